This is an optimization exercise on Yosys and OpenROAD, whose aim is small area, a short achievable clock period and few clock cycles, not a production implementation.
RTL that was checked went through simulation tests only; none was proved equivalent to the original.
Order is by start time. A run may have started before the one above it ended, and the first run may already hold edits.
Some runs may be left out. An edit can pass the tests and still lose a function that they never use.
Only the layout flow was run in runs 5 to 8, 14, 18 to 21 and 30; the RTL was not checked for function there.
The flow treats the clock pin as an ideal source. Dropping or thinning the clock tree relies on that and would not hold on a real chip.

<file path="flow/design.v">
`default_nettype none
package friet_pkg;
    parameter int block_width = 128;
    parameter int lane_width = 32;
    typedef logic [block_width-1:0] block_t;
    typedef enum logic [3:0] {
        inst_load_key = 4'd1,
        inst_encrypt  = 4'd2,
        inst_decrypt  = 4'd3,
        inst_tag      = 4'd4,
        inst_verify   = 4'd5
    } inst_t;
    typedef enum logic [1:0] {
        core_load    = 2'd0,
        core_encrypt = 2'd1,
        core_decrypt = 2'd2,
        core_squeeze = 2'd3
    } core_oper_t;
    parameter logic [2:0] verdict_fixed_bits = 3'b111;
endpackage
`default_nettype wire
`timescale 1ns/10ps
`default_nettype none
module stream_buffer_in #(
    parameter int DIN_DOUT_WIDTH = 32
) (
    input  wire                       clk,
    input  wire                       reg_compare_tag_rst,
    input  wire [DIN_DOUT_WIDTH-1:0]  din,
    input  wire                       din_last,
    input  wire                       din_valid,
    output logic                      din_ready,
    output friet_pkg::block_t         in_block,
    output logic                      in_block_last,
    output logic                      in_block_valid,
    input  wire                       in_block_ready
);
    localparam int words = friet_pkg::block_width / DIN_DOUT_WIDTH;
    localparam int cnt_width = $clog2(words);
    logic [cnt_width-1:0] cnt;
    logic din_xfer;
    logic final_word;
    assign din_ready = ~in_block_valid;
    assign din_xfer = din_valid & din_ready;
    assign final_word = (cnt == cnt_width'(words - 1));
    always_ff @(posedge clk) begin
        if (reg_compare_tag_rst) begin
            cnt <= '0;
            in_block_valid <= 1'b0;
            in_block_last <= 1'b0;
        end else if (din_xfer) begin
            if (final_word) begin
                cnt <= '0;
                in_block_valid <= 1'b1;
                in_block_last <= din_last;
            end else begin
                cnt <= cnt + 1'b1;
            end
        end else if (in_block_valid && in_block_ready) begin
            in_block_valid <= 1'b0;
        end
    end
    always_ff @(posedge clk) begin
        if (din_xfer) begin
            in_block <= {in_block[friet_pkg::block_width-DIN_DOUT_WIDTH-1:0], din};
        end
    end
endmodule
`default_nettype wire
`timescale 1ns/10ps
`default_nettype none
module stream_buffer_out #(
    parameter int DIN_DOUT_WIDTH = 32
) (
    input  wire                       clk,
    input  wire                       reg_compare_tag_rst,
    input  wire friet_pkg::block_t    out_block,
    input  wire                       out_block_last,
    input  wire                       out_block_valid,
    output logic                      out_block_ready,
    output logic [DIN_DOUT_WIDTH-1:0] buf_dout,
    output logic                      buf_dout_last,
    output logic                      buf_dout_valid,
    input  wire                       buf_dout_ready
);
    localparam int words = friet_pkg::block_width / DIN_DOUT_WIDTH;
    localparam int cnt_width = $clog2(words);
    friet_pkg::block_t shift;
    logic [cnt_width-1:0] cnt;
    logic busy;
    logic block_last;
    logic word_xfer;
    logic final_word;
    logic block_take;
    assign final_word = (cnt == cnt_width'(words - 1));
    assign word_xfer = busy & buf_dout_ready;
    assign out_block_ready = ~busy | (word_xfer & final_word);
    assign block_take = out_block_valid & out_block_ready;
    assign buf_dout = shift[friet_pkg::block_width-1 -: DIN_DOUT_WIDTH];
    assign buf_dout_valid = busy;
    assign buf_dout_last = block_last & final_word;
    always_ff @(posedge clk) begin
        if (reg_compare_tag_rst) begin
            busy <= 1'b0;
            cnt <= '0;
            block_last <= 1'b0;
        end else if (block_take) begin
            busy <= 1'b1;
            cnt <= '0;
            block_last <= out_block_last;
        end else if (word_xfer) begin
            cnt <= cnt + 1'b1;
            if (final_word) begin
                busy <= 1'b0;
            end
        end
    end
    always_ff @(posedge clk) begin
        if (block_take) begin
            shift <= out_block;
        end else if (word_xfer) begin
            shift <= shift << DIN_DOUT_WIDTH;
        end
    end
endmodule
`default_nettype wire
`timescale 1ns/10ps
`default_nettype none
module duplex_core (
    input  wire                        clk,
    input  wire                        reg_compare_tag_rst,
    input  wire friet_pkg::core_oper_t core_oper,
    input  wire                        core_start,
    input  wire                        verify_mode,
    input  wire friet_pkg::block_t     in_block,
    input  wire                        in_block_last,
    input  wire                        in_block_valid,
    output logic                       in_block_ready,
    output friet_pkg::block_t          out_block,
    output logic                       out_block_last,
    output logic                       out_block_valid,
    input  wire                        out_block_ready
);
    localparam int bw = friet_pkg::block_width;
    localparam int lw = friet_pkg::lane_width;
    friet_pkg::block_t state;
    friet_pkg::block_t mixed;
    logic slot_valid;
    logic take;
    friet_pkg::block_t rot_mixed;
    friet_pkg::block_t rot_in;
    assign rot_mixed = {mixed[bw-lw-1:0], mixed[bw-1:bw-lw]};
    assign rot_in = {in_block[bw-lw-1:0], in_block[bw-1:bw-lw]};
    always_comb begin
        if (verify_mode) begin
            in_block_ready = slot_valid;
        end else if (core_oper == friet_pkg::core_squeeze) begin
            in_block_ready = 1'b0;
        end else begin
            in_block_ready = ~slot_valid | out_block_ready;
        end
    end
    assign take = in_block_valid & in_block_ready;
    assign mixed = state ^ in_block;
    assign out_block_valid = slot_valid & ~verify_mode;
    always_ff @(posedge clk) begin
        if (reg_compare_tag_rst) begin
            state <= '0;
        end else if (take && !verify_mode) begin
            case (core_oper)
                friet_pkg::core_load:    state <= in_block;
                friet_pkg::core_encrypt: state <= rot_mixed;
                friet_pkg::core_decrypt: state <= rot_in;
                default:                 state <= state;
            endcase
        end
    end
    always_ff @(posedge clk) begin
        if (reg_compare_tag_rst) begin
            slot_valid <= 1'b0;
            out_block_last <= 1'b0;
        end else if (core_start) begin
            slot_valid <= 1'b1;
            out_block_last <= 1'b1;
        end else if (take && verify_mode) begin
            slot_valid <= 1'b0;
        end else if (take && core_oper != friet_pkg::core_load) begin
            slot_valid <= 1'b1;
            out_block_last <= in_block_last;
        end else if (out_block_valid && out_block_ready) begin
            slot_valid <= 1'b0;
        end
    end
    always_ff @(posedge clk) begin
        if (core_start) begin
            out_block <= state;
        end else if (take) begin
            out_block <= mixed;
        end
    end
endmodule
`default_nettype wire
`timescale 1ns/10ps
`default_nettype none
module stream_controller #(
    parameter int DIN_DOUT_WIDTH = 32
) (
    input  wire                    clk,
    input  wire                    reg_compare_tag_rst,
    input  wire friet_pkg::inst_t  inst,
    input  wire                    inst_valid,
    output logic                   inst_ready,
    input  wire                    din_valid,
    input  wire                    din_ready_int,
    output logic                   din_ready,
    output logic                   in_enable,
    input  wire                    in_block_valid,
    input  wire                    in_block_ready,
    input  wire                    in_block_last,
    output friet_pkg::core_oper_t  core_oper,
    output logic                   core_start,
    output logic                   verify_mode,
    output logic                   clear_compare,
    output logic                   verdict_select,
    input  wire                    dout_valid,
    input  wire                    dout_ready,
    input  wire                    dout_last
);
    typedef enum logic [2:0] {
        ph_idle, ph_stream, ph_squeeze, ph_verify, ph_verdict
    } phase_t;
    phase_t phase;
    friet_pkg::inst_t reg_inst;
    logic started;
    logic input_done;
    logic input_open;
    logic block_xfer;
    logic dout_end;
    assign block_xfer = in_block_valid & in_block_ready;
    assign dout_end = dout_valid & dout_ready & dout_last;
    assign input_open = ((phase == ph_stream) & ~input_done) | (phase == ph_verify);
    assign in_enable = din_valid & input_open;
    assign din_ready = din_ready_int & input_open;
    assign inst_ready = (phase == ph_idle);
    assign core_start = ((phase == ph_squeeze) | (phase == ph_verify)) & ~started;
    assign clear_compare = (phase == ph_verify) & ~started;
    assign verify_mode = (phase == ph_verify);
    assign verdict_select = (phase == ph_verdict);
    always_comb begin
        case (reg_inst)
            friet_pkg::inst_load_key: core_oper = friet_pkg::core_load;
            friet_pkg::inst_encrypt:  core_oper = friet_pkg::core_encrypt;
            friet_pkg::inst_decrypt:  core_oper = friet_pkg::core_decrypt;
            default:                  core_oper = friet_pkg::core_squeeze;
        endcase
    end
    always_ff @(posedge clk) begin
        if (reg_compare_tag_rst) begin
            phase <= ph_idle;
            reg_inst <= friet_pkg::inst_load_key;
            started <= 1'b0;
            input_done <= 1'b0;
        end else begin
            case (phase)
                ph_idle: begin
                    started <= 1'b0;
                    input_done <= 1'b0;
                    if (inst_valid) begin
                        reg_inst <= inst;
                        case (inst)
                            friet_pkg::inst_load_key,
                            friet_pkg::inst_encrypt,
                            friet_pkg::inst_decrypt: phase <= ph_stream;
                            friet_pkg::inst_tag:     phase <= ph_squeeze;
                            friet_pkg::inst_verify:  phase <= ph_verify;
                            default:                 phase <= ph_idle;
                        endcase
                    end
                end
                ph_stream: begin
                    if (block_xfer && in_block_last) begin
                        input_done <= 1'b1;
                    end
                    if (reg_inst == friet_pkg::inst_load_key) begin
                        if (block_xfer && in_block_last) begin
                            phase <= ph_idle;
                        end
                    end else if (dout_end) begin
                        phase <= ph_idle;
                    end
                end
                ph_squeeze: begin
                    started <= 1'b1;
                    if (dout_end) begin
                        phase <= ph_idle;
                    end
                end
                ph_verify: begin
                    started <= 1'b1;
                    if (block_xfer) begin
                        phase <= ph_verdict;
                    end
                end
                ph_verdict: begin
                    if (dout_valid && dout_ready) begin
                        phase <= ph_idle;
                    end
                end
                default: phase <= ph_idle;
            endcase
        end
    end
endmodule
`default_nettype wire
`timescale 1ns/10ps
`default_nettype none
module tag_verify #(
    parameter int DIN_DOUT_WIDTH = 32
) (
    input  wire                       clk,
    input  wire                       reg_compare_tag_rst,
    input  wire                       clear_compare,
    input  wire                       verify_mode,
    input  wire                       verdict_select,
    input  wire friet_pkg::block_t    out_block,
    input  wire                       out_block_valid,
    input  wire friet_pkg::block_t    in_block,
    input  wire                       in_block_valid,
    input  wire [DIN_DOUT_WIDTH-1:0]  buf_dout,
    input  wire                       buf_dout_last,
    input  wire                       buf_dout_valid,
    output logic                      buf_dout_ready,
    output logic [DIN_DOUT_WIDTH-1:0] dout,
    output logic                      dout_last,
    output logic                      dout_valid,
    input  wire                       dout_ready
);
    friet_pkg::block_t compare_tag;
    logic [DIN_DOUT_WIDTH-1:0] verdict_word;
    always_ff @(posedge clk) begin
        if (reg_compare_tag_rst || clear_compare) begin
            compare_tag <= '0;
        end else if (verify_mode && out_block_valid && in_block_valid) begin
            compare_tag <= compare_tag | (out_block ^ in_block);
        end
    end
    assign verdict_word = {{(DIN_DOUT_WIDTH-4){1'b0}}, friet_pkg::verdict_fixed_bits,
                           |compare_tag};
    always_comb begin
        if (verdict_select) begin
            dout = verdict_word;
            dout_last = 1'b1;
            dout_valid = 1'b1;
            buf_dout_ready = 1'b0;
        end else begin
            dout = buf_dout;
            dout_last = buf_dout_last;
            dout_valid = buf_dout_valid;
            buf_dout_ready = dout_ready;
        end
    end
endmodule
`default_nettype wire
`timescale 1ns/10ps
`default_nettype none
module friet_stream_top #(
    parameter int DIN_DOUT_WIDTH = 32
) (
    input  wire                        clk,
    input  wire                        reg_compare_tag_rst,
    input  wire friet_pkg::inst_t      inst,
    input  wire                        inst_valid,
    output logic                       inst_ready,
    input  wire [DIN_DOUT_WIDTH-1:0]   din,
    input  wire                        din_last,
    input  wire                        din_valid,
    output logic                       din_ready,
    output logic [DIN_DOUT_WIDTH-1:0]  dout,
    output logic                       dout_last,
    output logic                       dout_valid,
    input  wire                        dout_ready
);
    logic in_enable;
    logic din_ready_int;
    friet_pkg::block_t in_block;
    logic in_block_last;
    logic in_block_valid;
    logic in_block_ready;
    friet_pkg::block_t out_block;
    logic out_block_last;
    logic out_block_valid;
    logic out_block_ready;
    logic [DIN_DOUT_WIDTH-1:0] buf_dout;
    logic buf_dout_last;
    logic buf_dout_valid;
    logic buf_dout_ready;
    friet_pkg::core_oper_t core_oper;
    logic core_start;
    logic verify_mode;
    logic clear_compare;
    logic verdict_select;
    stream_controller #(.DIN_DOUT_WIDTH(DIN_DOUT_WIDTH)) controller (
        .clk(clk), .reg_compare_tag_rst(reg_compare_tag_rst),
        .inst(inst), .inst_valid(inst_valid), .inst_ready(inst_ready),
        .din_valid(din_valid), .din_ready_int(din_ready_int),
        .din_ready(din_ready), .in_enable(in_enable),
        .in_block_valid(in_block_valid), .in_block_ready(in_block_ready),
        .in_block_last(in_block_last),
        .core_oper(core_oper), .core_start(core_start),
        .verify_mode(verify_mode), .clear_compare(clear_compare),
        .verdict_select(verdict_select),
        .dout_valid(dout_valid), .dout_ready(dout_ready), .dout_last(dout_last)
    );
    stream_buffer_in #(.DIN_DOUT_WIDTH(DIN_DOUT_WIDTH)) buffer_in (
        .clk(clk), .reg_compare_tag_rst(reg_compare_tag_rst),
        .din(din), .din_last(din_last), .din_valid(in_enable),
        .din_ready(din_ready_int),
        .in_block(in_block), .in_block_last(in_block_last),
        .in_block_valid(in_block_valid), .in_block_ready(in_block_ready)
    );
    duplex_core core (
        .clk(clk), .reg_compare_tag_rst(reg_compare_tag_rst),
        .core_oper(core_oper), .core_start(core_start), .verify_mode(verify_mode),
        .in_block(in_block), .in_block_last(in_block_last),
        .in_block_valid(in_block_valid), .in_block_ready(in_block_ready),
        .out_block(out_block), .out_block_last(out_block_last),
        .out_block_valid(out_block_valid), .out_block_ready(out_block_ready)
    );
    stream_buffer_out #(.DIN_DOUT_WIDTH(DIN_DOUT_WIDTH)) buffer_out (
        .clk(clk), .reg_compare_tag_rst(reg_compare_tag_rst),
        .out_block(out_block), .out_block_last(out_block_last),
        .out_block_valid(out_block_valid), .out_block_ready(out_block_ready),
        .buf_dout(buf_dout), .buf_dout_last(buf_dout_last),
        .buf_dout_valid(buf_dout_valid), .buf_dout_ready(buf_dout_ready)
    );
    tag_verify #(.DIN_DOUT_WIDTH(DIN_DOUT_WIDTH)) verify (
        .clk(clk), .reg_compare_tag_rst(reg_compare_tag_rst),
        .clear_compare(clear_compare), .verify_mode(verify_mode),
        .verdict_select(verdict_select),
        .out_block(out_block), .out_block_valid(in_block_ready),
        .in_block(in_block), .in_block_valid(in_block_valid),
        .buf_dout(buf_dout), .buf_dout_last(buf_dout_last),
        .buf_dout_valid(buf_dout_valid), .buf_dout_ready(buf_dout_ready),
        .dout(dout), .dout_last(dout_last), .dout_valid(dout_valid),
        .dout_ready(dout_ready)
    );
endmodule
`default_nettype wire
</file>
<file path="flow/run.sh">
#!/bin/bash
# synth_recipe.tcl (not shown) runs the flow's synth.tcl, then flattens the netlist and writes it again
# the make line also repeats each setting of config.mk as NAME=value (left out here)
make -C /OpenROAD-flow-scripts/flow DESIGN_CONFIG=/design/flow/config.mk WORK_HOME=/design/flow/orfs CLKGATE_MAP_FILE= SYNTH_SCRIPT=/design/flow/synth_recipe.tcl finish
</file>
<file path="flow/config.mk">
export PLATFORM = sky130hd
export DESIGN_NAME = friet_stream_top
export DESIGN_NICKNAME = friet_stream_top
export VERILOG_FILES = /design/flow/design.v
export SDC_FILE = /design/flow/constraint.sdc
export NUM_CORES = 4
export LEC_CHECK = 0
export CAP_MARGIN = 20
export CORE_MARGIN = 2
export CORE_UTILIZATION = 40
export SLEW_MARGIN = 20
</file>
<file path="flow/constraint.sdc">
create_clock -name core_clock -period 6.0 [get_ports {clk}]
set_input_delay 1.2000 -clock core_clock [delete_from_list [all_inputs] [get_ports {clk}]]
set_output_delay 1.2000 -clock core_clock [all_outputs]
set_load 0.01 [all_outputs]
</file>
==> reports/metrics.cfg, run 1 <==
[timing]
fin_tns_setup_ns = 0
clock.fmax_mhz = 210.3
rsz0062_at_grt = false
finalHoldViolations = 0
worst_slew_pin_slew_ns = 1.054
drv_slew = 0
whs_ns = 0.4628
finalClockSkew_ns = 0.04144
setup_viol = 0
min_period_ns = 4.756
maxSlewHeadroom_pct = 29.71
finalCritPeriodShare_pct = 79.27

[clock_network]
clk_latency_ns = 0.61
clkTransAtPathRegs_ns = 0.06
cts_buffers = 73
tritoncts = built
postCtsHoldBufs = 0
cts_root_buf = clkbuf_16
htree_levels = 3
cts.sinks = 659
cts-resized-gates = 0
cts_buffer_depth = 3
postCtsSetupBuffers = 0

[critical_path]
cp_cell_sequence = nor4_1 -> nand4_1 -> or4_1 -> nor3_1 -> a21oi_1 -> clkdlybuf4s50_1
timing.critical_path.buf_inv = 1
cp_slowest_cell = nor4_1
cp.required_ns = 4.80
max_stage_delay_ns = 0.75
worstSetupPathType = reg2out
path_max_fanout = 2
critPathTopFamily = simple AND/OR/NAND/NOR gates
arrival_ns = 3.56
end_kind = output port
rr_startpoint = controller.phase[2]
r2r_setup_slack_ns = 1.84
reg2regPathDepth = 8
worst_setup_path_start_kind = flop
r2r-end = core.state[109]

[logic_synthesis]
async_flop_share_pct = 0
synth_top_area_share_pct = 40.03
ys_ff_latch = 659
ys_seq_area_share_pct = 59.15
syn_area_per_cell_um2 = 10.29
netlist_top_cells_count = nand2_1, edfxtp_1, dfxtp_1
synth_nets = 2847
synthFlopType = edfxtp_1
synth.distinct_cells = 47
yosysWarningCount = 5
synth_top_area_cell = edfxtp_1
synth_cells = 2800
synth_edf_count = 384
synth.most_common_cell = nand2_1
netlist_area_mm2 = 0.02880
synth.area.top_cells = edfxtp_1, dfxtp_1, nand2_1, xor2_1, a21oi_1

[finish]
seqCellArea_mm2 = 0.01704
fillCellCount = 6609
nets = 2850
fin_util_pct = 45.98
syn_to_final_growth_pct = 13.93
diodes = 0
finalInstanceArea_mm2 = 0.03282
multi_input_area_mm2 = 0.01108
drive_above_1_share_pct = 5.484

[worst_hold_path]
hold_depth = 2
holdCritStartpoint = core.out_block_last
min_path_type = reg2reg
min_to = buffer_out.block_last

[drt]
post-route-drc-count = 0
routed_wirelength_um = 73010
viasPerCell = 5.289
dr.pass1.iters = 6
drtAntennaViolNets = 0
via_count = 20166
avgRoutedWirePerCell_um = 19.15
drt_first_iter_violations = 1585

[global_route]
grt_max_degree = 132
grt_usage_pct = 19.57
grt_pass1_vias = 20180
gr-total-overflow = 0
grt_pass1_wl_um = 114400
antenna_found_initial = 0

[floorplanning]
io_pins = 78
die_h_um = 272.3
die_area_mm2 = 0.07417
chipWidth_um = 272.3
rows = 98
core_mm2 = 0.07136
start_util_pct = 40.36

[place]
post_dp_cell_area_mm2 = 0.03040
place_hpwl_um = 40490
io_buffers = 77
place_congestion = 0.7636

[outcome]
outcome = finished clean

[job]
maxCapViolations = 0

layout by cell type, fill, tap and decap left out, types with 2 or more instances in the layout:
cell type,netlist,layout
a211oi_1,2,2
a21oi_1,265,265
a221o_1,39,39
a22oi_1,90,90
and2_1,34,34
and3_1,2,2
buf_12,0,9
buf_4,9,17
clkbuf_1,122,22
clkbuf_16,0,78
clkbuf_8,0,15
clkdlybuf4s50_1,0,76
clkinv_1,0,4
clkinv_2,0,10
dfxtp_1,275,275
edfxtp_1,384,384
ha_1,5,3
ha_4,0,2
inv_1,9,9
mux2i_1,9,9
nand2_1,731,731
nand2b_1,3,3
nand3_1,7,5
nand3_4,0,2
nand4_1,8,8
nor2_1,144,143
nor2b_1,32,31
nor3_1,9,9
nor4_1,33,33
o211ai_1,43,43
o21ai_0,94,93
or2_2,6,5
xnor2_1,129,129
xor2_1,254,254
state kept, by name, summed over array words and instances, names as in the netlist, 3 cells and up:
signal,flops
buffer_in.in_block,128
buffer_out.shift,128
core.out_block,128
core.state,128
verify.compare_tag,128
controller.reg_inst,4
controller.phase,3
metrics by stage:
stage                     std cells  setup slack (ns)
after CTS                      3812             1.157
after global placement         3677             1.531
final                          3813             1.244
after floorplan                2800           -0.1680
after detailed placement       3677             1.476
after global routing           3813             1.111
how the worst max path moves through the flow:
| stage | cells past startpoint | start | slack [ns] | end |
|---|---|---|---|---|
| 6_report | 6 | verify.compare_tag[11] | 1.24 | dout[0] |
| 5_1_grt | 6 | verify.compare_tag[11] | 1.11 | dout[0] |
| 4_1_cts | 6 | verify.compare_tag[11] | 1.16 | dout[0] |
| 3_5_place_dp | 6 | dout_ready | 1.48 | buffer_out.shift[13] |
| 3_3_place_gp | 6 | dout_ready | 1.53 | buffer_out.shift[13] |
| 2_1_floorplan | 4 | din_valid | -0.17 | buffer_in.in_block_last |
tightest hold or removal path: stages, from the launching register on:
cell and delay (ns):
dfxtp_1 0.31, nand2_1 0.05, a21oi_1 0.05
layer usage:
| layer | part of all wire, % | track usage [%] |
|---|---|---|
| met1 | 44 | 25.71 |
| met2 | 48 | 33.01 |
| met3 | 6.0 | 2.997 |
| met4 | 2.4 | 6.521 |
| met5 | 0 | 0 |
cell families (layout without fill, tap and decap cells):
kind of cell | after synthesis | after routing | synth area share [%]
xor gates and xnor gates | 383 | 383 | 11.65
and+or+nand+nor | 1017 | 1017 | 14.52
DFF | 659 | 659 | 59.15
adders and majority gates | 5 | 5 | 0.2172
muxes | 9 | 9 | 0.3128
AOI/OAI and AO/OA | 543 | 543 | 11.39
buffers and inverters | 184 | 247 | 2.771
layout make-up:
| class | instances | share of cell area (%) |
|---|---|---|
| Clock inverter | 20 | 0.4347 |
| Tap cell | 950 | 3.622 |
| Clock buffer | 115 | 6.829 |
| Multi-Input combinational cell | 1957 | 33.76 |
| Inverter | 9 | 0.1029 |
| Sequential cell | 659 | 51.92 |
| Timing Repair Buffer | 103 | 3.340 |
Testbench counts, summed over its fixed seeds: cycles 24,705.
Power of run 1 is not shown: the default activity estimate is doubtful for this run.
==> run 2, diff against run 1 <==
==> flow/design.v (replaced) <==
`default_nettype none
package friet_pkg;
    parameter int block_width = 128;
    parameter int lane_width = 32;
    typedef logic [block_width-1:0] block_t;
    typedef enum logic [3:0] {
        inst_load_key = 4'd1,
        inst_encrypt  = 4'd2,
        inst_decrypt  = 4'd3,
        inst_tag      = 4'd4,
        inst_verify   = 4'd5
    } inst_t;
    typedef enum logic [1:0] {
        core_load    = 2'd0,
        core_encrypt = 2'd1,
        core_decrypt = 2'd2,
        core_squeeze = 2'd3
    } core_oper_t;
    parameter logic [2:0] verdict_fixed_bits = 3'b111;
endpackage
`default_nettype wire
`timescale 1ns/10ps
`default_nettype none
module friet_stream_top #(
    parameter int DIN_DOUT_WIDTH = 32
) (
    input  wire                        clk,
    input  wire                        reg_compare_tag_rst,
    input  wire friet_pkg::inst_t      inst,
    input  wire                        inst_valid,
    output logic                       inst_ready,
    input  wire [DIN_DOUT_WIDTH-1:0]   din,
    input  wire                        din_last,
    input  wire                        din_valid,
    output logic                       din_ready,
    output logic [DIN_DOUT_WIDTH-1:0]  dout,
    output logic                       dout_last,
    output logic                       dout_valid,
    input  wire                        dout_ready
);
    localparam int W = DIN_DOUT_WIDTH;
    logic [W-1:0] lane [0:3];
    logic [1:0] ptr;
    logic [1:0] wcnt;
    logic zero;              
    logic op_ld, op_en, op_de, op_tg, op_vf;
    logic active;
    logic vpend;
    logic diff;
    logic [W-1:0] rd;
    logic [W-1:0] x;
    logic [W-1:0] wdata;
    logic step;
    logic fin;
    logic blk_end;
    logic gate;
    assign active = op_ld | op_en | op_de | op_tg | op_vf;
    assign gate = zero | vpend;
    always_comb begin
        rd = '0;
        for (int i = 0; i < 4; i++) begin
            if (!gate && ptr == 2'(i)) rd = lane[i];
        end
    end
    assign x = rd ^ (din & {W{(op_en | op_de | op_vf) & ~vpend}});
    assign wdata = din ^ (rd & {W{op_en}});
    assign din_ready = op_ld | (op_vf & ~vpend) | ((op_en | op_de) & ~vpend & dout_ready);
    assign step = op_tg ? (~vpend & dout_ready) : (din_valid & din_ready);
    assign blk_end = step & (wcnt == 2'd3);
    assign fin = op_tg ? blk_end : (step & din_last);
    assign inst_ready = ~active | fin;
    assign dout_valid = vpend | (op_tg | ((op_en | op_de) & din_valid));
    assign dout_last = vpend | (op_tg & (wcnt == 2'd3)) | ((op_en | op_de) & din_last);
    assign dout = {x[W-1:4], x[3:1] | {3{vpend}}, x[0] | (vpend & diff)};
    always_ff @(posedge clk) begin
        if (reg_compare_tag_rst) begin
            op_ld <= 1'b0;
            op_en <= 1'b0;
            op_de <= 1'b0;
            op_tg <= 1'b0;
            op_vf <= 1'b0;
        end else if (inst_valid && inst_ready) begin
            op_ld <= (inst == friet_pkg::inst_load_key);
            op_en <= (inst == friet_pkg::inst_encrypt);
            op_de <= (inst == friet_pkg::inst_decrypt);
            op_tg <= (inst == friet_pkg::inst_tag);
            op_vf <= (inst == friet_pkg::inst_verify);
        end else if (fin) begin
            op_ld <= 1'b0;
            op_en <= 1'b0;
            op_de <= 1'b0;
            op_tg <= 1'b0;
            op_vf <= 1'b0;
        end
    end
    always_ff @(posedge clk) begin
        if (reg_compare_tag_rst) begin
            ptr <= 2'd0;
            wcnt <= 2'd0;
            zero <= 1'b1;
        end else if (step) begin
            wcnt <= wcnt + 2'd1;
            ptr <= ptr + ((blk_end && (op_en || op_de)) ? 2'd2 : 2'd1);
            if (blk_end && (op_ld || op_en || op_de)) zero <= 1'b0;
        end
    end
    always_ff @(posedge clk) begin
        if (reg_compare_tag_rst) begin
            vpend <= 1'b0;
        end else if (step && op_vf && wcnt == 2'd3) begin
            vpend <= 1'b1;
        end else if (dout_ready) begin
            vpend <= 1'b0;
        end
    end
    always_ff @(posedge clk) begin
        if (step && op_vf) begin
            diff <= ((wcnt != 2'd0) & diff) | (|x);
        end
    end
    always_ff @(posedge clk) begin
        for (int i = 0; i < 4; i++) begin
            if (step && (op_ld || op_en || op_de) && ptr == 2'(i)) lane[i] <= wdata;
        end
    end
endmodule
`default_nettype wire
==> run 2 against run 1 <==
Compared with the run above:
- via count down 77%
- sequential share of layout area down 4.5 points
- cell area down 74%
- critical path depth up 1
- count of clock-buffer cells in the layout down 92
- first-iteration DRC count down 77%
- global-route usage down 1.4 points
- synthesized cell count down 81%
- die area down 75%
- largest cell class unchanged
==> reports/metrics.cfg, run 2 <==
[outcome]
outcome = finished clean

[finish]
regMostFlops = lane
largest_reg_flops = 128
drive_above_1_share_pct = 13.23  ; +7.7 points
reg_top3 = lane: 128 flops, ptr: 2 flops, wcnt: 2 flops
diodes = 0  ; unchanged
fillCellCount = 1524  ; -77%
syn_to_final_growth_pct = 22.21
final_cell_mix = edfxtp_1, nand2_1, clkdlybuf4s50_1
final_common_cell = edfxtp_1
nets = 667  ; -77%

[logic_synthesis]
synth_edf_count = 129  ; -66%
ys_ff_latch = 140  ; -79%
syn_area_per_cell_um2 = 13.06  ; +27%
async_flop_share_pct = 0  ; unchanged
ys_seq_area_share_pct = 57.96  ; -1.2 points
synth_top_area_cell = edfxtp_1
yosysWarningCount = 2  ; -3
synth.area.top_cells = edfxtp_1, mux4_2, xnor2_1, nand2_1, xor2_1
synthFlopType = edfxtp_1
synth.distinct_cells = 48  ; +2.1%
synth_top_area_share_pct = 54.84  ; +15 points
synth_nets = 586  ; -79%
netlist_area_mm2 = 0.007063  ; -75%
synth_cells = 541  ; -81%
synth.most_common_cell = edfxtp_1
netlist_top_cells_count = edfxtp_1, nand2_1, xnor2_1

[critical_path]
endpoint = dout[1]
worstSetupPathType = reg2out
arrival_ns = 3.62  ; +0.06 ns
crit_path_start = op_en
cp.required_ns = 4.80  ; about the same
path_max_fanout = 24  ; +22
worst_setup_path_start_kind = flop
r2r_setup_slack_ns = 2.67  ; +0.83 ns
end_kind = output port
r2r-end = diff
rr_startpoint = ptr[0]
reg2regPathDepth = 7  ; -1

[floorplanning]
chipWidth_um = 136.9  ; -50%
die_h_um = 136.9  ; -50%
start_util_pct = 40.83  ; +0.47 points
io_pins = 78  ; unchanged
core_mm2 = 0.01730  ; -76%
die_area_mm2 = 0.01874  ; -75%
rows = 48  ; -51%

[drt]
drtAntennaViolNets = 0  ; unchanged
avgRoutedWirePerCell_um = 18.89  ; -1.3%
viasPerCell = 5.466  ; +3.4%
drt_first_iter_violations = 360  ; -77%
via_count = 4701  ; -77%
post-route-drc-count = 0  ; unchanged
dr.pass1.iters = 4  ; -2
routed_wirelength_um = 16250  ; -78%

[timing]
finalCritPeriodShare_pct = 80.36  ; +1.1 points
drv_slew = 0  ; unchanged
setup_viol = 0  ; unchanged
clock.fmax_mhz = 207.4  ; -1.4%
min_period_ns = 4.821  ; +0.06528 ns
maxSlewHeadroom_pct = 34.73  ; +5.0 points
worst_slew_pin_slew_ns = 0.9790  ; -0.07536 ns
whs_ns = 0.5301  ; +0.06730 ns
finalHoldViolations = 0  ; unchanged
fin_tns_setup_ns = 0  ; unchanged
rsz0062_at_grt = false
finalClockSkew_ns = 0.007616  ; -0.03383 ns

[global_route]
grt_pass1_vias = 4709  ; -77%
grt_usage_pct = 18.20  ; -1.4 points
antenna_found_initial = 0  ; unchanged
grt_max_degree = 53  ; -60%
gr-total-overflow = 0  ; unchanged
grt_pass1_wl_um = 25320  ; -78%

[clock_network]
cts_buffer_depth = 2  ; -1
tritoncts = built
clk_latency_ns = 0.42  ; -0.19 ns
cts-resized-gates = 0  ; unchanged
postCtsSetupBuffers = 0  ; unchanged
cts.sinks = 140  ; -79%
cts_buffers = 17  ; -77%
postCtsHoldBufs = 0  ; unchanged
htree_levels = 4  ; +1
cts_root_buf = clkbuf_16
clkTransAtPathRegs_ns = 0.06  ; about the same

[worst_hold_path]
holdCritStartpoint = op_ld
min_path_type = reg2reg

[job]
maxCapViolations = 0  ; unchanged

[place]
place_hpwl_um = 10340  ; -74%
place_congestion = 0.7945  ; +4.0%
io_buffers = 77  ; unchanged

run 2: metal layers:
layer | vias to the layer above | track usage [%] | routed length, um
li1 | 2192 | - | -
met1 | 2361 | 23.58 | 7304
met2 | 128 | 29.89 | 7946
met3 | 20 | 4.593 | 772
met4 | 0 | 6.300 | 226
met5 | - | 0 | 0
run 2: how the worst min path moves through the flow:
stage / end / cells past startpoint
after global routing: op_ld / 2
after CTS: op_ld / 2
after global placement: op_ld / 2
after floorplan: op_ld / 2
final: op_ld / 2
after detailed placement: op_ld / 2
run 2: layout make-up:
cell class,instances,area [um^2],share of cell area [%]
timing repair buffer,87,858.3,9.943
sequential,140,4095,47.44
tap,225,281.5,3.261
multi-input combinational,369,2853,33.05
inverter,7,26.28,0.3044
clock inverter,9,50.05,0.5798
clock buffer,23,467.9,5.421
run 2: worst max-delay path, stage by stage (launching register included):
cell and delay, ns:
dfxtp_1 0.93, nor3_2 0.29, nor2_2 0.68, buf_4 0.41, nand2_1 0.11, xnor2_1 0.22
nand2b_1 0.08, clkdlybuf4s50_1 0.48
run 2: per-stage QoR:
stage,cells,util (%),cell area (um^2),worst slack [ns]
after floorplan,541,-,7063,1.209
after global placement,828,46.88,8108,1.492
after detailed placement,828,46.91,8114,1.402
after CTS,860,49.91,8632,1.182
after global routing,860,49.91,8632,1.013
final,860,49.91,8632,1.179
run 2: kinds of logic after synthesis:
family / synth area share [%]
AO/OA/AOI/OAI: 5.474
flip-flops: 57.96
multiplexers: 10.49
AND/OR/NAND/NOR: 13.36
buffers and inverters: 2.144
XOR/XNOR: 10.04
adder cells (fa/ha/maj): 0.5315
Testbench counts for the RTL of run 2, summed over its fixed seeds: cycles 15,691.
Power of run 2 is not shown: the default activity estimate is doubtful for this run.
==> run 3, diff against run 2 <==
--- a/flow/config.mk
+++ b/flow/config.mk
@@ -10,2 +10,3 @@
 export CORE_UTILIZATION = 40
+export SETUP_SLACK_MARGIN = 3.3
 export SLEW_MARGIN = 20
==> run 3 against run 2 <==
Compared with the run above:
- first-iteration DRC count is 8.3% lower
- routed wire length is 12% higher
- highest routed layer unchanged
- worst hold slack better by 0.0013 ns
- worst setup slack better by 1.5 ns
- cell area is 13% higher
- non-clock buffer count is 78 higher
- global-route usage is 2.4 points higher
- synthesized cell count stayed put
- die area stayed put
- synthesized area stayed put
- register-to-register slack better by 0.61 ns
- critical path depth stayed put
==> reports/metrics.cfg, run 3 <==
[clock_network]
htree_levels = 4  ; unchanged
cts_root_buf = clkbuf_16
clk_latency_ns = 0.41  ; about the same
cts_buffer_depth = 2  ; unchanged
cts.sinks = 140  ; unchanged
clkTransAtPathRegs_ns = 0.06  ; about the same
cts_buffers = 17  ; unchanged
tritoncts = built

[finish]
syn_to_final_growth_pct = 38.03
reg_top3 = lane: 128 flops, ptr: 2 flops, wcnt: 2 flops
regMostFlops = lane
final_cell_mix = edfxtp_1, nand2_1, buf_4
fin_util_pct = 56.37  ; +6.5 points
nets = 746  ; +12%
largest_reg_flops = 128  ; unchanged
drive_above_1_share_pct = 39.78  ; +27 points
final_common_cell = edfxtp_1

[logic_synthesis]
ys_ff_latch = 140  ; unchanged
netlist_top_cells_count = edfxtp_1, nand2_1, xnor2_1
synth_top_area_share_pct = 54.84  ; unchanged
synth_cells = 541  ; unchanged
synthFlopType = edfxtp_1
ys_seq_area_share_pct = 57.96  ; unchanged
synth_nets = 586  ; unchanged
syn_area_per_cell_um2 = 13.06  ; unchanged
synth.distinct_cells = 48  ; unchanged
async_flop_share_pct = 0  ; unchanged
synth_edf_count = 129  ; unchanged
netlist_area_mm2 = 0.007063  ; unchanged
synth.most_common_cell = edfxtp_1
synth.area.top_cells = edfxtp_1, mux4_2, xnor2_1, nand2_1, xor2_1
synth_top_area_cell = edfxtp_1
yosysWarningCount = 2  ; unchanged

[drt]
viasPerCell = 5.402  ; -1.2%
drtAntennaViolNets = 0  ; unchanged
avgRoutedWirePerCell_um = 19.29  ; +2.1%
drt_first_iter_violations = 330  ; -8.3%
routed_wirelength_um = 18130  ; +12%
post-route-drc-count = 0  ; unchanged
via_count = 5078  ; +8.0%
dr.pass1.iters = 5  ; +1

[global_route]
grt_usage_pct = 20.59  ; +2.4 points
antenna_found_initial = 1  ; +1
grt_pass1_wl_um = 28370  ; +12%
gr-total-overflow = 0  ; unchanged
grt_pass1_vias = 5118  ; +8.7%
grt_max_degree = 36  ; -32%

[critical_path]
cp_slowest_cell = mux4_2
crit_top_cell = buf_12
crit_path_start = ptr[0]
cp.required_ns = 4.80  ; about the same
cp_cell_sequence = buf_12 -> buf_12 -> buf_6 -> mux4_2 -> and2_4 -> xnor2_2 -> buf_2
worst_setup_path_start_kind = flop
worstSetupPathType = reg2out
timing.critical_path.buf_inv = 4  ; +2
max_stage_delay_ns = 0.50  ; -0.43 ns
rr_startpoint = ptr[0]
path_max_fanout = 7  ; -71%
end_kind = output port
critPathTopFamily = multiplexers
arrival_ns = 2.08  ; -1.54 ns

[timing]
finalCritPeriodShare_pct = 54.70  ; -26 points
finalHoldViolations = 0  ; unchanged
rsz0062_at_grt = true
setup_viol = 0  ; unchanged
clock.fmax_mhz = 304.7  ; +47%
worst_slew_pin_slew_ns = 1.005  ; +0.02555 ns
min_period_ns = 3.282  ; -1.539 ns
fin_tns_setup_ns = 0  ; unchanged
drv_slew = 0  ; unchanged
setup_ws_ns = 2.718  ; +1.539 ns
finalClockSkew_ns = 0.01038  ; +0.002762 ns
maxSlewHeadroom_pct = 32.66  ; -2.1 points

[floorplanning]
io_pins = 78  ; unchanged
start_util_pct = 40.83  ; unchanged
die_area_mm2 = 0.01874  ; unchanged
die_h_um = 136.9  ; unchanged
chipWidth_um = 136.9  ; unchanged
core_mm2 = 0.01730  ; unchanged
rows = 48  ; unchanged

[place]
place_congestion = 0.7683  ; -3.3%
place_hpwl_um = 10460  ; +1.1%
dp_slack_ns = 1.788  ; +0.3854 ns
io_buffers = 77  ; unchanged

[worst_hold_path]
holdCritStartpoint = op_de
min_path_type = reg2reg

[outcome]
outcome = finished clean

[job]
maxCapViolations = 0  ; unchanged

run 3: cell types whose count changed in the layout (fill, tap and decap cells not counted), sizes merged, moves of 3 or more:
| cell | before | now |
|---|---|---|
| clkinv | 7 | 4 |
| clkdlybuf4s15 | 0 | 9 |
| dlygate4sd2 | 0 | 19 |
| clkdlybuf4s50 | 77 | 6 |
| clkbuf | 23 | 20 |
| buf | 10 | 127 |
| bufinv | 0 | 5 |
run 3: area by class of cell:
| type | count | area [um^2] |
|---|---|---|
| Fill cell | 1423 | 7547 |
| Sequential cell | 140 | 4108 |
| Multi-Input combinational cell | 370 | 3234 |
| Timing Repair Buffer | 165 | 1451 |
| Clock buffer | 17 | 425.4 |
| Tap cell | 225 | 281.5 |
| Clock inverter | 15 | 220.2 |
| Inverter | 7 | 26.28 |
| Antenna cell | 1 | 2.502 |
run 3: what timing repair did:
item / CTS / global route
pin swaps: 33 / 22
hold buffers: 0 / 0
endpoints found under the setup margin: 242 / 69
setup buffers: 61 / 17
gates cloned: 2 / 0
resized for setup: 276 / 41
hold endpoints to repair: 0 / 0
run 3: per-stage QoR:
stage                     cells  instance area [um^2]  hold WS (ns)
final                       940                  9749        0.5314
after global routing        939                  9747        0.5648
after CTS                   922                  9469        0.5248
after detailed placement    827                  8222        0.5054
after global placement      827                  8222        0.4988
after floorplan             541                  7251        0.4650
run 3: layer usage:
layer,global-route usage [%],up-vias,part of all wire (%)
met3,4.519,18,5.9
met1,26.75,2548,42
met2,34.14,164,51
met5,0,-,0
met4,7.388,0,1.5
li1,-,2348,-
run 3: final timing paths:
path,to,cells past startpoint,slack (ns)
max,dout[13],7,2.72
min,op_de,2,0.53
max reg2reg,diff,11,3.28
min reg2reg,op_de,2,0.53
run 3: kinds of logic (layout without fill, tap and decap cells):
kind of cell	count (synthesis)	count (layout)	share of synthesized area (%)
compound gates	59	59	5.474
xor+xnor	81	81	10.04
fa+ha+maj	3	3	0.5315
buf+inv	32	204	2.144
flops	140	140	57.96
mux	34	34	10.49
other cells	0	1	0
simple gates	192	193	13.36
run 3: worst min-delay path: cells and delay by family, from the launching register on:
kind / cells / cell delay, ns
DFF: 1 / 0.37
and+or+nand+nor: 1 / 0.07
AOI/OAI and AO/OA: 1 / 0.05
Power of run 3 is not shown: the default activity estimate is doubtful for this run.
==> run 4, diff against run 3 <==
--- a/flow/config.mk
+++ b/flow/config.mk
@@ -10,2 +10,3 @@
 export CORE_UTILIZATION = 40
+export CTS_BUF_LIST = sky130_fd_sc_hd__clkbuf_4 sky130_fd_sc_hd__clkbuf_8
 export SETUP_SLACK_MARGIN = 3.3
==> run 4 against run 3 <==
Compared with the run above:
- still clean
- critical path depth fell by 2
- utilization fell by 1.1 points
- first-iteration DRC count fell by 3.0%
- synthesized cell count did not move
- worst hold slack barely moved
==> reports/metrics.cfg, run 4 <==
[outcome]
outcome = finished clean

[logic_synthesis]
async_flop_share_pct = 0  ; unchanged
synth_top_area_cell = edfxtp_1
synth.most_common_cell = edfxtp_1
netlist_area_mm2 = 0.007063  ; unchanged
synth.area.top_cells = edfxtp_1, mux4_2, xnor2_1, nand2_1, xor2_1
synthFlopType = edfxtp_1
synth_cells = 541  ; unchanged
synth_edf_count = 129  ; unchanged
yosysWarningCount = 2  ; unchanged
synth_nets = 586  ; unchanged
ys_ff_latch = 140  ; unchanged
synth.distinct_cells = 48  ; unchanged
syn_area_per_cell_um2 = 13.06  ; unchanged
synth_top_area_share_pct = 54.84  ; unchanged
netlist_top_cells_count = edfxtp_1, nand2_1, xnor2_1
ys_seq_area_share_pct = 57.96  ; unchanged

[floorplanning]
die_area_mm2 = 0.01874  ; unchanged
core_mm2 = 0.01730  ; unchanged
die_h_um = 136.9  ; unchanged
start_util_pct = 40.83  ; unchanged
io_pins = 78  ; unchanged
rows = 48  ; unchanged
chipWidth_um = 136.9  ; unchanged

[clock_network]
htree_levels = 4  ; unchanged
cts_root_buf = clkbuf_8
clk_latency_ns = 0.45  ; +0.04 ns
cts.sinks = 140  ; unchanged
cts_buffer_depth = 2  ; unchanged
postCtsHoldBufs = 0  ; unchanged
clkTransAtPathRegs_ns = 0.08  ; +0.02 ns
cts_buffers = 17  ; unchanged
tritoncts = built

[timing]
whs_ns = 0.5310  ; -0.0003540 ns
worst_slew_pin_slew_ns = 1.014  ; +0.009052 ns
finalHoldViolations = 0  ; unchanged
maxSlewHeadroom_pct = 32.06  ; -0.61 points
finalCritPeriodShare_pct = 55.94  ; +1.2 points
fin_tns_setup_ns = 0  ; unchanged
setup_viol = 0  ; unchanged
finalClockSkew_ns = 0.01586  ; +0.005484 ns
drv_slew = 0  ; unchanged
min_period_ns = 3.356  ; +0.07409 ns
clock.fmax_mhz = 298.0  ; -2.2%
rsz0062_at_grt = true

[finish]
final_common_cell = edfxtp_1
regMostFlops = lane
largest_reg_flops = 128  ; unchanged
nets = 750  ; +0.54%
seqCellArea_mm2 = 0.004108  ; unchanged
reg_top3 = lane: 128 flops, ptr: 2 flops, wcnt: 2 flops
multi_input_area_mm2 = 0.003178  ; -1.7%
fillCellCount = 1463  ; +2.8%
drive_above_1_share_pct = 38.58  ; -1.2 points
final_cell_mix = edfxtp_1, nand2_1, buf_4
syn_to_final_growth_pct = 35.29

[drt]
wl_met2_um = 9072  ; -1.3%
top_layer = met4
drtAntennaViolNets = 0  ; unchanged
post-route-drc-count = 0  ; unchanged
via_count = 5072  ; -0.12%
routed_wirelength_um = 17940  ; -1.1%
met1_length_um = 7658  ; +0.83%
dr.pass1.iters = 5  ; unchanged
wl_met3_um = 912  ; -15%
drt_first_iter_violations = 320  ; -3.0%
avgRoutedWirePerCell_um = 19.00  ; -1.5%
viasPerCell = 5.373  ; -0.54%

[critical_path]
end_kind = output port
worst_setup_path_start_kind = flop
arrival_ns = 2.16  ; +0.08 ns
worstSetupPathType = reg2out
cp.required_ns = 4.80  ; about the same
path_max_fanout = 5  ; -2

[place]
io_buffers = 77  ; unchanged
place_hpwl_um = 10460  ; unchanged
place_congestion = 0.7683  ; unchanged

[global_route]
antenna_found_initial = 1  ; unchanged
grt_pass1_vias = 5044  ; -1.4%
grt_usage_pct = 20.25  ; -0.34 points
grt_pass1_wl_um = 27880  ; -1.7%
gr-total-overflow = 0  ; unchanged
grt_max_degree = 36  ; unchanged

[job]
maxCapViolations = 0  ; unchanged

[worst_hold_path]
min_path_type = reg2reg

==> run 4: cell types whose count changed in the layout (fill, tap and decap cells not counted), sizes merged <==
cell	delta
clkdlybuf4s50	+1
buf	-2
dlygate4sd2	+7
clkbuf	-2
==> run 4: cell type report <==
type,instances,area share (%)
Sequential cell,140,42.99
Clock buffer,17,2.449
Clock inverter,15,2.305
Timing Repair Buffer,169,15.75
Multi-Input combinational cell,370,33.26
Antenna cell,1,0.02619
Tap cell,225,2.946
Inverter,7,0.2750
==> run 4: worst paths after layout <==
path,startpoint,endpoint,slack (ns),cells past startpoint
setup / recovery,ptr[0],dout[27],2.64,5
setup reg to reg,ptr[0],diff,3.21,10
hold / removal,op_de,op_de,0.53,2
hold reg to reg,op_de,op_de,0.53,2
==> run 4: what timing repair did <==
| item | in CTS | in global routing |
|---|---|---|
| setup endpoints to repair | 242 | 37 |
| setup buffers | 63 | 18 |
| pin swaps | 38 | 17 |
| cloned | 2 | 1 |
| resized for setup | 260 | 20 |
==> run 4: kinds of logic after synthesis <==
logic type,synth area share [%]
multiplexers,10.49
AND/OR/NAND/NOR,13.36
XOR/XNOR,10.04
flip-flops,57.96
AO/OA/AOI/OAI,5.474
adder cells (fa/ha/maj),0.5315
buffers and inverters,2.144
==> run 4: per-stage QoR <==
step                area (um^2)  util, %  setup WS (ns)  std cells
finish                     9555    55.24          2.644        944
global route               9553    55.23          2.554        943
CTS                        9315    53.86          2.603        924
detailed placement         8222    47.53          1.788        827
global placement           8222    47.53          1.828        827
floorplan                  7251        -          2.888        541
==> run 4: critical path, cell delays in order (launching register included) <==
cell             delay, ns
dfxtp_4               0.41
buf_4                 0.16
mux4_2                0.48
and2_2                0.25
xnor2_1               0.16
clkdlybuf4s15_2       0.24
==> run 4: routing by layer <==
layer / vias up / track usage [%]
met5: - / 0
met4: 0 / 7.216
met3: 26 / 4.259
met2: 159 / 33.36
met1: 2538 / 26.65
li1: 2349 / -
Power of run 4 is not shown: the default activity estimate is doubtful for this run.
==> run 5, diff against run 4 <==
==> flow/design.v (replaced) <==
`default_nettype none
package friet_pkg;
    parameter int block_width = 128;
    parameter int lane_width = 32;
    typedef logic [block_width-1:0] block_t;
    typedef enum logic [3:0] {
        inst_load_key = 4'd1,
        inst_encrypt  = 4'd2,
        inst_decrypt  = 4'd3,
        inst_tag      = 4'd4,
        inst_verify   = 4'd5
    } inst_t;
    typedef enum logic [1:0] {
        core_load    = 2'd0,
        core_encrypt = 2'd1,
        core_decrypt = 2'd2,
        core_squeeze = 2'd3
    } core_oper_t;
    parameter logic [2:0] verdict_fixed_bits = 3'b111;
endpackage
`default_nettype wire
`timescale 1ns/10ps
`default_nettype none
module friet_stream_top #(
    parameter int DIN_DOUT_WIDTH = 32
) (
    input  wire                        clk,
    input  wire                        reg_compare_tag_rst,
    input  wire friet_pkg::inst_t      inst,
    input  wire                        inst_valid,
    output logic                       inst_ready,
    input  wire [DIN_DOUT_WIDTH-1:0]   din,
    input  wire                        din_last,
    input  wire                        din_valid,
    output logic                       din_ready,
    output logic [DIN_DOUT_WIDTH-1:0]  dout,
    output logic                       dout_last,
    output logic                       dout_valid,
    input  wire                        dout_ready
);
    localparam int W = DIN_DOUT_WIDTH;
    logic [W-1:0] lane [0:3];
    logic [3:0] p, p_n;          
    logic [3:0] rsel, rsel_n;    
    logic [1:0] wcnt, wcnt_n;
    logic zero, zero_n;          
    logic op_ld, op_en, op_de, op_tg, op_vf;
    logic ld_n, en_n, de_n, tg_n, vf_n;
    logic vpend, vpend_n;
    logic diff;
    logic dmask, dmask_n;        
    logic [W-1:0] rd;
    logic [W-1:0] x;
    logic [W-1:0] wdata;
    logic step;
    logic fin;
    logic blk_end;
    logic wr;
    always_comb begin
        rd = '0;
        for (int i = 0; i < 4; i++) begin
            rd = rd | (lane[i] & {W{rsel[i]}});
        end
    end
    assign x = rd ^ (din & {W{dmask}});
    assign wdata = din ^ (rd & {W{op_en}});
    assign din_ready = op_ld | (op_vf & ~vpend) | ((op_en | op_de) & ~vpend & dout_ready);
    assign step = op_tg ? (~vpend & dout_ready) : (din_valid & din_ready);
    assign blk_end = step & (wcnt == 2'd3);
    assign fin = op_tg ? blk_end : (step & din_last);
    assign inst_ready = ~(op_ld | op_en | op_de | op_tg | op_vf) | fin;
    assign wr = op_ld | op_en | op_de;
    assign dout_valid = vpend | op_tg | ((op_en | op_de) & din_valid);
    assign dout_last = vpend | (op_tg & (wcnt == 2'd3)) | ((op_en | op_de) & din_last);
    assign dout = {x[W-1:4], x[3:1] | {3{vpend}}, x[0] | (vpend & diff)};
    always_comb begin
        ld_n = op_ld;
        en_n = op_en;
        de_n = op_de;
        tg_n = op_tg;
        vf_n = op_vf;
        if (inst_valid && inst_ready) begin
            ld_n = (inst == friet_pkg::inst_load_key);
            en_n = (inst == friet_pkg::inst_encrypt);
            de_n = (inst == friet_pkg::inst_decrypt);
            tg_n = (inst == friet_pkg::inst_tag);
            vf_n = (inst == friet_pkg::inst_verify);
        end else if (fin) begin
            ld_n = 1'b0;
            en_n = 1'b0;
            de_n = 1'b0;
            tg_n = 1'b0;
            vf_n = 1'b0;
        end
        p_n = p;
        wcnt_n = wcnt;
        zero_n = zero;
        if (step) begin
            wcnt_n = wcnt + 2'd1;
            if (blk_end && (op_en || op_de)) p_n = {p[1:0], p[3:2]};
            else p_n = {p[2:0], p[3]};
            if (blk_end && wr) zero_n = 1'b0;
        end
        vpend_n = vpend;
        if (step && op_vf && wcnt == 2'd3) vpend_n = 1'b1;
        else if (dout_ready) vpend_n = 1'b0;
        if (reg_compare_tag_rst) begin
            ld_n = 1'b0;
            en_n = 1'b0;
            de_n = 1'b0;
            tg_n = 1'b0;
            vf_n = 1'b0;
            p_n = 4'b0001;
            wcnt_n = 2'd0;
            zero_n = 1'b1;
            vpend_n = 1'b0;
        end
        rsel_n = p_n & {4{~(zero_n | vpend_n)}};
        dmask_n = (en_n | de_n | vf_n) & ~vpend_n;
    end
    always_ff @(posedge clk) begin
        op_ld <= ld_n;
        op_en <= en_n;
        op_de <= de_n;
        op_tg <= tg_n;
        op_vf <= vf_n;
        p <= p_n;
        wcnt <= wcnt_n;
        zero <= zero_n;
        vpend <= vpend_n;
        rsel <= rsel_n;
        dmask <= dmask_n;
    end
    always_ff @(posedge clk) begin
        if (step && op_vf) begin
            diff <= ((wcnt != 2'd0) & diff) | (|x);
        end
    end
    always_ff @(posedge clk) begin
        for (int i = 0; i < 4; i++) begin
            if (step && wr && p[i]) lane[i] <= wdata;
        end
    end
endmodule
`default_nettype wire
==> run 5 against run 4 <==
Compared with the run above:
- highest routed layer unchanged
- worst setup slack gained 0.057 ns
- register-to-register slack gained 0.10 ns
- routed wire length shrank 2.3%
- global-route usage grew 0.23 points
- via count shrank 6.9%
- die area shrank 8.7%
- cell area grew 2.8%
- synthesized area shrank 9.0%
- count of clock-buffer cells in the layout grew 1
- still clean on timing, DRC and antenna
- worst hold slack gained 0.011 ns
- cell count shrank 2.8%
==> reports/metrics.cfg, run 5 <==
[logic_synthesis]
ys_seq_area_share_pct = 65.85  ; +7.9 points
yosysWarningCount = 2  ; unchanged
synth.distinct_cells = 49  ; +2.1%
synthFlopType = edfxtp_1
synth.area.top_cells = edfxtp_1, xnor2_1, a22oi_1, nand2_1, dfxtp_1
synth_top_area_share_pct = 60.25  ; +5.4 points
ys_ff_latch = 147  ; +5.0%
async_flop_share_pct = 0  ; unchanged
synth_nets = 541  ; -7.7%
netlist_area_mm2 = 0.006430  ; -9.0%
netlist_top_cells_count = edfxtp_1, nand2_1, a22oi_1, xnor2_1, dfxtp_1
synth_edf_count = 129  ; unchanged
synth_cells = 497  ; -8.1%
synth_top_area_cell = edfxtp_1
synth.most_common_cell = edfxtp_1
syn_area_per_cell_um2 = 12.94  ; -0.90%

[drt]
routed_wirelength_um = 17520  ; -2.3%
post-route-drc-count = 0  ; unchanged
viasPerCell = 5.143  ; -4.3%
dr.pass1.iters = 4  ; -1
avgRoutedWirePerCell_um = 19.09  ; +0.45%
drt_first_iter_violations = 382  ; +19%
drtAntennaViolNets = 0  ; unchanged
via_count = 4721  ; -6.9%

[finish]
diodes = 0  ; -1
syn_to_final_growth_pct = 52.75
final_cell_mix = edfxtp_1, buf_4, a22oi_2
regMostFlops = lane
seqCellArea_mm2 = 0.004253  ; +3.5%
multi_input_area_mm2 = 0.002939  ; -7.5%
reg_top3 = lane: 128 flops, p: 4 flops, rsel: 4 flops
nets = 734  ; -2.1%
fillCellCount = 1201  ; -18%
largest_reg_flops = 128  ; unchanged
drive_above_1_share_pct = 54.42  ; +16 points
final_common_cell = edfxtp_1

[global_route]
gr-total-overflow = 0  ; unchanged
grt_usage_pct = 20.48  ; +0.23 points
grt_max_degree = 33  ; -8.3%
grt_pass1_wl_um = 25430  ; -8.8%
grt_pass1_vias = 4566  ; -9.5%
antenna_found_initial = 0  ; -1

[critical_path]
path_max_fanout = 3  ; -2
critPathTopFamily = compound AO/OA/AOI/OAI gates
cp.required_ns = 4.80  ; about the same
worst_setup_path_start_kind = input port
max_stage_delay_ns = 0.42  ; -0.06 ns
worstSetupPathType = in2out
timing.critical_path.buf_inv = 2  ; unchanged
arrival_ns = 2.10  ; -0.06 ns
cp_slowest_cell = a2111o_1
end_kind = output port
cp_cell_sequence = buf_8 -> o21ai_4 -> a2111o_1 -> nand2_4 -> a21o_1 -> buf_2

[place]
place_congestion = 0.8248  ; +7.4%
io_buffers = 77  ; unchanged
place_hpwl_um = 8650  ; -17%

[floorplanning]
core_mm2 = 0.01577  ; -8.8%
chipWidth_um = 130.8  ; -4.5%
rows = 46  ; -4.2%
start_util_pct = 40.77  ; -0.062 points
die_area_mm2 = 0.01710  ; -8.7%
io_pins = 78  ; unchanged
die_h_um = 130.8  ; -4.5%

[timing]
fin_tns_setup_ns = 0  ; unchanged
maxSlewHeadroom_pct = 60.48  ; +28 points
clock.fmax_mhz = 303.1  ; +1.7%
worst_slew_pin_slew_ns = 0.5910  ; -0.4226 ns
finalHoldViolations = 0  ; unchanged
drv_slew = 0  ; unchanged
min_period_ns = 3.299  ; -0.05692 ns
finalCritPeriodShare_pct = 54.99  ; -0.95 points
whs_ns = 0.5424  ; +0.01142 ns
rsz0062_at_grt = true
finalClockSkew_ns = 0.01036  ; -0.005507 ns
setup_viol = 0  ; unchanged

[clock_network]
htree_levels = 4  ; unchanged
cts_buffer_depth = 2  ; unchanged
cts_buffers = 17  ; unchanged
postCtsHoldBufs = 0  ; unchanged
clkTransAtPathRegs_ns = 0.07  ; about the same
clk_latency_ns = 0.44  ; about the same
cts.sinks = 147  ; +5.0%
cts_root_buf = clkbuf_8
tritoncts = built

[job]
maxCapViolations = 0  ; unchanged

[worst_hold_path]
min_path_type = reg2reg

[outcome]
outcome = finished clean

-- run 5: cell count changes after synthesis, moves of 9 or more --
cell,before,now
xor2_1,27,4
mux4_2,32,0
clkbuf_1,16,7
o21ai_0,18,4
nand3b_1,10,0
a22oi_1,10,61
-- run 5: area by class of cell --
cell class | instances | area share (%)
Clock inverter | 13 | 1.682
Timing Repair Buffer | 198 | 19.58
Multi-Input combinational cell | 318 | 29.92
Tap cell | 216 | 2.752
Sequential cell | 147 | 43.30
Inverter | 8 | 0.3057
Clock buffer | 18 | 2.459
-- run 5: cells by family after synthesis --
family / share of synthesized area (%)
and+or+nand+nor: 11.05
buffers and inverters: 2.666
xor gates and xnor gates: 8.854
DFF: 65.85
adders and majority gates: 0.3891
muxes: 0.3308
AOI/OAI and AO/OA: 10.86
-- run 5: worst reg2reg max path: cells and delay by family (launching register included) --
family | cells | cell delay [ns]
flops | 1 | 0.37
compound gates | 1 | 0.15
buf+inv | 7 | 0.72
simple gates | 4 | 0.97
xor+xnor | 1 | 0.15
-- run 5: path summary, 6_finish.rpt --
kind              cells after the start  slack, ns         end  startpoint
setup / recovery                      6       2.70  inst_ready  dout_ready
hold reg to reg                       3       0.54        zero        zero
hold / removal                        3       0.54        zero        zero
setup reg to reg                     13       3.31        diff     rsel[0]
-- run 5: per-layer routing --
layer  global-route usage, %  up-vias  wire length [um]
li1                        -     2232                 -
met1                   26.40     2346              7640
met2                   35.02      128              8817
met3                   4.479       15               892
met4                   5.945        0               171
met5                       0        -                 0
-- run 5: metrics by stage --
| step | utilization (%) | cell area [um^2] | setup WS, ns | std cells |
|---|---|---|---|---|
| floorplan | - | 6701 | 2.814 | 497 |
| global placement | 48.33 | 7621 | 1.468 | 768 |
| detailed placement | 48.33 | 7621 | 1.445 | 768 |
| CTS | 58.64 | 9248 | 2.711 | 884 |
| global route | 62.28 | 9822 | 2.651 | 918 |
| finish | 62.28 | 9822 | 2.701 | 918 |
-- run 5: what timing repair did --
action | 4_1_cts | 5_1_grt
cloned | 2 | 2
pin swaps | 57 | 53
setup buffers | 83 | 32
gates resized for setup | 484 | 70
endpoints found under the setup margin | 168 | 37
Power of run 5 is not shown: the default activity estimate is doubtful for this run.
==> run 6, diff against run 5 <==
==> flow/flow/run.sh (new file) <==
#!/bin/bash
# Standard layout, with plain buffers (not delay cells) on the ports.
set -euo pipefail
bash standard.sh "BUFFER_PORTS_ARGS=-buffer_cell sky130_fd_sc_hd__buf_2" finish > standard.log 2>&1
==> flow/standard.sh (new file) <==
#!/bin/bash
# synth_recipe.tcl (not shown) runs the flow's synth.tcl, then flattens the netlist and writes it again
# the make line also repeats each setting of config.mk as NAME=value (left out here)
make -C /OpenROAD-flow-scripts/flow DESIGN_CONFIG=/design/flow/config.mk WORK_HOME=/design/flow/orfs CLKGATE_MAP_FILE= SYNTH_SCRIPT=/design/flow/synth_recipe.tcl "${@:-finish}"
removed: flow/run.sh
==> run 6 against run 5 <==
Compared with the run above:
- maximum frequency up 0.14%
- global-route usage up 0.34 points
- first-iteration DRC count up 9.4%
- via count up 1.2%
- largest cell class unchanged
==> reports/metrics.cfg, run 6 <==
[drt]
dr.pass1.iters = 5  ; +1
drt_first_iter_violations = 418  ; +9.4%
post-route-drc-count = 0  ; unchanged
avgRoutedWirePerCell_um = 19.64  ; +2.9%
routed_wirelength_um = 17770  ; +1.4%
drtAntennaViolNets = 0  ; unchanged
viasPerCell = 5.280  ; +2.7%
via_count = 4778  ; +1.2%

[global_route]
grt_usage_pct = 20.82  ; +0.34 points
grt_pass1_wl_um = 25920  ; +1.9%
grt_pass1_vias = 4741  ; +3.8%
grt_max_degree = 33  ; unchanged
antenna_found_initial = 0  ; unchanged
gr-total-overflow = 0  ; unchanged

[worst_hold_path]
holdCritStartpoint = zero
hold_depth = 3  ; unchanged
min_to = zero
min_path_type = reg2reg

[critical_path]
path_max_fanout = 3  ; unchanged
worst_setup_path_start_kind = input port
cp.depth = 6  ; unchanged
reg2regPathDepth = 13  ; unchanged
max_stage_delay_ns = 0.22  ; -0.20 ns
cp.required_ns = 4.80  ; about the same
cp_cell_sequence = buf_8 -> and3b_2 -> a21oi_4 -> nand2_4 -> a21o_4 -> buf_6
r2r_setup_slack_ns = 3.23  ; -0.08 ns
rr_startpoint = rsel[2]
timing.critical_path.buf_inv = 2  ; unchanged
r2r-end = diff
end_kind = output port
worstSetupPathType = in2out
arrival_ns = 2.09  ; about the same
critPathTopFamily = compound AO/OA/AOI/OAI gates
cp_slowest_cell = and3b_2

[floorplanning]
die_h_um = 130.8  ; unchanged
start_util_pct = 40.77  ; unchanged
io_pins = 78  ; unchanged
rows = 46  ; unchanged
chipWidth_um = 130.8  ; unchanged
core_mm2 = 0.01577  ; unchanged
die_area_mm2 = 0.01710  ; unchanged

[logic_synthesis]
synth.most_common_cell = edfxtp_1
synthFlopType = edfxtp_1
synth.area.top_cells = edfxtp_1, xnor2_1, a22oi_1, nand2_1, dfxtp_1
synth_cells = 497  ; unchanged
async_flop_share_pct = 0  ; unchanged
yosysWarningCount = 2  ; unchanged
ys_seq_area_share_pct = 65.85  ; unchanged
synth_edf_count = 129  ; unchanged
synth.distinct_cells = 49  ; unchanged
netlist_area_mm2 = 0.006430  ; unchanged
synth_top_area_cell = edfxtp_1
synth_nets = 541  ; unchanged
ys_ff_latch = 147  ; unchanged
syn_area_per_cell_um2 = 12.94  ; unchanged
synth_top_area_share_pct = 60.25  ; unchanged
netlist_top_cells_count = edfxtp_1, nand2_1, a22oi_1, xnor2_1, dfxtp_1

[place]
io_buffers = 77  ; unchanged
dp_cells = 768  ; unchanged
place_hpwl_um = 8886  ; +2.7%
place_congestion = 0.8313  ; +0.79%

[clock_network]
tritoncts = built
postCtsHoldBufs = 0  ; unchanged
cts.sinks = 147  ; unchanged
clk_latency_ns = 0.44  ; about the same
clkTransAtPathRegs_ns = 0.07  ; about the same
cts_root_buf = clkbuf_8
cts_buffers = 17  ; unchanged
cts_buffer_depth = 2  ; unchanged
htree_levels = 4  ; unchanged

[timing]
clock.fmax_mhz = 303.5  ; +0.14%
drv_slew = 0  ; unchanged
maxSlewHeadroom_pct = 51.39  ; -9.1 points
worst_slew_pin_slew_ns = 0.7225  ; +0.1315 ns
rsz0062_at_grt = true
min_period_ns = 3.295  ; -0.004460 ns
setup_viol = 0  ; unchanged
finalCritPeriodShare_pct = 54.91  ; -0.074 points
fin_tns_setup_ns = 0  ; unchanged
finalClockSkew_ns = 0.008642  ; -0.001713 ns
whs_ns = 0.5317  ; -0.01072 ns
finalHoldViolations = 0  ; unchanged

[finish]
regMostFlops = lane
final_common_cell = edfxtp_1
syn_to_final_growth_pct = 47.77
fin_cells = 905  ; -1.4%
nets = 720  ; -1.9%
drive_above_1_share_pct = 54.28  ; -0.13 points
final_cell_mix = edfxtp_1, buf_4, nand2_1
reg_top3 = lane: 128 flops, p: 4 flops, rsel: 4 flops
diodes = 0  ; unchanged
largest_reg_flops = 128  ; unchanged

[outcome]
outcome = finished clean

[job]
maxCapViolations = 0  ; unchanged

-- run 6: cells by family after synthesis --
group                      share of synthesized area, %
adders and majority gates                        0.3891
buffers and inverters                             2.666
muxes                                            0.3308
AOI/OAI and AO/OA                                 10.86
and+or+nand+nor                                   11.05
xor gates and xnor gates                          8.854
DFF                                               65.85
-- run 6: final cells by class --
class	instances	area, um^2
timing repair buffer	180	1660
tap	216	270.3
clock buffer	18	241.5
clock inverter	14	167.7
inverter	8	30.03
sequential	147	4253
fill	1246	6269
multi-input combinational	322	2879
-- run 6: how the worst max path moves through the flow --
| stage | slack (ns) | end | from |
|---|---|---|---|
| 2_1_floorplan | 2.81 | inst_ready | dout_ready |
| 3_3_place_gp | 2.34 | inst_ready | dout_ready |
| 3_5_place_dp | 2.27 | inst_ready | dout_ready |
| 4_1_cts | 2.71 | inst_ready | dout_ready |
| 5_1_grt | 2.68 | inst_ready | dout_ready |
| 6_report | 2.71 | inst_ready | dout_ready |
-- run 6: timing repair --
item,4_1_cts,5_1_grt
setup buffers,79,21
pin swaps,49,46
endpoints found under the setup margin,37,165
cloned,1,4
endpoints found under the hold margin,0,0
gates resized for setup,179,53
-- run 6: worst reg2reg max path: stages (launching register included) --
cell,delay [ns]
dfxtp_4,0.39
buf_4,0.15
a22oi_1,0.19
nand2_2,0.11
xor2_2,0.16
buf_4,0.14
buf_6,0.09
buf_6,0.08
buf_6,0.08
buf_6,0.08
buf_6,0.07
or4b_4,0.48
nor4bb_4,0.33
nand4_1,0.15
-- run 6: stage by stage --
stage / worst slack (ns) / area [um^2] / util (%)
floorplan: 2.814 / 6701 / -
global placement: 2.337 / 7236 / 45.88
detailed placement: 2.269 / 7236 / 45.88
CTS: 2.707 / 9100 / 57.70
global route: 2.678 / 9502 / 60.25
finish: 2.705 / 9502 / 60.25
-- run 6: per-layer routing --
layer	vias to the layer above	part of all wire [%]	track usage, %
li1	2196	-	-
met1	2410	43	26.39
met3	24	4.7	3.542
met2	148	50	35.29
met5	-	0	0
met4	0	2.2	9.262
Power of run 6 is not shown: the default activity estimate is doubtful for this run.
==> run 7, diff against run 6 <==
==> flow/design.v (replaced) <==
`default_nettype none
package friet_pkg;
    parameter int block_width = 128;
    parameter int lane_width = 32;
    typedef logic [block_width-1:0] block_t;
    typedef enum logic [3:0] {
        inst_load_key = 4'd1,
        inst_encrypt  = 4'd2,
        inst_decrypt  = 4'd3,
        inst_tag      = 4'd4,
        inst_verify   = 4'd5
    } inst_t;
    typedef enum logic [1:0] {
        core_load    = 2'd0,
        core_encrypt = 2'd1,
        core_decrypt = 2'd2,
        core_squeeze = 2'd3
    } core_oper_t;
    parameter logic [2:0] verdict_fixed_bits = 3'b111;
endpackage
`default_nettype wire
`timescale 1ns/10ps
`default_nettype none
module friet_stream_top #(
    parameter int DIN_DOUT_WIDTH = 32
) (
    input  wire                        clk,
    input  wire                        reg_compare_tag_rst,
    input  wire friet_pkg::inst_t      inst,
    input  wire                        inst_valid,
    output logic                       inst_ready,
    input  wire [DIN_DOUT_WIDTH-1:0]   din,
    input  wire                        din_last,
    input  wire                        din_valid,
    output logic                       din_ready,
    output logic [DIN_DOUT_WIDTH-1:0]  dout,
    output logic                       dout_last,
    output logic                       dout_valid,
    input  wire                        dout_ready
);
    localparam int W = DIN_DOUT_WIDTH;
    localparam int LD = 0;
    localparam int EN = 1;
    localparam int DE = 2;
    localparam int TG = 3;
    localparam int VF = 4;
    logic [W-1:0] lane [0:3];
    logic [3:0] p, p_n;          
    logic [3:0] rsel, rsel_n;    
    logic [1:0] wcnt, wcnt_n;
    logic zero, zero_n;          
    logic [4:0] op, op_n;        
    logic [4:0] pend, pend_n;    
    logic [4:0] dec;
    logic iready, iready_n;
    logic vpend, vpend_n;
    logic diff;
    logic dmask, dmask_n;        
    logic ov_a, ov_a_n;          
    logic ed, ed_n;              
    logic rdy_c, rdy_c_n;        
    logic rdy_d, rdy_d_n;        
    logic last_e, last_e_n;      
    logic [W-1:0] rd;
    logic [W-1:0] rdv;
    logic [W-1:0] wdata;
    logic step;
    logic fin;
    logic free;
    logic blk_end;
    logic wr;
    logic inst_hs;
    always_comb begin
        rd = '0;
        for (int i = 0; i < 4; i++) begin
            rd = rd | (lane[i] & {W{rsel[i]}});
        end
    end
    assign rdv = rd | {{(W-4){1'b0}}, {3{vpend}}, vpend & diff};
    assign dout = rdv ^ (din & {W{dmask}});
    assign wdata = din ^ (rd & {W{op[EN]}});
    assign inst_ready = iready;
    assign din_ready = rdy_c | (rdy_d & dout_ready);
    assign dout_valid = ov_a | (ed & din_valid);
    assign dout_last = last_e | (ed & din_last);
    assign step = (op[TG] & ~vpend & dout_ready) | (din_valid & din_ready);
    assign blk_end = step & (wcnt == 2'd3);
    assign fin = op[TG] ? blk_end : (step & din_last);
    assign free = ~(|op) | fin;
    assign wr = op[LD] | op[EN] | op[DE];
    assign inst_hs = inst_valid & iready;
    always_comb begin
        dec = '0;
        case (inst)
            friet_pkg::inst_load_key: dec[LD] = 1'b1;
            friet_pkg::inst_encrypt:  dec[EN] = 1'b1;
            friet_pkg::inst_decrypt:  dec[DE] = 1'b1;
            friet_pkg::inst_tag:      dec[TG] = 1'b1;
            friet_pkg::inst_verify:   dec[VF] = 1'b1;
            default:                  dec = '0;
        endcase
    end
    always_comb begin
        op_n = op;
        pend_n = pend;
        if (free) begin
            pend_n = '0;
            if (!iready) op_n = pend;
            else if (inst_hs) op_n = dec;
            else op_n = '0;
        end else if (inst_hs) begin
            pend_n = dec;
        end
        p_n = p;
        wcnt_n = wcnt;
        zero_n = zero;
        if (step) begin
            wcnt_n = wcnt + 2'd1;
            if (blk_end && (op[EN] || op[DE])) p_n = {p[1:0], p[3:2]};
            else p_n = {p[2:0], p[3]};
            if (blk_end && wr) zero_n = 1'b0;
        end
        vpend_n = vpend;
        if (step && op[VF] && wcnt == 2'd3) vpend_n = 1'b1;
        else if (dout_ready) vpend_n = 1'b0;
        if (reg_compare_tag_rst) begin
            op_n = '0;
            pend_n = '0;
            p_n = 4'b0001;
            wcnt_n = 2'd0;
            zero_n = 1'b1;
            vpend_n = 1'b0;
        end
        iready_n = ~(|pend_n);
        rsel_n = p_n & {4{~(zero_n | vpend_n)}};
        dmask_n = (op_n[EN] | op_n[DE] | op_n[VF]) & ~vpend_n;
        ov_a_n = vpend_n | op_n[TG];
        ed_n = op_n[EN] | op_n[DE];
        rdy_c_n = op_n[LD] | (op_n[VF] & ~vpend_n);
        rdy_d_n = (op_n[EN] | op_n[DE]) & ~vpend_n;
        last_e_n = vpend_n | (op_n[TG] & (wcnt_n == 2'd3));
    end
    always_ff @(posedge clk) begin
        op <= op_n;
        pend <= pend_n;
        iready <= iready_n;
        p <= p_n;
        wcnt <= wcnt_n;
        zero <= zero_n;
        vpend <= vpend_n;
        rsel <= rsel_n;
        dmask <= dmask_n;
        ov_a <= ov_a_n;
        ed <= ed_n;
        rdy_c <= rdy_c_n;
        rdy_d <= rdy_d_n;
        last_e <= last_e_n;
    end
    always_ff @(posedge clk) begin
        if (step && op[VF]) begin
            diff <= ((wcnt != 2'd0) & diff) | (|dout);
        end
    end
    always_ff @(posedge clk) begin
        for (int i = 0; i < 4; i++) begin
            if (step && wr && p[i]) lane[i] <= wdata;
        end
    end
endmodule
`default_nettype wire
==> flow/run.sh (new file) <==
#!/bin/bash
# synth_recipe.tcl (not shown) runs the flow's synth.tcl, then flattens the netlist and writes it again
# the make line also repeats each setting of config.mk as NAME=value (left out here)
make -C /OpenROAD-flow-scripts/flow DESIGN_CONFIG=/design/flow/config.mk WORK_HOME=/design/flow/orfs CLKGATE_MAP_FILE= SYNTH_SCRIPT=/design/flow/synth_recipe.tcl finish
--- a/flow/config.mk
+++ b/flow/config.mk
@@ -11,3 +11,3 @@
 export CTS_BUF_LIST = sky130_fd_sc_hd__clkbuf_4 sky130_fd_sc_hd__clkbuf_8
-export SETUP_SLACK_MARGIN = 3.3
+export SETUP_SLACK_MARGIN = 3.6
 export SLEW_MARGIN = 20
removed: flow/flow/run.sh
removed: flow/standard.sh
==> run 7 against run 6 <==
Compared with the run above:
- utilization rose by 2.5 points
- routed wire length rose by 5.9%
- die area increased by 5.4%
- worst hold slack worse by 0.083 ns
- first-iteration DRC count shrank 7.2%
==> reports/metrics.cfg, run 7 <==
[outcome]
outcome = finished clean

[logic_synthesis]
synth.area.top_cells = edfxtp_1, dfxtp_1, a22oi_1, xnor2_1, nand2_1
synth_nets = 596  ; +10%
netlist_top_cells_count = edfxtp_1, nand2_1, a22oi_1
yosysWarningCount = 2  ; unchanged
synth_cells = 552  ; +11%
synth_top_area_cell = edfxtp_1
ys_ff_latch = 158  ; +7.5%
synth.most_common_cell = edfxtp_1
async_flop_share_pct = 0  ; unchanged
synth.distinct_cells = 44  ; -10%
synth_top_area_share_pct = 57.06  ; -3.2 points
ys_seq_area_share_pct = 65.61  ; -0.24 points
netlist_area_mm2 = 0.006789  ; +5.6%
synth_edf_count = 129  ; unchanged
synthFlopType = edfxtp_1
syn_area_per_cell_um2 = 12.30  ; -4.9%

[drt]
drt_first_iter_violations = 388  ; -7.2%
dr.pass1.iters = 4  ; -1
drtAntennaViolNets = 0  ; unchanged
viasPerCell = 5.318  ; +0.74%
routed_wirelength_um = 18830  ; +5.9%
avgRoutedWirePerCell_um = 19.99  ; +1.8%
via_count = 5010  ; +4.9%
post-route-drc-count = 0  ; unchanged

[critical_path]
worstSetupPathType = in2out
crit_top_cell = buf_2
worst_setup_path_start_kind = input port
cp.required_ns = 4.80  ; about the same
max_stage_delay_ns = 0.19  ; -0.03 ns
r2r_setup_slack_ns = 3.40  ; +0.17 ns
r2r-end = diff
end_kind = output port
arrival_ns = 1.78  ; -0.31 ns
reg2regPathDepth = 9  ; -4
rr_startpoint = rsel[2]
cp_slowest_cell = xor2_4
path_max_fanout = 2  ; -1
cp_cell_sequence = buf_2 -> nand2_8 -> xor2_4 -> buf_2
crit_path_start = din[3]

[global_route]
gr-total-overflow = 0  ; unchanged
grt_max_degree = 35  ; +6.1%
grt_usage_pct = 21.57  ; +0.75 points
grt_pass1_wl_um = 28720  ; +11%
grt_pass1_vias = 5137  ; +8.4%
antenna_found_initial = 0  ; unchanged

[place]
place_congestion = 0.7941  ; -4.5%
dp_cells = 825  ; +7.4%
io_buffers = 77  ; unchanged
place_hpwl_um = 9975  ; +12%

[finish]
nets = 753  ; +4.6%
final_common_cell = edfxtp_1
reg_top3 = lane: 128 flops, op: 5 flops, pend: 5 flops
fin_cells = 942  ; +4.1%
regMostFlops = lane
diodes = 0  ; unchanged
syn_to_final_growth_pct = 53.37
drive_above_1_share_pct = 51.66  ; -2.6 points
final_cell_mix = edfxtp_1, buf_4, a22oi_2
largest_reg_flops = 128  ; unchanged

[clock_network]
tritoncts = built
cts_root_buf = clkbuf_8
htree_levels = 4  ; unchanged
cts_buffer_depth = 2  ; unchanged
clkTransAtPathRegs_ns = 0.08  ; about the same
cts_buffers = 17  ; unchanged
clk_latency_ns = 0.45  ; about the same
cts.sinks = 158  ; +7.5%

[timing]
rsz0062_at_grt = true
finalHoldViolations = 0  ; unchanged
min_period_ns = 2.982  ; -0.3126 ns
finalCritPeriodShare_pct = 49.70  ; -5.2 points
worst_slew_pin_slew_ns = 0.7163  ; -0.006232 ns
setup_viol = 0  ; unchanged
clock.fmax_mhz = 335.3  ; +10%
fin_tns_setup_ns = 0  ; unchanged
maxSlewHeadroom_pct = 52.10  ; +0.71 points
finalClockSkew_ns = 0.01104  ; +0.002401 ns
drv_slew = 0  ; unchanged

[floorplanning]
die_area_mm2 = 0.01803  ; +5.4%
chipWidth_um = 134.3  ; +2.7%
io_pins = 78  ; unchanged
core_mm2 = 0.01658  ; +5.2%
rows = 47  ; +2.2%
die_h_um = 134.3  ; +2.7%
start_util_pct = 40.94  ; +0.17 points

[worst_hold_path]
hold_depth = 1  ; -2
min_to = zero
min_path_type = reg2reg
holdCritStartpoint = zero

[job]
maxCapViolations = 0  ; unchanged

## run 7: cell count changes after synthesis, sizes merged, moves of 4 or more
cell,change
nor2,+21
a21oi,+13
dfxtp,+11
and2,+8
xnor2,-7
mux2i,+5
nand3,-5
a21o,+4
and3,+4
o22ai,+4
## run 7: logic make-up (layout without fill, tap and decap cells)
group,after synthesis,in the layout,synth area share (%)
AO/OA/AOI/OAI,110,110,11.46
adder cells (fa/ha/maj),2,2,0.3685
multiplexers,6,6,0.8847
flip-flops,158,158,65.61
buffers and inverters,35,201,2.285
XOR/XNOR,57,57,7.354
AND/OR/NAND/NOR,184,188,12.04
## run 7: how the worst max path moves through the flow
| stage | end | slack [ns] | cells past startpoint |
|---|---|---|---|
| after floorplan | iready | 3.22 | 8 |
| after global placement | dout[16] | 2.03 | 4 |
| after detailed placement | dout[16] | 2.06 | 4 |
| after CTS | dout[3] | 3.01 | 6 |
| after global routing | dout[0] | 2.98 | 6 |
| final | dout[3] | 3.02 | 4 |
## run 7: timing repair
| item | CTS | global route |
|---|---|---|
| setup buffers | 60 | 21 |
| endpoints found under the setup margin | 193 | 38 |
| hold buffers | 0 | 0 |
| pin swaps | 70 | 48 |
| gates cloned | 4 | 0 |
| endpoints found under the hold margin | 0 | 0 |
| resized for setup | 461 | 42 |
## run 7: routing by layer
| layer | track usage [%] | share of wire, % |
|---|---|---|
| met5 | 0 | 0 |
| met4 | 7.953 | 1.8 |
| met3 | 3.968 | 6.9 |
| met2 | 36.99 | 51 |
| met1 | 27.34 | 40 |
## run 7: final cells by class
cell class / count / area (um^2)
inverters: 10 / 37.54
multi-input cells: 363 / 3623
clock buffers: 21 / 276.5
fillers: 1307 / 6171
clock inverters: 11 / 211.5
repair buffers: 159 / 1508
flip-flops and latches: 158 / 4481
well taps: 220 / 275.3
## run 7: metrics by stage
stage	area [um^2]	hold slack, ns	utilization (%)	setup WS [ns]
final	10410	0.4486	62.79	3.018
after global routing	10410	0.4819	62.79	2.977
after CTS	10090	0.4491	60.83	3.006
after detailed placement	8641	0.4314	52.11	2.056
after global placement	8641	0.4246	52.11	2.033
after floorplan	7706	0.4158	-	3.223
## run 7: worst max-delay path, delay by kind of cell
family,cells,cell delay [ns]
buffers and inverters,2,0.31
xor gates and xnor gates,1,0.19
and+or+nand+nor,1,0.07
Power of run 7 is not shown: the default activity estimate is doubtful for this run.
==> run 8, diff against run 7 <==
--- a/flow/config.mk
+++ b/flow/config.mk
@@ -11,3 +11,3 @@
 export CTS_BUF_LIST = sky130_fd_sc_hd__clkbuf_4 sky130_fd_sc_hd__clkbuf_8
-export SETUP_SLACK_MARGIN = 3.6
+export SETUP_SLACK_MARGIN = 3.3
 export SLEW_MARGIN = 20
==> run 8 against run 7 <==
Compared with the run above:
- sequential share of layout area increased by 3.9 points
- synthesized area unchanged
- sequential cell count unchanged
- clock skew decreased by 0.00090 ns
- non-clock buffer count decreased by 13
- count of clock-buffer cells in the layout decreased by 1
- cell count decreased by 2.0%
- synthesized cell count unchanged
- cell area decreased by 8.5%
- critical path type unchanged
- critical endpoint is now dout[20]
==> reports/metrics.cfg, run 8 <==
[critical_path]
worst_setup_path_start_kind = input port
end_kind = output port
worstSetupPathType = in2out
max_stage_delay_ns = 0.22  ; +0.03 ns
path_max_fanout = 2  ; unchanged
cp_cell_sequence = buf_4 -> nand2_2 -> xnor2_2 -> buf_2
critPathTopFamily = buffers and inverters
timing.critical_path.buf_inv = 2  ; unchanged
cp_slowest_cell = xnor2_2
arrival_ns = 1.76  ; -0.02 ns
r2r_setup_slack_ns = 3.40  ; about the same
cp.required_ns = 4.80  ; about the same

[drt]
via_count = 4881  ; -2.6%
dr.pass1.iters = 4  ; unchanged
post-route-drc-count = 0  ; unchanged
routed_wirelength_um = 18090  ; -3.9%
viasPerCell = 5.288  ; -0.57%
avgRoutedWirePerCell_um = 19.60  ; -1.9%
drt_first_iter_violations = 310  ; -20%
drtAntennaViolNets = 0  ; unchanged

[logic_synthesis]
ys_ff_latch = 158  ; unchanged
netlist_top_cells_count = edfxtp_1, nand2_1, a22oi_1
synth_nets = 596  ; unchanged
yosysWarningCount = 2  ; unchanged
synth_top_area_share_pct = 57.06  ; unchanged
synth.most_common_cell = edfxtp_1
synth_cells = 552  ; unchanged
synth.area.top_cells = edfxtp_1, dfxtp_1, a22oi_1, xnor2_1, nand2_1
synth_top_area_cell = edfxtp_1
async_flop_share_pct = 0  ; unchanged
synthFlopType = edfxtp_1
synth.distinct_cells = 44  ; unchanged
synth_edf_count = 129  ; unchanged
ys_seq_area_share_pct = 65.61  ; unchanged
syn_area_per_cell_um2 = 12.30  ; unchanged
netlist_area_mm2 = 0.006789  ; unchanged

[timing]
maxSlewHeadroom_pct = 41.95  ; -10 points
worst_slew_pin_slew_ns = 0.8707  ; +0.1545 ns
setup_viol = 0  ; unchanged
drv_slew = 0  ; unchanged
finalCritPeriodShare_pct = 49.38  ; -0.32 points
finalHoldViolations = 0  ; unchanged
whs_ns = 0.4556  ; +0.006951 ns
rsz0062_at_grt = true
finalClockSkew_ns = 0.01014  ; -0.0009034 ns
setup_ws_ns = 3.037  ; +0.01939 ns
min_period_ns = 2.963  ; -0.01939 ns
clock.fmax_mhz = 337.5  ; +0.65%
fin_tns_setup_ns = 0  ; unchanged

[clock_network]
tritoncts = built
cts_buffer_depth = 2  ; unchanged
postCtsHoldBufs = 0  ; unchanged
clkTransAtPathRegs_ns = 0.08  ; about the same
clk_latency_ns = 0.45  ; about the same
cts.sinks = 158  ; unchanged
htree_levels = 4  ; unchanged
cts_root_buf = clkbuf_8
cts_buffers = 17  ; unchanged

[place]
io_buffers = 77  ; unchanged
dp_slack_ns = 2.025  ; -0.03146 ns
place_hpwl_um = 9871  ; -1.0%
place_congestion = 0.7665  ; -3.5%
dp_cells = 825  ; unchanged

[finish]
regMostFlops = lane
fillCellCount = 1340  ; +2.5%
fin_cells = 923  ; -2.0%
final_cell_mix = edfxtp_1, nand2_1, buf_4
final_common_cell = edfxtp_1
largest_reg_flops = 128  ; unchanged
seqCellArea_mm2 = 0.004476  ; -0.11%
diodes = 0  ; unchanged
drive_above_1_share_pct = 46.09  ; -5.6 points
reg_top3 = lane: 128 flops, op: 5 flops, pend: 5 flops
multi_input_area_mm2 = 0.003002  ; -17%
syn_to_final_growth_pct = 40.36
nets = 736  ; -2.3%

[global_route]
grt_pass1_wl_um = 27330  ; -4.9%
grt_pass1_vias = 4884  ; -4.9%
grt_max_degree = 35  ; unchanged
grt_usage_pct = 20.41  ; -1.2 points
antenna_found_initial = 0  ; unchanged
gr-total-overflow = 0  ; unchanged

[floorplanning]
core_mm2 = 0.01658  ; unchanged
io_pins = 78  ; unchanged
start_util_pct = 40.94  ; unchanged
chipWidth_um = 134.3  ; unchanged
die_area_mm2 = 0.01803  ; unchanged
rows = 47  ; unchanged
die_h_um = 134.3  ; unchanged

[outcome]
outcome = finished clean

[job]
maxCapViolations = 0  ; unchanged

[worst_hold_path]
min_path_type = reg2reg

[run 8: cell counts after synthesis]
No cell type changed its count.
[run 8: tightest hold or removal path, delay by kind of cell, from the launching register on]
family	cells	cell delay, ns
simple gates	1	0.05
compound gates	1	0.05
flops	1	0.31
[run 8: layer usage]
layer | GRT usage (%) | share of wire, % | wire [um] | vias up
met1 | 27.32 | 45 | 8172 | 2443
met5 | 0 | 0 | 0 | -
met4 | 6.023 | 0.93 | 168 | 0
met2 | 33.87 | 50 | 8983 | 125
met3 | 4.006 | 4.2 | 764 | 14
li1 | - | - | - | 2299
[run 8: repair_timing]
item / CTS / global route
gates resized for setup: 409 / 57
setup buffers: 49 / 18
gates cloned: 0 / 1
pin swaps: 50 / 50
endpoints found under the setup margin: 190 / 37
[run 8: worst paths after layout]
| check | cells past startpoint | endpoint | start |
|---|---|---|---|
| worst min-delay path | 2 | pend[4] | pend[4] |
| worst max register to register | 9 | diff | rsel[2] |
| worst max-delay path | 4 | dout[20] | din[20] |
| worst min register to register | 2 | pend[4] | pend[4] |
[run 8: final cells by class]
type                       instances  area share (%)
sequential                       158           46.97
inverter                          10          0.3939
tap                              220           2.889
multi-input combinational        359           31.50
timing repair buffer             146           14.02
clock buffer                      20           2.692
clock inverter                    10           1.536
[run 8: kinds of logic after synthesis]
kind of cell	Yosys count	synth area share [%]
simple gates	184	12.04
flops	158	65.61
compound gates	110	11.46
xor+xnor	57	7.354
buf+inv	35	2.285
mux	6	0.8847
fa+ha+maj	2	0.3685
[run 8: per-stage QoR]
stage | utilization (%) | area, um^2
finish | 57.46 | 9529
global route | 57.46 | 9529
CTS | 54.92 | 9107
detailed placement | 48.59 | 8058
global placement | 48.58 | 8056
floorplan | - | 7116
Power of run 8 is not shown: the default activity estimate is doubtful for this run.
==> run 9, diff against run 8 <==
--- a/flow/design.v
+++ b/flow/design.v
@@ -55,14 +55,19 @@
     logic iready, iready_n;
-    logic vpend, vpend_n;
-    logic diff;
+    logic vlast, vlast_n;        
+    logic diff;                  
+    logic [W-1:0] o0_d, o1_d;
+    logic o0_l, o1_l;
+    logic o0_v, o0_v_n;
+    logic o1_v, o1_v_n;
+    logic drdy, drdy_n;          
+    logic qstep, qstep_n;        
     logic dmask, dmask_n;        
-    logic ov_a, ov_a_n;          
-    logic ed, ed_n;              
-    logic rdy_c, rdy_c_n;        
-    logic rdy_d, rdy_d_n;        
-    logic last_e, last_e_n;      
     logic [W-1:0] rd;
-    logic [W-1:0] rdv;
+    logic [W-1:0] x;
+    logic [W-1:0] res;
+    logic res_l;
     logic [W-1:0] wdata;
     logic step;
+    logic enq;
+    logic deq;
     logic fin;
@@ -78,12 +83,16 @@
     end
-    assign rdv = rd | {{(W-4){1'b0}}, {3{vpend}}, vpend & diff};
-    assign dout = rdv ^ (din & {W{dmask}});
+    assign x = rd ^ (din & {W{dmask}});
+    assign res = x | {{(W-4){1'b0}}, {3{vlast}}, vlast & diff};
+    assign res_l = vlast | (op[TG] & (wcnt == 2'd3)) | ((op[EN] | op[DE]) & din_last);
     assign wdata = din ^ (rd & {W{op[EN]}});
     assign inst_ready = iready;
-    assign din_ready = rdy_c | (rdy_d & dout_ready);
-    assign dout_valid = ov_a | (ed & din_valid);
-    assign dout_last = last_e | (ed & din_last);
-    assign step = (op[TG] & ~vpend & dout_ready) | (din_valid & din_ready);
+    assign din_ready = drdy;
+    assign dout = o0_d;
+    assign dout_last = o0_l;
+    assign dout_valid = o0_v;
+    assign step = qstep | (din_valid & drdy);
+    assign enq = step & (op[EN] | op[DE] | op[TG] | vlast);
+    assign deq = o0_v & dout_ready;
     assign blk_end = step & (wcnt == 2'd3);
-    assign fin = op[TG] ? blk_end : (step & din_last);
+    assign fin = vlast ? step : (op[TG] ? blk_end : (step & ~op[VF] & din_last));
     assign free = ~(|op) | fin;
@@ -116,3 +125,4 @@
         zero_n = zero;
-        if (step) begin
+        vlast_n = vlast;
+        if (step && !vlast) begin
             wcnt_n = wcnt + 2'd1;
@@ -121,6 +131,8 @@
             if (blk_end && wr) zero_n = 1'b0;
+            if (blk_end && op[VF]) vlast_n = 1'b1;
         end
-        vpend_n = vpend;
-        if (step && op[VF] && wcnt == 2'd3) vpend_n = 1'b1;
-        else if (dout_ready) vpend_n = 1'b0;
+        if (step && vlast) vlast_n = 1'b0;
+        if (deq) o0_v_n = o1_v | enq;
+        else o0_v_n = o0_v | enq;
+        o1_v_n = o1_v ? ~deq : (enq & o0_v & ~deq);
         if (reg_compare_tag_rst) begin
@@ -131,12 +143,11 @@
             zero_n = 1'b1;
-            vpend_n = 1'b0;
+            vlast_n = 1'b0;
+            o0_v_n = 1'b0;
+            o1_v_n = 1'b0;
         end
         iready_n = ~(|pend_n);
-        rsel_n = p_n & {4{~(zero_n | vpend_n)}};
-        dmask_n = (op_n[EN] | op_n[DE] | op_n[VF]) & ~vpend_n;
-        ov_a_n = vpend_n | op_n[TG];
-        ed_n = op_n[EN] | op_n[DE];
-        rdy_c_n = op_n[LD] | (op_n[VF] & ~vpend_n);
-        rdy_d_n = (op_n[EN] | op_n[DE]) & ~vpend_n;
-        last_e_n = vpend_n | (op_n[TG] & (wcnt_n == 2'd3));
+        rsel_n = p_n & {4{~(zero_n | vlast_n)}};
+        dmask_n = (op_n[EN] | op_n[DE] | op_n[VF]) & ~vlast_n;
+        drdy_n = op_n[LD] | (op_n[VF] & ~vlast_n) | ((op_n[EN] | op_n[DE]) & ~o1_v_n);
+        qstep_n = (op_n[TG] | vlast_n) & ~o1_v_n;
     end
@@ -149,14 +160,13 @@
         zero <= zero_n;
-        vpend <= vpend_n;
+        vlast <= vlast_n;
+        o0_v <= o0_v_n;
+        o1_v <= o1_v_n;
         rsel <= rsel_n;
         dmask <= dmask_n;
-        ov_a <= ov_a_n;
-        ed <= ed_n;
-        rdy_c <= rdy_c_n;
-        rdy_d <= rdy_d_n;
-        last_e <= last_e_n;
+        drdy <= drdy_n;
+        qstep <= qstep_n;
     end
     always_ff @(posedge clk) begin
-        if (step && op[VF]) begin
-            diff <= ((wcnt != 2'd0) & diff) | (|dout);
+        if (step && op[VF] && !vlast) begin
+            diff <= ((wcnt != 2'd0) & diff) | (|x);
         end
@@ -168,2 +178,12 @@
     end
+    always_ff @(posedge clk) begin
+        if (!o0_v || dout_ready) begin
+            o0_d <= o1_v ? o1_d : res;
+            o0_l <= o1_v ? o1_l : res_l;
+        end
+        if (!o1_v) begin
+            o1_d <= res;
+            o1_l <= res_l;
+        end
+    end
 endmodule
--- a/flow/config.mk
+++ b/flow/config.mk
@@ -11,3 +11,3 @@
 export CTS_BUF_LIST = sky130_fd_sc_hd__clkbuf_4 sky130_fd_sc_hd__clkbuf_8
-export SETUP_SLACK_MARGIN = 3.3
+export SETUP_SLACK_MARGIN = 3.6
 export SLEW_MARGIN = 20
==> run 9 against run 8 <==
Compared with the run above:
- still clean on timing, DRC and antenna
- critical path depth is 3 higher
- routed wire length increased by 18%
- maximum frequency grew 20%
- synthesized cell count increased by 28%
- count of clock-buffer cells in the layout rose by 41
- first-iteration DRC count grew 37%
- worst setup slack gained 0.49 ns
- utilization down 6.7 points
- critical path type is now in2reg
- highest routed layer unchanged
==> reports/metrics.cfg, run 9 <==
[timing]
rsz0062_at_grt = true
drv_slew = 0  ; unchanged
fin_tns_setup_ns = 0  ; unchanged
min_period_ns = 2.471  ; -0.4915 ns
finalCritPeriodShare_pct = 41.19  ; -8.2 points
maxSlewHeadroom_pct = 33.26  ; -8.7 points
finalHoldViolations = 0  ; unchanged
finalClockSkew_ns = 0.02097  ; +0.01083 ns
clock.fmax_mhz = 404.7  ; +20%
setup_viol = 0  ; unchanged
worst_slew_pin_slew_ns = 1.001  ; +0.1304 ns

[critical_path]
cp.required_ns = 6.40  ; +1.60 ns
worst_setup_path_start_kind = input port
reg2regPathDepth = 5  ; -4
r2r_setup_slack_ns = 3.78  ; +0.38 ns
end_kind = flop
path_max_fanout = 7  ; +5
r2r-end = diff
worstSetupPathType = in2reg
rr_startpoint = dmask
arrival_ns = 2.87  ; +1.11 ns

[logic_synthesis]
async_flop_share_pct = 0  ; unchanged
syn_area_per_cell_um2 = 12.64  ; +2.8%
ys_ff_latch = 223  ; +41%
synth_top_area_cell = edfxtp_1
synthFlopType = edfxtp_1
netlist_area_mm2 = 0.008961  ; +32%
synth.distinct_cells = 45  ; +2.3%
synth_edf_count = 162  ; +26%
synth_nets = 753  ; +26%
synth_top_area_share_pct = 54.29  ; -2.8 points
yosysWarningCount = 2  ; unchanged
ys_seq_area_share_pct = 67.91  ; +2.3 points
synth_cells = 709  ; +28%
synth.area.top_cells = edfxtp_1, dfxtp_1, a22oi_1, nand2_1, xnor2_1
synth.most_common_cell = edfxtp_1
netlist_top_cells_count = edfxtp_1, nand2_1, a22oi_1

[worst_hold_path]
min_to = o1_d[27]
min_path_type = reg2reg
hold_depth = 2  ; unchanged
holdCritStartpoint = o1_d[27]

[finish]
regMostFlops = lane
diodes = 0  ; unchanged
fillCellCount = 1906  ; +42%
final_cell_mix = edfxtp_1, nand2_1, a22oi_1
largest_reg_flops = 128  ; unchanged
drive_above_1_share_pct = 17.82  ; -28 points
syn_to_final_growth_pct = 24.11
reg_top3 = lane: 128 flops, o0_d: 32 flops, o1_d: 32 flops
final_common_cell = edfxtp_1
nets = 868  ; +18%

[place]
io_buffers = 77  ; unchanged
place_hpwl_um = 12270  ; +24%
place_congestion = 0.7981  ; +4.1%

[global_route]
grt_max_degree = 62  ; +77%
grt_pass1_vias = 6201  ; +27%
grt_usage_pct = 17.94  ; -2.5 points
grt_pass1_wl_um = 33290  ; +22%
antenna_found_initial = 0  ; unchanged
gr-total-overflow = 0  ; unchanged

[floorplanning]
start_util_pct = 40.94  ; about the same
chipWidth_um = 153.7  ; +14%
rows = 54  ; +15%
io_pins = 78  ; unchanged
die_h_um = 153.7  ; +14%
core_mm2 = 0.02189  ; +32%
die_area_mm2 = 0.02362  ; +31%

[clock_network]
cts_buffer_depth = 3  ; +1
tritoncts = built
htree_levels = 2  ; -2
cts_buffers = 38  ; +21
postCtsHoldBufs = 0  ; unchanged
cts_root_buf = clkbuf_8
cts.sinks = 223  ; +41%
clkTransAtPathRegs_ns = 0.05  ; -0.03 ns
clk_latency_ns = 0.52  ; +0.07 ns

[drt]
dr.pass1.iters = 5  ; +1
post-route-drc-count = 0  ; unchanged
avgRoutedWirePerCell_um = 18.91  ; -3.5%
viasPerCell = 5.498  ; +4.0%
drt_first_iter_violations = 426  ; +37%
drtAntennaViolNets = 0  ; unchanged
routed_wirelength_um = 21430  ; +18%
via_count = 6229  ; +28%

[outcome]
outcome = finished clean

[job]
maxCapViolations = 0  ; unchanged

run 9: cells by family (layout without fill, tap and decap cells):
group                    Yosys count  count (layout)  synth area share [%]
XOR/XNOR                          33              33                 3.225
buffers and inverters             41             178                 1.997
flip-flops                       223             223                 67.91
multiplexers                      15              15                 1.773
AND/OR/NAND/NOR                  216             223                 11.03
adder cells (fa/ha/maj)            2               2                0.2792
AO/OA/AOI/OAI                    179             179                 13.78
run 9: timing repair:
| item | in CTS | in global routing |
|---|---|---|
| gates resized for setup | 71 | 44 |
| cloned | 5 | 2 |
| endpoints found under the setup margin | 186 | 98 |
| setup buffers | 8 | 5 |
| endpoints found under the hold margin | 0 | 0 |
| pin swaps | 6 | 12 |
run 9: worst max-delay path by stage:
stage | startpoint | endpoint | slack (ns)
floorplan | din_valid | drdy | 3.64
global placement | din_valid | lane[1][19] | 2.74
detailed placement | din_valid | lane[0][19] | 2.66
CTS | o0_d[19] | dout[19] | 3.60
global route | din_valid | drdy | 3.52
finish | din_valid | iready | 3.53
run 9: worst max-delay path: stages:
cell	delay, ns
clkdlybuf4s50_1	0.44
a21o_4	0.26
a21oi_2	0.18
o31ai_4	0.09
buf_4	0.16
nand2b_1	0.26
a41o_1	0.26
run 9: stage by stage:
| stage | worst slack [ns] | hold WS, ns | utilization (%) | instances | area [um^2] |
|---|---|---|---|---|---|
| 6_report | 3.529 | 0.4529 | 50.81 | 1133 | 11120 |
| 5_1_grt | 3.516 | 0.4857 | 50.81 | 1133 | 11120 |
| 4_1_cts | 3.601 | 0.4573 | 50.06 | 1126 | 10960 |
| 3_5_place_dp | 2.664 | 0.4385 | 45.74 | 1044 | 10010 |
| 3_3_place_gp | 2.745 | 0.4375 | 45.74 | 1044 | 10010 |
| 2_1_floorplan | 3.643 | 0.4184 | - | 709 | 8974 |
run 9: layer usage:
layer	up-vias	routed length, um	global-route usage, %
met2	216	10430	30.31
met4	0	380	5.199
met3	43	1302	3.918
li1	2914	-	-
met1	3056	9313	23.34
met5	-	0	0
run 9: layout make-up:
class	count	area (um^2)	area share, %
well taps	280	350.3	3.150
clock buffers	61	739.5	6.649
clock inverters	8	35.03	0.3150
inverters	13	48.80	0.4387
multi-input cells	452	2927	26.31
repair buffers	96	929.6	8.359
flip-flops and latches	223	6092	54.78
Testbench counts for the RTL of run 9, summed over its fixed seeds: cycles 15,718.
Power of run 9 is not shown: the default activity estimate is doubtful for this run.
==> run 10, diff against run 9 <==
--- a/flow/config.mk
+++ b/flow/config.mk
@@ -11,3 +11,3 @@
 export CTS_BUF_LIST = sky130_fd_sc_hd__clkbuf_4 sky130_fd_sc_hd__clkbuf_8
-export SETUP_SLACK_MARGIN = 3.6
+export SETUP_SLACK_MARGIN = 4.0
 export SLEW_MARGIN = 20
==> run 10 against run 9 <==
Compared with the run above:
- cell area rose by 8.8%
- maximum frequency rose by 10%
- via count rose by 3.1%
- register-to-register slack gained 0.22 ns
- global-route usage grew 1.8 points
- routed wire length is 13% higher
- first-iteration DRC count increased by 13%
- utilization is 4.5 points higher
- sequential cell count unchanged
- sequential share of layout area is 4.3 points lower
- synthesized area unchanged
==> reports/metrics.cfg, run 10 <==
[place]
io_buffers = 77  ; unchanged
place_hpwl_um = 12760  ; +4.0%
dp_slack_ns = 2.728  ; +0.06401 ns
dp_cells = 1042  ; -0.19%
post_dp_cell_area_mm2 = 0.01004  ; +0.26%
place_congestion = 0.7743  ; -3.0%

[timing]
fin_tns_setup_ns = 0  ; unchanged
maxSlewHeadroom_pct = 50.09  ; +17 points
clock.fmax_mhz = 445.7  ; +10%
worst_slew_pin_slew_ns = 0.7487  ; -0.2525 ns
min_period_ns = 2.243  ; -0.2278 ns
finalClockSkew_ns = 0.02568  ; +0.004704 ns
setup_ws_ns = 3.757  ; +0.2278 ns
drv_slew = 0  ; unchanged
finalCritPeriodShare_pct = 37.39  ; -3.8 points
rsz0062_at_grt = true
finalHoldViolations = 0  ; unchanged
setup_viol = 0  ; unchanged

[clock_network]
cts_buffers = 38  ; unchanged
cts_root_buf = clkbuf_8
tritoncts = built
clkTransAtPathRegs_ns = 0.06  ; about the same
clk_latency_ns = 0.53  ; about the same
htree_levels = 2  ; unchanged
cts.sinks = 223  ; unchanged
cts_buffer_depth = 3  ; unchanged

[critical_path]
arrival_ns = 1.04  ; -1.83 ns
cp.required_ns = 4.80  ; -1.60 ns
timing.critical_path.buf_inv = 1  ; -1
cp_slowest_cell = edfxtp_1
worstSetupPathType = reg2out
cp_cell_sequence = buf_2
rr_startpoint = rsel[0]
reg2regPathDepth = 6  ; +1
r2r-end = diff
worst_setup_path_start_kind = flop
max_stage_delay_ns = 0.37  ; -0.07 ns
path_max_fanout = 1  ; -6
end_kind = output port
critPathTopFamily = flip-flops
r2r_setup_slack_ns = 4.00  ; +0.22 ns

[logic_synthesis]
synth_cells = 709  ; unchanged
synth_nets = 753  ; unchanged
synth_top_area_cell = edfxtp_1
syn_area_per_cell_um2 = 12.64  ; unchanged
synth.area.top_cells = edfxtp_1, dfxtp_1, a22oi_1, nand2_1, xnor2_1
ys_seq_area_share_pct = 67.91  ; unchanged
synthFlopType = edfxtp_1
async_flop_share_pct = 0  ; unchanged
synth_edf_count = 162  ; unchanged
synth.most_common_cell = edfxtp_1
netlist_top_cells_count = edfxtp_1, nand2_1, a22oi_1
ys_ff_latch = 223  ; unchanged
synth.distinct_cells = 45  ; unchanged
netlist_area_mm2 = 0.008961  ; unchanged
synth_top_area_share_pct = 54.29  ; unchanged
yosysWarningCount = 2  ; unchanged

[finish]
syn_to_final_growth_pct = 35.05
final_cell_mix = edfxtp_1, nand2_1, dfxtp_1
drive_above_1_share_pct = 40.27  ; +22 points
diodes = 0  ; unchanged
regMostFlops = lane
reg_top3 = lane: 128 flops, o0_d: 32 flops, o1_d: 32 flops
nets = 909  ; +4.7%
final_common_cell = edfxtp_1
finalInstanceArea_mm2 = 0.01210  ; +8.8%
largest_reg_flops = 128  ; unchanged
fin_cells = 1174  ; +3.6%

[drt]
routed_wirelength_um = 24150  ; +13%
viasPerCell = 5.468  ; -0.55%
via_count = 6419  ; +3.1%
drtAntennaViolNets = 0  ; unchanged
drt_first_iter_violations = 482  ; +13%
dr.pass1.iters = 5  ; unchanged
avgRoutedWirePerCell_um = 20.57  ; +8.8%
post-route-drc-count = 0  ; unchanged

[global_route]
grt_max_degree = 62  ; unchanged
antenna_found_initial = 0  ; unchanged
gr-total-overflow = 0  ; unchanged
grt_usage_pct = 19.70  ; +1.8 points
grt_pass1_vias = 6619  ; +6.7%
grt_pass1_wl_um = 36200  ; +8.7%

[outcome]
outcome = finished clean

[floorplanning]
chipWidth_um = 153.7  ; unchanged
start_util_pct = 40.94  ; unchanged
die_h_um = 153.7  ; unchanged
io_pins = 78  ; unchanged
rows = 54  ; unchanged
die_area_mm2 = 0.02362  ; unchanged
core_mm2 = 0.02189  ; unchanged

[job]
maxCapViolations = 0  ; unchanged

[worst_hold_path]
min_to = o1_d[0]
hold_depth = 1  ; -1
holdCritStartpoint = o1_d[0]
min_path_type = reg2reg

-- run 10: final cells by class --
class	instances	area (um^2)
inverters	13	48.80
well taps	280	350.3
multi-input cells	449	3543
clock inverters	17	130.1
clock buffers	52	653.1
fillers	1796	9789
repair buffers	140	1265
flip-flops and latches	223	6111
-- run 10: worst max-delay path by stage --
stage	startpoint	endpoint	slack, ns	depth (start not counted)
after CTS	o0_d[30]	dout[30]	3.72	1
after global routing	o0_d[6]	dout[6]	3.71	1
after detailed placement	din_valid	lane[1][12]	2.73	4
after global placement	din_valid	lane[1][12]	2.76	4
after floorplan	din_valid	drdy	3.67	5
final	o0_d[28]	dout[28]	3.76	1
-- run 10: cells by family after synthesis --
logic type,Yosys count,synth area share [%]
mux,15,1.773
buf+inv,41,1.997
fa+ha+maj,2,0.2792
compound gates,179,13.78
flops,223,67.91
simple gates,216,11.03
xor+xnor,33,3.225
-- run 10: what timing repair did --
item | 4_1_cts | 5_1_grt
setup endpoints to repair | 252 | 98
setup buffers | 43 | 16
pin swaps | 27 | 19
hold buffers | 0 | 0
resized for setup | 348 | 82
cloned | 4 | 0
-- run 10: stage by stage --
stage | util (%) | hold WS, ns
after global routing | 55.28 | 0.4793
after CTS | 53.20 | 0.4570
final | 55.28 | 0.4505
after global placement | 45.86 | 0.4375
after floorplan | - | 0.4184
after detailed placement | 45.86 | 0.4390
-- run 10: metal layers --
metal / global-route usage (%) / share of wire [%]
met1: 25.41 / 42
met2: 33.54 / 50
met3: 3.636 / 6.2
met4: 6.728 / 2.3
met5: 0 / 0
Power of run 10 is not shown: the default activity estimate is doubtful for this run.
==> run 11, diff against run 10 <==
--- a/flow/config.mk
+++ b/flow/config.mk
@@ -10,4 +10,6 @@
 export CORE_UTILIZATION = 40
-export CTS_BUF_LIST = sky130_fd_sc_hd__clkbuf_4 sky130_fd_sc_hd__clkbuf_8
-export SETUP_SLACK_MARGIN = 4.0
+export CTS_BUF_LIST = sky130_fd_sc_hd__clkbuf_8 sky130_fd_sc_hd__clkbuf_16
+export CTS_CLUSTER_DIAMETER = 100
+export CTS_CLUSTER_SIZE = 30
+export SETUP_SLACK_MARGIN = 3.8
 export SLEW_MARGIN = 20
==> run 11 against run 10 <==
Compared with the run above:
- sequential share of layout area increased by 5.7 points
- synthesized cell count unchanged
- via count decreased by 5.4%
- non-clock buffer count decreased by 17
- sequential cell count unchanged
- die area unchanged
- worst hold slack improved by 0.012 ns
- first-iteration DRC count decreased by 7.1%
- worst setup slack got worse by 0.046 ns
- register-to-register slack got worse by 0.09 ns
- highest routed layer unchanged
==> reports/metrics.cfg, run 11 <==
[outcome]
outcome = finished clean

[logic_synthesis]
synth.area.top_cells = edfxtp_1, dfxtp_1, a22oi_1, nand2_1, xnor2_1
synth_top_area_share_pct = 54.29  ; unchanged
synth_edf_count = 162  ; unchanged
yosysWarningCount = 2  ; unchanged
synth.distinct_cells = 45  ; unchanged
ys_ff_latch = 223  ; unchanged
synth_nets = 753  ; unchanged
ys_seq_area_share_pct = 67.91  ; unchanged
async_flop_share_pct = 0  ; unchanged
synthFlopType = edfxtp_1
netlist_top_cells_count = edfxtp_1, nand2_1, a22oi_1
synth_cells = 709  ; unchanged
synth_top_area_cell = edfxtp_1
synth.most_common_cell = edfxtp_1
syn_area_per_cell_um2 = 12.64  ; unchanged
netlist_area_mm2 = 0.008961  ; unchanged

[timing]
finalCritPeriodShare_pct = 38.16  ; +0.77 points
clock.fmax_mhz = 436.8  ; -2.0%
min_period_ns = 2.289  ; +0.04600 ns
maxSlewHeadroom_pct = 61.67  ; +12 points
whs_ns = 0.4621  ; +0.01161 ns
fin_tns_setup_ns = 0  ; unchanged
finalHoldViolations = 0  ; unchanged
setup_viol = 0  ; unchanged
rsz0062_at_grt = true
drv_slew = 0  ; unchanged
worst_slew_pin_slew_ns = 0.5749  ; -0.1737 ns
finalClockSkew_ns = 0.02016  ; -0.005516 ns

[clock_network]
cts_buffers = 11  ; -71%
cts_buffer_depth = 3  ; unchanged
clkTransAtPathRegs_ns = 0.11  ; +0.05 ns
postCtsHoldBufs = 0  ; unchanged
tritoncts = built
htree_levels = 1  ; -1
cts.sinks = 223  ; unchanged
cts_root_buf = clkbuf_16
clk_latency_ns = 0.47  ; -0.06 ns

[global_route]
antenna_found_initial = 0  ; unchanged
grt_pass1_wl_um = 33990  ; -6.1%
top_usage_layer = met2
grtUsageMet1_pct = 23.97  ; -1.4 points
gr-usage-met2_pct = 32.08  ; -1.5 points
gr-total-overflow = 0  ; unchanged
globalRouteMet3Util_pct = 2.508  ; -1.1 points
grt_max_degree = 40  ; -35%
grt_pass1_vias = 6317  ; -4.6%
grt_usage_pct = 18.14  ; -1.6 points

[critical_path]
worstSetupPathType = reg2out
timing.critical_path.buf_inv = 1  ; unchanged
crit_path_start = o0_d[31]
cp.required_ns = 4.80  ; about the same
critPathTopFamily = flip-flops
rr_startpoint = rsel[2]
worst_setup_path_start_kind = flop
cp_cell_sequence = buf_2
path_max_fanout = 1  ; unchanged
cp_slowest_cell = edfxtp_1
max_stage_delay_ns = 0.45  ; +0.08 ns
end_kind = output port
arrival_ns = 1.09  ; +0.05 ns

[finish]
final_cell_mix = edfxtp_1, nand2_1, a22oi_1
syn_to_final_growth_pct = 21.07
reg_top3 = lane: 128 flops, o0_d: 32 flops, o1_d: 32 flops
nets = 867  ; -4.6%
drive_above_1_share_pct = 23.22  ; -17 points
largest_reg_flops = 128  ; unchanged
fillCellCount = 1925  ; +7.2%
final_common_cell = edfxtp_1
regMostFlops = lane
diodes = 0  ; unchanged

[drt]
avgRoutedWirePerCell_um = 19.33  ; -6.0%
drt_first_iter_violations = 448  ; -7.1%
post-route-drc-count = 0  ; unchanged
viasPerCell = 5.484  ; +0.30%
via_count = 6071  ; -5.4%
routed_wirelength_um = 21400  ; -11%
dr.pass1.iters = 4  ; -1
drtAntennaViolNets = 0  ; unchanged

[floorplanning]
io_pins = 78  ; unchanged
die_area_mm2 = 0.02362  ; unchanged
die_h_um = 153.7  ; unchanged
start_util_pct = 40.94  ; unchanged
core_mm2 = 0.02189  ; unchanged
chipWidth_um = 153.7  ; unchanged
rows = 54  ; unchanged

[worst_hold_path]
min_path_type = reg2reg
holdCritStartpoint = o1_d[0]

[place]
place_hpwl_um = 12360  ; -3.1%
io_buffers = 77  ; unchanged
place_congestion = 0.7769  ; +0.34%

[job]
maxCapViolations = 0  ; unchanged

## run 11: path summary, 6_finish.rpt
path | to | slack [ns] | cells after the start
setup / recovery | dout[31] | 3.71 | 1
hold / removal | o1_d[0] | 0.46 | 1
setup reg to reg | diff | 3.91 | 6
hold reg to reg | o1_d[0] | 0.46 | 1
## run 11: cells by family after synthesis
kind of cell | share of synthesized area, %
multiplexers | 1.773
AO/OA/AOI/OAI | 13.78
XOR/XNOR | 3.225
flip-flops | 67.91
buffers and inverters | 1.997
AND/OR/NAND/NOR | 11.03
adder cells (fa/ha/maj) | 0.2792
## run 11: layout make-up
cell class	instances	area, um^2	area share, %
clock buffers	11	275.3	2.537
clock inverters	6	32.53	0.2998
inverters	13	48.80	0.4498
multi-input cells	451	3103	28.60
flip-flops and latches	223	6102	56.24
well taps	280	350.3	3.229
repair buffers	123	937.1	8.638
## run 11: timing repair
action                     in CTS  in global routing
setup buffers                  39                  1
pin swaps                      26                  1
resized for setup             264                  8
setup endpoints to repair     230                 45
cloned                          6                  0
## run 11: through the flow
stage	setup WS (ns)	util (%)	instances	area, um^2
2_1_floorplan	3.670	-	709	8990
3_3_place_gp	2.748	45.81	1044	10030
3_5_place_dp	2.693	45.81	1044	10030
4_1_cts	3.699	49.41	1106	10820
5_1_grt	3.665	49.56	1107	10850
6_report	3.711	49.56	1107	10850
## run 11: metal layers
layer / vias to the layer above / share of wire [%]
met5: - / 0
met4: 0 / 1.4
met3: 22 / 4.5
met2: 140 / 50
met1: 3023 / 44
li1: 2886 / -
## run 11: worst reg2reg max path, stage by stage, from the launching register on
cell	delay, ns
dfxtp_1	0.31
buf_4	0.27
a22oi_1	0.40
and3_1	0.26
o22ai_2	0.12
nor4_2	0.33
nand4_1	0.13
Power of run 11 is not shown: the default activity estimate is doubtful for this run.
==> run 12, diff against run 11 <==
--- a/flow/config.mk
+++ b/flow/config.mk
@@ -9,3 +9,3 @@
 export CORE_MARGIN = 2
-export CORE_UTILIZATION = 40
+export CORE_UTILIZATION = 65
 export CTS_BUF_LIST = sky130_fd_sc_hd__clkbuf_8 sky130_fd_sc_hd__clkbuf_16
==> run 12 against run 11 <==
Compared with the run above:
- die area down 38%
- global-route usage up 12 points
- critical path type is now in2reg
- utilization up 32 points
- clock skew up 0.0016 ns
- non-clock buffer count up 3
- sequential share of layout area down 0.38 points
- worst hold slack worse by 0.0015 ns
- count of clock-buffer cells in the layout unchanged
- register-to-register slack worse by 0.19 ns
- synthesized area unchanged
- cell area up 0.80%
==> reports/metrics.cfg, run 12 <==
[clock_network]
cts_buffers = 11  ; unchanged
clk_latency_ns = 0.46  ; about the same
htree_levels = 1  ; unchanged
cts_root_buf = clkbuf_16
clkTransAtPathRegs_ns = 0.12  ; about the same
postCtsHoldBufs = 0  ; unchanged
cts_buffer_depth = 3  ; unchanged
cts.sinks = 223  ; unchanged
tritoncts = built

[logic_synthesis]
synth_nets = 753  ; unchanged
syn_area_per_cell_um2 = 12.64  ; unchanged
synth.area.top_cells = edfxtp_1, dfxtp_1, a22oi_1, nand2_1, xnor2_1
synth.distinct_cells = 45  ; unchanged
synthFlopType = edfxtp_1
netlist_top_cells_count = edfxtp_1, nand2_1, a22oi_1
synth_edf_count = 162  ; unchanged
netlist_area_mm2 = 0.008961  ; unchanged
synth_cells = 709  ; unchanged
ys_ff_latch = 223  ; unchanged
async_flop_share_pct = 0  ; unchanged
synth_top_area_share_pct = 54.29  ; unchanged
yosysWarningCount = 2  ; unchanged
synth_top_area_cell = edfxtp_1
ys_seq_area_share_pct = 67.91  ; unchanged
synth.most_common_cell = edfxtp_1

[global_route]
grt_usage_pct = 30.62  ; +12 points
gr-total-overflow = 0  ; unchanged
grt_pass1_wl_um = 34110  ; +0.34%
grt_pass1_vias = 6462  ; +2.3%
grt_max_degree = 52  ; +30%
antenna_found_initial = 0  ; unchanged

[critical_path]
worstSetupPathType = in2reg
path_max_fanout = 2  ; +1
worst_setup_path_start_kind = input port
cp_cell_sequence = clkdlybuf4s50_1 -> nand2_1 -> a21oi_2 -> o22ai_2 -> nor4_4 -> nand4_1
crit_path_start = din[16]
cp.required_ns = 6.19  ; +1.39 ns
r2r_setup_slack_ns = 3.72  ; -0.19 ns
end_kind = flop
cp_slowest_cell = clkdlybuf4s50_1
reg2regPathDepth = 6  ; unchanged
arrival_ns = 2.58  ; +1.49 ns
rr_startpoint = rsel[0]
max_stage_delay_ns = 0.52  ; +0.07 ns
r2r-end = diff

[outcome]
outcome = finished clean

[floorplanning]
die_h_um = 121.4  ; -21%
rows = 42  ; -22%
core_mm2 = 0.01335  ; -39%
die_area_mm2 = 0.01474  ; -38%
start_util_pct = 67.14  ; +26 points
chipWidth_um = 121.4  ; -21%
io_pins = 78  ; unchanged

[worst_hold_path]
holdCritStartpoint = zero
min_to = zero
hold_depth = 2  ; +1
min_path_type = reg2reg

[finish]
final_common_cell = edfxtp_1
seqCellArea_mm2 = 0.006110  ; +0.12%
nets = 868  ; +0.12%
regMostFlops = lane
syn_to_final_growth_pct = 22.03
final_cell_mix = edfxtp_1, nand2_1, a22oi_1
fin_util_pct = 81.93  ; +32 points
fillCellCount = 722  ; -62%
drive_above_1_share_pct = 25.06  ; +1.8 points
reg_top3 = lane: 128 flops, o0_d: 32 flops, o1_d: 32 flops
finalInstanceArea_mm2 = 0.01094  ; +0.80%
multi_input_area_mm2 = 0.003139  ; +1.2%
largest_reg_flops = 128  ; unchanged
diodes = 0  ; unchanged

[drt]
drt_first_iter_violations = 722  ; +61%
drtAntennaViolNets = 0  ; unchanged
dr.pass1.iters = 5  ; +1
viasPerCell = 6.492  ; +18%
post-route-drc-count = 0  ; unchanged
routed_wirelength_um = 23010  ; +7.5%
avgRoutedWirePerCell_um = 22.97  ; +19%
via_count = 6505  ; +7.1%

[timing]
drv_slew = 0  ; unchanged
setup_viol = 0  ; unchanged
fin_tns_setup_ns = 0  ; unchanged
finalHoldViolations = 0  ; unchanged
clock.fmax_mhz = 419.5  ; -4.0%
finalClockSkew_ns = 0.02175  ; +0.001590 ns
rsz0062_at_grt = true
min_period_ns = 2.384  ; +0.09430 ns
worst_slew_pin_slew_ns = 0.6108  ; +0.03585 ns
whs_ns = 0.4606  ; -0.001506 ns
maxSlewHeadroom_pct = 59.28  ; -2.4 points
finalCritPeriodShare_pct = 39.73  ; +1.6 points

[place]
post_dp_cell_area_mm2 = 0.009892  ; -1.4%
io_buffers = 77  ; unchanged
place_hpwl_um = 12470  ; +0.85%
place_congestion = 0.8311  ; +7.0%

[job]
maxCapViolations = 0  ; unchanged

[run 12: cell counts after synthesis]
No cell type changed its count.
[run 12: cell families (layout without fill, tap and decap cells)]
| kind of cell | Yosys count | after routing | share of synthesized area [%] |
|---|---|---|---|
| simple gates | 216 | 220 | 11.03 |
| mux | 15 | 15 | 1.773 |
| compound gates | 179 | 179 | 13.78 |
| fa+ha+maj | 2 | 2 | 0.2792 |
| xor+xnor | 33 | 33 | 3.225 |
| buf+inv | 41 | 154 | 1.997 |
| flops | 223 | 223 | 67.91 |
[run 12: repair_timing]
action / in CTS / in global routing
cloned: 5 / 0
pin swaps: 22 / 11
setup endpoints to repair: 228 / 51
setup buffers: 29 / 14
gates resized for setup: 227 / 59
[run 12: cell type report]
type                       count  area share [%]
tap                          176           2.014
sequential                   223           55.87
timing repair buffer         126           10.16
clock inverter                 4          0.2860
clock buffer                  11           2.517
inverter                      13          0.4462
multi-input combinational    449           28.71
[run 12: worst max path at each step]
stage	to	slack, ns	cells after the start
after global placement	diff	2.71	6
after detailed placement	diff	2.68	6
after CTS	diff	3.61	6
final	diff	3.62	6
after global routing	diff	3.62	6
after floorplan	lane[3][10]	3.67	3
[run 12: worst max-delay path, delay by kind of cell]
family	cells	cell delay, ns
AND/OR/NAND/NOR	3	0.49
AO/OA/AOI/OAI	2	0.37
buffers and inverters	1	0.52
[run 12: per-layer routing]
metal	track usage, %	part of all wire (%)	up-vias	routed length, um
li1	-	-	2893	-
met1	41.07	40	3233	9155
met2	52.49	51	334	11640
met3	4.229	7.5	45	1724
met4	9.195	2.2	0	496
met5	0	0	-	0
[run 12: through the flow]
| step | worst slack (ns) | cells |
|---|---|---|
| after global placement | 2.712 | 939 |
| after global routing | 3.620 | 1002 |
| final | 3.616 | 1002 |
| after CTS | 3.615 | 988 |
| after floorplan | 3.670 | 709 |
| after detailed placement | 2.675 | 939 |
Power of run 12 is not shown: the default activity estimate is doubtful for this run.
==> run 13, diff against run 12 <==
--- a/flow/config.mk
+++ b/flow/config.mk
@@ -7,5 +7,6 @@
 export LEC_CHECK = 0
+export ABC_AREA = 1
 export CAP_MARGIN = 20
 export CORE_MARGIN = 2
-export CORE_UTILIZATION = 65
+export CORE_UTILIZATION = 40
 export CTS_BUF_LIST = sky130_fd_sc_hd__clkbuf_8 sky130_fd_sc_hd__clkbuf_16
==> run 13 against run 12 <==
Compared with the run above:
- synthesized area is 4.4% higher
- register-to-register slack better by 0.33 ns
- count of clock-buffer cells in the layout is 1 higher
- non-clock buffer count is 26 lower
- critical path depth is 5 lower
- critical endpoint is now dout[31]
- worst setup slack better by 0.17 ns
- global-route usage is 14 points lower
- via count is 3.7% lower
- clock skew is 0.0047 ns lower
- cell area is 0.26% higher
- sequential share of layout area is 0.28 points lower
- routed wire length is 14% lower
==> reports/metrics.cfg, run 13 <==
[clock_network]
cts_buffer_depth = 3  ; unchanged
cts.sinks = 223  ; unchanged
htree_levels = 1  ; unchanged
cts_root_buf = clkbuf_16
tritoncts = built
postCtsHoldBufs = 0  ; unchanged
clk_latency_ns = 0.47  ; about the same
clkTransAtPathRegs_ns = 0.11  ; about the same
cts_buffers = 11  ; unchanged

[logic_synthesis]
synth.most_common_cell = nand2_1
yosysWarningCount = 2  ; unchanged
synth_nets = 985  ; +31%
synthSimpleGateAreaFrac_pct = 21.61  ; +11 points
synth-compound-area-share_pct = 5.565  ; -8.2 points
async_flop_share_pct = 0  ; unchanged
synth_top_area_share_pct = 52.01  ; -2.3 points
synth.distinct_cells = 32  ; -29%
synth_mux_area_share_pct = 0  ; -1.8 points
synth_top_area_cell = edfxtp_1
synth_comb_area_leader = simple AND/OR/NAND/NOR gates
synth_edf_count = 162  ; unchanged
synthXorXnorAreaFrac_pct = 3.090  ; -0.14 points
netlist_area_mm2 = 0.009353  ; +4.4%
synthFlopType = edfxtp_1
synth_cells = 941  ; +33%
synth.area.top_cells = edfxtp_1, nand2_1, dfxtp_1, nor2_1, xor2_1
ys_seq_area_share_pct = 65.07  ; -2.8 points
syn_area_per_cell_um2 = 9.939  ; -21%
netlist_top_cells_count = nand2_1, edfxtp_1, nor2_1
ys_ff_latch = 223  ; unchanged
synth_fa_ha_area_share_pct = 0.2676  ; -0.012 points

[finish]
final_cell_mix = nand2_1, edfxtp_1, nor2_1
largest_reg_flops = 128  ; unchanged
drive_above_1_share_pct = 14.31  ; -11 points
nets = 1074  ; +24%
final_common_cell = nand2_1
diodes = 0  ; unchanged
reg_top3 = lane: 128 flops, o0_d: 32 flops, o1_d: 32 flops
syn_to_final_growth_pct = 17.23
regMostFlops = lane
fillCellCount = 2096  ; +190%
fin_cells = 1347  ; +34%
finalInstanceArea_mm2 = 0.01096  ; +0.26%

[critical_path]
max_stage_delay_ns = 0.40  ; -0.12 ns
end_kind = output port
r2r-end = diff
cp_cell_sequence = buf_2
timing.critical_path.buf_inv = 1  ; unchanged
rr_startpoint = dmask
critPathTopFamily = flip-flops
path_max_fanout = 1  ; -1
r2r_setup_slack_ns = 4.05  ; +0.33 ns
cp_slowest_cell = edfxtp_1
arrival_ns = 1.01  ; -1.57 ns
worst_setup_path_start_kind = flop
worstSetupPathType = reg2out
cp.required_ns = 4.80  ; -1.39 ns
reg2regPathDepth = 9  ; +3

[place]
dp_cells = 1311  ; +40%
post_dp_cell_area_mm2 = 0.01049  ; +6.0%
place_hpwl_um = 12330  ; -1.1%
io_buffers = 77  ; unchanged
place_congestion = 0.8429  ; +1.4%

[worst_hold_path]
min_to = o1_d[7]
hold_depth = 2  ; unchanged
min_path_type = reg2reg
holdCritStartpoint = o1_d[7]

[global_route]
globalRouteMet3Util_pct = 1.762  ; -2.5 points
grt_pass1_wl_um = 31230  ; -8.4%
grt_usage_pct = 16.30  ; -14 points
grtUsageMet1_pct = 22.66  ; -18 points
antenna_found_initial = 0  ; unchanged
grt_pass1_vias = 5885  ; -8.9%
gr-usage-met2_pct = 27.90  ; -25 points
gr-total-overflow = 0  ; unchanged
grt_max_degree = 42  ; -19%
top_usage_layer = met2

[floorplanning]
start_util_pct = 41.06  ; -26 points
rows = 55  ; +31%
die_area_mm2 = 0.02462  ; +67%
die_h_um = 156.9  ; +29%
chipWidth_um = 156.9  ; +29%
core_mm2 = 0.02278  ; +71%
io_pins = 78  ; unchanged

[drt]
viasPerCell = 4.651  ; -28%
drtAntennaViolNets = 0  ; unchanged
routed_wirelength_um = 19900  ; -14%
post-route-drc-count = 0  ; unchanged
avgRoutedWirePerCell_um = 14.77  ; -36%
dr.pass1.iters = 5  ; unchanged
via_count = 6265  ; -3.7%
drt_first_iter_violations = 352  ; -51%

[timing]
finalClockSkew_ns = 0.01705  ; -0.004698 ns
min_period_ns = 2.212  ; -0.1716 ns
setup_viol = 0  ; unchanged
finalCritPeriodShare_pct = 36.87  ; -2.9 points
clock.fmax_mhz = 452.0  ; +7.8%
finalHoldViolations = 0  ; unchanged
fin_tns_setup_ns = 0  ; unchanged
rsz0062_at_grt = true
maxSlewHeadroom_pct = 63.36  ; +4.1 points
worst_slew_pin_slew_ns = 0.5496  ; -0.06118 ns
drv_slew = 0  ; unchanged

[outcome]
outcome = finished clean

[job]
maxCapViolations = 0  ; unchanged

[run 13: logic make-up after synthesis]
group	count (synthesis)
AO/OA/AOI/OAI	92
adder cells (fa/ha/maj)	2
XOR/XNOR	33
flip-flops	223
AND/OR/NAND/NOR	498
buffers and inverters	93
[run 13: worst max path at each step]
stage,cells past startpoint,to,slack (ns),startpoint
2_1_floorplan,4,lane[0][0],3.65,din_valid
3_3_place_gp,5,lane[2][25],2.70,din_valid
3_5_place_dp,5,lane[2][25],2.66,din_valid
4_1_cts,1,dout[3],3.76,o0_d[3]
5_1_grt,9,drdy,3.73,inst_valid
6_report,1,dout[31],3.79,o0_d[31]
[run 13: per-layer routing]
layer | share of wire [%] | routed length, um | vias to the layer above
met5 | 0 | 0 | -
met4 | 1.1 | 216 | 0
met3 | 3.8 | 751 | 17
met2 | 48 | 9484 | 116
met1 | 47 | 9446 | 2883
li1 | - | - | 3249
[run 13: stage by stage]
stage	hold slack [ns]	util (%)	setup WS (ns)
2_1_floorplan	0.4184	-	3.646
3_3_place_gp	0.4344	46.04	2.698
3_5_place_dp	0.4413	46.04	2.656
4_1_cts	0.4706	47.37	3.763
5_1_grt	0.5008	48.14	3.732
6_report	0.4663	48.14	3.788
[run 13: timing repair]
item	CTS	global route
resized for setup	182	45
cloned	4	0
pin swaps	15	8
setup buffers	9	6
setup endpoints to repair	212	104
[run 13: cell type report]
cell class                      count  area [um^2]  area share, %
Timing Repair Buffer              100        820.8          7.486
Multi-Input combinational cell    629         3087          28.15
Inverter                           65        245.2          2.237
Tap cell                          313        391.6          3.572
Clock inverter                      5        25.02         0.2282
Sequential cell                   223         6095          55.59
Clock buffer                       12        300.3          2.739
[run 13: worst min-delay path, delay by kind of cell, from the launching register on]
family	cells	cell delay, ns
DFF	1	0.31
and+or+nand+nor	2	0.11
Power of run 13 is not shown: the default activity estimate is doubtful for this run.
==> run 14, diff against run 13 <==
--- a/flow/design.v
+++ b/flow/design.v
@@ -61,2 +61,5 @@
     logic o1_v, o1_v_n;
+    logic o0_hold;
+    logic [W-1:0] o0_next;
+    logic o0_next_l;
     logic drdy, drdy_n;          
@@ -178,7 +181,10 @@
     end
+    assign o0_hold = o0_v & ~dout_ready;
+    assign o0_next = o1_v ? o1_d : res;
+    assign o0_next_l = o1_v ? o1_l : res_l;
     always_ff @(posedge clk) begin
-        if (!o0_v || dout_ready) begin
-            o0_d <= o1_v ? o1_d : res;
-            o0_l <= o1_v ? o1_l : res_l;
-        end
+        o0_d <= (o0_d & {W{o0_hold}}) | (o0_next & {W{~o0_hold}});
+        o0_l <= (o0_l & o0_hold) | (o0_next_l & ~o0_hold);
+    end
+    always_ff @(posedge clk) begin
         if (!o1_v) begin
--- a/flow/config.mk
+++ b/flow/config.mk
@@ -14,3 +14,3 @@
 export CTS_CLUSTER_SIZE = 30
-export SETUP_SLACK_MARGIN = 3.8
+export SETUP_SLACK_MARGIN = 4.0
 export SLEW_MARGIN = 20
==> run 14 against run 13 <==
Compared with the run above:
- synthesized cell count up 4.0%
- worst setup slack better by 0.0088 ns
- first-iteration DRC count up 3.7%
- register-to-register slack better by 0.06 ns
- maximum frequency up 0.40%
- clock skew down 0.0056 ns
- die area up 1.1%
- count of clock-buffer cells in the layout unchanged
- synthesized area up 1.1%
- critical endpoint is now dout[8]
- largest cell class unchanged
- highest routed layer unchanged
==> reports/metrics.cfg, run 14 <==
[global_route]
grt_pass1_vias = 6099  ; +3.6%
grt_pass1_wl_um = 32420  ; +3.8%
antenna_found_initial = 0  ; unchanged
grt_max_degree = 35  ; -17%
grt_usage_pct = 16.95  ; +0.65 points
gr-total-overflow = 0  ; unchanged

[clock_network]
cts_buffers = 11  ; unchanged
cts.sinks = 223  ; unchanged
cts_buffer_depth = 3  ; unchanged
htree_levels = 1  ; unchanged
tritoncts = built
clk_latency_ns = 0.47  ; about the same
clkTransAtPathRegs_ns = 0.11  ; about the same
cts_root_buf = clkbuf_16
postCtsHoldBufs = 0  ; unchanged

[logic_synthesis]
synthSimpleGateAreaFrac_pct = 21.83  ; +0.22 points
netlist_area_mm2 = 0.009458  ; +1.1%
synth.most_common_cell = nand2_1
synth.distinct_cells = 34  ; +6.3%
yosysWarningCount = 2  ; unchanged
syn_area_per_cell_um2 = 9.661  ; -2.8%
netlist_top_cells_count = nand2_1, edfxtp_1, inv_1
ys_ff_latch = 223  ; unchanged
synth_fa_ha_area_share_pct = 0.2646  ; -0.0030 points
synth_mux_area_share_pct = 0  ; unchanged
async_flop_share_pct = 0  ; unchanged
synthXorXnorAreaFrac_pct = 3.056  ; -0.034 points
ys_seq_area_share_pct = 64.35  ; -0.72 points
synth_top_area_cell = edfxtp_1
synth-compound-area-share_pct = 4.538  ; -1.0 points
synth_top_area_share_pct = 51.44  ; -0.58 points
synth.area.top_cells = edfxtp_1, nand2_1, dfxtp_1, inv_1, xnor2_1
synth_cells = 979  ; +4.0%
synthFlopType = edfxtp_1
synth_comb_area_leader = simple AND/OR/NAND/NOR gates
synth_edf_count = 162  ; unchanged
synth_nets = 1023  ; +3.9%

[timing]
rsz0062_at_grt = true
setup_viol = 0  ; unchanged
drv_slew = 0  ; unchanged
finalCritPeriodShare_pct = 36.72  ; -0.15 points
fin_tns_setup_ns = 0  ; unchanged
min_period_ns = 2.203  ; -0.008830 ns
clock.fmax_mhz = 453.9  ; +0.40%
finalHoldViolations = 0  ; unchanged
finalClockSkew_ns = 0.01145  ; -0.005603 ns
worst_slew_pin_slew_ns = 0.4537  ; -0.09589 ns
maxSlewHeadroom_pct = 69.75  ; +6.4 points

[critical_path]
cp_cell_sequence = buf_2
max_stage_delay_ns = 0.39  ; about the same
cp_slowest_cell = edfxtp_1
timing.critical_path.buf_inv = 1  ; unchanged
worst_setup_path_start_kind = flop
cp.required_ns = 4.80  ; about the same
worstSetupPathType = reg2out
path_max_fanout = 1  ; unchanged
end_kind = output port
arrival_ns = 1.00  ; about the same
critPathTopFamily = flip-flops

[place]
post_dp_cell_area_mm2 = 0.01063  ; +1.3%
place_congestion = 0.7782  ; -7.7%
place_hpwl_um = 12810  ; +3.9%
io_buffers = 77  ; unchanged

[drt]
drtAntennaViolNets = 0  ; unchanged
post-route-drc-count = 0  ; unchanged
drt_first_iter_violations = 365  ; +3.7%
routed_wirelength_um = 21090  ; +6.0%
viasPerCell = 4.623  ; -0.60%
avgRoutedWirePerCell_um = 14.94  ; +1.2%
dr.pass1.iters = 5  ; unchanged
via_count = 6523  ; +4.1%

[floorplanning]
start_util_pct = 40.54  ; -0.52 points
rows = 56  ; +1.8%
chipWidth_um = 157.8  ; +0.54%
core_mm2 = 0.02333  ; +2.4%
die_h_um = 157.8  ; +0.54%
die_area_mm2 = 0.02489  ; +1.1%
io_pins = 78  ; unchanged

[finish]
finalInstanceArea_mm2 = 0.01141  ; +4.0%
nets = 1132  ; +5.4%
final_common_cell = nand2_1
diodes = 0  ; unchanged
final_cell_mix = nand2_1, edfxtp_1, inv_1
drive_above_1_share_pct = 18.22  ; +3.9 points
syn_to_final_growth_pct = 20.61

[job]
maxCapViolations = 0  ; unchanged

[outcome]
outcome = finished clean

[worst_hold_path]
min_path_type = reg2reg

-- run 14: changes by cell type after synthesis, sizes merged, moves of 2 or more --
cell    change
nor2       -36
o22ai       +2
nand3       +4
a31oi       +3
xnor2      +30
nand2      +36
o21ai       -7
inv        +43
a21oi       +2
xor2       -30
nand4       +4
o21bai     -15
buf         -4
-- run 14: routing by layer --
layer  global-route usage, %  wire length [um]  vias to the layer above
met5                       0                 0                        -
met4                   4.892               603                        0
met3                   2.491               815                       31
met2                   30.14             10340                      123
met1                   21.43              9332                     2989
li1                        -                 -                     3380
-- run 14: worst paths after layout --
kind / startpoint / to / slack (ns) / depth (start not counted)
min: zero / zero / 0.47 / 2
max: flop / dout[8] / 3.80 / 1
min reg2reg: zero / zero / 0.47 / 2
max reg2reg: o1_v / flop / 4.11 / 3
-- run 14: through the flow --
step,setup slack (ns),cells,hold WS (ns),util [%]
finish,3.797,1411,0.4657,48.89
global route,3.736,1411,0.4991,48.89
CTS,3.775,1403,0.4682,48.11
detailed placement,2.679,1356,0.4360,45.54
global placement,2.714,1356,0.4371,45.54
floorplan,3.654,979,0.4179,-
-- run 14: cells by family (layout without fill, tap and decap cells) --
family / count (synthesis) / in the layout
compound gates: 79 / 79
buf+inv: 134 / 242
flops: 223 / 223
xor+xnor: 33 / 33
simple gates: 508 / 513
fa+ha+maj: 2 / 2
-- run 14: final cells by class --
class	instances	area, um^2
fill	2166	11930
sequential	223	6116
multi-input combinational	627	3128
timing repair buffer	116	1016
inverter	109	416.7
tap	319	399.1
clock buffer	12	300.3
clock inverter	5	31.28
-- run 14: what timing repair did --
item                       4_1_cts  5_1_grt
hold endpoints to repair         0        0
resized for setup              239       45
setup endpoints to repair      314       61
setup buffers                   25        8
pin swaps                       31       25
gates cloned                     5        0
Power of run 14 is not shown: the default activity estimate is doubtful for this run.
==> run 15, diff against run 14 <==
--- a/flow/design.v
+++ b/flow/design.v
@@ -61,5 +61,2 @@
     logic o1_v, o1_v_n;
-    logic o0_hold;
-    logic [W-1:0] o0_next;
-    logic o0_next_l;
     logic drdy, drdy_n;          
@@ -181,10 +178,7 @@
     end
-    assign o0_hold = o0_v & ~dout_ready;
-    assign o0_next = o1_v ? o1_d : res;
-    assign o0_next_l = o1_v ? o1_l : res_l;
     always_ff @(posedge clk) begin
-        o0_d <= (o0_d & {W{o0_hold}}) | (o0_next & {W{~o0_hold}});
-        o0_l <= (o0_l & o0_hold) | (o0_next_l & ~o0_hold);
-    end
-    always_ff @(posedge clk) begin
+        if (!o0_v || dout_ready) begin
+            o0_d <= o1_v ? o1_d : res;
+            o0_l <= o1_v ? o1_l : res_l;
+        end
         if (!o1_v) begin
==> flow/flow/run.sh (new file) <==
#!/bin/bash
# The standard layout, with plain buffers (not delay cells) on the ports.
set -euo pipefail
bash standard.sh "BUFFER_PORTS_ARGS=-buffer_cell sky130_fd_sc_hd__buf_1" finish > standard.log 2>&1
==> flow/standard.sh (new file) <==
#!/bin/bash
# synth_recipe.tcl (not shown) runs the flow's synth.tcl, then flattens the netlist and writes it again
# the make line also repeats each setting of config.mk as NAME=value (left out here)
make -C /OpenROAD-flow-scripts/flow DESIGN_CONFIG=/design/flow/config.mk WORK_HOME=/design/flow/orfs CLKGATE_MAP_FILE= SYNTH_SCRIPT=/design/flow/synth_recipe.tcl "${@:-finish}"
--- a/flow/config.mk
+++ b/flow/config.mk
@@ -14,3 +14,3 @@
 export CTS_CLUSTER_SIZE = 30
-export SETUP_SLACK_MARGIN = 4.0
+export SETUP_SLACK_MARGIN = 3.8
 export SLEW_MARGIN = 20
removed: flow/run.sh
==> run 15 against run 14 <==
Compared with the run above:
- critical path depth grew 4
- register-to-register slack lost 0.14 ns
- routed wire length shrank 6.8%
- die area shrank 1.1%
==> reports/metrics.cfg, run 15 <==
[outcome]
outcome = finished clean

[logic_synthesis]
async_flop_share_pct = 0  ; unchanged
synth_top_area_cell = edfxtp_1
netlist_area_mm2 = 0.009353  ; -1.1%
yosysWarningCount = 2  ; unchanged
synth_top_area_share_pct = 52.01  ; +0.58 points
netlist_top_cells_count = nand2_1, edfxtp_1, nor2_1
ys_ff_latch = 223  ; unchanged
synth_edf_count = 162  ; unchanged
ys_seq_area_share_pct = 65.07  ; +0.72 points
synth.distinct_cells = 32  ; -5.9%
syn_area_per_cell_um2 = 9.939  ; +2.9%
synth_cells = 941  ; -3.9%
synth.most_common_cell = nand2_1
synth_nets = 985  ; -3.7%
synthFlopType = edfxtp_1
synth.area.top_cells = edfxtp_1, nand2_1, dfxtp_1, nor2_1, xor2_1

[drt]
post-route-drc-count = 0  ; unchanged
avgRoutedWirePerCell_um = 14.74  ; -1.3%
viasPerCell = 4.741  ; +2.6%
drtAntennaViolNets = 0  ; unchanged
via_count = 6320  ; -3.1%
dr.pass1.iters = 7  ; +2
routed_wirelength_um = 19660  ; -6.8%
drt_first_iter_violations = 367  ; +0.55%

[finish]
regMostFlops = lane
final_cell_mix = nand2_1, edfxtp_1, nor2_1
diodes = 0  ; unchanged
fillCellCount = 2149  ; -0.78%
syn_to_final_growth_pct = 11.34
finalInstanceArea_mm2 = 0.01041  ; -8.7%
largest_reg_flops = 128
reg_top3 = lane: 128 flops, o0_d: 32 flops, o1_d: 32 flops
drive_above_1_share_pct = 10.00  ; -8.2 points
final_common_cell = nand2_1
nets = 1060  ; -6.4%

[global_route]
grt_max_degree = 42  ; +20%
grt_pass1_vias = 5863  ; -3.9%
gr-total-overflow = 0  ; unchanged
antenna_found_initial = 0  ; unchanged
grt_usage_pct = 15.79  ; -1.2 points
grt_pass1_wl_um = 30360  ; -6.3%

[floorplanning]
start_util_pct = 41.06  ; +0.52 points
core_mm2 = 0.02278  ; -2.4%
io_pins = 78  ; unchanged
die_area_mm2 = 0.02462  ; -1.1%
die_h_um = 156.9  ; -0.54%
rows = 55  ; -1.8%
chipWidth_um = 156.9  ; -0.54%

[timing]
clock.fmax_mhz = 418.3  ; -7.8%
finalCritPeriodShare_pct = 39.84  ; +3.1 points
fin_tns_setup_ns = 0  ; unchanged
whs_ns = 0.4679  ; +0.002248 ns
setup_viol = 0  ; unchanged
min_period_ns = 2.391  ; +0.1873 ns
finalClockSkew_ns = 0.01037  ; -0.001083 ns
worst_slew_pin_slew_ns = 0.9798  ; +0.5262 ns
finalHoldViolations = 0  ; unchanged
maxSlewHeadroom_pct = 34.61  ; -35 points
drv_slew = 0  ; unchanged
rsz0062_at_grt = true

[critical_path]
cp.required_ns = 6.11  ; +1.31 ns
worstSetupPathType = in2reg
cp_slowest_cell = nor2_2
path_max_fanout = 16  ; +15
end_kind = flop
arrival_ns = 2.50  ; +1.50 ns
cp_cell_sequence = buf_1 -> nand2_8 -> nand2_8 -> nand2_8 -> nor2_2
r2r_setup_slack_ns = 3.97  ; -0.14 ns
crit_top_cell = nand2_8
worst_setup_path_start_kind = input port
max_stage_delay_ns = 0.79  ; +0.40 ns

[worst_hold_path]
min_path_type = reg2reg

[clock_network]
cts_buffers = 11  ; unchanged
postCtsHoldBufs = 0  ; unchanged
htree_levels = 1  ; unchanged
cts_root_buf = clkbuf_16
clkTransAtPathRegs_ns = 0.11  ; about the same
clk_latency_ns = 0.47  ; about the same
cts.sinks = 223  ; unchanged
tritoncts = built
cts_buffer_depth = 3  ; unchanged

[place]
place_congestion = 0.8147  ; +4.7%
place_hpwl_um = 12340  ; -3.7%
io_buffers = 77  ; unchanged
post_dp_cell_area_mm2 = 0.01000  ; -5.9%

[job]
maxCapViolations = 0  ; unchanged

==> run 15: worst max-delay path, delay by kind of cell <==
kind	cells	cell delay (ns)
buffers and inverters	1	0.19
and+or+nand+nor	4	1.09
==> run 15: metrics by stage <==
| step | util (%) | std cells | setup slack [ns] |
|---|---|---|---|
| after floorplan | - | 941 | 3.646 |
| after global placement | 43.92 | 1311 | 3.075 |
| after detailed placement | 43.92 | 1311 | 3.036 |
| after CTS | 45.42 | 1330 | 3.569 |
| after global routing | 45.72 | 1333 | 3.534 |
| final | 45.72 | 1333 | 3.609 |
==> run 15: path summary, 6_finish.rpt <==
path         startpoint         end  cells past startpoint
max reg2reg       op[1]  lane[1][2]                      4
max           din_valid  lane[1][2]                      5
min                zero        zero                      2
min reg2reg        zero        zero                      2
==> run 15: logic make-up after synthesis <==
logic type | share of synthesized area (%)
adders and majority gates | 0.2675
and+or+nand+nor | 21.61
AOI/OAI and AO/OA | 5.565
buffers and inverters | 4.401
DFF | 65.07
xor gates and xnor gates | 3.090
==> run 15: timing repair <==
item	CTS	global route
pin swaps	2	2
setup buffers	1	1
endpoints found under the setup margin	146	152
gates cloned	1	2
resized for setup	11	31
==> run 15: layer usage <==
metal	track usage [%]	vias up	share of wire, %
met4	3.844	0	1.8
met1	20.84	2954	47
met3	2.533	27	3.7
met5	0	-	0
met2	27.28	112	47
li1	-	3227	-
==> run 15: cell type report <==
type | count | area [um^2] | area share, %
multi-input combinational | 628 | 2963 | 28.45
sequential | 223 | 6096 | 58.54
inverter | 65 | 247.7 | 2.379
clock inverter | 6 | 35.03 | 0.3364
clock buffer | 11 | 275.3 | 2.643
timing repair buffer | 87 | 405.4 | 3.893
tap | 313 | 391.6 | 3.761
Testbench counts for the RTL of run 15, summed over its fixed seeds: cycles 15,718.
Power of run 15 is not shown: the default activity estimate is doubtful for this run.
==> run 16, diff against run 15 <==
--- a/flow/design.v
+++ b/flow/design.v
@@ -64,2 +64,3 @@
     logic dmask, dmask_n;        
+    logic [3:0] wep, wep_n;      
     logic [W-1:0] rd;
@@ -152,2 +153,3 @@
         qstep_n = (op_n[TG] | vlast_n) & ~o1_v_n;
+        wep_n = p_n & {4{drdy_n & (op_n[LD] | op_n[EN] | op_n[DE])}};
     end
@@ -167,2 +169,3 @@
         qstep <= qstep_n;
+        wep <= wep_n;
     end
@@ -175,3 +178,3 @@
         for (int i = 0; i < 4; i++) begin
-            if (step && wr && p[i]) lane[i] <= wdata;
+            if (din_valid && wep[i]) lane[i] <= wdata;
         end
==> flow/run.sh (new file) <==
#!/bin/bash
# synth_recipe.tcl (not shown) runs the flow's synth.tcl, then flattens the netlist and writes it again
# the make line also repeats each setting of config.mk as NAME=value (left out here)
make -C /OpenROAD-flow-scripts/flow DESIGN_CONFIG=/design/flow/config.mk WORK_HOME=/design/flow/orfs CLKGATE_MAP_FILE= SYNTH_SCRIPT=/design/flow/synth_recipe.tcl finish
removed: flow/flow/run.sh
removed: flow/standard.sh
==> run 16 against run 15 <==
Compared with the run above:
- routed wire length grew 3.8%
- worst hold slack lost 0.0018 ns
- still clean on timing, DRC and antenna
- synthesized cell count shrank 5.2%
- global-route usage grew 1.3 points
- sequential share of layout area shrank 2.7 points
- count of clock-buffer cells in the layout is the same
==> reports/metrics.cfg, run 16 <==
[timing]
setup_ws_ns = 3.789  ; +0.1793 ns
finalHoldViolations = 0  ; unchanged
clock.fmax_mhz = 452.2  ; +8.1%
fin_tns_setup_ns = 0  ; unchanged
worst_slew_pin_slew_ns = 0.7555  ; -0.2243 ns
min_period_ns = 2.211  ; -0.1793 ns
finalClockSkew_ns = 0.02399  ; +0.01362 ns
rsz0062_at_grt = true
setup_viol = 0  ; unchanged
drv_slew = 0  ; unchanged
maxSlewHeadroom_pct = 49.58  ; +15 points
finalCritPeriodShare_pct = 36.85  ; -3.0 points

[logic_synthesis]
yosysWarningCount = 2  ; unchanged
synth_edf_count = 162  ; unchanged
netlist_top_cells_count = nand2_1, edfxtp_1, inv_1, nor2_1, dfxtp_1
synth_top_area_share_pct = 52.27  ; +0.25 points
synth_cells = 892  ; -5.2%
synthFlopType = edfxtp_1
synth.area.top_cells = edfxtp_1, dfxtp_1, nand2_1, inv_1, nor2_1
synth.most_common_cell = nand2_1
async_flop_share_pct = 0  ; unchanged
netlist_area_mm2 = 0.009308  ; -0.48%
ys_ff_latch = 227  ; +1.8%
synth_top_area_cell = edfxtp_1
synth_nets = 936  ; -5.0%
synth.distinct_cells = 36  ; +13%
ys_seq_area_share_pct = 66.25  ; +1.2 points
syn_area_per_cell_um2 = 10.43  ; +5.0%

[floorplanning]
die_h_um = 156.5  ; -0.24%
core_mm2 = 0.02271  ; -0.30%
rows = 55  ; unchanged
io_pins = 78  ; unchanged
start_util_pct = 40.99  ; -0.074 points
die_area_mm2 = 0.02450  ; -0.47%
chipWidth_um = 156.5  ; -0.24%

[critical_path]
max_stage_delay_ns = 0.39  ; -0.40 ns
cp.depth = 1  ; -4
path_max_fanout = 1  ; -15
r2r_setup_slack_ns = 4.04  ; +0.07 ns
critPathTopFamily = flip-flops
rr_startpoint = rsel[0]
end_kind = output port
reg2regPathDepth = 10  ; +6
worstSetupPathType = reg2out
cp_slowest_cell = edfxtp_1
arrival_ns = 1.01  ; -1.49 ns
worst_setup_path_start_kind = flop
cp.required_ns = 4.80  ; -1.31 ns
cp_cell_sequence = buf_2
r2r-end = diff
timing.critical_path.buf_inv = 1  ; unchanged

[global_route]
grt_usage_pct = 17.09  ; +1.3 points
gr-total-overflow = 0  ; unchanged
antenna_found_initial = 0  ; unchanged
grt_pass1_wl_um = 32340  ; +6.5%
grt_pass1_vias = 6022  ; +2.7%
grt_max_degree = 45  ; +7.1%

[finish]
reg_top3 = lane: 128 flops, o0_d: 32 flops, o1_d: 32 flops
syn_to_final_growth_pct = 18.87
largest_reg_flops = 128  ; unchanged
fin_cells = 1290  ; -3.2%
nets = 1045  ; -1.4%
final_cell_mix = nand2_1, edfxtp_1, inv_1
diodes = 0  ; unchanged
final_common_cell = nand2_1
regMostFlops = lane
drive_above_1_share_pct = 16.72  ; +6.7 points

[drt]
via_count = 6198  ; -1.9%
routed_wirelength_um = 20400  ; +3.8%
viasPerCell = 4.805  ; +1.3%
dr.pass1.iters = 4  ; -3
post-route-drc-count = 0  ; unchanged
avgRoutedWirePerCell_um = 15.82  ; +7.3%
drtAntennaViolNets = 0  ; unchanged
drt_first_iter_violations = 491  ; +34%

[job]
maxCapViolations = 0  ; unchanged

[clock_network]
clkTransAtPathRegs_ns = 0.12  ; about the same
cts_buffers = 11  ; unchanged
cts_root_buf = clkbuf_16
cts_buffer_depth = 3  ; unchanged
cts.sinks = 227  ; +1.8%
tritoncts = built
clk_latency_ns = 0.47  ; about the same
htree_levels = 1  ; unchanged

[outcome]
outcome = finished clean

[worst_hold_path]
min_to = o1_d[29]
min_path_type = reg2reg
hold_depth = 2  ; unchanged
holdCritStartpoint = o1_d[29]

[place]
dp_slack_ns = 2.852  ; -0.1843 ns
dp_cells = 1237  ; -5.6%
place_congestion = 0.7879  ; -3.3%
io_buffers = 77  ; unchanged
place_hpwl_um = 12470  ; +1.0%

[run 16: changes by cell type in the layout (fill, tap and decap cells not counted), moves of 12 or more]
| cell | change |
|---|---|
| clkbuf_2 | -25 |
| xnor2_2 | +14 |
| nand2_1 | -93 |
| inv_1 | +30 |
| buf_1 | -44 |
| o21bai_1 | -12 |
| buf_2 | +30 |
| o22ai_1 | +19 |
| buf_4 | +20 |
| dlygate4sd2_1 | +22 |
[run 16: what timing repair did]
action / 4_1_cts / 5_1_grt
hold buffers: 0 / 0
endpoints found under the setup margin: 219 / 77
setup buffers: 27 / 5
pin swaps: 29 / 12
gates resized for setup: 209 / 37
gates cloned: 4 / 0
[run 16: kinds of logic after synthesis]
family          synth area share, %
xor+xnor                      5.081
compound gates                5.673
buf+inv                       5.350
fa+ha+maj                    0.2688
flops                         66.25
simple gates                  17.38
[run 16: area by class of cell]
type                    count  area [um^2]
multi-input cells         542         2858
inverters                 100        396.6
repair inverters            4        30.03
well taps                 285        356.6
repair buffers            115        937.1
clock inverters             6        35.03
clock buffers              11        275.3
flip-flops and latches    227         6176
fillers                  2103        11640
[run 16: stage by stage]
step | hold slack (ns) | utilization [%] | cell area, um^2
after global routing | 0.5004 | 48.72 | 11060
after CTS | 0.4669 | 48.23 | 10950
after global placement | 0.4364 | 45.70 | 10380
after detailed placement | 0.4376 | 45.70 | 10380
after floorplan | 0.4149 | - | 9325
final | 0.4661 | 48.72 | 11060
[run 16: metal layers]
metal | part of all wire, % | wire, um | GRT usage, % | up-vias
li1 | - | - | - | 3125
met1 | 46 | 9467 | 24.22 | 2934
met2 | 48 | 9707 | 28.40 | 117
met3 | 4.3 | 884 | 1.994 | 22
met4 | 1.7 | 343 | 3.757 | 0
met5 | 0 | 0 | 0 | -
[run 16: worst max-delay path by stage]
stage              start           to  slack, ns
3_5_place_dp   din_valid  lane[1][13]       2.85
4_1_cts             o0_v   dout_valid       3.64
6_report        o0_d[10]     dout[10]       3.79
5_1_grt             o0_l    dout_last       3.73
3_3_place_gp   din_valid  lane[1][13]       2.85
2_1_floorplan  din_valid       wep[2]       3.84
Testbench counts for the RTL of run 16, summed over its fixed seeds: cycles 15,718.
Power of run 16 is not shown: the default activity estimate is doubtful for this run.
==> run 17, diff against run 16 <==
==> flow/flow/run.sh (new file) <==
#!/bin/bash
# The standard layout, with plain buffers (not delay cells) on the ports.
set -euo pipefail
bash standard.sh "BUFFER_PORTS_ARGS=-buffer_cell sky130_fd_sc_hd__buf_1" finish > standard.log 2>&1
==> flow/standard.sh (new file) <==
#!/bin/bash
# synth_recipe.tcl (not shown) runs the flow's synth.tcl, then flattens the netlist and writes it again
# the make line also repeats each setting of config.mk as NAME=value (left out here)
make -C /OpenROAD-flow-scripts/flow DESIGN_CONFIG=/design/flow/config.mk WORK_HOME=/design/flow/orfs CLKGATE_MAP_FILE= SYNTH_SCRIPT=/design/flow/synth_recipe.tcl "${@:-finish}"
removed: flow/run.sh
==> run 17 against run 16 <==
Compared with the run above:
- maximum frequency up 0.99%
- via count down 4.1%
- register-to-register slack got worse by 0.14 ns
- first-iteration DRC count shrank 26%
- routed wire length decreased by 2.9%
- utilization shrank 3.3 points
- count of clock-buffer cells in the layout unchanged
- clock skew decreased by 0.014 ns
- critical path type unchanged
- critical endpoint is now dout[18]
- largest cell class unchanged
- highest routed layer unchanged
==> reports/metrics.cfg, run 17 <==
[drt]
post-route-drc-count = 0  ; unchanged
viasPerCell = 4.715  ; -1.9%
drtAntennaViolNets = 0  ; unchanged
via_count = 5946  ; -4.1%
routed_wirelength_um = 19810  ; -2.9%
dr.pass1.iters = 5  ; +1
drt_first_iter_violations = 364  ; -26%
avgRoutedWirePerCell_um = 15.71  ; -0.66%

[logic_synthesis]
ys_seq_area_share_pct = 66.25  ; unchanged
netlist_area_mm2 = 0.009308  ; unchanged
async_flop_share_pct = 0  ; unchanged
yosysWarningCount = 2  ; unchanged
synth_mux_area_share_pct = 0  ; unchanged
syn_area_per_cell_um2 = 10.43  ; unchanged
synth_comb_area_leader = simple AND/OR/NAND/NOR gates
synth-compound-area-share_pct = 5.673  ; unchanged
synth.distinct_cells = 36  ; unchanged
synth_top_area_cell = edfxtp_1
synth_fa_ha_area_share_pct = 0.2689  ; unchanged
synth.area.top_cells = edfxtp_1, dfxtp_1, nand2_1, inv_1, nor2_1
netlist_top_cells_count = nand2_1, edfxtp_1, inv_1, nor2_1, dfxtp_1
synthFlopType = edfxtp_1
synthSimpleGateAreaFrac_pct = 17.38  ; unchanged
synth_cells = 892  ; unchanged
synth_edf_count = 162  ; unchanged
synth_top_area_share_pct = 52.27  ; unchanged
synth.most_common_cell = nand2_1
ys_ff_latch = 227  ; unchanged
synthXorXnorAreaFrac_pct = 5.081  ; unchanged
synth_nets = 936  ; unchanged

[critical_path]
rr_startpoint = rsel[0]
path_max_fanout = 1  ; unchanged
end_kind = output port
crit_path_start = o0_d[18]
worstSetupPathType = reg2out
cp_cell_sequence = clkbuf_2
worst_setup_path_start_kind = flop
timing.critical_path.buf_inv = 1  ; unchanged
arrival_ns = 0.99  ; -0.02 ns
max_stage_delay_ns = 0.39  ; about the same
reg2regPathDepth = 10  ; unchanged
r2r-end = diff
critPathTopFamily = flip-flops
r2r_setup_slack_ns = 3.90  ; -0.14 ns
cp.required_ns = 4.80  ; about the same
cp_slowest_cell = edfxtp_1

[clock_network]
clkTransAtPathRegs_ns = 0.11  ; about the same
htree_levels = 1  ; unchanged
cts_buffer_depth = 3  ; unchanged
cts.sinks = 227  ; unchanged
cts_root_buf = clkbuf_16
clk_latency_ns = 0.47  ; about the same
postCtsHoldBufs = 0  ; unchanged
cts_buffers = 11  ; unchanged
tritoncts = built

[worst_hold_path]
hold_depth = 2  ; unchanged
holdCritStartpoint = o1_d[26]
min_path_type = reg2reg
min_to = o1_d[26]

[timing]
setup_viol = 0  ; unchanged
maxSlewHeadroom_pct = 44.01  ; -5.6 points
finalCritPeriodShare_pct = 36.49  ; -0.36 points
finalHoldViolations = 0  ; unchanged
fin_tns_setup_ns = 0  ; unchanged
drv_slew = 0  ; unchanged
min_period_ns = 2.189  ; -0.02177 ns
rsz0062_at_grt = true
whs_ns = 0.4655  ; -0.0006310 ns
clock.fmax_mhz = 456.7  ; +0.99%
worst_slew_pin_slew_ns = 0.8369  ; +0.08138 ns
finalClockSkew_ns = 0.01032  ; -0.01366 ns

[global_route]
grt_pass1_vias = 5550  ; -7.8%
antenna_found_initial = 0  ; unchanged
grt_usage_pct = 16.38  ; -0.71 points
gr-total-overflow = 0  ; unchanged
grt_pass1_wl_um = 30570  ; -5.5%
grt_max_degree = 45  ; unchanged

[floorplanning]
core_mm2 = 0.02271  ; unchanged
die_h_um = 156.5  ; unchanged
rows = 55  ; unchanged
chipWidth_um = 156.5  ; unchanged
start_util_pct = 40.99  ; unchanged
io_pins = 78  ; unchanged
die_area_mm2 = 0.02450  ; unchanged

[job]
maxCapViolations = 0  ; unchanged

[finish]
diodes = 0  ; unchanged
nets = 1016  ; -2.8%
regMostFlops = lane
reg_top3 = lane: 128 flops, o0_d: 32 flops, o1_d: 32 flops
syn_to_final_growth_pct = 10.78
drive_above_1_share_pct = 9.426  ; -7.3 points
seqCellArea_mm2 = 0.006176  ; unchanged
largest_reg_flops = 128  ; unchanged
finalInstanceArea_mm2 = 0.01031  ; -6.8%
fillCellCount = 2153  ; +2.4%
final_common_cell = nand2_1
final_cell_mix = nand2_1, edfxtp_1, nor2_1
multi_input_area_mm2 = 0.002646  ; -7.4%

[place]
place_hpwl_um = 12240  ; -1.8%
io_buffers = 77  ; unchanged
post_dp_cell_area_mm2 = 0.009897  ; -4.6%
place_congestion = 0.7407  ; -6.0%

[outcome]
outcome = finished clean

[run 17: cell counts after synthesis]
No cell type changed its count.
[run 17: per-stage QoR]
stage	std cells	util [%]	setup WS, ns
after global routing	1261	45.41	3.745
final	1261	45.41	3.811
after CTS	1258	45.09	3.765
after floorplan	892	-	3.840
after global placement	1237	43.58	3.209
after detailed placement	1237	43.58	3.241
[run 17: final cells by class]
type | instances | area share (%)
timing repair buffer | 86 | 3.907
clock inverter | 6 | 0.3034
timing repair inverter | 4 | 0.2912
sequential | 227 | 59.90
multi-input combinational | 542 | 25.66
inverter | 100 | 3.810
clock buffer | 11 | 2.670
tap | 285 | 3.458
[run 17: how the worst max path moves through the flow]
stage | end | depth (start not counted)
floorplan | wep[2] | 10
global placement | lane[0][19] | 3
detailed placement | lane[0][10] | 3
CTS | dout_valid | 1
global route | diff | 10
finish | dout[18] | 1
[run 17: routing by layer]
metal  up-vias  wire, um  track usage [%]
met3        13       879            2.215
li1       3066         -                -
met5         -         0                0
met4         0       253            2.665
met2       120      9290            27.27
met1      2747      9390            23.36
[run 17: kinds of logic (layout without fill, tap and decap cells)]
| family | count (synthesis) | count (layout) |
|---|---|---|
| AOI/OAI and AO/OA | 92 | 92 |
| xor gates and xnor gates | 54 | 54 |
| adders and majority gates | 2 | 2 |
| buffers and inverters | 123 | 207 |
| DFF | 227 | 227 |
| and+or+nand+nor | 394 | 394 |
[run 17: timing repair]
| item | 4_1_cts | 5_1_grt |
|---|---|---|
| hold endpoints to repair | 0 | 0 |
| setup buffers | 0 | 3 |
| cloned | 4 | 0 |
| setup endpoints to repair | 139 | 39 |
| gates resized for setup | 8 | 36 |
| pin swaps | 0 | 1 |
Power of run 17 is not shown: the default activity estimate is doubtful for this run.
==> run 18, diff against run 17 <==
--- a/flow/design.v
+++ b/flow/design.v
@@ -87,3 +87,3 @@
     assign res_l = vlast | (op[TG] & (wcnt == 2'd3)) | ((op[EN] | op[DE]) & din_last);
-    assign wdata = din ^ (rd & {W{op[EN]}});
+    assign wdata = op[EN] ? x : din;
     assign inst_ready = iready;
==> run 18 against run 17 <==
Compared with the run above:
- synthesized area fell by 2.2%
- worst setup slack got worse by 0.075 ns
- via count grew 0.92%
- non-clock buffer count is 5 lower
==> reports/metrics.cfg, run 18 <==
[floorplanning]
chipWidth_um = 154.9  ; -1.1%
die_area_mm2 = 0.02398  ; -2.1%
rows = 55  ; unchanged
start_util_pct = 40.45  ; -0.54 points
io_pins = 78  ; unchanged
die_h_um = 154.9  ; -1.1%
core_mm2 = 0.02250  ; -0.91%

[critical_path]
cp_slowest_cell = edfxtp_1
reg2regPathDepth = 8  ; -2
rr_startpoint = rsel[3]
worst_setup_path_start_kind = flop
end_kind = output port
max_stage_delay_ns = 0.44  ; +0.05 ns
cp.required_ns = 4.80  ; about the same
worstSetupPathType = reg2out
critPathTopFamily = flip-flops
cp_cell_sequence = buf_6
cp.depth = 1  ; unchanged
arrival_ns = 1.06  ; +0.07 ns
path_max_fanout = 1  ; unchanged
timing.critical_path.buf_inv = 1  ; unchanged
r2r_setup_slack_ns = 3.87  ; -0.03 ns
r2r-end = diff

[timing]
setup_viol = 0  ; unchanged
maxSlewHeadroom_pct = 44.44  ; +0.43 points
worst_slew_pin_slew_ns = 0.8305  ; -0.006421 ns
finalHoldViolations = 0  ; unchanged
drv_slew = 0  ; unchanged
finalClockSkew_ns = 0.01380  ; +0.003474 ns
finalCritPeriodShare_pct = 37.74  ; +1.2 points
min_period_ns = 2.264  ; +0.07465 ns
clock.fmax_mhz = 441.7  ; -3.3%
fin_tns_setup_ns = 0  ; unchanged
rsz0062_at_grt = true

[worst_hold_path]
holdCritStartpoint = zero
min_to = zero
hold_depth = 2  ; unchanged
min_path_type = reg2reg

[place]
dp_cells = 1197  ; -3.2%
post_dp_cell_area_mm2 = 0.009664  ; -2.4%
place_congestion = 0.8490  ; +15%
place_hpwl_um = 12330  ; +0.70%
io_buffers = 77  ; unchanged

[logic_synthesis]
synth_edf_count = 162  ; unchanged
ys_seq_area_share_pct = 67.74  ; +1.5 points
netlist_top_cells_count = nand2_1, edfxtp_1, o21ai_0
synth.most_common_cell = nand2_1
yosysWarningCount = 2  ; unchanged
synth_top_area_share_pct = 53.44  ; +1.2 points
async_flop_share_pct = 0  ; unchanged
ys_ff_latch = 227  ; unchanged
synth.distinct_cells = 35  ; -2.8%
synth.area.top_cells = edfxtp_1, dfxtp_1, nand2_1, o21ai_0, inv_1
syn_area_per_cell_um2 = 10.57  ; +1.3%
synth_nets = 905  ; -3.3%
synth_cells = 861  ; -3.5%
synthFlopType = edfxtp_1
netlist_area_mm2 = 0.009102  ; -2.2%
synth_top_area_cell = edfxtp_1

[drt]
drtAntennaViolNets = 0  ; unchanged
avgRoutedWirePerCell_um = 16.53  ; +5.2%
drt_first_iter_violations = 387  ; +6.3%
post-route-drc-count = 0  ; unchanged
dr.pass1.iters = 5  ; unchanged
via_count = 6001  ; +0.92%
viasPerCell = 4.919  ; +4.3%
routed_wirelength_um = 20170  ; +1.8%

[global_route]
grt_max_degree = 63  ; +40%
grt_usage_pct = 16.95  ; +0.57 points
antenna_found_initial = 0  ; unchanged
gr-total-overflow = 0  ; unchanged
grt_pass1_vias = 5736  ; +3.4%
grt_pass1_wl_um = 31330  ; +2.5%

[finish]
reg_top3 = lane: 128 flops, o0_d: 32 flops, o1_d: 32 flops
diodes = 0  ; unchanged
final_cell_mix = nand2_1, edfxtp_1, o21ai_0
final_common_cell = nand2_1
drive_above_1_share_pct = 8.877  ; -0.55 points
largest_reg_flops = 128  ; unchanged
nets = 975  ; -4.0%
fin_cells = 1220  ; -3.3%
syn_to_final_growth_pct = 11.01
finalInstanceArea_mm2 = 0.01010  ; -2.0%
regMostFlops = lane

[clock_network]
clkTransAtPathRegs_ns = 0.11  ; about the same
postCtsHoldBufs = 0  ; unchanged
cts_buffers = 11  ; unchanged
cts_buffer_depth = 3  ; unchanged
htree_levels = 1  ; unchanged
cts.sinks = 227  ; unchanged
tritoncts = built
clk_latency_ns = 0.47  ; about the same
cts_root_buf = clkbuf_16

[outcome]
outcome = finished clean

[job]
maxCapViolations = 0  ; unchanged

-- run 18: changes by cell type after synthesis, moves of 6 or more --
| cell | change |
|---|---|
| a22o_1 | +25 |
| a31oi_1 | -6 |
| buf_2 | +9 |
| buf_4 | -6 |
| inv_1 | -16 |
| nand2_1 | +15 |
| nand4_1 | +9 |
| nor2_1 | -40 |
| o21ai_0 | +48 |
| o22ai_1 | -18 |
| xnor2_1 | -18 |
| xor2_1 | -20 |
-- run 18: area by class of cell --
cell class,instances,area (um^2)
repair buffers,81,375.4
fillers,2119,12400
multi-input cells,525,2519
clock inverters,6,35.03
well taps,285,356.6
clock buffers,11,275.3
inverters,81,321.6
repair inverters,4,30.03
flip-flops and latches,227,6192
-- run 18: worst max-delay path by stage --
| stage | slack, ns | start | to |
|---|---|---|---|
| CTS | 3.72 | o0_d[24] | dout[24] |
| global route | 3.70 | din[30] | diff |
| floorplan | 3.80 | din[3] | diff |
| global placement | 3.26 | din_valid | lane[3][14] |
| detailed placement | 3.25 | din_valid | lane[2][12] |
| finish | 3.74 | o0_d[24] | dout[24] |
-- run 18: routing by layer --
metal / vias up / GRT usage [%] / routed length, um
met5: - / 0 / 0
met4: 0 / 5.864 / 697
met3: 29 / 2.145 / 1069
met2: 156 / 28.81 / 9570
met1: 2797 / 22.60 / 8829
li1: 3019 / - / -
-- run 18: cell families (layout without fill, tap and decap cells) --
logic type | count (synthesis) | count (layout) | share of synthesized area, %
simple gates | 371 | 371 | 16.82
flops | 227 | 227 | 67.74
xor+xnor | 16 | 16 | 1.540
fa+ha+maj | 2 | 2 | 0.2749
buf+inv | 109 | 183 | 4.756
compound gates | 136 | 136 | 8.866
-- run 18: metrics by stage --
stage	hold WS [ns]	utilization [%]	worst slack [ns]
floorplan	0.4149	-	3.802
global placement	0.4343	42.95	3.263
detailed placement	0.4368	42.95	3.251
CTS	0.4651	44.61	3.725
global route	0.5006	44.90	3.699
finish	0.4672	44.90	3.736
-- run 18: repair_timing --
item / 4_1_cts / 5_1_grt
endpoints found under the setup margin: 150 / 41
gates cloned: 4 / 0
pin swaps: 0 / 2
resized for setup: 16 / 33
setup buffers: 1 / 1
Power of run 18 is not shown: the default activity estimate is doubtful for this run.
==> run 19, diff against run 18 <==
--- a/flow/config.mk
+++ b/flow/config.mk
@@ -12,4 +12,4 @@
 export CTS_BUF_LIST = sky130_fd_sc_hd__clkbuf_8 sky130_fd_sc_hd__clkbuf_16
-export CTS_CLUSTER_DIAMETER = 100
-export CTS_CLUSTER_SIZE = 30
+export CTS_CLUSTER_DIAMETER = 60
+export CTS_CLUSTER_SIZE = 20
 export SETUP_SLACK_MARGIN = 3.8
==> run 19 against run 18 <==
Compared with the run above:
- routed wire length increased by 2.8%
- synthesized cell count unchanged
- via count increased by 2.2%
- register-to-register slack lost 0.03 ns
- cell area grew 3.3%
- non-clock buffer count is 1 higher
- sequential share of layout area down 2.0 points
- maximum frequency is 0.43% lower
- critical path type unchanged
- critical endpoint unchanged
- global-route usage rose by 0.38 points
- critical path depth unchanged
==> reports/metrics.cfg, run 19 <==
[global_route]
grt_pass1_vias = 5812  ; +1.3%
grt_max_degree = 63  ; unchanged
antenna_found_initial = 0  ; unchanged
grt_usage_pct = 17.33  ; +0.38 points
grt_pass1_wl_um = 32020  ; +2.2%
gr-total-overflow = 0  ; unchanged

[place]
place_congestion = 0.8490  ; unchanged
place_hpwl_um = 12330  ; unchanged
dp_slack_ns = 3.251  ; unchanged
io_buffers = 77  ; unchanged

[critical_path]
arrival_ns = 1.07  ; about the same
worstSetupPathType = reg2out
end_kind = output port
max_stage_delay_ns = 0.43  ; about the same
path_max_fanout = 1  ; unchanged
cp.required_ns = 4.80  ; about the same
cp_cell_sequence = buf_6
worst_setup_path_start_kind = flop
critPathTopFamily = flip-flops
timing.critical_path.buf_inv = 1  ; unchanged
cp_slowest_cell = edfxtp_1

[logic_synthesis]
ys_ff_latch = 227  ; unchanged
synth_edf_count = 162  ; unchanged
async_flop_share_pct = 0  ; unchanged
synth.distinct_cells = 35  ; unchanged
synth.area.top_cells = edfxtp_1, dfxtp_1, nand2_1, o21ai_0, inv_1
synth_cells = 861  ; unchanged
yosysWarningCount = 2  ; unchanged
synth_top_area_share_pct = 53.44  ; unchanged
synth_nets = 905  ; unchanged
synth.most_common_cell = nand2_1
netlist_area_mm2 = 0.009102  ; unchanged
synth_top_area_cell = edfxtp_1
synthFlopType = edfxtp_1
syn_area_per_cell_um2 = 10.57  ; unchanged
ys_seq_area_share_pct = 67.74  ; unchanged
netlist_top_cells_count = nand2_1, edfxtp_1, o21ai_0

[finish]
diodes = 0  ; unchanged
reg_top3 = lane: 128 flops, o0_d: 32 flops, o1_d: 32 flops
nets = 984  ; +0.92%
syn_to_final_growth_pct = 14.68
final_cell_mix = nand2_1, edfxtp_1, o21ai_0
regMostFlops = lane
drive_above_1_share_pct = 10.50  ; +1.6 points
fillCellCount = 2082  ; -1.7%
largest_reg_flops = 128  ; unchanged
final_common_cell = nand2_1

[timing]
finalClockSkew_ns = 0.01466  ; +0.0008592 ns
min_period_ns = 2.274  ; +0.009760 ns
finalCritPeriodShare_pct = 37.90  ; +0.16 points
rsz0062_at_grt = true
setup_viol = 0  ; unchanged
setup_ws_ns = 3.726  ; -0.009760 ns
drv_slew = 0  ; unchanged
maxSlewHeadroom_pct = 44.73  ; +0.29 points
fin_tns_setup_ns = 0  ; unchanged
finalHoldViolations = 0  ; unchanged
clock.fmax_mhz = 439.8  ; -0.43%
worst_slew_pin_slew_ns = 0.8261  ; -0.004311 ns

[clock_network]
cts_root_buf = clkbuf_16
cts_buffer_depth = 3  ; unchanged
cts.sinks = 227  ; unchanged
clkTransAtPathRegs_ns = 0.08  ; -0.03 ns
tritoncts = built
htree_levels = 1  ; unchanged
cts_buffers = 19  ; +8
clk_latency_ns = 0.50  ; +0.03 ns

[floorplanning]
chipWidth_um = 154.9  ; unchanged
io_pins = 78  ; unchanged
die_h_um = 154.9  ; unchanged
rows = 55  ; unchanged
start_util_pct = 40.45  ; unchanged
core_mm2 = 0.02250  ; unchanged
die_area_mm2 = 0.02398  ; unchanged

[outcome]
outcome = finished clean

[drt]
post-route-drc-count = 0  ; unchanged
drt_first_iter_violations = 349  ; -9.8%
drtAntennaViolNets = 0  ; unchanged
avgRoutedWirePerCell_um = 16.75  ; +1.4%
via_count = 6135  ; +2.2%
dr.pass1.iters = 7  ; +2
viasPerCell = 4.960  ; +0.83%
routed_wirelength_um = 20730  ; +2.8%

[job]
maxCapViolations = 0  ; unchanged

[worst_hold_path]
min_path_type = reg2reg

==> run 19: cell counts after synthesis <==
Identical to the previous run, type by type.
==> run 19: metrics by stage <==
step	hold slack [ns]	util [%]	area [um^2]	cells
2_1_floorplan	0.4149	-	9123	861
3_3_place_gp	0.4343	42.95	9664	1197
3_5_place_dp	0.4368	42.95	9664	1197
4_1_cts	0.4556	46.05	10360	1235
5_1_grt	0.4923	46.39	10440	1237
6_report	0.4594	46.39	10440	1237
==> run 19: kinds of logic after synthesis <==
logic type / after synthesis / synth area share [%]
fa+ha+maj: 2 / 0.2749
simple gates: 371 / 16.82
compound gates: 136 / 8.866
xor+xnor: 16 / 1.540
flops: 227 / 67.74
buf+inv: 109 / 4.756
==> run 19: final timing paths <==
kind                 start  slack [ns]       end  cells after the start
setup / recovery  o0_d[24]        3.73  dout[24]                      1
hold / removal        zero        0.46      zero                      2
setup reg to reg   rsel[3]        3.84      diff                      8
hold reg to reg       zero        0.46      zero                      2
==> run 19: final cells by class <==
cell class / instances / area (um^2) / area share [%]
Sequential cell: 227 / 6192 / 59.32
Multi-Input combinational cell: 525 / 2516 / 24.10
Clock buffer: 20 / 500.5 / 4.794
Timing Repair Buffer: 82 / 396.6 / 3.800
Tap cell: 285 / 356.6 / 3.416
Inverter: 81 / 321.6 / 3.080
Clock inverter: 13 / 125.1 / 1.199
Timing Repair inverter: 4 / 30.03 / 0.2877
==> run 19: routing by layer <==
metal	GRT usage [%]	up-vias	wire, um
met5	0	-	0
met4	5.026	0	560
met3	2.813	33	1138
met2	29.55	165	9983
met1	23.00	2890	9042
li1	-	3047	-
==> run 19: what timing repair did <==
item | in CTS | in global routing
hold buffers | 0 | 0
resized for setup | 19 | 30
gates cloned | 4 | 0
setup endpoints to repair | 144 | 42
pin swaps | 0 | 2
setup buffers | 1 | 2
Power of run 19 is not shown: the default activity estimate is doubtful for this run.
==> run 20, diff against run 19 <==
--- a/flow/design.v
+++ b/flow/design.v
@@ -56,3 +56,3 @@
     logic vlast, vlast_n;        
-    logic diff;                  
+    logic [3:0] diff;            
     logic [W-1:0] o0_d, o1_d;
@@ -85,3 +85,3 @@
     assign x = rd ^ (din & {W{dmask}});
-    assign res = x | {{(W-4){1'b0}}, {3{vlast}}, vlast & diff};
+    assign res = x | {{(W-4){1'b0}}, {3{vlast}}, vlast & (|diff)};
     assign res_l = vlast | (op[TG] & (wcnt == 2'd3)) | ((op[EN] | op[DE]) & din_last);
@@ -173,3 +173,5 @@
         if (step && op[VF] && !vlast) begin
-            diff <= ((wcnt != 2'd0) & diff) | (|x);
+            for (int k = 0; k < 4; k++) begin
+                diff[k] <= ((wcnt != 2'd0) & diff[k]) | (|x[8*k +: 8]);
+            end
         end
--- a/flow/config.mk
+++ b/flow/config.mk
@@ -12,4 +12,4 @@
 export CTS_BUF_LIST = sky130_fd_sc_hd__clkbuf_8 sky130_fd_sc_hd__clkbuf_16
-export CTS_CLUSTER_DIAMETER = 60
-export CTS_CLUSTER_SIZE = 20
+export CTS_CLUSTER_DIAMETER = 100
+export CTS_CLUSTER_SIZE = 30
 export SETUP_SLACK_MARGIN = 3.8
==> run 20 against run 19 <==
Compared with the run above:
- clock skew decreased by 0.0047 ns
- synthesized cell count decreased by 9.1%
- synthesized area increased by 0.18%
- sequential cell count increased by 3
- register-to-register slack improved by 0.22 ns
- critical endpoint is now dout[1]
- first-iteration DRC count increased by 21%
- sequential share of layout area increased by 2.9 points
- global-route usage decreased by 0.91 points
- critical path depth unchanged
- non-clock buffer count decreased by 1
==> reports/metrics.cfg, run 20 <==
[outcome]
outcome = finished clean

[finish]
drive_above_1_share_pct = 11.11  ; +0.61 points
final_common_cell = nand2_1
fin_util_pct = 44.87  ; -1.5 points
regMostFlops = lane
multi_input_area_mm2 = 0.002497  ; -0.75%
fillCellCount = 2082  ; unchanged
reg_top3 = lane: 128 flops, o0_d: 32 flops, o1_d: 32 flops
syn_to_final_growth_pct = 10.72
finalInstanceArea_mm2 = 0.01010  ; -3.3%
final_cell_mix = nand2_1, edfxtp_1, a22o_1
seqCellArea_mm2 = 0.006280  ; +1.4%
nets = 895  ; -9.0%
fin_cells = 1141  ; -7.8%
largest_reg_flops = 128  ; unchanged

[critical_path]
max_stage_delay_ns = 0.43  ; about the same
end_kind = output port
cp.required_ns = 4.80  ; about the same
timing.critical_path.buf_inv = 1  ; unchanged
r2r_setup_slack_ns = 4.06  ; +0.22 ns
path_max_fanout = 1  ; unchanged
reg2regPathDepth = 5  ; -3
arrival_ns = 1.04  ; -0.03 ns
cp_cell_sequence = clkbuf_2
r2r-end = lane[0][6]
critPathTopFamily = flip-flops
worstSetupPathType = reg2out
rr_startpoint = rsel[0]
worst_setup_path_start_kind = flop
cp_slowest_cell = edfxtp_1

[floorplanning]
start_util_pct = 40.52  ; +0.072 points
io_pins = 78  ; unchanged
die_area_mm2 = 0.02402  ; +0.17%
rows = 55  ; unchanged
die_h_um = 155.0  ; about the same
chipWidth_um = 155.0  ; about the same
core_mm2 = 0.02250  ; unchanged

[clock_network]
cts_buffers = 11  ; -8
htree_levels = 1  ; unchanged
cts.sinks = 230  ; +1.3%
postCtsHoldBufs = 0  ; unchanged
clk_latency_ns = 0.47  ; -0.03 ns
clkTransAtPathRegs_ns = 0.11  ; +0.03 ns
tritoncts = built
cts_root_buf = clkbuf_16
cts_buffer_depth = 3  ; unchanged

[logic_synthesis]
netlist_area_mm2 = 0.009119  ; +0.18%
yosysWarningCount = 2  ; unchanged
synth.distinct_cells = 34  ; -2.9%
ys_seq_area_share_pct = 68.61  ; +0.87 points
async_flop_share_pct = 0  ; unchanged
netlist_top_cells_count = nand2_1, edfxtp_1, dfxtp_1
synth.most_common_cell = nand2_1
synth_cells = 783  ; -9.1%
synth_top_area_share_pct = 54.34  ; +0.89 points
synth_edf_count = 165  ; +1.9%
syn_area_per_cell_um2 = 11.65  ; +10%
synthFlopType = edfxtp_1
ys_ff_latch = 230  ; +1.3%
synth_top_area_cell = edfxtp_1
synth_nets = 827  ; -8.6%
synth.area.top_cells = edfxtp_1, dfxtp_1, nand2_1, a22o_1, o21ai_0

[drt]
post-route-drc-count = 0  ; unchanged
dr.pass1.iters = 5  ; -2
drt_first_iter_violations = 421  ; +21%
viasPerCell = 4.944  ; -0.32%
routed_wirelength_um = 19570  ; -5.6%
via_count = 5641  ; -8.1%
drtAntennaViolNets = 0  ; unchanged
avgRoutedWirePerCell_um = 17.15  ; +2.3%

[timing]
setup_viol = 0  ; unchanged
drv_slew = 0  ; unchanged
finalHoldViolations = 0  ; unchanged
clock.fmax_mhz = 445.5  ; +1.3%
worst_slew_pin_slew_ns = 0.9411  ; +0.1149 ns
maxSlewHeadroom_pct = 37.04  ; -7.7 points
finalCritPeriodShare_pct = 37.41  ; -0.49 points
rsz0062_at_grt = true
finalClockSkew_ns = 0.009990  ; -0.004668 ns
fin_tns_setup_ns = 0  ; unchanged
min_period_ns = 2.245  ; -0.02930 ns

[place]
post_dp_cell_area_mm2 = 0.009684  ; +0.21%
place_hpwl_um = 11640  ; -5.6%
dp_cells = 1117  ; -6.7%
io_buffers = 77  ; unchanged
place_congestion = 0.8529  ; +0.46%

[worst_hold_path]
min_path_type = reg2reg
min_to = o1_d[30]
holdCritStartpoint = o1_d[30]
hold_depth = 2  ; unchanged

[job]
maxCapViolations = 0  ; unchanged

[global_route]
grt_max_degree = 56  ; -11%
grt_usage_pct = 16.42  ; -0.91 points
gr-total-overflow = 0  ; unchanged
grt_pass1_vias = 5402  ; -7.1%
grt_pass1_wl_um = 30620  ; -4.4%
antenna_found_initial = 1  ; +1

## run 20: timing repair
item                       CTS  global route
setup buffers                0             2
gates cloned                 4             0
gates resized for setup     11            34
setup endpoints to repair  136            86
## run 20: cell type report
cell class | instances | area share [%]
sequential | 230 | 62.20
multi-input combinational | 457 | 24.74
timing repair buffer | 81 | 3.557
tap | 285 | 3.532
clock buffer | 11 | 2.726
inverter | 66 | 2.627
clock inverter | 6 | 0.2974
timing repair inverter | 4 | 0.2974
antenna | 1 | 0.02479
## run 20: through the flow
step | hold slack [ns] | setup slack, ns
final | 0.4562 | 3.755
after global routing | 0.4783 | 3.723
after CTS | 0.4630 | 3.746
after detailed placement | 0.4367 | 3.247
after global placement | 0.4355 | 3.264
after floorplan | 0.4143 | 3.835
## run 20: worst max path at each step
stage | slack, ns | from | cells past startpoint | to
finish | 3.76 | o0_d[1] | 1 | dout[1]
detailed placement | 3.25 | din_valid | 3 | lane[1][25]
CTS | 3.75 | o0_d[1] | 1 | dout[1]
floorplan | 3.84 | din_valid | 13 | wep[3]
global route | 3.72 | o0_d[1] | 1 | dout[1]
global placement | 3.26 | din_valid | 3 | lane[0][26]
## run 20: kinds of logic after synthesis
logic type	after synthesis	share of synthesized area, %
adder cells (fa/ha/maj)	2	0.2744
AND/OR/NAND/NOR	281	13.34
AO/OA/AOI/OAI	142	10.65
buffers and inverters	96	4.062
XOR/XNOR	32	3.074
flip-flops	230	68.61
## run 20: per-layer routing
metal  global-route usage, %  vias up  part of all wire [%]
met5                       0        -                     0
met4                   3.131        0                   1.4
met3                   2.479       20                   5.5
met2                   27.51      156                    47
met1                   22.95     2643                    46
li1                        -     2822                     -
Power of run 20 is not shown: the default activity estimate is doubtful for this run.
==> run 21, diff against run 20 <==
==> flow/flow/run.sh (replaced) <==
#!/bin/bash
# The standard layout, with plain buffers (not delay cells) on the
# ports and a clock tree without buffers at the H-tree branch points.
set -euo pipefail
bash standard.sh "BUFFER_PORTS_ARGS=-buffer_cell sky130_fd_sc_hd__buf_1" \
  "CTS_ARGS=-sink_clustering_enable -repair_clock_nets -sink_clustering_size 30 -sink_clustering_max_diameter 100 -buf_list {sky130_fd_sc_hd__clkbuf_8 sky130_fd_sc_hd__clkbuf_16} -distance_between_buffers 500 -branching_point_buffers_distance 500" \
  finish > standard.log 2>&1
==> run 21 against run 20 <==
Compared with the run above:
- via count stayed put
- worst hold slack unchanged
- synthesized cell count unchanged
- first-iteration DRC count did not move
- clock skew stayed put
- die area is the same
- maximum frequency unchanged
==> reports/metrics.cfg, run 21 <==
[finish]
fin_cells = 1141  ; unchanged
drive_above_1_share_pct = 11.11  ; unchanged
reg_top3 = lane: 128 flops, o0_d: 32 flops, o1_d: 32 flops
nets = 895  ; unchanged
syn_to_final_growth_pct = 10.72  ; unchanged
seqCellArea_mm2 = 0.006280  ; unchanged
largest_reg_flops = 128  ; unchanged
fillCellCount = 2082  ; unchanged
fin_util_pct = 44.87  ; unchanged
regMostFlops = lane
multi_input_area_mm2 = 0.002497  ; unchanged
final_cell_mix = nand2_1, edfxtp_1, a22o_1
final_common_cell = nand2_1

[logic_synthesis]
synth_edf_count = 165  ; unchanged
synth_nets = 827  ; unchanged
synth.most_common_cell = nand2_1
synth_fa_ha_area_share_pct = 0.2744  ; unchanged
synth_top_area_share_pct = 54.34  ; unchanged
synth.area.top_cells = edfxtp_1, dfxtp_1, nand2_1, a22o_1, o21ai_0
synthFlopType = edfxtp_1
netlist_area_mm2 = 0.009119  ; unchanged
netlist_top_cells_count = nand2_1, edfxtp_1, dfxtp_1
synth.distinct_cells = 34  ; unchanged
synth_top_area_cell = edfxtp_1
synthSimpleGateAreaFrac_pct = 13.34  ; unchanged
synth_mux_area_share_pct = 0  ; unchanged
yosysWarningCount = 2  ; unchanged
ys_ff_latch = 230  ; unchanged
ys_seq_area_share_pct = 68.61  ; unchanged
syn_area_per_cell_um2 = 11.65  ; unchanged
synthXorXnorAreaFrac_pct = 3.074  ; unchanged
synth_cells = 783  ; unchanged
async_flop_share_pct = 0  ; unchanged
synth_comb_area_leader = simple AND/OR/NAND/NOR gates
synth-compound-area-share_pct = 10.65  ; unchanged

[clock_network]
cts_buffer_depth = 3  ; unchanged
cts_root_buf = clkbuf_16
cts_buffers = 11  ; unchanged
clkTransAtPathRegs_ns = 0.11  ; about the same
postCtsHoldBufs = 0  ; unchanged
htree_levels = 1  ; unchanged
cts.sinks = 230  ; unchanged
clk_latency_ns = 0.47  ; about the same
tritoncts = built

[floorplanning]
io_pins = 78  ; unchanged
rows = 55  ; unchanged
start_util_pct = 40.52  ; unchanged
die_area_mm2 = 0.02402  ; unchanged
core_mm2 = 0.02250  ; unchanged
chipWidth_um = 155.0  ; unchanged
die_h_um = 155.0  ; unchanged

[critical_path]
path_max_fanout = 1  ; unchanged
worst_setup_path_start_kind = flop
worstSetupPathType = reg2out
cp.required_ns = 4.80  ; about the same
end_kind = output port
timing.critical_path.buf_inv = 1  ; unchanged
critPathTopFamily = flip-flops
cp_slowest_cell = edfxtp_1
cp_cell_sequence = clkbuf_2
arrival_ns = 1.04  ; about the same
max_stage_delay_ns = 0.43  ; about the same

[place]
dp_cells = 1117  ; unchanged
dp_slack_ns = 3.247  ; unchanged
io_buffers = 77  ; unchanged
place_congestion = 0.8529  ; unchanged
place_hpwl_um = 11640  ; unchanged

[drt]
top_layer = met4
post-route-drc-count = 0  ; unchanged
wl_met3_um = 1079  ; unchanged
met1_length_um = 8998  ; unchanged
viasPerCell = 4.944  ; unchanged
wl_met2_um = 9206  ; unchanged
routed_wirelength_um = 19570  ; unchanged
drt_first_iter_violations = 421  ; unchanged
via_count = 5641  ; unchanged
avgRoutedWirePerCell_um = 17.15  ; unchanged
dr.pass1.iters = 5  ; unchanged
drtAntennaViolNets = 0  ; unchanged

[timing]
worst_slew_pin_slew_ns = 0.9411  ; unchanged
setup_ws_ns = 3.755  ; unchanged
fin_tns_setup_ns = 0  ; unchanged
maxSlewHeadroom_pct = 37.04  ; unchanged
clock.fmax_mhz = 445.5  ; unchanged
finalClockSkew_ns = 0.009990  ; unchanged
finalHoldViolations = 0  ; unchanged
rsz0062_at_grt = true
drv_slew = 0  ; unchanged
setup_viol = 0  ; unchanged
min_period_ns = 2.245  ; unchanged
finalCritPeriodShare_pct = 37.41  ; unchanged

[outcome]
outcome = finished clean

[global_route]
grt_usage_pct = 16.42  ; unchanged
grt_max_degree = 56  ; unchanged
gr-total-overflow = 0  ; unchanged
grt_pass1_wl_um = 30620  ; unchanged
antenna_found_initial = 1  ; unchanged
grt_pass1_vias = 5402  ; unchanged

[worst_hold_path]
min_path_type = reg2reg

[job]
maxCapViolations = 0  ; unchanged

## run 21: per-layer routing
layer,global-route usage [%],up-vias
li1,-,2822
met1,22.95,2643
met2,27.51,156
met3,2.479,20
met4,3.131,0
met5,0,-
## run 21: area by class of cell
type                       count  area share [%]
clock buffer                  11           2.726
multi-input combinational    457           24.74
inverter                      66           2.627
sequential                   230           62.20
tap                          285           3.532
timing repair inverter         4          0.2974
clock inverter                 6          0.2974
timing repair buffer          81           3.557
antenna                        1         0.02479
## run 21: through the flow
| stage | area, um^2 | hold slack [ns] |
|---|---|---|
| finish | 10100 | 0.4562 |
| global route | 10090 | 0.4783 |
| CTS | 10030 | 0.4630 |
| detailed placement | 9684 | 0.4367 |
| global placement | 9684 | 0.4355 |
| floorplan | 9136 | 0.4143 |
## run 21: logic make-up (layout without fill, tap and decap cells)
kind of cell | Yosys count | in the layout
compound gates | 142 | 142
xor+xnor | 32 | 32
fa+ha+maj | 2 | 2
buf+inv | 96 | 168
flops | 230 | 230
other cells | 0 | 1
simple gates | 281 | 281
## run 21: what timing repair did
action,in CTS,in global routing
gates resized for setup,11,34
setup buffers,0,2
setup endpoints to repair,136,86
cloned,4,0
## run 21: path summary, 6_finish.rpt
| kind | start | end | slack, ns | cells past startpoint |
|---|---|---|---|---|
| hold reg to reg | o1_d[30] | o1_d[30] | 0.46 | 2 |
| setup / recovery | o0_d[1] | dout[1] | 3.76 | 1 |
| hold / removal | o1_d[30] | o1_d[30] | 0.46 | 2 |
| setup reg to reg | rsel[0] | lane[0][6] | 4.06 | 5 |
Power of run 21 is not shown: the default activity estimate is doubtful for this run.
==> run 22, diff against run 21 <==
--- a/flow/design.v
+++ b/flow/design.v
@@ -52,4 +52,5 @@
     logic [4:0] op, op_n;        
-    logic [4:0] pend, pend_n;    
-    logic [4:0] dec;
+    logic [3:0] pend, pend_n;    
+    logic [4:0] dec, pdec;
+    logic known;
     logic iready, iready_n;
@@ -113,7 +114,19 @@
     always_comb begin
+        pdec = '0;
+        case (pend)
+            friet_pkg::inst_load_key: pdec[LD] = 1'b1;
+            friet_pkg::inst_encrypt:  pdec[EN] = 1'b1;
+            friet_pkg::inst_decrypt:  pdec[DE] = 1'b1;
+            friet_pkg::inst_tag:      pdec[TG] = 1'b1;
+            default:                  pdec[VF] = 1'b1;
+        endcase
+    end
+    assign known = |dec;
+    always_comb begin
         op_n = op;
         pend_n = pend;
+        iready_n = iready;
         if (free) begin
-            pend_n = '0;
-            if (!iready) op_n = pend;
+            iready_n = 1'b1;
+            if (!iready) op_n = pdec;
             else if (inst_hs) op_n = dec;
@@ -121,3 +134,4 @@
         end else if (inst_hs) begin
-            pend_n = dec;
+            pend_n = inst;
+            iready_n = ~known;
         end
@@ -140,3 +154,3 @@
             op_n = '0;
-            pend_n = '0;
+            iready_n = 1'b1;
             p_n = 4'b0001;
@@ -148,3 +162,2 @@
         end
-        iready_n = ~(|pend_n);
         rsel_n = p_n & {4{~(zero_n | vlast_n)}};
==> flow/flow/run.sh (replaced) <==
#!/bin/bash
# The standard layout, with plain buffers (not delay cells) on the ports.
set -euo pipefail
bash standard.sh "BUFFER_PORTS_ARGS=-buffer_cell sky130_fd_sc_hd__buf_1" finish > standard.log 2>&1
--- a/flow/config.mk
+++ b/flow/config.mk
@@ -10,3 +10,3 @@
 export CORE_MARGIN = 2
-export CORE_UTILIZATION = 40
+export CORE_UTILIZATION = 50
 export CTS_BUF_LIST = sky130_fd_sc_hd__clkbuf_8 sky130_fd_sc_hd__clkbuf_16
@@ -14,2 +14,3 @@
 export CTS_CLUSTER_SIZE = 30
+export PLACE_DENSITY = 0.7
 export SETUP_SLACK_MARGIN = 3.8
==> run 22 against run 21 <==
Compared with the run above:
- still clean on timing, DRC and antenna
- synthesized cell count decreased by 1.0%
- sequential cell count decreased by 1
- critical path depth unchanged
- non-clock buffer count increased by 3
- cell area decreased by 0.93%
- routed wire length decreased by 3.2%
- worst setup slack improved by 0.032 ns
- largest cell class unchanged
==> reports/metrics.cfg, run 22 <==
[outcome]
outcome = finished clean

[finish]
fillCellCount = 1495  ; -28%
multi_input_area_mm2 = 0.002454  ; -1.8%
largest_reg_flops = 128  ; unchanged
syn_to_final_growth_pct = 10.23
drive_above_1_share_pct = 9.658  ; -1.5 points
reg_top3 = lane: 128 flops, o0_d: 32 flops, o1_d: 32 flops
nets = 889  ; -0.67%
final_cell_mix = edfxtp_1, nand2_1, a22o_1
diodes = 0  ; -1
seqCellArea_mm2 = 0.006297  ; +0.28%
finalInstanceArea_mm2 = 0.01000  ; -0.93%
regMostFlops = lane
fin_cells = 1078  ; -5.5%
final_common_cell = edfxtp_1

[clock_network]
cts_buffers = 11  ; unchanged
clk_latency_ns = 0.47  ; about the same
cts_buffer_depth = 3  ; unchanged
tritoncts = built
cts_root_buf = clkbuf_16
postCtsHoldBufs = 0  ; unchanged
htree_levels = 1  ; unchanged
cts.sinks = 229  ; -0.43%
clkTransAtPathRegs_ns = 0.11  ; about the same

[critical_path]
max_stage_delay_ns = 0.41  ; -0.02 ns
critPathTopFamily = flip-flops
timing.critical_path.buf_inv = 1  ; unchanged
r2r-end = lane[2][29]
cp.required_ns = 4.80  ; about the same
worst_setup_path_start_kind = flop
r2r_setup_slack_ns = 3.96  ; -0.10 ns
cp_slowest_cell = edfxtp_1
reg2regPathDepth = 6  ; +1
arrival_ns = 1.01  ; -0.03 ns
worstSetupPathType = reg2out
end_kind = output port
cp_cell_sequence = clkbuf_2
rr_startpoint = rsel[2]
path_max_fanout = 1  ; unchanged

[place]
io_buffers = 77  ; unchanged
post_dp_cell_area_mm2 = 0.009582  ; -1.1%
place_congestion = 0.8247  ; -3.3%
place_hpwl_um = 11770  ; +1.1%
dp_cells = 1055  ; -5.6%

[worst_hold_path]
holdCritStartpoint = o1_d[30]
min_to = o1_d[30]
min_path_type = reg2reg
hold_depth = 2  ; unchanged

[logic_synthesis]
netlist_area_mm2 = 0.009074  ; -0.49%
synth.most_common_cell = edfxtp_1
async_flop_share_pct = 0  ; unchanged
synth_nets = 819  ; -0.97%
netlist_top_cells_count = edfxtp_1, nand2_1, a22o_1
synth_edf_count = 169  ; +2.4%
yosysWarningCount = 2  ; unchanged
ys_ff_latch = 229  ; -0.43%
ys_seq_area_share_pct = 69.17  ; +0.56 points
syn_area_per_cell_um2 = 11.71  ; +0.53%
synth.distinct_cells = 33  ; -2.9%
synth_top_area_cell = edfxtp_1
synth_cells = 775  ; -1.0%
synth.area.top_cells = edfxtp_1, dfxtp_1, nand2_1, a22o_1, o21ai_0
synth_top_area_share_pct = 55.93  ; +1.6 points
synthFlopType = edfxtp_1

[timing]
rsz0062_at_grt = true
clock.fmax_mhz = 452.0  ; +1.5%
min_period_ns = 2.212  ; -0.03220 ns
fin_tns_setup_ns = 0  ; unchanged
finalCritPeriodShare_pct = 36.87  ; -0.54 points
setup_viol = 0  ; unchanged
maxSlewHeadroom_pct = 40.55  ; +3.5 points
finalClockSkew_ns = 0.01409  ; +0.004099 ns
worst_slew_pin_slew_ns = 0.8886  ; -0.05252 ns
drv_slew = 0  ; unchanged
finalHoldViolations = 0  ; unchanged

[floorplanning]
die_h_um = 138.7  ; -11%
start_util_pct = 50.68  ; +10 points
rows = 49  ; -11%
die_area_mm2 = 0.01924  ; -20%
chipWidth_um = 138.7  ; -11%
io_pins = 78  ; unchanged
core_mm2 = 0.01790  ; -20%

[job]
maxCapViolations = 0  ; unchanged

[global_route]
gr-total-overflow = 0  ; unchanged
grt_pass1_wl_um = 29840  ; -2.5%
grt_pass1_vias = 5669  ; +4.9%
antenna_found_initial = 0  ; -1
grt_max_degree = 57  ; +1.8%
grt_usage_pct = 19.50  ; +3.1 points

[drt]
avgRoutedWirePerCell_um = 17.56  ; +2.4%
routed_wirelength_um = 18930  ; -3.2%
viasPerCell = 5.317  ; +7.6%
dr.pass1.iters = 5  ; unchanged
via_count = 5732  ; +1.6%
post-route-drc-count = 0  ; unchanged
drtAntennaViolNets = 0  ; unchanged
drt_first_iter_violations = 442  ; +5.0%

[run 22: cell types whose count changed after synthesis, moves of 3 or more]
cell      previous run  this run
nor2_2               6         2
nand3_2              3         0
nand4_1              7        10
dfxtp_1             65        60
o21ai_0             55        59
nand3_1             15        18
edfxtp_1           165       169
[run 22: worst max path at each step]
stage               startpoint           to  cells past startpoint
finish                o0_d[10]     dout[10]                      1
global route          o0_d[10]     dout[10]                      1
CTS                   o0_d[10]     dout[10]                      1
detailed placement   din_valid   lane[3][9]                      3
global placement     din_valid  lane[2][11]                      3
floorplan            din_valid      diff[0]                      6
[run 22: kinds of logic after synthesis]
logic type	synth area share, %
xor+xnor	3.089
buf+inv	3.902
simple gates	12.95
compound gates	10.62
flops	69.17
fa+ha+maj	0.2757
[run 22: layer usage]
layer | vias to the layer above | wire length (um) | share of wire (%) | global-route usage (%)
met5 | - | 0 | 0 | 0
met1 | 2704 | 8309 | 44 | 27.28
met2 | 178 | 9095 | 48 | 33.38
met3 | 28 | 1120 | 5.9 | 2.037
li1 | 2822 | - | - | -
met4 | 0 | 407 | 2.1 | 4.519
[run 22: repair_timing]
item / CTS / global route
pin swaps: 0 / 0
cloned: 0 / 3
endpoints found under the setup margin: 49 / 205
endpoints found under the hold margin: 0 / 0
setup buffers: 0 / 3
resized for setup: 7 / 40
[run 22: through the flow]
step	util (%)	setup WS [ns]	hold slack, ns
finish	55.87	3.788	0.4565
global route	55.87	3.738	0.4973
CTS	55.28	3.781	0.4599
detailed placement	53.52	3.314	0.4403
global placement	53.52	3.331	0.4358
floorplan	-	3.819	0.4143
[run 22: worst min-delay path: stages, from the launching register on]
cell,delay (ns)
dfxtp_1,0.31
nand2_1,0.05
nand2_1,0.06
[run 22: layout make-up]
class | count | share of cell area (%)
Timing Repair inverter | 3 | 0.2252
Clock buffer | 11 | 2.752
Clock inverter | 6 | 0.3127
Inverter | 62 | 2.539
Timing Repair Buffer | 84 | 3.815
Tap cell | 229 | 2.865
Sequential cell | 229 | 62.96
Multi-Input combinational cell | 454 | 24.53
Testbench counts for the RTL of run 22, summed over its fixed seeds: cycles 15,718.
Power of run 22 is not shown: the default activity estimate is doubtful for this run.
==> run 23, diff against run 22 <==
--- a/flow/config.mk
+++ b/flow/config.mk
@@ -10,3 +10,3 @@
 export CORE_MARGIN = 2
-export CORE_UTILIZATION = 50
+export CORE_UTILIZATION = 40
 export CTS_BUF_LIST = sky130_fd_sc_hd__clkbuf_8 sky130_fd_sc_hd__clkbuf_16
@@ -14,3 +14,2 @@
 export CTS_CLUSTER_SIZE = 30
-export PLACE_DENSITY = 0.7
 export SETUP_SLACK_MARGIN = 3.8
==> run 23 against run 22 <==
Compared with the run above:
- synthesized cell count unchanged
- worst hold slack worse by 0.0027 ns
- sequential cell count stayed put
- cell count increased by 5.5%
==> reports/metrics.cfg, run 23 <==
[outcome]
outcome = finished clean

[timing]
rsz0062_at_grt = true
clock.fmax_mhz = 453.1  ; +0.25%
finalCritPeriodShare_pct = 36.78  ; -0.092 points
min_period_ns = 2.207  ; -0.005540 ns
worst_slew_pin_slew_ns = 0.9202  ; +0.03158 ns
finalClockSkew_ns = 0.01057  ; -0.003520 ns
maxSlewHeadroom_pct = 38.44  ; -2.1 points
fin_tns_setup_ns = 0  ; unchanged
setup_ws_ns = 3.793  ; +0.005540 ns
drv_slew = 0  ; unchanged
setup_viol = 0  ; unchanged
finalHoldViolations = 0  ; unchanged

[clock_network]
cts.sinks = 229  ; unchanged
htree_levels = 1  ; unchanged
cts_root_buf = clkbuf_16
cts_buffer_depth = 3  ; unchanged
clkTransAtPathRegs_ns = 0.11  ; about the same
tritoncts = built
cts_buffers = 11  ; unchanged
clk_latency_ns = 0.47  ; about the same

[logic_synthesis]
synthFlopType = edfxtp_1
netlist_area_mm2 = 0.009074  ; unchanged
synth_nets = 819  ; unchanged
synth_cells = 775  ; unchanged
synth_top_area_cell = edfxtp_1
ys_ff_latch = 229  ; unchanged
synth_edf_count = 169  ; unchanged
async_flop_share_pct = 0  ; unchanged
synth.area.top_cells = edfxtp_1, dfxtp_1, nand2_1, a22o_1, o21ai_0
syn_area_per_cell_um2 = 11.71  ; unchanged
synth_top_area_share_pct = 55.93  ; unchanged
netlist_top_cells_count = edfxtp_1, nand2_1, a22o_1
synth.most_common_cell = edfxtp_1
yosysWarningCount = 2  ; unchanged
synth.distinct_cells = 33  ; unchanged
ys_seq_area_share_pct = 69.17  ; unchanged

[finish]
fin_util_pct = 45.06  ; -11 points
drive_above_1_share_pct = 11.03  ; +1.4 points
finalInstanceArea_mm2 = 0.01011  ; +1.1%
diodes = 0  ; unchanged
multi_input_area_mm2 = 0.002451  ; -0.10%
reg_top3 = lane: 128 flops, o0_d: 32 flops, o1_d: 32 flops
final_common_cell = edfxtp_1
regMostFlops = lane
nets = 892  ; +0.34%
fillCellCount = 2093  ; +40%
syn_to_final_growth_pct = 11.40
seqCellArea_mm2 = 0.006304  ; about the same
final_cell_mix = edfxtp_1, nand2_1, a22o_1
largest_reg_flops = 128  ; unchanged

[floorplanning]
die_h_um = 154.6  ; +11%
rows = 55  ; +12%
chipWidth_um = 154.6  ; +11%
start_util_pct = 40.45  ; -10 points
die_area_mm2 = 0.02390  ; +24%
io_pins = 78  ; unchanged
core_mm2 = 0.02243  ; +25%

[global_route]
grt_usage_pct = 16.80  ; -2.7 points
antenna_found_initial = 0  ; unchanged
gr-usage-met2_pct = 28.61  ; -4.8 points
grt_pass1_vias = 5551  ; -2.1%
globalRouteMet3Util_pct = 1.849  ; -0.19 points
grt_pass1_wl_um = 30860  ; +3.4%
gr-total-overflow = 0  ; unchanged
grtUsageMet1_pct = 23.18  ; -4.1 points
grt_max_degree = 53  ; -7.0%
top_usage_layer = met2

[place]
place_hpwl_um = 11770  ; about the same
dp_slack_ns = 3.230  ; -0.08370 ns
post_dp_cell_area_mm2 = 0.009641  ; +0.61%
io_buffers = 77  ; unchanged
place_congestion = 0.7963  ; -3.4%

[drt]
via_count = 5728  ; -0.070%
routed_wirelength_um = 20030  ; +5.8%
avgRoutedWirePerCell_um = 17.62  ; +0.33%
viasPerCell = 5.038  ; -5.3%
post-route-drc-count = 0  ; unchanged
drtAntennaViolNets = 0  ; unchanged
dr.pass1.iters = 5  ; unchanged
drt_first_iter_violations = 352  ; -20%

[critical_path]
critPathTopFamily = flip-flops
arrival_ns = 1.01  ; about the same
cp_slowest_cell = edfxtp_1
worst_setup_path_start_kind = flop
max_stage_delay_ns = 0.39  ; -0.02 ns
path_max_fanout = 1  ; unchanged
worstSetupPathType = reg2out
end_kind = output port
cp_cell_sequence = buf_2
timing.critical_path.buf_inv = 1  ; unchanged
cp.required_ns = 4.80  ; about the same

[job]
maxCapViolations = 0  ; unchanged

[worst_hold_path]
min_path_type = reg2reg

==> run 23: cell types whose count changed in the layout (fill, tap and decap cells not counted), moves of 2 or more <==
cell	previous run	this run
buf_4	6	8
dfxtp_1	53	50
buf_1	48	43
clkbuf_2	25	31
dfxtp_2	2	4
o21ai_1	5	3
clkinvlp_4	9	11
o21ai_0	57	59
==> run 23: cell type report <==
type,instances,share of cell area [%]
Timing Repair Buffer,85,3.874
Clock buffer,11,2.723
Multi-Input combinational cell,454,24.25
Sequential cell,229,62.36
Tap cell,285,3.528
Clock inverter,6,0.3466
Timing Repair inverter,5,0.3713
Inverter,62,2.550
==> run 23: metrics by stage <==
step / hold slack, ns / instances
3_3_place_gp: 0.4276 / 1109
6_report: 0.4539 / 1137
5_1_grt: 0.4897 / 1137
3_5_place_dp: 0.4326 / 1109
4_1_cts: 0.4591 / 1131
2_1_floorplan: 0.4143 / 775
==> run 23: layer usage <==
metal / share of wire, % / wire length (um) / up-vias
met5: 0 / 0 / -
met4: 1.9 / 380 / 0
met3: 5.6 / 1115 / 26
met2: 47 / 9407 / 169
met1: 46 / 9131 / 2705
li1: - / - / 2828
==> run 23: worst paths after layout <==
kind	start	to	slack [ns]	depth (start not counted)
max	o0_l	dout_last	3.79	1
min reg2reg	o1_d[30]	o1_d[30]	0.45	2
min	o1_d[30]	o1_d[30]	0.45	2
max reg2reg	rsel[2]	o0_d[27]	4.09	5
==> run 23: kinds of logic (layout without fill, tap and decap cells) <==
logic type      count (synthesis)  after routing  share of synthesized area, %
buf+inv                        92            169                         3.902
compound gates                142            142                         10.62
fa+ha+maj                       2              2                        0.2757
flops                         229            229                         69.17
simple gates                  278            278                         12.95
xor+xnor                       32             32                         3.089
==> run 23: tightest hold or removal path: cells and delay by family, from the launching register on <==
kind             cells  cell delay, ns
DFF                  1            0.32
and+or+nand+nor      2            0.10
==> run 23: timing repair <==
| action | in CTS | in global routing |
|---|---|---|
| hold buffers | 0 | 0 |
| resized for setup | 12 | 41 |
| setup endpoints to repair | 192 | 117 |
| setup buffers | 0 | 6 |
| gates cloned | 5 | 0 |
| pin swaps | 0 | 0 |
Power of run 23 is not shown: the default activity estimate is doubtful for this run.
==> run 24, diff against run 23 <==
--- a/flow/config.mk
+++ b/flow/config.mk
@@ -14,3 +14,3 @@
 export CTS_CLUSTER_SIZE = 30
-export SETUP_SLACK_MARGIN = 3.8
+export SETUP_SLACK_MARGIN = 3.95
 export SLEW_MARGIN = 20
==> run 24 against run 23 <==
Compared with the run above:
- largest cell class unchanged
- cell area rose by 1.6%
- utilization is 0.71 points higher
- critical endpoint is now dout[0]
- maximum frequency fell by 1.9%
==> reports/metrics.cfg, run 24 <==
[critical_path]
worst_setup_path_start_kind = flop
worstSetupPathType = reg2out
cp_slowest_cell = edfxtp_1
end_kind = output port
timing.critical_path.buf_inv = 1  ; unchanged
r2r_setup_slack_ns = 4.09  ; about the same
cp_cell_sequence = clkbuf_2
max_stage_delay_ns = 0.42  ; +0.03 ns
cp.required_ns = 4.80  ; about the same
path_max_fanout = 1  ; unchanged
critPathTopFamily = flip-flops
arrival_ns = 1.05  ; +0.04 ns

[finish]
final_cell_mix = edfxtp_1, nand2_1, a22o_1
drive_above_1_share_pct = 12.44  ; +1.4 points
fin_cells = 1137  ; unchanged
reg_top3 = lane: 128 flops, o0_d: 32 flops, o1_d: 32 flops
regMostFlops = lane
multi_input_area_mm2 = 0.002564  ; +4.6%
nets = 892  ; unchanged
diodes = 0  ; unchanged
largest_reg_flops = 128  ; unchanged
finalInstanceArea_mm2 = 0.01027  ; +1.6%
seqCellArea_mm2 = 0.006305  ; about the same
final_common_cell = edfxtp_1
syn_to_final_growth_pct = 13.17
fillCellCount = 2072  ; -1.0%

[logic_synthesis]
netlist_top_cells_count = edfxtp_1, nand2_1, a22o_1
synth_nets = 819  ; unchanged
async_flop_share_pct = 0  ; unchanged
syn_area_per_cell_um2 = 11.71  ; unchanged
synth.most_common_cell = edfxtp_1
synthFlopType = edfxtp_1
synth_cells = 775  ; unchanged
synth_edf_count = 169  ; unchanged
synth_top_area_cell = edfxtp_1
synth.distinct_cells = 33  ; unchanged
netlist_area_mm2 = 0.009074  ; unchanged
ys_seq_area_share_pct = 69.17  ; unchanged
ys_ff_latch = 229  ; unchanged
synth.area.top_cells = edfxtp_1, dfxtp_1, nand2_1, a22o_1, o21ai_0
yosysWarningCount = 2  ; unchanged
synth_top_area_share_pct = 55.93  ; unchanged

[clock_network]
clkTransAtPathRegs_ns = 0.12  ; about the same
tritoncts = built
cts_root_buf = clkbuf_16
clk_latency_ns = 0.47  ; about the same
cts.sinks = 229  ; unchanged
cts_buffer_depth = 3  ; unchanged
postCtsHoldBufs = 0  ; unchanged
cts_buffers = 11  ; unchanged
htree_levels = 1  ; unchanged

[place]
place_congestion = 0.8322  ; +4.5%
dp_cells = 1109  ; unchanged
place_hpwl_um = 11910  ; +1.1%
io_buffers = 77  ; unchanged
post_dp_cell_area_mm2 = 0.009743  ; +1.1%
dp_slack_ns = 2.802  ; -0.4277 ns

[timing]
finalCritPeriodShare_pct = 37.49  ; +0.71 points
finalHoldViolations = 0  ; unchanged
clock.fmax_mhz = 444.5  ; -1.9%
setup_viol = 0  ; unchanged
min_period_ns = 2.250  ; +0.04281 ns
fin_tns_setup_ns = 0  ; unchanged
maxSlewHeadroom_pct = 59.30  ; +21 points
finalClockSkew_ns = 0.02199  ; +0.01142 ns
drv_slew = 0  ; unchanged
setup_ws_ns = 3.750  ; -0.04281 ns
rsz0062_at_grt = true
worst_slew_pin_slew_ns = 0.6098  ; -0.3104 ns

[floorplanning]
core_mm2 = 0.02243  ; unchanged
die_area_mm2 = 0.02390  ; unchanged
io_pins = 78  ; unchanged
chipWidth_um = 154.6  ; unchanged
die_h_um = 154.6  ; unchanged
rows = 55  ; unchanged
start_util_pct = 40.45  ; unchanged

[drt]
viasPerCell = 5.092  ; +1.1%
via_count = 5790  ; +1.1%
drt_first_iter_violations = 525  ; +49%
dr.pass1.iters = 5  ; unchanged
post-route-drc-count = 0  ; unchanged
drtAntennaViolNets = 0  ; unchanged
avgRoutedWirePerCell_um = 17.95  ; +1.9%
routed_wirelength_um = 20410  ; +1.9%

[global_route]
gr-total-overflow = 0  ; unchanged
grt_usage_pct = 17.02  ; +0.22 points
grt_pass1_wl_um = 31100  ; +0.78%
grt_pass1_vias = 5541  ; -0.18%
grt_max_degree = 55  ; +3.8%
antenna_found_initial = 0  ; unchanged

[outcome]
outcome = finished clean

[worst_hold_path]
min_path_type = reg2reg

[job]
maxCapViolations = 0  ; unchanged

[run 24: cell counts after synthesis]
No cell type changed its count.
[run 24: worst paths after layout]
path / startpoint / cells after the start / to
worst min-delay path: o1_d[30] / 2 / o1_d[30]
worst min register to register: o1_d[30] / 2 / o1_d[30]
worst max-delay path: o0_d[0] / 1 / dout[0]
worst max register to register: rsel[0] / 5 / lane[3][22]
[run 24: layout make-up]
cell class	instances	area share, %
clock inverters	6	0.3412
clock buffers	11	2.681
repair inverters	4	0.2924
flip-flops and latches	229	61.40
repair buffers	86	4.350
inverters	62	2.498
well taps	285	3.473
multi-input cells	454	24.97
[run 24: cells by family (layout without fill, tap and decap cells)]
logic type	count (synthesis)	in the layout	synth area share, %
compound gates	142	142	10.62
flops	229	229	69.17
buf+inv	92	169	3.902
simple gates	278	278	12.95
xor+xnor	32	32	3.089
fa+ha+maj	2	2	0.2757
[run 24: routing by layer]
metal  track usage, %  wire [um]  vias up
met5                0          0        -
met4            4.365        369        0
met3            2.858       1205       27
met2            28.59       9566      158
met1            23.10       9270     2782
li1                 -          -     2823
[run 24: per-stage QoR]
step	utilization [%]	hold WS (ns)
floorplan	-	0.4143
global placement	43.43	0.4290
detailed placement	43.43	0.4334
CTS	45.28	0.4598
global route	45.77	0.4699
finish	45.77	0.4565
[run 24: timing repair]
item,CTS,global route
pin swaps,0,5
endpoints found under the setup margin,257,88
setup buffers,3,4
gates cloned,4,0
endpoints found under the hold margin,0,0
gates resized for setup,27,46
Power of run 24 is not shown: the default activity estimate is doubtful for this run.
==> run 25, diff against run 24 <==
==> flow/flow/run.sh (replaced) <==
#!/bin/bash
# The standard layout, with plain buffers (not delay cells) on the
# ports and no dummy loads in the clock tree.
set -euo pipefail
bash standard.sh "BUFFER_PORTS_ARGS=-buffer_cell sky130_fd_sc_hd__buf_1" \
  "CTS_ARGS=-sink_clustering_enable -repair_clock_nets -sink_clustering_size 30 -sink_clustering_max_diameter 100 -buf_list {sky130_fd_sc_hd__clkbuf_8 sky130_fd_sc_hd__clkbuf_16} -dont_use_dummy_load" \
  finish > standard.log 2>&1
--- a/flow/config.mk
+++ b/flow/config.mk
@@ -14,3 +14,3 @@
 export CTS_CLUSTER_SIZE = 30
-export SETUP_SLACK_MARGIN = 3.95
+export SETUP_SLACK_MARGIN = 3.8
 export SLEW_MARGIN = 20
==> run 25 against run 24 <==
Compared with the run above:
- sequential cell count stayed put
- non-clock buffer count shrank 1
- utilization decreased by 0.89 points
- still clean
- largest cell class unchanged
- first-iteration DRC count is 31% lower
==> reports/metrics.cfg, run 25 <==
[job]
maxCapViolations = 0  ; unchanged

[floorplanning]
rows = 55  ; unchanged
die_area_mm2 = 0.02390  ; unchanged
die_h_um = 154.6  ; unchanged
start_util_pct = 40.45  ; unchanged
io_pins = 78  ; unchanged
core_mm2 = 0.02243  ; unchanged
chipWidth_um = 154.6  ; unchanged

[finish]
finalInstanceArea_mm2 = 0.01007  ; -1.9%
regMostFlops = lane
final_cell_mix = edfxtp_1, nand2_1, a22o_1
syn_to_final_growth_pct = 10.96
final_common_cell = edfxtp_1
reg_top3 = lane: 128 flops, o0_d: 32 flops, o1_d: 32 flops
diodes = 0  ; unchanged
drive_above_1_share_pct = 10.76  ; -1.7 points
nets = 892  ; unchanged
largest_reg_flops = 128  ; unchanged
fin_cells = 1131  ; -0.53%

[clock_network]
postCtsHoldBufs = 0  ; unchanged
cts.sinks = 229  ; unchanged
htree_levels = 1  ; unchanged
clkTransAtPathRegs_ns = 0.11  ; about the same
clk_latency_ns = 0.47  ; about the same
cts_buffer_depth = 3  ; unchanged
cts_root_buf = clkbuf_16
tritoncts = built
cts_buffers = 11  ; unchanged

[worst_hold_path]
holdCritStartpoint = o1_d[30]
hold_depth = 2  ; unchanged
min_to = o1_d[30]
min_path_type = reg2reg

[timing]
worst_slew_pin_slew_ns = 0.9231  ; +0.3133 ns
setup_viol = 0  ; unchanged
finalClockSkew_ns = 0.02654  ; +0.004549 ns
fin_tns_setup_ns = 0  ; unchanged
drv_slew = 0  ; unchanged
finalCritPeriodShare_pct = 36.53  ; -0.96 points
whs_ns = 0.4531  ; -0.003357 ns
maxSlewHeadroom_pct = 38.25  ; -21 points
clock.fmax_mhz = 456.2  ; +2.6%
finalHoldViolations = 0  ; unchanged
rsz0062_at_grt = true
min_period_ns = 2.192  ; -0.05778 ns

[logic_synthesis]
ys_ff_latch = 229  ; unchanged
ys_seq_area_share_pct = 69.17  ; unchanged
yosysWarningCount = 2  ; unchanged
async_flop_share_pct = 0  ; unchanged
netlist_area_mm2 = 0.009074  ; unchanged
synth.most_common_cell = edfxtp_1
synth_nets = 819  ; unchanged
syn_area_per_cell_um2 = 11.71  ; unchanged
synth.distinct_cells = 33  ; unchanged
synth.area.top_cells = edfxtp_1, dfxtp_1, nand2_1, a22o_1, o21ai_0
synth_cells = 775  ; unchanged
netlist_top_cells_count = edfxtp_1, nand2_1, a22o_1
synth_edf_count = 169  ; unchanged
synthFlopType = edfxtp_1
synth_top_area_cell = edfxtp_1
synth_top_area_share_pct = 55.93  ; unchanged

[critical_path]
critPathTopFamily = flip-flops
max_stage_delay_ns = 0.39  ; -0.03 ns
cp.required_ns = 4.80  ; about the same
r2r-end = lane[0][6]
cp_cell_sequence = clkbuf_2
worst_setup_path_start_kind = flop
rr_startpoint = rsel[2]
worstSetupPathType = reg2out
timing.critical_path.buf_inv = 1  ; unchanged
cp_slowest_cell = edfxtp_1
reg2regPathDepth = 5  ; unchanged
path_max_fanout = 1  ; unchanged
arrival_ns = 0.99  ; -0.06 ns
end_kind = output port
r2r_setup_slack_ns = 4.06  ; -0.03 ns

[global_route]
grt_pass1_vias = 5498  ; -0.78%
grt_usage_pct = 16.60  ; -0.42 points
gr-total-overflow = 0  ; unchanged
antenna_found_initial = 0  ; unchanged
grt_pass1_wl_um = 30530  ; -1.8%
grt_max_degree = 53  ; -3.6%

[place]
post_dp_cell_area_mm2 = 0.009641  ; -1.1%
io_buffers = 77  ; unchanged
place_congestion = 0.7963  ; -4.3%
place_hpwl_um = 11770  ; -1.1%
dp_cells = 1109  ; unchanged

[drt]
post-route-drc-count = 0  ; unchanged
via_count = 5729  ; -1.1%
drt_first_iter_violations = 363  ; -31%
drtAntennaViolNets = 0  ; unchanged
viasPerCell = 5.065  ; -0.53%
dr.pass1.iters = 5  ; unchanged
avgRoutedWirePerCell_um = 17.77  ; -1.0%
routed_wirelength_um = 20100  ; -1.5%

[outcome]
outcome = finished clean

## run 25: how the worst max path moves through the flow
stage | startpoint | to | slack, ns | cells after the start
floorplan | din_valid | diff[0] | 3.82 | 6
global placement | din_valid | lane[0][9] | 3.26 | 3
detailed placement | din_valid | lane[0][9] | 3.23 | 3
CTS | op[1] | lane[0][28] | 3.58 | 3
global route | o0_d[6] | dout[6] | 3.76 | 1
finish | o0_d[10] | dout[10] | 3.81 | 1
## run 25: through the flow
stage / util (%) / worst slack (ns)
final: 44.88 / 3.808
after global routing: 44.88 / 3.756
after CTS: 44.35 / 3.578
after detailed placement: 42.97 / 3.230
after global placement: 42.97 / 3.260
after floorplan: - / 3.819
## run 25: kinds of logic after synthesis
logic type	Yosys count	synth area share, %
and+or+nand+nor	278	12.95
buffers and inverters	92	3.902
xor gates and xnor gates	32	3.089
DFF	229	69.17
adders and majority gates	2	0.2757
AOI/OAI and AO/OA	142	10.62
## run 25: layer usage
metal	part of all wire, %	global-route usage (%)
met5	0	0
met2	47	28.04
met1	46	22.78
met4	2.0	4.541
met3	4.7	2.017
## run 25: final cells by class
cell class / instances / area (um^2)
inverters: 62 / 257.7
multi-input cells: 454 / 2451
flip-flops and latches: 229 / 6301
repair inverters: 5 / 37.54
repair buffers: 85 / 389.1
well taps: 285 / 356.6
clock buffers: 11 / 275.3
fillers: 2097 / 12370
## run 25: what timing repair did
action / 4_1_cts / 5_1_grt
pin swaps: 0 / 0
setup endpoints to repair: 168 / 177
setup buffers: 0 / 6
gates resized for setup: 7 / 43
gates cloned: 4 / 1
endpoints found under the hold margin: 0 / 0
Power of run 25 is not shown: the default activity estimate is doubtful for this run.
==> run 26, diff against run 25 <==
==> flow/flow/run.sh (replaced) <==
#!/bin/bash
# The standard layout, with plain buffers (not delay cells) on the
# ports, and a clock tree of two levels: after clock tree synthesis the
# buffers of the H-tree's branch level are taken out, so the root buffer
# drives the leaf buffers directly; every register's clock keeps going
# through the same number of buffers.
set -euo pipefail
PORTS="BUFFER_PORTS_ARGS=-buffer_cell sky130_fd_sc_hd__buf_1"
bash standard.sh "$PORTS" cts > standard_cts.log 2>&1
openroad -no_init -exit flow/flatten_clock_tree.tcl > flatten_clock_tree.log 2>&1
bash standard.sh "$PORTS" finish > standard_finish.log 2>&1
==> flow/flow/flatten_clock_tree.tcl (new file) <==
# Takes the branch-level buffers (clkbuf_1_*, clkbuf_2_*, ...) out of the
# clock tree: each one's loads move to the net that drives it. The root
# buffer (clkbuf_0_*) and the leaf buffers stay.
set odb orfs/results/sky130hd/friet_stream_top/base/4_cts.odb
read_db $odb
set block [ord::get_db_block]
set n 0
foreach inst [$block getInsts] {
  set name [$inst getName]
  if {[regexp {^clkbuf_[1-9][0-9]*_} $name]} {
    set in_it [$inst findITerm A]
    set out_it [$inst findITerm X]
    set in_net [$in_it getNet]
    set out_net [$out_it getNet]
    foreach it [$out_net getITerms] {
      if {[$it getInst] ne $inst} {
        $it disconnect
        $it connect $in_net
      }
    }
    $in_it disconnect
    $out_it disconnect
    odb::dbInst_destroy $inst
    odb::dbNet_destroy $out_net
    incr n
  }
}
puts "removed $n branch-level clock buffers"
write_db $odb
==> run 26 against run 25 <==
Compared with the run above:
- clock skew is 0.013 ns lower
- first-iteration DRC count up 1.1%
- cell count rose by 0.71%
- still clean
- largest cell class unchanged
- critical endpoint is now dout_last
- synthesized cell count is the same
- count of clock-buffer cells in the layout down 2
- worst hold slack gained 0.0011 ns
- critical path depth is the same
- sequential share of layout area rose by 0.086 points
- routed wire length is essentially flat
- synthesized area did not move
==> reports/metrics.cfg, run 26 <==
[finish]
drive_above_1_share_pct = 7.963  ; -2.8 points
fin_cells = 1139  ; +0.71%
regMostFlops = lane
final_cell_mix = edfxtp_1, nand2_1, buf_1
reg_top3 = lane: 128 flops, o0_d: 32 flops, o1_d: 32 flops
diodes = 0  ; unchanged
syn_to_final_growth_pct = 10.81
final_common_cell = edfxtp_1
nets = 894  ; +0.22%
largest_reg_flops = 128  ; unchanged

[logic_synthesis]
netlist_area_mm2 = 0.009074  ; unchanged
synth_top_area_cell = edfxtp_1
synth_nets = 819  ; unchanged
netlist_top_cells_count = edfxtp_1, nand2_1, a22o_1
yosysWarningCount = 2  ; unchanged
synth_cells = 775  ; unchanged
syn_area_per_cell_um2 = 11.71  ; unchanged
synth.distinct_cells = 33  ; unchanged
async_flop_share_pct = 0  ; unchanged
synth.most_common_cell = edfxtp_1
synthFlopType = edfxtp_1
synth.area.top_cells = edfxtp_1, dfxtp_1, nand2_1, a22o_1, o21ai_0
ys_seq_area_share_pct = 69.17  ; unchanged
ys_ff_latch = 229  ; unchanged
synth_edf_count = 169  ; unchanged
synth_top_area_share_pct = 55.93  ; unchanged

[drt]
drt_first_iter_violations = 367  ; +1.1%
drtAntennaViolNets = 0  ; unchanged
via_count = 5700  ; -0.51%
dr.pass1.iters = 5  ; unchanged
post-route-drc-count = 0  ; unchanged
avgRoutedWirePerCell_um = 17.65  ; -0.70%
routed_wirelength_um = 20100  ; about the same
viasPerCell = 5.004  ; -1.2%

[global_route]
gr-total-overflow = 0  ; unchanged
antenna_found_initial = 0  ; unchanged
grt_pass1_wl_um = 30820  ; +0.95%
grt_max_degree = 53  ; unchanged
grt_usage_pct = 17.28  ; +0.69 points
grt_pass1_vias = 5508  ; +0.18%

[clock_network]
tritoncts = built
cts_root_buf = clkbuf_16
postCtsHoldBufs = 0  ; unchanged
cts_buffer_depth = 3  ; unchanged
clkTransAtPathRegs_ns = 0.12  ; about the same
htree_levels = 1  ; unchanged
cts_buffers = 11  ; unchanged
clk_latency_ns = 0.40  ; -0.07 ns
cts.sinks = 229  ; unchanged

[floorplanning]
die_h_um = 154.6  ; unchanged
die_area_mm2 = 0.02390  ; unchanged
core_mm2 = 0.02243  ; unchanged
start_util_pct = 40.45  ; unchanged
rows = 55  ; unchanged
io_pins = 78  ; unchanged
chipWidth_um = 154.6  ; unchanged

[critical_path]
cp.required_ns = 4.80  ; about the same
max_stage_delay_ns = 0.39  ; about the same
cp_slowest_cell = edfxtp_1
cp_cell_sequence = buf_2
arrival_ns = 0.94  ; -0.05 ns
path_max_fanout = 1  ; unchanged
reg2regPathDepth = 5  ; unchanged
endpoint = dout_last
cp.depth = 1  ; unchanged
crit_path_start = o0_l
r2r-end = lane[0][6]
worstSetupPathType = reg2out
rr_startpoint = rsel[2]
worst_setup_path_start_kind = flop
r2r_setup_slack_ns = 4.08  ; +0.02 ns
timing.critical_path.buf_inv = 1  ; unchanged
end_kind = output port
critPathTopFamily = flip-flops

[place]
place_congestion = 0.7963  ; unchanged
place_hpwl_um = 11770  ; unchanged
io_buffers = 77  ; unchanged
dp_cells = 1109  ; unchanged

[timing]
min_period_ns = 2.141  ; -0.05127 ns
finalHoldViolations = 0  ; unchanged
maxSlewHeadroom_pct = 38.21  ; -0.039 points
fin_tns_setup_ns = 0  ; unchanged
setup_viol = 0  ; unchanged
worst_slew_pin_slew_ns = 0.9236  ; +0.0005802 ns
rsz0062_at_grt = false
drv_slew = 0  ; unchanged
clock.fmax_mhz = 467.2  ; +2.4%
finalCritPeriodShare_pct = 35.68  ; -0.85 points
finalClockSkew_ns = 0.01337  ; -0.01317 ns

[job]
maxCapViolations = 0  ; unchanged

[worst_hold_path]
min_path_type = reg2reg

[outcome]
outcome = finished clean

## run 26: cell counts after synthesis
No cell type changed its count.
## run 26: what timing repair did
| item | in CTS | in global routing |
|---|---|---|
| setup endpoints to repair | 192 | 82 |
| endpoints found under the hold margin | 0 | 0 |
| cloned | 5 | 0 |
| setup buffers | 0 | 10 |
| gates resized for setup | 12 | 12 |
| pin swaps | 0 | 1 |
## run 26: cell type report
class / instances / area (um^2)
multi-input cells: 454 / 2456
repair inverters: 5 / 37.54
flip-flops and latches: 229 / 6301
well taps: 285 / 356.6
clock buffers: 9 / 225.2
repair buffers: 89 / 385.4
inverters: 62 / 257.7
fillers: 2104 / 12380
clock inverters: 6 / 35.03
## run 26: cell families after synthesis
group / count (synthesis) / synth area share, %
adders and majority gates: 2 / 0.2757
and+or+nand+nor: 278 / 12.95
buffers and inverters: 92 / 3.902
DFF: 229 / 69.17
xor gates and xnor gates: 32 / 3.089
AOI/OAI and AO/OA: 142 / 10.62
## run 26: metrics by stage
stage               utilization [%]  hold WS [ns]  area (um^2)  setup slack (ns)
floorplan                         -        0.4143         9091             3.819
global placement              42.97        0.4276         9641             3.260
detailed placement            42.97        0.4326         9641             3.230
CTS                           44.57        0.4591         9998             3.781
global route                  44.82        0.4897        10050             3.806
finish                        44.82        0.4542        10050             3.859
## run 26: worst min-delay path by stage
stage               slack [ns]  endpoint      from  depth (start not counted)
finish                    0.45  o1_d[30]  o1_d[30]                          2
global route              0.49   o1_d[7]   o1_d[7]                          2
CTS                       0.46      zero      zero                          2
detailed placement        0.43      zero      zero                          2
global placement          0.43      zero      zero                          2
floorplan                 0.41  o1_d[30]  o1_d[30]                          2
## run 26: per-layer routing
layer  vias to the layer above  wire length (um)  GRT usage (%)
met5                         -                 0              0
met2                       146              9480          28.68
met3                        20               958          2.998
met4                         0               382          5.732
met1                      2706              9281          23.16
li1                       2828                 -              -
Power of run 26 is not shown: the default activity estimate is doubtful for this run.
==> run 27, diff against run 26 <==
--- a/flow/design.v
+++ b/flow/design.v
@@ -134,5 +134,5 @@
         end else if (inst_hs) begin
-            pend_n = inst;
             iready_n = ~known;
         end
+        if (iready) pend_n = inst;
         p_n = p;
==> flow/flow/run.sh (replaced) <==
#!/bin/bash
# The standard layout, with plain buffers (not delay cells) on the
# ports, no dummy loads in the clock tree, and a clock tree of two levels:
# after clock tree synthesis the buffers of the H-tree's branch level are
# taken out, so the root buffer drives the leaf buffers directly; every
# register's clock keeps going through the same number of buffers.
set -euo pipefail
PORTS="BUFFER_PORTS_ARGS=-buffer_cell sky130_fd_sc_hd__buf_1"
CTS="CTS_ARGS=-sink_clustering_enable -repair_clock_nets -sink_clustering_size 30 -sink_clustering_max_diameter 100 -buf_list {sky130_fd_sc_hd__clkbuf_8 sky130_fd_sc_hd__clkbuf_16} -dont_use_dummy_load"
bash standard.sh "$PORTS" "$CTS" cts > standard_cts.log 2>&1
openroad -no_init -exit flow/flatten_clock_tree.tcl > flatten_clock_tree.log 2>&1
bash standard.sh "$PORTS" "$CTS" finish > standard_finish.log 2>&1
==> run 27 against run 26 <==
Compared with the run above:
- cell area fell by 0.77%
- count of clock-buffer cells in the layout did not move
- sequential cell count unchanged
- non-clock buffer count down 6
- clock skew increased by 0.013 ns
- first-iteration DRC count is 35% higher
- largest cell class unchanged
==> reports/metrics.cfg, run 27 <==
[job]
maxCapViolations = 0  ; unchanged

[global_route]
grt_usage_pct = 17.28  ; about the same
gr-total-overflow = 0  ; unchanged
antenna_found_initial = 0  ; unchanged
grt_pass1_vias = 5540  ; +0.58%
grt_max_degree = 54  ; +1.9%
grt_pass1_wl_um = 30860  ; +0.16%

[finish]
final_common_cell = edfxtp_1
nets = 887  ; -0.78%
reg_top3 = lane: 128 flops, o0_d: 32 flops, o1_d: 32 flops
regMostFlops = lane
diodes = 0  ; unchanged
largest_reg_flops = 128  ; unchanged
final_cell_mix = edfxtp_1, nand2_1, buf_1
fillCellCount = 2114  ; +0.48%
drive_above_1_share_pct = 7.015  ; -0.95 points
syn_to_final_growth_pct = 9.895

[clock_network]
postCtsHoldBufs = 0  ; unchanged
clk_latency_ns = 0.40  ; about the same
clkTransAtPathRegs_ns = 0.11  ; about the same
cts.sinks = 229  ; unchanged

[critical_path]
cp.required_ns = 4.80  ; about the same
rr_startpoint = op[1]
end_kind = output port
timing.critical_path.buf_inv = 1  ; unchanged
path_max_fanout = 8  ; +7
max_stage_delay_ns = 0.40  ; about the same
worstSetupPathType = reg2out
worst_setup_path_start_kind = flop
crit_path_start = iready
cp_cell_sequence = buf_1
arrival_ns = 0.93  ; about the same
cp_slowest_cell = dfxtp_4
critPathTopFamily = flip-flops

[drt]
drt_first_iter_violations = 495  ; +35%
drtAntennaViolNets = 0  ; unchanged
post-route-drc-count = 0  ; unchanged
routed_wirelength_um = 20050  ; -0.25%
viasPerCell = 5.006  ; about the same
via_count = 5637  ; -1.1%
dr.pass1.iters = 4  ; -1
avgRoutedWirePerCell_um = 17.81  ; +0.90%

[logic_synthesis]
syn_area_per_cell_um2 = 11.73  ; +0.18%
synth.most_common_cell = edfxtp_1
async_flop_share_pct = 0  ; unchanged
synthFlopType = edfxtp_1
netlist_area_mm2 = 0.009079  ; about the same
ys_ff_latch = 229  ; unchanged
synth_cells = 774  ; -0.13%
synth_edf_count = 169  ; unchanged
synth.area.top_cells = edfxtp_1, dfxtp_1, nand2_1, a22o_1, o21ai_0
yosysWarningCount = 2  ; unchanged
ys_seq_area_share_pct = 69.13  ; about the same
netlist_top_cells_count = edfxtp_1, nand2_1, a22o_1
synth_top_area_cell = edfxtp_1
synth_top_area_share_pct = 55.90  ; about the same
synth.distinct_cells = 33  ; unchanged
synth_nets = 818  ; -0.12%

[timing]
worst_slew_pin_slew_ns = 0.9380  ; +0.01434 ns
finalCritPeriodShare_pct = 35.56  ; -0.11 points
rsz0062_at_grt = true
finalHoldViolations = 0  ; unchanged
finalClockSkew_ns = 0.02650  ; +0.01314 ns
clock.fmax_mhz = 468.6  ; +0.32%
drv_slew = 0  ; unchanged
fin_tns_setup_ns = 0  ; unchanged
min_period_ns = 2.134  ; -0.006790 ns
setup_viol = 0  ; unchanged
maxSlewHeadroom_pct = 37.25  ; -0.96 points

[floorplanning]
io_pins = 78  ; unchanged
die_h_um = 154.7  ; about the same
core_mm2 = 0.02243  ; unchanged
start_util_pct = 40.47  ; about the same
chipWidth_um = 154.7  ; about the same
die_area_mm2 = 0.02392  ; about the same
rows = 55  ; unchanged

[place]
io_buffers = 77  ; unchanged
place_hpwl_um = 11940  ; +1.4%
place_congestion = 0.7904  ; -0.74%

[outcome]
outcome = finished clean

[worst_hold_path]
min_path_type = reg2reg
holdCritStartpoint = o1_d[30]

run 27: what timing repair did:
action	CTS	global route
setup buffers	0	5
setup endpoints to repair	200	57
pin swaps	0	1
gates cloned	5	0
resized for setup	11	13
hold endpoints to repair	0	0
run 27: cell type report:
type | count | area, um^2 | area share (%)
Inverter | 62 | 257.7 | 2.583
Clock buffer | 9 | 225.2 | 2.257
Timing Repair inverter | 5 | 35.03 | 0.3511
Sequential cell | 229 | 6306 | 63.21
Tap cell | 285 | 356.6 | 3.574
Timing Repair Buffer | 83 | 339.1 | 3.399
Multi-Input combinational cell | 453 | 2457 | 24.63
run 27: kinds of logic (layout without fill, tap and decap cells):
kind of cell,after synthesis,in the layout,share of synthesized area (%)
buffers and inverters,92,159,3.914
AO/OA/AOI/OAI,142,142,10.61
flip-flops,229,229,69.13
XOR/XNOR,32,32,3.087
adder cells (fa/ha/maj),2,2,0.2756
AND/OR/NAND/NOR,277,277,12.98
run 27: layer usage:
metal | global-route usage (%) | vias up | part of all wire [%]
met3 | 3.530 | 21 | 5.2
met1 | 23.11 | 2657 | 45
met5 | 0 | - | 0
li1 | - | 2807 | -
met2 | 28.59 | 152 | 48
met4 | 5.203 | 0 | 1.9
run 27: final timing paths:
kind,to,slack (ns),cells after the start
worst min-delay path,o1_d[30],0.45,2
worst max-delay path,inst_ready,3.87,1
worst min register to register,o1_d[30],0.45,2
worst max register to register,lane[2][22],4.04,3
run 27: metrics by stage:
stage | setup WS, ns | instances | util, % | hold WS [ns] | cell area (um^2)
after floorplan | 3.814 | 774 | - | 0.4143 | 9096
after global placement | 3.280 | 1107 | 42.96 | 0.4278 | 9637
after detailed placement | 3.217 | 1107 | 42.96 | 0.4351 | 9637
after CTS | 3.746 | 1123 | 44.39 | 0.4571 | 9960
after global routing | 3.799 | 1126 | 44.47 | 0.4854 | 9977
final | 3.866 | 1126 | 44.47 | 0.4514 | 9977
Testbench counts for the RTL of run 27, summed over its fixed seeds: cycles 15,718.
Power of run 27 is not shown: the default activity estimate is doubtful for this run.
==> run 28, diff against run 27 <==
--- a/flow/flow/run.sh
+++ b/flow/flow/run.sh
@@ -8,3 +8,3 @@
 PORTS="BUFFER_PORTS_ARGS=-buffer_cell sky130_fd_sc_hd__buf_1"
-CTS="CTS_ARGS=-sink_clustering_enable -repair_clock_nets -sink_clustering_size 30 -sink_clustering_max_diameter 100 -buf_list {sky130_fd_sc_hd__clkbuf_8 sky130_fd_sc_hd__clkbuf_16} -dont_use_dummy_load"
+CTS="CTS_ARGS=-sink_clustering_enable -repair_clock_nets -sink_clustering_size 20 -sink_clustering_max_diameter 70 -buf_list {sky130_fd_sc_hd__clkbuf_8 sky130_fd_sc_hd__clkbuf_16} -dont_use_dummy_load"
 bash standard.sh "$PORTS" "$CTS" cts > standard_cts.log 2>&1
==> run 28 against run 27 <==
Compared with the run above:
- synthesized cell count unchanged
- highest routed layer unchanged
- still clean on timing, DRC and antenna
- via count up 1.9%
- critical path type unchanged
- sequential share of layout area down 0.73 points
==> reports/metrics.cfg, run 28 <==
[critical_path]
max_stage_delay_ns = 0.38  ; -0.02 ns
end_kind = output port
rr_startpoint = op[1]
timing.critical_path.buf_inv = 1  ; unchanged
cp.required_ns = 4.80  ; about the same
worstSetupPathType = reg2out
cp_slowest_cell = edfxtp_1
worst_setup_path_start_kind = flop
r2r_setup_slack_ns = 3.99  ; -0.05 ns
arrival_ns = 0.95  ; +0.02 ns
critPathTopFamily = flip-flops
r2r-end = lane[0][16]
reg2regPathDepth = 3  ; unchanged
path_max_fanout = 1  ; -7
cp_cell_sequence = clkbuf_2

[worst_hold_path]
min_path_type = reg2reg
min_to = o1_d[30]
holdCritStartpoint = o1_d[30]
hold_depth = 2  ; unchanged

[floorplanning]
chipWidth_um = 154.7  ; unchanged
core_mm2 = 0.02243  ; unchanged
die_h_um = 154.7  ; unchanged
io_pins = 78  ; unchanged
start_util_pct = 40.47  ; unchanged
rows = 55  ; unchanged
die_area_mm2 = 0.02392  ; unchanged

[finish]
diodes = 0  ; unchanged
drive_above_1_share_pct = 7.811  ; +0.80 points
reg_top3 = lane: 128 flops, o0_d: 32 flops, o1_d: 32 flops
regMostFlops = lane
final_cell_mix = edfxtp_1, nand2_1, buf_1
largest_reg_flops = 128  ; unchanged
final_common_cell = edfxtp_1
syn_to_final_growth_pct = 11.18
nets = 891  ; +0.45%

[drt]
wl_met3_um = 1130  ; +7.7%
drt_first_iter_violations = 413  ; -17%
met1_length_um = 9005  ; -0.40%
drtAntennaViolNets = 0  ; unchanged
via_count = 5742  ; +1.9%
routed_wirelength_um = 20250  ; +0.99%
avgRoutedWirePerCell_um = 17.92  ; +0.63%
wl_met2_um = 9705  ; +1.4%
dr.pass1.iters = 5  ; +1
viasPerCell = 5.081  ; +1.5%
top_layer = met4
post-route-drc-count = 0  ; unchanged

[global_route]
antenna_found_initial = 0  ; unchanged
grt_pass1_vias = 5585  ; +0.81%
grt_usage_pct = 17.79  ; +0.51 points
gr-total-overflow = 0  ; unchanged
grt_pass1_wl_um = 31240  ; +1.2%
grt_max_degree = 54  ; unchanged

[timing]
rsz0062_at_grt = true
worst_slew_pin_slew_ns = 0.9241  ; -0.01392 ns
min_period_ns = 2.149  ; +0.01472 ns
clock.fmax_mhz = 465.4  ; -0.69%
drv_slew = 0  ; unchanged
maxSlewHeadroom_pct = 38.18  ; +0.93 points
finalHoldViolations = 0  ; unchanged
fin_tns_setup_ns = 0  ; unchanged
setup_viol = 0  ; unchanged
finalClockSkew_ns = 0.02215  ; -0.004348 ns
finalCritPeriodShare_pct = 35.81  ; +0.25 points

[logic_synthesis]
synth.most_common_cell = edfxtp_1
synth.distinct_cells = 33  ; unchanged
ys_seq_area_share_pct = 69.13  ; unchanged
netlist_top_cells_count = edfxtp_1, nand2_1, a22o_1
synth_mux_area_share_pct = 0  ; unchanged
synth_top_area_share_pct = 55.90  ; unchanged
syn_area_per_cell_um2 = 11.73  ; unchanged
ys_ff_latch = 229  ; unchanged
synth-compound-area-share_pct = 10.61  ; unchanged
synth_fa_ha_area_share_pct = 0.2756  ; unchanged
synthSimpleGateAreaFrac_pct = 12.98  ; unchanged
async_flop_share_pct = 0  ; unchanged
netlist_area_mm2 = 0.009079  ; unchanged
synth.area.top_cells = edfxtp_1, dfxtp_1, nand2_1, a22o_1, o21ai_0
synth_nets = 818  ; unchanged
synth_cells = 774  ; unchanged
synthXorXnorAreaFrac_pct = 3.087  ; unchanged
synthFlopType = edfxtp_1
synth_comb_area_leader = simple AND/OR/NAND/NOR gates
synth_top_area_cell = edfxtp_1
synth_edf_count = 169  ; unchanged
yosysWarningCount = 2  ; unchanged

[job]
maxCapViolations = 0  ; unchanged

[place]
place_hpwl_um = 11940  ; unchanged
place_congestion = 0.7904  ; unchanged
io_buffers = 77  ; unchanged

[clock_network]
clk_latency_ns = 0.43  ; +0.03 ns
clkTransAtPathRegs_ns = 0.08  ; -0.03 ns
cts.sinks = 229  ; unchanged

[outcome]
outcome = finished clean

## run 28: cell families after synthesis
group                    Yosys count
AO/OA/AOI/OAI                    142
XOR/XNOR                          32
buffers and inverters             92
AND/OR/NAND/NOR                  277
adder cells (fa/ha/maj)            2
flip-flops                       229
## run 28: what timing repair did
item                                    4_1_cts  5_1_grt
setup buffers                                 1        3
hold buffers                                  0        0
gates resized for setup                      14       11
cloned                                        5        0
endpoints found under the setup margin      165       54
## run 28: metrics by stage
stage | util (%) | cell area, um^2 | hold WS [ns] | setup slack [ns] | instances
2_1_floorplan | - | 9096 | 0.4143 | 3.814 | 774
3_3_place_gp | 42.96 | 9637 | 0.4278 | 3.280 | 1107
3_5_place_dp | 42.96 | 9637 | 0.4351 | 3.217 | 1107
4_1_cts | 45.01 | 10100 | 0.4524 | 3.788 | 1129
5_1_grt | 44.99 | 10090 | 0.4808 | 3.794 | 1130
6_report | 44.99 | 10090 | 0.4462 | 3.851 | 1130
## run 28: routing by layer
metal	up-vias	global-route usage, %
met2	159	29.04
met3	29	4.315
met5	-	0
met1	2737	23.18
met4	0	6.570
li1	2817	-
## run 28: worst max path at each step
stage / startpoint / end / slack [ns] / cells past startpoint
2_1_floorplan: din_valid / diff[0] / 3.81 / 6
3_3_place_gp: din_valid / lane[2][13] / 3.28 / 3
3_5_place_dp: din_valid / lane[2][8] / 3.22 / 3
4_1_cts: o0_d[12] / dout[12] / 3.79 / 1
5_1_grt: o0_d[26] / dout[26] / 3.79 / 1
6_report: o0_d[28] / dout[28] / 3.85 / 1
## run 28: layout make-up
class,count,area [um^2]
inverters,62,257.7
fillers,2109,12340
multi-input cells,453,2452
repair inverters,5,35.03
well taps,285,356.6
repair buffers,82,335.3
clock buffers,14,350.3
flip-flops and latches,229,6306
## run 28: worst reg2reg max path, cell delays in order, from the launching register on
cell        delay (ns)
dfxtp_2           0.58
clkinvlp_4        0.36
buf_4             0.36
o21ai_0           0.45
Power of run 28 is not shown: the default activity estimate is doubtful for this run.
==> run 29, diff against run 28 <==
--- a/flow/flow/run.sh
+++ b/flow/flow/run.sh
@@ -8,3 +8,3 @@
 PORTS="BUFFER_PORTS_ARGS=-buffer_cell sky130_fd_sc_hd__buf_1"
-CTS="CTS_ARGS=-sink_clustering_enable -repair_clock_nets -sink_clustering_size 20 -sink_clustering_max_diameter 70 -buf_list {sky130_fd_sc_hd__clkbuf_8 sky130_fd_sc_hd__clkbuf_16} -dont_use_dummy_load"
+CTS="CTS_ARGS=-sink_clustering_enable -repair_clock_nets -sink_clustering_size 30 -sink_clustering_max_diameter 100 -buf_list {sky130_fd_sc_hd__clkbuf_8 sky130_fd_sc_hd__clkbuf_16} -dont_use_dummy_load"
 bash standard.sh "$PORTS" "$CTS" cts > standard_cts.log 2>&1
--- a/flow/config.mk
+++ b/flow/config.mk
@@ -7,3 +7,3 @@
 export LEC_CHECK = 0
-export ABC_AREA = 1
+export ABC_AREA = 0
 export CAP_MARGIN = 20
==> run 29 against run 28 <==
Compared with the run above:
- still clean on timing, DRC and antenna
- cell area hardly changed
- worst hold slack better by 0.032 ns
- utilization is 1.1 points higher
- clock skew is 0.0012 ns higher
- non-clock buffer count is 17 higher
- cell count is 11% lower
- sequential cell count stayed put
- global-route usage is 0.62 points lower
- maximum frequency is 14% lower
- die area is 1.2% lower
- via count is 6.2% lower
- critical path type is now in2reg
- highest routed layer unchanged
==> reports/metrics.cfg, run 29 <==
[outcome]
outcome = finished clean

[floorplanning]
io_pins = 78  ; unchanged
core_mm2 = 0.02189  ; -2.4%
die_area_mm2 = 0.02363  ; -1.2%
die_h_um = 153.7  ; -0.60%
chipWidth_um = 153.7  ; -0.60%
rows = 54  ; -1.8%
start_util_pct = 40.96  ; +0.50 points

[timing]
maxSlewHeadroom_pct = 35.73  ; -2.4 points
setup_viol = 0  ; unchanged
finalClockSkew_ns = 0.02335  ; +0.001192 ns
fin_tns_setup_ns = 0  ; unchanged
setup_ws_ns = 3.516  ; -0.3359 ns
finalCritPeriodShare_pct = 41.41  ; +5.6 points
rsz0062_at_grt = true
drv_slew = 0  ; unchanged
min_period_ns = 2.484  ; +0.3359 ns
finalHoldViolations = 0  ; unchanged
clock.fmax_mhz = 402.5  ; -14%
worst_slew_pin_slew_ns = 0.9641  ; +0.04001 ns

[logic_synthesis]
yosysWarningCount = 2  ; unchanged
async_flop_share_pct = 0  ; unchanged
synth_nets = 689  ; -16%
ys_seq_area_share_pct = 69.99  ; +0.86 points
synth.most_common_cell = edfxtp_1
synth_cells = 645  ; -17%
synth_top_area_share_pct = 56.59  ; +0.69 points
synth.area.top_cells = edfxtp_1, dfxtp_1, mux2i_1, a221oi_1, a22o_1
synthFlopType = edfxtp_1
synth.distinct_cells = 53  ; +61%
synth_top_area_cell = edfxtp_1
netlist_area_mm2 = 0.008967  ; -1.2%
netlist_top_cells_count = edfxtp_1, nand2_1, dfxtp_1
ys_ff_latch = 229  ; unchanged
syn_area_per_cell_um2 = 13.90  ; +19%
synth_edf_count = 169  ; unchanged

[place]
place_congestion = 0.7781  ; -1.6%
io_buffers = 77  ; unchanged
dp_slack_ns = 2.905  ; -0.3119 ns
place_hpwl_um = 11980  ; +0.36%

[drt]
avgRoutedWirePerCell_um = 20.15  ; +12%
dr.pass1.iters = 5  ; unchanged
routed_wirelength_um = 20170  ; -0.40%
drtAntennaViolNets = 0  ; unchanged
drt_first_iter_violations = 422  ; +2.2%
post-route-drc-count = 0  ; unchanged
viasPerCell = 5.381  ; +5.9%
via_count = 5386  ; -6.2%

[finish]
largest_reg_flops = 128  ; unchanged
final_common_cell = edfxtp_1
syn_to_final_growth_pct = 12.49
final_cell_mix = edfxtp_1, buf_1, nand2_1
regMostFlops = lane
nets = 767  ; -14%
drive_above_1_share_pct = 12.90  ; +5.1 points
diodes = 0  ; unchanged
reg_top3 = lane: 128 flops, o0_d: 32 flops, o1_d: 32 flops

[critical_path]
worst_setup_path_start_kind = input port
arrival_ns = 2.74  ; +1.79 ns
path_max_fanout = 6  ; +5
cp.required_ns = 6.25  ; +1.45 ns
r2r_setup_slack_ns = 3.77  ; -0.22 ns
worstSetupPathType = in2reg
end_kind = flop

[clock_network]
clk_latency_ns = 0.40  ; -0.03 ns
clkTransAtPathRegs_ns = 0.11  ; +0.03 ns
postCtsHoldBufs = 0  ; unchanged
cts.sinks = 229  ; unchanged

[global_route]
grt_max_degree = 61  ; +13%
gr-total-overflow = 0  ; unchanged
grt_pass1_vias = 5552  ; -0.59%
grt_pass1_wl_um = 30770  ; -1.5%
grt_usage_pct = 17.17  ; -0.62 points
antenna_found_initial = 0  ; unchanged

[job]
maxCapViolations = 0  ; unchanged

[worst_hold_path]
min_path_type = reg2reg

==> run 29: changes by cell type in the layout (fill, tap and decap cells not counted), moves of 25 or more <==
cell | before | now
o21ai_0 | 59 | 34
a221oi_1 | 0 | 30
nand2_1 | 167 | 70
a22o_1 | 64 | 32
nor2_1 | 58 | 23
mux2i_1 | 0 | 27
==> run 29: final timing paths <==
check | from | to | depth (start not counted)
worst max-delay path | din_valid | wep[1] | 9
worst min-delay path | o1_d[11] | o1_d[11] | 2
worst max register to register | wcnt[0] | wep[1] | 9
worst min register to register | o1_d[11] | o1_d[11] | 2
==> run 29: cells by family after synthesis <==
group                      share of synthesized area [%]
muxes                                              5.539
AOI/OAI and AO/OA                                  10.87
adders and majority gates                         0.2790
xor gates and xnor gates                           3.321
and+or+nand+nor                                    6.935
DFF                                                69.99
buffers and inverters                              3.070
==> run 29: critical path, cell delays in order <==
cell      delay (ns)
buf_2           0.14
a21oi_4         0.18
a21oi_2         0.06
buf_4           0.14
buf_6           0.10
o22ai_1         0.34
a21oi_2         0.14
a311oi_4        0.34
nor3_1          0.09
==> run 29: layer usage <==
| layer | share of wire, % | vias to the layer above | routed length (um) | global-route usage [%] |
|---|---|---|---|---|
| met5 | 0 | - | 0 | 0 |
| met4 | 1.7 | 0 | 347 | 4.806 |
| met3 | 5.5 | 21 | 1107 | 4.312 |
| met2 | 50 | 134 | 10160 | 28.93 |
| met1 | 42 | 2684 | 8553 | 22.13 |
| li1 | - | 2547 | - | - |
==> run 29: layout make-up <==
cell class,count,area [um^2]
fillers,1977,11800
flip-flops and latches,229,6306
multi-input cells,349,2585
repair buffers,99,489.2
well taps,280,350.3
clock buffers,9,225.2
inverters,35,131.4
==> run 29: timing repair <==
action / CTS / global route
setup endpoints to repair: 122 / 72
pin swaps: 9 / 5
endpoints found under the hold margin: 0 / 0
gates resized for setup: 30 / 17
cloned: 0 / 0
setup buffers: 16 / 4
==> run 29: through the flow <==
stage / std cells / hold WS (ns) / cell area [um^2] / util [%]
after global routing: 1001 / 0.5021 / 10090 / 46.08
final: 1001 / 0.4779 / 10090 / 46.08
after detailed placement: 972 / 0.4554 / 9510 / 43.44
after CTS: 999 / 0.4831 / 10010 / 45.74
after global placement: 972 / 0.4420 / 9510 / 43.44
after floorplan: 645 / 0.4266 / 8992 / -
Power of run 29 is not shown: the default activity estimate is doubtful for this run.
==> run 30, diff against run 29 <==
--- a/flow/design.v
+++ b/flow/design.v
@@ -64,2 +64,5 @@
     logic qstep, qstep_n;        
+    logic fin_q, fin_q_n;        
+    logic fin_d, fin_d_n;        
+    logic idle, idle_n;          
     logic dmask, dmask_n;        
@@ -98,4 +101,4 @@
     assign blk_end = step & (wcnt == 2'd3);
-    assign fin = vlast ? step : (op[TG] ? blk_end : (step & ~op[VF] & din_last));
-    assign free = ~(|op) | fin;
+    assign fin = fin_q | (din_valid & din_last & fin_d);
+    assign free = idle | fin;
     assign wr = op[LD] | op[EN] | op[DE];
@@ -166,2 +169,5 @@
         qstep_n = (op_n[TG] | vlast_n) & ~o1_v_n;
+        fin_q_n = qstep_n & (vlast_n | (op_n[TG] & (wcnt_n == 2'd3)));
+        fin_d_n = drdy_n & (op_n[LD] | op_n[EN] | op_n[DE]);
+        idle_n = ~(|op_n);
         wep_n = p_n & {4{drdy_n & (op_n[LD] | op_n[EN] | op_n[DE])}};
@@ -182,2 +188,5 @@
         qstep <= qstep_n;
+        fin_q <= fin_q_n;
+        fin_d <= fin_d_n;
+        idle <= idle_n;
         wep <= wep_n;
--- a/flow/config.mk
+++ b/flow/config.mk
@@ -7,3 +7,3 @@
 export LEC_CHECK = 0
-export ABC_AREA = 0
+export ABC_AREA = 1
 export CAP_MARGIN = 20
==> run 30 against run 29 <==
Compared with the run above:
- count of clock-buffer cells in the layout unchanged
- utilization fell by 0.86 points
- maximum frequency rose by 14%
- first-iteration DRC count fell by 3.3%
- cell count grew 25%
- global-route usage shrank 0.21 points
- highest routed layer unchanged
- still clean
- cell area increased by 2.4%
- worst setup slack improved by 0.30 ns
- synthesized cell count up 34%
==> reports/metrics.cfg, run 30 <==
[outcome]
outcome = finished clean

[floorplanning]
start_util_pct = 41.00  ; about the same
rows = 55  ; +1.9%
core_mm2 = 0.02285  ; +4.4%
die_area_mm2 = 0.02466  ; +4.4%
io_pins = 78  ; unchanged
die_h_um = 157.0  ; +2.2%
chipWidth_um = 157.0  ; +2.2%

[critical_path]
critPathTopFamily = flip-flops
worstSetupPathType = reg2out
timing.critical_path.buf_inv = 1  ; -2
max_stage_delay_ns = 0.43  ; +0.09 ns
cp.required_ns = 4.80  ; -1.45 ns
end_kind = output port
path_max_fanout = 1  ; -5
worst_setup_path_start_kind = flop
cp_cell_sequence = clkbuf_2
rr_startpoint = rsel[2]
crit_path_start = o0_l
arrival_ns = 0.98  ; -1.76 ns
cp_slowest_cell = edfxtp_1

[finish]
nets = 983  ; +28%
syn_to_final_growth_pct = 10.28
regMostFlops = lane
drive_above_1_share_pct = 7.898  ; -5.0 points
reg_top3 = lane: 128 flops, o0_d: 32 flops, o1_d: 32 flops
fin_util_pct = 45.22  ; -0.86 points
largest_reg_flops = 128  ; unchanged
final_common_cell = nand2_1
diodes = 0  ; unchanged
final_cell_mix = nand2_1, edfxtp_1, o21ai_0

[worst_hold_path]
min_path_type = reg2reg
holdCritStartpoint = o1_d[1]

[timing]
finalClockSkew_ns = 0.01762  ; -0.005728 ns
fin_tns_setup_ns = 0  ; unchanged
drv_slew = 0  ; unchanged
finalCritPeriodShare_pct = 36.39  ; -5.0 points
setup_viol = 0  ; unchanged
min_period_ns = 2.183  ; -0.3011 ns
clock.fmax_mhz = 458.0  ; +14%
rsz0062_at_grt = true
maxSlewHeadroom_pct = 38.43  ; +2.7 points
finalHoldViolations = 0  ; unchanged
worst_slew_pin_slew_ns = 0.9203  ; -0.04377 ns

[global_route]
grt_pass1_wl_um = 31260  ; +1.6%
grt_max_degree = 64  ; +4.9%
grt_pass1_vias = 5681  ; +2.3%
gr-total-overflow = 0  ; unchanged
grt_usage_pct = 16.96  ; -0.21 points
antenna_found_initial = 0  ; unchanged

[clock_network]
cts.sinks = 232  ; +1.3%
clk_latency_ns = 0.40  ; about the same
clkTransAtPathRegs_ns = 0.11  ; about the same

[drt]
routed_wirelength_um = 19890  ; -1.4%
post-route-drc-count = 0  ; unchanged
dr.pass1.iters = 5  ; unchanged
drt_first_iter_violations = 408  ; -3.3%
via_count = 6046  ; +12%
drtAntennaViolNets = 0  ; unchanged
viasPerCell = 4.837  ; -10%
avgRoutedWirePerCell_um = 15.91  ; -21%

[place]
place_hpwl_um = 12210  ; +1.9%
io_buffers = 77  ; unchanged
place_congestion = 0.7947  ; +2.1%

[job]
maxCapViolations = 0  ; unchanged

[logic_synthesis]
netlist_area_mm2 = 0.009368  ; +4.5%
synth_top_area_share_pct = 54.17  ; -2.4 points
synth_cells = 866  ; +34%
synth.most_common_cell = nand2_1
ys_seq_area_share_pct = 67.64  ; -2.4 points
synth_nets = 910  ; +32%
synth.distinct_cells = 36  ; -32%
syn_area_per_cell_um2 = 10.82  ; -22%
synth_top_area_cell = edfxtp_1
ys_ff_latch = 232  ; +1.3%
yosysWarningCount = 2  ; unchanged
async_flop_share_pct = 0  ; unchanged
netlist_top_cells_count = nand2_1, edfxtp_1, o21ai_0
synth_edf_count = 169  ; unchanged
synth.area.top_cells = edfxtp_1, dfxtp_1, nand2_1, o21ai_0, inv_1
synthFlopType = edfxtp_1

==> run 30: worst paths after layout <==
| path | endpoint | cells after the start | slack (ns) |
|---|---|---|---|
| max reg2reg | diff[3] | 8 | 4.11 |
| min reg2reg | o1_d[1] | 2 | 0.47 |
| max | dout_last | 1 | 3.82 |
| min | o1_d[1] | 2 | 0.47 |
==> run 30: final cells by class <==
class / count / area, um^2
clock buffer: 9 / 225.2
multi-input combinational: 536 / 2640
timing repair inverter: 4 / 30.03
sequential: 232 / 6347
inverter: 68 / 274.0
timing repair buffer: 88 / 422.9
fill: 2182 / 12520
tap: 313 / 391.6
==> run 30: routing by layer <==
metal | global-route usage, % | vias to the layer above | routed length [um]
li1 | - | 3065 | -
met1 | 22.61 | 2843 | 9104
met2 | 28.57 | 119 | 9581
met3 | 3.139 | 19 | 864
met4 | 4.589 | 0 | 334
met5 | 0 | - | 0
==> run 30: per-stage QoR <==
step                      cell area (um^2)  setup WS [ns]  hold slack [ns]  std cells
final                                10330          3.817           0.4717       1250
after detailed placement              9963          3.236           0.4485       1231
after global placement                9963          3.248           0.4428       1231
after global routing                 10330          3.774           0.5037       1250
after floorplan                       9385          3.889           0.4211        866
after CTS                            10280          3.725           0.4752       1246
==> run 30: logic make-up after synthesis <==
group | after synthesis | synth area share, %
fa+ha+maj | 2 | 0.2671
simple gates | 382 | 17.46
flops | 232 | 67.64
buf+inv | 98 | 4.234
compound gates | 136 | 8.909
xor+xnor | 16 | 1.496
==> run 30: timing repair <==
| item | 4_1_cts | 5_1_grt |
|---|---|---|
| hold buffers | 0 | 0 |
| hold endpoints to repair | 0 | 0 |
| cloned | 4 | 0 |
| setup endpoints to repair | 136 | 45 |
| setup buffers | 0 | 5 |
| resized for setup | 10 | 5 |
Power of run 30 is not shown: the default activity estimate is doubtful for this run.
==> run 31, diff against run 30 <==
--- a/flow/design.v
+++ b/flow/design.v
@@ -64,5 +64,2 @@
     logic qstep, qstep_n;        
-    logic fin_q, fin_q_n;        
-    logic fin_d, fin_d_n;        
-    logic idle, idle_n;          
     logic dmask, dmask_n;        
@@ -101,4 +98,4 @@
     assign blk_end = step & (wcnt == 2'd3);
-    assign fin = fin_q | (din_valid & din_last & fin_d);
-    assign free = idle | fin;
+    assign fin = vlast ? step : (op[TG] ? blk_end : (step & ~op[VF] & din_last));
+    assign free = ~(|op) | fin;
     assign wr = op[LD] | op[EN] | op[DE];
@@ -169,5 +166,2 @@
         qstep_n = (op_n[TG] | vlast_n) & ~o1_v_n;
-        fin_q_n = qstep_n & (vlast_n | (op_n[TG] & (wcnt_n == 2'd3)));
-        fin_d_n = drdy_n & (op_n[LD] | op_n[EN] | op_n[DE]);
-        idle_n = ~(|op_n);
         wep_n = p_n & {4{drdy_n & (op_n[LD] | op_n[EN] | op_n[DE])}};
@@ -188,5 +182,2 @@
         qstep <= qstep_n;
-        fin_q <= fin_q_n;
-        fin_d <= fin_d_n;
-        idle <= idle_n;
         wep <= wep_n;
--- a/flow/config.mk
+++ b/flow/config.mk
@@ -10,3 +10,3 @@
 export CORE_MARGIN = 2
-export CORE_UTILIZATION = 40
+export CORE_UTILIZATION = 55
 export CTS_BUF_LIST = sky130_fd_sc_hd__clkbuf_8 sky130_fd_sc_hd__clkbuf_16
==> run 31 against run 30 <==
Compared with the run above:
- synthesized area down 3.1%
- worst setup slack better by 0.00052 ns
- global-route usage up 7.3 points
- worst hold slack worse by 0.0084 ns
- critical path depth unchanged
- register-to-register slack worse by 0.07 ns
- via count down 4.6%
- synthesized cell count down 11%
- sequential share of layout area up 2.0 points
- cell area down 3.9%
- die area down 29%
==> reports/metrics.cfg, run 31 <==
[outcome]
outcome = finished clean

[logic_synthesis]
yosysWarningCount = 2  ; unchanged
synth.distinct_cells = 33  ; -8.3%
syn_area_per_cell_um2 = 11.73  ; +8.4%
ys_ff_latch = 229  ; -1.3%
synth_comb_area_leader = simple AND/OR/NAND/NOR gates
ys_seq_area_share_pct = 69.13  ; +1.5 points
synth.most_common_cell = edfxtp_1
synth_cells = 774  ; -11%
synth_top_area_share_pct = 55.90  ; +1.7 points
synth-compound-area-share_pct = 10.61  ; +1.7 points
synth_top_area_cell = edfxtp_1
synth_mux_area_share_pct = 0  ; unchanged
synthSimpleGateAreaFrac_pct = 12.98  ; -4.5 points
netlist_area_mm2 = 0.009079  ; -3.1%
synth_nets = 818  ; -10%
synth_edf_count = 169  ; unchanged
synth_fa_ha_area_share_pct = 0.2756  ; +0.0085 points
synthFlopType = edfxtp_1
synth.area.top_cells = edfxtp_1, dfxtp_1, nand2_1, a22o_1, o21ai_0
async_flop_share_pct = 0  ; unchanged
netlist_top_cells_count = edfxtp_1, nand2_1, a22o_1
synthXorXnorAreaFrac_pct = 3.087  ; +1.6 points

[critical_path]
arrival_ns = 0.98  ; about the same
cp.required_ns = 4.80  ; about the same
worst_setup_path_start_kind = flop
path_max_fanout = 1  ; unchanged
cp_cell_sequence = clkbuf_2
critPathTopFamily = flip-flops
worstSetupPathType = reg2out
max_stage_delay_ns = 0.44  ; about the same
cp_slowest_cell = edfxtp_1
timing.critical_path.buf_inv = 1  ; unchanged
end_kind = output port

[clock_network]
cts.sinks = 229  ; -1.3%
clk_latency_ns = 0.39  ; about the same
postCtsHoldBufs = 0  ; unchanged
clkTransAtPathRegs_ns = 0.11  ; about the same

[drt]
via_count = 5770  ; -4.6%
viasPerCell = 5.443  ; +13%
avgRoutedWirePerCell_um = 19.26  ; +21%
routed_wirelength_um = 20410  ; +2.7%
drt_first_iter_violations = 511  ; +25%
dr.pass1.iters = 5  ; unchanged
post-route-drc-count = 0  ; unchanged
drtAntennaViolNets = 0  ; unchanged

[finish]
syn_to_final_growth_pct = 9.372
regMostFlops = lane
final_common_cell = edfxtp_1
nets = 890  ; -9.5%
diodes = 0  ; unchanged
largest_reg_flops = 128  ; unchanged
reg_top3 = lane: 128 flops, o0_d: 32 flops, o1_d: 32 flops
seqCellArea_mm2 = 0.006301  ; -0.73%
final_cell_mix = edfxtp_1, nand2_1, buf_1
drive_above_1_share_pct = 7.938  ; +0.041 points
fillCellCount = 1332  ; -39%
multi_input_area_mm2 = 0.002470  ; -6.4%

[global_route]
grt_usage_pct = 24.28  ; +7.3 points
grt_pass1_wl_um = 31950  ; +2.2%
antenna_found_initial = 0  ; unchanged
grt_pass1_vias = 5757  ; +1.3%
grt_max_degree = 53  ; -17%
gr-total-overflow = 0  ; unchanged

[floorplanning]
io_pins = 78  ; unchanged
start_util_pct = 56.74  ; +16 points
die_area_mm2 = 0.01755  ; -29%
rows = 46  ; -16%
chipWidth_um = 132.5  ; -16%
core_mm2 = 0.01600  ; -30%
die_h_um = 132.5  ; -16%

[timing]
maxSlewHeadroom_pct = 35.90  ; -2.5 points
rsz0062_at_grt = true
finalHoldViolations = 0  ; unchanged
setup_viol = 0  ; unchanged
worst_slew_pin_slew_ns = 0.9581  ; +0.03783 ns
clock.fmax_mhz = 458.1  ; about the same
drv_slew = 0  ; unchanged
fin_tns_setup_ns = 0  ; unchanged
finalClockSkew_ns = 0.03148  ; +0.01386 ns
finalCritPeriodShare_pct = 36.38  ; about the same
min_period_ns = 2.183  ; -0.0005200 ns

[place]
io_buffers = 77  ; unchanged
place_hpwl_um = 11990  ; -1.8%
place_congestion = 0.8381  ; +5.5%

[job]
maxCapViolations = 0  ; unchanged

[worst_hold_path]
min_path_type = reg2reg

==> run 31: cell types whose count changed after synthesis, moves of 5 or more <==
cell      previous run  this run
a22o_1              24        64
buf_2               17         6
clkbuf_1            12        23
inv_2                6         1
nand2_1            262       168
nand3_1             29        18
o21ai_0             79        59
o21bai_1             8         0
xor2_1               9        24
==> run 31: kinds of logic after synthesis <==
logic type | count (synthesis)
xor gates and xnor gates | 32
AOI/OAI and AO/OA | 142
adders and majority gates | 2
and+or+nand+nor | 277
buffers and inverters | 92
DFF | 229
==> run 31: path summary, 6_finish.rpt <==
path,cells after the start,to,from,slack (ns)
max,1,dout[29],o0_d[29],3.82
max reg2reg,5,lane[1][26],rsel[2],4.04
min,2,o1_d[30],o1_d[30],0.46
min reg2reg,2,o1_d[30],o1_d[30],0.46
==> run 31: routing by layer <==
metal  vias up  share of wire [%]  GRT usage [%]  wire (um)
met1      2722                 43          33.43       8761
met4         0                1.3          5.914        274
li1       2823                  -              -          -
met2       199                 48          40.50       9891
met3        26                7.3          4.368       1485
met5         -                  0              0          0
==> run 31: worst min-delay path, stage by stage (launching register included) <==
cell	delay, ns
dfxtp_1	0.32
nand2_1	0.05
nand2_1	0.06
==> run 31: layout make-up <==
type                            instances  area share, %
Clock buffer                            9          2.268
Timing Repair Buffer                   87          3.780
Tap cell                              216          2.722
Inverter                               62          2.596
Timing Repair inverter                  4         0.3024
Sequential cell                       229          63.46
Multi-Input combinational cell        453          24.87
==> run 31: timing repair <==
| item | CTS | global route |
|---|---|---|
| pin swaps | 0 | 7 |
| setup buffers | 2 | 6 |
| setup endpoints to repair | 224 | 28 |
| resized for setup | 15 | 20 |
| gates cloned | 4 | 0 |
==> run 31: through the flow <==
step	cells	hold WS (ns)	area [um^2]	utilization [%]	setup slack, ns
floorplan	774	0.4143	9096	-	3.814
global placement	1039	0.4294	9557	59.73	3.245
detailed placement	1039	0.4388	9557	59.73	3.267
CTS	1056	0.4664	9901	61.88	3.742
global route	1060	0.4890	9930	62.06	3.765
finish	1060	0.4633	9930	62.06	3.817
Testbench counts for the RTL of run 31, summed over its fixed seeds: cycles 15,718.
Power of run 31 is not shown: the default activity estimate is doubtful for this run.
==> run 32, diff against run 31 <==
--- a/flow/config.mk
+++ b/flow/config.mk
@@ -10,3 +10,3 @@
 export CORE_MARGIN = 2
-export CORE_UTILIZATION = 55
+export CORE_UTILIZATION = 30
 export CTS_BUF_LIST = sky130_fd_sc_hd__clkbuf_8 sky130_fd_sc_hd__clkbuf_16
==> run 32 against run 31 <==
Compared with the run above:
- die area is 80% higher
- critical path type unchanged
- synthesized area stayed put
- clock skew is 0.0041 ns lower
- still clean
- register-to-register slack worse by 0.04 ns
==> reports/metrics.cfg, run 32 <==
[place]
io_buffers = 77  ; unchanged
dp_cells = 1213  ; +17%
place_congestion = 0.8119  ; -3.1%
place_hpwl_um = 12990  ; +8.3%

[global_route]
grt_max_degree = 55  ; +3.8%
gr-total-overflow = 0  ; unchanged
top_usage_layer = met2
globalRouteMet3Util_pct = 3.042  ; -1.3 points
grtUsageMet1_pct = 17.81  ; -16 points
grt_usage_pct = 13.69  ; -11 points
gr-usage-met2_pct = 22.84  ; -18 points
grt_pass1_vias = 5548  ; -3.6%
grt_pass1_wl_um = 32140  ; +0.60%
antenna_found_initial = 1  ; +1

[clock_network]
cts.sinks = 229  ; unchanged
clkTransAtPathRegs_ns = 0.11  ; about the same
clk_latency_ns = 0.40  ; about the same

[critical_path]
end_kind = output port
cp_cell_sequence = clkbuf_2
arrival_ns = 0.98  ; about the same
timing.critical_path.buf_inv = 1  ; unchanged
worst_setup_path_start_kind = flop
worstSetupPathType = reg2out
critPathTopFamily = flip-flops
max_stage_delay_ns = 0.43  ; about the same
cp_slowest_cell = edfxtp_1
path_max_fanout = 1  ; unchanged
cp.required_ns = 4.80  ; about the same

[finish]
drive_above_1_share_pct = 7.509  ; -0.43 points
syn_to_final_growth_pct = 11.25
fin_cells = 1229  ; +16%
reg_top3 = lane: 128 flops, o0_d: 32 flops, o1_d: 32 flops
diodes = 0  ; unchanged
nets = 885  ; -0.56%
largest_reg_flops = 128  ; unchanged
final_cell_mix = edfxtp_1, nand2_1, buf_1
fillCellCount = 2909  ; +120%
regMostFlops = lane
final_common_cell = edfxtp_1

[drt]
drtAntennaViolNets = 0  ; unchanged
via_count = 5781  ; +0.19%
post-route-drc-count = 0  ; unchanged
drt_first_iter_violations = 457  ; -11%
avgRoutedWirePerCell_um = 17.16  ; -11%
routed_wirelength_um = 21090  ; +3.3%
viasPerCell = 4.704  ; -14%
dr.pass1.iters = 5  ; unchanged

[floorplanning]
start_util_pct = 30.55  ; -26 points
rows = 63  ; +37%
die_area_mm2 = 0.03167  ; +80%
io_pins = 78  ; unchanged
core_mm2 = 0.02972  ; +86%
die_h_um = 178.0  ; +34%
chipWidth_um = 178.0  ; +34%

[job]
maxCapViolations = 0  ; unchanged

[timing]
min_period_ns = 2.177  ; -0.006010 ns
worst_slew_pin_slew_ns = 0.8985  ; -0.05961 ns
clock.fmax_mhz = 459.4  ; +0.28%
fin_tns_setup_ns = 0  ; unchanged
rsz0062_at_grt = true
finalClockSkew_ns = 0.02740  ; -0.004082 ns
drv_slew = 0  ; unchanged
maxSlewHeadroom_pct = 39.89  ; +4.0 points
setup_viol = 0  ; unchanged
finalHoldViolations = 0  ; unchanged
finalCritPeriodShare_pct = 36.28  ; -0.10 points

[logic_synthesis]
synth.area.top_cells = edfxtp_1, dfxtp_1, nand2_1, a22o_1, o21ai_0
netlist_top_cells_count = edfxtp_1, nand2_1, a22o_1
netlist_area_mm2 = 0.009079  ; unchanged
synth.most_common_cell = edfxtp_1
syn_area_per_cell_um2 = 11.73  ; unchanged
ys_ff_latch = 229  ; unchanged
synthFlopType = edfxtp_1
synth_top_area_share_pct = 55.90  ; unchanged
async_flop_share_pct = 0  ; unchanged
ys_seq_area_share_pct = 69.13  ; unchanged
synth.distinct_cells = 33  ; unchanged
yosysWarningCount = 2  ; unchanged
synth_edf_count = 169  ; unchanged
synth_top_area_cell = edfxtp_1
synth_cells = 774  ; unchanged
synth_nets = 818  ; unchanged

[worst_hold_path]
min_path_type = reg2reg

[outcome]
outcome = finished clean

-- run 32: cells by family (layout without fill, tap and decap cells) --
kind of cell / Yosys count / after routing / share of synthesized area [%]
xor gates and xnor gates: 32 / 32 / 3.087
buffers and inverters: 92 / 157 / 3.914
AOI/OAI and AO/OA: 142 / 142 / 10.61
adders and majority gates: 2 / 2 / 0.2756
DFF: 229 / 229 / 69.13
and+or+nand+nor: 277 / 277 / 12.98
-- run 32: repair_timing --
action	in CTS	in global routing
setup buffers	0	3
pin swaps	0	4
resized for setup	13	20
setup endpoints to repair	119	95
cloned	3	1
hold buffers	0	0
-- run 32: final cells by class --
cell class | count | area (um^2) | share of cell area, %
clock buffers | 9 | 225.2 | 2.230
inverters | 62 | 250.2 | 2.478
multi-input cells | 453 | 2462 | 24.38
flip-flops and latches | 229 | 6302 | 62.40
well taps | 390 | 488.0 | 4.832
repair buffers | 82 | 341.6 | 3.382
repair inverters | 4 | 30.03 | 0.2973
-- run 32: final timing paths --
path | cells past startpoint | end | start | slack (ns)
worst max-delay path | 1 | dout[2] | o0_d[2] | 3.82
worst min-delay path | 2 | zero | zero | 0.45
worst max register to register | 5 | lane[1][28] | rsel[0] | 4.00
worst min register to register | 2 | zero | zero | 0.45
-- run 32: layer usage --
metal / wire [um] / vias to the layer above / part of all wire [%]
met2: 10080 / 149 / 48
li1: - / 2811 / -
met1: 9437 / 2795 / 45
met3: 1169 / 24 / 5.5
met5: 13 / - / 0.062
met4: 385 / 2 / 1.8
-- run 32: metrics by stage --
step	hold WS, ns	setup slack, ns	area [um^2]	util, %
final	0.4547	3.823	10100	33.99
after global routing	0.4807	3.752	10100	33.99
after CTS	0.4587	3.726	10090	33.95
after detailed placement	0.4373	3.201	9774	32.89
after global placement	0.4328	3.244	9774	32.89
after floorplan	0.4143	3.814	9096	-
Power of run 32 is not shown: the default activity estimate is doubtful for this run.
==> run 33, diff against run 32 <==
--- a/flow/config.mk
+++ b/flow/config.mk
@@ -10,3 +10,3 @@
 export CORE_MARGIN = 2
-export CORE_UTILIZATION = 30
+export CORE_UTILIZATION = 40
 export CTS_BUF_LIST = sky130_fd_sc_hd__clkbuf_8 sky130_fd_sc_hd__clkbuf_16
@@ -14,3 +14,3 @@
 export CTS_CLUSTER_SIZE = 30
-export SETUP_SLACK_MARGIN = 3.8
+export SETUP_SLACK_MARGIN = 3.85
 export SLEW_MARGIN = 20
==> run 33 against run 32 <==
Compared with the run above:
- global-route usage increased by 3.8 points
- sequential share of layout area decreased by 0.21 points
- worst hold slack got worse by 0.0038 ns
- highest routed layer is now met4
==> reports/metrics.cfg, run 33 <==
[logic_synthesis]
ys_ff_latch = 229  ; unchanged
synth_fa_ha_area_share_pct = 0.2756  ; unchanged
synth_cells = 774  ; unchanged
async_flop_share_pct = 0  ; unchanged
syn_area_per_cell_um2 = 11.73  ; unchanged
synth_top_area_cell = edfxtp_1
synthFlopType = edfxtp_1
synth_comb_area_leader = simple AND/OR/NAND/NOR gates
yosysWarningCount = 2  ; unchanged
netlist_area_mm2 = 0.009079  ; unchanged
synth_edf_count = 169  ; unchanged
ys_seq_area_share_pct = 69.13  ; unchanged
netlist_top_cells_count = edfxtp_1, nand2_1, a22o_1
synthSimpleGateAreaFrac_pct = 12.98  ; unchanged
synth-compound-area-share_pct = 10.61  ; unchanged
synth_top_area_share_pct = 55.90  ; unchanged
synth_mux_area_share_pct = 0  ; unchanged
synth.area.top_cells = edfxtp_1, dfxtp_1, nand2_1, a22o_1, o21ai_0
synth.most_common_cell = edfxtp_1
synth.distinct_cells = 33  ; unchanged
synthXorXnorAreaFrac_pct = 3.087  ; unchanged
synth_nets = 818  ; unchanged

[finish]
regMostFlops = lane
final_cell_mix = edfxtp_1, nand2_1, a22o_1
diodes = 0  ; unchanged
largest_reg_flops = 128  ; unchanged
reg_top3 = lane: 128 flops, o0_d: 32 flops, o1_d: 32 flops
drive_above_1_share_pct = 11.90  ; +4.4 points
fin_util_pct = 45.19  ; +11 points
syn_to_final_growth_pct = 11.67
fillCellCount = 2105  ; -28%
nets = 895  ; +1.1%
seqCellArea_mm2 = 0.006305  ; about the same
multi_input_area_mm2 = 0.002495  ; +1.3%
final_common_cell = edfxtp_1

[timing]
fin_tns_setup_ns = 0  ; unchanged
rsz0062_at_grt = true
finalHoldViolations = 0  ; unchanged
worst_slew_pin_slew_ns = 0.9311  ; +0.03254 ns
drv_slew = 0  ; unchanged
maxSlewHeadroom_pct = 37.71  ; -2.2 points
finalCritPeriodShare_pct = 36.01  ; -0.27 points
clock.fmax_mhz = 462.9  ; +0.76%
finalClockSkew_ns = 0.02764  ; +0.0002434 ns
setup_viol = 0  ; unchanged
min_period_ns = 2.161  ; -0.01636 ns

[critical_path]
max_stage_delay_ns = 0.41  ; -0.02 ns
timing.critical_path.buf_inv = 1  ; unchanged
cp.required_ns = 4.80  ; about the same
worstSetupPathType = reg2out
critPathTopFamily = flip-flops
arrival_ns = 0.96  ; -0.02 ns
path_max_fanout = 1  ; unchanged
cp_slowest_cell = edfxtp_1
worst_setup_path_start_kind = flop
end_kind = output port
cp_cell_sequence = clkbuf_2

[floorplanning]
io_pins = 78  ; unchanged
start_util_pct = 40.47  ; +9.9 points
die_h_um = 154.7  ; -13%
core_mm2 = 0.02243  ; -25%
rows = 55  ; -13%
die_area_mm2 = 0.02392  ; -24%
chipWidth_um = 154.7  ; -13%

[drt]
avgRoutedWirePerCell_um = 17.76  ; +3.5%
post-route-drc-count = 0  ; unchanged
drt_first_iter_violations = 472  ; +3.3%
drtAntennaViolNets = 0  ; unchanged
dr.pass1.iters = 5  ; unchanged
viasPerCell = 5.012  ; +6.6%
via_count = 5684  ; -1.7%
routed_wirelength_um = 20140  ; -4.5%

[job]
maxCapViolations = 0  ; unchanged

[clock_network]
postCtsHoldBufs = 0  ; unchanged
cts.sinks = 229  ; unchanged
clk_latency_ns = 0.40  ; about the same
clkTransAtPathRegs_ns = 0.11  ; about the same

[outcome]
outcome = finished clean

[place]
place_hpwl_um = 12340  ; -5.0%
place_congestion = 0.7720  ; -4.9%
io_buffers = 77  ; unchanged

[worst_hold_path]
min_path_type = reg2reg

[global_route]
gr-total-overflow = 0  ; unchanged
grt_pass1_vias = 5515  ; -0.59%
grt_max_degree = 54  ; -1.8%
grt_pass1_wl_um = 31190  ; -3.0%
grt_usage_pct = 17.51  ; +3.8 points
antenna_found_initial = 0  ; -1

-- run 33: cell counts after synthesis --
No cell type changed its count.
-- run 33: cell type report --
| type | count | area share, % |
|---|---|---|
| Multi-Input combinational cell | 453 | 24.61 |
| Timing Repair inverter | 4 | 0.2962 |
| Inverter | 62 | 2.530 |
| Timing Repair Buffer | 92 | 4.640 |
| Sequential cell | 229 | 62.19 |
| Clock buffer | 9 | 2.221 |
| Tap cell | 285 | 3.517 |
-- run 33: per-layer routing --
| layer | vias to the layer above | part of all wire, % | global-route usage [%] |
|---|---|---|---|
| met1 | 2704 | 46 | 23.77 |
| met5 | - | 0 | 0 |
| met3 | 19 | 4.6 | 3.110 |
| li1 | 2830 | - | - |
| met2 | 131 | 48 | 29.08 |
| met4 | 0 | 1.5 | 4.894 |
-- run 33: cell families (layout without fill, tap and decap cells) --
logic type	Yosys count	in the layout
AO/OA/AOI/OAI	142	142
XOR/XNOR	32	32
adder cells (fa/ha/maj)	2	2
buffers and inverters	92	167
flip-flops	229	229
AND/OR/NAND/NOR	277	277
-- run 33: path summary, 6_finish.rpt --
check | from | end | slack (ns) | depth (start not counted)
worst min register to register | zero | zero | 0.45 | 2
worst min-delay path | zero | zero | 0.45 | 2
worst max register to register | op[1] | lane[1][9] | 4.02 | 3
worst max-delay path | o0_d[2] | dout[2] | 3.84 | 1
-- run 33: metrics by stage --
step | hold WS [ns] | area (um^2) | worst slack [ns] | instances
5_1_grt | 0.4701 | 10140 | 3.795 | 1134
3_5_place_dp | 0.4305 | 9689 | 3.177 | 1110
4_1_cts | 0.4500 | 10030 | 3.747 | 1127
3_3_place_gp | 0.4265 | 9689 | 3.183 | 1110
2_1_floorplan | 0.4143 | 9129 | 3.842 | 774
6_report | 0.4509 | 10140 | 3.840 | 1134
-- run 33: what timing repair did --
| item | in CTS | in global routing |
|---|---|---|
| pin swaps | 0 | 3 |
| setup endpoints to repair | 258 | 95 |
| resized for setup | 19 | 46 |
| endpoints found under the hold margin | 0 | 0 |
| setup buffers | 2 | 9 |
| cloned | 4 | 0 |
Power of run 33 is not shown: the default activity estimate is doubtful for this run.
==> run 34, diff against run 33 <==
--- a/flow/config.mk
+++ b/flow/config.mk
@@ -14,3 +14,3 @@
 export CTS_CLUSTER_SIZE = 30
-export SETUP_SLACK_MARGIN = 3.85
+export SETUP_SLACK_MARGIN = 3.95
 export SLEW_MARGIN = 20
==> run 34 against run 33 <==
Compared with the run above:
- register-to-register slack improved by 0.04 ns
- critical path type unchanged
- highest routed layer unchanged
- first-iteration DRC count is 21% lower
- maximum frequency down 1.7%
- still clean on timing, DRC and antenna
==> reports/metrics.cfg, run 34 <==
[timing]
maxSlewHeadroom_pct = 54.01  ; +16 points
worst_slew_pin_slew_ns = 0.6892  ; -0.2419 ns
rsz0062_at_grt = true
finalHoldViolations = 0  ; unchanged
setup_viol = 0  ; unchanged
drv_slew = 0  ; unchanged
finalClockSkew_ns = 0.02595  ; -0.001684 ns
fin_tns_setup_ns = 0  ; unchanged
whs_ns = 0.4564  ; +0.005522 ns
clock.fmax_mhz = 455.2  ; -1.7%
min_period_ns = 2.197  ; +0.03629 ns
finalCritPeriodShare_pct = 36.61  ; +0.60 points

[critical_path]
cp.required_ns = 4.80  ; about the same
r2r-end = lane[3][0]
reg2regPathDepth = 3  ; unchanged
worst_setup_path_start_kind = flop
worstSetupPathType = reg2out
rr_startpoint = op[1]
r2r_setup_slack_ns = 4.06  ; +0.04 ns
end_kind = output port
cp_cell_sequence = clkbuf_2
arrival_ns = 1.00  ; +0.04 ns
timing.critical_path.buf_inv = 1  ; unchanged
critPathTopFamily = flip-flops
path_max_fanout = 1  ; unchanged
max_stage_delay_ns = 0.44  ; +0.03 ns
cp_slowest_cell = edfxtp_1

[logic_synthesis]
synth.distinct_cells = 33  ; unchanged
ys_seq_area_share_pct = 69.13  ; unchanged
synth.most_common_cell = edfxtp_1
synth_nets = 818  ; unchanged
synth_edf_count = 169  ; unchanged
syn_area_per_cell_um2 = 11.73  ; unchanged
synth_top_area_share_pct = 55.90  ; unchanged
synth_top_area_cell = edfxtp_1
ys_ff_latch = 229  ; unchanged
yosysWarningCount = 2  ; unchanged
synth_cells = 774  ; unchanged
async_flop_share_pct = 0  ; unchanged
synthFlopType = edfxtp_1
netlist_top_cells_count = edfxtp_1, nand2_1, a22o_1
netlist_area_mm2 = 0.009079  ; unchanged
synth.area.top_cells = edfxtp_1, dfxtp_1, nand2_1, a22o_1, o21ai_0

[floorplanning]
rows = 55  ; unchanged
die_area_mm2 = 0.02392  ; unchanged
core_mm2 = 0.02243  ; unchanged
die_h_um = 154.7  ; unchanged
io_pins = 78  ; unchanged
chipWidth_um = 154.7  ; unchanged
start_util_pct = 40.47  ; unchanged

[drt]
routed_wirelength_um = 19720  ; -2.1%
drt_first_iter_violations = 375  ; -21%
via_count = 5657  ; -0.48%
post-route-drc-count = 0  ; unchanged
viasPerCell = 5.020  ; +0.14%
avgRoutedWirePerCell_um = 17.50  ; -1.5%
drtAntennaViolNets = 0  ; unchanged
dr.pass1.iters = 5  ; unchanged

[clock_network]
cts.sinks = 229  ; unchanged
clk_latency_ns = 0.40  ; about the same
clkTransAtPathRegs_ns = 0.11  ; about the same

[finish]
finalInstanceArea_mm2 = 0.01019  ; +0.54%
fillCellCount = 2059  ; -2.2%
final_common_cell = edfxtp_1
final_cell_mix = edfxtp_1, nand2_1, a22o_1
nets = 887  ; -0.89%
reg_top3 = lane: 128 flops, o0_d: 32 flops, o1_d: 32 flops
regMostFlops = lane
drive_above_1_share_pct = 12.96  ; +1.1 points
largest_reg_flops = 128  ; unchanged
syn_to_final_growth_pct = 12.28

[place]
place_congestion = 0.7749  ; +0.38%
post_dp_cell_area_mm2 = 0.009747  ; +0.59%
place_hpwl_um = 11880  ; -3.7%
io_buffers = 77  ; unchanged

[worst_hold_path]
min_to = zero
min_path_type = reg2reg
holdCritStartpoint = zero
hold_depth = 2  ; unchanged

[global_route]
gr-total-overflow = 0  ; unchanged
antenna_found_initial = 1  ; +1
grt_usage_pct = 16.90  ; -0.61 points
grt_pass1_vias = 5415  ; -1.8%
grt_max_degree = 53  ; -1.9%
grt_pass1_wl_um = 30590  ; -1.9%

[outcome]
outcome = finished clean

[job]
maxCapViolations = 0  ; unchanged

==> run 34: changes by cell type in the layout (fill, tap and decap cells not counted), sizes merged <==
cell	before	now
buf	63	53
clkbuf	38	40
diode	0	1
==> run 34: repair_timing <==
action	4_1_cts	5_1_grt
pin swaps	0	11
cloned	4	0
gates resized for setup	30	61
endpoints found under the hold margin	0	0
setup buffers	3	2
endpoints found under the setup margin	285	86
hold buffers	0	0
==> run 34: metal layers <==
metal	part of all wire (%)	routed length (um)	GRT usage, %	vias to the layer above
li1	-	-	-	2809
met1	47	9171	23.19	2679
met2	47	9176	27.10	151
met3	5.1	1000	3.502	18
met4	1.9	374	5.335	0
met5	0	0	0	-
==> run 34: kinds of logic after synthesis <==
logic type,after synthesis,synth area share (%)
AND/OR/NAND/NOR,277,12.98
AO/OA/AOI/OAI,142,10.61
flip-flops,229,69.13
XOR/XNOR,32,3.087
buffers and inverters,92,3.914
adder cells (fa/ha/maj),2,0.2756
==> run 34: worst max path at each step <==
stage,startpoint,to,slack (ns),cells past startpoint
6_report,o0_d[29],dout[29],3.80,1
5_1_grt,o0_d[29],dout[29],3.76,1
4_1_cts,o0_d[29],dout[29],3.73,1
3_5_place_dp,din_valid,wep[2],2.79,14
3_3_place_gp,din_valid,wep[2],2.83,14
2_1_floorplan,din_valid,wep[2],3.84,13
==> run 34: worst register-to-register path, cell delays in order (launching register included) <==
cell and delay (ns):
dfxtp_2 0.54, clkinvlp_4 0.37, buf_4 0.38, o21ai_0 0.43
==> run 34: metrics by stage <==
stage	instances	utilization, %	setup slack, ns
after floorplan	774	-	3.842
after global placement	1108	43.45	2.834
after detailed placement	1108	43.45	2.787
after CTS	1126	45.15	3.726
after global routing	1126	45.43	3.760
final	1127	45.44	3.803
==> run 34: final cells by class <==
cell class | count | area [um^2] | share of cell area [%]
Timing Repair inverter | 4 | 30.03 | 0.2946
Antenna cell | 1 | 2.502 | 0.02455
Multi-Input combinational cell | 453 | 2587 | 25.38
Timing Repair Buffer | 84 | 426.7 | 4.186
Clock buffer | 9 | 225.2 | 2.209
Tap cell | 285 | 356.6 | 3.498
Inverter | 62 | 256.5 | 2.516
Sequential cell | 229 | 6309 | 61.89
Power of run 34 is not shown: the default activity estimate is doubtful for this run.

-- port drivers added, routing unchanged --
How much do the figures lean on ideal ports? The routed layouts below were timed once more, with nothing changed but the port constraints.
Step 1 assumes that a clkbuf_16 drives the clock port and a buf_2 every other input.
Step 2 moves the port delays by t, midway between the first and last clock arrival at a register: inputs arrive t later, outputs are due t later. That takes back most of the time a late clock gives input paths.
a / b / c = ideal / step 1 / step 2; a / b = the first two.
run	t (ns)	setup WS [ns]	worst hold slack (ns)
run 1	0.653	1.244 / 1.183 / 1.493	0.463 / 0.463 / 0.463
run 2	0.450	1.179 / 1.141 / 1.339	0.530 / 0.530 / 0.530
run 3	0.452	2.718 / 2.675 / 2.673	0.531 / 0.531 / 0.531
run 4	0.483	2.644 / 2.606 / 2.642	0.531 / 0.531 / 0.531
run 5	0.467	2.701 / 2.648 / 2.648	0.542 / 0.542 / 0.542
run 6	0.473	2.705 / 2.667 / 2.667	0.532 / 0.532 / 0.532
run 7	0.482	3.018 / 2.997 / 2.900	0.449 / 0.449 / 0.449
run 8	0.481	3.037 / 3.008 / 2.899	0.456 / 0.456 / 0.456
run 9	0.548	3.529 / 3.546 / 2.999	0.453 / 0.453 / 0.453
run 10	0.552	3.757 / 3.717 / 3.387	0.451 / 0.451 / 0.451
run 11	0.504	3.711 / 3.665 / 3.341	0.462 / 0.462 / 0.462
run 12	0.493	3.616 / 3.619 / 3.126	0.461 / 0.461 / 0.461
run 13	0.504	3.788 / 3.745 / 3.354	0.466 / 0.466 / 0.466
run 14	0.512	3.797 / 3.750 / 3.550	0.466 / 0.466 / 0.466
run 15	0.510	3.609 / 3.627 / 3.117	0.468 / 0.468 / 0.468
run 16	0.509	3.789 / 3.743 / 3.329	0.466 / 0.466 / 0.466
run 17	0.506	3.811 / 3.766 / 3.463	0.466 / 0.466 / 0.466
run 18	0.512	3.736 / 3.689 / 3.373	0.467 / 0.467 / 0.467
run 19	0.536	3.726 / 3.681 / 3.313	0.459 / 0.459 / 0.459
run 20	0.504	3.755 / 3.713 / 3.468	0.456 / 0.456 / 0.456
run 21	0.504	3.755 / 3.713 / 3.468	0.456 / 0.456 / 0.456
run 22	0.504	3.788 / 3.743 / 3.375	0.457 / 0.457 / 0.457
run 23	0.506	3.793 / 3.750 / 3.476	0.454 / 0.454 / 0.454
run 24	0.511	3.750 / 3.703 / 3.515	0.456 / 0.456 / 0.456
run 25	0.494	3.808 / 3.767 / 3.482	0.453 / 0.453 / 0.453
run 26	0.439	3.859 / 3.819 / 3.521	0.454 / 0.454 / 0.454
run 27	0.427	3.866 / 3.820 / 3.509	0.451 / 0.451 / 0.451
run 28	0.467	3.851 / 3.808 / 3.450	0.446 / 0.446 / 0.446
run 29	0.436	3.516 / 3.533 / 3.097	0.478 / 0.478 / 0.478
run 30	0.437	3.817 / 3.771 / 3.510	0.472 / 0.472 / 0.472
run 31	0.416	3.817 / 3.777 / 3.435	0.463 / 0.463 / 0.463
run 32	0.432	3.823 / 3.780 / 3.447	0.455 / 0.455 / 0.455
run 33	0.434	3.840 / 3.795 / 3.490	0.451 / 0.451 / 0.451
run 34	0.434	3.803 / 3.758 / 3.531	0.456 / 0.456 / 0.456
After both steps setup and hold are still met in every run listed. For run 9, which loses most, drivers alone change the setup slack by +0.017 ns; drivers and shift together by -0.530 ns.
